Source: an optimization exercise on an open RTL-to-GDS flow (aim: small area, a short achievable clock period and few clock cycles per item). Production flows keep margins and buffers that such runs may drop. Function was checked by simulation only, so behaviour that the tests miss may differ from the original. The runs stand in the order in which they began. Some may have run side by side, so a run need not build on the results above it, and the first need not be the original design. Not every run is shown, and edits may drop behaviour that the tests do not exercise. No activity file was given, so power comes from the tool's default toggle rates.

`flow/design.v`:
```
module tpu_rsqrt_iter_unit #(
  parameter int IN_WIDTH  = 16,
  parameter int IN_FRAC   = 8,
  parameter int OUT_WIDTH = 16,
  parameter int OUT_FRAC  = 11,
  parameter int LUT_BITS  = 6,
  parameter int MAX_ITERS = 3,
  parameter int TAG_WIDTH = 4
) (
  input  logic                           clk,
  input  logic                           rst_n,
  input  logic                           flush,
  input  logic                           in_valid,
  output logic                           in_ready,
  input  logic [IN_WIDTH-1:0]            in_data,
  input  logic                           in_op,
  input  logic [$clog2(MAX_ITERS+1)-1:0] in_iters,
  input  logic [TAG_WIDTH-1:0]           in_tag,
  output logic                           out_valid,
  input  logic                           out_ready,
  output logic [OUT_WIDTH-1:0]           out_data,
  output logic [TAG_WIDTH-1:0]           out_tag,
  output logic                           out_sat,
  output logic                           out_zero,
  output logic                           busy,
  output logic [31:0]                    ops_count,
  output logic [31:0]                    sat_count
);
  localparam int IT_W = $clog2(MAX_ITERS+1);
  localparam int FB   = OUT_WIDTH + 2;           
  localparam int RW   = FB + 4;                  
  localparam int NLUT = 1 << LUT_BITS;
  localparam int SW   = $clog2(IN_WIDTH + 1);
  localparam int WIDE = RW + IN_WIDTH + OUT_WIDTH;
  localparam logic [RW-1:0]        THREE  = RW'(3) << FB;
  localparam logic signed [15:0]   K_BASE = 16'(OUT_FRAC - FB);
  typedef enum logic [3:0] {
    S_IDLE, S_NORM, S_LUT, S_ITER_A, S_ITER_B, S_ITER_C, S_SQMUL, S_DENORM, S_DONE
  } state_t;
  function automatic logic [63:0] isqrt64(input logic [63:0] n);
    logic [63:0] v, res, bitv;
    v = n; res = '0; bitv = 64'h1 << 62;
    for (int k = 0; k < 32; k++) begin
      if (v >= res + bitv) begin
        v   = v - (res + bitv);
        res = (res >> 1) + bitv;
      end else begin
        res = res >> 1;
      end
      bitv = bitv >> 2;
    end
    isqrt64 = res;
  endfunction
  function automatic logic [NLUT*RW-1:0] build_seeds();
    logic [NLUT*RW-1:0] tbl;
    logic [63:0]        num, val;
    tbl = '0;
    for (int i = 0; i < NLUT; i++) begin
      num = (64'd1 << (2*FB + LUT_BITS + 1)) / 64'(2*i + 1);
      val = (isqrt64(num << 2) + 64'd1) >> 1;
      if (val >= (64'd1 << RW)) val = (64'd1 << RW) - 64'd1;
      tbl[i*RW +: RW] = val[RW-1:0];
    end
    build_seeds = tbl;
  endfunction
  localparam logic [NLUT*RW-1:0] SEED_TBL = build_seeds();
  function automatic logic [SW-1:0] lzc(input logic [IN_WIDTH-1:0] v);
    logic [SW-1:0] c;
    logic          found;
    c = '0; found = 1'b0;
    for (int b = IN_WIDTH-1; b >= 0; b--) begin
      if (!found) begin
        if (v[b]) found = 1'b1;
        else      c = c + 1'b1;
      end
    end
    lzc = c;
  endfunction
  state_t                 state_q, state_d;
  logic [IT_W-1:0]        iters_q, iters_d, left_q, left_d;
  logic                   op_q, op_d;
  logic [OUT_WIDTH-1:0]   out_data_q, out_data_d;
  logic [TAG_WIDTH-1:0]   out_tag_q, out_tag_d;
  logic                   out_sat_q, out_sat_d, out_zero_q, out_zero_d;
  logic [31:0]            ops_count_q, ops_count_d, sat_count_q, sat_count_d;
  logic [IN_WIDTH-1:0]    x_q, x_d, m_q, m_d;
  logic [TAG_WIDTH-1:0]   tag_q, tag_d;
  logic [RW-1:0]          r_q, r_d, t_q, t_d;
  logic signed [7:0]      half_e_q, half_e_d;
  logic                   accept, out_hs;
  logic [SW-1:0]          lz, s_norm;
  logic [2*RW-1:0]        prod_rr, prod_rt;
  logic [IN_WIDTH+RW-1:0] prod_mt, prod_mr;
  logic [RW-1:0]          sq_r, mr2, t_new, r_new, r_sq;
  logic signed [15:0]     hx, shift_k;
  logic [15:0]            rsh;
  logic [WIDE-1:0]        wide_r, scaled;
  logic                   den_sat;
  logic [OUT_WIDTH-1:0]   den_data;
  state_t                 post_iter;
  always_comb begin
    in_ready = rst_n && !flush &&
               (state_q == S_IDLE || (state_q == S_DONE && out_ready));
    accept   = in_valid && in_ready;
    out_hs   = (state_q == S_DONE) && out_ready && !flush;
    lz       = lzc(x_q);
    s_norm   = {lz[SW-1:1], 1'b0};
    prod_rr  = (2*RW)'(r_q) * (2*RW)'(r_q);
    sq_r     = RW'(prod_rr >> FB);
    prod_mt  = (IN_WIDTH+RW)'(m_q) * (IN_WIDTH+RW)'(t_q);
    mr2      = RW'(prod_mt >> IN_WIDTH);
    t_new    = (mr2 > THREE) ? '0 : THREE - mr2;
    prod_rt  = (2*RW)'(r_q) * (2*RW)'(t_q);
    r_new    = RW'(prod_rt >> (FB + 1));
    prod_mr  = (IN_WIDTH+RW)'(m_q) * (IN_WIDTH+RW)'(r_q);
    r_sq     = RW'(prod_mr >> IN_WIDTH);
    hx       = {{8{half_e_q[7]}}, half_e_q};
    shift_k  = K_BASE + (op_q ? hx : -hx);
    rsh      = 16'(-shift_k);
    wide_r   = WIDE'(r_q);
    if (!shift_k[15]) scaled = wide_r << shift_k;
    else              scaled = (wide_r + (WIDE'(1) << (rsh - 16'd1))) >> rsh;
    den_sat  = |(scaled >> OUT_WIDTH);
    den_data = den_sat ? '1 : OUT_WIDTH'(scaled);
    post_iter = op_q ? S_SQMUL : S_DENORM;
    state_d = state_q;   iters_d = iters_q;   left_d = left_q;   op_d = op_q;
    out_data_d = out_data_q; out_tag_d = out_tag_q;
    out_sat_d  = out_sat_q;  out_zero_d = out_zero_q;
    x_d = x_q; m_d = m_q; tag_d = tag_q; r_d = r_q; t_d = t_q; half_e_d = half_e_q;
    ops_count_d = ops_count_q + (out_hs ? 32'd1 : 32'd0);
    sat_count_d = sat_count_q + ((out_hs && out_sat_q) ? 32'd1 : 32'd0);
    case (state_q)
      S_IDLE:   if (accept) state_d = S_NORM;
      S_NORM: begin
        if (x_q == '0) begin
          out_data_d = op_q ? '0 : '1;
          out_tag_d  = tag_q;
          out_sat_d  = 1'b0;
          out_zero_d = 1'b1;
          state_d    = S_DONE;
        end else begin
          m_d      = x_q << s_norm;
          half_e_d = 8'((IN_WIDTH - IN_FRAC) / 2) - 8'(s_norm >> 1);
          state_d  = S_LUT;
        end
      end
      S_LUT: begin
        r_d     = SEED_TBL[m_q[IN_WIDTH-1 -: LUT_BITS] * RW +: RW];
        left_d  = iters_q;
        state_d = (iters_q == '0) ? post_iter : S_ITER_A;
      end
      S_ITER_A: begin t_d = sq_r;  state_d = S_ITER_B; end
      S_ITER_B: begin t_d = t_new; state_d = S_ITER_C; end
      S_ITER_C: begin
        r_d     = r_new;
        left_d  = left_q - 1'b1;
        state_d = (left_q == IT_W'(1)) ? post_iter : S_ITER_A;
      end
      S_SQMUL:  begin r_d = r_sq; state_d = S_DENORM; end
      S_DENORM: begin
        out_data_d = den_data;
        out_tag_d  = tag_q;
        out_sat_d  = den_sat;
        out_zero_d = 1'b0;
        state_d    = S_DONE;
      end
      S_DONE:   if (out_ready) state_d = accept ? S_NORM : S_IDLE;
      default:  state_d = S_IDLE;
    endcase
    if (accept) begin
      x_d     = in_data;
      op_d    = in_op;
      tag_d   = in_tag;
      iters_d = ({1'b0, in_iters} > (IT_W+1)'(MAX_ITERS)) ? IT_W'(MAX_ITERS) : in_iters;
    end
    if (flush) state_d = S_IDLE;
  end
  always_ff @(posedge clk or negedge rst_n) begin
    if (!rst_n) begin
      state_q     <= S_IDLE;
      iters_q     <= '0;
      left_q      <= '0;
      op_q        <= 1'b0;
      out_data_q  <= '0;
      out_tag_q   <= '0;
      out_sat_q   <= 1'b0;
      out_zero_q  <= 1'b0;
      ops_count_q <= '0;
      sat_count_q <= '0;
    end else begin
      state_q     <= state_d;
      iters_q     <= iters_d;
      left_q      <= left_d;
      op_q        <= op_d;
      out_data_q  <= out_data_d;
      out_tag_q   <= out_tag_d;
      out_sat_q   <= out_sat_d;
      out_zero_q  <= out_zero_d;
      ops_count_q <= ops_count_d;
      sat_count_q <= sat_count_d;
    end
  end
  always_ff @(posedge clk) begin
    x_q      <= x_d;
    m_q      <= m_d;
    tag_q    <= tag_d;
    r_q      <= r_d;
    t_q      <= t_d;
    half_e_q <= half_e_d;
  end
  assign out_valid = (state_q == S_DONE);
  assign busy      = (state_q != S_IDLE);
  assign out_data  = out_data_q;
  assign out_tag   = out_tag_q;
  assign out_sat   = out_sat_q;
  assign out_zero  = out_zero_q;
  assign ops_count = ops_count_q;
  assign sat_count = sat_count_q;
endmodule
```
`flow/run.sh`:
```
#!/bin/bash
# synth_recipe.tcl (not shown) runs the flow's synth.tcl, then flattens the netlist and writes it again
# the make line also repeats each setting of config.mk as NAME=value (left out here)
make -C /OpenROAD-flow-scripts/flow DESIGN_CONFIG=/design/flow/config.mk WORK_HOME=/design/flow/orfs CLKGATE_MAP_FILE= SYNTH_SCRIPT=/design/flow/synth_recipe.tcl finish
```
`flow/config.mk`:
```
export PLATFORM = sky130hd
export DESIGN_NAME = tpu_rsqrt_iter_unit
export DESIGN_NICKNAME = tpu_rsqrt_iter_unit
export VERILOG_FILES = /design/flow/design.v
export SDC_FILE = /design/flow/constraint.sdc
export NUM_CORES = 4
export LEC_CHECK = 0
export CAP_MARGIN = 20
export CORE_MARGIN = 2
export CORE_UTILIZATION = 40
export SLEW_MARGIN = 20
```
`flow/constraint.sdc`:
```
create_clock -name core_clock -period 11.0 [get_ports {clk}]
set_input_delay 2.2000 -clock core_clock [delete_from_list [all_inputs] [get_ports {clk}]]
set_output_delay 2.2000 -clock core_clock [all_outputs]
set_load 0.01 [all_outputs]
```
==> results of run 1 <==
## layer usage
metal  up-vias  wire length (um)
li1      22600                 -
met1     25800             80700
met2      1666             85200
met3       208             11700
met4         0              5360
met5         -                 0
## synthesized netlist by cell type (10+ instances only)
master | number | share of area, %
o21ai_0 | 155 | 1.2
nor4_1 | 16 | 0.16
clkbuf_1 | 385 | 2.2
buf_1 | 35 | 0.20
ha_1 | 551 | 11
dfrtp_1 | 95 | 3.7
or2_2 | 15 | 0.15
o221ai_1 | 14 | 0.19
nand2_1 | 1202 | 7.0
or4_1 | 15 | 0.17
a31oi_1 | 31 | 0.30
a211oi_1 | 36 | 0.42
and2_1 | 408 | 4.0
nor3b_1 | 15 | 0.17
o211ai_1 | 38 | 0.44
nand2b_1 | 35 | 0.34
a21o_1 | 50 | 0.58
a311oi_1 | 10 | 0.14
nor2b_1 | 38 | 0.37
o22ai_1 | 34 | 0.33
o31ai_1 | 15 | 0.17
buf_2 | 11 | 0.085
nand4_1 | 28 | 0.27
o21bai_1 | 14 | 0.16
o21a_1 | 31 | 0.36
inv_1 | 1487 | 8.7
o221a_1 | 10 | 0.17
mux2i_1 | 71 | 1.1
edfxtp_1 | 85 | 4.0
nor2_1 | 308 | 1.8
mux2_2 | 22 | 0.38
a21oi_1 | 180 | 1.4
or3_1 | 30 | 0.29
fa_1 | 1293 | 40
nor3_1 | 70 | 0.54
mux4_2 | 10 | 0.35
o31a_1 | 10 | 0.14
nand3_1 | 92 | 0.71
xor2_1 | 73 | 0.99
xnor2_1 | 165 | 2.2
and3_1 | 29 | 0.28
## worst reg2reg max path, delay by kind of cell, from the launching register on
kind / cells / cell delay, ns
mux: 8 / 1.58
xor+xnor: 3 / 0.67
flops: 1 / 0.43
simple gates: 9 / 1.31
compound gates: 11 / 1.99
buf+inv: 7 / 0.68
fa+ha+maj: 12 / 3.35
## power breakdown
group | leakage (nW) | switching (mW) | internal (mW)
combinational | 31.3 | 4.02 | 2.88
sequential | 2.04 | 0.0306 | 0.772
clock | 0.299 | 0.352 | 0.323
total | 33.6 | 4.41 | 3.97
## state kept, by name (all words and copies together) (netlist names), 4 cells and up
name and count:
state_q 4, m_q 16, out_tag_q 4, x_q 16, half_e_q 5, t_q 22, ops_count_q 32, out_data_q 16
sat_count_q 32, tag_q 4, r_q 22
## cell type report
class	count	share of cell area (%)
Antenna cell	2	0.00728
Tap cell	2160	3.93
Sequential cell	180	7.17
Inverter	1497	8.17
Multi-Input combinational cell	5304	76.1
Timing Repair Buffer	288	3.73
Clock buffer	18	0.655
Clock inverter	14	0.253
## per-stage QoR
stage               utilization [%]  worst slack (ns)  std cells  area [sq um]
CTS                            42.8             0.842       9459         68700
detailed placement             42.5             0.892       9427         68100
finish                         42.9             0.820       9463         68700
global placement               42.5             0.818       9427         68100
floorplan                         -              1.27       7416         64500
global route                   42.9             0.133       9461         68700
## cell families after synthesis
group | after synthesis | synth area share (%)
xor+xnor | 248 | 3.54
compound gates | 765 | 8.00
buf+inv | 1932 | 11.3
simple gates | 2344 | 16.9
flops | 180 | 7.64
fa+ha+maj | 1844 | 50.8
mux | 103 | 1.84
## worst min path at each step
stage                                         start                        end  slack (ns)
after floorplan                  tag_q[1]$_DFFE_PP_   out_tag_q[1]$_DFFE_PN0P_        0.45
after global placement           tag_q[1]$_DFFE_PP_   out_tag_q[1]$_DFFE_PN0P_        0.46
after detailed placement         tag_q[2]$_DFFE_PP_   out_tag_q[2]$_DFFE_PN0P_        0.46
after CTS                 sat_count_q[31]$_DFF_PN0_  sat_count_q[31]$_DFF_PN0_        0.48
after global routing      sat_count_q[31]$_DFF_PN0_  sat_count_q[31]$_DFF_PN0_        0.50
final                     sat_count_q[31]$_DFF_PN0_  sat_count_q[31]$_DFF_PN0_        0.47
==> flow_metrics.env, run 1 <==
export IMPL_numCtsBuffers=17
export IMPL_powerDensity_nw_per_um2=122
export IMPL_drt_initial_drc_count=3632
export IMPL_layout_common_cells="1,487 x inv_1, 1,293 x fa_1, 1,202 x nand2_1"
export IMPL_final_common_cell="inv_1"
export IMPL_cts_tree="done"
export IMPL_ir_worst_vdd_mv=0.251
export IMPL_cts_sinks=180
export IMPL_hold_slack_ns=0.472
export IMPL_dieWidth_um=406
export IMPL_rr_worst_depth=50
export IMPL_worstSetupEndpointType="flop"
export IMPL_clkLatencyLatePin_ns=0.51
export IMPL_root_buffer="clkbuf_16"
export IMPL_critical_path_class="flop to flop"
export IMPL_num_vias=50200
export IMPL_rows=147
export IMPL_fin_crit_ns=10.18
export IMPL_worst_pin_slew_ns=1.12
export IMPL_finClkSkew_ns=0.0358
export IMPL_fillCellCount=15900
export IMPL_drc=0
export IMPL_hold_viol=0
export IMPL_cpMaxStageDelayCell="or3b_2"
export IMPL_rsz0062_at_grt="false"
export IMPL_hold_buffers=0
export IMPL_critPathLaunchType="flop"
export IMPL_rr_startpoint="x_q[14]$_DFFE_PP_"
export IMPL_portBuffers=116
export IMPL_first_pass_iters=6
export IMPL_routed_wl_um=183000
export IMPL_core_sq_um=160000
export IMPL_h_tree_depth=4
export IMPL_nets=9160
export IMPL_period_share_pct=92.5
export IMPL_clkTransAtPathRegs_ns=0.10
export IMPL_avgSynthCellArea_sq_um=8.70
export IMPL_yosys_most_used_dff="dfrtp_1"
export IMPL_reg2reg_slack_ns=0.82
export IMPL_gp_congestion=0.906
export IMPL_critPathTopFamily="adder cells"
export IMPL_io_pins=117
export IMPL_syn2layout_area_growth_pct=6.58
export IMPL_cts_setup_buffers=0
export IMPL_cp_num_buf_inv=7
export IMPL_crit_path_frequent_cell="ha_1"
export IMPL_worst_path_max_fanout=9
export IMPL_grt_busiest_layer="met2"
export IMPL_viasPerCell=5.31
export IMPL_synth_seq_area_share_pct=7.64
export IMPL_start_util_pct=40.2
export IMPL_arrival_ns=10.55
export IMPL_fmax_ghz=0.0982
export IMPL_grt_pass1_wl_um=297000
export IMPL_seq_area_sq_um=4930
export IMPL_avgRoutedWirePerCell_um=19.3
export IMPL_async_flop_share_pct=52.8
export IMPL_first_global_vias=52400
export IMPL_ys_seq_elements=180
export IMPL_die_h_um=406
export IMPL_finalSetupViolCount=0
export IMPL_grt_met3_usage_pct=2.58
export IMPL_power_leakage_nw=33.6
export IMPL_total_power_mw=8.38
export IMPL_antenna_found_initial=0
export IMPL_die_area_sq_um=164000
export IMPL_synth_edff_count=85
export IMPL_cts_resized=0
export IMPL_dp_hpwl_um=143000
export IMPL_drive_gt1_share_pct=4.31
export IMPL_reg2reg_to="m_q[11]$_SDFFCE_PN0P_"
export IMPL_yosysUniqueCellTypes=106
export IMPL_crit_cells=50
export IMPL_hp_class="flop to flop"
export IMPL_grt_overflow_total=0
export IMPL_ant_nets=0
export IMPL_slew_headroom_pct=25.3
export IMPL_crit_path_start="x_q[14]$_DFFE_PP_"
export IMPL_multi_input_area_sq_um=52300
export IMPL_fin_tns_setup_ns=0
export IMPL_yosys_warnings=1
export IMPL_slowest_delay_ns=0.44
export IMPL_syn_inst=7416
export IMPL_syn_cell_area_sq_um=64500
export IMPL_status="timing/DRC/antenna clean"
export IMPL_drv_cap=0
export IMPL_worstPathRequired_ns=11.37
export IMPL_setup_worst_path_end="m_q[11]$_SDFFCE_PN0P_"
export IMPL_grt_max_degree=89
export IMPL_use_met2_pct=37.3
export IMPL_cts_buffer_depth=2
export IMPL_grt_met1_usage_pct=32.6
export IMPL_whs_path_depth=1
export IMPL_gr_usage_all_layers_pct=23.0
export IMPL_slew_viol_final=0
Testbench counts, summed over its fixed seeds: cycles 51,584, items 4,800.
==> inputs of run 2 (changes only) <==
==> flow/design.v (replaced) <==
module tpu_rsqrt_iter_unit #(
  parameter int IN_WIDTH  = 16,
  parameter int IN_FRAC   = 8,
  parameter int OUT_WIDTH = 16,
  parameter int OUT_FRAC  = 11,
  parameter int LUT_BITS  = 6,
  parameter int MAX_ITERS = 3,
  parameter int TAG_WIDTH = 4
) (
  input  logic                           clk,
  input  logic                           rst_n,
  input  logic                           flush,
  input  logic                           in_valid,
  output logic                           in_ready,
  input  logic [IN_WIDTH-1:0]            in_data,
  input  logic                           in_op,
  input  logic [$clog2(MAX_ITERS+1)-1:0] in_iters,
  input  logic [TAG_WIDTH-1:0]           in_tag,
  output logic                           out_valid,
  input  logic                           out_ready,
  output logic [OUT_WIDTH-1:0]           out_data,
  output logic [TAG_WIDTH-1:0]           out_tag,
  output logic                           out_sat,
  output logic                           out_zero,
  output logic                           busy,
  output logic [31:0]                    ops_count,
  output logic [31:0]                    sat_count
);
  localparam int NS = 10;    
  localparam logic [64*19-1:0] TAB_R0 = {19'd263174, 19'd265271, 19'd267419, 19'd269620, 19'd271876, 19'd274190, 19'd276564, 19'd279001, 19'd281503, 19'd284074, 19'd286717, 19'd289434, 19'd292231, 19'd295110, 19'd298076, 19'd301133, 19'd304287, 19'd307541, 19'd310902, 19'd314376, 19'd317969, 19'd321688, 19'd325541, 19'd329536, 19'd333681, 19'd337987, 19'd342463, 19'd347123, 19'd351978, 19'd357043, 19'd362333, 19'd367865, 19'd373658, 19'd379734, 19'd386117, 19'd392833, 19'd399911, 19'd407387, 19'd415298, 19'd423689, 19'd432609, 19'd442118, 19'd452283, 19'd463183, 19'd474911, 19'd487578, 19'd501315, 19'd516283, 19'd373658, 19'd379734, 19'd386117, 19'd392833, 19'd399911, 19'd407387, 19'd415298, 19'd423689, 19'd432609, 19'd442118, 19'd452283, 19'd463183, 19'd474911, 19'd487578, 19'd501315, 19'd516283};
  localparam logic [64*20-1:0] TAB_T1 = {20'd264208, 20'd268435, 20'd272800, 20'd277309, 20'd281969, 20'd286789, 20'd291777, 20'd296941, 20'd302291, 20'd307838, 20'd313593, 20'd319564, 20'd325771, 20'd332221, 20'd338933, 20'd345920, 20'd353205, 20'd360799, 20'd368728, 20'd377015, 20'd385682, 20'd394756, 20'd404269, 20'd414253, 20'd424739, 20'd435772, 20'd447391, 20'd459649, 20'd472597, 20'd486296, 20'd500813, 20'd516222, 20'd532609, 20'd550071, 20'd568719, 20'd588675, 20'd610079, 20'd633103, 20'd657930, 20'd684785, 20'd713922, 20'd745652, 20'd780334, 20'd818399, 20'd860368, 20'd906876, 20'd958697, 20'd1016800, 20'd532609, 20'd550071, 20'd568719, 20'd588675, 20'd610079, 20'd633103, 20'd657930, 20'd684785, 20'd713922, 20'd745652, 20'd780334, 20'd818399, 20'd860368, 20'd906876, 20'd958697, 20'd1016800};
  localparam logic [64*30-1:0] TAB_G = {30'd135348223, 30'd137533439, 30'd139755519, 30'd142069759, 30'd144495615, 30'd146962431, 30'd149494783, 30'd152150015, 30'd154905599, 30'd157724671, 30'd160615423, 30'd163790847, 30'd166870015, 30'd170219519, 30'd173632511, 30'd177274879, 30'd180884479, 30'd184858623, 30'd188948479, 30'd193146879, 30'd197584895, 30'd202268671, 30'd207105023, 30'd212131839, 30'd217558015, 30'd223174655, 30'd229184511, 30'd235433983, 30'd242058239, 30'd249053183, 30'd256461823, 30'd264372223, 30'd272794623, 30'd281753599, 30'd291255295, 30'd301445119, 30'd312470527, 30'd324200447, 30'd336926719, 30'd350658559, 30'd365643775, 30'd381886463, 30'd399632383, 30'd419123199, 30'd440614911, 30'd464396287, 30'd490937343, 30'd520683519, 30'd272794623, 30'd281753599, 30'd291255295, 30'd301445119, 30'd312470527, 30'd324200447, 30'd336926719, 30'd350658559, 30'd365643775, 30'd381886463, 30'd399632383, 30'd419123199, 30'd440614911, 30'd464396287, 30'd490937343, 30'd520683519};
  function automatic logic [37:0] sq19(input logic [18:0] r);
    logic [37:0] s;
    s = '0;
    for (int i = 0; i < 19; i++)
      s = s + ({38{r[i]}} & ((({19'd0, r} >> (i + 1)) << (2*i + 2)) | (38'd1 << (2*i))));
    sq19 = s;
  endfunction
  logic [NS:1] v_q;
  logic        en, accept, out_hs;
  logic [31:0] ops_count_q, sat_count_q;
  logic        out_sat_q;
  assign en       = !(v_q[NS] && !out_ready);
  assign in_ready = rst_n && !flush && en;
  assign accept   = in_valid && in_ready;
  assign out_hs   = v_q[NS] && out_ready && !flush;
  always_ff @(posedge clk or negedge rst_n) begin
    if (!rst_n) begin
      v_q         <= '0;
      ops_count_q <= '0;
      sat_count_q <= '0;
    end else begin
      if (flush)   v_q <= '0;
      else if (en) v_q <= {v_q[NS-1:1], accept};
      ops_count_q <= ops_count_q + (out_hs ? 32'd1 : 32'd0);
      sat_count_q <= sat_count_q + ((out_hs && out_sat_q) ? 32'd1 : 32'd0);
    end
  end
  logic [2:0]  sp;           
  logic [15:0] m_in;
  always_comb begin
    sp = 3'd7;
    for (int p = 0; p < 8; p++)
      if (in_data[2*p +: 2] != 2'b00) sp = 3'(7 - p);
    m_in = in_data << {sp, 1'b0};
  end
  logic [15:0] m_q  [1:NS-1];
  logic [2:0]  sp_q [1:NS-1];
  logic        z_q  [1:NS-1];
  logic        op_q [1:NS-1];
  logic [1:0]  it_q [1:8];
  logic [3:0]  tag_q[1:NS-1];
  always_ff @(posedge clk) begin
    if (en) begin
      m_q[1]   <= m_in;
      sp_q[1]  <= sp;
      z_q[1]   <= (in_data == '0);
      op_q[1]  <= in_op;
      it_q[1]  <= in_iters;
      tag_q[1] <= in_tag;
      for (int k = 2; k <= NS-1; k++) begin
        m_q[k]   <= m_q[k-1];
        sp_q[k]  <= sp_q[k-1];
        z_q[k]   <= z_q[k-1];
        op_q[k]  <= op_q[k-1];
        tag_q[k] <= tag_q[k-1];
      end
      for (int k = 2; k <= 8; k++) it_q[k] <= it_q[k-1];
    end
  end
  logic [5:0]  idx2;
  logic [19:0] t1_q;
  logic [19:0] gh_q;         
  logic [18:0] r0_q;
  assign idx2 = m_q[1][15:10];
  always_ff @(posedge clk) if (en) begin
    t1_q <= TAB_T1[idx2*20 +: 20];
    gh_q <= TAB_G[idx2*30 + 10 +: 20];
    r0_q <= TAB_R0[idx2*19 +: 19];
  end
  logic [29:0] q3;
  logic [13:0] e1_q;
  logic [18:0] r0_q3;
  assign q3 = {gh_q, 10'h3FF} - m_q[2][9:0] * t1_q;    
  always_ff @(posedge clk) if (en) begin
    e1_q  <= q3[29:16];
    r0_q3 <= r0_q;
  end
  logic [37:0] p3;
  logic [18:0] r_q3;
  always_comb begin
    logic [14:0] ex;
    logic [2:0]  g;
    logic [20:0] pp;
    logic        ng;
    ex = {e1_q, 1'b0};
    p3 = {r0_q3, 19'd0};
    for (int k = 0; k < 7; k++) begin
      g = ex[2*k +: 3];
      case (g)
        3'b001, 3'b010: pp = {2'b00, r0_q3};
        3'b011:         pp = {1'b0, r0_q3, 1'b0};
        3'b100:         pp = ~{1'b0, r0_q3, 1'b0};
        3'b101, 3'b110: pp = ~{2'b00, r0_q3};
        default:        pp = '0;
      endcase
      ng = g[2] && !(g[1] && g[0]);
      p3 = p3 + ({17'd0, ~pp[20], pp[19:0]} << (2*k)) + ({37'd0, ng} << (2*k)) - (38'd1 << (20 + 2*k));
    end
  end
  always_ff @(posedge clk) if (en) r_q3 <= (it_q[3] != 2'd0) ? p3[37:19] : r0_q3;
  logic [37:0] sq4;
  logic [19:0] t2_q;
  logic [18:0] r_q4;
  assign sq4 = sq19(r_q3);
  always_ff @(posedge clk) if (en) begin t2_q <= sq4[37:18]; r_q4 <= r_q3; end
  logic [23:0] p5;
  logic [7:0]  y_q;
  logic [18:0] r_q5;
  assign p5 = m_q[5] * t2_q;    
  always_ff @(posedge clk) if (en) begin y_q <= ~p5[23:16]; r_q5 <= r_q4; end
  logic [37:0] n6;
  logic [18:0] r6_d, r_q6;
  assign n6 = {r_q5, 19'd0} + r_q5 * y_q + r_q5;
  always_comb begin
    if (y_q == 8'hFE)      r6_d = r_q5 - 19'd1;    
    else if (y_q == 8'hFF) r6_d = r_q5;            
    else                   r6_d = n6[37:19];
  end
  always_ff @(posedge clk) if (en) r_q6 <= (it_q[6] >= 2'd2) ? r6_d : r_q5;
  logic [37:0] sq7;
  logic [18:0] t3_q, r_q7;
  logic [26:0] mra_q;
  assign sq7 = sq19(r_q6);
  always_ff @(posedge clk) if (en) begin
    t3_q  <= sq7[36:18];
    r_q7  <= r_q6;
    mra_q <= m_q[7][7:0] * r_q6;
  end
  logic [18:0] p8;
  logic [2:0]  y3;
  logic [34:0] mr8;
  logic        dn_d, d1_d, d2_d;              
  logic        dn_q, d1_q, d2_q;
  logic [34:0] mr_q;
  logic [18:0] r_q8;
  assign p8  = m_q[8] * t3_q;    
  assign y3  = ~p8[18:16];       
  logic [26:0] mrb8;
  assign mrb8 = m_q[8][15:8] * r_q7;
  assign mr8 = {8'd0, mra_q} + {mrb8, 8'd0};
  always_comb begin
    dn_d = 1'b0; d1_d = 1'b0; d2_d = 1'b0;
    if (it_q[8] == 2'd3) begin
      case (y3)
        3'd6:    dn_d = 1'b1;                                    
        3'd1:    d1_d = r_q7[18];                                
        3'd2:    if (r_q7 >= 19'd349526) d2_d = 1'b1;            
                 else d1_d = 1'b1;
        default: ;                                               
      endcase
    end
  end
  always_ff @(posedge clk) if (en) begin
    dn_q <= dn_d; d1_q <= d1_d; d2_q <= d2_d;
    mr_q <= mr8;
    r_q8 <= r_q7;
  end
  logic [16:0] q9;
  logic [35:0] a9, b9, c9, w9;
  logic [3:0]  sh9;
  logic [19:0] hi9;
  logic [19:0] o9;
  logic        sat9;
  logic [15:0] out_data_q;
  logic [3:0]  out_tag_q;
  logic        out_zero_q;
  assign q9  = op_q[9] ? {1'b0, m_q[9]} : 17'h10000;
  assign a9  = op_q[9] ? {1'b0, mr_q} : {1'b0, r_q8, 16'd0};
  assign b9  = dn_q ? ~{19'd0, q9} + 36'd1 :
               d1_q ? {19'd0, q9} :
               d2_q ? {18'd0, q9, 1'b0} : 36'd0;
  assign sh9 = op_q[9] ? (4'd3 + {1'b0, sp_q[9]}) : (4'd11 - {1'b0, sp_q[9]});
  assign c9  = 36'd1 << (5'd15 + {1'b0, sh9});
  assign w9  = a9 + b9 + c9;
  assign hi9 = w9[35:16];
  assign o9  = hi9 >> sh9;
  assign sat9 = |o9[19:16];
  always_ff @(posedge clk) if (en) begin
    out_data_q <= z_q[9] ? (op_q[9] ? 16'h0000 : 16'hFFFF) : (sat9 ? 16'hFFFF : o9[15:0]);
    out_tag_q  <= tag_q[9];
    out_sat_q  <= !z_q[9] && sat9;
    out_zero_q <= z_q[9];
  end
  assign out_valid = v_q[NS];
  assign busy      = |v_q;
  assign out_data  = out_data_q;
  assign out_tag   = out_tag_q;
  assign out_sat   = out_sat_q;
  assign out_zero  = out_zero_q;
  assign ops_count = ops_count_q;
  assign sat_count = sat_count_q;
endmodule
==> flow_metrics.env, run 2 <==
export IMPL_regMostFlops="m_q"
export IMPL_cts_resized=0
export IMPL_cp_num_buf_inv=1
export IMPL_hold_buffers=0
export IMPL_crit_chain="buf_4 -> nand2_1 -> nor2_2 -> a22oi_1 -> o21ai_0 -> fa_1 -> fa_1 -> fa_1 -> fa_1 -> ha_1 -> a21o_1 -> a21o_1 -> a211oi_1 -> o21ai_0 -> o21a_1 -> a2111oi_0 -> o31ai_1 -> o41a_1 -> a311oi_1 -> xnor2_1 -> or2_2"
export IMPL_cts_buffer_depth=3
export IMPL_crit_path_start="e1_q[3]$_DFFE_PN_"
export IMPL_dieWidth_um=457
export IMPL_cts_tree="done"
export IMPL_slowest_delay_ns=0.69
export IMPL_critPathLaunchType="flop"
export IMPL_synth_top_area_cell="fa_1"
export IMPL_finalSetupViolCount=0
export IMPL_root_buffer="clkbuf_16"
export IMPL_yosys_mux_area_fraction_pct=0.900
export IMPL_critPathTopFamily="compound AO/OA/AOI/OAI gates"
export IMPL_worst_pin_slew_ns=1.10
export IMPL_first_global_vias=62000
export IMPL_critical_path_class="flop to flop"
export IMPL_synth_cells_most_frequent="1,370 x inv_1, 1,185 x fa_1, 1,012 x nand2_1"
export IMPL_gp_congestion=0.908
export IMPL_ys_seq_elements=644
export IMPL_avgRoutedWirePerCell_um=18.8
export IMPL_fin_crit_ns=7.78
export IMPL_grt_overflow_total=0
export IMPL_drt_initial_drc_count=3927
export IMPL_nets=10200
export IMPL_ant_nets=0
export IMPL_reg_top3="m_q x144, tag_q x36, mr_q x35"
export IMPL_synthAdderAreaFrac_pct=39.7
export IMPL_rr_startpoint="e1_q[3]$_DFFE_PN_"
export IMPL_viasPerCell=5.29
export IMPL_crit_path_frequent_cell="fa_1"
export IMPL_cts_sinks=644
export IMPL_fmax_ghz=0.129
export IMPL_synth_edff_count=570
export IMPL_h_tree_depth=3
export IMPL_arrival_ns=8.17
export IMPL_synthSimpleGateAreaFrac_pct=15.0
export IMPL_antenna_diode_count=0
export IMPL_worstPathRequired_ns=11.39
export IMPL_yosysUniqueCellTypes=86
export IMPL_synth_top_cell_area_share_pct=28.9
export IMPL_drv_cap=0
export IMPL_synth_seq_area_share_pct=23.1
export IMPL_worstSetupEndpointType="flop"
export IMPL_num_vias=58500
export IMPL_finClkSkew_ns=0.0822
export IMPL_syn_cell_area_sq_um=82000
export IMPL_worst_path_max_fanout=29
export IMPL_layout_common_cells="1,370 x inv_1, 1,185 x fa_1, 1,012 x nand2_1"
export IMPL_drive_gt1_share_pct=3.29
export IMPL_synth_xor_area_share_pct=4.27
export IMPL_period_share_pct=70.7
export IMPL_cts_setup_buffers=0
export IMPL_grt_max_degree=143
export IMPL_routed_wl_um=207000
export IMPL_clkTransAtPathRegs_ns=0.06
export IMPL_portBuffers=116
export IMPL_syn_inst=8414
export IMPL_hold_slack_ns=0.386
export IMPL_hp_class="flop to flop"
export IMPL_clkLatencyLatePin_ns=0.72
export IMPL_dp_cells=10900
export IMPL_synth_compound_area_share_pct=8.64
export IMPL_status="timing/DRC/antenna clean"
export IMPL_drc=0
export IMPL_yosys_warnings=7
export IMPL_die_area_sq_um=209000
export IMPL_slew_headroom_pct=26.8
export IMPL_cpMaxStageDelayCell="a2111oi_0"
export IMPL_start_util_pct=40.2
export IMPL_yosysMostFrequentCell="inv_1"
export IMPL_synth_comb_area_leader="adder cells"
export IMPL_die_h_um=457
export IMPL_grt_pass1_wl_um=338000
export IMPL_worstHoldStart="m_q[3][6]$_DFFE_PN_"
export IMPL_fin_util_pct=43.4
export IMPL_io_pins=117
export IMPL_syn2layout_area_growth_pct=8.01
export IMPL_yosys_most_used_dff="edfxtp_1"
export IMPL_async_flop_share_pct=11.5
export IMPL_slew_viol_final=0
export IMPL_avgSynthCellArea_sq_um=9.74
export IMPL_largest_reg_flops=144
export IMPL_first_pass_iters=6
export IMPL_gr_usage_all_layers_pct=20.1
export IMPL_final_cell_count_no_fill=11100
export IMPL_antenna_found_initial=2
export IMPL_core_sq_um=204000
export IMPL_fin_tns_setup_ns=0
export IMPL_rsz0062_at_grt="false"
export IMPL_numCtsBuffers=80
export IMPL_dp_hpwl_um=153000
export IMPL_synthTopCellsByArea="fa_1 29%, edfxtp_1 21%, ha_1 11%"
export IMPL_rows=166
export IMPL_final_common_cell="inv_1"
export IMPL_hold_viol=0
-- run 2: kinds of logic (layout without fill, tap and decap cells) --
group           Yosys count  after routing
mux                      63             63
buf+inv                1804           1742
simple gates           2527           2527
flops                   644            644
fa+ha+maj              1893           1893
xor+xnor                400            400
other cells               2             13
compound gates         1081           1081
-- run 2: through the flow --
stage | instance area, sq um | setup WS (ns)
after floorplan | 82000 | 1.18
after global placement | 85700 | 2.88
after detailed placement | 85700 | 3.37
after CTS | 88500 | 3.27
after global routing | 88500 | 2.76
final | 88500 | 3.22
-- run 2: cell type report --
class                           count  area [sq um]
Tap cell                         2688          3360
Multi-Input combinational cell   5977         56300
Fill cell                       19500        116000
Timing Repair Buffer              218          1950
Clock inverter                     54           693
Inverter                         1375          5180
Clock buffer                       95          2090
Sequential cell                   644         19000
-- run 2: final timing paths --
| check | endpoint | slack (ns) | cells after the start |
|---|---|---|---|
| max | r_q3[18]$_SDFFCE_PP1N_ | 3.22 | 21 |
| min | m_q[4][6]$_DFFE_PN_ | 0.39 | 0 |
| max reg2reg | r_q3[18]$_SDFFCE_PP1N_ | 3.22 | 21 |
| min reg2reg | m_q[4][6]$_DFFE_PN_ | 0.39 | 0 |
| max in group asynchronous | v_q[6]$_DFFE_PN0P_ | 8.59 | 2 |
| min in group asynchronous | sat_count_q[27]$_DFF_PN0_ | 1.79 | 2 |
-- run 2: worst reg2reg max path, stage by stage, from the launching register on --
cell and delay (ns):
edfxtp_1 0.33, buf_4 0.41, nand2_1 0.22, nor2_2 0.67, a22oi_1 0.19, o21ai_0 0.13
fa_1 0.51, fa_1 0.58, fa_1 0.43, fa_1 0.45, ha_1 0.30, a21o_1 0.18
a21o_1 0.20, a211oi_1 0.33, o21ai_0 0.14, o21a_1 0.28, a2111oi_0 0.70, o31ai_1 0.29
o41a_1 0.45, a311oi_1 0.33, xnor2_1 0.10, or2_2 0.27
-- run 2: layer usage --
layer / track usage [%] / wire length, um / up-vias / part of all wire, %
met5: 0 / 7 / - / 0.0034
met4: 6.00 / 5990 / 2 / 2.9
met3: 2.57 / 9920 / 329 / 4.8
met2: 34.7 / 102000 / 1552 / 49
met1: 26.4 / 89200 / 29800 / 43
li1: - / - / 26800 / -
Testbench counts for the RTL of run 2, summed over its fixed seeds: cycles 4,880, items 4,800.
Power of run 2 is left out: the tool's default activity adds up to more than one toggle a clock period on the data nets, which glitch-free logic cannot reach.
==> inputs of run 3 (changes only) <==
--- a/flow/config.mk
+++ b/flow/config.mk
@@ -9,3 +9,4 @@
 export CORE_MARGIN = 2
 export CORE_UTILIZATION = 40
+export SETUP_SLACK_MARGIN = 4
 export SLEW_MARGIN = 20
==> flow_metrics.env, run 3 <==
export IMPL_status="timing/DRC/antenna clean"
export IMPL_synth_xor_area_share_pct=4.27
export IMPL_dieWidth_um=457
export IMPL_ys_seq_elements=644
export IMPL_layout_common_cells="1,369 x inv_1, 1,185 x fa_1, 1,004 x nand2_1"
export IMPL_syn_cell_area_sq_um=82000
export IMPL_yosysMostFrequentCell="inv_1"
export IMPL_fin_crit_ns=6.72
export IMPL_fmax_ghz=0.149
export IMPL_reg2reg_slack_ns=4.28
export IMPL_die_area_sq_um=209000
export IMPL_viasPerCell=5.31
export IMPL_gp_congestion=0.920
export IMPL_route_met3_wl_um=9900
export IMPL_syn2layout_area_growth_pct=8.78
export IMPL_synth_top_cell_area_share_pct=28.9
export IMPL_root_buffer="clkbuf_16"
export IMPL_worstPathRequired_ns=11.41
export IMPL_grt_overflow_total=0
export IMPL_critical_path_class="flop to flop"
export IMPL_io_pins=117
export IMPL_portBuffers=116
export IMPL_rsz0062_at_grt="true"
export IMPL_wl_met2_um=103000
export IMPL_synth_comb_area_leader="adder cells"
export IMPL_clkLatencyLatePin_ns=0.73
export IMPL_finish_instance_area_sq_um=89200
export IMPL_regMostFlops="m_q"
export IMPL_worstHoldStart="m_q[4][6]$_DFFE_PN_"
export IMPL_gr_usage_all_layers_pct=20.1
export IMPL_rr_worst_depth=20
export IMPL_async_flop_share_pct=11.5
export IMPL_drv_cap=0
export IMPL_cts_buffer_depth=3
export IMPL_synthSimpleGateAreaFrac_pct=15.0
export IMPL_slew_headroom_pct=30.2
export IMPL_synthTopCellsByArea="fa_1 29%, edfxtp_1 21%, ha_1 11%"
export IMPL_drc=0
export IMPL_cts_sinks=644
export IMPL_first_pass_iters=6
export IMPL_reg_top3="m_q x144, tag_q x36, mr_q x35"
export IMPL_avgSynthCellArea_sq_um=9.74
export IMPL_routed_top_layer="met4"
export IMPL_routed_wl_um=209000
export IMPL_fin_tns_setup_ns=0
export IMPL_largest_reg_flops=144
export IMPL_syn_inst=8414
export IMPL_drt_initial_drc_count=4109
export IMPL_start_util_pct=40.2
export IMPL_rr_startpoint="e1_q[7]$_DFFE_PN_"
export IMPL_grt_pass1_wl_um=338000
export IMPL_fin_util_pct=43.7
export IMPL_crit_path_start="e1_q[7]$_DFFE_PN_"
export IMPL_synth_seq_area_share_pct=23.1
export IMPL_finClkSkew_ns=0.0734
export IMPL_whs_path_depth=0
export IMPL_arrival_ns=7.13
export IMPL_synth_top_area_cell="fa_1"
export IMPL_antenna_found_initial=1
export IMPL_period_share_pct=61.1
export IMPL_ant_nets=0
export IMPL_h_tree_depth=3
export IMPL_core_sq_um=204000
export IMPL_synthAdderAreaFrac_pct=39.7
export IMPL_drive_gt1_share_pct=4.29
export IMPL_synth_compound_area_share_pct=8.64
export IMPL_hold_viol=0
export IMPL_place_area_sq_um=85700
export IMPL_worstSetupEndpointType="flop"
export IMPL_antenna_diode_count=0
export IMPL_avgRoutedWirePerCell_um=18.8
export IMPL_yosys_warnings=7
export IMPL_first_global_vias=62000
export IMPL_cts_tree="done"
export IMPL_grt_max_degree=178
export IMPL_finalSetupViolCount=0
export IMPL_critPathLaunchType="flop"
export IMPL_hold_buffers=0
export IMPL_worst_pin_slew_ns=1.05
export IMPL_num_vias=58900
export IMPL_die_h_um=457
export IMPL_yosys_mux_area_fraction_pct=0.900
export IMPL_dp_hpwl_um=151000
export IMPL_wirelength_met1_um=90000
export IMPL_yosys_most_used_dff="edfxtp_1"
export IMPL_synth_cells_most_frequent="1,370 x inv_1, 1,185 x fa_1, 1,012 x nand2_1"
export IMPL_numCtsBuffers=80
export IMPL_synth_edff_count=570
export IMPL_rows=166
export IMPL_clkTransAtPathRegs_ns=0.06
export IMPL_nets=10300
export IMPL_final_common_cell="inv_1"
export IMPL_hp_class="flop to flop"
export IMPL_slew_viol_final=0
export IMPL_worst_path_max_fanout=31
export IMPL_yosysUniqueCellTypes=86
## run 3: cell types whose count changed in the layout (fill, tap and decap cells not counted), sizes merged
cell    before   now
buf        103   157
bufinv       9     4
clkbuf      95    99
clkinv      36    39
inv       1377  1375
## run 3: cell families (layout without fill, tap and decap cells)
logic type / count (synthesis) / in the layout
flip-flops: 644 / 644
other: 2 / 13
XOR/XNOR: 400 / 400
multiplexers: 63 / 63
adder cells (fa/ha/maj): 1893 / 1893
buffers and inverters: 1804 / 1796
AO/OA/AOI/OAI: 1081 / 1081
AND/OR/NAND/NOR: 2527 / 2527
## run 3: worst paths after layout
kind	to
setup / recovery	r_q3[18]$_SDFFCE_PP1N_
hold / removal	m_q[5][6]$_DFFE_PN_
setup reg to reg	r_q3[18]$_SDFFCE_PP1N_
hold reg to reg	m_q[5][6]$_DFFE_PN_
max in group asynchronous	sat_count_q[4]$_DFF_PN0_
min in group asynchronous	ops_count_q[31]$_DFF_PN0_
## run 3: cell type report
class                      instances  area, sq um
timing repair buffer             272         2490
clock inverter                    50          566
sequential                       644        19000
fill                           19500       115000
multi-input combinational       5977        56500
clock buffer                      99         2110
tap                             2688         3360
inverter                        1375         5190
## run 3: critical path, stage by stage (launching register included)
cell       delay (ns)
edfxtp_1         0.34
buf_6            0.31
xor2_2           0.56
a22oi_1          0.14
o21ai_1          0.15
fa_1             0.47
fa_1             0.58
fa_1             0.43
fa_1             0.46
ha_1             0.31
a21o_1           0.18
a21o_1           0.18
a211oi_2         0.26
o21ai_0          0.13
o21a_2           0.28
a2111oi_4        0.37
o31ai_2          0.17
o41a_1           0.42
a311oi_2         0.31
xnor2_1          0.10
or2_2            0.26
## run 3: stage by stage
step                      setup slack [ns]  hold WS (ns)  instances
after floorplan                       4.30         0.400       8425
after global placement                2.91         0.401      10900
after detailed placement              3.37         0.405      10900
after CTS                             3.96         0.370      11100
after global routing                  3.95         0.378      11100
final                                 4.28         0.366      11100
## run 3: what timing repair did
action,in CTS,in global routing
setup buffers,8,52
setup endpoints to repair,31,52
pin swaps,1,3
gates resized for setup,19,34
gates cloned,0,0
endpoints found under the hold margin,0,0
## run 3: routing by layer
metal | GRT usage (%) | vias to the layer above
met4 | 5.62 | 0
met2 | 34.6 | 1586
met5 | 0 | -
met1 | 26.6 | 30000
met3 | 2.23 | 319
li1 | - | 27000
Power of run 3 is left out for the same reason.
==> inputs of run 4 (changes only) <==
--- a/flow/design.v
+++ b/flow/design.v
@@ -27,5 +27,5 @@
   output logic [31:0]                    sat_count
 );
-  localparam int NS = 10;    
+  localparam int NS = 9;     
   localparam logic [64*19-1:0] TAB_R0 = {19'd263174, 19'd265271, 19'd267419, 19'd269620, 19'd271876, 19'd274190, 19'd276564, 19'd279001, 19'd281503, 19'd284074, 19'd286717, 19'd289434, 19'd292231, 19'd295110, 19'd298076, 19'd301133, 19'd304287, 19'd307541, 19'd310902, 19'd314376, 19'd317969, 19'd321688, 19'd325541, 19'd329536, 19'd333681, 19'd337987, 19'd342463, 19'd347123, 19'd351978, 19'd357043, 19'd362333, 19'd367865, 19'd373658, 19'd379734, 19'd386117, 19'd392833, 19'd399911, 19'd407387, 19'd415298, 19'd423689, 19'd432609, 19'd442118, 19'd452283, 19'd463183, 19'd474911, 19'd487578, 19'd501315, 19'd516283, 19'd373658, 19'd379734, 19'd386117, 19'd392833, 19'd399911, 19'd407387, 19'd415298, 19'd423689, 19'd432609, 19'd442118, 19'd452283, 19'd463183, 19'd474911, 19'd487578, 19'd501315, 19'd516283};
   localparam logic [64*20-1:0] TAB_T1 = {20'd264208, 20'd268435, 20'd272800, 20'd277309, 20'd281969, 20'd286789, 20'd291777, 20'd296941, 20'd302291, 20'd307838, 20'd313593, 20'd319564, 20'd325771, 20'd332221, 20'd338933, 20'd345920, 20'd353205, 20'd360799, 20'd368728, 20'd377015, 20'd385682, 20'd394756, 20'd404269, 20'd414253, 20'd424739, 20'd435772, 20'd447391, 20'd459649, 20'd472597, 20'd486296, 20'd500813, 20'd516222, 20'd532609, 20'd550071, 20'd568719, 20'd588675, 20'd610079, 20'd633103, 20'd657930, 20'd684785, 20'd713922, 20'd745652, 20'd780334, 20'd818399, 20'd860368, 20'd906876, 20'd958697, 20'd1016800, 20'd532609, 20'd550071, 20'd568719, 20'd588675, 20'd610079, 20'd633103, 20'd657930, 20'd684785, 20'd713922, 20'd745652, 20'd780334, 20'd818399, 20'd860368, 20'd906876, 20'd958697, 20'd1016800};
@@ -39,19 +39,38 @@
   endfunction
   logic [NS:1] v_q;
-  logic        en, accept, out_hs;
+  logic        out_valid_q;
+  logic [3:0]  seq_in_q, seq_out_q;            
+  logic        accept, out_hs, take, recirc;
   logic [31:0] ops_count_q, sat_count_q;
   logic        out_sat_q;
-  assign en       = !(v_q[NS] && !out_ready);
-  assign in_ready = rst_n && !flush && en;
+  logic [3:0]  seq_q [1:NS];
+  assign out_hs   = out_valid_q && out_ready && !flush;
+  logic head, pass;
+  assign head     = v_q[NS] && (seq_q[NS] == seq_out_q);
+  assign pass     = !v_q[NS] || (head && !out_valid_q);
+  assign take     = head && !flush && (!out_valid_q || out_ready);
+  assign recirc   = v_q[NS] && !flush && !take;
+  assign in_ready = rst_n && !flush && (pass || (head && out_ready));
   assign accept   = in_valid && in_ready;
-  assign out_hs   = v_q[NS] && out_ready && !flush;
   always_ff @(posedge clk or negedge rst_n) begin
     if (!rst_n) begin
       v_q         <= '0;
+      out_valid_q <= 1'b0;
+      seq_in_q    <= '0;
+      seq_out_q   <= '0;
       ops_count_q <= '0;
       sat_count_q <= '0;
     end else begin
-      if (flush)   v_q <= '0;
-      else if (en) v_q <= {v_q[NS-1:1], accept};
+      if (flush) begin
+        v_q         <= '0;
+        out_valid_q <= 1'b0;
+        seq_in_q    <= '0;
+        seq_out_q   <= '0;
+      end else begin
+        v_q         <= {v_q[NS-1:1], accept || recirc};
+        out_valid_q <= take || (out_valid_q && !out_ready);
+        seq_in_q    <= seq_in_q + (accept ? 4'd1 : 4'd0);
+        seq_out_q   <= seq_out_q + (take ? 4'd1 : 4'd0);
+      end
       ops_count_q <= ops_count_q + (out_hs ? 32'd1 : 32'd0);
       sat_count_q <= sat_count_q + ((out_hs && out_sat_q) ? 32'd1 : 32'd0);
@@ -66,12 +85,20 @@
     m_in = in_data << {sp, 1'b0};
   end
-  logic [15:0] m_q  [1:NS-1];
-  logic [2:0]  sp_q [1:NS-1];
-  logic        z_q  [1:NS-1];
-  logic        op_q [1:NS-1];
-  logic [1:0]  it_q [1:8];
-  logic [3:0]  tag_q[1:NS-1];
-  always_ff @(posedge clk) begin
-    if (en) begin
+  logic [15:0] m_q  [1:NS];
+  logic [2:0]  sp_q [1:NS];
+  logic        z_q  [1:NS];
+  logic        op_q [1:NS];
+  logic [1:0]  it_q [1:NS];
+  logic [3:0]  tag_q[1:NS];
+  always_ff @(posedge clk) begin
+    if (recirc) begin
+      m_q[1]   <= m_q[NS];
+      sp_q[1]  <= sp_q[NS];
+      z_q[1]   <= z_q[NS];
+      op_q[1]  <= op_q[NS];
+      it_q[1]  <= it_q[NS];
+      tag_q[1] <= tag_q[NS];
+      seq_q[1] <= seq_q[NS];
+    end else begin
       m_q[1]   <= m_in;
       sp_q[1]  <= sp;
@@ -80,12 +107,14 @@
       it_q[1]  <= in_iters;
       tag_q[1] <= in_tag;
-      for (int k = 2; k <= NS-1; k++) begin
-        m_q[k]   <= m_q[k-1];
-        sp_q[k]  <= sp_q[k-1];
-        z_q[k]   <= z_q[k-1];
-        op_q[k]  <= op_q[k-1];
-        tag_q[k] <= tag_q[k-1];
-      end
-      for (int k = 2; k <= 8; k++) it_q[k] <= it_q[k-1];
+      seq_q[1] <= seq_in_q;
+    end
+    for (int k = 2; k <= NS; k++) begin
+      m_q[k]   <= m_q[k-1];
+      sp_q[k]  <= sp_q[k-1];
+      z_q[k]   <= z_q[k-1];
+      op_q[k]  <= op_q[k-1];
+      it_q[k]  <= it_q[k-1];
+      tag_q[k] <= tag_q[k-1];
+      seq_q[k] <= seq_q[k-1];
     end
   end
@@ -95,5 +124,5 @@
   logic [18:0] r0_q;
   assign idx2 = m_q[1][15:10];
-  always_ff @(posedge clk) if (en) begin
+  always_ff @(posedge clk) begin
     t1_q <= TAB_T1[idx2*20 +: 20];
     gh_q <= TAB_G[idx2*30 + 10 +: 20];
@@ -104,5 +133,5 @@
   logic [18:0] r0_q3;
   assign q3 = {gh_q, 10'h3FF} - m_q[2][9:0] * t1_q;    
-  always_ff @(posedge clk) if (en) begin
+  always_ff @(posedge clk) begin
     e1_q  <= q3[29:16];
     r0_q3 <= r0_q;
@@ -130,15 +159,15 @@
     end
   end
-  always_ff @(posedge clk) if (en) r_q3 <= (it_q[3] != 2'd0) ? p3[37:19] : r0_q3;
+  always_ff @(posedge clk) r_q3 <= (it_q[3] != 2'd0) ? p3[37:19] : r0_q3;
   logic [37:0] sq4;
   logic [19:0] t2_q;
   logic [18:0] r_q4;
   assign sq4 = sq19(r_q3);
-  always_ff @(posedge clk) if (en) begin t2_q <= sq4[37:18]; r_q4 <= r_q3; end
+  always_ff @(posedge clk) begin t2_q <= sq4[37:18]; r_q4 <= r_q3; end
   logic [23:0] p5;
   logic [7:0]  y_q;
   logic [18:0] r_q5;
   assign p5 = m_q[5] * t2_q;    
-  always_ff @(posedge clk) if (en) begin y_q <= ~p5[23:16]; r_q5 <= r_q4; end
+  always_ff @(posedge clk) begin y_q <= ~p5[23:16]; r_q5 <= r_q4; end
   logic [37:0] n6;
   logic [18:0] r6_d, r_q6;
@@ -149,10 +178,10 @@
     else                   r6_d = n6[37:19];
   end
-  always_ff @(posedge clk) if (en) r_q6 <= (it_q[6] >= 2'd2) ? r6_d : r_q5;
+  always_ff @(posedge clk) r_q6 <= (it_q[6] >= 2'd2) ? r6_d : r_q5;
   logic [37:0] sq7;
   logic [18:0] t3_q, r_q7;
   logic [26:0] mra_q;
   assign sq7 = sq19(r_q6);
-  always_ff @(posedge clk) if (en) begin
+  always_ff @(posedge clk) begin
     t3_q  <= sq7[36:18];
     r_q7  <= r_q6;
@@ -164,6 +193,6 @@
   logic        dn_d, d1_d, d2_d;              
   logic        dn_q, d1_q, d2_q;
-  logic [34:0] mr_q;
-  logic [18:0] r_q8;
+  logic [35:0] a_q;           
+  logic [3:0]  sh_q;          
   assign p8  = m_q[8] * t3_q;    
   assign y3  = ~p8[18:16];       
@@ -183,12 +212,11 @@
     end
   end
-  always_ff @(posedge clk) if (en) begin
+  always_ff @(posedge clk) begin
     dn_q <= dn_d; d1_q <= d1_d; d2_q <= d2_d;
-    mr_q <= mr8;
-    r_q8 <= r_q7;
+    a_q  <= op_q[8] ? {1'b0, mr8} : {1'b0, r_q7, 16'd0};
+    sh_q <= op_q[8] ? (4'd3 + {1'b0, sp_q[8]}) : (4'd11 - {1'b0, sp_q[8]});
   end
   logic [16:0] q9;
-  logic [35:0] a9, b9, c9, w9;
-  logic [3:0]  sh9;
+  logic [35:0] b9, c9, w9;
   logic [19:0] hi9;
   logic [19:0] o9;
@@ -198,15 +226,13 @@
   logic        out_zero_q;
   assign q9  = op_q[9] ? {1'b0, m_q[9]} : 17'h10000;
-  assign a9  = op_q[9] ? {1'b0, mr_q} : {1'b0, r_q8, 16'd0};
   assign b9  = dn_q ? ~{19'd0, q9} + 36'd1 :
                d1_q ? {19'd0, q9} :
                d2_q ? {18'd0, q9, 1'b0} : 36'd0;
-  assign sh9 = op_q[9] ? (4'd3 + {1'b0, sp_q[9]}) : (4'd11 - {1'b0, sp_q[9]});
-  assign c9  = 36'd1 << (5'd15 + {1'b0, sh9});
-  assign w9  = a9 + b9 + c9;
+  assign c9  = 36'd1 << (5'd15 + {1'b0, sh_q});
+  assign w9  = a_q + b9 + c9;
   assign hi9 = w9[35:16];
-  assign o9  = hi9 >> sh9;
+  assign o9  = hi9 >> sh_q;
   assign sat9 = |o9[19:16];
-  always_ff @(posedge clk) if (en) begin
+  always_ff @(posedge clk) if (take) begin
     out_data_q <= z_q[9] ? (op_q[9] ? 16'h0000 : 16'hFFFF) : (sat9 ? 16'hFFFF : o9[15:0]);
     out_tag_q  <= tag_q[9];
@@ -214,6 +240,6 @@
     out_zero_q <= z_q[9];
   end
-  assign out_valid = v_q[NS];
-  assign busy      = |v_q;
+  assign out_valid = out_valid_q;
+  assign busy      = out_valid_q || (|v_q);
   assign out_data  = out_data_q;
   assign out_tag   = out_tag_q;
--- a/flow/config.mk
+++ b/flow/config.mk
@@ -8,5 +8,5 @@
 export CAP_MARGIN = 20
 export CORE_MARGIN = 2
-export CORE_UTILIZATION = 40
-export SETUP_SLACK_MARGIN = 4
+export CORE_UTILIZATION = 55
+export SETUP_SLACK_MARGIN = 4.5
 export SLEW_MARGIN = 20
==> flow_metrics.env, run 4 <==
export IMPL_status="timing/DRC/antenna clean"
export IMPL_yosysMostFrequentCell="inv_1"
export IMPL_worstSetupEndpointType="flop"
export IMPL_yosys_warnings=8
export IMPL_cts_tree="done"
export IMPL_core_sq_um=140000
export IMPL_drv_cap=0
export IMPL_finClkSkew_ns=0.0805
export IMPL_die_area_sq_um=144000
export IMPL_largest_reg_flops=144
export IMPL_worst_pin_slew_ns=1.11
export IMPL_async_flop_share_pct=12.1
export IMPL_dp_hpwl_um=153000
export IMPL_num_vias=58200
export IMPL_worstHoldStart="it_q[4][0]$_DFF_P_"
export IMPL_yosysUniqueCellTypes=97
export IMPL_fin_crit_ns=6.26
export IMPL_hp_class="flop to flop"
export IMPL_finish_instance_area_sq_um=84200
export IMPL_reg2reg_to="y_q[7]$_DFF_P_"
export IMPL_synth_top_cell_area_share_pct=30.5
export IMPL_drive_gt1_share_pct=5.52
export IMPL_reg2reg_slack_ns=4.74
export IMPL_dieWidth_um=380
export IMPL_slew_viol_final=0
export IMPL_rr_startpoint="m_q[5][7]$_DFF_P_"
export IMPL_worst_path_max_fanout=18
export IMPL_hold_path_endpoint="it_q[5][0]$_DFF_P_"
export IMPL_slew_headroom_pct=26.1
export IMPL_avgSynthCellArea_sq_um=9.08
export IMPL_clkLatencyLatePin_ns=0.73
export IMPL_start_util_pct=55.6
export IMPL_syn_inst=8569
export IMPL_ant_nets=0
export IMPL_root_buffer="clkbuf_16"
export IMPL_arrival_ns=6.81
export IMPL_final_common_cell="inv_1"
export IMPL_layout_common_cells="1,352 x inv_1, 1,185 x fa_1, 1,046 x nand2_1"
export IMPL_syn2layout_area_growth_pct=8.19
export IMPL_final_cell_count_no_fill=10400
export IMPL_fillCellCount=12600
export IMPL_rsz0062_at_grt="false"
export IMPL_critical_path_class="flop to flop"
export IMPL_period_share_pct=56.9
export IMPL_grt_pass1_wl_um=335000
export IMPL_slowest_delay_ns=0.67
export IMPL_drt_initial_drc_count=3745
export IMPL_ys_seq_elements=675
export IMPL_rr_worst_depth=21
export IMPL_synth_seq_area_share_pct=18.2
export IMPL_finalSetupViolCount=0
export IMPL_cpMaxStageDelayCell="dfxtp_2"
export IMPL_crit_path_start="m_q[5][7]$_DFF_P_"
export IMPL_yosys_most_used_dff="dfxtp_1"
export IMPL_place_area_sq_um=80400
export IMPL_whs_path_depth=0
export IMPL_hold_slack_ns=0.294
export IMPL_viasPerCell=5.59
export IMPL_fin_tns_setup_ns=0
export IMPL_synth_edff_count=22
export IMPL_clkTransAtPathRegs_ns=0.06
export IMPL_synth_cells_most_frequent="1,353 x inv_1, 1,185 x fa_1, 1,053 x nand2_1"
export IMPL_nets=10400
export IMPL_reg_top3="m_q x144, seq_q x36, tag_q x36"
export IMPL_numCtsBuffers=82
export IMPL_first_pass_iters=6
export IMPL_gp_congestion=0.941
export IMPL_drc=0
export IMPL_dp_cells=10200
export IMPL_grt_overflow_total=0
export IMPL_antenna_found_initial=14
export IMPL_crit_chain="nand2_1 -> fa_1 -> inv_1 -> fa_1 -> inv_1 -> fa_1 -> inv_1 -> fa_1 -> inv_1 -> fa_1 -> inv_1 -> fa_1 -> ha_1 -> o211ai_1 -> or3b_2 -> o211ai_1 -> nand2_1 -> o21ai_2 -> nor4_1 -> nor3_1 -> xnor2_1"
export IMPL_synth_top_area_cell="fa_1"
export IMPL_cts_sinks=675
export IMPL_portBuffers=116
export IMPL_io_pins=117
export IMPL_die_h_um=380
export IMPL_regMostFlops="m_q"
export IMPL_avgRoutedWirePerCell_um=19.7
export IMPL_worstPathRequired_ns=11.55
export IMPL_gr_usage_all_layers_pct=29.0
export IMPL_fmax_ghz=0.160
export IMPL_crit_path_frequent_cell="fa_1"
export IMPL_critPathLaunchType="flop"
export IMPL_hold_viol=0
export IMPL_grt_max_degree=114
export IMPL_first_global_vias=61100
export IMPL_routed_wl_um=205000
export IMPL_syn_cell_area_sq_um=77800
export IMPL_rows=137
export IMPL_cts_buffer_depth=3
export IMPL_synthTopCellsByArea="fa_1 30%, dfxtp_1 15%, ha_1 11%"
export IMPL_h_tree_depth=3
run 4: cell types whose count changed in the layout (fill, tap and decap cells not counted), sizes merged, moves of 13 or more:
cell / previous run / this run
a31oi: 57 / 40
a41oi: 4 / 17
buf: 157 / 131
dfxtp: 0 / 571
edfxtp: 570 / 22
nand2: 1012 / 1053
nand3: 99 / 113
o21ai: 262 / 302
o31ai: 42 / 29
xor2: 162 / 175
run 4: what timing repair did:
action | in CTS | in global routing
setup buffers | 7 | 20
hold buffers | 0 | 0
gates resized for setup | 64 | 131
pin swaps | 3 | 20
setup endpoints to repair | 54 | 61
cloned | 0 | 3
run 4: worst max-delay path, delay by kind of cell, from the launching register on:
family,cells,cell delay [ns]
xor+xnor,1,0.26
compound gates,3,0.55
buf+inv,5,0.26
simple gates,5,1.08
fa+ha+maj,7,3.26
flops,1,0.67
run 4: worst max-delay path by stage:
stage | end | slack, ns | cells after the start
floorplan | r_q3[18]$_SDFF_PP1_ | 4.70 | 22
global placement | r_q3[18]$_SDFF_PP1_ | 3.70 | 23
detailed placement | r_q3[18]$_SDFF_PP1_ | 3.81 | 18
CTS | r_q3[18]$_SDFF_PP1_ | 4.41 | 21
global route | a_q[34]$_DFF_P_ | 4.44 | 26
finish | y_q[7]$_DFF_P_ | 4.74 | 21
run 4: layout make-up:
cell class / count / area [sq um] / area share, %
Multi-Input combinational cell: 6093 / 57200 / 67.9
Sequential cell: 675 / 14300 / 17.0
Inverter: 1358 / 5100 / 6.06
Tap cell: 1876 / 2350 / 2.79
Timing Repair Buffer: 248 / 2320 / 2.76
Clock buffer: 98 / 2190 / 2.61
Clock inverter: 56 / 731 / 0.868
Antenna cell: 2 / 5.00 / 0.00595
run 4: cell families after synthesis:
kind of cell	share of synthesized area [%]
simple gates	16.2
buf+inv	8.78
mux	0.750
other cells	0.00966
fa+ha+maj	41.9
flops	18.2
xor+xnor	4.55
compound gates	9.62
run 4: metal layers:
metal | share of wire, % | GRT usage, % | up-vias
met4 | 2.5 | 7.67 | 2
met1 | 45 | 41.5 | 29300
met5 | 0.0064 | 0 | -
met3 | 6.5 | 4.15 | 321
li1 | - | - | 26900
met2 | 46 | 46.4 | 1702
run 4: metrics by stage:
step	utilization, %	worst slack, ns
floorplan	-	4.70
global placement	57.5	3.70
detailed placement	57.5	3.81
CTS	59.7	4.41
global route	60.2	4.44
finish	60.2	4.74
Testbench counts for the RTL of run 4, summed over its fixed seeds: cycles 4,880, items 4,800.
Power of run 4 is left out for the same reason.
==> inputs of run 5 (changes only) <==
--- a/flow/config.mk
+++ b/flow/config.mk
@@ -8,5 +8,5 @@
 export CAP_MARGIN = 20
 export CORE_MARGIN = 2
-export CORE_UTILIZATION = 55
-export SETUP_SLACK_MARGIN = 4.5
+export CORE_UTILIZATION = 40
+export SETUP_SLACK_MARGIN = 5
 export SLEW_MARGIN = 20
==> flow_metrics.env, run 5 <==
export IMPL_period_share_pct=55.5
export IMPL_yosys_mux_area_fraction_pct=0.750
export IMPL_multi_input_area_sq_um=58100
export IMPL_clkLatencyLatePin_ns=0.70
export IMPL_yosys_warnings=8
export IMPL_setup_slack_ns=4.90
export IMPL_die_area_sq_um=198000
export IMPL_finalSetupViolCount=0
export IMPL_fillCellCount=18200
export IMPL_rsz0062_at_grt="true"
export IMPL_route_met3_wl_um=14200
export IMPL_hold_viol=0
export IMPL_synth_comb_area_leader="adder cells"
export IMPL_final_cell_count_no_fill=11200
export IMPL_ant_nets=0
export IMPL_fmax_ghz=0.164
export IMPL_num_vias=59600
export IMPL_yosys_most_used_dff="dfxtp_1"
export IMPL_viasPerCell=5.31
export IMPL_synth_cells_most_frequent="1,353 x inv_1, 1,185 x fa_1, 1,053 x nand2_1"
export IMPL_root_buffer="clkbuf_16"
export IMPL_fin_tns_setup_ns=0
export IMPL_slew_viol_final=0
export IMPL_nets=10500
export IMPL_finClkSkew_ns=0.0441
export IMPL_worstSetupEndpointType="flop"
export IMPL_syn_inst=8569
export IMPL_yosysMostFrequentCell="inv_1"
export IMPL_dieWidth_um=445
export IMPL_hold_slack_ns=0.307
export IMPL_portBuffers=116
export IMPL_synth_xor_area_share_pct=4.55
export IMPL_rows=161
export IMPL_worstPathRequired_ns=11.55
export IMPL_synthSimpleGateAreaFrac_pct=16.2
export IMPL_cts_tree="done"
export IMPL_h_tree_depth=3
export IMPL_pre_cts_slack_ns=3.90
export IMPL_gp_congestion=0.900
export IMPL_cpMaxStageDelayCell="fa_1"
export IMPL_seq_area_sq_um=14500
export IMPL_drt_initial_drc_count=3987
export IMPL_start_util_pct=40.3
export IMPL_clkTransAtPathRegs_ns=0.06
export IMPL_cts_buffer_depth=3
export IMPL_drc=0
export IMPL_worst_pin_slew_ns=1.02
export IMPL_drive_gt1_share_pct=9.45
export IMPL_synth_seq_area_share_pct=18.2
export IMPL_regMostFlops="m_q"
export IMPL_gr_usage_all_layers_pct=21.7
export IMPL_syn2layout_area_growth_pct=12.7
export IMPL_antenna_found_initial=8
export IMPL_critPathLaunchType="flop"
export IMPL_layout_common_cells="1,346 x inv_1, 1,180 x fa_1, 1,037 x nand2_1"
export IMPL_synthAdderAreaFrac_pct=41.9
export IMPL_numCtsBuffers=78
export IMPL_synth_top_area_cell="fa_1"
export IMPL_grt_max_degree=101
export IMPL_first_pass_iters=7
export IMPL_dp_cells=10900
export IMPL_grt_overflow_total=0
export IMPL_routed_top_layer="met5"
export IMPL_worst_path_max_fanout=5
export IMPL_ys_seq_elements=675
export IMPL_avgSynthCellArea_sq_um=9.08
export IMPL_critical_path_class="flop to flop"
export IMPL_status="timing/DRC/antenna clean"
export IMPL_slew_headroom_pct=32.1
export IMPL_drv_cap=0
export IMPL_async_flop_share_pct=12.1
export IMPL_yosysUniqueCellTypes=97
export IMPL_synth_edff_count=22
export IMPL_final_common_cell="inv_1"
export IMPL_fin_crit_ns=6.10
export IMPL_dp_hpwl_um=154000
export IMPL_routed_wl_um=217000
export IMPL_core_sq_um=193000
export IMPL_grt_pass1_wl_um=345000
export IMPL_reg_top3="m_q x144, seq_q x36, tag_q x36"
export IMPL_wl_met2_um=103000
export IMPL_syn_cell_area_sq_um=77800
export IMPL_cts_sinks=675
export IMPL_first_global_vias=62300
export IMPL_die_h_um=445
export IMPL_synth_top_cell_area_share_pct=30.5
export IMPL_avgRoutedWirePerCell_um=19.4
export IMPL_arrival_ns=6.66
export IMPL_slowest_delay_ns=0.57
export IMPL_largest_reg_flops=144
export IMPL_synthTopCellsByArea="fa_1 30%, dfxtp_1 15%, ha_1 11%"
export IMPL_hp_class="flop to flop"
export IMPL_wirelength_met1_um=93000
export IMPL_synth_compound_area_share_pct=9.62
export IMPL_io_pins=117
run 5: what timing repair did:
action                                  in CTS  in global routing
cloned                                       9                  8
hold endpoints to repair                     0                  0
endpoints found under the setup margin     104                 78
hold buffers                                 0                  0
pin swaps                                   41                 97
setup buffers                               96                101
resized for setup                          302                274
run 5: routing by layer:
layer | track usage, % | up-vias
met5 | 0 | -
met4 | 6.25 | 6
met3 | 3.44 | 443
met2 | 36.5 | 1927
met1 | 28.8 | 30000
li1 | - | 27200
run 5: worst paths after layout:
check | cells past startpoint | slack [ns] | end | start
worst min-delay path | 0 | 0.31 | m_q[5][15]$_DFF_P_ | m_q[4][15]$_DFF_P_
worst max-delay path | 29 | 4.90 | a_q[28]$_DFF_P_ | m_q[8][12]$_DFF_P_
min in group asynchronous | 1 | 1.50 | ops_count_q[15]$_DFF_PN0_ | rst_n
worst max register to register | 29 | 4.90 | a_q[28]$_DFF_P_ | m_q[8][12]$_DFF_P_
max in group asynchronous | 2 | 8.50 | sat_count_q[20]$_DFF_PN0_ | rst_n
worst min register to register | 0 | 0.31 | m_q[5][15]$_DFF_P_ | m_q[4][15]$_DFF_P_
run 5: logic make-up after synthesis:
family / count (synthesis)
xor gates and xnor gates: 402
other: 2
adders and majority gates: 1895
muxes: 56
AOI/OAI and AO/OA: 1134
buffers and inverters: 1815
DFF: 675
and+or+nand+nor: 2590
run 5: metrics by stage:
stage	utilization [%]	area, sq um
global route	45.5	87700
global placement	42.1	81200
detailed placement	42.1	81200
floorplan	-	77900
finish	45.5	87700
CTS	44.5	85700
run 5: cell type report:
class | instances | share of cell area [%]
Clock buffer | 107 | 2.57
Tap cell | 2526 | 3.60
Multi-Input combinational cell | 6095 | 66.2
Inverter | 1358 | 5.83
Sequential cell | 675 | 16.6
Clock inverter | 38 | 0.469
Timing Repair Buffer | 415 | 4.71
Antenna cell | 1 | 0.00285
run 5: critical path, delay by kind of cell, from the launching register on:
family / cells / cell delay [ns]
fa+ha+maj: 6 / 2.54
compound gates: 8 / 1.21
buf+inv: 6 / 0.70
simple gates: 6 / 0.65
flops: 1 / 0.35
mux: 1 / 0.27
xor+xnor: 2 / 0.25
Power of run 5 is left out for the same reason.
--- run 6: outline of the changes from run 5 ---
flow/design.v: 250 -> 1795 lines; modules unchanged: 0
  tpu_rsqrt_iter_unit: edited, 250 -> 1787 lines, shown in part
  fa_cell: new, 4 lines
  ha_cell: new, 4 lines
==> module tpu_rsqrt_iter_unit as of run 6, first 29 of 1787 lines <==
module tpu_rsqrt_iter_unit #(
  parameter int IN_WIDTH  = 16,
  parameter int IN_FRAC   = 8,
  parameter int OUT_WIDTH = 16,
  parameter int OUT_FRAC  = 11,
  parameter int LUT_BITS  = 6,
  parameter int MAX_ITERS = 3,
  parameter int TAG_WIDTH = 4
) (
  input  logic                           clk,
  input  logic                           rst_n,
  input  logic                           flush,
  input  logic                           in_valid,
  output logic                           in_ready,
  input  logic [IN_WIDTH-1:0]            in_data,
  input  logic                           in_op,
  input  logic [$clog2(MAX_ITERS+1)-1:0] in_iters,
  input  logic [TAG_WIDTH-1:0]           in_tag,
  output logic                           out_valid,
  input  logic                           out_ready,
  output logic [OUT_WIDTH-1:0]           out_data,
  output logic [TAG_WIDTH-1:0]           out_tag,
  output logic                           out_sat,
  output logic                           out_zero,
  output logic                           busy,
  output logic [31:0]                    ops_count,
  output logic [31:0]                    sat_count
);
  localparam int NS = 9;     
==> module fa_cell as of run 6 <==
module fa_cell (input logic a, input logic b, input logic c, output logic s, output logic co);
  assign s  = a ^ b ^ c;
  assign co = (a & b) | (a & c) | (b & c);
endmodule
==> module ha_cell as of run 6 <==
module ha_cell (input logic a, input logic b, output logic s, output logic co);
  assign s  = a ^ b;
  assign co = a & b;
endmodule
--- a/flow/config.mk
+++ b/flow/config.mk
@@ -8,5 +8,6 @@
 export CAP_MARGIN = 20
 export CORE_MARGIN = 2
-export CORE_UTILIZATION = 40
-export SETUP_SLACK_MARGIN = 5
+export CORE_UTILIZATION = 55
+export SETUP_SLACK_MARGIN = 4.5
 export SLEW_MARGIN = 20
+export SYNTH_HIERARCHICAL = 1
==> flow_metrics.env, run 6 <==
export IMPL_slew_viol_final=0
export IMPL_clkLatencyLatePin_ns=0.69
export IMPL_worstSetupEndpointType="flop"
export IMPL_cpMaxStageDelayCell="fa_1"
export IMPL_status="timing/DRC/antenna clean"
export IMPL_arrival_ns=6.80
export IMPL_fin_tns_setup_ns=0
export IMPL_period_share_pct=56.8
export IMPL_cts_sinks=682
export IMPL_worstPathRequired_ns=11.56
export IMPL_portBuffers=116
export IMPL_yosys_mux_area_fraction_pct=1.27
export IMPL_ant_nets=0
export IMPL_synth_comb_area_leader="adder cells"
export IMPL_async_flop_share_pct=12.0
export IMPL_reg2reg_slack_ns=4.75
export IMPL_crit_chain="inv_1 -> ha_4 -> mux2_4 -> a22oi_1 -> xnor2_1 -> fa_1 -> fa_1 -> fa_1 -> fa_1 -> ha_1 -> a21oi_1 -> o21ai_0 -> a221oi_2 -> a211oi_1 -> o211ai_1 -> nand2_2 -> a221o_1 -> a2111oi_2 -> o21bai_1 -> xnor2_1 -> o21ai_0"
export IMPL_avgSynthCellArea_sq_um=10.4
export IMPL_dieWidth_um=364
export IMPL_syn2layout_area_growth_pct=8.42
export IMPL_synth_seq_area_share_pct=20.0
export IMPL_num_vias=50000
export IMPL_drc=0
export IMPL_antenna_found_initial=9
export IMPL_yosysMostFrequentCell="and2_1"
export IMPL_drv_cap=0
export IMPL_crit_path_frequent_cell="fa_1"
export IMPL_hold_viol=0
export IMPL_clkTransAtPathRegs_ns=0.06
export IMPL_synth_compound_area_share_pct=9.80
export IMPL_grt_pass1_wl_um=307000
export IMPL_rows=132
export IMPL_yosys_most_used_dff="dfxtp_1"
export IMPL_grt_max_degree=83
export IMPL_final_common_cell="and2_1"
export IMPL_rsz0062_at_grt="true"
export IMPL_syn_cell_area_sq_um=71300
export IMPL_layout_common_cells="1,453 x and2_1, 1,220 x fa_1, 563 x dfxtp_1"
export IMPL_h_tree_depth=3
export IMPL_syn_inst=6824
export IMPL_worst_path_max_fanout=18
export IMPL_synthAdderAreaFrac_pct=42.3
export IMPL_nets=8491
export IMPL_synth_edff_count=22
export IMPL_yosys_warnings=14
export IMPL_regMostFlops="m_q"
export IMPL_die_area_sq_um=132000
export IMPL_synth_top_cell_area_share_pct=34.3
export IMPL_setup_slack_ns=4.75
export IMPL_drt_initial_drc_count=3256
export IMPL_cts_tree="done"
export IMPL_first_global_vias=53600
export IMPL_fin_crit_ns=6.25
export IMPL_gr_usage_all_layers_pct=29.8
export IMPL_worst_pin_slew_ns=1.13
export IMPL_hp_class="flop to flop"
export IMPL_yosysUniqueCellTypes=103
export IMPL_routed_wl_um=192000
export IMPL_gp_congestion=0.924
export IMPL_dp_hpwl_um=138000
export IMPL_critical_path_class="flop to flop"
export IMPL_slew_headroom_pct=23.7
export IMPL_core_sq_um=129000
export IMPL_synthSimpleGateAreaFrac_pct=19.6
export IMPL_ys_seq_elements=682
export IMPL_finalSetupViolCount=0
export IMPL_fin_util_pct=59.9
export IMPL_die_h_um=364
export IMPL_largest_reg_flops=143
export IMPL_synth_top_area_cell="fa_1"
export IMPL_fillCellCount=11100
export IMPL_start_util_pct=55.2
export IMPL_drive_gt1_share_pct=5.48
export IMPL_viasPerCell=5.82
export IMPL_fmax_ghz=0.160
export IMPL_synth_cells_most_frequent="1,453 x and2_1, 1,220 x fa_1, 578 x dfxtp_1"
export IMPL_reg_top3="m_q x143, seq_q x36, tag_q x36"
export IMPL_grt_overflow_total=0
export IMPL_critPathLaunchType="flop"
export IMPL_slowest_delay_ns=0.54
export IMPL_root_buffer="clkbuf_16"
export IMPL_io_pins=117
export IMPL_synthTopCellsByArea="fa_1 34%, dfxtp_1 16%, and2_1 13%"
export IMPL_cts_buffer_depth=3
export IMPL_avgRoutedWirePerCell_um=22.3
export IMPL_finClkSkew_ns=0.0421
export IMPL_synth_xor_area_share_pct=4.20
export IMPL_pre_cts_slack_ns=3.49
export IMPL_numCtsBuffers=79
export IMPL_first_pass_iters=6
==> run 6: changes by cell type after synthesis, moves of 35 or more <==
cell / before / now
a221oi_1: 48 / 10
a22oi_1: 66 / 109
and2_1: 762 / 1453
nor2_1: 320 / 244
nand2_1: 1053 / 318
inv_1: 1353 / 137
ha_1: 710 / 459
fa_1: 1185 / 1220
xor2_1: 175 / 79
xnor2_1: 226 / 261
o21ai_0: 298 / 199
clkbuf_1: 416 / 319
==> run 6: final cells by class <==
type                       instances  area, sq um  area share, %
clock buffer                     105         2370           3.07
sequential                       682        14300           18.5
clock inverter                    41          617          0.798
multi-input combinational       5656        55300           71.5
inverter                         142          539          0.698
antenna                            3         7.51        0.00972
tap                             1742         2180           2.82
timing repair buffer             223         1960           2.54
==> run 6: per-module statistics from Yosys (local to each module, per instance) <==
module	cells	area (sq um)	flip-flops and latches
fa_cell	1	20.0	0
ha_cell	1	12.5	0
tpu_rsqrt_iter_unit	5518	46000	682
==> run 6: repair_timing <==
item | 4_1_cts | 5_1_grt
endpoints found under the setup margin | 17 | 39
hold buffers | 0 | 0
resized for setup | 9 | 32
setup buffers | 1 | 10
gates cloned | 0 | 0
pin swaps | 0 | 4
==> run 6: critical path: cells and delay by family (launching register included) <==
kind	cells	cell delay, ns
buffers and inverters	1	0.15
adders and majority gates	6	2.40
xor gates and xnor gates	2	0.32
AOI/OAI and AO/OA	10	2.31
muxes	1	0.35
and+or+nand+nor	1	0.13
DFF	1	0.44
==> run 6: path summary, 6_finish.rpt <==
path	startpoint	end	cells after the start
setup / recovery	e1_q[3]$_DFF_P_	r_q3[18]$_SDFF_PP1_	21
hold / removal	tag_q[6][2]$_DFF_P_	tag_q[7][2]$_DFF_P_	0
setup reg to reg	e1_q[3]$_DFF_P_	r_q3[18]$_SDFF_PP1_	21
hold reg to reg	tag_q[6][2]$_DFF_P_	tag_q[7][2]$_DFF_P_	0
max in group asynchronous	rst_n	ops_count_q[0]$_DFF_PN0_	2
min in group asynchronous	rst_n	ops_count_q[15]$_DFF_PN0_	1
==> run 6: stage by stage <==
step | std cells | hold slack [ns] | cell area, sq um
after global routing | 8591 | 0.312 | 77200
after detailed placement | 8434 | 0.312 | 74000
after global placement | 8434 | 0.309 | 74000
final | 8594 | 0.303 | 77300
after CTS | 8581 | 0.301 | 77100
after floorplan | 6850 | 0.310 | 71400
==> run 6: per-layer routing <==
metal  GRT usage, %  wire length [um]  vias to the layer above
met5              0                35                        -
met4           7.14              4190                        6
met3           3.67             10000                      268
met2           50.1             93600                     1407
met1           41.2             84100                    25700
li1               -                 -                    22600
==> run 6: kinds of logic after synthesis <==
kind of cell	count (synthesis)
adders and majority gates	1679
muxes	76
AOI/OAI and AO/OA	1051
buffers and inverters	512
DFF	682
other	2
and+or+nand+nor	2481
xor gates and xnor gates	341
Testbench counts for the RTL of run 6, summed over its fixed seeds: cycles 4,880, items 4,800.
Power of run 6 is left out for the same reason.
==> inputs of run 7 (changes only) <==
--- a/flow/config.mk
+++ b/flow/config.mk
@@ -9,5 +9,5 @@
 export CORE_MARGIN = 2
 export CORE_UTILIZATION = 55
-export SETUP_SLACK_MARGIN = 4.5
+export SETUP_SLACK_MARGIN = 5
 export SLEW_MARGIN = 20
 export SYNTH_HIERARCHICAL = 1
==> flow_metrics.env, run 7 <==
export IMPL_status="timing/DRC/antenna clean"
export IMPL_worstHoldStart="m_q[3][9]$_DFF_P_"
export IMPL_portBuffers=116
export IMPL_clkLatencyLatePin_ns=0.67
export IMPL_cp_num_buf_inv=1
export IMPL_cts_buffer_depth=3
export IMPL_synth_seq_area_share_pct=20.0
export IMPL_worst_pin_slew_ns=1.01
export IMPL_drc=0
export IMPL_worst_path_max_fanout=5
export IMPL_hold_slack_ns=0.300
export IMPL_rr_startpoint="e1_q[3]$_DFF_P_"
export IMPL_rows=132
export IMPL_die_h_um=364
export IMPL_clkTransAtPathRegs_ns=0.06
export IMPL_gp_congestion=0.927
export IMPL_grt_overflow_total=0
export IMPL_fin_util_pct=60.2
export IMPL_crit_chain="inv_1 -> ha_4 -> mux2_4 -> a22oi_2 -> xnor2_2 -> fa_1 -> fa_2 -> fa_2 -> fa_1 -> ha_1 -> and3_1 -> a221oi_4 -> a211oi_2 -> o211ai_1 -> nand2_1 -> a221o_1 -> a2111oi_4 -> o21bai_1 -> xnor2_1 -> o21ai_0"
export IMPL_slew_viol_final=0
export IMPL_drv_cap=0
export IMPL_routed_wl_um=194000
export IMPL_synth_top_area_cell="fa_1"
export IMPL_antenna_found_initial=5
export IMPL_ys_seq_elements=682
export IMPL_arrival_ns=6.45
export IMPL_worstSetupEndpointType="flop"
export IMPL_hp_class="flop to flop"
export IMPL_fin_tns_setup_ns=0
export IMPL_avgRoutedWirePerCell_um=22.6
export IMPL_first_global_vias=53600
export IMPL_layout_common_cells="1,453 x and2_1, 1,210 x fa_1, 514 x dfxtp_1"
export IMPL_dieWidth_um=364
export IMPL_hold_viol=0
export IMPL_worstPathRequired_ns=11.54
export IMPL_nets=8501
export IMPL_finalSetupViolCount=0
export IMPL_largest_reg_flops=143
export IMPL_gr_usage_all_layers_pct=30.0
export IMPL_critical_path_class="flop to flop"
export IMPL_critPathTopFamily="adder cells"
export IMPL_first_pass_iters=5
export IMPL_h_tree_depth=3
export IMPL_grt_max_degree=84
export IMPL_fin_crit_ns=5.91
export IMPL_synth_top_cell_area_share_pct=34.3
export IMPL_die_area_sq_um=132000
export IMPL_cpMaxStageDelayCell="fa_2"
export IMPL_dp_hpwl_um=138000
export IMPL_slowest_delay_ns=0.55
export IMPL_critPathLaunchType="flop"
export IMPL_io_pins=117
export IMPL_cts_tree="done"
export IMPL_ant_nets=0
export IMPL_num_vias=50300
export IMPL_slew_headroom_pct=31.6
export IMPL_avgSynthCellArea_sq_um=10.4
export IMPL_fmax_ghz=0.169
export IMPL_finClkSkew_ns=0.0281
export IMPL_regMostFlops="m_q"
export IMPL_yosysMostFrequentCell="and2_1"
export IMPL_syn_cell_area_sq_um=71300
export IMPL_crit_path_start="e1_q[3]$_DFF_P_"
export IMPL_drt_initial_drc_count=3438
export IMPL_reg_top3="m_q x143, seq_q x36, tag_q x36"
export IMPL_numCtsBuffers=77
export IMPL_yosys_most_used_dff="dfxtp_1"
export IMPL_async_flop_share_pct=12.0
export IMPL_viasPerCell=5.85
export IMPL_drive_gt1_share_pct=7.13
export IMPL_synth_edff_count=22
export IMPL_rsz0062_at_grt="false"
export IMPL_final_common_cell="and2_1"
export IMPL_yosysUniqueCellTypes=103
export IMPL_period_share_pct=53.7
export IMPL_yosys_warnings=14
export IMPL_synthTopCellsByArea="fa_1 34%, dfxtp_1 16%, and2_1 13%"
export IMPL_cts_sinks=682
export IMPL_synth_cells_most_frequent="1,453 x and2_1, 1,220 x fa_1, 578 x dfxtp_1"
export IMPL_syn_inst=6824
export IMPL_root_buffer="clkbuf_16"
export IMPL_start_util_pct=55.2
export IMPL_syn2layout_area_growth_pct=9.03
export IMPL_core_sq_um=129000
export IMPL_grt_pass1_wl_um=309000
-- run 7: cell counts after synthesis --
Identical to the previous run, type by type.
-- run 7: worst reg2reg max path, delay by kind of cell (launching register included) --
family | cells | cell delay, ns
AOI/OAI and AO/OA | 8 | 1.98
xor gates and xnor gates | 2 | 0.31
adders and majority gates | 6 | 2.33
buffers and inverters | 1 | 0.11
DFF | 1 | 0.40
muxes | 1 | 0.32
and+or+nand+nor | 2 | 0.36
-- run 7: final timing paths --
kind | endpoint | slack [ns] | cells past startpoint
worst max-delay path | r_q3[18]$_SDFF_PP1_ | 5.09 | 20
min in group asynchronous | ops_count_q[15]$_DFF_PN0_ | 1.49 | 1
max in group asynchronous | seq_in_q[3]$_DFF_PN0_ | 8.52 | 2
worst min-delay path | m_q[4][9]$_DFF_P_ | 0.30 | 0
worst min register to register | m_q[4][9]$_DFF_P_ | 0.30 | 0
worst max register to register | r_q3[18]$_SDFF_PP1_ | 5.09 | 20
-- run 7: cells by family after synthesis --
kind of cell | after synthesis | synth area share [%]
other cells | 2 | 0.0105
mux | 76 | 1.27
buf+inv | 512 | 2.72
simple gates | 2481 | 19.6
fa+ha+maj | 1679 | 42.3
xor+xnor | 341 | 4.20
compound gates | 1051 | 9.80
flops | 682 | 20.0
-- run 7: timing repair --
item,4_1_cts,5_1_grt
setup buffers,13,10
setup endpoints to repair,58,48
gates cloned,0,3
hold buffers,0,0
pin swaps,7,28
gates resized for setup,64,127
-- run 7: per-module statistics from Yosys, one instance, submodules excluded --
| module | area [sq um] | flops+latches | cells |
|---|---|---|---|
| tpu_rsqrt_iter_unit | 46000 | 682 | 5518 |
| fa_cell | 20.0 | 0 | 1 |
| ha_cell | 12.5 | 0 | 1 |
-- run 7: cell type report --
cell class | count | area, sq um
fillers | 11000 | 51300
clock inverters | 42 | 588
flip-flops and latches | 682 | 14400
multi-input cells | 5659 | 55700
repair buffers | 232 | 2050
inverters | 142 | 539
diodes | 4 | 10.0
clock buffers | 99 | 2190
well taps | 1742 | 2180
-- run 7: per-stage QoR --
step | worst slack, ns | instance area, sq um | cells
floorplan | 5.01 | 71400 | 6850
global placement | 3.31 | 74000 | 8431
detailed placement | 3.43 | 74000 | 8431
CTS | 4.82 | 77100 | 8585
global route | 4.96 | 77700 | 8598
finish | 5.09 | 77700 | 8602
-- run 7: layer usage --
layer	up-vias	global-route usage, %	routed length [um]
met2	1549	49.8	93200
met3	316	4.13	10700
li1	22700	-	-
met5	-	0	11
met4	2	7.84	4980
met1	25800	41.3	85200
Power of run 7 is left out for the same reason.
--- run 8: outline of the changes from run 7 ---
flow/design.v: 1795 -> 1575 lines; modules unchanged: 2
  tpu_rsqrt_iter_unit: edited, 1787 -> 1567 lines, shown in part
==> module tpu_rsqrt_iter_unit, changes in run 8, first 32 of 1480 lines <==
@@ -126,4 +126,28 @@
   logic [9:0]  lo3;
   assign lo3 = m_q[2][9:0];
+  logic be1_o0, be1_t0, be1_n0;
+  assign be1_o0 = lo3[0] ^ 1'b0;
+  assign be1_t0 = (lo3[1] & ~lo3[0] & ~1'b0) | (~lo3[1] & lo3[0] & 1'b0);
+  assign be1_n0 = lo3[1] & ~(lo3[0] & 1'b0);
+  logic be1_o1, be1_t1, be1_n1;
+  assign be1_o1 = lo3[2] ^ lo3[1];
+  assign be1_t1 = (lo3[3] & ~lo3[2] & ~lo3[1]) | (~lo3[3] & lo3[2] & lo3[1]);
+  assign be1_n1 = lo3[3] & ~(lo3[2] & lo3[1]);
+  logic be1_o2, be1_t2, be1_n2;
+  assign be1_o2 = lo3[4] ^ lo3[3];
+  assign be1_t2 = (lo3[5] & ~lo3[4] & ~lo3[3]) | (~lo3[5] & lo3[4] & lo3[3]);
+  assign be1_n2 = lo3[5] & ~(lo3[4] & lo3[3]);
+  logic be1_o3, be1_t3, be1_n3;
+  assign be1_o3 = lo3[6] ^ lo3[5];
+  assign be1_t3 = (lo3[7] & ~lo3[6] & ~lo3[5]) | (~lo3[7] & lo3[6] & lo3[5]);
+  assign be1_n3 = lo3[7] & ~(lo3[6] & lo3[5]);
+  logic be1_o4, be1_t4, be1_n4;
+  assign be1_o4 = lo3[8] ^ lo3[7];
+  assign be1_t4 = (lo3[9] & ~lo3[8] & ~lo3[7]) | (~lo3[9] & lo3[8] & lo3[7]);
+  assign be1_n4 = lo3[9] & ~(lo3[8] & lo3[7]);
+  logic be1_o5, be1_t5, be1_n5;
+  assign be1_o5 = 1'b0 ^ lo3[9];
+  assign be1_t5 = (1'b0 & ~1'b0 & ~lo3[9]) | (~1'b0 & 1'b0 & lo3[9]);
+  assign be1_n5 = 1'b0 & ~(1'b0 & lo3[9]);
   logic te1_w1, te1_w2, te1_w3, te1_w4, te1_w5, te1_w6, te1_w7, te1_w8, te1_w9, te1_w10, te1_w11, te1_w12;
   logic te1_w13, te1_w14, te1_w15, te1_w16, te1_w17, te1_w18, te1_w19, te1_w20, te1_w21, te1_w22, te1_w23, te1_w24;
@@ -144,188 +168,120 @@
   logic te1_w193, te1_w194, te1_w195, te1_w196, te1_w197, te1_w198, te1_w199, te1_w200, te1_w201, te1_w202, te1_w203, te1_w204;
   logic te1_w205, te1_w206, te1_w207, te1_w208, te1_w209, te1_w210, te1_w211, te1_w212, te1_w213, te1_w214, te1_w215, te1_w216;
==> flow_metrics.env, run 8 <==
export IMPL_status="timing/DRC/antenna clean"
export IMPL_synth_seq_area_share_pct=20.6
export IMPL_gp_congestion=0.917
export IMPL_reg2reg_to="r_q3[17]$_DFF_P_"
export IMPL_synthTopCellsByArea="fa_1 26%, dfxtp_1 17%, ha_1 8.9%"
export IMPL_start_util_pct=55.3
export IMPL_critPathLaunchType="flop"
export IMPL_nets=8358
export IMPL_fin_tns_setup_ns=0
export IMPL_syn_cell_area_sq_um=69400
export IMPL_layout_common_cells="901 x fa_1, 652 x xnor2_1, 592 x and2_1"
export IMPL_fin_crit_ns=5.77
export IMPL_hp_class="flop to flop"
export IMPL_final_cell_count_no_fill=8651
export IMPL_first_global_vias=53500
export IMPL_fin_util_pct=60.1
export IMPL_clkTransAtPathRegs_ns=0.06
export IMPL_synth_edff_count=22
export IMPL_avgRoutedWirePerCell_um=22.1
export IMPL_ant_nets=0
export IMPL_finalSetupViolCount=0
export IMPL_pre_cts_slack_ns=3.96
export IMPL_largest_reg_flops=143
export IMPL_cts_tree="done"
export IMPL_finClkSkew_ns=0.0781
export IMPL_setup_slack_ns=5.23
export IMPL_grt_overflow_total=0
export IMPL_async_flop_share_pct=12.0
export IMPL_worst_path_max_fanout=18
export IMPL_grt_pass1_wl_um=306000
export IMPL_worstSetupEndpointType="flop"
export IMPL_numCtsBuffers=79
export IMPL_io_pins=117
export IMPL_syn2layout_area_growth_pct=8.62
export IMPL_drive_gt1_share_pct=6.81
export IMPL_rr_worst_depth=20
export IMPL_yosys_warnings=14
export IMPL_fmax_ghz=0.173
export IMPL_critical_path_class="flop to flop"
export IMPL_avgSynthCellArea_sq_um=9.81
export IMPL_core_sq_um=125000
export IMPL_drt_initial_drc_count=4324
export IMPL_cts_sinks=682
export IMPL_grt_max_degree=79
export IMPL_h_tree_depth=3
export IMPL_root_buffer="clkbuf_16"
export IMPL_synth_top_area_cell="fa_1"
export IMPL_drv_cap=0
export IMPL_clkLatencyLatePin_ns=0.70
export IMPL_rr_startpoint="e1_q[5]$_DFF_P_"
export IMPL_rows=130
export IMPL_final_common_cell="fa_1"
export IMPL_worstPathRequired_ns=11.53
export IMPL_ys_seq_elements=682
export IMPL_yosysMostFrequentCell="fa_1"
export IMPL_die_h_um=359
export IMPL_dieWidth_um=359
export IMPL_first_pass_iters=8
export IMPL_portBuffers=116
export IMPL_hold_viol=0
export IMPL_yosysUniqueCellTypes=95
export IMPL_regMostFlops="m_q"
export IMPL_routed_wl_um=191000
export IMPL_dp_hpwl_um=136000
export IMPL_gr_usage_all_layers_pct=29.6
export IMPL_arrival_ns=6.31
export IMPL_synth_top_cell_area_share_pct=26.0
export IMPL_rsz0062_at_grt="false"
export IMPL_reg2reg_slack_ns=5.23
export IMPL_whs_path_depth=0
export IMPL_antenna_found_initial=3
export IMPL_slew_headroom_pct=31.7
export IMPL_synth_cells_most_frequent="901 x fa_1, 652 x xnor2_1, 592 x and2_1"
export IMPL_yosys_most_used_dff="dfxtp_1"
export IMPL_dp_cells=8483
export IMPL_syn_inst=7075
export IMPL_die_area_sq_um=129000
export IMPL_num_vias=52100
export IMPL_worst_pin_slew_ns=1.02
export IMPL_viasPerCell=6.02
export IMPL_slew_viol_final=0
export IMPL_reg_top3="m_q x143, seq_q x36, tag_q x36"
export IMPL_cts_buffer_depth=3
export IMPL_worstHoldStart="sp_q[1][2]$_DFF_P_"
export IMPL_hold_path_endpoint="sp_q[2][2]$_DFF_P_"
export IMPL_drc=0
export IMPL_hold_buffers=0
export IMPL_period_share_pct=52.5
-- run 8: cell types whose count changed after synthesis, sizes merged, moves of 36 or more --
cell    change
a21oi      +43
inv        +55
buf        +40
xnor2     +391
o31ai      +58
o21ai      +53
ha         +36
and2      -863
fa        -319
clkbuf    +103
a22oi     +360
xor2       +81
nand2     +104
-- run 8: per-module statistics from Yosys (local to each module, per instance) --
module,times used,flip-flops and latches,cells inside
tpu_rsqrt_iter_unit,1,682,6074
fa_cell,866,0,1
ha_cell,135,0,1
-- run 8: kinds of logic (layout without fill, tap and decap cells) --
| logic type | Yosys count | in the layout | share of synthesized area (%) |
|---|---|---|---|
| other cells | 2 | 45 | 0.0108 |
| xor+xnor | 813 | 813 | 10.3 |
| mux | 88 | 88 | 1.42 |
| compound gates | 1554 | 1554 | 15.2 |
| flops | 682 | 682 | 20.6 |
| simple gates | 1826 | 1827 | 13.7 |
| buf+inv | 714 | 596 | 3.88 |
| fa+ha+maj | 1396 | 1396 | 34.9 |
-- run 8: worst max-delay path: stages (launching register included) --
cell	delay, ns
dfxtp_1	0.41
inv_1	0.14
ha_4	0.18
mux2_4	0.39
a22oi_2	0.20
xnor2_1	0.17
fa_1	0.49
fa_1	0.41
fa_1	0.53
fa_1	0.42
ha_1	0.35
nand2_1	0.10
nor3_2	0.21
nand3_1	0.10
and3_1	0.22
nand2_2	0.13
a21oi_1	0.08
o211a_1	0.27
or4_1	0.53
a31oi_1	0.18
o31ai_1	0.09
-- run 8: final cells by class --
| type | instances | area, sq um |
|---|---|---|
| Antenna cell | 1 | 2.50 |
| Fill cell | 10800 | 50000 |
| Multi-Input combinational cell | 5722 | 52900 |
| Inverter | 201 | 781 |
| Timing Repair Buffer | 248 | 2220 |
| Tap cell | 1650 | 2060 |
| Clock inverter | 51 | 812 |
| Sequential cell | 682 | 14400 |
| Clock buffer | 96 | 2200 |
-- run 8: through the flow --
step / instance area [sq um] / hold slack (ns)
after floorplan: 69500 / 0.310
after global placement: 71700 / 0.310
after detailed placement: 71700 / 0.312
after CTS: 74900 / 0.311
after global routing: 75400 / 0.319
final: 75400 / 0.307
-- run 8: timing repair --
action	4_1_cts	5_1_grt
resized for setup	45	102
setup buffers	5	13
pin swaps	4	11
setup endpoints to repair	65	65
hold endpoints to repair	0	0
cloned	0	2
-- run 8: worst max-delay path by stage --
| stage | start | endpoint | slack (ns) | depth (start not counted) |
|---|---|---|---|---|
| 2_1_floorplan | e1_q[1]$_DFF_P_ | r_q3[17]$_DFF_P_ | 5.04 | 23 |
| 3_3_place_gp | e1_q[1]$_DFF_P_ | r_q3[17]$_DFF_P_ | 4.07 | 19 |
| 3_5_place_dp | e1_q[1]$_DFF_P_ | r_q3[17]$_DFF_P_ | 3.96 | 19 |
| 4_1_cts | e1_q[1]$_DFF_P_ | r_q3[17]$_DFF_P_ | 4.88 | 19 |
| 5_1_grt | e1_q[5]$_DFF_P_ | r_q3[17]$_DFF_P_ | 4.97 | 20 |
| 6_report | e1_q[5]$_DFF_P_ | r_q3[17]$_DFF_P_ | 5.23 | 20 |
-- run 8: per-layer routing --
metal	vias to the layer above	part of all wire, %	global-route usage, %
li1	24000	-	-
met3	271	5.7	3.72
met4	2	2.2	7.23
met2	1598	47	48.5
met1	26200	45	41.9
met5	-	0.0068	0
Testbench counts for the RTL of run 8, summed over its fixed seeds: cycles 4,880, items 4,800.
Power of run 8 is left out for the same reason.
## Run 9: large edit since run 8, in outline
flow/design.v: 1575 -> 1569 lines; modules unchanged: 2
  tpu_rsqrt_iter_unit: edited, 1567 -> 1561 lines, not shown
==> flow_metrics.env, run 9 <==
export IMPL_io_pins=117
export IMPL_core_sq_um=123000
export IMPL_reg_top3="m_q x143, tag_q x36, a_q x35"
export IMPL_final_common_cell="fa_1"
export IMPL_finClkSkew_ns=0.0427
export IMPL_routed_wl_um=192000
export IMPL_slew_viol_final=0
export IMPL_dp_cells=8360
export IMPL_grt_overflow_total=0
export IMPL_fin_util_pct=60.4
export IMPL_antenna_found_initial=6
export IMPL_cts_sinks=640
export IMPL_worst_pin_slew_ns=1.06
export IMPL_synth_cells_most_frequent="899 x fa_1, 578 x xnor2_1, 575 x and2_1"
export IMPL_async_flop_share_pct=13.3
export IMPL_yosysMostFrequentCell="fa_1"
export IMPL_syn2layout_area_growth_pct=9.40
export IMPL_first_global_vias=53100
export IMPL_ys_seq_elements=640
export IMPL_avgSynthCellArea_sq_um=9.78
export IMPL_cts_buffer_depth=3
export IMPL_arrival_ns=6.62
export IMPL_rsz0062_at_grt="true"
export IMPL_hp_class="flop to flop"
export IMPL_clkTransAtPathRegs_ns=0.07
export IMPL_yosys_most_used_dff="dfxtp_1"
export IMPL_die_h_um=356
export IMPL_regMostFlops="m_q"
export IMPL_die_area_sq_um=127000
export IMPL_fin_crit_ns=6.17
export IMPL_portBuffers=116
export IMPL_layout_common_cells="886 x fa_1, 575 x and2_1, 573 x xnor2_1"
export IMPL_drive_gt1_share_pct=8.53
export IMPL_grt_pass1_wl_um=304000
export IMPL_slew_headroom_pct=29.5
export IMPL_hold_viol=0
export IMPL_fillCellCount=10600
export IMPL_numCtsBuffers=76
export IMPL_first_pass_iters=9
export IMPL_root_buffer="clkbuf_16"
export IMPL_syn_cell_area_sq_um=68000
export IMPL_finalSetupViolCount=0
export IMPL_synthTopCellsByArea="fa_1 26%, dfxtp_1 16%, ha_1 9.1%"
export IMPL_period_share_pct=56.1
export IMPL_largest_reg_flops=143
export IMPL_status="timing/DRC/antenna clean"
export IMPL_drc=0
export IMPL_rows=129
export IMPL_fin_tns_setup_ns=0
export IMPL_clkLatencyLatePin_ns=0.69
export IMPL_drv_cap=0
export IMPL_critical_path_class="flop to flop"
export IMPL_avgRoutedWirePerCell_um=22.4
export IMPL_gr_usage_all_layers_pct=30.4
export IMPL_ant_nets=0
export IMPL_synth_seq_area_share_pct=19.8
export IMPL_critPathLaunchType="flop"
export IMPL_yosys_warnings=12
export IMPL_drt_initial_drc_count=4041
export IMPL_syn_inst=6955
export IMPL_final_cell_count_no_fill=8551
export IMPL_h_tree_depth=3
export IMPL_grt_max_degree=105
export IMPL_viasPerCell=6.05
export IMPL_worst_path_max_fanout=4
export IMPL_gp_congestion=0.902
export IMPL_dp_hpwl_um=137000
export IMPL_nets=8272
export IMPL_yosysUniqueCellTypes=98
export IMPL_dieWidth_um=356
export IMPL_fmax_ghz=0.162
export IMPL_worstSetupEndpointType="flop"
export IMPL_worstPathRequired_ns=11.44
export IMPL_start_util_pct=55.3
export IMPL_synth_edff_count=22
export IMPL_synth_top_area_cell="fa_1"
export IMPL_cts_tree="done"
export IMPL_synth_top_cell_area_share_pct=26.4
export IMPL_num_vias=51700
## run 9: path summary, 6_finish.rpt
check                      depth (start not counted)  slack [ns]                from                        end
max                                               21        4.83   m_q[9][3]$_DFF_P_    out_data_q[4]$_DFFE_PP_
min reg2reg                                        0        0.30  m_q[4][10]$_DFF_P_         m_q[5][10]$_DFF_P_
min in group asynchronous                          1        1.49               rst_n  sat_count_q[30]$_DFF_PN0_
max in group asynchronous                          2        8.62               rst_n           v_q[1]$_DFF_PN0_
min                                                0        0.30  m_q[4][10]$_DFF_P_         m_q[5][10]$_DFF_P_
max reg2reg                                       21        4.83   m_q[9][3]$_DFF_P_    out_data_q[4]$_DFFE_PP_
## run 9: timing repair
item,in CTS,in global routing
gates cloned,2,3
endpoints found under the setup margin,59,67
resized for setup,69,209
hold buffers,0,0
pin swaps,21,69
setup buffers,21,23
## run 9: metrics by stage
stage	hold WS, ns	worst slack (ns)	instance area, sq um
floorplan	0.310	4.93	68300
global placement	0.310	3.88	70500
detailed placement	0.312	3.80	70500
CTS	0.291	4.80	73500
global route	0.305	4.71	74400
finish	0.296	4.83	74400
## run 9: cells by family after synthesis
kind of cell / Yosys count / share of synthesized area (%)
other: 2 / 0.0110
AO/OA/AOI/OAI: 1551 / 15.5
flip-flops: 640 / 19.8
XOR/XNOR: 795 / 10.3
multiplexers: 68 / 1.29
AND/OR/NAND/NOR: 1794 / 13.7
adder cells (fa/ha/maj): 1394 / 35.6
buffers and inverters: 711 / 3.94
## run 9: modules after synthesis, one instance, submodules excluded
| module | cell area, sq um | cells inside |
|---|---|---|
| ha_cell | 12.5 | 1 |
| tpu_rsqrt_iter_unit | 49000 | 5952 |
| fa_cell | 20.0 | 1 |
## run 9: per-layer routing
layer	up-vias	part of all wire [%]	global-route usage, %	routed length, um
met3	345	5.5	4.15	10600
met1	26100	44	41.1	83500
met5	-	0.0073	0	14
li1	23600	-	-	-
met2	1676	48	50.5	91600
met4	2	3.2	9.49	6200
## run 9: final cells by class
cell class                 instances  area (sq um)  share of cell area, %
antenna                            1          2.50                0.00336
clock buffer                      98          2140                   2.87
clock inverter                    43           492                  0.661
inverter                         195           766                   1.03
multi-input combinational       5662         53000                   71.2
sequential                       640         13500                   18.2
tap                             1637          2050                   2.75
timing repair buffer             272          2460                   3.31
timing repair inverter             3          17.5                 0.0235
## run 9: worst max-delay path, cell delays in order, from the launching register on
cell	delay [ns]
dfxtp_4	0.35
or3_4	0.38
or3_4	0.34
or3_4	0.38
or3_4	0.34
or4_4	0.43
nor2_2	0.12
o21ai_1	0.08
a21o_1	0.21
fa_1	0.55
inv_2	0.05
ha_4	0.28
nand2_4	0.05
or3_1	0.34
a21o_1	0.20
and3b_2	0.25
o21ai_2	0.15
a21oi_2	0.08
xnor2_1	0.15
mux4_2	0.52
mux4_2	0.49
o21a_1	0.20
Testbench counts for the RTL of run 9, summed over its fixed seeds: cycles 4,880, items 4,800.
Power of run 9 is left out for the same reason.
==> inputs of run 10 (changes only) <==
--- a/flow/config.mk
+++ b/flow/config.mk
@@ -9,4 +9,7 @@
 export CORE_MARGIN = 2
 export CORE_UTILIZATION = 55
+export CTS_BUF_LIST = sky130_fd_sc_hd__clkbuf_16
+export CTS_CLUSTER_DIAMETER = 150
+export CTS_CLUSTER_SIZE = 25
 export SETUP_SLACK_MARGIN = 5
 export SLEW_MARGIN = 20
==> flow_metrics.env, run 10 <==
export IMPL_critPathLaunchType="flop"
export IMPL_ys_seq_elements=640
export IMPL_fin_crit_ns=6.22
export IMPL_synth_top_cell_area_share_pct=26.4
export IMPL_avgRoutedWirePerCell_um=22.5
export IMPL_period_share_pct=56.6
export IMPL_io_pins=117
export IMPL_cp_num_buf_inv=1
export IMPL_syn_cell_area_sq_um=68000
export IMPL_cts_sinks=640
export IMPL_syn2layout_area_growth_pct=6.75
export IMPL_dp_hpwl_um=137000
export IMPL_yosys_most_used_dff="dfxtp_1"
export IMPL_worst_pin_slew_ns=1.06
export IMPL_h_tree_depth=2
export IMPL_hp_class="flop to flop"
export IMPL_finClkSkew_ns=0.0383
export IMPL_num_vias=51300
export IMPL_rows=129
export IMPL_finish_instance_area_sq_um=72600
export IMPL_root_buffer="clkbuf_16"
export IMPL_arrival_ns=6.63
export IMPL_die_area_sq_um=127000
export IMPL_cts_buffer_depth=3
export IMPL_slew_headroom_pct=29.4
export IMPL_worst_path_max_fanout=4
export IMPL_gr_usage_all_layers_pct=30.1
export IMPL_wirelength_met1_um=82700
export IMPL_route_met3_wl_um=10900
export IMPL_drt_initial_drc_count=3863
export IMPL_yosys_warnings=12
export IMPL_yosysUniqueCellTypes=98
export IMPL_yosysMostFrequentCell="fa_1"
export IMPL_fillCellCount=10800
export IMPL_grt_pass1_wl_um=303000
export IMPL_crit_chain="or3_4 -> or3_4 -> or3_4 -> or3_4 -> or4_4 -> nor2_2 -> o21ai_1 -> a21o_1 -> fa_1 -> inv_2 -> ha_4 -> nand2_4 -> or3_1 -> a21o_1 -> and3b_2 -> o21ai_2 -> a21oi_2 -> xnor2_1 -> mux4_2 -> mux4_2 -> o21a_1"
export IMPL_place_area_sq_um=70500
export IMPL_rsz0062_at_grt="true"
export IMPL_hold_viol=0
export IMPL_clkLatencyLatePin_ns=0.65
export IMPL_nets=8223
export IMPL_final_common_cell="fa_1"
export IMPL_finalSetupViolCount=0
export IMPL_drc=0
export IMPL_worstPathRequired_ns=11.41
export IMPL_fin_tns_setup_ns=0
export IMPL_wl_met2_um=91500
export IMPL_first_global_vias=52700
export IMPL_grt_overflow_total=0
export IMPL_viasPerCell=6.07
export IMPL_status="timing/DRC/antenna clean"
export IMPL_core_sq_um=123000
export IMPL_fmax_ghz=0.161
export IMPL_syn_inst=6955
export IMPL_async_flop_share_pct=13.3
export IMPL_worstSetupEndpointType="flop"
export IMPL_reg_top3="m_q x143, tag_q x36, a_q x35"
export IMPL_routed_top_layer="met5"
export IMPL_ant_nets=0
export IMPL_regMostFlops="m_q"
export IMPL_slowest_delay_ns=0.52
export IMPL_grt_max_degree=105
export IMPL_cpMaxStageDelayCell="fa_1"
export IMPL_dp_cells=8360
export IMPL_gp_congestion=0.902
export IMPL_clkTransAtPathRegs_ns=0.10
export IMPL_synth_top_area_cell="fa_1"
export IMPL_critPathTopFamily="simple AND/OR/NAND/NOR gates"
export IMPL_layout_common_cells="893 x fa_1, 575 x xnor2_1, 575 x and2_1"
export IMPL_first_pass_iters=6
export IMPL_crit_path_frequent_cell="or3_4"
export IMPL_synth_cells_most_frequent="899 x fa_1, 578 x xnor2_1, 575 x and2_1"
export IMPL_critical_path_class="flop to flop"
export IMPL_largest_reg_flops=143
export IMPL_final_cell_count_no_fill=8458
export IMPL_synth_seq_area_share_pct=19.8
export IMPL_die_h_um=356
export IMPL_synth_edff_count=22
export IMPL_slew_viol_final=0
export IMPL_numCtsBuffers=34
export IMPL_cts_tree="done"
export IMPL_drive_gt1_share_pct=6.91
export IMPL_avgSynthCellArea_sq_um=9.78
export IMPL_portBuffers=116
export IMPL_routed_wl_um=190000
export IMPL_synthTopCellsByArea="fa_1 26%, dfxtp_1 16%, ha_1 9.1%"
export IMPL_antenna_found_initial=5
export IMPL_dieWidth_um=356
export IMPL_start_util_pct=55.3
export IMPL_drv_cap=0
run 10: per-module statistics from Yosys (local to each module, per instance):
module / cells inside / times used
tpu_rsqrt_iter_unit: 5952 / 1
fa_cell: 1 / 864
ha_cell: 1 / 139
run 10: stage by stage:
step	worst slack (ns)	util, %	hold WS (ns)
after global routing	4.65	59.0	0.312
after CTS	4.79	58.5	0.302
after detailed placement	3.80	57.2	0.312
after global placement	3.88	57.2	0.310
final	4.78	59.0	0.306
after floorplan	4.93	-	0.310
run 10: final timing paths:
path	from	endpoint	slack (ns)	depth (start not counted)
setup / recovery	m_q[9][3]$_DFF_P_	out_data_q[4]$_DFFE_PP_	4.78	21
hold / removal	m_q[7][9]$_DFF_P_	m_q[8][9]$_DFF_P_	0.31	0
setup reg to reg	m_q[9][3]$_DFF_P_	out_data_q[4]$_DFFE_PP_	4.78	21
hold reg to reg	m_q[7][9]$_DFF_P_	m_q[8][9]$_DFF_P_	0.31	0
max in group asynchronous	rst_n	h_q[9]$_DFF_PN0_	8.57	2
min in group asynchronous	rst_n	sat_count_q[31]$_DFF_PN0_	1.51	1
run 10: area by class of cell:
class,count,area (sq um),share of cell area (%)
Antenna cell,1,2.50,0.00345
Clock buffer,34,851,1.17
Clock inverter,21,211,0.291
Inverter,195,762,1.05
Multi-Input combinational cell,5663,52800,72.7
Sequential cell,640,13500,18.7
Tap cell,1637,2050,2.82
Timing Repair Buffer,265,2420,3.33
Timing Repair inverter,2,12.5,0.0172
run 10: what timing repair did:
| item | in CTS | in global routing |
|---|---|---|
| setup buffers | 27 | 10 |
| endpoints found under the setup margin | 60 | 71 |
| pin swaps | 25 | 33 |
| hold buffers | 0 | 0 |
| resized for setup | 85 | 161 |
| gates cloned | 2 | 3 |
run 10: logic make-up after synthesis:
family          count (synthesis)  synth area share (%)
other cells                     2                0.0110
xor+xnor                      795                  10.3
fa+ha+maj                    1394                  35.6
compound gates               1551                  15.5
simple gates                 1794                  13.7
buf+inv                       711                  3.94
mux                            68                  1.29
flops                         640                  19.8
run 10: layer usage:
layer / vias up / GRT usage (%)
met2: 1626 / 50.4
met3: 279 / 3.68
met1: 25900 / 41.1
met4: 4 / 8.50
li1: 23500 / -
met5: - / 0
Power of run 10 is left out for the same reason.
==> inputs of run 11 (changes only) <==
--- a/flow/design.v
+++ b/flow/design.v
@@ -110,39 +110,26 @@
   logic [19:0] t1_q;
   logic [19:0] gn_q;         
-  logic [18:0] r0_q;
   assign idx2 = m_q[1][15:10];
   always_ff @(posedge clk) begin
     t1_q <= TAB_T1[idx2*20 +: 20];
     gn_q <= ~TAB_G[idx2*30 + 10 +: 20];
-    r0_q <= TAB_R0[idx2*19 +: 19];
   end
-  logic [13:0] e1_q;
+  logic [5:0]  be1_qo, be1_qt, be1_qn;
+  always_ff @(posedge clk) begin
+    for (int k = 0; k < 6; k++) begin
+      logic [2:0] g;
+      g         = (k == 0) ? {m_q[1][1:0], 1'b0} : (k == 5) ? {2'b00, m_q[1][9]} : m_q[1][2*k-1 +: 3];
+      be1_qo[k] <= g[1] ^ g[0];
+      be1_qt[k] <= (g == 3'b011) || (g == 3'b100);
+      be1_qn[k] <= g[2] && !(g[1] && g[0]);
+    end
+  end
+  logic [13:0] e1;
   logic [18:0] r0_q3;
   logic [9:0]  lo3;
-  assign lo3 = m_q[2][9:0];
-  logic be1_o0, be1_t0, be1_n0;
-  assign be1_o0 = lo3[0] ^ 1'b0;
-  assign be1_t0 = (lo3[1] & ~lo3[0] & ~1'b0) | (~lo3[1] & lo3[0] & 1'b0);
-  assign be1_n0 = lo3[1] & ~(lo3[0] & 1'b0);
-  logic be1_o1, be1_t1, be1_n1;
-  assign be1_o1 = lo3[2] ^ lo3[1];
-  assign be1_t1 = (lo3[3] & ~lo3[2] & ~lo3[1]) | (~lo3[3] & lo3[2] & lo3[1]);
-  assign be1_n1 = lo3[3] & ~(lo3[2] & lo3[1]);
-  logic be1_o2, be1_t2, be1_n2;
-  assign be1_o2 = lo3[4] ^ lo3[3];
-  assign be1_t2 = (lo3[5] & ~lo3[4] & ~lo3[3]) | (~lo3[5] & lo3[4] & lo3[3]);
-  assign be1_n2 = lo3[5] & ~(lo3[4] & lo3[3]);
-  logic be1_o3, be1_t3, be1_n3;
-  assign be1_o3 = lo3[6] ^ lo3[5];
-  assign be1_t3 = (lo3[7] & ~lo3[6] & ~lo3[5]) | (~lo3[7] & lo3[6] & lo3[5]);
-  assign be1_n3 = lo3[7] & ~(lo3[6] & lo3[5]);
-  logic be1_o4, be1_t4, be1_n4;
-  assign be1_o4 = lo3[8] ^ lo3[7];
-  assign be1_t4 = (lo3[9] & ~lo3[8] & ~lo3[7]) | (~lo3[9] & lo3[8] & lo3[7]);
-  assign be1_n4 = lo3[9] & ~(lo3[8] & lo3[7]);
-  logic be1_o5, be1_t5, be1_n5;
-  assign be1_o5 = 1'b0 ^ lo3[9];
-  assign be1_t5 = (1'b0 & ~1'b0 & ~lo3[9]) | (~1'b0 & 1'b0 & lo3[9]);
-  assign be1_n5 = 1'b0 & ~(1'b0 & lo3[9]);
+  logic [5:0]  idx3;
+  logic [6:0]  bo_q, bt_q, bn_q;
+  assign lo3  = m_q[2][9:0];
+  assign idx3 = m_q[2][15:10];
   logic te1_w1, te1_w2, te1_w3, te1_w4, te1_w5, te1_w6, te1_w7, te1_w8, te1_w9, te1_w10, te1_w11, te1_w12;
   logic te1_w13, te1_w14, te1_w15, te1_w16, te1_w17, te1_w18, te1_w19, te1_w20, te1_w21, te1_w22, te1_w23, te1_w24;
@@ -164,68 +151,68 @@
   logic te1_w205, te1_w206, te1_w207, te1_w208, te1_w209, te1_w210, te1_w211, te1_w212, te1_w213, te1_w214, te1_w215, te1_w216;
   logic te1_w217, te1_w218, te1_w219, te1_w220, te1_w221, te1_w222, te1_w223, te1_w224, te1_w225, te1_w226;
-  ha_cell te1_h2 (.a((((be1_o0 & t1_q[10]) | (be1_t0 & t1_q[9])) ^ be1_n0)), .b((((be1_o1 & t1_q[8]) | (be1_t1 & t1_q[7])) ^ be1_n1)), .s(te1_w1), .co(te1_w2));
-  fa_cell te1_f4 (.a((((be1_o0 & t1_q[11]) | (be1_t0 & t1_q[10])) ^ be1_n0)), .b((((be1_o1 & t1_q[9]) | (be1_t1 & t1_q[8])) ^ be1_n1)), .c((((be1_o2 & t1_q[7]) | (be1_t2 & t1_q[6])) ^ be1_n2)), .s(te1_w3), .co(te1_w4));
-  fa_cell te1_f6 (.a((((be1_o0 & t1_q[12]) | (be1_t0 & t1_q[11])) ^ be1_n0)), .b((((be1_o1 & t1_q[10]) | (be1_t1 & t1_q[9])) ^ be1_n1)), .c((((be1_o2 & t1_q[8]) | (be1_t2 & t1_q[7])) ^ be1_n2)), .s(te1_w5), .co(te1_w6));
-  fa_cell te1_f8 (.a((((be1_o0 & t1_q[13]) | (be1_t0 & t1_q[12])) ^ be1_n0)), .b((((be1_o1 & t1_q[11]) | (be1_t1 & t1_q[10])) ^ be1_n1)), .c((((be1_o2 & t1_q[9]) | (be1_t2 & t1_q[8])) ^ be1_n2)), .s(te1_w7), .co(te1_w8));
-  fa_cell te1_f10 (.a((((be1_o0 & t1_q[14]) | (be1_t0 & t1_q[13])) ^ be1_n0)), .b((((be1_o1 & t1_q[12]) | (be1_t1 & t1_q[11])) ^ be1_n1)), .c((((be1_o2 & t1_q[10]) | (be1_t2 & t1_q[9])) ^ be1_n2)), .s(te1_w9), .co(te1_w10));
-  fa_cell te1_f12 (.a((((be1_o0 & t1_q[15]) | (be1_t0 & t1_q[14])) ^ be1_n0)), .b((((be1_o1 & t1_q[13]) | (be1_t1 & t1_q[12])) ^ be1_n1)), .c((((be1_o2 & t1_q[11]) | (be1_t2 & t1_q[10])) ^ be1_n2)), .s(te1_w11), .co(te1_w12));
-  fa_cell te1_f14 (.a((((be1_o0 & t1_q[16]) | (be1_t0 & t1_q[15])) ^ be1_n0)), .b((((be1_o1 & t1_q[14]) | (be1_t1 & t1_q[13])) ^ be1_n1)), .c((((be1_o2 & t1_q[12]) | (be1_t2 & t1_q[11])) ^ be1_n2)), .s(te1_w13), .co(te1_w14));
-  fa_cell te1_f16 (.a((((be1_o0 & t1_q[17]) | (be1_t0 & t1_q[16])) ^ be1_n0)), .b((((be1_o1 & t1_q[15]) | (be1_t1 & t1_q[14])) ^ be1_n1)), .c((((be1_o2 & t1_q[13]) | (be1_t2 & t1_q[12])) ^ be1_n2)), .s(te1_w15), .co(te1_w16));
-  fa_cell te1_f18 (.a((((be1_o0 & t1_q[18]) | (be1_t0 & t1_q[17])) ^ be1_n0)), .b((((be1_o1 & t1_q[16]) | (be1_t1 & t1_q[15])) ^ be1_n1)), .c((((be1_o2 & t1_q[14]) | (be1_t2 & t1_q[13])) ^ be1_n2)), .s(te1_w17), .co(te1_w18));
-  fa_cell te1_f20 (.a((((be1_o0 & t1_q[19]) | (be1_t0 & t1_q[18])) ^ be1_n0)), .b((((be1_o1 & t1_q[17]) | (be1_t1 & t1_q[16])) ^ be1_n1)), .c((((be1_o2 & t1_q[15]) | (be1_t2 & t1_q[14])) ^ be1_n2)), .s(te1_w19), .co(te1_w20));
-  fa_cell te1_f22 (.a((((be1_t0 & t1_q[19])) ^ be1_n0)), .b((((be1_o1 & t1_q[18]) | (be1_t1 & t1_q[17])) ^ be1_n1)), .c((((be1_o2 & t1_q[16]) | (be1_t2 & t1_q[15])) ^ be1_n2)), .s(te1_w21), .co(te1_w22));
-  fa_cell te1_f24 (.a(~be1_n0), .b((((be1_o1 & t1_q[19]) | (be1_t1 & t1_q[18])) ^ be1_n1)), .c((((be1_o2 & t1_q[17]) | (be1_t2 & t1_q[16])) ^ be1_n2)), .s(te1_w23), .co(te1_w24));
-  ha_cell te1_h26 (.a((((be1_o3 & t1_q[15]) | (be1_t3 & t1_q[14])) ^ be1_n3)), .b((((be1_o4 & t1_q[13]) | (be1_t4 & t1_q[12])) ^ be1_n4)), .s(te1_w25), .co(te1_w26));
-  fa_cell te1_f28 (.a((((be1_t1 & t1_q[19])) ^ be1_n1)), .b((((be1_o2 & t1_q[18]) | (be1_t2 & t1_q[17])) ^ be1_n2)), .c((((be1_o3 & t1_q[16]) | (be1_t3 & t1_q[15])) ^ be1_n3)), .s(te1_w27), .co(te1_w28));
-  ha_cell te1_h30 (.a((((be1_o4 & t1_q[14]) | (be1_t4 & t1_q[13])) ^ be1_n4)), .b(((be1_o5 & t1_q[12]) | (be1_t5 & t1_q[11]))), .s(te1_w29), .co(te1_w30));
-  fa_cell te1_f32 (.a(~be1_n1), .b((((be1_o2 & t1_q[19]) | (be1_t2 & t1_q[18])) ^ be1_n2)), .c((((be1_o3 & t1_q[17]) | (be1_t3 & t1_q[16])) ^ be1_n3)), .s(te1_w31), .co(te1_w32));
-  ha_cell te1_h34 (.a((((be1_t2 & t1_q[19])) ^ be1_n2)), .b((((be1_o3 & t1_q[18]) | (be1_t3 & t1_q[17])) ^ be1_n3)), .s(te1_w33), .co(te1_w34));
-  ha_cell te1_h36 (.a((((be1_o0 & t1_q[6]) | (be1_t0 & t1_q[5])) ^ be1_n0)), .b((((be1_o1 & t1_q[4]) | (be1_t1 & t1_q[3])) ^ be1_n1)), .s(te1_w35), .co(te1_w36));
-  ha_cell te1_h38 (.a((((be1_o0 & t1_q[7]) | (be1_t0 & t1_q[6])) ^ be1_n0)), .b((((be1_o1 & t1_q[5]) | (be1_t1 & t1_q[4])) ^ be1_n1)), .s(te1_w37), .co(te1_w38));
-  fa_cell te1_f40 (.a((((be1_o0 & t1_q[8]) | (be1_t0 & t1_q[7])) ^ be1_n0)), .b((((be1_o1 & t1_q[6]) | (be1_t1 & t1_q[5])) ^ be1_n1)), .c((((be1_o2 & t1_q[4]) | (be1_t2 & t1_q[3])) ^ be1_n2)), .s(te1_w39), .co(te1_w40));
-  ha_cell te1_h42 (.a((((be1_o3 & t1_q[2]) | (be1_t3 & t1_q[1])) ^ be1_n3)), .b((((be1_o4 & t1_q[0])) ^ be1_n4)), .s(te1_w41), .co(te1_w42));
-  fa_cell te1_f44 (.a((((be1_o0 & t1_q[9]) | (be1_t0 & t1_q[8])) ^ be1_n0)), .b((((be1_o1 & t1_q[7]) | (be1_t1 & t1_q[6])) ^ be1_n1)), .c((((be1_o2 & t1_q[5]) | (be1_t2 & t1_q[4])) ^ be1_n2)), .s(te1_w43), .co(te1_w44));
-  ha_cell te1_h46 (.a((((be1_o3 & t1_q[3]) | (be1_t3 & t1_q[2])) ^ be1_n3)), .b((((be1_o4 & t1_q[1]) | (be1_t4 & t1_q[0])) ^ be1_n4)), .s(te1_w45), .co(te1_w46));
-  fa_cell te1_f48 (.a((((be1_o2 & t1_q[6]) | (be1_t2 & t1_q[5])) ^ be1_n2)), .b((((be1_o3 & t1_q[4]) | (be1_t3 & t1_q[3])) ^ be1_n3)), .c((((be1_o4 & t1_q[2]) | (be1_t4 & t1_q[1])) ^ be1_n4)), .s(te1_w47), .co(te1_w48));
-  fa_cell te1_f50 (.a(((be1_o5 & t1_q[0]))), .b(gn_q[0]), .c(te1_w1), .s(te1_w49), .co(te1_w50));
-  fa_cell te1_f52 (.a((((be1_o3 & t1_q[5]) | (be1_t3 & t1_q[4])) ^ be1_n3)), .b((((be1_o4 & t1_q[3]) | (be1_t4 & t1_q[2])) ^ be1_n4)), .c(((be1_o5 & t1_q[1]) | (be1_t5 & t1_q[0]))), .s(te1_w51), .co(te1_w52));
+  ha_cell te1_h2 (.a((((be1_qo[0] & t1_q[10]) | (be1_qt[0] & t1_q[9])) ^ be1_qn[0])), .b((((be1_qo[1] & t1_q[8]) | (be1_qt[1] & t1_q[7])) ^ be1_qn[1])), .s(te1_w1), .co(te1_w2));
+  fa_cell te1_f4 (.a((((be1_qo[0] & t1_q[11]) | (be1_qt[0] & t1_q[10])) ^ be1_qn[0])), .b((((be1_qo[1] & t1_q[9]) | (be1_qt[1] & t1_q[8])) ^ be1_qn[1])), .c((((be1_qo[2] & t1_q[7]) | (be1_qt[2] & t1_q[6])) ^ be1_qn[2])), .s(te1_w3), .co(te1_w4));
+  fa_cell te1_f6 (.a((((be1_qo[0] & t1_q[12]) | (be1_qt[0] & t1_q[11])) ^ be1_qn[0])), .b((((be1_qo[1] & t1_q[10]) | (be1_qt[1] & t1_q[9])) ^ be1_qn[1])), .c((((be1_qo[2] & t1_q[8]) | (be1_qt[2] & t1_q[7])) ^ be1_qn[2])), .s(te1_w5), .co(te1_w6));
+  fa_cell te1_f8 (.a((((be1_qo[0] & t1_q[13]) | (be1_qt[0] & t1_q[12])) ^ be1_qn[0])), .b((((be1_qo[1] & t1_q[11]) | (be1_qt[1] & t1_q[10])) ^ be1_qn[1])), .c((((be1_qo[2] & t1_q[9]) | (be1_qt[2] & t1_q[8])) ^ be1_qn[2])), .s(te1_w7), .co(te1_w8));
+  fa_cell te1_f10 (.a((((be1_qo[0] & t1_q[14]) | (be1_qt[0] & t1_q[13])) ^ be1_qn[0])), .b((((be1_qo[1] & t1_q[12]) | (be1_qt[1] & t1_q[11])) ^ be1_qn[1])), .c((((be1_qo[2] & t1_q[10]) | (be1_qt[2] & t1_q[9])) ^ be1_qn[2])), .s(te1_w9), .co(te1_w10));
+  fa_cell te1_f12 (.a((((be1_qo[0] & t1_q[15]) | (be1_qt[0] & t1_q[14])) ^ be1_qn[0])), .b((((be1_qo[1] & t1_q[13]) | (be1_qt[1] & t1_q[12])) ^ be1_qn[1])), .c((((be1_qo[2] & t1_q[11]) | (be1_qt[2] & t1_q[10])) ^ be1_qn[2])), .s(te1_w11), .co(te1_w12));
+  fa_cell te1_f14 (.a((((be1_qo[0] & t1_q[16]) | (be1_qt[0] & t1_q[15])) ^ be1_qn[0])), .b((((be1_qo[1] & t1_q[14]) | (be1_qt[1] & t1_q[13])) ^ be1_qn[1])), .c((((be1_qo[2] & t1_q[12]) | (be1_qt[2] & t1_q[11])) ^ be1_qn[2])), .s(te1_w13), .co(te1_w14));
+  fa_cell te1_f16 (.a((((be1_qo[0] & t1_q[17]) | (be1_qt[0] & t1_q[16])) ^ be1_qn[0])), .b((((be1_qo[1] & t1_q[15]) | (be1_qt[1] & t1_q[14])) ^ be1_qn[1])), .c((((be1_qo[2] & t1_q[13]) | (be1_qt[2] & t1_q[12])) ^ be1_qn[2])), .s(te1_w15), .co(te1_w16));
+  fa_cell te1_f18 (.a((((be1_qo[0] & t1_q[18]) | (be1_qt[0] & t1_q[17])) ^ be1_qn[0])), .b((((be1_qo[1] & t1_q[16]) | (be1_qt[1] & t1_q[15])) ^ be1_qn[1])), .c((((be1_qo[2] & t1_q[14]) | (be1_qt[2] & t1_q[13])) ^ be1_qn[2])), .s(te1_w17), .co(te1_w18));
+  fa_cell te1_f20 (.a((((be1_qo[0] & t1_q[19]) | (be1_qt[0] & t1_q[18])) ^ be1_qn[0])), .b((((be1_qo[1] & t1_q[17]) | (be1_qt[1] & t1_q[16])) ^ be1_qn[1])), .c((((be1_qo[2] & t1_q[15]) | (be1_qt[2] & t1_q[14])) ^ be1_qn[2])), .s(te1_w19), .co(te1_w20));
+  fa_cell te1_f22 (.a((((be1_qt[0] & t1_q[19])) ^ be1_qn[0])), .b((((be1_qo[1] & t1_q[18]) | (be1_qt[1] & t1_q[17])) ^ be1_qn[1])), .c((((be1_qo[2] & t1_q[16]) | (be1_qt[2] & t1_q[15])) ^ be1_qn[2])), .s(te1_w21), .co(te1_w22));
+  fa_cell te1_f24 (.a(~be1_qn[0]), .b((((be1_qo[1] & t1_q[19]) | (be1_qt[1] & t1_q[18])) ^ be1_qn[1])), .c((((be1_qo[2] & t1_q[17]) | (be1_qt[2] & t1_q[16])) ^ be1_qn[2])), .s(te1_w23), .co(te1_w24));
+  ha_cell te1_h26 (.a((((be1_qo[3] & t1_q[15]) | (be1_qt[3] & t1_q[14])) ^ be1_qn[3])), .b((((be1_qo[4] & t1_q[13]) | (be1_qt[4] & t1_q[12])) ^ be1_qn[4])), .s(te1_w25), .co(te1_w26));
+  fa_cell te1_f28 (.a((((be1_qt[1] & t1_q[19])) ^ be1_qn[1])), .b((((be1_qo[2] & t1_q[18]) | (be1_qt[2] & t1_q[17])) ^ be1_qn[2])), .c((((be1_qo[3] & t1_q[16]) | (be1_qt[3] & t1_q[15])) ^ be1_qn[3])), .s(te1_w27), .co(te1_w28));
+  ha_cell te1_h30 (.a((((be1_qo[4] & t1_q[14]) | (be1_qt[4] & t1_q[13])) ^ be1_qn[4])), .b(((be1_qo[5] & t1_q[12]) | (be1_qt[5] & t1_q[11]))), .s(te1_w29), .co(te1_w30));
+  fa_cell te1_f32 (.a(~be1_qn[1]), .b((((be1_qo[2] & t1_q[19]) | (be1_qt[2] & t1_q[18])) ^ be1_qn[2])), .c((((be1_qo[3] & t1_q[17]) | (be1_qt[3] & t1_q[16])) ^ be1_qn[3])), .s(te1_w31), .co(te1_w32));
+  ha_cell te1_h34 (.a((((be1_qt[2] & t1_q[19])) ^ be1_qn[2])), .b((((be1_qo[3] & t1_q[18]) | (be1_qt[3] & t1_q[17])) ^ be1_qn[3])), .s(te1_w33), .co(te1_w34));
+  ha_cell te1_h36 (.a((((be1_qo[0] & t1_q[6]) | (be1_qt[0] & t1_q[5])) ^ be1_qn[0])), .b((((be1_qo[1] & t1_q[4]) | (be1_qt[1] & t1_q[3])) ^ be1_qn[1])), .s(te1_w35), .co(te1_w36));
+  ha_cell te1_h38 (.a((((be1_qo[0] & t1_q[7]) | (be1_qt[0] & t1_q[6])) ^ be1_qn[0])), .b((((be1_qo[1] & t1_q[5]) | (be1_qt[1] & t1_q[4])) ^ be1_qn[1])), .s(te1_w37), .co(te1_w38));
+  fa_cell te1_f40 (.a((((be1_qo[0] & t1_q[8]) | (be1_qt[0] & t1_q[7])) ^ be1_qn[0])), .b((((be1_qo[1] & t1_q[6]) | (be1_qt[1] & t1_q[5])) ^ be1_qn[1])), .c((((be1_qo[2] & t1_q[4]) | (be1_qt[2] & t1_q[3])) ^ be1_qn[2])), .s(te1_w39), .co(te1_w40));
+  ha_cell te1_h42 (.a((((be1_qo[3] & t1_q[2]) | (be1_qt[3] & t1_q[1])) ^ be1_qn[3])), .b((((be1_qo[4] & t1_q[0])) ^ be1_qn[4])), .s(te1_w41), .co(te1_w42));
+  fa_cell te1_f44 (.a((((be1_qo[0] & t1_q[9]) | (be1_qt[0] & t1_q[8])) ^ be1_qn[0])), .b((((be1_qo[1] & t1_q[7]) | (be1_qt[1] & t1_q[6])) ^ be1_qn[1])), .c((((be1_qo[2] & t1_q[5]) | (be1_qt[2] & t1_q[4])) ^ be1_qn[2])), .s(te1_w43), .co(te1_w44));
+  ha_cell te1_h46 (.a((((be1_qo[3] & t1_q[3]) | (be1_qt[3] & t1_q[2])) ^ be1_qn[3])), .b((((be1_qo[4] & t1_q[1]) | (be1_qt[4] & t1_q[0])) ^ be1_qn[4])), .s(te1_w45), .co(te1_w46));
+  fa_cell te1_f48 (.a((((be1_qo[2] & t1_q[6]) | (be1_qt[2] & t1_q[5])) ^ be1_qn[2])), .b((((be1_qo[3] & t1_q[4]) | (be1_qt[3] & t1_q[3])) ^ be1_qn[3])), .c((((be1_qo[4] & t1_q[2]) | (be1_qt[4] & t1_q[1])) ^ be1_qn[4])), .s(te1_w47), .co(te1_w48));
+  fa_cell te1_f50 (.a(((be1_qo[5] & t1_q[0]))), .b(gn_q[0]), .c(te1_w1), .s(te1_w49), .co(te1_w50));
+  fa_cell te1_f52 (.a((((be1_qo[3] & t1_q[5]) | (be1_qt[3] & t1_q[4])) ^ be1_qn[3])), .b((((be1_qo[4] & t1_q[3]) | (be1_qt[4] & t1_q[2])) ^ be1_qn[4])), .c(((be1_qo[5] & t1_q[1]) | (be1_qt[5] & t1_q[0]))), .s(te1_w51), .co(te1_w52));
   fa_cell te1_f54 (.a(gn_q[1]), .b(te1_w2), .c(te1_w3), .s(te1_w53), .co(te1_w54));
-  fa_cell te1_f56 (.a((((be1_o3 & t1_q[6]) | (be1_t3 & t1_q[5])) ^ be1_n3)), .b((((be1_o4 & t1_q[4]) | (be1_t4 & t1_q[3])) ^ be1_n4)), .c(((be1_o5 & t1_q[2]) | (be1_t5 & t1_q[1]))), .s(te1_w55), .co(te1_w56));
+  fa_cell te1_f56 (.a((((be1_qo[3] & t1_q[6]) | (be1_qt[3] & t1_q[5])) ^ be1_qn[3])), .b((((be1_qo[4] & t1_q[4]) | (be1_qt[4] & t1_q[3])) ^ be1_qn[4])), .c(((be1_qo[5] & t1_q[2]) | (be1_qt[5] & t1_q[1]))), .s(te1_w55), .co(te1_w56));
   fa_cell te1_f58 (.a(gn_q[2]), .b(te1_w4), .c(te1_w5), .s(te1_w57), .co(te1_w58));
-  fa_cell te1_f60 (.a((((be1_o3 & t1_q[7]) | (be1_t3 & t1_q[6])) ^ be1_n3)), .b((((be1_o4 & t1_q[5]) | (be1_t4 & t1_q[4])) ^ be1_n4)), .c(((be1_o5 & t1_q[3]) | (be1_t5 & t1_q[2]))), .s(te1_w59), .co(te1_w60));
+  fa_cell te1_f60 (.a((((be1_qo[3] & t1_q[7]) | (be1_qt[3] & t1_q[6])) ^ be1_qn[3])), .b((((be1_qo[4] & t1_q[5]) | (be1_qt[4] & t1_q[4])) ^ be1_qn[4])), .c(((be1_qo[5] & t1_q[3]) | (be1_qt[5] & t1_q[2]))), .s(te1_w59), .co(te1_w60));
   fa_cell te1_f62 (.a(gn_q[3]), .b(te1_w6), .c(te1_w7), .s(te1_w61), .co(te1_w62));
-  fa_cell te1_f64 (.a((((be1_o3 & t1_q[8]) | (be1_t3 & t1_q[7])) ^ be1_n3)), .b((((be1_o4 & t1_q[6]) | (be1_t4 & t1_q[5])) ^ be1_n4)), .c(((be1_o5 & t1_q[4]) | (be1_t5 & t1_q[3]))), .s(te1_w63), .co(te1_w64));
+  fa_cell te1_f64 (.a((((be1_qo[3] & t1_q[8]) | (be1_qt[3] & t1_q[7])) ^ be1_qn[3])), .b((((be1_qo[4] & t1_q[6]) | (be1_qt[4] & t1_q[5])) ^ be1_qn[4])), .c(((be1_qo[5] & t1_q[4]) | (be1_qt[5] & t1_q[3]))), .s(te1_w63), .co(te1_w64));
   fa_cell te1_f66 (.a(gn_q[4]), .b(te1_w8), .c(te1_w9), .s(te1_w65), .co(te1_w66));
-  fa_cell te1_f68 (.a((((be1_o3 & t1_q[9]) | (be1_t3 & t1_q[8])) ^ be1_n3)), .b((((be1_o4 & t1_q[7]) | (be1_t4 & t1_q[6])) ^ be1_n4)), .c(((be1_o5 & t1_q[5]) | (be1_t5 & t1_q[4]))), .s(te1_w67), .co(te1_w68));
+  fa_cell te1_f68 (.a((((be1_qo[3] & t1_q[9]) | (be1_qt[3] & t1_q[8])) ^ be1_qn[3])), .b((((be1_qo[4] & t1_q[7]) | (be1_qt[4] & t1_q[6])) ^ be1_qn[4])), .c(((be1_qo[5] & t1_q[5]) | (be1_qt[5] & t1_q[4]))), .s(te1_w67), .co(te1_w68));
   fa_cell te1_f70 (.a(gn_q[5]), .b(te1_w10), .c(te1_w11), .s(te1_w69), .co(te1_w70));
-  fa_cell te1_f72 (.a((((be1_o3 & t1_q[10]) | (be1_t3 & t1_q[9])) ^ be1_n3)), .b((((be1_o4 & t1_q[8]) | (be1_t4 & t1_q[7])) ^ be1_n4)), .c(((be1_o5 & t1_q[6]) | (be1_t5 & t1_q[5]))), .s(te1_w71), .co(te1_w72));
+  fa_cell te1_f72 (.a((((be1_qo[3] & t1_q[10]) | (be1_qt[3] & t1_q[9])) ^ be1_qn[3])), .b((((be1_qo[4] & t1_q[8]) | (be1_qt[4] & t1_q[7])) ^ be1_qn[4])), .c(((be1_qo[5] & t1_q[6]) | (be1_qt[5] & t1_q[5]))), .s(te1_w71), .co(te1_w72));
   fa_cell te1_f74 (.a(gn_q[6]), .b(te1_w12), .c(te1_w13), .s(te1_w73), .co(te1_w74));
-  fa_cell te1_f76 (.a((((be1_o3 & t1_q[11]) | (be1_t3 & t1_q[10])) ^ be1_n3)), .b((((be1_o4 & t1_q[9]) | (be1_t4 & t1_q[8])) ^ be1_n4)), .c(((be1_o5 & t1_q[7]) | (be1_t5 & t1_q[6]))), .s(te1_w75), .co(te1_w76));
+  fa_cell te1_f76 (.a((((be1_qo[3] & t1_q[11]) | (be1_qt[3] & t1_q[10])) ^ be1_qn[3])), .b((((be1_qo[4] & t1_q[9]) | (be1_qt[4] & t1_q[8])) ^ be1_qn[4])), .c(((be1_qo[5] & t1_q[7]) | (be1_qt[5] & t1_q[6]))), .s(te1_w75), .co(te1_w76));
   fa_cell te1_f78 (.a(gn_q[7]), .b(te1_w14), .c(te1_w15), .s(te1_w77), .co(te1_w78));
-  fa_cell te1_f80 (.a((((be1_o3 & t1_q[12]) | (be1_t3 & t1_q[11])) ^ be1_n3)), .b((((be1_o4 & t1_q[10]) | (be1_t4 & t1_q[9])) ^ be1_n4)), .c(((be1_o5 & t1_q[8]) | (be1_t5 & t1_q[7]))), .s(te1_w79), .co(te1_w80));
+  fa_cell te1_f80 (.a((((be1_qo[3] & t1_q[12]) | (be1_qt[3] & t1_q[11])) ^ be1_qn[3])), .b((((be1_qo[4] & t1_q[10]) | (be1_qt[4] & t1_q[9])) ^ be1_qn[4])), .c(((be1_qo[5] & t1_q[8]) | (be1_qt[5] & t1_q[7]))), .s(te1_w79), .co(te1_w80));
   fa_cell te1_f82 (.a(gn_q[8]), .b(te1_w16), .c(te1_w17), .s(te1_w81), .co(te1_w82));
-  fa_cell te1_f84 (.a((((be1_o3 & t1_q[13]) | (be1_t3 & t1_q[12])) ^ be1_n3)), .b((((be1_o4 & t1_q[11]) | (be1_t4 & t1_q[10])) ^ be1_n4)), .c(((be1_o5 & t1_q[9]) | (be1_t5 & t1_q[8]))), .s(te1_w83), .co(te1_w84));
+  fa_cell te1_f84 (.a((((be1_qo[3] & t1_q[13]) | (be1_qt[3] & t1_q[12])) ^ be1_qn[3])), .b((((be1_qo[4] & t1_q[11]) | (be1_qt[4] & t1_q[10])) ^ be1_qn[4])), .c(((be1_qo[5] & t1_q[9]) | (be1_qt[5] & t1_q[8]))), .s(te1_w83), .co(te1_w84));
   fa_cell te1_f86 (.a(gn_q[9]), .b(te1_w18), .c(te1_w19), .s(te1_w85), .co(te1_w86));
-  fa_cell te1_f88 (.a((((be1_o3 & t1_q[14]) | (be1_t3 & t1_q[13])) ^ be1_n3)), .b((((be1_o4 & t1_q[12]) | (be1_t4 & t1_q[11])) ^ be1_n4)), .c(((be1_o5 & t1_q[10]) | (be1_t5 & t1_q[9]))), .s(te1_w87), .co(te1_w88));
+  fa_cell te1_f88 (.a((((be1_qo[3] & t1_q[14]) | (be1_qt[3] & t1_q[13])) ^ be1_qn[3])), .b((((be1_qo[4] & t1_q[12]) | (be1_qt[4] & t1_q[11])) ^ be1_qn[4])), .c(((be1_qo[5] & t1_q[10]) | (be1_qt[5] & t1_q[9]))), .s(te1_w87), .co(te1_w88));
   fa_cell te1_f90 (.a(gn_q[10]), .b(te1_w20), .c(te1_w21), .s(te1_w89), .co(te1_w90));
-  fa_cell te1_f92 (.a(((be1_o5 & t1_q[11]) | (be1_t5 & t1_q[10]))), .b(1'b1), .c(gn_q[11]), .s(te1_w91), .co(te1_w92));
+  fa_cell te1_f92 (.a(((be1_qo[5] & t1_q[11]) | (be1_qt[5] & t1_q[10]))), .b(1'b1), .c(gn_q[11]), .s(te1_w91), .co(te1_w92));
   fa_cell te1_f94 (.a(te1_w22), .b(te1_w23), .c(te1_w25), .s(te1_w93), .co(te1_w94));
   fa_cell te1_f96 (.a(1'b1), .b(gn_q[12]), .c(te1_w24), .s(te1_w95), .co(te1_w96));
   fa_cell te1_f98 (.a(te1_w26), .b(te1_w27), .c(te1_w29), .s(te1_w97), .co(te1_w98));
-  fa_cell te1_f100 (.a((((be1_o4 & t1_q[15]) | (be1_t4 & t1_q[14])) ^ be1_n4)), .b(((be1_o5 & t1_q[13]) | (be1_t5 & t1_q[12]))), .c(gn_q[13]), .s(te1_w99), .co(te1_w100));
+  fa_cell te1_f100 (.a((((be1_qo[4] & t1_q[15]) | (be1_qt[4] & t1_q[14])) ^ be1_qn[4])), .b(((be1_qo[5] & t1_q[13]) | (be1_qt[5] & t1_q[12]))), .c(gn_q[13]), .s(te1_w99), .co(te1_w100));
   fa_cell te1_f102 (.a(te1_w28), .b(te1_w30), .c(te1_w31), .s(te1_w101), .co(te1_w102));
-  fa_cell te1_f104 (.a((((be1_o4 & t1_q[16]) | (be1_t4 & t1_q[15])) ^ be1_n4)), .b(((be1_o5 & t1_q[14]) | (be1_t5 & t1_q[13]))), .c(1'b1), .s(te1_w103), .co(te1_w104));
+  fa_cell te1_f104 (.a((((be1_qo[4] & t1_q[16]) | (be1_qt[4] & t1_q[15])) ^ be1_qn[4])), .b(((be1_qo[5] & t1_q[14]) | (be1_qt[5] & t1_q[13]))), .c(1'b1), .s(te1_w103), .co(te1_w104));
   fa_cell te1_f106 (.a(gn_q[14]), .b(te1_w32), .c(te1_w33), .s(te1_w105), .co(te1_w106));
-  fa_cell te1_f108 (.a(~be1_n2), .b((((be1_o3 & t1_q[19]) | (be1_t3 & t1_q[18])) ^ be1_n3)), .c((((be1_o4 & t1_q[17]) | (be1_t4 & t1_q[16])) ^ be1_n4)), .s(te1_w107), .co(te1_w108));
-  fa_cell te1_f110 (.a(((be1_o5 & t1_q[15]) | (be1_t5 & t1_q[14]))), .b(gn_q[15]), .c(te1_w34), .s(te1_w109), .co(te1_w110));
-  fa_cell te1_f112 (.a((((be1_t3 & t1_q[19])) ^ be1_n3)), .b((((be1_o4 & t1_q[18]) | (be1_t4 & t1_q[17])) ^ be1_n4)), .c(((be1_o5 & t1_q[16]) | (be1_t5 & t1_q[15]))), .s(te1_w111), .co(te1_w112));
+  fa_cell te1_f108 (.a(~be1_qn[2]), .b((((be1_qo[3] & t1_q[19]) | (be1_qt[3] & t1_q[18])) ^ be1_qn[3])), .c((((be1_qo[4] & t1_q[17]) | (be1_qt[4] & t1_q[16])) ^ be1_qn[4])), .s(te1_w107), .co(te1_w108));
+  fa_cell te1_f110 (.a(((be1_qo[5] & t1_q[15]) | (be1_qt[5] & t1_q[14]))), .b(gn_q[15]), .c(te1_w34), .s(te1_w109), .co(te1_w110));
+  fa_cell te1_f112 (.a((((be1_qt[3] & t1_q[19])) ^ be1_qn[3])), .b((((be1_qo[4] & t1_q[18]) | (be1_qt[4] & t1_q[17])) ^ be1_qn[4])), .c(((be1_qo[5] & t1_q[16]) | (be1_qt[5] & t1_q[15]))), .s(te1_w111), .co(te1_w112));
   ha_cell te1_h114 (.a(1'b1), .b(gn_q[16]), .s(te1_w113), .co(te1_w114));
-  fa_cell te1_f116 (.a(~be1_n3), .b((((be1_o4 & t1_q[19]) | (be1_t4 & t1_q[18])) ^ be1_n4)), .c(((be1_o5 & t1_q[17]) | (be1_t5 & t1_q[16]))), .s(te1_w115), .co(te1_w116));
-  ha_cell te1_h118 (.a((((be1_t4 & t1_q[19])) ^ be1_n4)), .b(((be1_o5 & t1_q[18]) | (be1_t5 & t1_q[17]))), .s(te1_w117), .co(te1_w118));
-  ha_cell te1_h120 (.a((((be1_o0 & t1_q[4]) | (be1_t0 & t1_q[3])) ^ be1_n0)), .b((((be1_o1 & t1_q[2]) | (be1_t1 & t1_q[1])) ^ be1_n1)), .s(te1_w119), .co(te1_w120));
-  ha_cell te1_h122 (.a((((be1_o0 & t1_q[5]) | (be1_t0 & t1_q[4])) ^ be1_n0)), .b((((be1_o1 & t1_q[3]) | (be1_t1 & t1_q[2])) ^ be1_n1)), .s(te1_w121), .co(te1_w122));
-  fa_cell te1_f124 (.a((((be1_o2 & t1_q[2]) | (be1_t2 & t1_q[1])) ^ be1_n2)), .b((((be1_o3 & t1_q[0])) ^ be1_n3)), .c(be1_n3), .s(te1_w123), .co(te1_w124));
-  fa_cell te1_f126 (.a((((be1_o2 & t1_q[3]) | (be1_t2 & t1_q[2])) ^ be1_n2)), .b((((be1_o3 & t1_q[1]) | (be1_t3 & t1_q[0])) ^ be1_n3)), .c(te1_w36), .s(te1_w125), .co(te1_w126));
-  fa_cell te1_f128 (.a(be1_n4), .b(te1_w38), .c(te1_w39), .s(te1_w127), .co(te1_w128));
+  fa_cell te1_f116 (.a(~be1_qn[3]), .b((((be1_qo[4] & t1_q[19]) | (be1_qt[4] & t1_q[18])) ^ be1_qn[4])), .c(((be1_qo[5] & t1_q[17]) | (be1_qt[5] & t1_q[16]))), .s(te1_w115), .co(te1_w116));
+  ha_cell te1_h118 (.a((((be1_qt[4] & t1_q[19])) ^ be1_qn[4])), .b(((be1_qo[5] & t1_q[18]) | (be1_qt[5] & t1_q[17]))), .s(te1_w117), .co(te1_w118));
+  ha_cell te1_h120 (.a((((be1_qo[0] & t1_q[4]) | (be1_qt[0] & t1_q[3])) ^ be1_qn[0])), .b((((be1_qo[1] & t1_q[2]) | (be1_qt[1] & t1_q[1])) ^ be1_qn[1])), .s(te1_w119), .co(te1_w120));
+  ha_cell te1_h122 (.a((((be1_qo[0] & t1_q[5]) | (be1_qt[0] & t1_q[4])) ^ be1_qn[0])), .b((((be1_qo[1] & t1_q[3]) | (be1_qt[1] & t1_q[2])) ^ be1_qn[1])), .s(te1_w121), .co(te1_w122));
+  fa_cell te1_f124 (.a((((be1_qo[2] & t1_q[2]) | (be1_qt[2] & t1_q[1])) ^ be1_qn[2])), .b((((be1_qo[3] & t1_q[0])) ^ be1_qn[3])), .c(be1_qn[3]), .s(te1_w123), .co(te1_w124));
+  fa_cell te1_f126 (.a((((be1_qo[2] & t1_q[3]) | (be1_qt[2] & t1_q[2])) ^ be1_qn[2])), .b((((be1_qo[3] & t1_q[1]) | (be1_qt[3] & t1_q[0])) ^ be1_qn[3])), .c(te1_w36), .s(te1_w125), .co(te1_w126));
+  fa_cell te1_f128 (.a(be1_qn[4]), .b(te1_w38), .c(te1_w39), .s(te1_w127), .co(te1_w128));
   fa_cell te1_f130 (.a(te1_w40), .b(te1_w42), .c(te1_w43), .s(te1_w129), .co(te1_w130));
   fa_cell te1_f132 (.a(te1_w44), .b(te1_w46), .c(te1_w47), .s(te1_w131), .co(te1_w132));
@@ -248,9 +235,9 @@
   fa_cell te1_f166 (.a(gn_q[17]), .b(te1_w112), .c(te1_w114), .s(te1_w165), .co(te1_w166));
   fa_cell te1_f168 (.a(1'b1), .b(gn_q[18]), .c(te1_w116), .s(te1_w167), .co(te1_w168));
-  fa_cell te1_f170 (.a(~be1_n4), .b(((be1_o5 & t1_q[19]) | (be1_t5 & t1_q[18]))), .c(gn_q[19]), .s(te1_w169), .co(te1_w170));
-  ha_cell te1_h172 (.a((((be1_o0 & t1_q[2]) | (be1_t0 & t1_q[1])) ^ be1_n0)), .b((((be1_o1 & t1_q[0])) ^ be1_n1)), .s(te1_w171), .co(te1_w172));
-  ha_cell te1_h174 (.a((((be1_o0 & t1_q[3]) | (be1_t0 & t1_q[2])) ^ be1_n0)), .b((((be1_o1 & t1_q[1]) | (be1_t1 & t1_q[0])) ^ be1_n1)), .s(te1_w173), .co(te1_w174));
-  fa_cell te1_f176 (.a((((be1_o2 & t1_q[0])) ^ be1_n2)), .b(be1_n2), .c(te1_w119), .s(te1_w175), .co(te1_w176));
-  fa_cell te1_f178 (.a((((be1_o2 & t1_q[1]) | (be1_t2 & t1_q[0])) ^ be1_n2)), .b(te1_w120), .c(te1_w121), .s(te1_w177), .co(te1_w178));
+  fa_cell te1_f170 (.a(~be1_qn[4]), .b(((be1_qo[5] & t1_q[19]) | (be1_qt[5] & t1_q[18]))), .c(gn_q[19]), .s(te1_w169), .co(te1_w170));
+  ha_cell te1_h172 (.a((((be1_qo[0] & t1_q[2]) | (be1_qt[0] & t1_q[1])) ^ be1_qn[0])), .b((((be1_qo[1] & t1_q[0])) ^ be1_qn[1])), .s(te1_w171), .co(te1_w172));
+  ha_cell te1_h174 (.a((((be1_qo[0] & t1_q[3]) | (be1_qt[0] & t1_q[2])) ^ be1_qn[0])), .b((((be1_qo[1] & t1_q[1]) | (be1_qt[1] & t1_q[0])) ^ be1_qn[1])), .s(te1_w173), .co(te1_w174));
+  fa_cell te1_f176 (.a((((be1_qo[2] & t1_q[0])) ^ be1_qn[2])), .b(be1_qn[2]), .c(te1_w119), .s(te1_w175), .co(te1_w176));
+  fa_cell te1_f178 (.a((((be1_qo[2] & t1_q[1]) | (be1_qt[2] & t1_q[0])) ^ be1_qn[2])), .b(te1_w120), .c(te1_w121), .s(te1_w177), .co(te1_w178));
   fa_cell te1_f180 (.a(te1_w35), .b(te1_w122), .c(te1_w123), .s(te1_w179), .co(te1_w180));
   fa_cell te1_f182 (.a(te1_w37), .b(te1_w124), .c(te1_w125), .s(te1_w181), .co(te1_w182));
@@ -278,29 +265,24 @@
   fa_cell te1_f226 (.a(te1_w118), .b(te1_w168), .c(te1_w169), .s(te1_w225), .co(te1_w226));
   logic [29:0] te1_s;
-  assign te1_s = {te1_w224, te1_w222, te1_w220, te1_w218, te1_w216, te1_w214, te1_w212, te1_w210, te1_w208, te1_w206, te1_w204, te1_w202, te1_w200, te1_w198, te1_w196, te1_w194, te1_w192, te1_w190, te1_w188, te1_w186, te1_w184, te1_w182, te1_w180, te1_w178, te1_w176, te1_w174, te1_w172, be1_n1, (((be1_o0 & t1_q[1]) | (be1_t0 & t1_q[0])) ^ be1_n0), (((be1_o0 & t1_q[0])) ^ be1_n0)} + {te1_w225, te1_w223, te1_w221, te1_w219, te1_w217, te1_w215, te1_w213, te1_w211, te1_w209, te1_w207, te1_w205, te1_w203, te1_w201, te1_w199, te1_w197, te1_w195, te1_w193, te1_w191, te1_w189, te1_w187, te1_w185, te1_w183, te1_w181, te1_w179, te1_w177, te1_w175, te1_w173, te1_w171, 1'b0, be1_n0};
+  assign te1_s = {te1_w224, te1_w222, te1_w220, te1_w218, te1_w216, te1_w214, te1_w212, te1_w210, te1_w208, te1_w206, te1_w204, te1_w202, te1_w200, te1_w198, te1_w196, te1_w194, te1_w192, te1_w190, te1_w188, te1_w186, te1_w184, te1_w182, te1_w180, te1_w178, te1_w176, te1_w174, te1_w172, be1_qn[1], (((be1_qo[0] & t1_q[1]) | (be1_qt[0] & t1_q[0])) ^ be1_qn[0]), (((be1_qo[0] & t1_q[0])) ^ be1_qn[0])} + {te1_w225, te1_w223, te1_w221, te1_w219, te1_w217, te1_w215, te1_w213, te1_w211, te1_w209, te1_w207, te1_w205, te1_w203, te1_w201, te1_w199, te1_w197, te1_w195, te1_w193, te1_w191, te1_w189, te1_w187, te1_w185, te1_w183, te1_w181, te1_w179, te1_w177, te1_w175, te1_w173, te1_w171, 1'b0, be1_qn[0]};
+  assign e1 = ~te1_s[29:16];
   always_ff @(posedge clk) begin
-    e1_q  <= ~te1_s[29:16];
-    r0_q3 <= r0_q;
+    for (int k = 0; k < 7; k++) begin
+      logic [2:0] g;
+      g       = (k == 0) ? {e1[1:0], 1'b0} : e1[2*k-1 +: 3];
+      bo_q[k] <= g[1] ^ g[0];
+      bt_q[k] <= (g == 3'b011) || (g == 3'b100);
+      bn_q[k] <= g[2] && !(g[1] && g[0]);
+    end
+    r0_q3 <= TAB_R0[idx3*19 +: 19];
   end
   logic [37:0] p3;
   logic [18:0] r_q3;
-  logic [6:0] bo, bt, bn;
   logic       bo0, bo1, bo2, bo3, bo4, bo5, bo6;
   logic       bt0, bt1, bt2, bt3, bt4, bt5, bt6;
   logic       bn0, bn1, bn2, bn3, bn4, bn5, bn6;
-  always_comb begin
-    logic [14:0] ex;
-    logic [2:0]  g;
-    ex = {e1_q, 1'b0};
-    for (int k = 0; k < 7; k++) begin
-      g     = ex[2*k +: 3];
-      bo[k] = g[1] ^ g[0];
-      bt[k] = (g == 3'b011) || (g == 3'b100);
-      bn[k] = g[2] && !(g[1] && g[0]);
-    end
-  end
-  assign {bo6, bo5, bo4, bo3, bo2, bo1, bo0} = bo;
-  assign {bt6, bt5, bt4, bt3, bt2, bt1, bt0} = bt;
-  assign {bn6, bn5, bn4, bn3, bn2, bn1, bn0} = bn;
+  assign {bo6, bo5, bo4, bo3, bo2, bo1, bo0} = bo_q;
+  assign {bt6, bt5, bt4, bt3, bt2, bt1, bt0} = bt_q;
+  assign {bn6, bn5, bn4, bn3, bn2, bn1, bn0} = bn_q;
   logic tr1_w1, tr1_w2, tr1_w3, tr1_w4, tr1_w5, tr1_w6, tr1_w7, tr1_w8, tr1_w9, tr1_w10, tr1_w11, tr1_w12;
   logic tr1_w13, tr1_w14, tr1_w15, tr1_w16, tr1_w17, tr1_w18, tr1_w19, tr1_w20, tr1_w21, tr1_w22, tr1_w23, tr1_w24;
==> flow_metrics.env, run 11 <==
export IMPL_regMostFlops="m_q"
export IMPL_slowest_delay_ns=0.53
export IMPL_worst_pin_slew_ns=1.09
export IMPL_numCtsBuffers=35
export IMPL_arrival_ns=6.11
export IMPL_antenna_found_initial=3
export IMPL_start_util_pct=55.4
export IMPL_h_tree_depth=2
export IMPL_seq_area_sq_um=13600
export IMPL_worst_path_max_fanout=27
export IMPL_core_sq_um=124000
export IMPL_reg_top3="m_q x143, tag_q x36, a_q x35"
export IMPL_yosys_warnings=12
export IMPL_portBuffers=116
export IMPL_nets=8247
export IMPL_reg2reg_slack_ns=5.23
export IMPL_hold_slack_ns=0.318
export IMPL_rr_worst_depth=22
export IMPL_crit_chain="buf_4 -> nand2_1 -> ha_4 -> o21ai_0 -> o21ba_4 -> o211a_4 -> and2_1 -> ha_1 -> a21oi_2 -> fa_1 -> inv_1 -> ha_2 -> and4_1 -> nand4_4 -> o221a_4 -> a2111oi_4 -> o21ai_2 -> nand3_1 -> o2111ai_2 -> mux2_2 -> a221oi_2 -> a221oi_1"
export IMPL_first_pass_iters=6
export IMPL_ys_seq_elements=642
export IMPL_synthTopCellsByArea="fa_1 26%, dfxtp_1 16%, ha_1 9.0%"
export IMPL_grt_overflow_total=0
export IMPL_hp_class="flop to flop"
export IMPL_cts_buffer_depth=3
export IMPL_rows=129
export IMPL_layout_common_cells="896 x fa_1, 597 x xnor2_1, 575 x and2_1"
export IMPL_hold_viol=0
export IMPL_final_common_cell="fa_1"
export IMPL_die_area_sq_um=127000
export IMPL_yosys_most_used_dff="dfxtp_1"
export IMPL_worstSetupEndpointType="flop"
export IMPL_dp_hpwl_um=133000
export IMPL_finClkSkew_ns=0.0298
export IMPL_rr_startpoint="op_q[9]$_DFF_P_"
export IMPL_slew_viol_final=0
export IMPL_grt_max_degree=98
export IMPL_synth_edff_count=22
export IMPL_status="timing/DRC/antenna clean"
export IMPL_avgRoutedWirePerCell_um=21.8
export IMPL_fillCellCount=11000
export IMPL_drv_cap=0
export IMPL_drive_gt1_share_pct=5.94
export IMPL_cpMaxStageDelayCell="fa_1"
export IMPL_routed_wl_um=185000
export IMPL_root_buffer="clkbuf_16"
export IMPL_dieWidth_um=357
export IMPL_gr_usage_all_layers_pct=29.2
export IMPL_fin_tns_setup_ns=0
export IMPL_synth_top_area_cell="fa_1"
export IMPL_grt_pass1_wl_um=298000
export IMPL_num_vias=51300
export IMPL_clkLatencyLatePin_ns=0.66
export IMPL_viasPerCell=6.05
export IMPL_synth_cells_most_frequent="896 x fa_1, 599 x xnor2_1, 575 x and2_1"
export IMPL_yosysMostFrequentCell="fa_1"
export IMPL_hold_buffers=0
export IMPL_critical_path_class="flop to flop"
export IMPL_worstPathRequired_ns=11.34
export IMPL_clkTransAtPathRegs_ns=0.10
export IMPL_syn_inst=7023
export IMPL_syn_cell_area_sq_um=68500
export IMPL_reg2reg_to="out_data_q[1]$_DFFE_PP_"
export IMPL_cts_tree="done"
export IMPL_rsz0062_at_grt="true"
export IMPL_io_pins=117
export IMPL_period_share_pct=52.4
export IMPL_place_area_sq_um=70800
export IMPL_drt_initial_drc_count=3930
export IMPL_avgSynthCellArea_sq_um=9.76
export IMPL_gp_congestion=0.902
export IMPL_finalSetupViolCount=0
export IMPL_syn2layout_area_growth_pct=6.01
export IMPL_crit_path_start="op_q[9]$_DFF_P_"
export IMPL_yosysUniqueCellTypes=102
export IMPL_async_flop_share_pct=13.2
export IMPL_largest_reg_flops=143
export IMPL_finish_instance_area_sq_um=72600
export IMPL_fin_crit_ns=5.77
export IMPL_fmax_ghz=0.173
export IMPL_die_h_um=357
export IMPL_first_global_vias=52600
export IMPL_drc=0
export IMPL_synth_top_cell_area_share_pct=26.2
export IMPL_synth_seq_area_share_pct=19.7
export IMPL_cts_sinks=642
export IMPL_ant_nets=0
export IMPL_slew_headroom_pct=26.7
export IMPL_critPathLaunchType="flop"
export IMPL_multi_input_area_sq_um=53000
export IMPL_setup_worst_path_end="out_data_q[1]$_DFFE_PP_"
==> run 11: cell count changes in the layout (fill, tap and decap cells not counted), moves of 20 or more <==
| cell | previous run | this run |
|---|---|---|
| a22oi_1 | 434 | 483 |
| a31oi_1 | 58 | 35 |
| and3_1 | 53 | 33 |
| nand2_1 | 458 | 436 |
| nor2_1 | 235 | 278 |
| o21ai_0 | 206 | 239 |
| o31ai_1 | 56 | 24 |
| xnor2_1 | 575 | 597 |
| xor2_1 | 215 | 178 |
==> run 11: worst max-delay path: cells and delay by family, from the launching register on <==
family                     cells  cell delay [ns]
adders and majority gates      4             1.49
muxes                          1             0.34
buffers and inverters          2             0.34
AOI/OAI and AO/OA             10             2.05
and+or+nand+nor                5             0.92
DFF                            1             0.32
==> run 11: routing by layer <==
metal / part of all wire [%] / global-route usage, % / up-vias
met5: 0 / 0 / -
met4: 2.5 / 8.13 / 0
met3: 5.2 / 2.49 / 235
met2: 48 / 48.8 / 1555
met1: 44 / 40.8 / 25900
li1: - / - / 23700
==> run 11: worst min-delay path by stage <==
stage | from | to | slack [ns] | cells after the start
after floorplan | it_q[1][0]$_DFF_P_ | it_q[2][0]$_DFF_P_ | 0.31 | 0
after global placement | tag_q[8][1]$_DFF_P_ | tag_q[9][1]$_DFF_P_ | 0.31 | 0
after detailed placement | m_q[6][7]$_DFF_P_ | m_q[7][7]$_DFF_P_ | 0.31 | 0
after CTS | m_q[4][6]$_DFF_P_ | m_q[5][6]$_DFF_P_ | 0.31 | 0
after global routing | m_q[7][8]$_DFF_P_ | m_q[8][8]$_DFF_P_ | 0.32 | 0
final | m_q[4][6]$_DFF_P_ | m_q[5][6]$_DFF_P_ | 0.32 | 0
==> run 11: Yosys stat by module (local to each module, per instance) <==
module	cells inside	copies in the design	flops+latches	area (sq um)
tpu_rsqrt_iter_unit	6020	1	642	49500
fa_cell	1	864	0	20.0
ha_cell	1	139	0	12.5
==> run 11: layout make-up <==
type | count | share of cell area [%]
multi-input combinational | 5722 | 72.9
sequential | 642 | 18.7
timing repair buffer | 250 | 3.04
tap | 1637 | 2.82
clock buffer | 35 | 1.21
inverter | 177 | 0.928
clock inverter | 21 | 0.339
timing repair inverter | 1 | 0.00689
antenna | 1 | 0.00345
==> run 11: cell families after synthesis <==
logic type                 Yosys count  synth area share (%)
other                                2                0.0110
muxes                               75                  1.35
xor gates and xnor gates           778                  9.94
DFF                                642                  19.7
adders and majority gates         1390                  35.2
AOI/OAI and AO/OA                 1608                  16.1
and+or+nand+nor                   1811                  13.8
buffers and inverters              717                  3.98
==> run 11: metrics by stage <==
| stage | utilization [%] | instances | setup slack (ns) |
|---|---|---|---|
| 2_1_floorplan | - | 7080 | 5.18 |
| 3_3_place_gp | 57.3 | 8411 | 4.71 |
| 3_5_place_dp | 57.3 | 8411 | 4.64 |
| 4_1_cts | 58.3 | 8472 | 5.01 |
| 5_1_grt | 58.7 | 8485 | 4.91 |
| 6_report | 58.8 | 8486 | 5.23 |
==> run 11: what timing repair did <==
action | in CTS | in global routing
setup buffers | 4 | 12
setup endpoints to repair | 32 | 44
pin swaps | 5 | 12
cloned | 1 | 1
gates resized for setup | 49 | 121
Testbench counts for the RTL of run 11, summed over its fixed seeds: cycles 4,880, items 4,800.
Power of run 11 is left out for the same reason.
==> inputs of run 12 (changes only) <==
--- a/flow/config.mk
+++ b/flow/config.mk
@@ -8,5 +8,5 @@
 export CAP_MARGIN = 20
 export CORE_MARGIN = 2
-export CORE_UTILIZATION = 55
+export CORE_UTILIZATION = 66
 export CTS_BUF_LIST = sky130_fd_sc_hd__clkbuf_16
 export CTS_CLUSTER_DIAMETER = 150
==> flow_metrics.env, run 12 <==
export IMPL_arrival_ns=3.64
export IMPL_die_area_sq_um=106000
export IMPL_avgSynthCellArea_sq_um=9.76
export IMPL_clkLatencyLatePin_ns=0.69
export IMPL_avgRoutedWirePerCell_um=21.9
export IMPL_dieWidth_um=326
export IMPL_worstHoldStart="m_q[4][12]$_DFF_P_"
export IMPL_synth_seq_area_share_pct=19.7
export IMPL_fin_tns_setup_ns=0
export IMPL_synthTopCellsByArea="fa_1 26%, dfxtp_1 16%, ha_1 9.0%"
export IMPL_root_buffer="clkbuf_16"
export IMPL_hold_viol=0
export IMPL_antenna_found_initial=2
export IMPL_status="timing/DRC/antenna clean"
export IMPL_async_flop_share_pct=13.2
export IMPL_syn_cell_area_sq_um=68500
export IMPL_worst_pin_slew_ns=1.17
export IMPL_finalSetupViolCount=0
export IMPL_yosysUniqueCellTypes=102
export IMPL_die_h_um=326
export IMPL_core_sq_um=103000
export IMPL_use_met2_pct=55.6
export IMPL_antenna_diode_count=0
export IMPL_synth_top_cell_area_share_pct=26.2
export IMPL_grt_met1_usage_pct=46.1
export IMPL_reg2reg_slack_ns=5.20
export IMPL_worst_path_max_fanout=22
export IMPL_syn_inst=7023
export IMPL_worstSetupEndpointType="output port"
export IMPL_fmax_ghz=0.171
export IMPL_worstPathRequired_ns=8.80
export IMPL_drive_gt1_share_pct=5.52
export IMPL_clkTransAtPathRegs_ns=0.12
export IMPL_slew_headroom_pct=21.6
export IMPL_rows=118
export IMPL_synth_top_area_cell="fa_1"
export IMPL_ys_seq_elements=642
export IMPL_synth_xor_area_share_pct=9.94
export IMPL_grt_pass1_wl_um=290000
export IMPL_rsz0062_at_grt="true"
export IMPL_place_area_sq_um=70300
export IMPL_num_vias=52300
export IMPL_layout_common_cells="896 x fa_1, 598 x xnor2_1, 575 x and2_1"
export IMPL_portBuffers=116
export IMPL_whs_path_depth=0
export IMPL_drc=0
export IMPL_cts_buffer_depth=3
export IMPL_crit_path_start="flush"
export IMPL_largest_reg_flops=143
export IMPL_yosys_mux_area_fraction_pct=1.35
export IMPL_rr_worst_depth=22
export IMPL_grt_overflow_total=0
export IMPL_critPathLaunchType="primary input"
export IMPL_synth_compound_area_share_pct=16.1
export IMPL_slew_viol_final=0
export IMPL_viasPerCell=6.39
export IMPL_finish_instance_area_sq_um=71900
export IMPL_final_common_cell="fa_1"
export IMPL_first_global_vias=53500
export IMPL_gr_usage_all_layers_pct=33.4
export IMPL_numCtsBuffers=30
export IMPL_yosys_warnings=12
export IMPL_ant_nets=0
export IMPL_grt_met3_usage_pct=4.10
export IMPL_grt_busiest_layer="met2"
export IMPL_rr_startpoint="m_q[9][6]$_DFF_P_"
export IMPL_fin_crit_ns=5.84
export IMPL_drv_cap=0
export IMPL_critical_path_class="primary input to output port"
export IMPL_synthSimpleGateAreaFrac_pct=13.8
export IMPL_start_util_pct=66.4
export IMPL_drt_initial_drc_count=4471
export IMPL_hp_class="flop to flop"
export IMPL_reg2reg_to="out_data_q[0]$_DFFE_PP_"
export IMPL_finClkSkew_ns=0.0360
export IMPL_cts_tree="done"
export IMPL_nets=8214
export IMPL_period_share_pct=53.1
export IMPL_cts_sinks=642
export IMPL_gp_congestion=0.929
export IMPL_dp_hpwl_um=129000
export IMPL_yosys_most_used_dff="dfxtp_1"
export IMPL_h_tree_depth=1
export IMPL_hold_path_endpoint="m_q[5][12]$_DFF_P_"
export IMPL_synth_comb_area_leader="adder cells"
export IMPL_grt_max_degree=61
export IMPL_synthAdderAreaFrac_pct=35.2
export IMPL_first_pass_iters=7
export IMPL_synth_edff_count=22
export IMPL_regMostFlops="m_q"
export IMPL_reg_top3="m_q x143, tag_q x36, a_q x35"
export IMPL_yosysMostFrequentCell="fa_1"
export IMPL_routed_wl_um=180000
export IMPL_synth_cells_most_frequent="896 x fa_1, 599 x xnor2_1, 575 x and2_1"
export IMPL_syn2layout_area_growth_pct=4.90
export IMPL_io_pins=117
## run 12: cell counts after synthesis
Identical to the previous run, type by type.
## run 12: kinds of logic (layout without fill, tap and decap cells)
kind of cell | after synthesis | in the layout
adder cells (fa/ha/maj) | 1390 | 1390
multiplexers | 75 | 75
flip-flops | 642 | 642
other | 2 | 59
AO/OA/AOI/OAI | 1608 | 1608
XOR/XNOR | 778 | 778
AND/OR/NAND/NOR | 1811 | 1812
buffers and inverters | 717 | 442
## run 12: what timing repair did
action	4_1_cts	5_1_grt
gates cloned	0	1
hold buffers	0	0
resized for setup	34	140
setup endpoints to repair	32	49
setup buffers	1	11
pin swaps	1	17
## run 12: per-module statistics from Yosys, one instance, submodules excluded
module | flip-flops and latches | area [sq um] | cells | times used
tpu_rsqrt_iter_unit | 642 | 49500 | 6020 | 1
fa_cell | 0 | 20.0 | 1 | 864
ha_cell | 0 | 12.5 | 1 | 139
## run 12: cell type report
type                    count  area [sq um]
repair buffers            223          2030
fillers                  8103         31300
clock buffers              30           751
well taps                1380          1730
inverters                 177           686
clock inverters            12           121
flip-flops and latches    642         13600
multi-input cells        5722         53000
## run 12: routing by layer
| layer | vias up | routed length [um] | share of wire, % |
|---|---|---|---|
| met4 | 2 | 5080 | 2.8 |
| met2 | 2143 | 86300 | 48 |
| met1 | 26200 | 76200 | 42 |
| met5 | - | 13 | 0.0072 |
| li1 | 23600 | - | - |
| met3 | 326 | 12000 | 6.7 |
## run 12: per-stage QoR
| step | setup WS [ns] | cells | hold slack (ns) | util [%] |
|---|---|---|---|---|
| 2_1_floorplan | 5.18 | 7080 | 0.310 | - |
| 3_3_place_gp | 4.77 | 8131 | 0.310 | 68.1 |
| 3_5_place_dp | 4.55 | 8131 | 0.312 | 68.1 |
| 4_1_cts | 4.98 | 8174 | 0.312 | 69.1 |
| 5_1_grt | 4.91 | 8186 | 0.313 | 69.6 |
| 6_report | 5.16 | 8186 | 0.313 | 69.6 |
## run 12: worst max-delay path by stage
| stage | to | cells after the start |
|---|---|---|
| floorplan | out_data_q[5]$_DFFE_PP_ | 26 |
| global placement | in_ready | 5 |
| detailed placement | y_q[7]$_DFF_P_ | 20 |
| CTS | y_q[7]$_DFF_P_ | 18 |
| global route | out_data_q[0]$_DFFE_PP_ | 22 |
| finish | in_ready | 5 |
## run 12: critical path, cell delays in order
cell,delay (ns)
dlygate4sd2_1,0.47
nor2_1,0.18
nand2_1,0.06
a21oi_1,0.16
clkdlybuf4s50_1,0.56
Power of run 12 is left out for the same reason.
==> inputs of run 13 (changes only) <==
--- a/flow/design.v
+++ b/flow/design.v
@@ -1235,4 +1235,5 @@
   logic [35:0] a_q;           
   logic [3:0]  sh_q;          
+  logic        z_q;           
   logic bp8_o0, bp8_t0, bp8_n0;
   assign bp8_o0 = m_q[8][0] ^ 1'b0;
@@ -1508,4 +1509,5 @@
     a_q  <= op_q[8] ? {1'b0, mr8} : {1'b0, r_q7, 16'd0};
     sh_q <= op_q[8] ? (4'd3 + {1'b0, sp_q[8]}) : (4'd11 - {1'b0, sp_q[8]});
+    z_q  <= (m_q[8] == '0);
   end
   logic [16:0] q9;
@@ -1526,5 +1528,5 @@
   assign o9  = hi9 >> sh_q;
   assign sat9 = |o9[19:16];
-  assign z9   = (m_q[9] == '0);    
+  assign z9   = z_q;
   always_ff @(posedge clk) if (take) begin
     out_data_q <= z9 ? (op_q[9] ? 16'h0000 : 16'hFFFF) : (sat9 ? 16'hFFFF : o9[15:0]);
--- a/flow/config.mk
+++ b/flow/config.mk
@@ -8,5 +8,5 @@
 export CAP_MARGIN = 20
 export CORE_MARGIN = 2
-export CORE_UTILIZATION = 66
+export CORE_UTILIZATION = 55
 export CTS_BUF_LIST = sky130_fd_sc_hd__clkbuf_16
 export CTS_CLUSTER_DIAMETER = 150
==> flow_metrics.env, run 13 <==
export IMPL_status="timing/DRC/antenna clean"
export IMPL_async_flop_share_pct=13.2
export IMPL_rows=129
export IMPL_syn_cell_area_sq_um=68500
export IMPL_synth_top_cell_area_share_pct=26.2
export IMPL_slew_viol_final=0
export IMPL_period_share_pct=53.3
export IMPL_first_pass_iters=6
export IMPL_ys_seq_elements=643
export IMPL_avgRoutedWirePerCell_um=22.4
export IMPL_cts_buffer_depth=3
export IMPL_critPathLaunchType="primary input"
export IMPL_finalSetupViolCount=0
export IMPL_critical_path_class="primary input to output port"
export IMPL_yosysMostFrequentCell="fa_1"
export IMPL_arrival_ns=3.67
export IMPL_root_buffer="clkbuf_16"
export IMPL_synthTopCellsByArea="fa_1 26%, dfxtp_1 16%, ha_1 9.0%"
export IMPL_drt_initial_drc_count=3742
export IMPL_routed_top_layer="met5"
export IMPL_yosys_warnings=12
export IMPL_syn2layout_area_growth_pct=6.37
export IMPL_crit_chain="dlygate4sd2_1 -> nor2_1 -> nand2_1 -> a21oi_1 -> clkdlybuf4s50_1"
export IMPL_dp_hpwl_um=137000
export IMPL_synth_seq_area_share_pct=19.7
export IMPL_h_tree_depth=2
export IMPL_clkTransAtPathRegs_ns=0.09
export IMPL_worst_path_max_fanout=22
export IMPL_routed_wl_um=190000
export IMPL_regMostFlops="m_q"
export IMPL_syn_inst=7037
export IMPL_drv_cap=0
export IMPL_worst_pin_slew_ns=1.05
export IMPL_fin_crit_ns=5.87
export IMPL_core_sq_um=124000
export IMPL_route_met3_wl_um=10900
export IMPL_fillCellCount=10900
export IMPL_grt_max_degree=83
export IMPL_portBuffers=116
export IMPL_die_area_sq_um=127000
export IMPL_fmax_ghz=0.170
export IMPL_final_common_cell="fa_1"
export IMPL_first_global_vias=53000
export IMPL_slew_headroom_pct=29.3
export IMPL_cpMaxStageDelayCell="clkdlybuf4s50_1"
export IMPL_synth_cells_most_frequent="896 x fa_1, 605 x xnor2_1, 573 x and2_1"
export IMPL_rsz0062_at_grt="true"
export IMPL_antenna_diode_count=0
export IMPL_wl_met2_um=91600
export IMPL_antenna_found_initial=3
export IMPL_ant_nets=0
export IMPL_cts_sinks=643
export IMPL_gr_usage_all_layers_pct=29.8
export IMPL_synth_edff_count=22
export IMPL_finClkSkew_ns=0.0383
export IMPL_yosys_most_used_dff="dfxtp_1"
export IMPL_setup_slack_ns=5.13
export IMPL_layout_common_cells="896 x fa_1, 603 x xnor2_1, 573 x and2_1"
export IMPL_worstPathRequired_ns=8.80
export IMPL_clkLatencyLatePin_ns=0.65
export IMPL_fin_tns_setup_ns=0
export IMPL_pre_cts_slack_ns=4.07
export IMPL_critPathTopFamily="buffers and inverters"
export IMPL_die_h_um=357
export IMPL_io_pins=117
export IMPL_drive_gt1_share_pct=6.68
export IMPL_num_vias=51700
export IMPL_hp_class="flop to flop"
export IMPL_wirelength_met1_um=82700
export IMPL_hold_viol=0
export IMPL_worstSetupEndpointType="output port"
export IMPL_avgSynthCellArea_sq_um=9.74
export IMPL_multi_input_area_sq_um=53100
export IMPL_reg_top3="m_q x143, tag_q x36, a_q x35"
export IMPL_drc=0
export IMPL_largest_reg_flops=143
export IMPL_yosysUniqueCellTypes=92
export IMPL_grt_pass1_wl_um=302000
export IMPL_dieWidth_um=357
export IMPL_cts_tree="done"
export IMPL_gp_congestion=0.876
export IMPL_grt_overflow_total=0
export IMPL_synth_top_area_cell="fa_1"
export IMPL_viasPerCell=6.08
export IMPL_numCtsBuffers=34
export IMPL_cp_num_buf_inv=2
export IMPL_slowest_delay_ns=0.56
export IMPL_start_util_pct=55.4
export IMPL_nets=8261
export IMPL_seq_area_sq_um=13700
[run 13: cell families after synthesis]
group	after synthesis	synth area share, %
multiplexers	113	1.95
XOR/XNOR	785	10.0
buffers and inverters	724	3.98
adder cells (fa/ha/maj)	1390	35.2
AO/OA/AOI/OAI	1570	15.4
flip-flops	643	19.7
AND/OR/NAND/NOR	1810	13.7
other	2	0.0110
[run 13: path summary, 6_finish.rpt]
check / from / end / slack [ns] / cells after the start
max in group asynchronous: rst_n / sat_count_q[6]$_DFF_PN0_ / 8.47 / 2
hold / removal: it_q[7][0]$_DFF_P_ / it_q[8][0]$_DFF_P_ / 0.31 / 0
setup reg to reg: m_q[9][11]$_DFF_P_ / out_data_q[7]$_DFFE_PP_ / 5.20 / 21
hold reg to reg: it_q[7][0]$_DFF_P_ / it_q[8][0]$_DFF_P_ / 0.31 / 0
setup / recovery: flush / in_ready / 5.13 / 5
min in group asynchronous: rst_n / sat_count_q[29]$_DFF_PN0_ / 1.49 / 1
[run 13: timing repair]
item                                    CTS  global route
setup buffers                             9            26
endpoints found under the setup margin   57            59
gates cloned                              1             2
gates resized for setup                 111           148
hold buffers                              0             0
pin swaps                                 8            22
[run 13: cell type report]
type | count | area share, %
Clock buffer | 35 | 1.20
Clock inverter | 16 | 0.218
Inverter | 184 | 0.985
Multi-Input combinational cell | 5727 | 72.9
Sequential cell | 643 | 18.8
Tap cell | 1637 | 2.81
Timing Repair Buffer | 251 | 3.09
Timing Repair inverter | 2 | 0.0172
[run 13: worst register-to-register path, delay by kind of cell, from the launching register on]
family	cells	cell delay, ns
DFF	1	0.37
adders and majority gates	3	0.93
buffers and inverters	2	0.25
and+or+nand+nor	7	1.74
AOI/OAI and AO/OA	7	1.51
muxes	2	0.77
[run 13: modules after synthesis (local to each module, per instance)]
module,times used,area (sq um),cells
tpu_rsqrt_iter_unit,1,49500,6034
fa_cell,864,20.0,1
ha_cell,139,12.5,1
[run 13: per-layer routing]
metal  GRT usage (%)  vias to the layer above
li1                -                    23700
met3            3.68                      266
met2            50.1                     1588
met5               0                        -
met1            40.4                    26100
met4            8.67                        2
[run 13: per-stage QoR]
step | instance area (sq um) | hold slack, ns | std cells | util (%)
floorplan | 68800 | 0.310 | 7094 | -
global placement | 70700 | 0.310 | 8406 | 57.2
detailed placement | 70700 | 0.312 | 8406 | 57.2
CTS | 72200 | 0.303 | 8467 | 58.4
global route | 72900 | 0.305 | 8495 | 59.0
finish | 72900 | 0.311 | 8495 | 59.0
Testbench counts for the RTL of run 13, summed over its fixed seeds: cycles 4,880, items 4,800.
Power of run 13 is left out for the same reason.
==> inputs of run 14 (changes only) <==
--- a/flow/config.mk
+++ b/flow/config.mk
@@ -6,4 +6,5 @@
 export NUM_CORES = 4
 export LEC_CHECK = 0
+export ABC_AREA = 1
 export CAP_MARGIN = 20
 export CORE_MARGIN = 2
==> flow_metrics.env, run 14 <==
export IMPL_grt_overflow_total=0
export IMPL_yosys_warnings=12
export IMPL_hold_viol=0
export IMPL_fillCellCount=12100
export IMPL_rows=132
export IMPL_io_pins=117
export IMPL_route_met3_wl_um=13500
export IMPL_syn_inst=8784
export IMPL_async_flop_share_pct=13.2
export IMPL_num_vias=60000
export IMPL_h_tree_depth=2
export IMPL_dp_hpwl_um=160000
export IMPL_ant_nets=0
export IMPL_cp_num_buf_inv=2
export IMPL_cts_buffer_depth=3
export IMPL_yosysMostFrequentCell="nand2_1"
export IMPL_critPathTopFamily="buffers and inverters"
export IMPL_status="timing/DRC/antenna clean"
export IMPL_slew_headroom_pct=28.1
export IMPL_crit_chain="dlygate4sd2_1 -> nor2_1 -> nand2_1 -> a21oi_1 -> clkdlybuf4s50_1"
export IMPL_hp_class="flop to flop"
export IMPL_die_area_sq_um=133000
export IMPL_wirelength_met1_um=90300
export IMPL_viasPerCell=5.73
export IMPL_first_global_vias=60700
export IMPL_routed_wl_um=207000
export IMPL_wl_met2_um=97900
export IMPL_syn2layout_area_growth_pct=5.56
export IMPL_finClkSkew_ns=0.0470
export IMPL_avgRoutedWirePerCell_um=19.8
export IMPL_core_sq_um=129000
export IMPL_grt_max_degree=63
export IMPL_regMostFlops="m_q"
export IMPL_reg2reg_slack_ns=5.31
export IMPL_layout_common_cells="1,578 x nand2_1, 1,227 x inv_1, 896 x fa_1"
export IMPL_critPathLaunchType="primary input"
export IMPL_arrival_ns=3.67
export IMPL_final_common_cell="nand2_1"
export IMPL_rsz0062_at_grt="false"
export IMPL_worstPathRequired_ns=8.80
export IMPL_gr_usage_all_layers_pct=31.2
export IMPL_first_pass_iters=6
export IMPL_synthTopCellsByArea="fa_1 25%, dfxtp_1 15%, ha_1 8.6%"
export IMPL_seq_area_sq_um=13500
export IMPL_start_util_pct=55.4
export IMPL_dieWidth_um=365
export IMPL_drv_cap=0
export IMPL_fin_crit_ns=5.87
export IMPL_root_buffer="clkbuf_16"
export IMPL_routed_top_layer="met5"
export IMPL_synth_seq_area_share_pct=18.9
export IMPL_cts_tree="done"
export IMPL_clkTransAtPathRegs_ns=0.11
export IMPL_gp_congestion=0.963
export IMPL_whs_path_depth=0
export IMPL_largest_reg_flops=143
export IMPL_multi_input_area_sq_um=52100
export IMPL_worstHoldStart="m_q[6][0]$_DFF_P_"
export IMPL_yosysUniqueCellTypes=72
export IMPL_synth_edff_count=22
export IMPL_yosys_most_used_dff="dfxtp_1"
export IMPL_drt_initial_drc_count=4969
export IMPL_ys_seq_elements=643
export IMPL_slew_viol_final=0
export IMPL_synth_top_area_cell="fa_1"
export IMPL_drc=0
export IMPL_grt_pass1_wl_um=332000
export IMPL_reg2reg_to="bt_q[6]$_DFF_P_"
export IMPL_syn_cell_area_sq_um=71600
export IMPL_reg_top3="m_q x143, tag_q x36, a_q x35"
export IMPL_worst_path_max_fanout=22
export IMPL_cts_sinks=643
export IMPL_avgSynthCellArea_sq_um=8.15
export IMPL_clkLatencyLatePin_ns=0.67
export IMPL_rr_startpoint="be1_qo[3]$_DFF_P_"
export IMPL_synth_cells_most_frequent="1,583 x nand2_1, 1,223 x inv_1, 896 x fa_1"
export IMPL_worstSetupEndpointType="output port"
export IMPL_synth_top_cell_area_share_pct=25.0
export IMPL_slowest_delay_ns=0.57
export IMPL_drive_gt1_share_pct=2.96
export IMPL_hold_buffers=0
export IMPL_cpMaxStageDelayCell="clkdlybuf4s50_1"
export IMPL_hold_path_endpoint="m_q[7][0]$_DFF_P_"
export IMPL_worst_pin_slew_ns=1.08
export IMPL_critical_path_class="primary input to output port"
export IMPL_period_share_pct=53.4
export IMPL_antenna_found_initial=4
export IMPL_rr_worst_depth=19
export IMPL_nets=10100
export IMPL_numCtsBuffers=34
export IMPL_finalSetupViolCount=0
export IMPL_die_h_um=365
export IMPL_fin_tns_setup_ns=0
export IMPL_fmax_ghz=0.170
export IMPL_portBuffers=116
run 14: cell count changes in the layout (fill, tap and decap cells not counted), moves of 92 or more:
cell,before,now
nand2_1,427,1578
inv_1,178,1227
o22ai_1,7,587
and2_1,573,4
a22oi_1,478,7
xor2_1,179,649
xnor2_1,603,167
nor2_1,282,480
nand3_1,120,294
o21ai_0,250,383
dfxtp_1,444,536
run 14: per-stage QoR:
step	area [sq um]	util [%]	cells	setup slack, ns	hold WS (ns)
floorplan	71800	-	8841	6.01	0.310
global placement	74500	57.6	10400	4.72	0.310
detailed placement	74500	57.6	10400	4.77	0.312
CTS	75500	58.4	10500	5.12	0.285
global route	75600	58.5	10500	5.00	0.299
finish	75600	58.5	10500	5.13	0.298
run 14: area by class of cell:
cell class                      instances  share of cell area [%]
Timing Repair Buffer                  210                    2.46
Multi-Input combinational cell       6518                    68.9
Clock buffer                           34                    1.13
Inverter                             1306                    6.53
Antenna cell                            1                 0.00331
Timing Repair inverter                  1                 0.00662
Tap cell                             1742                    2.88
Sequential cell                       643                    17.9
Clock inverter                         16                   0.237
run 14: layer usage:
metal	up-vias	GRT usage, %
met2	2172	51.6
li1	28200	-
met3	388	4.03
met5	-	0
met4	4	8.99
met1	29300	42.8
run 14: worst max path at each step:
stage / start / endpoint / slack (ns) / cells past startpoint
after floorplan: m_q[5][1]$_DFF_P_ / y_q[5]$_DFF_P_ / 6.01 / 19
after global placement: flush / in_ready / 4.72 / 5
after detailed placement: flush / m_q[1][14]$_DFF_P_ / 4.77 / 12
after CTS: flush / in_ready / 5.12 / 5
after global routing: m_q[8][8]$_DFF_P_ / d2_q$_SDFF_PN0_ / 5.00 / 19
final: flush / in_ready / 5.13 / 5
run 14: kinds of logic after synthesis:
family                     count (synthesis)  share of synthesized area, %
muxes                                      1                        0.0140
xor gates and xnor gates                 816                          9.98
AOI/OAI and AO/OA                       1638                          13.4
DFF                                      643                          18.9
and+or+nand+nor                         2614                          15.2
other                                      2                        0.0105
buffers and inverters                   1680                          8.87
adders and majority gates               1390                          33.7
run 14: worst reg2reg max path: cells and delay by family, from the launching register on:
| kind | cells | cell delay (ns) |
|---|---|---|
| adder cells (fa/ha/maj) | 6 | 2.41 |
| AND/OR/NAND/NOR | 4 | 0.92 |
| buffers and inverters | 4 | 0.77 |
| AO/OA/AOI/OAI | 3 | 0.68 |
| XOR/XNOR | 2 | 0.41 |
| flip-flops | 1 | 0.38 |
run 14: modules after synthesis, one instance, submodules excluded:
module               times used  flip-flops and latches  cells inside  area [sq um]
fa_cell                     864                       0             1          20.0
ha_cell                     139                       0             1          12.5
tpu_rsqrt_iter_unit           1                     643          7781         52600
run 14: timing repair:
| item | in CTS | in global routing |
|---|---|---|
| gates cloned | 0 | 1 |
| endpoints found under the hold margin | 0 | 0 |
| setup buffers | 0 | 5 |
| gates resized for setup | 2 | 22 |
| pin swaps | 0 | 1 |
| endpoints found under the setup margin | 3 | 33 |
Power of run 14 is left out for the same reason.
==> inputs of run 15 (changes only) <==
--- a/flow/design.v
+++ b/flow/design.v
@@ -45,8 +45,8 @@
   assign accept   = in_valid && in_ready;
   assign v_d      = {v_q[NS-1:1], accept || recirc};
+  always_ff @(posedge clk) h_q <= {h_q[NS-1:1], recirc && head};
   always_ff @(posedge clk or negedge rst_n) begin
     if (!rst_n) begin
       v_q         <= '0;
-      h_q         <= '0;
       out_valid_q <= 1'b0;
       rc_q        <= 1'b0;
@@ -57,5 +57,4 @@
       if (flush) begin
         v_q         <= '0;
-        h_q         <= '0;
         out_valid_q <= 1'b0;
         rc_q        <= 1'b0;
@@ -63,5 +62,4 @@
       end else begin
         v_q         <= v_d;
-        h_q         <= {h_q[NS-1:1], recirc && head};
         out_valid_q <= take || (out_valid_q && !out_ready);
         rc_q        <= recirc || (rc_q && (|v_d));
@@ -959,5 +957,4 @@
   logic [36:0] sq7;
   logic [18:0] t3_q, r_q7;
-  logic [26:0] mra_q;
   logic tsq3_w1, tsq3_w2, tsq3_w3, tsq3_w4, tsq3_w5, tsq3_w6, tsq3_w7, tsq3_w8, tsq3_w9, tsq3_w10, tsq3_w11, tsq3_w12;
   logic tsq3_w13, tsq3_w14, tsq3_w15, tsq3_w16, tsq3_w17, tsq3_w18, tsq3_w19, tsq3_w20, tsq3_w21, tsq3_w22, tsq3_w23, tsq3_w24;
@@ -1121,110 +1118,8 @@
   logic [36:0] tsq3_s;
   assign tsq3_s = {(r_q6[17] & r_q6[18]), (r_q6[16] & r_q6[18]), tsq3_w270, tsq3_w268, tsq3_w266, tsq3_w264, tsq3_w262, tsq3_w260, tsq3_w258, tsq3_w256, tsq3_w254, tsq3_w252, tsq3_w250, tsq3_w248, tsq3_w246, tsq3_w244, tsq3_w242, tsq3_w240, tsq3_w238, tsq3_w236, tsq3_w234, tsq3_w232, tsq3_w230, tsq3_w228, tsq3_w226, tsq3_w224, tsq3_w222, tsq3_w220, tsq3_w218, tsq3_w216, tsq3_w214, tsq3_w212, r_q6[2], (r_q6[0] & r_q6[2]), (r_q6[0] & r_q6[1]), 1'b0, r_q6[0]} + {r_q6[18], tsq3_w272, tsq3_w271, tsq3_w269, tsq3_w267, tsq3_w265, tsq3_w263, tsq3_w261, tsq3_w259, tsq3_w257, tsq3_w255, tsq3_w253, tsq3_w251, tsq3_w249, tsq3_w247, tsq3_w245, tsq3_w243, tsq3_w241, tsq3_w239, tsq3_w237, tsq3_w235, tsq3_w233, tsq3_w231, tsq3_w229, tsq3_w227, tsq3_w225, tsq3_w223, tsq3_w221, tsq3_w219, tsq3_w217, tsq3_w215, tsq3_w213, tsq3_w211, 1'b0, r_q6[1], 1'b0, 1'b0};
-  logic bma_o0, bma_t0, bma_n0;
-  assign bma_o0 = m_q[7][0] ^ 1'b0;
-  assign bma_t0 = (m_q[7][1] & ~m_q[7][0] & ~1'b0) | (~m_q[7][1] & m_q[7][0] & 1'b0);
-  assign bma_n0 = m_q[7][1] & ~(m_q[7][0] & 1'b0);
-  logic bma_o1, bma_t1, bma_n1;
-  assign bma_o1 = m_q[7][2] ^ m_q[7][1];
-  assign bma_t1 = (m_q[7][3] & ~m_q[7][2] & ~m_q[7][1]) | (~m_q[7][3] & m_q[7][2] & m_q[7][1]);
-  assign bma_n1 = m_q[7][3] & ~(m_q[7][2] & m_q[7][1]);
-  logic bma_o2, bma_t2, bma_n2;
-  assign bma_o2 = m_q[7][4] ^ m_q[7][3];
-  assign bma_t2 = (m_q[7][5] & ~m_q[7][4] & ~m_q[7][3]) | (~m_q[7][5] & m_q[7][4] & m_q[7][3]);
-  assign bma_n2 = m_q[7][5] & ~(m_q[7][4] & m_q[7][3]);
-  logic bma_o3, bma_t3, bma_n3;
-  assign bma_o3 = m_q[7][6] ^ m_q[7][5];
-  assign bma_t3 = (m_q[7][7] & ~m_q[7][6] & ~m_q[7][5]) | (~m_q[7][7] & m_q[7][6] & m_q[7][5]);
-  assign bma_n3 = m_q[7][7] & ~(m_q[7][6] & m_q[7][5]);
-  logic bma_o4, bma_t4, bma_n4;
-  assign bma_o4 = 1'b0 ^ m_q[7][7];
-  assign bma_t4 = (1'b0 & ~1'b0 & ~m_q[7][7]) | (~1'b0 & 1'b0 & m_q[7][7]);
-  assign bma_n4 = 1'b0 & ~(1'b0 & m_q[7][7]);
-  logic tmra_w1, tmra_w2, tmra_w3, tmra_w4, tmra_w5, tmra_w6, tmra_w7, tmra_w8, tmra_w9, tmra_w10, tmra_w11, tmra_w12;
-  logic tmra_w13, tmra_w14, tmra_w15, tmra_w16, tmra_w17, tmra_w18, tmra_w19, tmra_w20, tmra_w21, tmra_w22, tmra_w23, tmra_w24;
-  logic tmra_w25, tmra_w26, tmra_w27, tmra_w28, tmra_w29, tmra_w30, tmra_w31, tmra_w32, tmra_w33, tmra_w34, tmra_w35, tmra_w36;
-  logic tmra_w37, tmra_w38, tmra_w39, tmra_w40, tmra_w41, tmra_w42, tmra_w43, tmra_w44, tmra_w45, tmra_w46, tmra_w47, tmra_w48;
-  logic tmra_w49, tmra_w50, tmra_w51, tmra_w52, tmra_w53, tmra_w54, tmra_w55, tmra_w56, tmra_w57, tmra_w58, tmra_w59, tmra_w60;
-  logic tmra_w61, tmra_w62, tmra_w63, tmra_w64, tmra_w65, tmra_w66, tmra_w67, tmra_w68, tmra_w69, tmra_w70, tmra_w71, tmra_w72;
-  logic tmra_w73, tmra_w74, tmra_w75, tmra_w76, tmra_w77, tmra_w78, tmra_w79, tmra_w80, tmra_w81, tmra_w82, tmra_w83, tmra_w84;
-  logic tmra_w85, tmra_w86, tmra_w87, tmra_w88, tmra_w89, tmra_w90, tmra_w91, tmra_w92, tmra_w93, tmra_w94, tmra_w95, tmra_w96;
-  logic tmra_w97, tmra_w98, tmra_w99, tmra_w100, tmra_w101, tmra_w102, tmra_w103, tmra_w104, tmra_w105, tmra_w106, tmra_w107, tmra_w108;
-  logic tmra_w109, tmra_w110, tmra_w111, tmra_w112, tmra_w113, tmra_w114, tmra_w115, tmra_w116, tmra_w117, tmra_w118, tmra_w119, tmra_w120;
-  logic tmra_w121, tmra_w122, tmra_w123, tmra_w124, tmra_w125, tmra_w126, tmra_w127, tmra_w128, tmra_w129, tmra_w130, tmra_w131, tmra_w132;
-  logic tmra_w133, tmra_w134;
-  ha_cell tmra_h2 (.a((((bma_o0 & r_q6[6]) | (bma_t0 & r_q6[5])) ^ bma_n0)), .b((((bma_o1 & r_q6[4]) | (bma_t1 & r_q6[3])) ^ bma_n1)), .s(tmra_w1), .co(tmra_w2));
-  ha_cell tmra_h4 (.a((((bma_o0 & r_q6[7]) | (bma_t0 & r_q6[6])) ^ bma_n0)), .b((((bma_o1 & r_q6[5]) | (bma_t1 & r_q6[4])) ^ bma_n1)), .s(tmra_w3), .co(tmra_w4));
-  fa_cell tmra_f6 (.a((((bma_o0 & r_q6[8]) | (bma_t0 & r_q6[7])) ^ bma_n0)), .b((((bma_o1 & r_q6[6]) | (bma_t1 & r_q6[5])) ^ bma_n1)), .c((((bma_o2 & r_q6[4]) | (bma_t2 & r_q6[3])) ^ bma_n2)), .s(tmra_w5), .co(tmra_w6));
-  fa_cell tmra_f8 (.a((((bma_o0 & r_q6[9]) | (bma_t0 & r_q6[8])) ^ bma_n0)), .b((((bma_o1 & r_q6[7]) | (bma_t1 & r_q6[6])) ^ bma_n1)), .c((((bma_o2 & r_q6[5]) | (bma_t2 & r_q6[4])) ^ bma_n2)), .s(tmra_w7), .co(tmra_w8));
-  fa_cell tmra_f10 (.a((((bma_o0 & r_q6[10]) | (bma_t0 & r_q6[9])) ^ bma_n0)), .b((((bma_o1 & r_q6[8]) | (bma_t1 & r_q6[7])) ^ bma_n1)), .c((((bma_o2 & r_q6[6]) | (bma_t2 & r_q6[5])) ^ bma_n2)), .s(tmra_w9), .co(tmra_w10));
-  fa_cell tmra_f12 (.a((((bma_o0 & r_q6[11]) | (bma_t0 & r_q6[10])) ^ bma_n0)), .b((((bma_o1 & r_q6[9]) | (bma_t1 & r_q6[8])) ^ bma_n1)), .c((((bma_o2 & r_q6[7]) | (bma_t2 & r_q6[6])) ^ bma_n2)), .s(tmra_w11), .co(tmra_w12));
-  fa_cell tmra_f14 (.a((((bma_o0 & r_q6[12]) | (bma_t0 & r_q6[11])) ^ bma_n0)), .b((((bma_o1 & r_q6[10]) | (bma_t1 & r_q6[9])) ^ bma_n1)), .c((((bma_o2 & r_q6[8]) | (bma_t2 & r_q6[7])) ^ bma_n2)), .s(tmra_w13), .co(tmra_w14));
-  fa_cell tmra_f16 (.a((((bma_o0 & r_q6[13]) | (bma_t0 & r_q6[12])) ^ bma_n0)), .b((((bma_o1 & r_q6[11]) | (bma_t1 & r_q6[10])) ^ bma_n1)), .c((((bma_o2 & r_q6[9]) | (bma_t2 & r_q6[8])) ^ bma_n2)), .s(tmra_w15), .co(tmra_w16));
-  fa_cell tmra_f18 (.a((((bma_o0 & r_q6[14]) | (bma_t0 & r_q6[13])) ^ bma_n0)), .b((((bma_o1 & r_q6[12]) | (bma_t1 & r_q6[11])) ^ bma_n1)), .c((((bma_o2 & r_q6[10]) | (bma_t2 & r_q6[9])) ^ bma_n2)), .s(tmra_w17), .co(tmra_w18));
-  fa_cell tmra_f20 (.a((((bma_o0 & r_q6[15]) | (bma_t0 & r_q6[14])) ^ bma_n0)), .b((((bma_o1 & r_q6[13]) | (bma_t1 & r_q6[12])) ^ bma_n1)), .c((((bma_o2 & r_q6[11]) | (bma_t2 & r_q6[10])) ^ bma_n2)), .s(tmra_w19), .co(tmra_w20));
-  fa_cell tmra_f22 (.a((((bma_o0 & r_q6[16]) | (bma_t0 & r_q6[15])) ^ bma_n0)), .b((((bma_o1 & r_q6[14]) | (bma_t1 & r_q6[13])) ^ bma_n1)), .c((((bma_o2 & r_q6[12]) | (bma_t2 & r_q6[11])) ^ bma_n2)), .s(tmra_w21), .co(tmra_w22));
-  fa_cell tmra_f24 (.a((((bma_o0 & r_q6[17]) | (bma_t0 & r_q6[16])) ^ bma_n0)), .b((((bma_o1 & r_q6[15]) | (bma_t1 & r_q6[14])) ^ bma_n1)), .c((((bma_o2 & r_q6[13]) | (bma_t2 & r_q6[12])) ^ bma_n2)), .s(tmra_w23), .co(tmra_w24));
-  fa_cell tmra_f26 (.a((((bma_o0 & r_q6[18]) | (bma_t0 & r_q6[17])) ^ bma_n0)), .b((((bma_o1 & r_q6[16]) | (bma_t1 & r_q6[15])) ^ bma_n1)), .c((((bma_o2 & r_q6[14]) | (bma_t2 & r_q6[13])) ^ bma_n2)), .s(tmra_w25), .co(tmra_w26));
-  fa_cell tmra_f28 (.a((((bma_t0 & r_q6[18])) ^ bma_n0)), .b((((bma_o1 & r_q6[17]) | (bma_t1 & r_q6[16])) ^ bma_n1)), .c((((bma_o2 & r_q6[15]) | (bma_t2 & r_q6[14])) ^ bma_n2)), .s(tmra_w27), .co(tmra_w28));
-  fa_cell tmra_f30 (.a(~bma_n0), .b((((bma_o1 & r_q6[18]) | (bma_t1 & r_q6[17])) ^ bma_n1)), .c((((bma_o2 & r_q6[16]) | (bma_t2 & r_q6[15])) ^ bma_n2)), .s(tmra_w29), .co(tmra_w30));
-  ha_cell tmra_h32 (.a((((bma_o3 & r_q6[14]) | (bma_t3 & r_q6[13])) ^ bma_n3)), .b(((bma_o4 & r_q6[12]) | (bma_t4 & r_q6[11]))), .s(tmra_w31), .co(tmra_w32));
-  fa_cell tmra_f34 (.a((((bma_t1 & r_q6[18])) ^ bma_n1)), .b((((bma_o2 & r_q6[17]) | (bma_t2 & r_q6[16])) ^ bma_n2)), .c((((bma_o3 & r_q6[15]) | (bma_t3 & r_q6[14])) ^ bma_n3)), .s(tmra_w33), .co(tmra_w34));
-  ha_cell tmra_h36 (.a(((bma_o4 & r_q6[13]) | (bma_t4 & r_q6[12]))), .b(1'b1), .s(tmra_w35), .co(tmra_w36));
-  fa_cell tmra_f38 (.a(~bma_n1), .b((((bma_o2 & r_q6[18]) | (bma_t2 & r_q6[17])) ^ bma_n2)), .c((((bma_o3 & r_q6[16]) | (bma_t3 & r_q6[15])) ^ bma_n3)), .s(tmra_w37), .co(tmra_w38));
-  ha_cell tmra_h40 (.a((((bma_t2 & r_q6[18])) ^ bma_n2)), .b((((bma_o3 & r_q6[17]) | (bma_t3 & r_q6[16])) ^ bma_n3)), .s(tmra_w39), .co(tmra_w40));
-  ha_cell tmra_h42 (.a((((bma_o0 & r_q6[4]) | (bma_t0 & r_q6[3])) ^ bma_n0)), .b((((bma_o1 & r_q6[2]) | (bma_t1 & r_q6[1])) ^ bma_n1)), .s(tmra_w41), .co(tmra_w42));
-  ha_cell tmra_h44 (.a((((bma_o0 & r_q6[5]) | (bma_t0 & r_q6[4])) ^ bma_n0)), .b((((bma_o1 & r_q6[3]) | (bma_t1 & r_q6[2])) ^ bma_n1)), .s(tmra_w43), .co(tmra_w44));
-  fa_cell tmra_f46 (.a((((bma_o2 & r_q6[2]) | (bma_t2 & r_q6[1])) ^ bma_n2)), .b((((bma_o3 & r_q6[0])) ^ bma_n3)), .c(bma_n3), .s(tmra_w45), .co(tmra_w46));
-  fa_cell tmra_f48 (.a((((bma_o2 & r_q6[3]) | (bma_t2 & r_q6[2])) ^ bma_n2)), .b((((bma_o3 & r_q6[1]) | (bma_t3 & r_q6[0])) ^ bma_n3)), .c(tmra_w2), .s(tmra_w47), .co(tmra_w48));
-  fa_cell tmra_f50 (.a((((bma_o3 & r_q6[2]) | (bma_t3 & r_q6[1])) ^ bma_n3)), .b(((bma_o4 & r_q6[0]))), .c(tmra_w4), .s(tmra_w49), .co(tmra_w50));
-  fa_cell tmra_f52 (.a((((bma_o3 & r_q6[3]) | (bma_t3 & r_q6[2])) ^ bma_n3)), .b(((bma_o4 & r_q6[1]) | (bma_t4 & r_q6[0]))), .c(tmra_w6), .s(tmra_w51), .co(tmra_w52));
-  fa_cell tmra_f54 (.a((((bma_o3 & r_q6[4]) | (bma_t3 & r_q6[3])) ^ bma_n3)), .b(((bma_o4 & r_q6[2]) | (bma_t4 & r_q6[1]))), .c(tmra_w8), .s(tmra_w53), .co(tmra_w54));
-  fa_cell tmra_f56 (.a((((bma_o3 & r_q6[5]) | (bma_t3 & r_q6[4])) ^ bma_n3)), .b(((bma_o4 & r_q6[3]) | (bma_t4 & r_q6[2]))), .c(tmra_w10), .s(tmra_w55), .co(tmra_w56));
-  fa_cell tmra_f58 (.a((((bma_o3 & r_q6[6]) | (bma_t3 & r_q6[5])) ^ bma_n3)), .b(((bma_o4 & r_q6[4]) | (bma_t4 & r_q6[3]))), .c(tmra_w12), .s(tmra_w57), .co(tmra_w58));
-  fa_cell tmra_f60 (.a((((bma_o3 & r_q6[7]) | (bma_t3 & r_q6[6])) ^ bma_n3)), .b(((bma_o4 & r_q6[5]) | (bma_t4 & r_q6[4]))), .c(tmra_w14), .s(tmra_w59), .co(tmra_w60));
-  fa_cell tmra_f62 (.a((((bma_o3 & r_q6[8]) | (bma_t3 & r_q6[7])) ^ bma_n3)), .b(((bma_o4 & r_q6[6]) | (bma_t4 & r_q6[5]))), .c(tmra_w16), .s(tmra_w61), .co(tmra_w62));
-  fa_cell tmra_f64 (.a((((bma_o3 & r_q6[9]) | (bma_t3 & r_q6[8])) ^ bma_n3)), .b(((bma_o4 & r_q6[7]) | (bma_t4 & r_q6[6]))), .c(tmra_w18), .s(tmra_w63), .co(tmra_w64));
-  fa_cell tmra_f66 (.a((((bma_o3 & r_q6[10]) | (bma_t3 & r_q6[9])) ^ bma_n3)), .b(((bma_o4 & r_q6[8]) | (bma_t4 & r_q6[7]))), .c(tmra_w20), .s(tmra_w65), .co(tmra_w66));
-  fa_cell tmra_f68 (.a((((bma_o3 & r_q6[11]) | (bma_t3 & r_q6[10])) ^ bma_n3)), .b(((bma_o4 & r_q6[9]) | (bma_t4 & r_q6[8]))), .c(tmra_w22), .s(tmra_w67), .co(tmra_w68));
-  fa_cell tmra_f70 (.a((((bma_o3 & r_q6[12]) | (bma_t3 & r_q6[11])) ^ bma_n3)), .b(((bma_o4 & r_q6[10]) | (bma_t4 & r_q6[9]))), .c(tmra_w24), .s(tmra_w69), .co(tmra_w70));
-  fa_cell tmra_f72 (.a((((bma_o3 & r_q6[13]) | (bma_t3 & r_q6[12])) ^ bma_n3)), .b(((bma_o4 & r_q6[11]) | (bma_t4 & r_q6[10]))), .c(tmra_w26), .s(tmra_w71), .co(tmra_w72));
-  fa_cell tmra_f74 (.a(1'b1), .b(tmra_w28), .c(tmra_w29), .s(tmra_w73), .co(tmra_w74));
-  fa_cell tmra_f76 (.a(tmra_w30), .b(tmra_w32), .c(tmra_w33), .s(tmra_w75), .co(tmra_w76));
-  fa_cell tmra_f78 (.a(((bma_o4 & r_q6[14]) | (bma_t4 & r_q6[13]))), .b(tmra_w34), .c(tmra_w36), .s(tmra_w77), .co(tmra_w78));
-  fa_cell tmra_f80 (.a(((bma_o4 & r_q6[15]) | (bma_t4 & r_q6[14]))), .b(1'b1), .c(tmra_w38), .s(tmra_w79), .co(tmra_w80));
-  fa_cell tmra_f82 (.a(~bma_n2), .b((((bma_o3 & r_q6[18]) | (bma_t3 & r_q6[17])) ^ bma_n3)), .c(((bma_o4 & r_q6[16]) | (bma_t4 & r_q6[15]))), .s(tmra_w81), .co(tmra_w82));
-  ha_cell tmra_h84 (.a((((bma_t3 & r_q6[18])) ^ bma_n3)), .b(((bma_o4 & r_q6[17]) | (bma_t4 & r_q6[16]))), .s(tmra_w83), .co(tmra_w84));
-  ha_cell tmra_h86 (.a((((bma_o0 & r_q6[2]) | (bma_t0 & r_q6[1])) ^ bma_n0)), .b((((bma_o1 & r_q6[0])) ^ bma_n1)), .s(tmra_w85), .co(tmra_w86));
-  ha_cell tmra_h88 (.a((((bma_o0 & r_q6[3]) | (bma_t0 & r_q6[2])) ^ bma_n0)), .b((((bma_o1 & r_q6[1]) | (bma_t1 & r_q6[0])) ^ bma_n1)), .s(tmra_w87), .co(tmra_w88));
-  fa_cell tmra_f90 (.a((((bma_o2 & r_q6[0])) ^ bma_n2)), .b(bma_n2), .c(tmra_w41), .s(tmra_w89), .co(tmra_w90));
-  fa_cell tmra_f92 (.a((((bma_o2 & r_q6[1]) | (bma_t2 & r_q6[0])) ^ bma_n2)), .b(tmra_w42), .c(tmra_w43), .s(tmra_w91), .co(tmra_w92));
-  fa_cell tmra_f94 (.a(tmra_w1), .b(tmra_w44), .c(tmra_w45), .s(tmra_w93), .co(tmra_w94));
-  fa_cell tmra_f96 (.a(tmra_w3), .b(tmra_w46), .c(tmra_w47), .s(tmra_w95), .co(tmra_w96));
-  fa_cell tmra_f98 (.a(tmra_w5), .b(tmra_w48), .c(tmra_w49), .s(tmra_w97), .co(tmra_w98));
-  fa_cell tmra_f100 (.a(tmra_w7), .b(tmra_w50), .c(tmra_w51), .s(tmra_w99), .co(tmra_w100));
-  fa_cell tmra_f102 (.a(tmra_w9), .b(tmra_w52), .c(tmra_w53), .s(tmra_w101), .co(tmra_w102));
-  fa_cell tmra_f104 (.a(tmra_w11), .b(tmra_w54), .c(tmra_w55), .s(tmra_w103), .co(tmra_w104));
-  fa_cell tmra_f106 (.a(tmra_w13), .b(tmra_w56), .c(tmra_w57), .s(tmra_w105), .co(tmra_w106));
-  fa_cell tmra_f108 (.a(tmra_w15), .b(tmra_w58), .c(tmra_w59), .s(tmra_w107), .co(tmra_w108));
-  fa_cell tmra_f110 (.a(tmra_w17), .b(tmra_w60), .c(tmra_w61), .s(tmra_w109), .co(tmra_w110));
-  fa_cell tmra_f112 (.a(tmra_w19), .b(tmra_w62), .c(tmra_w63), .s(tmra_w111), .co(tmra_w112));
-  fa_cell tmra_f114 (.a(tmra_w21), .b(tmra_w64), .c(tmra_w65), .s(tmra_w113), .co(tmra_w114));
-  fa_cell tmra_f116 (.a(tmra_w23), .b(tmra_w66), .c(tmra_w67), .s(tmra_w115), .co(tmra_w116));
-  fa_cell tmra_f118 (.a(tmra_w25), .b(tmra_w68), .c(tmra_w69), .s(tmra_w117), .co(tmra_w118));
-  fa_cell tmra_f120 (.a(tmra_w27), .b(tmra_w70), .c(tmra_w71), .s(tmra_w119), .co(tmra_w120));
-  fa_cell tmra_f122 (.a(tmra_w31), .b(tmra_w72), .c(tmra_w73), .s(tmra_w121), .co(tmra_w122));
-  fa_cell tmra_f124 (.a(tmra_w35), .b(tmra_w74), .c(tmra_w75), .s(tmra_w123), .co(tmra_w124));
-  fa_cell tmra_f126 (.a(tmra_w37), .b(tmra_w76), .c(tmra_w77), .s(tmra_w125), .co(tmra_w126));
-  fa_cell tmra_f128 (.a(tmra_w39), .b(tmra_w78), .c(tmra_w79), .s(tmra_w127), .co(tmra_w128));
-  fa_cell tmra_f130 (.a(tmra_w40), .b(tmra_w80), .c(tmra_w81), .s(tmra_w129), .co(tmra_w130));
-  fa_cell tmra_f132 (.a(1'b1), .b(tmra_w82), .c(tmra_w83), .s(tmra_w131), .co(tmra_w132));
-  fa_cell tmra_f134 (.a(~bma_n3), .b(((bma_o4 & r_q6[18]) | (bma_t4 & r_q6[17]))), .c(tmra_w84), .s(tmra_w133), .co(tmra_w134));
-  logic [26:0] tmra_s;
-  assign tmra_s = {tmra_w132, tmra_w130, tmra_w128, tmra_w126, tmra_w124, tmra_w122, tmra_w120, tmra_w118, tmra_w116, tmra_w114, tmra_w112, tmra_w110, tmra_w108, tmra_w106, tmra_w104, tmra_w102, tmra_w100, tmra_w98, tmra_w96, tmra_w94, tmra_w92, tmra_w90, tmra_w88, tmra_w86, bma_n1, (((bma_o0 & r_q6[1]) | (bma_t0 & r_q6[0])) ^ bma_n0), (((bma_o0 & r_q6[0])) ^ bma_n0)} + {tmra_w133, tmra_w131, tmra_w129, tmra_w127, tmra_w125, tmra_w123, tmra_w121, tmra_w119, tmra_w117, tmra_w115, tmra_w113, tmra_w111, tmra_w109, tmra_w107, tmra_w105, tmra_w103, tmra_w101, tmra_w99, tmra_w97, tmra_w95, tmra_w93, tmra_w91, tmra_w89, tmra_w87, tmra_w85, 1'b0, bma_n0};
   assign sq7 = tsq3_s;          
   always_ff @(posedge clk) begin
     t3_q  <= sq7[36:18];
     r_q7  <= r_q6;
-    mra_q <= tmra_s;            
   end
   logic [18:0] p8;
@@ -1366,26 +1261,40 @@
   assign p8  = tp8_s;            
   assign y3  = ~p8[18:16];       
-  logic [7:0]  mhi9;
-  assign mhi9 = m_q[8][15:8];
-  logic bmb_o0, bmb_t0, bmb_n0;
-  assign bmb_o0 = mhi9[0] ^ 1'b0;
-  assign bmb_t0 = (mhi9[1] & ~mhi9[0] & ~1'b0) | (~mhi9[1] & mhi9[0] & 1'b0);
-  assign bmb_n0 = mhi9[1] & ~(mhi9[0] & 1'b0);
-  logic bmb_o1, bmb_t1, bmb_n1;
-  assign bmb_o1 = mhi9[2] ^ mhi9[1];
-  assign bmb_t1 = (mhi9[3] & ~mhi9[2] & ~mhi9[1]) | (~mhi9[3] & mhi9[2] & mhi9[1]);
-  assign bmb_n1 = mhi9[3] & ~(mhi9[2] & mhi9[1]);
-  logic bmb_o2, bmb_t2, bmb_n2;
-  assign bmb_o2 = mhi9[4] ^ mhi9[3];
-  assign bmb_t2 = (mhi9[5] & ~mhi9[4] & ~mhi9[3]) | (~mhi9[5] & mhi9[4] & mhi9[3]);
-  assign bmb_n2 = mhi9[5] & ~(mhi9[4] & mhi9[3]);
-  logic bmb_o3, bmb_t3, bmb_n3;
-  assign bmb_o3 = mhi9[6] ^ mhi9[5];
-  assign bmb_t3 = (mhi9[7] & ~mhi9[6] & ~mhi9[5]) | (~mhi9[7] & mhi9[6] & mhi9[5]);
-  assign bmb_n3 = mhi9[7] & ~(mhi9[6] & mhi9[5]);
-  logic bmb_o4, bmb_t4, bmb_n4;
-  assign bmb_o4 = 1'b0 ^ mhi9[7];
-  assign bmb_t4 = (1'b0 & ~1'b0 & ~mhi9[7]) | (~1'b0 & 1'b0 & mhi9[7]);
-  assign bmb_n4 = 1'b0 & ~(1'b0 & mhi9[7]);
+  logic bmr_o0, bmr_t0, bmr_n0;
+  assign bmr_o0 = m_q[8][0] ^ 1'b0;
+  assign bmr_t0 = (m_q[8][1] & ~m_q[8][0] & ~1'b0) | (~m_q[8][1] & m_q[8][0] & 1'b0);
+  assign bmr_n0 = m_q[8][1] & ~(m_q[8][0] & 1'b0);
+  logic bmr_o1, bmr_t1, bmr_n1;
+  assign bmr_o1 = m_q[8][2] ^ m_q[8][1];
+  assign bmr_t1 = (m_q[8][3] & ~m_q[8][2] & ~m_q[8][1]) | (~m_q[8][3] & m_q[8][2] & m_q[8][1]);
+  assign bmr_n1 = m_q[8][3] & ~(m_q[8][2] & m_q[8][1]);
+  logic bmr_o2, bmr_t2, bmr_n2;
+  assign bmr_o2 = m_q[8][4] ^ m_q[8][3];
+  assign bmr_t2 = (m_q[8][5] & ~m_q[8][4] & ~m_q[8][3]) | (~m_q[8][5] & m_q[8][4] & m_q[8][3]);
+  assign bmr_n2 = m_q[8][5] & ~(m_q[8][4] & m_q[8][3]);
+  logic bmr_o3, bmr_t3, bmr_n3;
+  assign bmr_o3 = m_q[8][6] ^ m_q[8][5];
+  assign bmr_t3 = (m_q[8][7] & ~m_q[8][6] & ~m_q[8][5]) | (~m_q[8][7] & m_q[8][6] & m_q[8][5]);
+  assign bmr_n3 = m_q[8][7] & ~(m_q[8][6] & m_q[8][5]);
+  logic bmr_o4, bmr_t4, bmr_n4;
+  assign bmr_o4 = m_q[8][8] ^ m_q[8][7];
+  assign bmr_t4 = (m_q[8][9] & ~m_q[8][8] & ~m_q[8][7]) | (~m_q[8][9] & m_q[8][8] & m_q[8][7]);
+  assign bmr_n4 = m_q[8][9] & ~(m_q[8][8] & m_q[8][7]);
+  logic bmr_o5, bmr_t5, bmr_n5;
+  assign bmr_o5 = m_q[8][10] ^ m_q[8][9];
+  assign bmr_t5 = (m_q[8][11] & ~m_q[8][10] & ~m_q[8][9]) | (~m_q[8][11] & m_q[8][10] & m_q[8][9]);
+  assign bmr_n5 = m_q[8][11] & ~(m_q[8][10] & m_q[8][9]);
+  logic bmr_o6, bmr_t6, bmr_n6;
+  assign bmr_o6 = m_q[8][12] ^ m_q[8][11];
+  assign bmr_t6 = (m_q[8][13] & ~m_q[8][12] & ~m_q[8][11]) | (~m_q[8][13] & m_q[8][12] & m_q[8][11]);
+  assign bmr_n6 = m_q[8][13] & ~(m_q[8][12] & m_q[8][11]);
+  logic bmr_o7, bmr_t7, bmr_n7;
+  assign bmr_o7 = m_q[8][14] ^ m_q[8][13];
+  assign bmr_t7 = (m_q[8][15] & ~m_q[8][14] & ~m_q[8][13]) | (~m_q[8][15] & m_q[8][14] & m_q[8][13]);
+  assign bmr_n7 = m_q[8][15] & ~(m_q[8][14] & m_q[8][13]);
+  logic bmr_o8, bmr_t8, bmr_n8;
+  assign bmr_o8 = 1'b0 ^ m_q[8][15];
+  assign bmr_t8 = (1'b0 & ~1'b0 & ~m_q[8][15]) | (~1'b0 & 1'b0 & m_q[8][15]);
+  assign bmr_n8 = 1'b0 & ~(1'b0 & m_q[8][15]);
   logic tmr_w1, tmr_w2, tmr_w3, tmr_w4, tmr_w5, tmr_w6, tmr_w7, tmr_w8, tmr_w9, tmr_w10, tmr_w11, tmr_w12;
   logic tmr_w13, tmr_w14, tmr_w15, tmr_w16, tmr_w17, tmr_w18, tmr_w19, tmr_w20, tmr_w21, tmr_w22, tmr_w23, tmr_w24;
@@ -1402,94 +1311,173 @@
   logic tmr_w145, tmr_w146, tmr_w147, tmr_w148, tmr_w149, tmr_w150, tmr_w151, tmr_w152, tmr_w153, tmr_w154, tmr_w155, tmr_w156;
   logic tmr_w157, tmr_w158, tmr_w159, tmr_w160, tmr_w161, tmr_w162, tmr_w163, tmr_w164, tmr_w165, tmr_w166, tmr_w167, tmr_w168;
-  logic tmr_w169, tmr_w170, tmr_w171, tmr_w172, tmr_w173, tmr_w174;
-  ha_cell tmr_h2 (.a(mra_q[12]), .b((((bmb_o0 & r_q7[4]) | (bmb_t0 & r_q7[3])) ^ bmb_n0)), .s(tmr_w1), .co(tmr_w2));
-  ha_cell tmr_h4 (.a(mra_q[13]), .b((((bmb_o0 & r_q7[5]) | (bmb_t0 & r_q7[4])) ^ bmb_n0)), .s(tmr_w3), .co(tmr_w4));
-  fa_cell tmr_f6 (.a(mra_q[14]), .b((((bmb_o0 & r_q7[6]) | (bmb_t0 & r_q7[5])) ^ bmb_n0)), .c((((bmb_o1 & r_q7[4]) | (bmb_t1 & r_q7[3])) ^ bmb_n1)), .s(tmr_w5), .co(tmr_w6));
-  ha_cell tmr_h8 (.a((((bmb_o2 & r_q7[2]) | (bmb_t2 & r_q7[1])) ^ bmb_n2)), .b((((bmb_o3 & r_q7[0])) ^ bmb_n3)), .s(tmr_w7), .co(tmr_w8));
-  fa_cell tmr_f10 (.a(mra_q[15]), .b((((bmb_o0 & r_q7[7]) | (bmb_t0 & r_q7[6])) ^ bmb_n0)), .c((((bmb_o1 & r_q7[5]) | (bmb_t1 & r_q7[4])) ^ bmb_n1)), .s(tmr_w9), .co(tmr_w10));
-  ha_cell tmr_h12 (.a((((bmb_o2 & r_q7[3]) | (bmb_t2 & r_q7[2])) ^ bmb_n2)), .b((((bmb_o3 & r_q7[1]) | (bmb_t3 & r_q7[0])) ^ bmb_n3)), .s(tmr_w11), .co(tmr_w12));
-  fa_cell tmr_f14 (.a(mra_q[16]), .b((((bmb_o0 & r_q7[8]) | (bmb_t0 & r_q7[7])) ^ bmb_n0)), .c((((bmb_o1 & r_q7[6]) | (bmb_t1 & r_q7[5])) ^ bmb_n1)), .s(tmr_w13), .co(tmr_w14));
-  fa_cell tmr_f16 (.a((((bmb_o2 & r_q7[4]) | (bmb_t2 & r_q7[3])) ^ bmb_n2)), .b((((bmb_o3 & r_q7[2]) | (bmb_t3 & r_q7[1])) ^ bmb_n3)), .c(((bmb_o4 & r_q7[0]))), .s(tmr_w15), .co(tmr_w16));
-  fa_cell tmr_f18 (.a(mra_q[17]), .b((((bmb_o0 & r_q7[9]) | (bmb_t0 & r_q7[8])) ^ bmb_n0)), .c((((bmb_o1 & r_q7[7]) | (bmb_t1 & r_q7[6])) ^ bmb_n1)), .s(tmr_w17), .co(tmr_w18));
-  fa_cell tmr_f20 (.a((((bmb_o2 & r_q7[5]) | (bmb_t2 & r_q7[4])) ^ bmb_n2)), .b((((bmb_o3 & r_q7[3]) | (bmb_t3 & r_q7[2])) ^ bmb_n3)), .c(((bmb_o4 & r_q7[1]) | (bmb_t4 & r_q7[0]))), .s(tmr_w19), .co(tmr_w20));
-  fa_cell tmr_f22 (.a(mra_q[18]), .b((((bmb_o0 & r_q7[10]) | (bmb_t0 & r_q7[9])) ^ bmb_n0)), .c((((bmb_o1 & r_q7[8]) | (bmb_t1 & r_q7[7])) ^ bmb_n1)), .s(tmr_w21), .co(tmr_w22));
-  fa_cell tmr_f24 (.a((((bmb_o2 & r_q7[6]) | (bmb_t2 & r_q7[5])) ^ bmb_n2)), .b((((bmb_o3 & r_q7[4]) | (bmb_t3 & r_q7[3])) ^ bmb_n3)), .c(((bmb_o4 & r_q7[2]) | (bmb_t4 & r_q7[1]))), .s(tmr_w23), .co(tmr_w24));
-  fa_cell tmr_f26 (.a(mra_q[19]), .b((((bmb_o0 & r_q7[11]) | (bmb_t0 & r_q7[10])) ^ bmb_n0)), .c((((bmb_o1 & r_q7[9]) | (bmb_t1 & r_q7[8])) ^ bmb_n1)), .s(tmr_w25), .co(tmr_w26));
-  fa_cell tmr_f28 (.a((((bmb_o2 & r_q7[7]) | (bmb_t2 & r_q7[6])) ^ bmb_n2)), .b((((bmb_o3 & r_q7[5]) | (bmb_t3 & r_q7[4])) ^ bmb_n3)), .c(((bmb_o4 & r_q7[3]) | (bmb_t4 & r_q7[2]))), .s(tmr_w27), .co(tmr_w28));
-  fa_cell tmr_f30 (.a(mra_q[20]), .b((((bmb_o0 & r_q7[12]) | (bmb_t0 & r_q7[11])) ^ bmb_n0)), .c((((bmb_o1 & r_q7[10]) | (bmb_t1 & r_q7[9])) ^ bmb_n1)), .s(tmr_w29), .co(tmr_w30));
-  fa_cell tmr_f32 (.a((((bmb_o2 & r_q7[8]) | (bmb_t2 & r_q7[7])) ^ bmb_n2)), .b((((bmb_o3 & r_q7[6]) | (bmb_t3 & r_q7[5])) ^ bmb_n3)), .c(((bmb_o4 & r_q7[4]) | (bmb_t4 & r_q7[3]))), .s(tmr_w31), .co(tmr_w32));
-  fa_cell tmr_f34 (.a(mra_q[21]), .b((((bmb_o0 & r_q7[13]) | (bmb_t0 & r_q7[12])) ^ bmb_n0)), .c((((bmb_o1 & r_q7[11]) | (bmb_t1 & r_q7[10])) ^ bmb_n1)), .s(tmr_w33), .co(tmr_w34));
-  fa_cell tmr_f36 (.a((((bmb_o2 & r_q7[9]) | (bmb_t2 & r_q7[8])) ^ bmb_n2)), .b((((bmb_o3 & r_q7[7]) | (bmb_t3 & r_q7[6])) ^ bmb_n3)), .c(((bmb_o4 & r_q7[5]) | (bmb_t4 & r_q7[4]))), .s(tmr_w35), .co(tmr_w36));
-  fa_cell tmr_f38 (.a(mra_q[22]), .b((((bmb_o0 & r_q7[14]) | (bmb_t0 & r_q7[13])) ^ bmb_n0)), .c((((bmb_o1 & r_q7[12]) | (bmb_t1 & r_q7[11])) ^ bmb_n1)), .s(tmr_w37), .co(tmr_w38));
-  fa_cell tmr_f40 (.a((((bmb_o2 & r_q7[10]) | (bmb_t2 & r_q7[9])) ^ bmb_n2)), .b((((bmb_o3 & r_q7[8]) | (bmb_t3 & r_q7[7])) ^ bmb_n3)), .c(((bmb_o4 & r_q7[6]) | (bmb_t4 & r_q7[5]))), .s(tmr_w39), .co(tmr_w40));
-  fa_cell tmr_f42 (.a(mra_q[23]), .b((((bmb_o0 & r_q7[15]) | (bmb_t0 & r_q7[14])) ^ bmb_n0)), .c((((bmb_o1 & r_q7[13]) | (bmb_t1 & r_q7[12])) ^ bmb_n1)), .s(tmr_w41), .co(tmr_w42));
-  fa_cell tmr_f44 (.a((((bmb_o2 & r_q7[11]) | (bmb_t2 & r_q7[10])) ^ bmb_n2)), .b((((bmb_o3 & r_q7[9]) | (bmb_t3 & r_q7[8])) ^ bmb_n3)), .c(((bmb_o4 & r_q7[7]) | (bmb_t4 & r_q7[6]))), .s(tmr_w43), .co(tmr_w44));
-  fa_cell tmr_f46 (.a(mra_q[24]), .b((((bmb_o0 & r_q7[16]) | (bmb_t0 & r_q7[15])) ^ bmb_n0)), .c((((bmb_o1 & r_q7[14]) | (bmb_t1 & r_q7[13])) ^ bmb_n1)), .s(tmr_w45), .co(tmr_w46));
-  fa_cell tmr_f48 (.a((((bmb_o2 & r_q7[12]) | (bmb_t2 & r_q7[11])) ^ bmb_n2)), .b((((bmb_o3 & r_q7[10]) | (bmb_t3 & r_q7[9])) ^ bmb_n3)), .c(((bmb_o4 & r_q7[8]) | (bmb_t4 & r_q7[7]))), .s(tmr_w47), .co(tmr_w48));
-  fa_cell tmr_f50 (.a(mra_q[25]), .b((((bmb_o0 & r_q7[17]) | (bmb_t0 & r_q7[16])) ^ bmb_n0)), .c((((bmb_o1 & r_q7[15]) | (bmb_t1 & r_q7[14])) ^ bmb_n1)), .s(tmr_w49), .co(tmr_w50));
-  fa_cell tmr_f52 (.a((((bmb_o2 & r_q7[13]) | (bmb_t2 & r_q7[12])) ^ bmb_n2)), .b((((bmb_o3 & r_q7[11]) | (bmb_t3 & r_q7[10])) ^ bmb_n3)), .c(((bmb_o4 & r_q7[9]) | (bmb_t4 & r_q7[8]))), .s(tmr_w51), .co(tmr_w52));
-  fa_cell tmr_f54 (.a(mra_q[26]), .b((((bmb_o0 & r_q7[18]) | (bmb_t0 & r_q7[17])) ^ bmb_n0)), .c((((bmb_o1 & r_q7[16]) | (bmb_t1 & r_q7[15])) ^ bmb_n1)), .s(tmr_w53), .co(tmr_w54));
-  fa_cell tmr_f56 (.a((((bmb_o2 & r_q7[14]) | (bmb_t2 & r_q7[13])) ^ bmb_n2)), .b((((bmb_o3 & r_q7[12]) | (bmb_t3 & r_q7[11])) ^ bmb_n3)), .c(((bmb_o4 & r_q7[10]) | (bmb_t4 & r_q7[9]))), .s(tmr_w55), .co(tmr_w56));
-  fa_cell tmr_f58 (.a((((bmb_t0 & r_q7[18])) ^ bmb_n0)), .b((((bmb_o1 & r_q7[17]) | (bmb_t1 & r_q7[16])) ^ bmb_n1)), .c((((bmb_o2 & r_q7[15]) | (bmb_t2 & r_q7[14])) ^ bmb_n2)), .s(tmr_w57), .co(tmr_w58));
-  ha_cell tmr_h60 (.a((((bmb_o3 & r_q7[13]) | (bmb_t3 & r_q7[12])) ^ bmb_n3)), .b(((bmb_o4 & r_q7[11]) | (bmb_t4 & r_q7[10]))), .s(tmr_w59), .co(tmr_w60));
-  fa_cell tmr_f62 (.a(~bmb_n0), .b((((bmb_o1 & r_q7[18]) | (bmb_t1 & r_q7[17])) ^ bmb_n1)), .c((((bmb_o2 & r_q7[16]) | (bmb_t2 & r_q7[15])) ^ bmb_n2)), .s(tmr_w61), .co(tmr_w62));
-  fa_cell tmr_f64 (.a((((bmb_o3 & r_q7[14]) | (bmb_t3 & r_q7[13])) ^ bmb_n3)), .b(((bmb_o4 & r_q7[12]) | (bmb_t4 & r_q7[11]))), .c(1'b1), .s(tmr_w63), .co(tmr_w64));
-  fa_cell tmr_f66 (.a((((bmb_t1 & r_q7[18])) ^ bmb_n1)), .b((((bmb_o2 & r_q7[17]) | (bmb_t2 & r_q7[16])) ^ bmb_n2)), .c((((bmb_o3 & r_q7[15]) | (bmb_t3 & r_q7[14])) ^ bmb_n3)), .s(tmr_w65), .co(tmr_w66));
-  ha_cell tmr_h68 (.a(((bmb_o4 & r_q7[13]) | (bmb_t4 & r_q7[12]))), .b(1'b1), .s(tmr_w67), .co(tmr_w68));
-  fa_cell tmr_f70 (.a(~bmb_n1), .b((((bmb_o2 & r_q7[18]) | (bmb_t2 & r_q7[17])) ^ bmb_n2)), .c((((bmb_o3 & r_q7[16]) | (bmb_t3 & r_q7[15])) ^ bmb_n3)), .s(tmr_w69), .co(tmr_w70));
-  ha_cell tmr_h72 (.a((((bmb_t2 & r_q7[18])) ^ bmb_n2)), .b((((bmb_o3 & r_q7[17]) | (bmb_t3 & r_q7[16])) ^ bmb_n3)), .s(tmr_w71), .co(tmr_w72));
-  ha_cell tmr_h74 (.a(mra_q[10]), .b((((bmb_o0 & r_q7[2]) | (bmb_t0 & r_q7[1])) ^ bmb_n0)), .s(tmr_w73), .co(tmr_w74));
-  ha_cell tmr_h76 (.a(mra_q[11]), .b((((bmb_o0 & r_q7[3]) | (bmb_t0 & r_q7[2])) ^ bmb_n0)), .s(tmr_w75), .co(tmr_w76));
-  fa_cell tmr_f78 (.a((((bmb_o1 & r_q7[2]) | (bmb_t1 & r_q7[1])) ^ bmb_n1)), .b((((bmb_o2 & r_q7[0])) ^ bmb_n2)), .c(bmb_n2), .s(tmr_w77), .co(tmr_w78));
-  fa_cell tmr_f80 (.a((((bmb_o1 & r_q7[3]) | (bmb_t1 & r_q7[2])) ^ bmb_n1)), .b((((bmb_o2 & r_q7[1]) | (bmb_t2 & r_q7[0])) ^ bmb_n2)), .c(tmr_w2), .s(tmr_w79), .co(tmr_w80));
-  fa_cell tmr_f82 (.a(bmb_n3), .b(tmr_w4), .c(tmr_w5), .s(tmr_w81), .co(tmr_w82));
-  fa_cell tmr_f84 (.a(tmr_w6), .b(tmr_w8), .c(tmr_w9), .s(tmr_w83), .co(tmr_w84));
-  fa_cell tmr_f86 (.a(tmr_w10), .b(tmr_w12), .c(tmr_w13), .s(tmr_w85), .co(tmr_w86));
-  fa_cell tmr_f88 (.a(tmr_w14), .b(tmr_w16), .c(tmr_w17), .s(tmr_w87), .co(tmr_w88));
-  fa_cell tmr_f90 (.a(tmr_w18), .b(tmr_w20), .c(tmr_w21), .s(tmr_w89), .co(tmr_w90));
-  fa_cell tmr_f92 (.a(tmr_w22), .b(tmr_w24), .c(tmr_w25), .s(tmr_w91), .co(tmr_w92));
-  fa_cell tmr_f94 (.a(tmr_w26), .b(tmr_w28), .c(tmr_w29), .s(tmr_w93), .co(tmr_w94));
-  fa_cell tmr_f96 (.a(tmr_w30), .b(tmr_w32), .c(tmr_w33), .s(tmr_w95), .co(tmr_w96));
-  fa_cell tmr_f98 (.a(tmr_w34), .b(tmr_w36), .c(tmr_w37), .s(tmr_w97), .co(tmr_w98));
-  fa_cell tmr_f100 (.a(tmr_w38), .b(tmr_w40), .c(tmr_w41), .s(tmr_w99), .co(tmr_w100));
-  fa_cell tmr_f102 (.a(tmr_w42), .b(tmr_w44), .c(tmr_w45), .s(tmr_w101), .co(tmr_w102));
-  fa_cell tmr_f104 (.a(tmr_w46), .b(tmr_w48), .c(tmr_w49), .s(tmr_w103), .co(tmr_w104));
-  fa_cell tmr_f106 (.a(tmr_w50), .b(tmr_w52), .c(tmr_w53), .s(tmr_w105), .co(tmr_w106));
-  fa_cell tmr_f108 (.a(tmr_w54), .b(tmr_w56), .c(tmr_w57), .s(tmr_w107), .co(tmr_w108));
-  fa_cell tmr_f110 (.a(tmr_w58), .b(tmr_w60), .c(tmr_w61), .s(tmr_w109), .co(tmr_w110));
-  fa_cell tmr_f112 (.a(tmr_w62), .b(tmr_w64), .c(tmr_w65), .s(tmr_w111), .co(tmr_w112));
-  fa_cell tmr_f114 (.a(((bmb_o4 & r_q7[14]) | (bmb_t4 & r_q7[13]))), .b(tmr_w66), .c(tmr_w68), .s(tmr_w113), .co(tmr_w114));
-  fa_cell tmr_f116 (.a(((bmb_o4 & r_q7[15]) | (bmb_t4 & r_q7[14]))), .b(1'b1), .c(tmr_w70), .s(tmr_w115), .co(tmr_w116));
-  fa_cell tmr_f118 (.a(~bmb_n2), .b((((bmb_o3 & r_q7[18]) | (bmb_t3 & r_q7[17])) ^ bmb_n3)), .c(((bmb_o4 & r_q7[16]) | (bmb_t4 & r_q7[15]))), .s(tmr_w117), .co(tmr_w118));
-  ha_cell tmr_h120 (.a((((bmb_t3 & r_q7[18])) ^ bmb_n3)), .b(((bmb_o4 & r_q7[17]) | (bmb_t4 & r_q7[16]))), .s(tmr_w119), .co(tmr_w120));
-  ha_cell tmr_h122 (.a(mra_q[8]), .b((((bmb_o0 & r_q7[0])) ^ bmb_n0)), .s(tmr_w121), .co(tmr_w122));
-  ha_cell tmr_h124 (.a(mra_q[9]), .b((((bmb_o0 & r_q7[1]) | (bmb_t0 & r_q7[0])) ^ bmb_n0)), .s(tmr_w123), .co(tmr_w124));
-  fa_cell tmr_f126 (.a((((bmb_o1 & r_q7[0])) ^ bmb_n1)), .b(bmb_n1), .c(tmr_w73), .s(tmr_w125), .co(tmr_w126));
-  fa_cell tmr_f128 (.a((((bmb_o1 & r_q7[1]) | (bmb_t1 & r_q7[0])) ^ bmb_n1)), .b(tmr_w74), .c(tmr_w75), .s(tmr_w127), .co(tmr_w128));
-  fa_cell tmr_f130 (.a(tmr_w1), .b(tmr_w76), .c(tmr_w77), .s(tmr_w129), .co(tmr_w130));
-  fa_cell tmr_f132 (.a(tmr_w3), .b(tmr_w78), .c(tmr_w79), .s(tmr_w131), .co(tmr_w132));
-  fa_cell tmr_f134 (.a(tmr_w7), .b(tmr_w80), .c(tmr_w81), .s(tmr_w133), .co(tmr_w134));
-  fa_cell tmr_f136 (.a(tmr_w11), .b(tmr_w82), .c(tmr_w83), .s(tmr_w135), .co(tmr_w136));
-  fa_cell tmr_f138 (.a(tmr_w15), .b(tmr_w84), .c(tmr_w85), .s(tmr_w137), .co(tmr_w138));
-  fa_cell tmr_f140 (.a(tmr_w19), .b(tmr_w86), .c(tmr_w87), .s(tmr_w139), .co(tmr_w140));
-  fa_cell tmr_f142 (.a(tmr_w23), .b(tmr_w88), .c(tmr_w89), .s(tmr_w141), .co(tmr_w142));
-  fa_cell tmr_f144 (.a(tmr_w27), .b(tmr_w90), .c(tmr_w91), .s(tmr_w143), .co(tmr_w144));
-  fa_cell tmr_f146 (.a(tmr_w31), .b(tmr_w92), .c(tmr_w93), .s(tmr_w145), .co(tmr_w146));
-  fa_cell tmr_f148 (.a(tmr_w35), .b(tmr_w94), .c(tmr_w95), .s(tmr_w147), .co(tmr_w148));
-  fa_cell tmr_f150 (.a(tmr_w39), .b(tmr_w96), .c(tmr_w97), .s(tmr_w149), .co(tmr_w150));
-  fa_cell tmr_f152 (.a(tmr_w43), .b(tmr_w98), .c(tmr_w99), .s(tmr_w151), .co(tmr_w152));
-  fa_cell tmr_f154 (.a(tmr_w47), .b(tmr_w100), .c(tmr_w101), .s(tmr_w153), .co(tmr_w154));
-  fa_cell tmr_f156 (.a(tmr_w51), .b(tmr_w102), .c(tmr_w103), .s(tmr_w155), .co(tmr_w156));
-  fa_cell tmr_f158 (.a(tmr_w55), .b(tmr_w104), .c(tmr_w105), .s(tmr_w157), .co(tmr_w158));
-  fa_cell tmr_f160 (.a(tmr_w59), .b(tmr_w106), .c(tmr_w107), .s(tmr_w159), .co(tmr_w160));
-  fa_cell tmr_f162 (.a(tmr_w63), .b(tmr_w108), .c(tmr_w109), .s(tmr_w161), .co(tmr_w162));
-  fa_cell tmr_f164 (.a(tmr_w67), .b(tmr_w110), .c(tmr_w111), .s(tmr_w163), .co(tmr_w164));
-  fa_cell tmr_f166 (.a(tmr_w69), .b(tmr_w112), .c(tmr_w113), .s(tmr_w165), .co(tmr_w166));
-  fa_cell tmr_f168 (.a(tmr_w71), .b(tmr_w114), .c(tmr_w115), .s(tmr_w167), .co(tmr_w168));
-  fa_cell tmr_f170 (.a(tmr_w72), .b(tmr_w116), .c(tmr_w117), .s(tmr_w169), .co(tmr_w170));
-  fa_cell tmr_f172 (.a(1'b1), .b(tmr_w118), .c(tmr_w119), .s(tmr_w171), .co(tmr_w172));
-  fa_cell tmr_f174 (.a(~bmb_n3), .b(((bmb_o4 & r_q7[18]) | (bmb_t4 & r_q7[17]))), .c(tmr_w120), .s(tmr_w173), .co(tmr_w174));
+  logic tmr_w169, tmr_w170, tmr_w171, tmr_w172, tmr_w173, tmr_w174, tmr_w175, tmr_w176, tmr_w177, tmr_w178, tmr_w179, tmr_w180;
+  logic tmr_w181, tmr_w182, tmr_w183, tmr_w184, tmr_w185, tmr_w186, tmr_w187, tmr_w188, tmr_w189, tmr_w190, tmr_w191, tmr_w192;
+  logic tmr_w193, tmr_w194, tmr_w195, tmr_w196, tmr_w197, tmr_w198, tmr_w199, tmr_w200, tmr_w201, tmr_w202, tmr_w203, tmr_w204;
+  logic tmr_w205, tmr_w206, tmr_w207, tmr_w208, tmr_w209, tmr_w210, tmr_w211, tmr_w212, tmr_w213, tmr_w214, tmr_w215, tmr_w216;
+  logic tmr_w217, tmr_w218, tmr_w219, tmr_w220, tmr_w221, tmr_w222, tmr_w223, tmr_w224, tmr_w225, tmr_w226, tmr_w227, tmr_w228;
+  logic tmr_w229, tmr_w230, tmr_w231, tmr_w232, tmr_w233, tmr_w234, tmr_w235, tmr_w236, tmr_w237, tmr_w238, tmr_w239, tmr_w240;
+  logic tmr_w241, tmr_w242, tmr_w243, tmr_w244, tmr_w245, tmr_w246, tmr_w247, tmr_w248, tmr_w249, tmr_w250, tmr_w251, tmr_w252;
+  logic tmr_w253, tmr_w254, tmr_w255, tmr_w256, tmr_w257, tmr_w258, tmr_w259, tmr_w260, tmr_w261, tmr_w262, tmr_w263, tmr_w264;
+  logic tmr_w265, tmr_w266, tmr_w267, tmr_w268, tmr_w269, tmr_w270, tmr_w271, tmr_w272, tmr_w273, tmr_w274, tmr_w275, tmr_w276;
+  logic tmr_w277, tmr_w278, tmr_w279, tmr_w280, tmr_w281, tmr_w282, tmr_w283, tmr_w284, tmr_w285, tmr_w286, tmr_w287, tmr_w288;
+  logic tmr_w289, tmr_w290, tmr_w291, tmr_w292, tmr_w293, tmr_w294, tmr_w295, tmr_w296, tmr_w297, tmr_w298, tmr_w299, tmr_w300;
+  logic tmr_w301, tmr_w302, tmr_w303, tmr_w304, tmr_w305, tmr_w306, tmr_w307, tmr_w308, tmr_w309, tmr_w310;
+  ha_cell tmr_h2 (.a(~bmr_n0), .b((((bmr_o1 & r_q7[18]) | (bmr_t1 & r_q7[17])) ^ bmr_n1)), .s(tmr_w1), .co(tmr_w2));
+  ha_cell tmr_h4 (.a((((bmr_t1 & r_q7[18])) ^ bmr_n1)), .b((((bmr_o2 & r_q7[17]) | (bmr_t2 & r_q7[16])) ^ bmr_n2)), .s(tmr_w3), .co(tmr_w4));
+  ha_cell tmr_h6 (.a((((bmr_o0 & r_q7[10]) | (bmr_t0 & r_q7[9])) ^ bmr_n0)), .b((((bmr_o1 & r_q7[8]) | (bmr_t1 & r_q7[7])) ^ bmr_n1)), .s(tmr_w5), .co(tmr_w6));
+  ha_cell tmr_h8 (.a((((bmr_o0 & r_q7[11]) | (bmr_t0 & r_q7[10])) ^ bmr_n0)), .b((((bmr_o1 & r_q7[9]) | (bmr_t1 & r_q7[8])) ^ bmr_n1)), .s(tmr_w7), .co(tmr_w8));
+  fa_cell tmr_f10 (.a((((bmr_o0 & r_q7[12]) | (bmr_t0 & r_q7[11])) ^ bmr_n0)), .b((((bmr_o1 & r_q7[10]) | (bmr_t1 & r_q7[9])) ^ bmr_n1)), .c((((bmr_o2 & r_q7[8]) | (bmr_t2 & r_q7[7])) ^ bmr_n2)), .s(tmr_w9), .co(tmr_w10));
+  ha_cell tmr_h12 (.a((((bmr_o3 & r_q7[6]) | (bmr_t3 & r_q7[5])) ^ bmr_n3)), .b((((bmr_o4 & r_q7[4]) | (bmr_t4 & r_q7[3])) ^ bmr_n4)), .s(tmr_w11), .co(tmr_w12));
+  fa_cell tmr_f14 (.a((((bmr_o0 & r_q7[13]) | (bmr_t0 & r_q7[12])) ^ bmr_n0)), .b((((bmr_o1 & r_q7[11]) | (bmr_t1 & r_q7[10])) ^ bmr_n1)), .c((((bmr_o2 & r_q7[9]) | (bmr_t2 & r_q7[8])) ^ bmr_n2)), .s(tmr_w13), .co(tmr_w14));
+  ha_cell tmr_h16 (.a((((bmr_o3 & r_q7[7]) | (bmr_t3 & r_q7[6])) ^ bmr_n3)), .b((((bmr_o4 & r_q7[5]) | (bmr_t4 & r_q7[4])) ^ bmr_n4)), .s(tmr_w15), .co(tmr_w16));
+  fa_cell tmr_f18 (.a((((bmr_o0 & r_q7[14]) | (bmr_t0 & r_q7[13])) ^ bmr_n0)), .b((((bmr_o1 & r_q7[12]) | (bmr_t1 & r_q7[11])) ^ bmr_n1)), .c((((bmr_o2 & r_q7[10]) | (bmr_t2 & r_q7[9])) ^ bmr_n2)), .s(tmr_w17), .co(tmr_w18));
+  fa_cell tmr_f20 (.a((((bmr_o3 & r_q7[8]) | (bmr_t3 & r_q7[7])) ^ bmr_n3)), .b((((bmr_o4 & r_q7[6]) | (bmr_t4 & r_q7[5])) ^ bmr_n4)), .c((((bmr_o5 & r_q7[4]) | (bmr_t5 & r_q7[3])) ^ bmr_n5)), .s(tmr_w19), .co(tmr_w20));
+  ha_cell tmr_h22 (.a((((bmr_o6 & r_q7[2]) | (bmr_t6 & r_q7[1])) ^ bmr_n6)), .b((((bmr_o7 & r_q7[0])) ^ bmr_n7)), .s(tmr_w21), .co(tmr_w22));
+  fa_cell tmr_f24 (.a((((bmr_o0 & r_q7[15]) | (bmr_t0 & r_q7[14])) ^ bmr_n0)), .b((((bmr_o1 & r_q7[13]) | (bmr_t1 & r_q7[12])) ^ bmr_n1)), .c((((bmr_o2 & r_q7[11]) | (bmr_t2 & r_q7[10])) ^ bmr_n2)), .s(tmr_w23), .co(tmr_w24));
+  fa_cell tmr_f26 (.a((((bmr_o3 & r_q7[9]) | (bmr_t3 & r_q7[8])) ^ bmr_n3)), .b((((bmr_o4 & r_q7[7]) | (bmr_t4 & r_q7[6])) ^ bmr_n4)), .c((((bmr_o5 & r_q7[5]) | (bmr_t5 & r_q7[4])) ^ bmr_n5)), .s(tmr_w25), .co(tmr_w26));
+  ha_cell tmr_h28 (.a((((bmr_o6 & r_q7[3]) | (bmr_t6 & r_q7[2])) ^ bmr_n6)), .b((((bmr_o7 & r_q7[1]) | (bmr_t7 & r_q7[0])) ^ bmr_n7)), .s(tmr_w27), .co(tmr_w28));
+  fa_cell tmr_f30 (.a((((bmr_o0 & r_q7[16]) | (bmr_t0 & r_q7[15])) ^ bmr_n0)), .b((((bmr_o1 & r_q7[14]) | (bmr_t1 & r_q7[13])) ^ bmr_n1)), .c((((bmr_o2 & r_q7[12]) | (bmr_t2 & r_q7[11])) ^ bmr_n2)), .s(tmr_w29), .co(tmr_w30));
+  fa_cell tmr_f32 (.a((((bmr_o3 & r_q7[10]) | (bmr_t3 & r_q7[9])) ^ bmr_n3)), .b((((bmr_o4 & r_q7[8]) | (bmr_t4 & r_q7[7])) ^ bmr_n4)), .c((((bmr_o5 & r_q7[6]) | (bmr_t5 & r_q7[5])) ^ bmr_n5)), .s(tmr_w31), .co(tmr_w32));
+  fa_cell tmr_f34 (.a((((bmr_o6 & r_q7[4]) | (bmr_t6 & r_q7[3])) ^ bmr_n6)), .b((((bmr_o7 & r_q7[2]) | (bmr_t7 & r_q7[1])) ^ bmr_n7)), .c(((bmr_o8 & r_q7[0]))), .s(tmr_w33), .co(tmr_w34));
+  fa_cell tmr_f36 (.a((((bmr_o0 & r_q7[17]) | (bmr_t0 & r_q7[16])) ^ bmr_n0)), .b((((bmr_o1 & r_q7[15]) | (bmr_t1 & r_q7[14])) ^ bmr_n1)), .c((((bmr_o2 & r_q7[13]) | (bmr_t2 & r_q7[12])) ^ bmr_n2)), .s(tmr_w35), .co(tmr_w36));
+  fa_cell tmr_f38 (.a((((bmr_o3 & r_q7[11]) | (bmr_t3 & r_q7[10])) ^ bmr_n3)), .b((((bmr_o4 & r_q7[9]) | (bmr_t4 & r_q7[8])) ^ bmr_n4)), .c((((bmr_o5 & r_q7[7]) | (bmr_t5 & r_q7[6])) ^ bmr_n5)), .s(tmr_w37), .co(tmr_w38));
+  fa_cell tmr_f40 (.a((((bmr_o6 & r_q7[5]) | (bmr_t6 & r_q7[4])) ^ bmr_n6)), .b((((bmr_o7 & r_q7[3]) | (bmr_t7 & r_q7[2])) ^ bmr_n7)), .c(((bmr_o8 & r_q7[1]) | (bmr_t8 & r_q7[0]))), .s(tmr_w39), .co(tmr_w40));
+  fa_cell tmr_f42 (.a((((bmr_o0 & r_q7[18]) | (bmr_t0 & r_q7[17])) ^ bmr_n0)), .b((((bmr_o1 & r_q7[16]) | (bmr_t1 & r_q7[15])) ^ bmr_n1)), .c((((bmr_o2 & r_q7[14]) | (bmr_t2 & r_q7[13])) ^ bmr_n2)), .s(tmr_w41), .co(tmr_w42));
+  fa_cell tmr_f44 (.a((((bmr_o3 & r_q7[12]) | (bmr_t3 & r_q7[11])) ^ bmr_n3)), .b((((bmr_o4 & r_q7[10]) | (bmr_t4 & r_q7[9])) ^ bmr_n4)), .c((((bmr_o5 & r_q7[8]) | (bmr_t5 & r_q7[7])) ^ bmr_n5)), .s(tmr_w43), .co(tmr_w44));
+  fa_cell tmr_f46 (.a((((bmr_o6 & r_q7[6]) | (bmr_t6 & r_q7[5])) ^ bmr_n6)), .b((((bmr_o7 & r_q7[4]) | (bmr_t7 & r_q7[3])) ^ bmr_n7)), .c(((bmr_o8 & r_q7[2]) | (bmr_t8 & r_q7[1]))), .s(tmr_w45), .co(tmr_w46));
+  fa_cell tmr_f48 (.a((((bmr_t0 & r_q7[18])) ^ bmr_n0)), .b((((bmr_o1 & r_q7[17]) | (bmr_t1 & r_q7[16])) ^ bmr_n1)), .c((((bmr_o2 & r_q7[15]) | (bmr_t2 & r_q7[14])) ^ bmr_n2)), .s(tmr_w47), .co(tmr_w48));
+  fa_cell tmr_f50 (.a((((bmr_o3 & r_q7[13]) | (bmr_t3 & r_q7[12])) ^ bmr_n3)), .b((((bmr_o4 & r_q7[11]) | (bmr_t4 & r_q7[10])) ^ bmr_n4)), .c((((bmr_o5 & r_q7[9]) | (bmr_t5 & r_q7[8])) ^ bmr_n5)), .s(tmr_w49), .co(tmr_w50));
+  fa_cell tmr_f52 (.a((((bmr_o6 & r_q7[7]) | (bmr_t6 & r_q7[6])) ^ bmr_n6)), .b((((bmr_o7 & r_q7[5]) | (bmr_t7 & r_q7[4])) ^ bmr_n7)), .c(((bmr_o8 & r_q7[3]) | (bmr_t8 & r_q7[2]))), .s(tmr_w51), .co(tmr_w52));
+  fa_cell tmr_f54 (.a((((bmr_o2 & r_q7[16]) | (bmr_t2 & r_q7[15])) ^ bmr_n2)), .b((((bmr_o3 & r_q7[14]) | (bmr_t3 & r_q7[13])) ^ bmr_n3)), .c((((bmr_o4 & r_q7[12]) | (bmr_t4 & r_q7[11])) ^ bmr_n4)), .s(tmr_w53), .co(tmr_w54));
+  fa_cell tmr_f56 (.a((((bmr_o5 & r_q7[10]) | (bmr_t5 & r_q7[9])) ^ bmr_n5)), .b((((bmr_o6 & r_q7[8]) | (bmr_t6 & r_q7[7])) ^ bmr_n6)), .c((((bmr_o7 & r_q7[6]) | (bmr_t7 & r_q7[5])) ^ bmr_n7)), .s(tmr_w55), .co(tmr_w56));
+  fa_cell tmr_f58 (.a(((bmr_o8 & r_q7[4]) | (bmr_t8 & r_q7[3]))), .b(1'b1), .c(tmr_w1), .s(tmr_w57), .co(tmr_w58));
+  fa_cell tmr_f60 (.a((((bmr_o3 & r_q7[15]) | (bmr_t3 & r_q7[14])) ^ bmr_n3)), .b((((bmr_o4 & r_q7[13]) | (bmr_t4 & r_q7[12])) ^ bmr_n4)), .c((((bmr_o5 & r_q7[11]) | (bmr_t5 & r_q7[10])) ^ bmr_n5)), .s(tmr_w59), .co(tmr_w60));
+  fa_cell tmr_f62 (.a((((bmr_o6 & r_q7[9]) | (bmr_t6 & r_q7[8])) ^ bmr_n6)), .b((((bmr_o7 & r_q7[7]) | (bmr_t7 & r_q7[6])) ^ bmr_n7)), .c(((bmr_o8 & r_q7[5]) | (bmr_t8 & r_q7[4]))), .s(tmr_w61), .co(tmr_w62));
+  fa_cell tmr_f64 (.a(1'b1), .b(tmr_w2), .c(tmr_w3), .s(tmr_w63), .co(tmr_w64));
+  fa_cell tmr_f66 (.a(~bmr_n1), .b((((bmr_o2 & r_q7[18]) | (bmr_t2 & r_q7[17])) ^ bmr_n2)), .c((((bmr_o3 & r_q7[16]) | (bmr_t3 & r_q7[15])) ^ bmr_n3)), .s(tmr_w65), .co(tmr_w66));
+  fa_cell tmr_f68 (.a((((bmr_o4 & r_q7[14]) | (bmr_t4 & r_q7[13])) ^ bmr_n4)), .b((((bmr_o5 & r_q7[12]) | (bmr_t5 & r_q7[11])) ^ bmr_n5)), .c((((bmr_o6 & r_q7[10]) | (bmr_t6 & r_q7[9])) ^ bmr_n6)), .s(tmr_w67), .co(tmr_w68));
+  fa_cell tmr_f70 (.a((((bmr_o7 & r_q7[8]) | (bmr_t7 & r_q7[7])) ^ bmr_n7)), .b(((bmr_o8 & r_q7[6]) | (bmr_t8 & r_q7[5]))), .c(tmr_w4), .s(tmr_w69), .co(tmr_w70));
+  fa_cell tmr_f72 (.a((((bmr_t2 & r_q7[18])) ^ bmr_n2)), .b((((bmr_o3 & r_q7[17]) | (bmr_t3 & r_q7[16])) ^ bmr_n3)), .c((((bmr_o4 & r_q7[15]) | (bmr_t4 & r_q7[14])) ^ bmr_n4)), .s(tmr_w71), .co(tmr_w72));
+  fa_cell tmr_f74 (.a((((bmr_o5 & r_q7[13]) | (bmr_t5 & r_q7[12])) ^ bmr_n5)), .b((((bmr_o6 & r_q7[11]) | (bmr_t6 & r_q7[10])) ^ bmr_n6)), .c((((bmr_o7 & r_q7[9]) | (bmr_t7 & r_q7[8])) ^ bmr_n7)), .s(tmr_w73), .co(tmr_w74));
+  ha_cell tmr_h76 (.a(((bmr_o8 & r_q7[7]) | (bmr_t8 & r_q7[6]))), .b(1'b1), .s(tmr_w75), .co(tmr_w76));
+  fa_cell tmr_f78 (.a(~bmr_n2), .b((((bmr_o3 & r_q7[18]) | (bmr_t3 & r_q7[17])) ^ bmr_n3)), .c((((bmr_o4 & r_q7[16]) | (bmr_t4 & r_q7[15])) ^ bmr_n4)), .s(tmr_w77), .co(tmr_w78));
+  fa_cell tmr_f80 (.a((((bmr_o5 & r_q7[14]) | (bmr_t5 & r_q7[13])) ^ bmr_n5)), .b((((bmr_o6 & r_q7[12]) | (bmr_t6 & r_q7[11])) ^ bmr_n6)), .c((((bmr_o7 & r_q7[10]) | (bmr_t7 & r_q7[9])) ^ bmr_n7)), .s(tmr_w79), .co(tmr_w80));
+  fa_cell tmr_f82 (.a((((bmr_t3 & r_q7[18])) ^ bmr_n3)), .b((((bmr_o4 & r_q7[17]) | (bmr_t4 & r_q7[16])) ^ bmr_n4)), .c((((bmr_o5 & r_q7[15]) | (bmr_t5 & r_q7[14])) ^ bmr_n5)), .s(tmr_w81), .co(tmr_w82));
+  ha_cell tmr_h84 (.a((((bmr_o6 & r_q7[13]) | (bmr_t6 & r_q7[12])) ^ bmr_n6)), .b((((bmr_o7 & r_q7[11]) | (bmr_t7 & r_q7[10])) ^ bmr_n7)), .s(tmr_w83), .co(tmr_w84));
+  fa_cell tmr_f86 (.a(~bmr_n3), .b((((bmr_o4 & r_q7[18]) | (bmr_t4 & r_q7[17])) ^ bmr_n4)), .c((((bmr_o5 & r_q7[16]) | (bmr_t5 & r_q7[15])) ^ bmr_n5)), .s(tmr_w85), .co(tmr_w86));
+  ha_cell tmr_h88 (.a((((bmr_t4 & r_q7[18])) ^ bmr_n4)), .b((((bmr_o5 & r_q7[17]) | (bmr_t5 & r_q7[16])) ^ bmr_n5)), .s(tmr_w87), .co(tmr_w88));
+  ha_cell tmr_h90 (.a((((bmr_o0 & r_q7[6]) | (bmr_t0 & r_q7[5])) ^ bmr_n0)), .b((((bmr_o1 & r_q7[4]) | (bmr_t1 & r_q7[3])) ^ bmr_n1)), .s(tmr_w89), .co(tmr_w90));
+  ha_cell tmr_h92 (.a((((bmr_o0 & r_q7[7]) | (bmr_t0 & r_q7[6])) ^ bmr_n0)), .b((((bmr_o1 & r_q7[5]) | (bmr_t1 & r_q7[4])) ^ bmr_n1)), .s(tmr_w91), .co(tmr_w92));
+  fa_cell tmr_f94 (.a((((bmr_o0 & r_q7[8]) | (bmr_t0 & r_q7[7])) ^ bmr_n0)), .b((((bmr_o1 & r_q7[6]) | (bmr_t1 & r_q7[5])) ^ bmr_n1)), .c((((bmr_o2 & r_q7[4]) | (bmr_t2 & r_q7[3])) ^ bmr_n2)), .s(tmr_w93), .co(tmr_w94));
+  ha_cell tmr_h96 (.a((((bmr_o3 & r_q7[2]) | (bmr_t3 & r_q7[1])) ^ bmr_n3)), .b((((bmr_o4 & r_q7[0])) ^ bmr_n4)), .s(tmr_w95), .co(tmr_w96));
+  fa_cell tmr_f98 (.a((((bmr_o0 & r_q7[9]) | (bmr_t0 & r_q7[8])) ^ bmr_n0)), .b((((bmr_o1 & r_q7[7]) | (bmr_t1 & r_q7[6])) ^ bmr_n1)), .c((((bmr_o2 & r_q7[5]) | (bmr_t2 & r_q7[4])) ^ bmr_n2)), .s(tmr_w97), .co(tmr_w98));
+  ha_cell tmr_h100 (.a((((bmr_o3 & r_q7[3]) | (bmr_t3 & r_q7[2])) ^ bmr_n3)), .b((((bmr_o4 & r_q7[1]) | (bmr_t4 & r_q7[0])) ^ bmr_n4)), .s(tmr_w99), .co(tmr_w100));
+  fa_cell tmr_f102 (.a((((bmr_o2 & r_q7[6]) | (bmr_t2 & r_q7[5])) ^ bmr_n2)), .b((((bmr_o3 & r_q7[4]) | (bmr_t3 & r_q7[3])) ^ bmr_n3)), .c((((bmr_o4 & r_q7[2]) | (bmr_t4 & r_q7[1])) ^ bmr_n4)), .s(tmr_w101), .co(tmr_w102));
+  fa_cell tmr_f104 (.a((((bmr_o5 & r_q7[0])) ^ bmr_n5)), .b(bmr_n5), .c(tmr_w5), .s(tmr_w103), .co(tmr_w104));
+  fa_cell tmr_f106 (.a((((bmr_o2 & r_q7[7]) | (bmr_t2 & r_q7[6])) ^ bmr_n2)), .b((((bmr_o3 & r_q7[5]) | (bmr_t3 & r_q7[4])) ^ bmr_n3)), .c((((bmr_o4 & r_q7[3]) | (bmr_t4 & r_q7[2])) ^ bmr_n4)), .s(tmr_w105), .co(tmr_w106));
+  fa_cell tmr_f108 (.a((((bmr_o5 & r_q7[1]) | (bmr_t5 & r_q7[0])) ^ bmr_n5)), .b(tmr_w6), .c(tmr_w7), .s(tmr_w107), .co(tmr_w108));
+  fa_cell tmr_f110 (.a((((bmr_o5 & r_q7[2]) | (bmr_t5 & r_q7[1])) ^ bmr_n5)), .b((((bmr_o6 & r_q7[0])) ^ bmr_n6)), .c(bmr_n6), .s(tmr_w109), .co(tmr_w110));
+  fa_cell tmr_f112 (.a(tmr_w8), .b(tmr_w9), .c(tmr_w11), .s(tmr_w111), .co(tmr_w112));
+  fa_cell tmr_f114 (.a((((bmr_o5 & r_q7[3]) | (bmr_t5 & r_q7[2])) ^ bmr_n5)), .b((((bmr_o6 & r_q7[1]) | (bmr_t6 & r_q7[0])) ^ bmr_n6)), .c(tmr_w10), .s(tmr_w113), .co(tmr_w114));
+  fa_cell tmr_f116 (.a(tmr_w12), .b(tmr_w13), .c(tmr_w15), .s(tmr_w115), .co(tmr_w116));
+  fa_cell tmr_f118 (.a(bmr_n7), .b(tmr_w14), .c(tmr_w16), .s(tmr_w117), .co(tmr_w118));
+  fa_cell tmr_f120 (.a(tmr_w17), .b(tmr_w19), .c(tmr_w21), .s(tmr_w119), .co(tmr_w120));
+  fa_cell tmr_f122 (.a(tmr_w18), .b(tmr_w20), .c(tmr_w22), .s(tmr_w121), .co(tmr_w122));
+  fa_cell tmr_f124 (.a(tmr_w23), .b(tmr_w25), .c(tmr_w27), .s(tmr_w123), .co(tmr_w124));
+  fa_cell tmr_f126 (.a(tmr_w24), .b(tmr_w26), .c(tmr_w28), .s(tmr_w125), .co(tmr_w126));
+  fa_cell tmr_f128 (.a(tmr_w29), .b(tmr_w31), .c(tmr_w33), .s(tmr_w127), .co(tmr_w128));
+  fa_cell tmr_f130 (.a(tmr_w30), .b(tmr_w32), .c(tmr_w34), .s(tmr_w129), .co(tmr_w130));
+  fa_cell tmr_f132 (.a(tmr_w35), .b(tmr_w37), .c(tmr_w39), .s(tmr_w131), .co(tmr_w132));
+  fa_cell tmr_f134 (.a(tmr_w36), .b(tmr_w38), .c(tmr_w40), .s(tmr_w133), .co(tmr_w134));
+  fa_cell tmr_f136 (.a(tmr_w41), .b(tmr_w43), .c(tmr_w45), .s(tmr_w135), .co(tmr_w136));
+  fa_cell tmr_f138 (.a(tmr_w42), .b(tmr_w44), .c(tmr_w46), .s(tmr_w137), .co(tmr_w138));
+  fa_cell tmr_f140 (.a(tmr_w47), .b(tmr_w49), .c(tmr_w51), .s(tmr_w139), .co(tmr_w140));
+  fa_cell tmr_f142 (.a(tmr_w48), .b(tmr_w50), .c(tmr_w52), .s(tmr_w141), .co(tmr_w142));
+  fa_cell tmr_f144 (.a(tmr_w53), .b(tmr_w55), .c(tmr_w57), .s(tmr_w143), .co(tmr_w144));
+  fa_cell tmr_f146 (.a(tmr_w54), .b(tmr_w56), .c(tmr_w58), .s(tmr_w145), .co(tmr_w146));
+  fa_cell tmr_f148 (.a(tmr_w59), .b(tmr_w61), .c(tmr_w63), .s(tmr_w147), .co(tmr_w148));
+  fa_cell tmr_f150 (.a(tmr_w60), .b(tmr_w62), .c(tmr_w64), .s(tmr_w149), .co(tmr_w150));
+  fa_cell tmr_f152 (.a(tmr_w65), .b(tmr_w67), .c(tmr_w69), .s(tmr_w151), .co(tmr_w152));
+  fa_cell tmr_f154 (.a(tmr_w66), .b(tmr_w68), .c(tmr_w70), .s(tmr_w153), .co(tmr_w154));
+  fa_cell tmr_f156 (.a(tmr_w71), .b(tmr_w73), .c(tmr_w75), .s(tmr_w155), .co(tmr_w156));
+  fa_cell tmr_f158 (.a(((bmr_o8 & r_q7[8]) | (bmr_t8 & r_q7[7]))), .b(tmr_w72), .c(tmr_w74), .s(tmr_w157), .co(tmr_w158));
+  fa_cell tmr_f160 (.a(tmr_w76), .b(tmr_w77), .c(tmr_w79), .s(tmr_w159), .co(tmr_w160));
+  fa_cell tmr_f162 (.a(((bmr_o8 & r_q7[9]) | (bmr_t8 & r_q7[8]))), .b(1'b1), .c(tmr_w78), .s(tmr_w161), .co(tmr_w162));
+  fa_cell tmr_f164 (.a(tmr_w80), .b(tmr_w81), .c(tmr_w83), .s(tmr_w163), .co(tmr_w164));
+  fa_cell tmr_f166 (.a((((bmr_o6 & r_q7[14]) | (bmr_t6 & r_q7[13])) ^ bmr_n6)), .b((((bmr_o7 & r_q7[12]) | (bmr_t7 & r_q7[11])) ^ bmr_n7)), .c(((bmr_o8 & r_q7[10]) | (bmr_t8 & r_q7[9]))), .s(tmr_w165), .co(tmr_w166));
+  fa_cell tmr_f168 (.a(tmr_w82), .b(tmr_w84), .c(tmr_w85), .s(tmr_w167), .co(tmr_w168));
+  fa_cell tmr_f170 (.a((((bmr_o6 & r_q7[15]) | (bmr_t6 & r_q7[14])) ^ bmr_n6)), .b((((bmr_o7 & r_q7[13]) | (bmr_t7 & r_q7[12])) ^ bmr_n7)), .c(((bmr_o8 & r_q7[11]) | (bmr_t8 & r_q7[10]))), .s(tmr_w169), .co(tmr_w170));
+  fa_cell tmr_f172 (.a(1'b1), .b(tmr_w86), .c(tmr_w87), .s(tmr_w171), .co(tmr_w172));
+  fa_cell tmr_f174 (.a(~bmr_n4), .b((((bmr_o5 & r_q7[18]) | (bmr_t5 & r_q7[17])) ^ bmr_n5)), .c((((bmr_o6 & r_q7[16]) | (bmr_t6 & r_q7[15])) ^ bmr_n6)), .s(tmr_w173), .co(tmr_w174));
+  fa_cell tmr_f176 (.a((((bmr_o7 & r_q7[14]) | (bmr_t7 & r_q7[13])) ^ bmr_n7)), .b(((bmr_o8 & r_q7[12]) | (bmr_t8 & r_q7[11]))), .c(tmr_w88), .s(tmr_w175), .co(tmr_w176));
+  fa_cell tmr_f178 (.a((((bmr_t5 & r_q7[18])) ^ bmr_n5)), .b((((bmr_o6 & r_q7[17]) | (bmr_t6 & r_q7[16])) ^ bmr_n6)), .c((((bmr_o7 & r_q7[15]) | (bmr_t7 & r_q7[14])) ^ bmr_n7)), .s(tmr_w177), .co(tmr_w178));
+  ha_cell tmr_h180 (.a(((bmr_o8 & r_q7[13]) | (bmr_t8 & r_q7[12]))), .b(1'b1), .s(tmr_w179), .co(tmr_w180));
+  fa_cell tmr_f182 (.a(~bmr_n5), .b((((bmr_o6 & r_q7[18]) | (bmr_t6 & r_q7[17])) ^ bmr_n6)), .c((((bmr_o7 & r_q7[16]) | (bmr_t7 & r_q7[15])) ^ bmr_n7)), .s(tmr_w181), .co(tmr_w182));
+  ha_cell tmr_h184 (.a((((bmr_t6 & r_q7[18])) ^ bmr_n6)), .b((((bmr_o7 & r_q7[17]) | (bmr_t7 & r_q7[16])) ^ bmr_n7)), .s(tmr_w183), .co(tmr_w184));
+  ha_cell tmr_h186 (.a((((bmr_o0 & r_q7[4]) | (bmr_t0 & r_q7[3])) ^ bmr_n0)), .b((((bmr_o1 & r_q7[2]) | (bmr_t1 & r_q7[1])) ^ bmr_n1)), .s(tmr_w185), .co(tmr_w186));
+  ha_cell tmr_h188 (.a((((bmr_o0 & r_q7[5]) | (bmr_t0 & r_q7[4])) ^ bmr_n0)), .b((((bmr_o1 & r_q7[3]) | (bmr_t1 & r_q7[2])) ^ bmr_n1)), .s(tmr_w187), .co(tmr_w188));
+  fa_cell tmr_f190 (.a((((bmr_o2 & r_q7[2]) | (bmr_t2 & r_q7[1])) ^ bmr_n2)), .b((((bmr_o3 & r_q7[0])) ^ bmr_n3)), .c(bmr_n3), .s(tmr_w189), .co(tmr_w190));
+  fa_cell tmr_f192 (.a((((bmr_o2 & r_q7[3]) | (bmr_t2 & r_q7[2])) ^ bmr_n2)), .b((((bmr_o3 & r_q7[1]) | (bmr_t3 & r_q7[0])) ^ bmr_n3)), .c(tmr_w90), .s(tmr_w191), .co(tmr_w192));
+  fa_cell tmr_f194 (.a(bmr_n4), .b(tmr_w92), .c(tmr_w93), .s(tmr_w193), .co(tmr_w194));
+  fa_cell tmr_f196 (.a(tmr_w94), .b(tmr_w96), .c(tmr_w97), .s(tmr_w195), .co(tmr_w196));
+  fa_cell tmr_f198 (.a(tmr_w98), .b(tmr_w100), .c(tmr_w101), .s(tmr_w197), .co(tmr_w198));
+  fa_cell tmr_f200 (.a(tmr_w102), .b(tmr_w104), .c(tmr_w105), .s(tmr_w199), .co(tmr_w200));
+  fa_cell tmr_f202 (.a(tmr_w106), .b(tmr_w108), .c(tmr_w109), .s(tmr_w201), .co(tmr_w202));
+  fa_cell tmr_f204 (.a(tmr_w110), .b(tmr_w112), .c(tmr_w113), .s(tmr_w203), .co(tmr_w204));
+  fa_cell tmr_f206 (.a(tmr_w114), .b(tmr_w116), .c(tmr_w117), .s(tmr_w205), .co(tmr_w206));
+  fa_cell tmr_f208 (.a(tmr_w118), .b(tmr_w120), .c(tmr_w121), .s(tmr_w207), .co(tmr_w208));
+  fa_cell tmr_f210 (.a(tmr_w122), .b(tmr_w124), .c(tmr_w125), .s(tmr_w209), .co(tmr_w210));
+  fa_cell tmr_f212 (.a(tmr_w126), .b(tmr_w128), .c(tmr_w129), .s(tmr_w211), .co(tmr_w212));
+  fa_cell tmr_f214 (.a(tmr_w130), .b(tmr_w132), .c(tmr_w133), .s(tmr_w213), .co(tmr_w214));
+  fa_cell tmr_f216 (.a(tmr_w134), .b(tmr_w136), .c(tmr_w137), .s(tmr_w215), .co(tmr_w216));
+  fa_cell tmr_f218 (.a(tmr_w138), .b(tmr_w140), .c(tmr_w141), .s(tmr_w217), .co(tmr_w218));
+  fa_cell tmr_f220 (.a(tmr_w142), .b(tmr_w144), .c(tmr_w145), .s(tmr_w219), .co(tmr_w220));
+  fa_cell tmr_f222 (.a(tmr_w146), .b(tmr_w148), .c(tmr_w149), .s(tmr_w221), .co(tmr_w222));
+  fa_cell tmr_f224 (.a(tmr_w150), .b(tmr_w152), .c(tmr_w153), .s(tmr_w223), .co(tmr_w224));
+  fa_cell tmr_f226 (.a(tmr_w154), .b(tmr_w156), .c(tmr_w157), .s(tmr_w225), .co(tmr_w226));
+  fa_cell tmr_f228 (.a(tmr_w158), .b(tmr_w160), .c(tmr_w161), .s(tmr_w227), .co(tmr_w228));
+  fa_cell tmr_f230 (.a(tmr_w162), .b(tmr_w164), .c(tmr_w165), .s(tmr_w229), .co(tmr_w230));
+  fa_cell tmr_f232 (.a(tmr_w166), .b(tmr_w168), .c(tmr_w169), .s(tmr_w231), .co(tmr_w232));
+  fa_cell tmr_f234 (.a(tmr_w170), .b(tmr_w172), .c(tmr_w173), .s(tmr_w233), .co(tmr_w234));
+  fa_cell tmr_f236 (.a(tmr_w174), .b(tmr_w176), .c(tmr_w177), .s(tmr_w235), .co(tmr_w236));
+  fa_cell tmr_f238 (.a(((bmr_o8 & r_q7[14]) | (bmr_t8 & r_q7[13]))), .b(tmr_w178), .c(tmr_w180), .s(tmr_w237), .co(tmr_w238));
+  fa_cell tmr_f240 (.a(((bmr_o8 & r_q7[15]) | (bmr_t8 & r_q7[14]))), .b(1'b1), .c(tmr_w182), .s(tmr_w239), .co(tmr_w240));
+  fa_cell tmr_f242 (.a(~bmr_n6), .b((((bmr_o7 & r_q7[18]) | (bmr_t7 & r_q7[17])) ^ bmr_n7)), .c(((bmr_o8 & r_q7[16]) | (bmr_t8 & r_q7[15]))), .s(tmr_w241), .co(tmr_w242));
+  ha_cell tmr_h244 (.a((((bmr_t7 & r_q7[18])) ^ bmr_n7)), .b(((bmr_o8 & r_q7[17]) | (bmr_t8 & r_q7[16]))), .s(tmr_w243), .co(tmr_w244));
+  ha_cell tmr_h246 (.a((((bmr_o0 & r_q7[2]) | (bmr_t0 & r_q7[1])) ^ bmr_n0)), .b((((bmr_o1 & r_q7[0])) ^ bmr_n1)), .s(tmr_w245), .co(tmr_w246));
+  ha_cell tmr_h248 (.a((((bmr_o0 & r_q7[3]) | (bmr_t0 & r_q7[2])) ^ bmr_n0)), .b((((bmr_o1 & r_q7[1]) | (bmr_t1 & r_q7[0])) ^ bmr_n1)), .s(tmr_w247), .co(tmr_w248));
+  fa_cell tmr_f250 (.a((((bmr_o2 & r_q7[0])) ^ bmr_n2)), .b(bmr_n2), .c(tmr_w185), .s(tmr_w249), .co(tmr_w250));
+  fa_cell tmr_f252 (.a((((bmr_o2 & r_q7[1]) | (bmr_t2 & r_q7[0])) ^ bmr_n2)), .b(tmr_w186), .c(tmr_w187), .s(tmr_w251), .co(tmr_w252));
+  fa_cell tmr_f254 (.a(tmr_w89), .b(tmr_w188), .c(tmr_w189), .s(tmr_w253), .co(tmr_w254));
+  fa_cell tmr_f256 (.a(tmr_w91), .b(tmr_w190), .c(tmr_w191), .s(tmr_w255), .co(tmr_w256));
+  fa_cell tmr_f258 (.a(tmr_w95), .b(tmr_w192), .c(tmr_w193), .s(tmr_w257), .co(tmr_w258));
+  fa_cell tmr_f260 (.a(tmr_w99), .b(tmr_w194), .c(tmr_w195), .s(tmr_w259), .co(tmr_w260));
+  fa_cell tmr_f262 (.a(tmr_w103), .b(tmr_w196), .c(tmr_w197), .s(tmr_w261), .co(tmr_w262));
+  fa_cell tmr_f264 (.a(tmr_w107), .b(tmr_w198), .c(tmr_w199), .s(tmr_w263), .co(tmr_w264));
+  fa_cell tmr_f266 (.a(tmr_w111), .b(tmr_w200), .c(tmr_w201), .s(tmr_w265), .co(tmr_w266));
+  fa_cell tmr_f268 (.a(tmr_w115), .b(tmr_w202), .c(tmr_w203), .s(tmr_w267), .co(tmr_w268));
+  fa_cell tmr_f270 (.a(tmr_w119), .b(tmr_w204), .c(tmr_w205), .s(tmr_w269), .co(tmr_w270));
+  fa_cell tmr_f272 (.a(tmr_w123), .b(tmr_w206), .c(tmr_w207), .s(tmr_w271), .co(tmr_w272));
+  fa_cell tmr_f274 (.a(tmr_w127), .b(tmr_w208), .c(tmr_w209), .s(tmr_w273), .co(tmr_w274));
+  fa_cell tmr_f276 (.a(tmr_w131), .b(tmr_w210), .c(tmr_w211), .s(tmr_w275), .co(tmr_w276));
+  fa_cell tmr_f278 (.a(tmr_w135), .b(tmr_w212), .c(tmr_w213), .s(tmr_w277), .co(tmr_w278));
+  fa_cell tmr_f280 (.a(tmr_w139), .b(tmr_w214), .c(tmr_w215), .s(tmr_w279), .co(tmr_w280));
+  fa_cell tmr_f282 (.a(tmr_w143), .b(tmr_w216), .c(tmr_w217), .s(tmr_w281), .co(tmr_w282));
+  fa_cell tmr_f284 (.a(tmr_w147), .b(tmr_w218), .c(tmr_w219), .s(tmr_w283), .co(tmr_w284));
+  fa_cell tmr_f286 (.a(tmr_w151), .b(tmr_w220), .c(tmr_w221), .s(tmr_w285), .co(tmr_w286));
+  fa_cell tmr_f288 (.a(tmr_w155), .b(tmr_w222), .c(tmr_w223), .s(tmr_w287), .co(tmr_w288));
+  fa_cell tmr_f290 (.a(tmr_w159), .b(tmr_w224), .c(tmr_w225), .s(tmr_w289), .co(tmr_w290));
+  fa_cell tmr_f292 (.a(tmr_w163), .b(tmr_w226), .c(tmr_w227), .s(tmr_w291), .co(tmr_w292));
+  fa_cell tmr_f294 (.a(tmr_w167), .b(tmr_w228), .c(tmr_w229), .s(tmr_w293), .co(tmr_w294));
+  fa_cell tmr_f296 (.a(tmr_w171), .b(tmr_w230), .c(tmr_w231), .s(tmr_w295), .co(tmr_w296));
+  fa_cell tmr_f298 (.a(tmr_w175), .b(tmr_w232), .c(tmr_w233), .s(tmr_w297), .co(tmr_w298));
+  fa_cell tmr_f300 (.a(tmr_w179), .b(tmr_w234), .c(tmr_w235), .s(tmr_w299), .co(tmr_w300));
+  fa_cell tmr_f302 (.a(tmr_w181), .b(tmr_w236), .c(tmr_w237), .s(tmr_w301), .co(tmr_w302));
+  fa_cell tmr_f304 (.a(tmr_w183), .b(tmr_w238), .c(tmr_w239), .s(tmr_w303), .co(tmr_w304));
+  fa_cell tmr_f306 (.a(tmr_w184), .b(tmr_w240), .c(tmr_w241), .s(tmr_w305), .co(tmr_w306));
+  fa_cell tmr_f308 (.a(1'b1), .b(tmr_w242), .c(tmr_w243), .s(tmr_w307), .co(tmr_w308));
+  fa_cell tmr_f310 (.a(~bmr_n7), .b(((bmr_o8 & r_q7[18]) | (bmr_t8 & r_q7[17]))), .c(tmr_w244), .s(tmr_w309), .co(tmr_w310));
   logic [34:0] tmr_s;
-  assign tmr_s = {tmr_w172, tmr_w170, tmr_w168, tmr_w166, tmr_w164, tmr_w162, tmr_w160, tmr_w158, tmr_w156, tmr_w154, tmr_w152, tmr_w150, tmr_w148, tmr_w146, tmr_w144, tmr_w142, tmr_w140, tmr_w138, tmr_w136, tmr_w134, tmr_w132, tmr_w130, tmr_w128, tmr_w126, tmr_w124, tmr_w122, bmb_n0, mra_q[7], mra_q[6], mra_q[5], mra_q[4], mra_q[3], mra_q[2], mra_q[1], mra_q[0]} + {tmr_w173, tmr_w171, tmr_w169, tmr_w167, tmr_w165, tmr_w163, tmr_w161, tmr_w159, tmr_w157, tmr_w155, tmr_w153, tmr_w151, tmr_w149, tmr_w147, tmr_w145, tmr_w143, tmr_w141, tmr_w139, tmr_w137, tmr_w135, tmr_w133, tmr_w131, tmr_w129, tmr_w127, tmr_w125, tmr_w123, tmr_w121, 1'b0, 1'b0, 1'b0, 1'b0, 1'b0, 1'b0, 1'b0, 1'b0};
+  assign tmr_s = {tmr_w308, tmr_w306, tmr_w304, tmr_w302, tmr_w300, tmr_w298, tmr_w296, tmr_w294, tmr_w292, tmr_w290, tmr_w288, tmr_w286, tmr_w284, tmr_w282, tmr_w280, tmr_w278, tmr_w276, tmr_w274, tmr_w272, tmr_w270, tmr_w268, tmr_w266, tmr_w264, tmr_w262, tmr_w260, tmr_w258, tmr_w256, tmr_w254, tmr_w252, tmr_w250, tmr_w248, tmr_w246, bmr_n1, (((bmr_o0 & r_q7[1]) | (bmr_t0 & r_q7[0])) ^ bmr_n0), (((bmr_o0 & r_q7[0])) ^ bmr_n0)} + {tmr_w309, tmr_w307, tmr_w305, tmr_w303, tmr_w301, tmr_w299, tmr_w297, tmr_w295, tmr_w293, tmr_w291, tmr_w289, tmr_w287, tmr_w285, tmr_w283, tmr_w281, tmr_w279, tmr_w277, tmr_w275, tmr_w273, tmr_w271, tmr_w269, tmr_w267, tmr_w265, tmr_w263, tmr_w261, tmr_w259, tmr_w257, tmr_w255, tmr_w253, tmr_w251, tmr_w249, tmr_w247, tmr_w245, 1'b0, bmr_n0};
   assign mr8 = tmr_s;           
   always_comb begin
--- a/flow/config.mk
+++ b/flow/config.mk
@@ -6,5 +6,4 @@
 export NUM_CORES = 4
 export LEC_CHECK = 0
-export ABC_AREA = 1
 export CAP_MARGIN = 20
 export CORE_MARGIN = 2
==> flow_metrics.env, run 15 <==
export IMPL_multi_input_area_sq_um=51900
export IMPL_synth_top_area_cell="fa_1"
export IMPL_ys_seq_elements=616
export IMPL_clkLatencyLatePin_ns=0.69
export IMPL_final_common_cell="fa_1"
export IMPL_slew_viol_final=0
export IMPL_grt_busiest_layer="met2"
export IMPL_syn_cell_area_sq_um=66700
export IMPL_async_flop_share_pct=12.3
export IMPL_slew_headroom_pct=28.3
export IMPL_place_area_sq_um=69100
export IMPL_root_buffer="clkbuf_16"
export IMPL_yosys_warnings=12
export IMPL_regMostFlops="m_q"
export IMPL_cp_num_buf_inv=2
export IMPL_synth_seq_area_share_pct=19.4
export IMPL_reg_top3="m_q x143, tag_q x36, a_q x35"
export IMPL_crit_chain="buf_4 -> xnor2_1 -> fa_1 -> fa_1 -> fa_1 -> fa_1 -> ha_1 -> a21o_1 -> a21o_1 -> a21o_1 -> a221oi_4 -> a21oi_1 -> o41ai_4 -> o2111ai_1 -> a21oi_1 -> xnor2_1 -> inv_1 -> ha_1 -> mux2_2"
export IMPL_first_global_vias=51600
export IMPL_rsz0062_at_grt="true"
export IMPL_viasPerCell=6.11
export IMPL_fin_crit_ns=5.83
export IMPL_hold_viol=0
export IMPL_nets=8066
export IMPL_layout_common_cells="896 x fa_1, 598 x xnor2_1, 546 x and2_1"
export IMPL_status="timing/DRC/antenna clean"
export IMPL_grt_overflow_total=0
export IMPL_finClkSkew_ns=0.0295
export IMPL_fmax_ghz=0.172
export IMPL_crit_cells=19
export IMPL_hp_class="flop to flop"
export IMPL_antenna_found_initial=2
export IMPL_rr_worst_depth=19
export IMPL_drt_initial_drc_count=4403
export IMPL_worst_path_max_fanout=22
export IMPL_slowest_delay_ns=0.54
export IMPL_fillCellCount=10600
export IMPL_fin_tns_setup_ns=0
export IMPL_h_tree_depth=1
export IMPL_gr_usage_all_layers_pct=29.1
export IMPL_grt_met1_usage_pct=40.8
export IMPL_cts_buffer_depth=3
export IMPL_finish_instance_area_sq_um=71200
export IMPL_avgRoutedWirePerCell_um=22.2
export IMPL_portBuffers=116
export IMPL_grt_max_degree=112
export IMPL_worst_pin_slew_ns=1.07
export IMPL_critical_path_class="flop to flop"
export IMPL_drc=0
export IMPL_drv_cap=0
export IMPL_dieWidth_um=352
export IMPL_cts_sinks=616
export IMPL_whs_path_depth=0
export IMPL_syn_inst=6824
export IMPL_num_vias=50700
export IMPL_grt_pass1_wl_um=292000
export IMPL_pre_cts_slack_ns=4.25
export IMPL_yosys_most_used_dff="dfxtp_1"
export IMPL_arrival_ns=6.41
export IMPL_worstSetupEndpointType="flop"
export IMPL_die_h_um=352
export IMPL_finalSetupViolCount=0
export IMPL_synth_cells_most_frequent="896 x fa_1, 600 x xnor2_1, 546 x and2_1"
export IMPL_crit_path_frequent_cell="fa_1"
export IMPL_numCtsBuffers=30
export IMPL_synth_top_cell_area_share_pct=26.9
export IMPL_setup_slack_ns=5.17
export IMPL_cpMaxStageDelayCell="fa_1"
export IMPL_start_util_pct=55.6
export IMPL_rows=127
export IMPL_first_pass_iters=7
export IMPL_worstPathRequired_ns=11.58
export IMPL_clkTransAtPathRegs_ns=0.09
export IMPL_yosysMostFrequentCell="fa_1"
export IMPL_avgSynthCellArea_sq_um=9.78
export IMPL_syn2layout_area_growth_pct=6.72
export IMPL_routed_wl_um=184000
export IMPL_largest_reg_flops=143
export IMPL_ant_nets=0
export IMPL_critPathLaunchType="flop"
export IMPL_dp_cells=8207
export IMPL_period_share_pct=53.0
export IMPL_synth_edff_count=22
export IMPL_final_cell_count_no_fill=8297
export IMPL_gp_congestion=0.902
export IMPL_die_area_sq_um=124000
export IMPL_io_pins=117
export IMPL_dp_hpwl_um=128000
export IMPL_seq_area_sq_um=13100
export IMPL_yosysUniqueCellTypes=95
export IMPL_grt_met3_usage_pct=3.28
export IMPL_core_sq_um=120000
export IMPL_cts_tree="done"
export IMPL_critPathTopFamily="adder cells"
export IMPL_use_met2_pct=47.9
export IMPL_drive_gt1_share_pct=6.46
export IMPL_synthTopCellsByArea="fa_1 27%, dfxtp_1 16%, ha_1 8.9%"
run 15: repair_timing:
| item | in CTS | in global routing |
|---|---|---|
| pin swaps | 4 | 20 |
| setup buffers | 12 | 20 |
| gates cloned | 3 | 7 |
| endpoints found under the setup margin | 76 | 75 |
| hold buffers | 0 | 0 |
| gates resized for setup | 88 | 155 |
| hold endpoints to repair | 0 | 0 |
run 15: kinds of logic (layout without fill, tap and decap cells):
| logic type | Yosys count | after routing | share of synthesized area [%] |
|---|---|---|---|
| xor gates and xnor gates | 794 | 794 | 10.4 |
| buffers and inverters | 682 | 483 | 3.85 |
| adders and majority gates | 1369 | 1369 | 35.7 |
| and+or+nand+nor | 1731 | 1732 | 13.4 |
| AOI/OAI and AO/OA | 1567 | 1568 | 16.0 |
| muxes | 63 | 63 | 1.17 |
| other | 2 | 60 | 0.0113 |
| DFF | 616 | 616 | 19.4 |
run 15: cell type report:
class	count	area share [%]
antenna	1	0.00351
clock buffer	30	1.05
clock inverter	17	0.190
inverter	163	0.903
multi-input combinational	5585	72.9
sequential	616	18.4
tap	1612	2.83
timing repair buffer	272	3.69
timing repair inverter	1	0.00703
run 15: path summary, 6_finish.rpt:
| kind | to | from | slack (ns) |
|---|---|---|---|
| worst min register to register | m_q[8][8]$_DFF_P_ | m_q[7][8]$_DFF_P_ | 0.31 |
| min in group asynchronous | sat_count_q[10]$_DFF_PN0_ | rst_n | 1.36 |
| worst max register to register | bt_q[6]$_DFF_P_ | m_q[2][1]$_DFF_P_ | 5.17 |
| worst min-delay path | m_q[8][8]$_DFF_P_ | m_q[7][8]$_DFF_P_ | 0.31 |
| worst max-delay path | bt_q[6]$_DFF_P_ | m_q[2][1]$_DFF_P_ | 5.17 |
| max in group asynchronous | ops_count_q[28]$_DFF_PN0_ | rst_n | 8.58 |
run 15: Yosys stat by module (local to each module, per instance):
module	flip-flops and latches	cells	cell area, sq um	copies in the design
tpu_rsqrt_iter_unit	616	5820	47700	1
fa_cell	0	1	20.0	865
ha_cell	0	1	12.5	139
run 15: routing by layer:
metal / part of all wire, % / up-vias
met5: 0.0071 / -
met2: 47 / 1741
met3: 5.9 / 339
li1: - / 23100
met1: 44 / 25500
met4: 2.6 / 2
run 15: worst reg2reg max path: stages (launching register included):
cell and delay, ns:
dfxtp_1 0.32, buf_4 0.34, xnor2_1 0.19, fa_1 0.50, fa_1 0.42, fa_1 0.54, fa_1 0.42, ha_1 0.32
a21o_1 0.17, a21o_1 0.17, a21o_1 0.22, a221oi_4 0.39, a21oi_1 0.19, o41ai_4 0.40, o2111ai_1 0.21, a21oi_1 0.26
xnor2_1 0.17, inv_1 0.07, ha_1 0.20, mux2_2 0.26
run 15: metrics by stage:
| step | util (%) | hold WS, ns |
|---|---|---|
| after floorplan | - | 0.310 |
| after global placement | 57.6 | 0.310 |
| after detailed placement | 57.6 | 0.312 |
| after CTS | 58.6 | 0.306 |
| after global routing | 59.3 | 0.313 |
| final | 59.3 | 0.312 |
Testbench counts for the RTL of run 15, summed over its fixed seeds: cycles 4,880, items 4,800.
Power of run 15 is left out for the same reason.
==> inputs of run 16 (changes only) <==
--- a/flow/config.mk
+++ b/flow/config.mk
@@ -11,5 +11,5 @@
 export CTS_BUF_LIST = sky130_fd_sc_hd__clkbuf_16
 export CTS_CLUSTER_DIAMETER = 150
-export CTS_CLUSTER_SIZE = 25
+export CTS_CLUSTER_SIZE = 30
 export SETUP_SLACK_MARGIN = 5
 export SLEW_MARGIN = 20
==> flow_metrics.env, run 16 <==
export IMPL_status="timing/DRC/antenna clean"
export IMPL_fin_tns_setup_ns=0
export IMPL_cts_buffer_depth=3
export IMPL_crit_path_start="out_ready"
export IMPL_ys_seq_elements=616
export IMPL_largest_reg_flops=143
export IMPL_clkLatencyLatePin_ns=0.67
export IMPL_multi_input_area_sq_um=51900
export IMPL_synth_cells_most_frequent="896 x fa_1, 600 x xnor2_1, 546 x and2_1"
export IMPL_root_buffer="clkbuf_16"
export IMPL_hp_class="flop to flop"
export IMPL_syn_cell_area_sq_um=66700
export IMPL_crit_cells=4
export IMPL_regMostFlops="m_q"
export IMPL_grt_max_degree=112
export IMPL_rsz0062_at_grt="true"
export IMPL_start_util_pct=55.6
export IMPL_synth_edff_count=22
export IMPL_yosysMostFrequentCell="fa_1"
export IMPL_syn2layout_area_growth_pct=6.78
export IMPL_slew_headroom_pct=30.7
export IMPL_drive_gt1_share_pct=6.55
export IMPL_yosysUniqueCellTypes=95
export IMPL_crit_path_frequent_cell="clkdlybuf4s50_1"
export IMPL_numCtsBuffers=27
export IMPL_die_h_um=352
export IMPL_dp_hpwl_um=128000
export IMPL_rr_startpoint="r_q7[4]$_DFF_P_"
export IMPL_grt_pass1_wl_um=292000
export IMPL_viasPerCell=6.11
export IMPL_worst_pin_slew_ns=1.04
export IMPL_gp_congestion=0.902
export IMPL_drt_initial_drc_count=4217
export IMPL_critPathLaunchType="primary input"
export IMPL_routed_top_layer="met4"
export IMPL_wirelength_met1_um=81300
export IMPL_routed_wl_um=184000
export IMPL_critPathTopFamily="buffers and inverters"
export IMPL_synth_seq_area_share_pct=19.4
export IMPL_period_share_pct=52.7
export IMPL_worstSetupEndpointType="output port"
export IMPL_reg_top3="m_q x143, tag_q x36, a_q x35"
export IMPL_finalSetupViolCount=0
export IMPL_reg2reg_slack_ns=5.23
export IMPL_final_common_cell="fa_1"
export IMPL_worstPathRequired_ns=8.80
export IMPL_fin_crit_ns=5.80
export IMPL_seq_area_sq_um=13100
export IMPL_ant_nets=0
export IMPL_grt_overflow_total=0
export IMPL_yosys_warnings=12
export IMPL_synth_top_cell_area_share_pct=26.9
export IMPL_io_pins=117
export IMPL_antenna_found_initial=1
export IMPL_h_tree_depth=1
export IMPL_drc=0
export IMPL_clkTransAtPathRegs_ns=0.11
export IMPL_cp_num_buf_inv=2
export IMPL_num_vias=50700
export IMPL_slowest_delay_ns=0.58
export IMPL_async_flop_share_pct=12.3
export IMPL_first_global_vias=51600
export IMPL_hold_buffers=0
export IMPL_avgSynthCellArea_sq_um=9.78
export IMPL_gr_usage_all_layers_pct=29.1
export IMPL_reg2reg_to="a_q[32]$_DFF_P_"
export IMPL_core_sq_um=120000
export IMPL_slew_viol_final=0
export IMPL_crit_chain="clkdlybuf4s50_1 -> nor2b_1 -> a21oi_1 -> clkdlybuf4s50_1"
export IMPL_rr_worst_depth=18
export IMPL_portBuffers=116
export IMPL_wl_met2_um=86800
export IMPL_rows=127
export IMPL_cts_tree="done"
export IMPL_fillCellCount=10500
export IMPL_die_area_sq_um=124000
export IMPL_nets=8068
export IMPL_syn_inst=6824
export IMPL_fmax_ghz=0.172
export IMPL_cts_sinks=616
export IMPL_yosys_most_used_dff="dfxtp_1"
export IMPL_layout_common_cells="896 x fa_1, 599 x xnor2_1, 546 x and2_1"
export IMPL_route_met3_wl_um=11000
export IMPL_setup_worst_path_end="in_ready"
export IMPL_synth_top_area_cell="fa_1"
export IMPL_avgRoutedWirePerCell_um=22.2
export IMPL_drv_cap=0
export IMPL_dieWidth_um=352
export IMPL_critical_path_class="primary input to output port"
export IMPL_finClkSkew_ns=0.0234
export IMPL_cpMaxStageDelayCell="clkdlybuf4s50_1"
export IMPL_synthTopCellsByArea="fa_1 27%, dfxtp_1 16%, ha_1 8.9%"
export IMPL_hold_viol=0
export IMPL_first_pass_iters=6
export IMPL_worst_path_max_fanout=3
export IMPL_arrival_ns=3.60
==> run 16: what timing repair did <==
item / 4_1_cts / 5_1_grt
gates cloned: 3 / 7
gates resized for setup: 95 / 160
pin swaps: 4 / 26
setup endpoints to repair: 78 / 75
setup buffers: 12 / 25
==> run 16: final cells by class <==
class | count | area share [%]
Timing Repair Buffer | 277 | 3.77
Antenna cell | 1 | 0.00351
Inverter | 163 | 0.902
Multi-Input combinational cell | 5585 | 72.9
Tap cell | 1612 | 2.83
Sequential cell | 616 | 18.4
Timing Repair inverter | 1 | 0.00702
Clock buffer | 27 | 0.948
Clock inverter | 15 | 0.253
==> run 16: routing by layer <==
layer	global-route usage, %	vias up
li1	-	23100
met1	40.8	25500
met2	47.9	1810
met3	3.25	324
met4	7.94	0
met5	0	-
==> run 16: Yosys stat by module (local to each module, per instance) <==
| module | cell area, sq um | cells inside | copies in the design | flops+latches |
|---|---|---|---|---|
| tpu_rsqrt_iter_unit | 47700 | 5820 | 1 | 616 |
| ha_cell | 12.5 | 1 | 139 | 0 |
| fa_cell | 20.0 | 1 | 865 | 0 |
==> run 16: worst min path at each step <==
stage	endpoint	slack, ns	startpoint	depth (start not counted)
6_report	it_q[8][1]$_DFF_P_	0.33	it_q[7][1]$_DFF_P_	0
2_1_floorplan	h_q[2]$_DFF_P_	0.31	h_q[1]$_DFF_P_	0
3_5_place_dp	it_q[3][1]$_DFF_P_	0.31	it_q[2][1]$_DFF_P_	0
4_1_cts	m_q[8][8]$_DFF_P_	0.32	m_q[7][8]$_DFF_P_	0
3_3_place_gp	it_q[3][1]$_DFF_P_	0.31	it_q[2][1]$_DFF_P_	0
5_1_grt	m_q[7][15]$_DFF_P_	0.33	m_q[6][15]$_DFF_P_	0
==> run 16: cell families after synthesis <==
group | synth area share [%]
mux | 1.17
xor+xnor | 10.4
other cells | 0.0113
simple gates | 13.4
flops | 19.4
fa+ha+maj | 35.7
buf+inv | 3.85
compound gates | 16.0
==> run 16: per-stage QoR <==
step                utilization, %  area [sq um]  setup WS [ns]  hold WS [ns]  cells
floorplan                        -         67000           5.03         0.310   6881
global placement              57.6         69100           4.31         0.310   8207
detailed placement            57.6         69100           4.25         0.312   8207
CTS                           58.6         70400           5.00         0.324   8264
global route                  59.3         71300           4.98         0.333   8296
finish                        59.3         71300           5.20         0.329   8297
==> run 16: worst register-to-register path: stages (launching register included) <==
cell,delay (ns)
dfxtp_1,1.02
a22oi_1,0.26
xnor2_1,0.30
fa_1,0.45
fa_1,0.42
fa_1,0.49
fa_1,0.51
ha_2,0.31
a21o_1,0.19
a21o_1,0.17
a21o_1,0.19
a31oi_1,0.16
o21ai_0,0.14
a22o_1,0.30
a21oi_2,0.18
a21oi_1,0.09
a21oi_1,0.17
xnor2_1,0.08
mux2_2,0.25
Power of run 16 is left out for the same reason.

==> static timing again, ports no longer ideal <==
How much do the figures lean on ideal ports? The routed layouts below were timed once more, with nothing changed but the port constraints.
Step 1 (the two cells are an assumption about what drives the block):
set clk [get_ports {clk}]
set_driving_cell -lib_cell sky130_fd_sc_hd__clkbuf_16 $clk
set_driving_cell -lib_cell sky130_fd_sc_hd__buf_2 [delete_from_list [all_inputs] $clk]
Step 2 also shifts input and output timing later by t, the mid clock arrival at the registers, as if the neighbouring blocks saw the same clock.
Three values: ideal, step 1, step 2; two values: the first two.
| run | shift t [ns] | setup WS [ns] | cell pins on the clock port's net |
|---|---|---|---|
| run 1 | 0.553 | 0.820 / 0.820 / 0.820 | 1 |
| run 2 | 0.768 | 3.219 / 3.219 / 3.219 | 1 |
| run 3 | 0.780 | 4.281 / 4.281 / 4.281 | 1 |
| run 4 | 0.775 | 4.736 / 4.736 / 4.736 | 1 |
| run 5 | 0.758 | 4.896 / 4.896 / 4.896 | 1 |
| run 6 | 0.746 | 4.753 / 4.753 / 4.753 | 1 |
| run 7 | 0.736 | 5.092 / 5.092 / 5.092 | 1 |
| run 8 | 0.735 | 5.228 / 5.228 / 5.228 | 1 |
| run 9 | 0.742 | 4.826 / 4.826 / 4.826 | 1 |
| run 10 | 0.705 | 4.779 / 4.779 / 4.779 | 1 |
| run 11 | 0.715 | 5.233 / 5.206 / 5.206 | 1 |
| run 12 | 0.750 | 5.160 / 5.143 / 5.143 | 1 |
| run 13 | 0.700 | 5.132 / 5.113 / 5.113 | 1 |
| run 14 | 0.716 | 5.128 / 5.106 / 5.106 | 1 |
| run 15 | 0.742 | 5.169 / 5.155 / 5.155 | 1 |
| run 16 | 0.732 | 5.201 / 5.156 / 5.156 | 1 |
After both steps setup and hold are still met in every run listed. The setup slack of run 16, which loses most, moves by -0.045 ns with the drivers and by -0.045 ns with both steps.
